What follows belongs to an exercise in optimizing a design on an open flow for small area, a short achievable clock period and few clock cycles; a production flow would make more cautious choices.
RTL that was checked went through simulation tests only; none was proved equivalent to the original.
Runs are listed by start time; runs that overlapped did not see each other's results, and the first one shown may already differ from the original design.
Not every run is shown, and edits may drop behaviour that the tests do not exercise.
For runs 3 to 10, 16, 17, 24, 25 and 34 to 39, only the layout was checked, not whether the RTL still works.

**flow/design.v**
```verilog
package asba_pkg;
  localparam int ADC_W   = 12;
  localparam int SUM_W   = 20;
  localparam int CNT_W   = 8;
  localparam int SLOT_W  = 3;
  localparam int CHAN_W  = 3;
  localparam int UV_W    = 28;
  localparam int SCALE_W = 24;
  localparam int PROD_W  = ADC_W + SCALE_W;
  localparam int UV_SHIFT = 8;
  localparam int CFG_W   = 24;
  localparam int CFG_IDX_W = 3;
  localparam int DIV_CNT_W = 5;
  localparam logic [1:0] OP_START  = 2'd0;
  localparam logic [1:0] OP_RESULT = 2'd1;
  localparam logic [1:0] OP_STOP   = 2'd2;
  localparam logic [1:0] KIND_REQ  = 2'd0;
  localparam logic [1:0] KIND_AVG  = 2'd1;
  localparam logic [1:0] KIND_DONE = 2'd2;
  localparam logic [CFG_IDX_W-1:0] REG_SLOT_COUNT    = 3'd0;
  localparam logic [CFG_IDX_W-1:0] REG_CHANNEL_MAP   = 3'd1;
  localparam logic [CFG_IDX_W-1:0] REG_FILTER_LEN    = 3'd2;
  localparam logic [CFG_IDX_W-1:0] REG_ROUNDS_NEEDED = 3'd3;
  localparam logic [CFG_IDX_W-1:0] REG_SCALE_Q8      = 3'd4;
  localparam logic [3:0]         RST_SLOT_COUNT    = 4'd2;
  localparam logic [23:0]        RST_CHANNEL_MAP   = 24'd60;
  localparam logic [CNT_W-1:0]   RST_FILTER_LEN    = 8'd10;
  localparam logic [CNT_W-1:0]   RST_ROUNDS_NEEDED = 8'd20;
  localparam logic [SCALE_W-1:0] RST_SCALE_Q8      = 24'd156250;
  localparam logic [CNT_W-1:0] RND_MAX = 8'd255;
  typedef struct packed {
    logic [3:0]         slot_count;
    logic [23:0]        channel_map;
    logic [CNT_W-1:0]   filter_len;
    logic [CNT_W-1:0]   rounds_needed;
    logic [SCALE_W-1:0] scale_q8;
  } asba_cfg_t;
  typedef struct packed {
    logic              clear;
    logic              wr_latest;
    logic              acc;
    logic              take;
    logic              div_step;
    logic              mul;
    logic              load_out;
    logic [1:0]        kind;
    logic              last;
    logic [SLOT_W-1:0] idx;
  } asba_cmd_t;
  typedef struct packed {
    logic fire;
    logic round_short;
    logic out_free;
  } asba_sts_t;
endpackage
import asba_pkg::*;
module asba_dpath #(
  parameter int MAX_SLOTS = 8,
  parameter int CODE_BITS = 12
) (
  input  logic                          clk,
  input  logic                          rst_n,
  input  asba_pkg::asba_cfg_t           cfg,
  input  asba_pkg::asba_cmd_t           cmd,
  input  logic [asba_pkg::ADC_W-1:0]    code,
  output asba_pkg::asba_sts_t           sts,
  input  logic                          out_ready,
  output logic                          out_valid,
  output logic [1:0]                    out_kind,
  output logic [asba_pkg::SLOT_W-1:0]   out_slot,
  output logic [asba_pkg::CHAN_W-1:0]   out_chan,
  output logic [asba_pkg::ADC_W-1:0]    out_avg_code,
  output logic [asba_pkg::UV_W-1:0]     out_microvolts,
  output logic                          out_last
);
  localparam int IDX_W = (MAX_SLOTS > 1) ? $clog2(MAX_SLOTS) : 1;
  localparam int LC_W  = (CODE_BITS < ADC_W) ? CODE_BITS : ADC_W;
  logic [LC_W-1:0]  latest_r [MAX_SLOTS];
  logic [SUM_W-1:0] sum_r    [MAX_SLOTS];
  logic [CNT_W-1:0] cnt_r    [MAX_SLOTS];
  logic [CNT_W-1:0] rnd_r    [MAX_SLOTS];
  logic [IDX_W-1:0] idx;
  logic [SUM_W-1:0] quo_r, quo_nxt;
  logic [CNT_W-1:0] rem_r, rem_nxt;
  logic [CNT_W-1:0] dvs_r;
  logic [CNT_W:0]   trial;
  logic             ge;
  logic [PROD_W-1:0] prod_r;
  logic             out_valid_r;
  logic [1:0]       kind_r;
  logic [SLOT_W-1:0] slot_r;
  logic [CHAN_W-1:0] chan_r;
  logic [ADC_W-1:0] avg_r;
  logic [UV_W-1:0]  uv_r;
  logic             last_r;
  logic             is_done;
  logic             is_avg;
  assign idx = cmd.idx[IDX_W-1:0];
  assign sts.fire        = (cnt_r[idx] >= cfg.filter_len) && (cnt_r[idx] != '0);
  assign sts.round_short = rnd_r[idx] < cfg.rounds_needed;
  assign sts.out_free    = !out_valid_r || out_ready;
  always_ff @(posedge clk) begin
    if (cmd.clear) begin
      for (int i = 0; i < MAX_SLOTS; i++) begin
        latest_r[i] <= '0;
        sum_r[i]    <= '0;
        cnt_r[i]    <= '0;
        rnd_r[i]    <= '0;
      end
    end else begin
      if (cmd.wr_latest) begin
        latest_r[idx] <= code[LC_W-1:0];
      end
      if (cmd.acc) begin
        cnt_r[idx] <= cnt_r[idx] + 8'd1;
        sum_r[idx] <= sum_r[idx] + SUM_W'(latest_r[idx]);
      end
      if (cmd.take) begin
        cnt_r[idx] <= '0;
        sum_r[idx] <= '0;
        if (rnd_r[idx] != RND_MAX) begin
          rnd_r[idx] <= rnd_r[idx] + 8'd1;
        end
      end
    end
  end
  assign trial   = {rem_r, quo_r[SUM_W-1]};
  assign ge      = trial >= {1'b0, dvs_r};
  assign rem_nxt = ge ? CNT_W'(trial - {1'b0, dvs_r}) : trial[CNT_W-1:0];
  assign quo_nxt = {quo_r[SUM_W-2:0], ge};
  always_ff @(posedge clk) begin
    if (cmd.take) begin
      quo_r <= sum_r[idx];
      rem_r <= '0;
      dvs_r <= cnt_r[idx];
    end else if (cmd.div_step) begin
      quo_r <= quo_nxt;
      rem_r <= rem_nxt;
    end
    if (cmd.mul) begin
      prod_r <= PROD_W'(quo_r[ADC_W-1:0]) * PROD_W'(cfg.scale_q8);
    end
  end
  assign is_done = cmd.kind == KIND_DONE;
  assign is_avg  = cmd.kind == KIND_AVG;
  always_ff @(posedge clk) begin
    if (!rst_n) begin
      out_valid_r <= 1'b0;
    end else if (cmd.load_out) begin
      out_valid_r <= 1'b1;
    end else if (out_ready) begin
      out_valid_r <= 1'b0;
    end
  end
  always_ff @(posedge clk) begin
    if (cmd.load_out) begin
      kind_r <= cmd.kind;
      slot_r <= is_done ? '0 : cmd.idx;
      chan_r <= is_done ? '0 : cfg.channel_map[5'(cmd.idx) * 5'd3 +: CHAN_W];
      avg_r  <= is_avg ? quo_r[ADC_W-1:0] : '0;
      uv_r   <= is_avg ? prod_r[UV_SHIFT +: UV_W] : '0;
      last_r <= cmd.last;
    end
  end
  assign out_valid      = out_valid_r;
  assign out_kind       = kind_r;
  assign out_slot       = slot_r;
  assign out_chan       = chan_r;
  assign out_avg_code   = avg_r;
  assign out_microvolts = uv_r;
  assign out_last       = last_r;
endmodule
import asba_pkg::*;
module asba_ctrl #(
  parameter int MAX_SLOTS = 8
) (
  input  logic                 clk,
  input  logic                 rst_n,
  input  logic [3:0]           slot_count,
  input  logic                 in_valid,
  output logic                 in_ready,
  input  logic [1:0]           in_opcode,
  input  asba_pkg::asba_sts_t  sts,
  output asba_pkg::asba_cmd_t  cmd
);
  typedef enum logic [3:0] {
    S_IDLE, S_REQ, S_ACC, S_TEST, S_DIV, S_MUL, S_AVG, S_STEP, S_FINAL
  } state_t;
  state_t                 state_r;
  logic                   running_r;
  logic [3:0]             scan_slot_r;
  logic [SLOT_W-1:0]      walk_r;
  logic [DIV_CNT_W-1:0]   bit_cnt_r;
  logic                   all_done_r;
  logic [3:0]             n_eff;
  logic [3:0]             slot_inc;
  logic [3:0]             walk_inc;
  logic                   accept;
  assign n_eff = (slot_count == 4'd0) ? 4'd1 :
                 (slot_count > 4'(MAX_SLOTS)) ? 4'(MAX_SLOTS) : slot_count;
  assign slot_inc = scan_slot_r + 4'd1;
  assign walk_inc = {1'b0, walk_r} + 4'd1;
  assign in_ready = state_r == S_IDLE;
  assign accept   = in_valid && in_ready;
  always_comb begin
    cmd = '0;
    cmd.idx = walk_r;
    unique case (state_r)
      S_IDLE: begin
        cmd.idx = scan_slot_r[SLOT_W-1:0];
        if (accept) begin
          cmd.clear     = in_opcode == OP_START;
          cmd.wr_latest = (in_opcode == OP_RESULT) && running_r;
        end
      end
      S_REQ: begin
        cmd.idx      = scan_slot_r[SLOT_W-1:0];
        cmd.kind     = KIND_REQ;
        cmd.last     = 1'b1;
        cmd.load_out = sts.out_free;
      end
      S_ACC:  cmd.acc = 1'b1;
      S_TEST: cmd.take = sts.fire;
      S_DIV:  cmd.div_step = 1'b1;
      S_MUL:  cmd.mul = 1'b1;
      S_AVG: begin
        cmd.kind     = KIND_AVG;
        cmd.load_out = sts.out_free;
      end
      S_STEP: cmd.acc = 1'b0;
      S_FINAL: begin
        cmd.idx      = '0;
        cmd.kind     = all_done_r ? KIND_DONE : KIND_REQ;
        cmd.last     = 1'b1;
        cmd.load_out = sts.out_free;
      end
      default: cmd = '0;
    endcase
  end
  always_ff @(posedge clk) begin
    if (!rst_n) begin
      state_r     <= S_IDLE;
      running_r   <= 1'b0;
      scan_slot_r <= '0;
      walk_r      <= '0;
      bit_cnt_r   <= '0;
      all_done_r  <= 1'b0;
    end else begin
      unique case (state_r)
        S_IDLE: begin
          if (accept) begin
            unique case (in_opcode)
              OP_START: begin
                scan_slot_r <= '0;
                running_r   <= 1'b1;
                state_r     <= S_REQ;
              end
              OP_STOP: running_r <= 1'b0;
              OP_RESULT: begin
                if (running_r) begin
                  if (slot_inc < n_eff) begin
                    scan_slot_r <= slot_inc;
                    state_r     <= S_REQ;
                  end else begin
                    scan_slot_r <= '0;
                    walk_r      <= '0;
                    all_done_r  <= 1'b1;
                    state_r     <= S_ACC;
                  end
                end
              end
              default: running_r <= running_r;
            endcase
          end
        end
        S_REQ: begin
          if (sts.out_free) begin
            state_r <= S_IDLE;
          end
        end
        S_ACC: state_r <= S_TEST;
        S_TEST: begin
          bit_cnt_r <= '0;
          state_r   <= sts.fire ? S_DIV : S_STEP;
        end
        S_DIV: begin
          bit_cnt_r <= bit_cnt_r + 5'd1;
          if (bit_cnt_r == DIV_CNT_W'(SUM_W - 1)) begin
            state_r <= S_MUL;
          end
        end
        S_MUL: state_r <= S_AVG;
        S_AVG: begin
          if (sts.out_free) begin
            state_r <= S_STEP;
          end
        end
        S_STEP: begin
          if (sts.round_short) begin
            all_done_r <= 1'b0;
          end
          if (walk_inc < n_eff) begin
            walk_r  <= walk_inc[SLOT_W-1:0];
            state_r <= S_ACC;
          end else begin
            state_r <= S_FINAL;
          end
        end
        S_FINAL: begin
          if (sts.out_free) begin
            if (all_done_r) begin
              running_r <= 1'b0;
            end
            state_r <= S_IDLE;
          end
        end
        default: state_r <= S_IDLE;
      endcase
    end
  end
endmodule
import asba_pkg::*;
module adc_scan_block_averager_core #(
  parameter int MAX_SLOTS = 8,
  parameter int CODE_BITS = 12
) (
  input  logic                               clk,
  input  logic                               rst_n,
  input  logic                               in_valid,
  output logic                               in_ready,
  input  logic [1:0]                         in_opcode,
  input  logic [asba_pkg::ADC_W-1:0]         in_adc_code,
  output logic                               out_valid,
  input  logic                               out_ready,
  output logic [1:0]                         out_kind,
  output logic [asba_pkg::SLOT_W-1:0]        out_slot,
  output logic [asba_pkg::CHAN_W-1:0]        out_chan,
  output logic [asba_pkg::ADC_W-1:0]         out_avg_code,
  output logic [asba_pkg::UV_W-1:0]          out_microvolts,
  output logic                               out_last,
  input  logic                               cfg_we,
  input  logic [asba_pkg::CFG_IDX_W-1:0]     cfg_index,
  input  logic [asba_pkg::CFG_W-1:0]         cfg_wdata
);
  asba_pkg::asba_cfg_t cfg_r;
  asba_pkg::asba_cmd_t cmd;
  asba_pkg::asba_sts_t sts;
  always_ff @(posedge clk) begin
    if (!rst_n) begin
      cfg_r.slot_count    <= RST_SLOT_COUNT;
      cfg_r.channel_map   <= RST_CHANNEL_MAP;
      cfg_r.filter_len    <= RST_FILTER_LEN;
      cfg_r.rounds_needed <= RST_ROUNDS_NEEDED;
      cfg_r.scale_q8      <= RST_SCALE_Q8;
    end else if (cfg_we) begin
      unique case (cfg_index)
        REG_SLOT_COUNT:    cfg_r.slot_count    <= cfg_wdata[3:0];
        REG_CHANNEL_MAP:   cfg_r.channel_map   <= cfg_wdata[23:0];
        REG_FILTER_LEN:    cfg_r.filter_len    <= cfg_wdata[CNT_W-1:0];
        REG_ROUNDS_NEEDED: cfg_r.rounds_needed <= cfg_wdata[CNT_W-1:0];
        REG_SCALE_Q8:      cfg_r.scale_q8      <= cfg_wdata[SCALE_W-1:0];
        default:           cfg_r <= cfg_r;
      endcase
    end
  end
  asba_ctrl #(
    .MAX_SLOTS (MAX_SLOTS)
  ) u_ctrl (
    .clk        (clk),
    .rst_n      (rst_n),
    .slot_count (cfg_r.slot_count),
    .in_valid   (in_valid),
    .in_ready   (in_ready),
    .in_opcode  (in_opcode),
    .sts        (sts),
    .cmd        (cmd)
  );
  asba_dpath #(
    .MAX_SLOTS (MAX_SLOTS),
    .CODE_BITS (CODE_BITS)
  ) u_dpath (
    .clk             (clk),
    .rst_n           (rst_n),
    .cfg             (cfg_r),
    .cmd             (cmd),
    .code            (in_adc_code),
    .sts             (sts),
    .out_ready       (out_ready),
    .out_valid       (out_valid),
    .out_kind        (out_kind),
    .out_slot        (out_slot),
    .out_chan        (out_chan),
    .out_avg_code    (out_avg_code),
    .out_microvolts  (out_microvolts),
    .out_last        (out_last)
  );
endmodule
```
**flow/run.sh**
```bash
#!/bin/bash
# synth_recipe.tcl (not shown) runs the flow's synth.tcl, then flattens the netlist and writes it again
# the make line also repeats each setting of config.mk as NAME=value (left out here)
make -C /OpenROAD-flow-scripts/flow DESIGN_CONFIG=/design/flow/config.mk WORK_HOME=/design/flow/orfs CLKGATE_MAP_FILE= SYNTH_SCRIPT=/design/flow/synth_recipe.tcl finish
```
**flow/config.mk**
```make
export PLATFORM = sky130hd
export DESIGN_NAME = adc_scan_block_averager_core
export DESIGN_NICKNAME = adc_scan_block_averager_core
export VERILOG_FILES = /design/flow/design.v
export SDC_FILE = /design/flow/constraint.sdc
export NUM_CORES = 4
export LEC_CHECK = 0
export CAP_MARGIN = 20
export CORE_MARGIN = 2
export CORE_UTILIZATION = 40
export SLEW_MARGIN = 20
```
**flow/constraint.sdc**
```tcl
create_clock -name core_clock -period 7.0 [get_ports {clk}]
set_input_delay 1.4000 -clock core_clock [delete_from_list [all_inputs] [get_ports {clk}]]
set_output_delay 1.4000 -clock core_clock [all_outputs]
set_load 0.01 [all_outputs]
```
==> reports/qor.yml, run 1 <==
drt:
  wirelength_mm: 105
  viasPerCell: 5.71
  drc_errors: 0
  wl_per_cell_um: 23.0
  drtAntennaViolNets: 0
  drt-initial-drc-count: 2576
  first_pass_iters: 5
  dr_total_vias: 26179
grt:
  grtUsageTotal: 0.235
  grt_pass1_vias: 26298
  grt_max_degree: 97
  antenna_found_initial: 3
  overflow: 0
  grt_pass1_wl_mm: 162
die:
  die_x_um: 301
  start_util: 0.402
  die_area_um2: 90800
  dieHeight_um: 301
  ioPinCount: 97
  core-area_um2: 88000
  rows: 109
clock_tree:
  cts_buffer_depth: 3
  worstSkewPairLatency_ns: 0.65
  cts_sinks: 584
  clk_pin_slew_worst_paths_ns: 0.07
  postCtsSetupBuffers: 0
  holdBufCountCts: 0
  clockRootBuffer: "clkbuf_16"
  htree_levels: 3
  cts_resized: 0
  cts_tree: "built"
  cts_made_buffers: 68
worst_hold_path:
  min_path_type: "reg2reg"
final_layout:
  fillCellCount: 8152
  final_nets: 3760
  multi_input_area_um2: 16800
  stdcell_count: 4588
  syn_to_final_growth_pct: 13.8
  n_antenna_cell: 0
  final_cell_mix: "edfxtp_1 (489), nand2_1 (415), inv_1 (301)"
  layout_commonest_cell: "edfxtp_1"
  ff_latch_area_um2: 16600
  final_layout_size_suffix_gt1_frac: 0.0976
critical_path:
  max_stage_delay_ns: 0.86
  critPathKind: "reg2reg"
  crit_chain: "buf_4 -> nand2_1 -> fa_1 -> inv_1 -> fa_1 -> fa_1 -> fa_1 -> inv_1 -> fa_1 -> inv_1 -> ha_1 -> nand4_1 -> nor2_1 -> nand2_1 -> o21ai_0 -> a21oi_1 -> buf_4 -> o21ai_0 -> a311oi_1 -> xnor2_1"
  cp.required_ns: 7.40
  cp_num_buf_inv: 5
  cp.arrival_ns: 6.67
  start_kind: "register"
  crit_fanout: 19
  cp_slowest_cell: "edfxtp_1"
  endpoint_kind: "register"
  path_delay_family: "adder cells"
  cpMostUsedCell: "fa_1"
sta:
  setup_viol: 0
  worst_clock_skew_ns: 0.0470
  period_share: 0.896
  rsz0062_at_grt: "no"
  drv_slew: 0
  hold_viol_final: 0
  maxSlewHeadroom: 0.269
  fin_ws_ns: 0.728
  post-route-min-period_ns: 6.27
  tns_ns: 0
  fmax_ghz: 0.159
  tightestPinTransition_ns: 1.10
synth:
  synth_fa_ha_area_frac: 0.166
  synth_flop_cell: "edfxtp_1"
  synthSimpleGateAreaFrac: 0.173
  synth-seq-area-share: 0.469
  synth_edf_count: 489
  ys_warn_count: 3
  synth_comb_area_leader: "simple AND/OR/NAND/NOR gates"
  synthCells: 3311
  synth_seq_cells: 584
  synth_xor_area_frac: 0.0129
  syn_area_um2: 35400
  syn-num-nets: 3695
  muxShareOfSynthArea: 0.0159
  synth_compound_area_frac: 0.0996
  synth_cell_types: 94
  avgSynthCellArea_um2: 10.7
  postSynth.asyncResetShare: 0
placement:
  post-place-ws_ns: 0.779
  place.gp.congestion: 0.901
  placed_cells: 4471
  numPortBuffers: 96
  hpwlAfterDp_mm: 72.1
outcome:
  outcome: "timing/DRC/antenna clean"
job:
  max-cap-violations: 0
## Yosys cell counts (all sizes together), types with 7 or more instances
library cell | n | area share
dfxtp | 95 | 0.054
nor3 | 293 | 0.043
o21a | 17 | 0.0036
and4 | 7 | 0.0017
edfxtp | 489 | 0.42
nand3 | 80 | 0.011
o21ai | 102 | 0.015
and2 | 124 | 0.022
mux2 | 26 | 0.0083
o22a | 9 | 0.0022
ha | 117 | 0.041
and3 | 111 | 0.020
nor2b | 9 | 0.0016
a21o | 25 | 0.0053
a21oi | 111 | 0.016
a221oi | 12 | 0.0035
clkbuf | 165 | 0.018
nor2 | 94 | 0.010
o211ai | 22 | 0.0050
xnor2 | 31 | 0.0077
or2 | 9 | 0.0016
o22ai | 59 | 0.010
nand2 | 421 | 0.045
xor2 | 21 | 0.0052
a22oi | 45 | 0.0097
a22o | 12 | 0.0030
fa | 221 | 0.13
buf | 66 | 0.013
nor4 | 14 | 0.0033
mux2i | 18 | 0.0051
o2111ai | 10 | 0.0025
nand2b | 10 | 0.0018
nand4 | 33 | 0.0058
inv | 304 | 0.032
o221ai | 9 | 0.0022
a31oi | 11 | 0.0024
a211oi | 20 | 0.0047
## metrics by stage
| stage | utilization | hold WS [ns] | area [um^2] |
|---|---|---|---|
| after global routing | 0.457 | 0.470 | 40200 |
| after detailed placement | 0.432 | 0.446 | 38000 |
| after floorplan | - | 0.432 | 35400 |
| final | 0.457 | 0.453 | 40200 |
| after CTS | 0.457 | 0.454 | 40200 |
| after global placement | 0.432 | 0.443 | 38000 |
## cell families after synthesis
logic type,count (synthesis)
buf+inv,537
mux,48
simple gates,1231
compound gates,521
xor+xnor,52
fa+ha+maj,338
flops,584
## area by class of cell
type,instances,share of cell area
Clock buffer,83,0.0447
Sequential cell,584,0.412
Multi-Input combinational cell,2190,0.418
Timing Repair Buffer,226,0.0500
Tap cell,1165,0.0362
Clock inverter,34,0.0104
Inverter,306,0.0285
## path summary, 6_finish.rpt
kind	slack [ns]	endpoint	depth (start not counted)	start
max reg2reg	0.73	u_dpath.prod_r[35]	20	u_dpath.quo_r[6]
min	0.45	cfg_r[47]	2	cfg_r[47]
min reg2reg	0.45	cfg_r[47]	2	cfg_r[47]
max	0.73	u_dpath.prod_r[35]	20	u_dpath.quo_r[6]
## metal layers
layer	track usage	share of wire
met1	0.327	0.43
met2	0.368	0.46
met5	0	0.00026
met4	0.0999	0.043
met3	0.0338	0.067
## registers in the layout, indices dropped and copies added, names as in the netlist
register and cells:
u_dpath.latest_r 96, u_dpath.avg_r 12, u_ctrl.running_r 1, u_dpath.cnt_r 64, u_dpath.rem_r 8, u_dpath.dvs_r 8, u_dpath.quo_r 20, u_dpath.uv_r 28
u_dpath.sum_r 160, u_dpath.out_valid_r 1, u_dpath.kind_r 2, u_dpath.prod_r 28, u_dpath.slot_r 3, u_ctrl.bit_cnt_r 5, u_ctrl.all_done_r 1, cfg_r 68
u_dpath.chan_r 3, u_ctrl.scan_slot_r 4, u_ctrl.walk_r 3, u_dpath.last_r 1, u_ctrl.state_r 4, u_dpath.rnd_r 64
## worst register-to-register path: cells and delay by family (launching register included)
kind	cells	cell delay (ns)
fa+ha+maj	6	2.91
compound gates	4	1.00
flops	1	0.86
buf+inv	5	0.62
simple gates	4	0.47
xor+xnor	1	0.16
Testbench counts, summed over its fixed seeds: cycles 72,642.
Power of run 1 is not shown: the default activity estimate is doubtful for this run.
==> run 2, diff against run 1 <==
==> flow/design.v (replaced) <==
package asba_pkg;
  localparam int ADC_W   = 12;
  localparam int SUM_W   = 20;
  localparam int CNT_W   = 8;
  localparam int SLOT_W  = 3;
  localparam int CHAN_W  = 3;
  localparam int UV_W    = 28;
  localparam int SCALE_W = 24;
  localparam int PROD_W  = ADC_W + SCALE_W;
  localparam int UV_SHIFT = 8;
  localparam int CFG_W   = 24;
  localparam int CFG_IDX_W = 3;
  localparam int DIV_CNT_W = 5;
  localparam logic [1:0] OP_START  = 2'd0;
  localparam logic [1:0] OP_RESULT = 2'd1;
  localparam logic [1:0] OP_STOP   = 2'd2;
  localparam logic [1:0] KIND_REQ  = 2'd0;
  localparam logic [1:0] KIND_AVG  = 2'd1;
  localparam logic [1:0] KIND_DONE = 2'd2;
  localparam logic [CFG_IDX_W-1:0] REG_SLOT_COUNT    = 3'd0;
  localparam logic [CFG_IDX_W-1:0] REG_CHANNEL_MAP   = 3'd1;
  localparam logic [CFG_IDX_W-1:0] REG_FILTER_LEN    = 3'd2;
  localparam logic [CFG_IDX_W-1:0] REG_ROUNDS_NEEDED = 3'd3;
  localparam logic [CFG_IDX_W-1:0] REG_SCALE_Q8      = 3'd4;
  localparam logic [3:0]         RST_SLOT_COUNT    = 4'd2;
  localparam logic [23:0]        RST_CHANNEL_MAP   = 24'd60;
  localparam logic [CNT_W-1:0]   RST_FILTER_LEN    = 8'd10;
  localparam logic [CNT_W-1:0]   RST_ROUNDS_NEEDED = 8'd20;
  localparam logic [SCALE_W-1:0] RST_SCALE_Q8      = 24'd156250;
  localparam logic [CNT_W-1:0] RND_MAX = 8'd255;
  typedef struct packed {
    logic [3:0]         slot_count;
    logic [23:0]        channel_map;
    logic [CNT_W-1:0]   filter_len;
    logic [CNT_W-1:0]   rounds_needed;
    logic [SCALE_W-1:0] scale_q8;
  } asba_cfg_t;
  typedef struct packed {
    logic              clear;
    logic              wr_latest;
    logic              acc;
    logic              take;
    logic              div_step;
    logic              mul;
    logic              load_out;
    logic [1:0]        kind;
    logic              last;
    logic [SLOT_W-1:0] idx;
  } asba_cmd_t;
  typedef struct packed {
    logic fire;
    logic round_short;
    logic out_free;
  } asba_sts_t;
endpackage
module adc_scan_block_averager_core #(
  parameter int MAX_SLOTS = 8,
  parameter int CODE_BITS = 12
) (
  input  logic        clk,
  input  logic        rst_n,
  input  logic        in_valid,
  output logic        in_ready,
  input  logic [1:0]  in_opcode,
  input  logic [11:0] in_adc_code,
  output logic        out_valid,
  input  logic        out_ready,
  output logic [1:0]  out_kind,
  output logic [2:0]  out_slot,
  output logic [2:0]  out_chan,
  output logic [11:0] out_avg_code,
  output logic [27:0] out_microvolts,
  output logic        out_last,
  input  logic        cfg_we,
  input  logic [2:0]  cfg_index,
  input  logic [23:0] cfg_wdata
);
  localparam int K1 = 6;   
  localparam int K2 = 6;   
  logic [3:0]  sc_r;
  logic [23:0] map_r;
  logic [7:0]  flen_r;
  logic [7:0]  rn_r;
  logic [23:0] scale_r;
  always_ff @(posedge clk) begin
    if (!rst_n) begin
      sc_r    <= 4'd2;
      map_r   <= 24'd60;
      flen_r  <= 8'd10;
      rn_r    <= 8'd20;
      scale_r <= 24'd156250;
    end else if (cfg_we) begin
      case (cfg_index)
        3'd0: sc_r    <= cfg_wdata[3:0];
        3'd1: map_r   <= cfg_wdata[23:0];
        3'd2: flen_r  <= cfg_wdata[7:0];
        3'd3: rn_r    <= cfg_wdata[7:0];
        3'd4: scale_r <= cfg_wdata[23:0];
        default: ;
      endcase
    end
  end
  logic [2:0] nm1;   
  assign nm1 = (sc_r == 4'd0) ? 3'd0 : (sc_r > 4'd8) ? 3'd7 : 3'(sc_r - 4'd1);
  logic [11:0] latest_r [8];
  logic [19:0] sum_r    [8];
  logic [7:0]  cnt_r    [8];
  logic [7:0]  rnd_r    [8];
  logic [7:0] fire_v, act_v, done_v;
  logic       any_fire, all_done;
  always_comb begin
    for (int i = 0; i < 8; i++) begin
      act_v[i]  = 3'(i) <= nm1;
      fire_v[i] = (cnt_r[i] != 8'hFF) && ((9'(cnt_r[i]) + 9'd1) >= 9'(flen_r));
      done_v[i] = rnd_r[i] >= rn_r;
    end
    any_fire = |(fire_v & act_v);
    all_done = &(done_v | ~act_v);
  end
  logic       running_r;
  logic [2:0] pos_r;
  logic       rstd_r;    
  logic       wact_r;    
  logic [2:0] wptr_r;    
  logic [2:0] wend_r;    
  logic       fm_r;      
  logic       fin_r;     
  logic       ov_r;
  logic [1:0] ok_r;
  logic [2:0] os_r;
  logic [2:0] oc_r;
  logic [11:0] oa_r;
  logic [27:0] ou_r;
  logic       ol_r;
  logic roundend;
  assign roundend = pos_r >= nm1;
  logic acc, is_start, is_stop, is_res, res_run, start_step;
  assign in_ready   = !ov_r && !fm_r && !rstd_r && !(wact_r && roundend);
  assign acc        = in_valid && in_ready;
  assign is_start   = in_opcode == 2'd0;
  assign is_res     = in_opcode == 2'd1;
  assign is_stop    = in_opcode == 2'd2;
  assign res_run    = acc && is_res && running_r;
  assign start_step = res_run && roundend;
  logic       cv;
  logic [1:0] ckind;
  logic [2:0] cslot;
  logic [2:0] cchan;
  logic [2:0] pos_inc;
  assign pos_inc = pos_r + 3'd1;
  assign cv    = acc && (is_start || (is_res && running_r && !(roundend && any_fire)));
  assign ckind = (in_opcode[0] && roundend && all_done) ? 2'd2 : 2'd0;
  assign cslot = (in_opcode[0] && !roundend) ? pos_inc : 3'd0;
  assign cchan = (in_opcode[0] && roundend && all_done) ? 3'd0 : map_r[3*cslot +: 3];
  logic adv;
  assign adv = !ov_r || out_ready;
  logic        wstep;
  logic        wfm;
  logic [11:0] lat_eff;
  logic [19:0] w_sum;
  logic [7:0]  w_cnt;
  logic [7:0]  w_c;
  logic [7:0]  w_rnd;
  logic        w_fire;
  logic [2:0]  w_end;
  assign wfm    = fm_r || (start_step && any_fire);
  assign wstep  = start_step || (wact_r && (!fm_r || adv));
  assign w_end  = wact_r ? wend_r : nm1;
  assign lat_eff = (start_step && pos_r == 3'd0) ? in_adc_code : latest_r[wptr_r];
  assign w_sum  = sum_r[wptr_r] + 20'(lat_eff);
  assign w_cnt  = cnt_r[wptr_r];
  assign w_c    = w_cnt + 8'd1;
  assign w_rnd  = rnd_r[wptr_r];
  assign w_fire = wfm && fire_v[wptr_r];
  always_ff @(posedge clk) begin
    if (acc && is_start) begin
      for (int i = 0; i < 8; i++) begin
        sum_r[i] <= '0;
        cnt_r[i] <= '0;
        rnd_r[i] <= '0;
      end
    end else if (wstep) begin
      if (w_fire) begin
        sum_r[wptr_r] <= '0;
        cnt_r[wptr_r] <= '0;
        if (w_rnd != 8'hFF) rnd_r[wptr_r] <= w_rnd + 8'd1;
      end else begin
        sum_r[wptr_r] <= w_sum;
        cnt_r[wptr_r] <= w_c;
      end
    end
    if (res_run) latest_r[pos_r] <= in_adc_code;
  end
  logic        p1v, p1f, p1l;
  logic [19:0] p1S;
  logic [7:0]  p1c;
  logic [2:0]  p1s;
  logic        p2v, p2f, p2l;
  logic [7:0]  p2r;
  logic [11:0] p2x;
  logic [7:0]  p2c;
  logic [2:0]  p2s;
  logic        p3v, p3f, p3l;
  logic [11:0] p3q;
  logic [2:0]  p3s;
  logic [7:0]  a_r;
  logic [11:0] a_x;
  logic [7:0]  b_r;
  logic [11:0] b_x;
  always_comb begin
    logic [8:0] t;
    a_r = p1S[19:12];
    a_x = p1S[11:0];
    for (int k = 0; k < K1; k++) begin
      t = {a_r, a_x[11]};
      if (t >= 9'(p1c)) begin
        a_r = 8'(t - 9'(p1c));
        a_x = {a_x[10:0], 1'b1};
      end else begin
        a_r = t[7:0];
        a_x = {a_x[10:0], 1'b0};
      end
    end
    b_r = p2r;
    b_x = p2x;
    for (int k = 0; k < K2; k++) begin
      t = {b_r, b_x[11]};
      if (t >= 9'(p2c)) begin
        b_r = 8'(t - 9'(p2c));
        b_x = {b_x[10:0], 1'b1};
      end else begin
        b_r = t[7:0];
        b_x = {b_x[10:0], 1'b0};
      end
    end
  end
  logic [35:0] prod;
  assign prod = 36'(p3q) * 36'(scale_r);
  logic ld_avg, ld_fin;
  assign ld_avg = adv && p3v && p3f;
  assign ld_fin = adv && (fin_r || (p3v && p3l && !p3f));
  always_ff @(posedge clk) begin
    if (wstep && wfm) begin
      p1S <= w_sum;
      p1c <= w_c;
      p1s <= wptr_r;
      p1f <= w_fire;
      p1l <= wptr_r == w_end;
    end
    if (adv) begin
      p2r <= a_r;
      p2x <= a_x;
      p2c <= p1c;
      p2s <= p1s;
      p2f <= p1f;
      p2l <= p1l;
      p3q <= b_x;
      p3s <= p2s;
      p3f <= p2f;
      p3l <= p2l;
    end
  end
  always_ff @(posedge clk) begin
    if (!rst_n) begin
      running_r <= 1'b0;
      pos_r     <= '0;
      rstd_r    <= 1'b1;
      wact_r    <= 1'b0;
      wptr_r    <= '0;
      wend_r    <= '0;
      fm_r      <= 1'b0;
      fin_r     <= 1'b0;
      p1v       <= 1'b0;
      p2v       <= 1'b0;
      p3v       <= 1'b0;
      ov_r      <= 1'b0;
      oa_r      <= '0;
      ou_r      <= '0;
    end else begin
      rstd_r <= 1'b0;
      if (acc) begin
        if (is_start) begin
          running_r <= 1'b1;
          pos_r     <= '0;
        end else if (is_stop) begin
          running_r <= 1'b0;
        end else if (res_run) begin
          if (!roundend) begin
            pos_r <= pos_inc;
          end else begin
            pos_r <= '0;
            if (!any_fire && all_done) running_r <= 1'b0;
          end
        end
      end
      if (acc && is_start) begin
        wact_r <= 1'b0;
        wptr_r <= '0;
      end else if (wstep) begin
        if (wptr_r == w_end) begin
          wact_r <= 1'b0;
          wptr_r <= '0;
        end else begin
          wact_r <= 1'b1;
          wptr_r <= wptr_r + 3'd1;
        end
        if (start_step) wend_r <= nm1;
      end
      if (wstep && wfm) p1v <= 1'b1;
      else if (adv) p1v <= 1'b0;
      if (adv) begin
        p2v <= p1v;
        p3v <= p2v;
      end
      if (start_step && any_fire) fm_r <= 1'b1;
      if (ld_avg) fin_r <= p3l;
      else if (ld_fin) fin_r <= 1'b0;
      if (ld_fin) begin
        fm_r <= 1'b0;
        if (all_done) running_r <= 1'b0;
      end
      if (ld_avg) begin
        ov_r <= 1'b1;
        ok_r <= 2'd1;
        os_r <= p3s;
        oc_r <= map_r[3*p3s +: 3];
        oa_r <= p3q;
        ou_r <= prod[35:8];
        ol_r <= 1'b0;
      end else if (ld_fin) begin
        ov_r <= 1'b1;
        ok_r <= all_done ? 2'd2 : 2'd0;
        os_r <= '0;
        oc_r <= all_done ? 3'd0 : map_r[2:0];
        oa_r <= '0;
        ou_r <= '0;
        ol_r <= 1'b1;
      end else if (cv && !out_ready) begin
        ov_r <= 1'b1;
        ok_r <= ckind;
        os_r <= cslot;
        oc_r <= cchan;
        oa_r <= '0;
        ou_r <= '0;
        ol_r <= 1'b1;
      end else if (out_ready) begin
        ov_r <= 1'b0;
      end
    end
  end
  assign out_valid      = ov_r || cv;
  assign out_kind       = ov_r ? ok_r : ckind;
  assign out_slot       = ov_r ? os_r : cslot;
  assign out_chan       = ov_r ? oc_r : cchan;
  assign out_avg_code   = oa_r;
  assign out_microvolts = ou_r;
  assign out_last       = ov_r ? ol_r : 1'b1;
endmodule
==> reports/qor.yml, run 2 <==
synth:
  synth_xor_area_frac: 0.0319  # was 0.0129
  synth_top_area_frac: 0.335  # was 0.415
  synth_cell_types: 96  # was 94
  synth_most_common_cell: "edfxtp_1"  # unchanged
  synthTopCellsByArea: "edfxtp_1 (34%), fa_1 (11%), ha_1 (9.5%), dfxtp_1 (6.1%), mux4_2 (5.7%)"  # was edfxtp_1 (42%), fa_1 (13%), dfxtp_1 (5.4%), nand2_1 (4.4%), ha_1 (4.1%)
  syn-num-nets: 4505  # was 3695
  muxShareOfSynthArea: 0.0876  # was 0.0159
  post-synth-top-area-cell: "edfxtp_1"  # unchanged
  synth_seq_cells: 605  # was 584
  synth_compound_area_frac: 0.0873  # was 0.0996
  synth_edf_count: 476  # was 489
  ys_top_cells_by_count: "edfxtp_1 (476), nand2_1 (467), ha_1 (323)"  # was edfxtp_1 (489), nand2_1 (419), inv_1 (301)
  avgSynthCellArea_um2: 10.9  # was 10.7 um^2
  synthSimpleGateAreaFrac: 0.147  # was 0.173
  syn_area_um2: 42600  # was 35400 um^2
  synth_fa_ha_area_frac: 0.203  # was 0.166
  synth_flop_cell: "edfxtp_1"  # unchanged
  synth_comb_area_leader: "adder cells"  # was simple AND/OR/NAND/NOR gates
  synthCells: 3905  # was 3311
  synth-seq-area-share: 0.396  # was 0.469
  ys_warn_count: 1  # was 3
  postSynth.asyncResetShare: 0  # unchanged
critical_path:
  cp_slowest_cell: "or4b_4"  # was edfxtp_1
  endpoint_kind: "register"  # unchanged
  cp.required_ns: 7.38  # was 7.40 ns
  path_delay_family: "compound AO/OA/AOI/OAI gates"  # was adder cells
  critPathKind: "reg2reg"  # unchanged
  crit_fanout: 8  # was 19
  start_kind: "register"  # unchanged
  max_stage_delay_ns: 0.49  # was 0.86 ns
  cp_num_buf_inv: 8  # was 5
  cp.arrival_ns: 11.82  # was 6.67 ns
clock_tree:
  clockRootBuffer: "clkbuf_16"  # unchanged
  worstSkewPairLatency_ns: 0.67  # was 0.65 ns
  cts_tree: "built"  # unchanged
  clk_pin_slew_worst_paths_ns: 0.06  # was 0.07 ns
  cts_sinks: 605  # was 584
  holdBufCountCts: 0  # unchanged
  htree_levels: 3  # unchanged
  cts_made_buffers: 71  # was 68
  cts_buffer_depth: 3  # unchanged
sta:
  post-route-min-period_ns: 11.44  # was 6.27 ns
  fmax_ghz: 0.0874  # was 0.159 GHz
  fin_ws_ns: -4.44  # was 0.728 ns
  drv_slew: 0  # unchanged
  setup_viol: 14  # was 0
  rsz0062_at_grt: "yes"  # was no
  hold_viol_final: 0  # unchanged
  worst_clock_skew_ns: 0.0570  # was 0.0470 ns
  tightestPinTransition_ns: 1.11  # was 1.10 ns
  maxSlewHeadroom: 0.263  # was 0.269
  period_share: 1.63  # was 0.896
final_layout:
  max_flop_register: "sum_r"  # was u_dpath.sum_r
  final_layout_size_suffix_gt1_frac: 0.213  # was 0.0976
  reg.largest.list: "sum_r x160, latest_r x96"  # was u_dpath.sum_r x160, u_dpath.latest_r x96, cfg_r x68
  stdcell_count: 5788  # was 4588
  final_nets: 4939  # was 3760
  fillCellCount: 9456  # was 8152
  final_cell_mix: "edfxtp_1 (476), nand2_1 (463), buf_4 (452)"  # was edfxtp_1 (489), nand2_1 (415), inv_1 (301)
  syn_to_final_growth_pct: 21.3  # was 13.8%
  layout_commonest_cell: "edfxtp_1"  # unchanged
  largest_reg_flops: 160  # unchanged
grt:
  grt_max_degree: 102  # was 97
  overflow: 0  # unchanged
  grt_pass1_wl_mm: 183  # was 162 mm
  grtUsageTotal: 0.216  # was 0.235
  antenna_found_initial: 2  # was 3
  grt_pass1_vias: 31979  # was 26298
die:
  die_x_um: 330  # was 301 um
  rows: 119  # was 109
  die_area_um2: 109000  # was 90800 um^2
  ioPinCount: 97  # unchanged
  start_util: 0.404  # was 0.402
  core-area_um2: 105000  # was 88000 um^2
  dieHeight_um: 330  # was 301 um
drt:
  drc_errors: 0  # unchanged
  first_pass_iters: 6  # was 5
  drtAntennaViolNets: 0  # unchanged
  dr_total_vias: 31485  # was 26179
  wl_per_cell_um: 20.3  # was 23.0 um
  wirelength_mm: 117  # was 105 mm
  viasPerCell: 5.44  # was 5.71
  drt-initial-drc-count: 2237  # was 2576
placement:
  place.gp.congestion: 0.888  # was 0.901
  hpwlAfterDp_mm: 83.4  # was 72.1 mm
  numPortBuffers: 96  # unchanged
  post-place-ws_ns: -4.88  # was 0.779 ns
  placed_cells: 5567  # was 4471
outcome:
  so_faults: "negative setup slack"
  outcome: "finished with violations"  # was timing/DRC/antenna clean
job:
  max-cap-violations: 0  # unchanged
worst_hold_path:
  min_path_type: "reg2reg"  # unchanged
==> run 2: per-stage QoR <==
stage          TNS, ns  cell area (um^2)  utilization  hold slack (ns)
6_report        -48.55             51700        0.491            0.407
5_1_grt         -54.91             51700        0.491            0.413
4_1_cts         -47.11             51100        0.485            0.414
3_5_place_dp    -54.65             47900        0.454            0.405
3_3_place_gp    -51.99             47900        0.454            0.402
2_1_floorplan   -56.22             43000            -            0.400
==> run 2: path summary, 6_finish.rpt <==
| path | start | endpoint | slack, ns | cells after the start |
|---|---|---|---|---|
| setup / recovery | p1S[11] | p2r[4] | -4.44 | 58 |
| setup reg to reg | p1S[11] | p2r[4] | -4.44 | 58 |
| hold reg to reg | p2s[1] | p3s[1] | 0.41 | 0 |
| hold / removal | p2s[1] | p3s[1] | 0.41 | 0 |
==> run 2: logic make-up (layout without fill, tap and decap cells) <==
family / Yosys count / after routing
multiplexers: 228 / 228
adder cells (fa/ha/maj): 554 / 554
other: 0 / 2
XOR/XNOR: 155 / 155
AND/OR/NAND/NOR: 1276 / 1277
AO/OA/AOI/OAI: 557 / 557
buffers and inverters: 530 / 1019
flip-flops: 605 / 605
==> run 2: layer usage <==
layer  vias up  track usage  routed length [um]
met4         2       0.0514                2430
li1      14792            -                   -
met5         -            0                  13
met2       837        0.361               56000
met1     15689        0.296               52000
met3       165       0.0302                6850
==> run 2: worst register-to-register path, delay by kind of cell, from the launching register on <==
kind / cells / cell delay, ns
AO/OA/AOI/OAI: 28 / 4.90
buffers and inverters: 8 / 0.76
AND/OR/NAND/NOR: 7 / 1.32
multiplexers: 7 / 2.00
XOR/XNOR: 1 / 0.09
adder cells (fa/ha/maj): 7 / 1.71
flip-flops: 1 / 0.38
==> run 2: area by class of cell <==
class	count	area [um^2]	share of cell area
Multi-Input combinational cell	2771	24800	0.479
Sequential cell	605	16900	0.327
Timing Repair Buffer	569	4620	0.0893
Clock buffer	83	1870	0.0362
Tap cell	1391	1740	0.0337
Inverter	321	1220	0.0235
Clock inverter	46	583	0.0113
Antenna cell	2	5.00	0.0000968
==> run 2: repair_timing <==
item,4_1_cts,5_1_grt
pin swaps,57,51
setup endpoints to repair,17,99
gates resized for setup,70,82
endpoints found under the hold margin,0,0
gates cloned,1,0
setup buffers,66,25
Testbench counts for the RTL of run 2, summed over its fixed seeds: cycles 9,491.
Power of run 2 is not shown: the default activity estimate is doubtful for this run.
==> run 3, diff against run 2 <==
--- a/flow/design.v
+++ b/flow/design.v
@@ -191,73 +191,58 @@
     end
     if (res_run) latest_r[pos_r] <= in_adc_code;
   end
-  logic        p1v, p1f, p1l;
-  logic [19:0] p1S;
-  logic [7:0]  p1c;
-  logic [2:0]  p1s;
-  logic        p2v, p2f, p2l;
-  logic [7:0]  p2r;
-  logic [11:0] p2x;
-  logic [7:0]  p2c;
-  logic [2:0]  p2s;
-  logic        p3v, p3f, p3l;
-  logic [11:0] p3q;
-  logic [2:0]  p3s;
-  logic [7:0]  a_r;
-  logic [11:0] a_x;
-  logic [7:0]  b_r;
-  logic [11:0] b_x;
+  localparam int NS   = 4;
+  localparam int ROWS = 3;
+  logic        pv [NS+1];
+  logic        pf [NS+1];
+  logic [7:0]  pr [NS+1];
+  logic [11:0] px [NS+1];
+  logic [7:0]  pc [NS+1];
+  logic [7:0]  nr [NS+1];
+  logic [11:0] nx [NS+1];
   always_comb begin
     logic [8:0] t;
-    a_r = p1S[19:12];
-    a_x = p1S[11:0];
-    for (int k = 0; k < K1; k++) begin
-      t = {a_r, a_x[11]};
-      if (t >= 9'(p1c)) begin
-        a_r = 8'(t - 9'(p1c));
-        a_x = {a_x[10:0], 1'b1};
-      end else begin
-        a_r = t[7:0];
-        a_x = {a_x[10:0], 1'b0};
-      end
-    end
-    b_r = p2r;
-    b_x = p2x;
-    for (int k = 0; k < K2; k++) begin
-      t = {b_r, b_x[11]};
-      if (t >= 9'(p2c)) begin
-        b_r = 8'(t - 9'(p2c));
-        b_x = {b_x[10:0], 1'b1};
-      end else begin
-        b_r = t[7:0];
-        b_x = {b_x[10:0], 1'b0};
+    for (int j = 0; j < NS; j++) begin
+      nr[j] = pr[j];
+      nx[j] = px[j];
+      for (int k = 0; k < ROWS; k++) begin
+        t = {nr[j], nx[j][11]};
+        if (t >= 9'(pc[j])) begin
+          nr[j] = 8'(t - 9'(pc[j]));
+          nx[j] = {nx[j][10:0], 1'b1};
+        end else begin
+          nr[j] = t[7:0];
+          nx[j] = {nx[j][10:0], 1'b0};
+        end
       end
     end
+    nr[NS] = '0;
+    nx[NS] = '0;
   end
+  logic [11:0] q;
   logic [35:0] prod;
-  assign prod = 36'(p3q) * 36'(scale_r);
+  assign q    = px[NS];
+  assign prod = 36'(q) * 36'(scale_r);
+  logic [2:0] oslot_r;
+  logic       p_last;
+  assign p_last = oslot_r == wend_r;
   logic ld_avg, ld_fin;
-  assign ld_avg = adv && p3v && p3f;
-  assign ld_fin = adv && (fin_r || (p3v && p3l && !p3f));
+  assign ld_avg = adv && pv[NS] && pf[NS];
+  assign ld_fin = adv && (fin_r || (pv[NS] && p_last && !pf[NS]));
   always_ff @(posedge clk) begin
     if (wstep && wfm) begin
-      p1S <= w_sum;
-      p1c <= w_c;
-      p1s <= wptr_r;
-      p1f <= w_fire;
-      p1l <= wptr_r == w_end;
+      pr[0] <= w_sum[19:12];
+      px[0] <= w_sum[11:0];
+      pc[0] <= w_c;
+      pf[0] <= w_fire;
     end
     if (adv) begin
-      p2r <= a_r;
-      p2x <= a_x;
-      p2c <= p1c;
-      p2s <= p1s;
-      p2f <= p1f;
-      p2l <= p1l;
-      p3q <= b_x;
-      p3s <= p2s;
-      p3f <= p2f;
-      p3l <= p2l;
+      for (int j = 0; j < NS; j++) begin
+        pr[j+1] <= nr[j];
+        px[j+1] <= nx[j];
+        pc[j+1] <= pc[j];
+        pf[j+1] <= pf[j];
+      end
     end
   end
   always_ff @(posedge clk) begin
@@ -270,9 +255,8 @@
       wend_r    <= '0;
       fm_r      <= 1'b0;
       fin_r     <= 1'b0;
-      p1v       <= 1'b0;
-      p2v       <= 1'b0;
-      p3v       <= 1'b0;
+      for (int j = 0; j <= NS; j++) pv[j] <= 1'b0;
+      oslot_r   <= '0;
       ov_r      <= 1'b0;
       oa_r      <= '0;
       ou_r      <= '0;
@@ -306,14 +290,15 @@
         end
         if (start_step) wend_r <= nm1;
       end
-      if (wstep && wfm) p1v <= 1'b1;
-      else if (adv) p1v <= 1'b0;
+      if (wstep && wfm) pv[0] <= 1'b1;
+      else if (adv) pv[0] <= 1'b0;
       if (adv) begin
-        p2v <= p1v;
-        p3v <= p2v;
+        for (int j = 0; j < NS; j++) pv[j+1] <= pv[j];
+        if (pv[NS]) oslot_r <= oslot_r + 3'd1;
       end
+      if (start_step) oslot_r <= '0;
       if (start_step && any_fire) fm_r <= 1'b1;
-      if (ld_avg) fin_r <= p3l;
+      if (ld_avg) fin_r <= p_last;
       else if (ld_fin) fin_r <= 1'b0;
       if (ld_fin) begin
         fm_r <= 1'b0;
@@ -322,9 +307,9 @@
       if (ld_avg) begin
         ov_r <= 1'b1;
         ok_r <= 2'd1;
-        os_r <= p3s;
-        oc_r <= map_r[3*p3s +: 3];
-        oa_r <= p3q;
+        os_r <= oslot_r;
+        oc_r <= map_r[3*oslot_r +: 3];
+        oa_r <= q;
         ou_r <= prod[35:8];
         ol_r <= 1'b0;
       end else if (ld_fin) begin
==> reports/qor.yml, run 3 <==
outcome:
  outcome: "timing/DRC/antenna clean"  # was finished with violations
critical_path:
  regToRegSetupSlack_ns: 0.42  # was -4.44 ns
  ff2ff_path_depth: 18  # was 58
  crit_chain: "buf_4 -> and2_1 -> fa_1 -> inv_1 -> fa_1 -> fa_1 -> fa_1 -> fa_1 -> inv_1 -> ha_1 -> o21ai_0 -> o21ai_0 -> a211o_1 -> a21oi_1 -> o31a_1 -> o31a_1 -> mux2_2 -> a221o_1"
  cp.required_ns: 7.54  # was 7.38 ns
  max_stage_delay_ns: 0.60  # was 0.49 ns
  cp_slowest_cell: "edfxtp_1"  # was or4b_4
  crit_fanout: 14  # was 8
  critPathKind: "reg2reg"  # unchanged
  endpoint_kind: "register"  # unchanged
  cpMostUsedCell: "fa_1"
  start_kind: "register"  # unchanged
  cp.arrival_ns: 7.12  # was 11.82 ns
  r2r-start: "px[4][8]"  # was p1S[11]
  path_delay_family: "adder cells"  # was compound AO/OA/AOI/OAI gates
  cp_num_buf_inv: 3  # was 8
  worst_r2r_endpoint: "ou_r[26]"  # was p2r[4]
sta:
  tightestPinTransition_ns: 1.08  # was 1.11 ns
  setup_viol: 0  # was 14
  maxSlewHeadroom: 0.272  # was 0.263
  period_share: 0.941  # was 1.63
  fmax_ghz: 0.152  # was 0.0874 GHz
  tns_ns: 0  # was -48.55 ns
  post-route-min-period_ns: 6.58  # was 11.44 ns
  worst_clock_skew_ns: 0.0380  # was 0.0570 ns
  fin_ws_ns: 0.416  # was -4.44 ns
  whs_ns: 0.413  # was 0.407 ns
  rsz0062_at_grt: "no"  # was yes
  drv_slew: 0  # unchanged
  hold_viol_final: 0  # unchanged
synth:
  post-synth-top-area-cell: "edfxtp_1"  # unchanged
  synth-seq-area-share: 0.410  # was 0.396
  ys_warn_count: 8  # was 1
  synth_top_area_frac: 0.350  # was 0.335
  postSynth.asyncResetShare: 0  # unchanged
  syn-num-nets: 4663  # was 4505
  synth_seq_cells: 656  # was 605
  avgSynthCellArea_um2: 11.0  # was 10.9 um^2
  synthCells: 4062  # was 3905
  syn_area_um2: 44800  # was 42600 um^2
  synthTopCellsByArea: "edfxtp_1 (35%), fa_1 (10%), ha_1 (9.1%), dfxtp_1 (6.0%), mux4_2 (4.7%)"  # was edfxtp_1 (34%), fa_1 (11%), ha_1 (9.5%), dfxtp_1 (6.1%), mux4_2 (5.7%)
  synth_edf_count: 522  # was 476
  synth_flop_cell: "edfxtp_1"  # unchanged
  synth_cell_types: 89  # was 96
  synth_most_common_cell: "edfxtp_1"  # unchanged
  ys_top_cells_by_count: "edfxtp_1 (522), nand2_1 (462), inv_1 (386)"  # was edfxtp_1 (476), nand2_1 (467), ha_1 (323)
drt:
  drc_errors: 0  # unchanged
  viasPerCell: 5.44  # about the same
  drt-initial-drc-count: 2544  # was 2237
  first_pass_iters: 6  # unchanged
  dr_total_vias: 30929  # was 31485
  drtAntennaViolNets: 0  # unchanged
  wl_per_cell_um: 20.2  # was 20.3 um
  wirelength_mm: 115  # was 117 mm
die:
  die_area_um2: 115000  # was 109000 um^2
  rows: 122  # was 119
  ioPinCount: 97  # unchanged
  start_util: 0.404  # about the same
  core-area_um2: 111000  # was 105000 um^2
  dieHeight_um: 338  # was 330 um
  die_x_um: 338  # was 330 um
clock_tree:
  worstSkewPairLatency_ns: 0.67  # about the same
  htree_levels: 3  # unchanged
  clockRootBuffer: "clkbuf_16"  # unchanged
  cts_buffer_depth: 3  # unchanged
  cts_sinks: 656  # was 605
  cts_made_buffers: 76  # was 71
  clk_pin_slew_worst_paths_ns: 0.06  # about the same
  cts_tree: "built"  # unchanged
job:
  max-cap-violations: 0  # unchanged
final_layout:
  final_layout_size_suffix_gt1_frac: 0.107  # was 0.213
  final_nets: 4740  # was 4939
  largest_reg_flops: 160  # unchanged
  n_antenna_cell: 0  # was 2
  syn_to_final_growth_pct: 12.3  # was 21.3%
  layout_commonest_cell: "edfxtp_1"  # unchanged
  final_cell_mix: "edfxtp_1 (522), nand2_1 (462), inv_1 (384)"  # was edfxtp_1 (476), nand2_1 (463), buf_4 (452)
  max_flop_register: "sum_r"  # unchanged
  reg.largest.list: "sum_r x160, latest_r x96"  # unchanged
worst_hold_path:
  hold_path_depth: 0  # unchanged
  min-delay-start: "px[1][1]"  # was p2s[1]
  min_path_type: "reg2reg"  # unchanged
  whs_endpoint: "px[2][4]"  # was p3s[1]
grt:
  grt_pass1_wl_mm: 181  # was 183 mm
  overflow: 0  # unchanged
  antenna_found_initial: 1  # was 2
  grt_max_degree: 109  # was 102
  grt_pass1_vias: 30962  # was 31979
  grtUsageTotal: 0.199  # was 0.216
placement:
  post-place-ws_ns: 0.231  # was -4.88 ns
  hpwlAfterDp_mm: 84.2  # was 83.4 mm
  numPortBuffers: 96  # unchanged
  place.gp.congestion: 0.869  # was 0.888
## run 3: changes by cell type after synthesis, sizes merged, moves of 12 or more
| cell | before | now |
|---|---|---|
| and3 | 38 | 190 |
| o211ai | 15 | 36 |
| buf | 32 | 56 |
| nor4 | 34 | 8 |
| nor3b | 43 | 5 |
| nor3 | 234 | 174 |
| a21o | 85 | 43 |
| edfxtp | 476 | 522 |
| nand4 | 21 | 33 |
| inv | 319 | 394 |
| clkbuf | 177 | 141 |
| a21oi | 169 | 182 |
| nor2b | 50 | 29 |
| and2 | 87 | 119 |
## run 3: repair_timing
item                                    4_1_cts  5_1_grt
endpoints found under the setup margin        0       28
setup buffers                                 0        4
hold buffers                                  0        0
gates resized for setup                       0        6
## run 3: how the worst max path moves through the flow
stage,end,cells after the start,from
final,ou_r[26],18,px[4][8]
after global routing,ou_r[22],18,px[4][8]
after CTS,pr[1][1],26,pc[0][6]
after detailed placement,pr[1][4],26,pc[0][6]
after global placement,pr[1][5],26,pc[0][6]
after floorplan,pr[1][1],27,pc[0][1]
## run 3: metrics by stage
| stage | instances | area, um^2 | util |
|---|---|---|---|
| after floorplan | 4062 | 44800 | - |
| after global placement | 5545 | 47600 | 0.429 |
| after detailed placement | 5545 | 47600 | 0.429 |
| after CTS | 5685 | 50200 | 0.453 |
| after global routing | 5689 | 50300 | 0.454 |
| final | 5689 | 50300 | 0.454 |
## run 3: cells by family after synthesis
group	synth area share
simple gates	0.146
flops	0.410
compound gates	0.0827
buf+inv	0.0522
fa+ha+maj	0.195
mux	0.0840
xor+xnor	0.0303
## run 3: layer usage
metal / vias up / part of all wire / global-route usage
li1: 14641 / - / -
met4: 0 / 0.019 / 0.0510
met3: 148 / 0.054 / 0.0273
met2: 783 / 0.48 / 0.330
met1: 15357 / 0.45 / 0.276
met5: - / 0 / 0
## run 3: cell type report
| type | count | area (um^2) |
|---|---|---|
| fill | 10246 | 60600 |
| tap | 1488 | 1860 |
| multi-input combinational | 2814 | 24100 |
| inverter | 395 | 1490 |
| clock buffer | 82 | 1930 |
| clock inverter | 58 | 653 |
| sequential | 656 | 18400 |
| timing repair buffer | 196 | 1810 |
Power of run 3 is not shown: the default activity estimate is doubtful for this run.
==> run 4, diff against run 3 <==
--- a/flow/config.mk
+++ b/flow/config.mk
@@ -5,7 +5,9 @@
 export SDC_FILE = /design/flow/constraint.sdc
 export NUM_CORES = 4
 export LEC_CHECK = 0
+export ABC_CLOCK_PERIOD_IN_PS = 3500
 export CAP_MARGIN = 20
 export CORE_MARGIN = 2
 export CORE_UTILIZATION = 40
+export SETUP_SLACK_MARGIN = 3.0
 export SLEW_MARGIN = 20
==> reports/qor.yml, run 4 <==
drt:
  dr_total_vias: 33635  # was 30929
  first_pass_iters: 5  # was 6
  drt-initial-drc-count: 2845  # was 2544
  drtAntennaViolNets: 0  # unchanged
  wl_per_cell_um: 21.9  # was 20.2 um
  viasPerCell: 5.54  # was 5.44
  wirelength_mm: 133  # was 115 mm
  drc_errors: 0  # unchanged
critical_path:
  cp.required_ns: 7.56  # was 7.54 ns
  critPathKind: "reg2reg"  # unchanged
  start_kind: "register"  # unchanged
  crit_fanout: 5  # was 14
  cp.arrival_ns: 6.28  # was 7.12 ns
  endpoint_kind: "register"  # unchanged
die:
  dieHeight_um: 338  # unchanged
  rows: 122  # unchanged
  die_area_um2: 115000  # unchanged
  core-area_um2: 111000  # unchanged
  ioPinCount: 97  # unchanged
  start_util: 0.404  # unchanged
  die_x_um: 338  # unchanged
sta:
  worst_clock_skew_ns: 0.0305  # was 0.0380 ns
  setup_viol: 0  # unchanged
  period_share: 0.818  # was 0.941
  drv_slew: 0  # unchanged
  hold_viol_final: 0  # unchanged
  tns_ns: 0  # unchanged
  maxSlewHeadroom: 0.238  # was 0.272
  rsz0062_at_grt: "yes"  # was no
  fmax_ghz: 0.175  # was 0.152 GHz
  post-route-min-period_ns: 5.72  # was 6.58 ns
  tightestPinTransition_ns: 1.14  # was 1.08 ns
placement:
  hpwlAfterDp_mm: 84.3  # was 84.2 mm
  numPortBuffers: 96  # unchanged
  place.gp.congestion: 0.854  # was 0.869
synth:
  synth_most_common_cell: "edfxtp_1"  # unchanged
  synth_top_area_frac: 0.350  # unchanged
  synth_flop_cell: "edfxtp_1"  # unchanged
  syn-num-nets: 4663  # unchanged
  postSynth.asyncResetShare: 0  # unchanged
  post-synth-top-area-cell: "edfxtp_1"  # unchanged
  synth-seq-area-share: 0.410  # unchanged
  synthTopCellsByArea: "edfxtp_1 (35%), fa_1 (10%), ha_1 (9.1%), dfxtp_1 (6.0%), mux4_2 (4.7%)"  # unchanged
  synth_edf_count: 522  # unchanged
  synth_seq_cells: 656  # unchanged
  ys_top_cells_by_count: "edfxtp_1 (522), nand2_1 (462), inv_1 (386)"  # unchanged
  synth_cell_types: 89  # unchanged
  avgSynthCellArea_um2: 11.0  # unchanged
  ys_warn_count: 8  # unchanged
  synthCells: 4062  # unchanged
  syn_area_um2: 44800  # unchanged
final_layout:
  syn_to_final_growth_pct: 30.0  # was 12.3%
  final_layout_size_suffix_gt1_frac: 0.304  # was 0.107
  final_util: 0.525  # was 0.454
  reg.largest.list: "sum_r x160, latest_r x96"  # unchanged
  ff_latch_area_um2: 18400  # about the same
  n_antenna_cell: 0  # unchanged
  max_flop_register: "sum_r"  # unchanged
  final_cell_mix: "edfxtp_1 (522), nand2_1 (421), buf_4 (331)"  # was edfxtp_1 (522), nand2_1 (462), inv_1 (384)
  layout_commonest_cell: "edfxtp_1"  # unchanged
  final_nets: 5131  # was 4740
  fillCellCount: 9339  # was 10246
  multi_input_area_um2: 28100  # was 24100 um^2
  largest_reg_flops: 160  # unchanged
clock_tree:
  clockRootBuffer: "clkbuf_16"  # unchanged
  htree_levels: 3  # unchanged
  cts_made_buffers: 74  # was 76
  cts_tree: "built"  # unchanged
  cts_sinks: 656  # unchanged
  clk_pin_slew_worst_paths_ns: 0.07  # was 0.06 ns
  worstSkewPairLatency_ns: 0.67  # about the same
  cts_buffer_depth: 3  # unchanged
  holdBufCountCts: 0  # unchanged
grt:
  grtUsageTotal: 0.224  # was 0.199
  met2_usage: 0.382  # was 0.330
  grt_pass1_vias: 34193  # was 30962
  overflow: 0  # unchanged
  grt_util_met1: 0.297  # was 0.276
  antenna_found_initial: 1  # unchanged
  use_met3: 0.0285  # was 0.0273
  grt.busiest_layer: "met2"  # unchanged
  grt_max_degree: 85  # was 109
  grt_pass1_wl_mm: 201  # was 181 mm
outcome:
  outcome: "timing/DRC/antenna clean"  # unchanged
worst_hold_path:
  min_path_type: "reg2reg"  # unchanged
job:
  max-cap-violations: 0  # unchanged
==> run 4: cell counts after synthesis <==
No cell type changed its count.
==> run 4: per-layer routing <==
metal | vias to the layer above | share of wire
li1 | 15464 | -
met1 | 16966 | 0.43
met2 | 1011 | 0.49
met3 | 194 | 0.056
met4 | 0 | 0.025
met5 | - | 0
==> run 4: final timing paths <==
kind	slack, ns	from	to	cells after the start
hold reg to reg	0.40	px[0][1]	px[1][4]	0
setup / recovery	1.28	px[4][7]	ou_r[21]	22
hold / removal	0.40	px[0][1]	px[1][4]	0
setup reg to reg	1.28	px[4][7]	ou_r[21]	22
==> run 4: metrics by stage <==
stage / hold WS (ns) / worst slack (ns) / instance area (um^2) / std cells
after detailed placement: 0.405 / 0.519 / 48200 / 5511
after global routing: 0.409 / 1.06 / 58200 / 6073
after CTS: 0.406 / 1.37 / 55800 / 5959
final: 0.404 / 1.28 / 58200 / 6073
after floorplan: 0.400 / 1.50 / 45700 / 4062
after global placement: 0.401 / 0.598 / 48100 / 5509
==> run 4: what timing repair did <==
action                                  CTS  global route
endpoints found under the setup margin  685           612
pin swaps                               243           220
gates cloned                             23            10
resized for setup                       508           300
setup buffers                           294           104
==> run 4: logic make-up after synthesis <==
family	Yosys count	share of synthesized area
flip-flops	656	0.410
adder cells (fa/ha/maj)	558	0.195
AND/OR/NAND/NOR	1320	0.146
AO/OA/AOI/OAI	550	0.0827
XOR/XNOR	153	0.0303
multiplexers	233	0.0840
buffers and inverters	592	0.0522
==> run 4: area by class of cell <==
| cell class | count | area share |
|---|---|---|
| repair buffers | 575 | 0.0993 |
| multi-input cells | 2827 | 0.483 |
| repair inverters | 1 | 0.000108 |
| well taps | 1488 | 0.0320 |
| flip-flops and latches | 656 | 0.316 |
| clock inverters | 45 | 0.00985 |
| clock buffers | 86 | 0.0335 |
| inverters | 395 | 0.0264 |
==> run 4: worst max-delay path, cell delays in order, from the launching register on <==
cell and delay [ns]:
edfxtp_1 0.48, buf_12 0.19, and2_4 0.16, fa_1 0.55, inv_2 0.04, fa_1 0.49
fa_1 0.54, inv_2 0.05, fa_1 0.51, inv_2 0.04, fa_2 0.53, inv_2 0.04
ha_4 0.17, a211oi_4 0.27, o21ai_4 0.09, a211o_1 0.30, a21oi_4 0.18, buf_6 0.12
buf_6 0.10, o21ai_4 0.09, a211oi_2 0.30, nor4_2 0.09, a211o_1 0.28
Power of run 4 is not shown: the default activity estimate is doubtful for this run.
==> run 5, diff against run 4 <==
--- a/flow/design.v
+++ b/flow/design.v
@@ -75,8 +75,8 @@
   input  logic [2:0]  cfg_index,
   input  logic [23:0] cfg_wdata
 );
-  localparam int K1 = 6;   
-  localparam int K2 = 6;   
+  localparam int ROWS = 2;
+  localparam int NS   = 12 / ROWS;
   logic [3:0]  sc_r;
   logic [23:0] map_r;
   logic [7:0]  flen_r;
@@ -106,13 +106,18 @@
   logic [19:0] sum_r    [8];
   logic [7:0]  cnt_r    [8];
   logic [7:0]  rnd_r    [8];
+  logic [7:0]  stale_r;
   logic [7:0] fire_v, act_v, done_v;
   logic       any_fire, all_done;
+  logic       fire0, done0;
+  assign fire0 = flen_r <= 8'd1;
+  assign done0 = rn_r == 8'd0;
   always_comb begin
     for (int i = 0; i < 8; i++) begin
       act_v[i]  = 3'(i) <= nm1;
-      fire_v[i] = (cnt_r[i] != 8'hFF) && ((9'(cnt_r[i]) + 9'd1) >= 9'(flen_r));
-      done_v[i] = rnd_r[i] >= rn_r;
+      fire_v[i] = stale_r[i] ? fire0 :
+                  (cnt_r[i] != 8'hFF) && ((9'(cnt_r[i]) + 9'd1) >= 9'(flen_r));
+      done_v[i] = stale_r[i] ? done0 : rnd_r[i] >= rn_r;
     end
     any_fire = |(fire_v & act_v);
     all_done = &(done_v | ~act_v);
@@ -122,16 +127,17 @@
   logic       rstd_r;    
   logic       wact_r;    
   logic [2:0] wptr_r;    
+  logic [7:0] woh_r;     
   logic [2:0] wend_r;    
   logic       fm_r;      
   logic       fin_r;     
-  logic       ov_r;
-  logic [1:0] ok_r;
-  logic [2:0] os_r;
-  logic [2:0] oc_r;
+  logic        ov_r;
+  logic [1:0]  ok_r;
+  logic [2:0]  os_r;
+  logic [2:0]  oc_r;
   logic [11:0] oa_r;
   logic [27:0] ou_r;
-  logic       ol_r;
+  logic        ol_r;
   logic roundend;
   assign roundend = pos_r >= nm1;
   logic acc, is_start, is_stop, is_res, res_run, start_step;
@@ -156,73 +162,117 @@
   assign adv = !ov_r || out_ready;
   logic        wstep;
   logic        wfm;
+  logic [7:0]  rsel;
+  logic [11:0] w_lat;
   logic [11:0] lat_eff;
+  logic [19:0] w_old;
   logic [19:0] w_sum;
   logic [7:0]  w_cnt;
   logic [7:0]  w_c;
   logic [7:0]  w_rnd;
+  logic [7:0]  w_rnd_n;
   logic        w_fire;
   logic [2:0]  w_end;
-  assign wfm    = fm_r || (start_step && any_fire);
-  assign wstep  = start_step || (wact_r && (!fm_r || adv));
-  assign w_end  = wact_r ? wend_r : nm1;
-  assign lat_eff = (start_step && pos_r == 3'd0) ? in_adc_code : latest_r[wptr_r];
-  assign w_sum  = sum_r[wptr_r] + 20'(lat_eff);
-  assign w_cnt  = cnt_r[wptr_r];
-  assign w_c    = w_cnt + 8'd1;
-  assign w_rnd  = rnd_r[wptr_r];
-  assign w_fire = wfm && fire_v[wptr_r];
+  logic        cstall;
+  assign rsel = woh_r & ~stale_r;
+  always_comb begin
+    w_lat = '0;
+    w_old = '0;
+    w_cnt = '0;
+    w_rnd = '0;
+    for (int i = 0; i < 8; i++) begin
+      w_lat = w_lat | (latest_r[i] & {12{woh_r[i]}});
+      w_old = w_old | (sum_r[i] & {20{rsel[i]}});
+      w_cnt = w_cnt | (cnt_r[i] & {8{rsel[i]}});
+      w_rnd = w_rnd | (rnd_r[i] & {8{rsel[i]}});
+    end
+  end
+  assign wfm     = fm_r || (start_step && any_fire);
+  assign w_end   = wact_r ? wend_r : nm1;
+  assign lat_eff = (start_step && pos_r == 3'd0) ? in_adc_code : w_lat;
+  assign w_sum   = w_old + 20'(lat_eff);
+  assign w_c     = w_cnt + 8'd1;
+  assign w_fire  = wfm && (w_cnt != 8'hFF) && ((9'(w_cnt) + 9'd1) >= 9'(flen_r));
+  assign w_rnd_n = (w_fire && w_rnd != 8'hFF) ? w_rnd + 8'd1 : w_rnd;
+  assign wstep   = start_step || (wact_r && (!fm_r || (adv && !cstall)));
   always_ff @(posedge clk) begin
-    if (acc && is_start) begin
-      for (int i = 0; i < 8; i++) begin
-        sum_r[i] <= '0;
-        cnt_r[i] <= '0;
-        rnd_r[i] <= '0;
+    for (int i = 0; i < 8; i++) begin
+      if (wstep && woh_r[i]) begin
+        sum_r[i] <= w_fire ? 20'd0 : w_sum;
+        cnt_r[i] <= w_fire ? 8'd0 : w_c;
+        rnd_r[i] <= w_rnd_n;
       end
+      if (res_run && pos_r == 3'(i)) latest_r[i] <= in_adc_code;
+    end
+  end
+  always_ff @(posedge clk) begin
+    if (!rst_n) begin
+      stale_r <= '1;
+    end else if (acc && is_start) begin
+      stale_r <= '1;
     end else if (wstep) begin
-      if (w_fire) begin
-        sum_r[wptr_r] <= '0;
-        cnt_r[wptr_r] <= '0;
-        if (w_rnd != 8'hFF) rnd_r[wptr_r] <= w_rnd + 8'd1;
-      end else begin
-        sum_r[wptr_r] <= w_sum;
-        cnt_r[wptr_r] <= w_c;
-      end
+      stale_r <= stale_r & ~woh_r;
     end
-    if (res_run) latest_r[pos_r] <= in_adc_code;
   end
-  localparam int NS   = 4;
-  localparam int ROWS = 3;
   logic        pv [NS+1];
   logic        pf [NS+1];
   logic [7:0]  pr [NS+1];
   logic [11:0] px [NS+1];
-  logic [7:0]  pc [NS+1];
-  logic [7:0]  nr [NS+1];
-  logic [11:0] nx [NS+1];
+  logic [7:0]  nr [NS];
+  logic [11:0] nx [NS];
+  logic [7:0]  c_sh;
+  logic        inflight;
+  always_comb begin
+    inflight = 1'b0;
+    for (int j = 0; j <= NS; j++) inflight = inflight | (pv[j] & pf[j]);
+  end
+  assign cstall = w_fire && (w_c != c_sh) && inflight;
   always_comb begin
     logic [8:0] t;
+    logic [9:0] d;
     for (int j = 0; j < NS; j++) begin
       nr[j] = pr[j];
       nx[j] = px[j];
       for (int k = 0; k < ROWS; k++) begin
         t = {nr[j], nx[j][11]};
-        if (t >= 9'(pc[j])) begin
-          nr[j] = 8'(t - 9'(pc[j]));
-          nx[j] = {nx[j][10:0], 1'b1};
-        end else begin
-          nr[j] = t[7:0];
-          nx[j] = {nx[j][10:0], 1'b0};
-        end
+        d = {1'b0, t} - {2'b0, c_sh};
+        nr[j] = d[9] ? t[7:0] : d[7:0];
+        nx[j] = {nx[j][10:0], ~d[9]};
       end
     end
-    nr[NS] = '0;
-    nx[NS] = '0;
   end
+  function automatic void csa(input logic [35:0] a, input logic [35:0] b,
+                              input logic [35:0] c, output logic [35:0] s,
+                              output logic [35:0] cy);
+    s  = a ^ b ^ c;
+    cy = ((a & b) | (a & c) | (b & c)) << 1;
+  endfunction
   logic [11:0] q;
   logic [35:0] prod;
-  assign q    = px[NS];
-  assign prod = 36'(q) * 36'(scale_r);
+  always_comb begin
+    logic [35:0] pp [12];
+    logic [35:0] l1 [8];
+    logic [35:0] l2 [6];
+    logic [35:0] l3 [4];
+    logic [35:0] l4 [3];
+    logic [35:0] l5 [2];
+    for (int i = 0; i < 12; i++) pp[i] = q[i] ? (36'(scale_r) << i) : 36'd0;
+    csa(pp[0], pp[1], pp[2], l1[0], l1[1]);
+    csa(pp[3], pp[4], pp[5], l1[2], l1[3]);
+    csa(pp[6], pp[7], pp[8], l1[4], l1[5]);
+    csa(pp[9], pp[10], pp[11], l1[6], l1[7]);
+    csa(l1[0], l1[1], l1[2], l2[0], l2[1]);
+    csa(l1[3], l1[4], l1[5], l2[2], l2[3]);
+    l2[4] = l1[6];
+    l2[5] = l1[7];
+    csa(l2[0], l2[1], l2[2], l3[0], l3[1]);
+    csa(l2[3], l2[4], l2[5], l3[2], l3[3]);
+    csa(l3[0], l3[1], l3[2], l4[0], l4[1]);
+    l4[2] = l3[3];
+    csa(l4[0], l4[1], l4[2], l5[0], l5[1]);
+    prod = l5[0] + l5[1];
+  end
+  assign q = px[NS];
   logic [2:0] oslot_r;
   logic       p_last;
   assign p_last = oslot_r == wend_r;
@@ -233,14 +283,13 @@
     if (wstep && wfm) begin
       pr[0] <= w_sum[19:12];
       px[0] <= w_sum[11:0];
-      pc[0] <= w_c;
       pf[0] <= w_fire;
     end
+    if (wstep && w_fire) c_sh <= w_c;
     if (adv) begin
       for (int j = 0; j < NS; j++) begin
         pr[j+1] <= nr[j];
         px[j+1] <= nx[j];
-        pc[j+1] <= pc[j];
         pf[j+1] <= pf[j];
       end
     end
@@ -252,6 +301,7 @@
       rstd_r    <= 1'b1;
       wact_r    <= 1'b0;
       wptr_r    <= '0;
+      woh_r     <= 8'd1;
       wend_r    <= '0;
       fm_r      <= 1'b0;
       fin_r     <= 1'b0;
@@ -280,13 +330,16 @@
       if (acc && is_start) begin
         wact_r <= 1'b0;
         wptr_r <= '0;
+        woh_r  <= 8'd1;
       end else if (wstep) begin
         if (wptr_r == w_end) begin
           wact_r <= 1'b0;
           wptr_r <= '0;
+          woh_r  <= 8'd1;
         end else begin
           wact_r <= 1'b1;
           wptr_r <= wptr_r + 3'd1;
+          woh_r  <= {woh_r[6:0], 1'b0};
         end
         if (start_step) wend_r <= nm1;
       end
--- a/flow/config.mk
+++ b/flow/config.mk
@@ -5,9 +5,7 @@
 export SDC_FILE = /design/flow/constraint.sdc
 export NUM_CORES = 4
 export LEC_CHECK = 0
-export ABC_CLOCK_PERIOD_IN_PS = 3500
 export CAP_MARGIN = 20
 export CORE_MARGIN = 2
 export CORE_UTILIZATION = 40
-export SETUP_SLACK_MARGIN = 3.0
 export SLEW_MARGIN = 20
==> reports/qor.yml, run 5 <==
drt:
  drtAntennaViolNets: 0  # unchanged
  first_pass_iters: 5  # unchanged
  wirelength_mm: 112  # was 133 mm
  viasPerCell: 5.47  # was 5.54
  drt-initial-drc-count: 2219  # was 2845
  wl_per_cell_um: 21.3  # was 21.9 um
  dr_total_vias: 28802  # was 33635
  drc_errors: 0  # unchanged
job:
  max-cap-violations: 0  # unchanged
synth:
  synthTopCellsByArea: "edfxtp_1 (38%), fa_1 (11%), ha_1 (9.4%), dfxtp_1 (7.0%), and2_1 (3.4%)"  # was edfxtp_1 (35%), fa_1 (10%), ha_1 (9.1%), dfxtp_1 (6.0%), mux4_2 (4.7%)
  synth_flop_cell: "edfxtp_1"  # unchanged
  synth-seq-area-share: 0.453  # was 0.410
  synthCells: 3692  # was 4062
  synth_edf_count: 540  # was 522
  ys_top_cells_by_count: "edfxtp_1 (540), nand2_1 (330), ha_1 (320)"  # was edfxtp_1 (522), nand2_1 (462), inv_1 (386)
  synth_cell_types: 82  # was 89
  ys_warn_count: 17  # was 8
  postSynth.asyncResetShare: 0  # unchanged
  synth_seq_cells: 689  # was 656
  synth_top_area_frac: 0.382  # was 0.350
  synth_most_common_cell: "edfxtp_1"  # unchanged
  syn_area_um2: 42400  # was 44800 um^2
  post-synth-top-area-cell: "edfxtp_1"  # unchanged
  syn-num-nets: 4293  # was 4663
  avgSynthCellArea_um2: 11.5  # was 11.0 um^2
critical_path:
  cp.required_ns: 7.51  # was 7.56 ns
  endpoint_kind: "register"  # unchanged
  critPathKind: "reg2reg"  # unchanged
  cp.arrival_ns: 7.04  # was 6.28 ns
  start_kind: "register"  # unchanged
  crit_fanout: 18  # was 5
die:
  die_area_um2: 109000  # was 115000 um^2
  die_x_um: 330  # was 338 um
  core-area_um2: 105000  # was 111000 um^2
  dieHeight_um: 330  # was 338 um
  rows: 119  # was 122
  start_util: 0.403  # was 0.404
  ioPinCount: 97  # unchanged
placement:
  hpwlAfterDp_mm: 78.8  # was 84.3 mm
  place.gp.congestion: 0.899  # was 0.854
  numPortBuffers: 96  # unchanged
sta:
  drv_slew: 0  # unchanged
  tns_ns: 0  # unchanged
  fmax_ghz: 0.153  # was 0.175 GHz
  worst_clock_skew_ns: 0.0655  # was 0.0305 ns
  tightestPinTransition_ns: 1.11  # was 1.14 ns
  period_share: 0.934  # was 0.818
  rsz0062_at_grt: "no"  # was yes
  maxSlewHeadroom: 0.262  # was 0.238
  post-route-min-period_ns: 6.54  # was 5.72 ns
  setup_viol: 0  # unchanged
  hold_viol_final: 0  # unchanged
final_layout:
  fillCellCount: 9603  # was 9339
  multi_input_area_um2: 21600  # was 28100 um^2
  final_layout_size_suffix_gt1_frac: 0.0838  # was 0.304
  final_cell_mix: "edfxtp_1 (540), nand2_1 (330), ha_1 (320)"  # was edfxtp_1 (522), nand2_1 (421), buf_4 (331)
  largest_reg_flops: 160  # unchanged
  n_antenna_cell: 0  # unchanged
  layout_commonest_cell: "edfxtp_1"  # unchanged
  ff_latch_area_um2: 19200  # was 18400 um^2
  max_flop_register: "sum_r"  # unchanged
  syn_to_final_growth_pct: 13.6  # was 30.0%
  final_nets: 4415  # was 5131
  reg.largest.list: "sum_r x160, latest_r x96, px x84"  # was sum_r x160, latest_r x96
clock_tree:
  holdBufCountCts: 0  # unchanged
  worstSkewPairLatency_ns: 0.68  # was 0.67 ns
  cts_buffer_depth: 3  # unchanged
  cts_made_buffers: 79  # was 74
  cts_tree: "built"  # unchanged
  htree_levels: 3  # unchanged
  clk_pin_slew_worst_paths_ns: 0.06  # was 0.07 ns
  clockRootBuffer: "clkbuf_16"  # unchanged
  cts_sinks: 689  # was 656
grt:
  grtUsageTotal: 0.208  # was 0.224
  grt_pass1_wl_mm: 174  # was 201 mm
  overflow: 0  # unchanged
  antenna_found_initial: 1  # unchanged
  grt_pass1_vias: 28686  # was 34193
  grt_max_degree: 73  # was 85
worst_hold_path:
  min_path_type: "reg2reg"  # unchanged
outcome:
  outcome: "timing/DRC/antenna clean"  # unchanged
run 5: cell count changes in the layout (fill, tap and decap cells not counted), sizes merged, moves of 32 or more:
| cell | previous run | this run |
|---|---|---|
| a22oi | 5 | 114 |
| a221oi | 8 | 40 |
| buf | 479 | 100 |
| inv | 401 | 294 |
| and2 | 119 | 229 |
| nor2b | 29 | 63 |
| nand2 | 466 | 330 |
| a22o | 33 | 76 |
| nor3 | 174 | 35 |
| mux4 | 104 | 8 |
| and3 | 190 | 26 |
run 5: cell families after synthesis:
| group | after synthesis | synth area share |
|---|---|---|
| AOI/OAI and AO/OA | 698 | 0.114 |
| xor gates and xnor gates | 160 | 0.0340 |
| adders and majority gates | 559 | 0.206 |
| buffers and inverters | 446 | 0.0405 |
| DFF | 689 | 0.453 |
| muxes | 103 | 0.0284 |
| and+or+nand+nor | 1037 | 0.124 |
run 5: what timing repair did:
item                       CTS  global route
setup endpoints to repair    0             1
setup buffers                0             5
resized for setup            0             0
run 5: worst max-delay path, cell delays in order (launching register included):
cell and delay [ns]:
edfxtp_1 0.66, buf_4 0.28, and2_1 0.18, fa_1 0.55
inv_1 0.06, fa_1 0.46, fa_1 0.53, fa_1 0.54
inv_1 0.05, fa_1 0.48, ha_1 0.34, and3_1 0.21
a221oi_1 0.53, nand2_1 0.21, a41o_1 0.34, a22o_1 0.29
o22a_1 0.22, a21oi_1 0.18, xnor2_1 0.08, a22o_1 0.21
run 5: layer usage:
| metal | routed length [um] | GRT usage |
|---|---|---|
| met4 | 3170 | 0.0611 |
| met3 | 6780 | 0.0329 |
| met1 | 50300 | 0.288 |
| met5 | 0 | 0 |
| met2 | 52000 | 0.336 |
run 5: final cells by class:
cell class                 count  share of cell area
tap                         1391              0.0361
clock inverter                44              0.0139
inverter                     291              0.0228
sequential                   689               0.399
timing repair buffer         196              0.0373
multi-input combinational   2557               0.448
clock buffer                 100              0.0435
run 5: path summary, 6_finish.rpt:
kind	cells past startpoint	end	start	slack (ns)
setup / recovery	19	ou_r[21]	px[6][3]	0.46
hold / removal	0	px[6][11]	px[5][9]	0.41
setup reg to reg	19	ou_r[21]	px[6][3]	0.46
hold reg to reg	0	px[6][11]	px[5][9]	0.41
run 5: per-stage QoR:
step	instances	setup WS (ns)	hold WS (ns)	area [um^2]	utilization
6_report	5268	0.462	0.409	48200	0.458
3_5_place_dp	5119	0.378	0.405	45400	0.431
2_1_floorplan	3692	0.672	0.400	42400	-
5_1_grt	5268	0.0625	0.418	48200	0.458
3_3_place_gp	5119	0.453	0.401	45400	0.431
4_1_cts	5263	0.363	0.413	48100	0.457
Power of run 5 is not shown: the default activity estimate is doubtful for this run.
==> run 6, diff against run 5 <==
--- a/flow/config.mk
+++ b/flow/config.mk
@@ -8,4 +8,5 @@
 export CAP_MARGIN = 20
 export CORE_MARGIN = 2
 export CORE_UTILIZATION = 40
+export SETUP_SLACK_MARGIN = 2.8
 export SLEW_MARGIN = 20
==> reports/qor.yml, run 6 <==
drt:
  drc_errors: 0  # unchanged
  drt-initial-drc-count: 2329  # was 2219
  wirelength_mm: 127  # was 112 mm
  viasPerCell: 5.47  # about the same
  first_pass_iters: 6  # was 5
  dr_total_vias: 30746  # was 28802
  wl_per_cell_um: 22.6  # was 21.3 um
  drtAntennaViolNets: 0  # unchanged
worst_hold_path:
  hold_path_depth: 0  # unchanged
  min-delay-start: "px[4][2]"  # was px[5][9]
  min_path_type: "reg2reg"  # unchanged
  whs_endpoint: "px[5][4]"  # was px[6][11]
critical_path:
  cp.required_ns: 7.52  # was 7.51 ns
  r2r-start: "px[6][6]"  # was px[6][3]
  start_kind: "register"  # unchanged
  cp.arrival_ns: 6.29  # was 7.04 ns
  ff2ff_path_depth: 20  # was 19
  crit_fanout: 6  # was 18
  regToRegSetupSlack_ns: 1.22  # was 0.46 ns
  worst_r2r_endpoint: "ou_r[21]"  # unchanged
  critPathKind: "reg2reg"  # unchanged
  endpoint_kind: "register"  # unchanged
sta:
  maxSlewHeadroom: 0.171  # was 0.262
  tns_ns: 0  # unchanged
  worst_clock_skew_ns: 0.0403  # was 0.0655 ns
  drv_slew: 0  # unchanged
  whs_ns: 0.414  # was 0.409 ns
  fmax_ghz: 0.173  # was 0.153 GHz
  hold_viol_final: 0  # unchanged
  tightestPinTransition_ns: 1.24  # was 1.11 ns
  period_share: 0.825  # was 0.934
  rsz0062_at_grt: "yes"  # was no
  post-route-min-period_ns: 5.78  # was 6.54 ns
  setup_viol: 0  # unchanged
placement:
  place.gp.congestion: 0.895  # was 0.899
  numPortBuffers: 96  # unchanged
  hpwlAfterDp_mm: 78.1  # was 78.8 mm
synth:
  synth_cell_types: 82  # unchanged
  synth_flop_cell: "edfxtp_1"  # unchanged
  synth-seq-area-share: 0.453  # unchanged
  syn_area_um2: 42400  # unchanged
  synth_top_area_frac: 0.382  # unchanged
  ys_top_cells_by_count: "edfxtp_1 (540), nand2_1 (330), ha_1 (320)"  # unchanged
  synth_most_common_cell: "edfxtp_1"  # unchanged
  synth_edf_count: 540  # unchanged
  synthTopCellsByArea: "edfxtp_1 (38%), fa_1 (11%), ha_1 (9.4%), dfxtp_1 (7.0%), and2_1 (3.4%)"  # unchanged
  ys_warn_count: 17  # unchanged
  syn-num-nets: 4293  # unchanged
  synthCells: 3692  # unchanged
  postSynth.asyncResetShare: 0  # unchanged
  synth_seq_cells: 689  # unchanged
  avgSynthCellArea_um2: 11.5  # unchanged
  post-synth-top-area-cell: "edfxtp_1"  # unchanged
final_layout:
  final_cell_mix: "edfxtp_1 (540), nand2_1 (315), ha_1 (279)"  # was edfxtp_1 (540), nand2_1 (330), ha_1 (320)
  max_flop_register: "sum_r"  # unchanged
  fillCellCount: 8872  # was 9603
  final_layout_size_suffix_gt1_frac: 0.253  # was 0.0838
  syn_to_final_growth_pct: 29.3  # was 13.6%
  final_nets: 4766  # was 4415
  largest_reg_flops: 160  # unchanged
  final_util: 0.521  # was 0.458
  reg.largest.list: "sum_r x160, latest_r x96, px x84"  # unchanged
  layout_commonest_cell: "edfxtp_1"  # unchanged
grt:
  grtUsageTotal: 0.226  # was 0.208
  overflow: 0  # unchanged
  grt_pass1_vias: 30721  # was 28686
  grt_max_degree: 74  # was 73
  antenna_found_initial: 3  # was 1
  grt_pass1_wl_mm: 187  # was 174 mm
clock_tree:
  clockRootBuffer: "clkbuf_16"  # unchanged
  worstSkewPairLatency_ns: 0.66  # was 0.68 ns
  clk_pin_slew_worst_paths_ns: 0.06  # about the same
  cts_buffer_depth: 3  # unchanged
  cts_sinks: 689  # unchanged
  htree_levels: 3  # unchanged
  cts_made_buffers: 77  # was 79
  cts_tree: "built"  # unchanged
  holdBufCountCts: 0  # unchanged
die:
  ioPinCount: 97  # unchanged
  start_util: 0.403  # unchanged
  core-area_um2: 105000  # unchanged
  die_area_um2: 109000  # unchanged
  dieHeight_um: 330  # unchanged
  die_x_um: 330  # unchanged
  rows: 119  # unchanged
outcome:
  outcome: "timing/DRC/antenna clean"  # unchanged
job:
  max-cap-violations: 0  # unchanged
run 6: critical path: stages (launching register included):
cell       delay [ns]
edfxtp_1         0.47
buf_6            0.17
clkbuf_16        0.15
nand2_1          0.09
fa_1             0.45
fa_1             0.60
fa_2             0.45
fa_1             0.55
inv_1            0.06
fa_2             0.47
ha_2             0.20
a21o_1           0.19
a21o_1           0.17
a221o_1          0.34
a21o_1           0.16
a41o_1           0.25
a22o_1           0.28
o22a_1           0.22
a21oi_2          0.14
xnor2_1          0.07
a22o_1           0.18
run 6: final cells by class:
cell class | instances | area (um^2) | share of cell area
Multi-Input combinational cell | 2564 | 24300 | 0.443
Sequential cell | 689 | 19200 | 0.351
Clock inverter | 40 | 510 | 0.00931
Tap cell | 1391 | 1740 | 0.0317
Timing Repair Buffer | 542 | 5840 | 0.106
Antenna cell | 1 | 2.50 | 0.0000456
Inverter | 291 | 1130 | 0.0206
Clock buffer | 100 | 2080 | 0.0380
run 6: worst max-delay path by stage:
stage	start	endpoint
after floorplan	px[6][5]	ou_r[21]
after detailed placement	in_opcode[0]	sum_r[1][14]
after global routing	px[6][6]	ou_r[21]
after global placement	in_opcode[0]	sum_r[1][14]
after CTS	px[6][3]	ou_r[21]
final	px[6][6]	ou_r[21]
run 6: timing repair:
item                                    in CTS  in global routing
gates cloned                                16                 17
gates resized for setup                    367                229
pin swaps                                  130                126
setup buffers                              260                100
endpoints found under the setup margin     738                737
run 6: logic make-up after synthesis:
| group | after synthesis | synth area share |
|---|---|---|
| DFF | 689 | 0.453 |
| buffers and inverters | 446 | 0.0405 |
| and+or+nand+nor | 1037 | 0.124 |
| AOI/OAI and AO/OA | 698 | 0.114 |
| adders and majority gates | 559 | 0.206 |
| xor gates and xnor gates | 160 | 0.0340 |
| muxes | 103 | 0.0284 |
run 6: routing by layer:
| layer | wire length, um | GRT usage |
|---|---|---|
| met5 | 15 | 0 |
| met4 | 4730 | 0.0830 |
| met3 | 8690 | 0.0407 |
| met2 | 60900 | 0.374 |
| met1 | 52500 | 0.298 |
run 6: per-stage QoR:
step,cells,area [um^2],setup slack [ns]
after floorplan,3692,43400,1.56
after global placement,5084,46000,0.759
after detailed placement,5084,46000,0.675
after CTS,5500,52700,1.31
after global routing,5618,54800,1.05
final,5618,54800,1.22
Power of run 6 is not shown: the default activity estimate is doubtful for this run.
==> run 7, diff against run 6 <==
--- a/flow/design.v
+++ b/flow/design.v
@@ -78,6 +78,8 @@
   localparam int ROWS = 2;
   localparam int NS   = 12 / ROWS;
   logic [3:0]  sc_r;
+  logic [2:0]  nm1;       
+  logic [25:0] s3_r;      
   logic [23:0] map_r;
   logic [7:0]  flen_r;
   logic [7:0]  rn_r;
@@ -85,13 +87,18 @@
   always_ff @(posedge clk) begin
     if (!rst_n) begin
       sc_r    <= 4'd2;
+      nm1     <= 3'd1;
       map_r   <= 24'd60;
       flen_r  <= 8'd10;
       rn_r    <= 8'd20;
       scale_r <= 24'd156250;
     end else if (cfg_we) begin
       case (cfg_index)
-        3'd0: sc_r    <= cfg_wdata[3:0];
+        3'd0: begin
+          sc_r <= cfg_wdata[3:0];
+          nm1  <= (cfg_wdata[3:0] == 4'd0) ? 3'd0 :
+                  (cfg_wdata[3:0] > 4'd8) ? 3'd7 : 3'(cfg_wdata[3:0] - 4'd1);
+        end
         3'd1: map_r   <= cfg_wdata[23:0];
         3'd2: flen_r  <= cfg_wdata[7:0];
         3'd3: rn_r    <= cfg_wdata[7:0];
@@ -100,8 +107,7 @@
       endcase
     end
   end
-  logic [2:0] nm1;   
-  assign nm1 = (sc_r == 4'd0) ? 3'd0 : (sc_r > 4'd8) ? 3'd7 : 3'(sc_r - 4'd1);
+  always_ff @(posedge clk) s3_r <= 26'(scale_r) + {1'b0, scale_r, 1'b0};
   logic [11:0] latest_r [8];
   logic [19:0] sum_r    [8];
   logic [7:0]  cnt_r    [8];
@@ -164,7 +170,6 @@
   logic        wfm;
   logic [7:0]  rsel;
   logic [11:0] w_lat;
-  logic [11:0] lat_eff;
   logic [19:0] w_old;
   logic [19:0] w_sum;
   logic [7:0]  w_cnt;
@@ -189,12 +194,13 @@
   end
   assign wfm     = fm_r || (start_step && any_fire);
   assign w_end   = wact_r ? wend_r : nm1;
-  assign lat_eff = (start_step && pos_r == 3'd0) ? in_adc_code : w_lat;
-  assign w_sum   = w_old + 20'(lat_eff);
+  assign w_sum   = w_old + 20'(w_lat);
   assign w_c     = w_cnt + 8'd1;
   assign w_fire  = wfm && (w_cnt != 8'hFF) && ((9'(w_cnt) + 9'd1) >= 9'(flen_r));
   assign w_rnd_n = (w_fire && w_rnd != 8'hFF) ? w_rnd + 8'd1 : w_rnd;
-  assign wstep   = start_step || (wact_r && (!fm_r || (adv && !cstall)));
+  logic start_now;   
+  assign start_now = start_step && pos_r != 3'd0;
+  assign wstep   = start_now || (wact_r && (!fm_r || (adv && !cstall)));
   always_ff @(posedge clk) begin
     for (int i = 0; i < 8; i++) begin
       if (wstep && woh_r[i]) begin
@@ -250,27 +256,26 @@
   logic [11:0] q;
   logic [35:0] prod;
   always_comb begin
-    logic [35:0] pp [12];
-    logic [35:0] l1 [8];
-    logic [35:0] l2 [6];
-    logic [35:0] l3 [4];
-    logic [35:0] l4 [3];
-    logic [35:0] l5 [2];
-    for (int i = 0; i < 12; i++) pp[i] = q[i] ? (36'(scale_r) << i) : 36'd0;
+    logic [35:0] pp [6];
+    logic [35:0] l1 [4];
+    logic [35:0] l2 [3];
+    logic [35:0] l3 [2];
+    logic [25:0] m;
+    for (int k = 0; k < 6; k++) begin
+      case (q[2*k +: 2])
+        2'd0: m = 26'd0;
+        2'd1: m = 26'(scale_r);
+        2'd2: m = {1'b0, scale_r, 1'b0};
+        default: m = s3_r;
+      endcase
+      pp[k] = 36'(m) << (2 * k);
+    end
     csa(pp[0], pp[1], pp[2], l1[0], l1[1]);
     csa(pp[3], pp[4], pp[5], l1[2], l1[3]);
-    csa(pp[6], pp[7], pp[8], l1[4], l1[5]);
-    csa(pp[9], pp[10], pp[11], l1[6], l1[7]);
     csa(l1[0], l1[1], l1[2], l2[0], l2[1]);
-    csa(l1[3], l1[4], l1[5], l2[2], l2[3]);
-    l2[4] = l1[6];
-    l2[5] = l1[7];
+    l2[2] = l1[3];
     csa(l2[0], l2[1], l2[2], l3[0], l3[1]);
-    csa(l2[3], l2[4], l2[5], l3[2], l3[3]);
-    csa(l3[0], l3[1], l3[2], l4[0], l4[1]);
-    l4[2] = l3[3];
-    csa(l4[0], l4[1], l4[2], l5[0], l5[1]);
-    prod = l5[0] + l5[1];
+    prod = l3[0] + l3[1];
   end
   assign q = px[NS];
   logic [2:0] oslot_r;
@@ -331,6 +336,9 @@
         wact_r <= 1'b0;
         wptr_r <= '0;
         woh_r  <= 8'd1;
+      end else if (start_step && !start_now) begin
+        wact_r <= 1'b1;
+        wend_r <= nm1;
       end else if (wstep) begin
         if (wptr_r == w_end) begin
           wact_r <= 1'b0;
@@ -341,7 +349,7 @@
           wptr_r <= wptr_r + 3'd1;
           woh_r  <= {woh_r[6:0], 1'b0};
         end
-        if (start_step) wend_r <= nm1;
+        if (start_now) wend_r <= nm1;
       end
       if (wstep && wfm) pv[0] <= 1'b1;
       else if (adv) pv[0] <= 1'b0;
--- a/flow/config.mk
+++ b/flow/config.mk
@@ -7,6 +7,6 @@
 export LEC_CHECK = 0
 export CAP_MARGIN = 20
 export CORE_MARGIN = 2
-export CORE_UTILIZATION = 40
+export CORE_UTILIZATION = 60
 export SETUP_SLACK_MARGIN = 2.8
 export SLEW_MARGIN = 20
==> reports/qor.yml, run 7 <==
critical_path:
  start_kind: "register"  # unchanged
  max_stage_delay_ns: 0.43  # was 0.60 ns
  critPathKind: "reg2reg"  # unchanged
  cpMostUsedCell: "buf_6"
  cp.arrival_ns: 5.82  # was 6.29 ns
  endpoint_kind: "register"  # unchanged
  crit_fanout: 6  # unchanged
  cp.required_ns: 7.45  # was 7.52 ns
  cp_slowest_cell: "edfxtp_1"  # was fa_1
drt:
  first_pass_iters: 8  # was 6
  wirelength_mm: 148  # was 127 mm
  viasPerCell: 6.61  # was 5.47
  drc_errors: 0  # unchanged
  drt-initial-drc-count: 4251  # was 2329
  wl_per_cell_um: 27.4  # was 22.6 um
  drtAntennaViolNets: 0  # unchanged
  dr_total_vias: 35595  # was 30746
sta:
  tns_ns: 0  # unchanged
  hold_viol_final: 0  # unchanged
  period_share: 0.768  # was 0.825
  maxSlewHeadroom: 0.288  # was 0.171
  post-route-min-period_ns: 5.38  # was 5.78 ns
  drv_slew: 0  # unchanged
  fmax_ghz: 0.186  # was 0.173 GHz
  tightestPinTransition_ns: 1.07  # was 1.24 ns
  fin_ws_ns: 1.62  # was 1.22 ns
  worst_clock_skew_ns: 0.0440  # was 0.0403 ns
  rsz0062_at_grt: "yes"  # unchanged
  setup_viol: 0  # unchanged
synth:
  synthTopCellsByArea: "edfxtp_1 (38%), ha_1 (9.9%), dfxtp_1 (8.2%), fa_1 (4.8%), mux2_2 (4.0%)"  # was edfxtp_1 (38%), fa_1 (11%), ha_1 (9.4%), dfxtp_1 (7.0%), and2_1 (3.4%)
  postSynth.asyncResetShare: 0  # unchanged
  syn_area_um2: 42400  # about the same
  ys_top_cells_by_count: "edfxtp_1 (540), ha_1 (337), nand2_1 (323)"  # was edfxtp_1 (540), nand2_1 (330), ha_1 (320)
  post-synth-top-area-cell: "edfxtp_1"  # unchanged
  synth-seq-area-share: 0.465  # was 0.453
  avgSynthCellArea_um2: 11.2  # was 11.5 um^2
  synth_seq_cells: 714  # was 689
  synthCells: 3801  # was 3692
  synth_top_area_frac: 0.383  # was 0.382
  synth_flop_cell: "edfxtp_1"  # unchanged
  synth_edf_count: 540  # unchanged
  synth_most_common_cell: "edfxtp_1"  # unchanged
  ys_warn_count: 15  # was 17
  synth_cell_types: 88  # was 82
  syn-num-nets: 4286  # was 4293
die:
  die_area_um2: 72800  # was 109000 um^2
  dieHeight_um: 270  # was 330 um
  die_x_um: 270  # was 330 um
  core-area_um2: 70000  # was 105000 um^2
  ioPinCount: 97  # unchanged
  start_util: 0.605  # was 0.403
  rows: 97  # was 119
final_layout:
  fillCellCount: 3990  # was 8872
  final_cell_mix: "edfxtp_1 (540), buf_4 (308), nand2_1 (289)"  # was edfxtp_1 (540), nand2_1 (315), ha_1 (279)
  final_util: 0.797  # was 0.521
  largest_reg_flops: 160  # unchanged
  max_flop_register: "sum_r"  # unchanged
  syn_to_final_growth_pct: 31.6  # was 29.3%
  reg.largest.list: "sum_r x160, latest_r x96, px x84"  # unchanged
  final_nets: 4867  # was 4766
  final_layout_size_suffix_gt1_frac: 0.300  # was 0.253
  layout_commonest_cell: "edfxtp_1"  # unchanged
  fin_area_um2: 55800  # was 54800 um^2
placement:
  hpwlAfterDp_mm: 82.4  # was 78.1 mm
  numPortBuffers: 96  # unchanged
  post-place-ws_ns: 0.521  # was 0.675 ns
  place.gp.congestion: 0.953  # was 0.895
  place_area_um2: 44700  # was 46000 um^2
grt:
  overflow: 0  # unchanged
  grt_pass1_vias: 34565  # was 30721
  grt_pass1_wl_mm: 205  # was 187 mm
  grt_max_degree: 72  # was 74
  antenna_found_initial: 2  # was 3
  grtUsageTotal: 0.364  # was 0.226
clock_tree:
  cts_tree: "built"  # unchanged
  cts_sinks: 714  # was 689
  htree_levels: 3  # unchanged
  cts_made_buffers: 77  # unchanged
  clk_pin_slew_worst_paths_ns: 0.07  # was 0.06 ns
  worstSkewPairLatency_ns: 0.66  # about the same
  cts_buffer_depth: 3  # unchanged
  clockRootBuffer: "clkbuf_16"  # unchanged
  holdBufCountCts: 0  # unchanged
job:
  max-cap-violations: 0  # unchanged
outcome:
  outcome: "timing/DRC/antenna clean"  # unchanged
worst_hold_path:
  min_path_type: "reg2reg"  # unchanged
==> run 7: cell types whose count changed in the layout (fill, tap and decap cells not counted), sizes merged, moves of 71 or more <==
cell   previous run  this run
o21ai            98       170
a22o             76       163
a22oi           114       185
mux2             59       151
fa              235       102
and2            235        32
buf             440       572
==> run 7: per-stage QoR <==
stage | hold WS (ns) | instances
3_5_place_dp | 0.405 | 4722
2_1_floorplan | 0.366 | 3801
5_1_grt | 0.428 | 5383
4_1_cts | 0.418 | 5238
3_3_place_gp | 0.401 | 4722
6_report | 0.412 | 5385
==> run 7: path summary, 6_finish.rpt <==
check | from | to | cells after the start | slack [ns]
min reg2reg | px[4][8] | px[5][10] | 0 | 0.41
max | c_sh[1] | pr[4][1] | 29 | 1.62
max reg2reg | c_sh[1] | pr[4][1] | 29 | 1.62
min | px[4][8] | px[5][10] | 0 | 0.41
==> run 7: cell type report <==
| class | instances | area, um^2 | area share |
|---|---|---|---|
| diodes | 2 | 5.00 | 0.0000897 |
| clock buffers | 101 | 2060 | 0.0369 |
| clock inverters | 39 | 362 | 0.00648 |
| inverters | 243 | 950 | 0.0170 |
| multi-input cells | 2665 | 23800 | 0.426 |
| flip-flops and latches | 714 | 19800 | 0.354 |
| well taps | 940 | 1180 | 0.0211 |
| repair buffers | 681 | 7690 | 0.138 |
==> run 7: logic make-up after synthesis <==
family | synth area share
compound gates | 0.150
xor+xnor | 0.0356
fa+ha+maj | 0.148
buf+inv | 0.0398
flops | 0.465
mux | 0.0511
simple gates | 0.110
==> run 7: critical path: cells and delay by family (launching register included) <==
family / cells / cell delay (ns)
AO/OA/AOI/OAI: 11 / 1.89
AND/OR/NAND/NOR: 6 / 0.79
multiplexers: 1 / 0.34
flip-flops: 1 / 0.43
buffers and inverters: 9 / 1.20
adder cells (fa/ha/maj): 2 / 0.52
==> run 7: what timing repair did <==
action | in CTS | in global routing
cloned | 36 | 13
setup endpoints to repair | 730 | 712
setup buffers | 340 | 132
gates resized for setup | 579 | 354
pin swaps | 175 | 173
==> run 7: per-layer routing <==
layer	wire length, um	share of wire	up-vias	track usage
met1	53400	0.36	17449	0.458
li1	-	-	15240	-
met5	13	0.000088	-	0
met2	70600	0.48	2300	0.619
met4	10400	0.071	2	0.175
met3	13200	0.090	604	0.0560
Power of run 7 is not shown: the default activity estimate is doubtful for this run.
==> run 8, diff against run 7 <==
--- a/flow/config.mk
+++ b/flow/config.mk
@@ -7,6 +7,6 @@
 export LEC_CHECK = 0
 export CAP_MARGIN = 20
 export CORE_MARGIN = 2
-export CORE_UTILIZATION = 60
+export CORE_UTILIZATION = 40
 export SETUP_SLACK_MARGIN = 2.8
 export SLEW_MARGIN = 20
==> reports/qor.yml, run 8 <==
clock_tree:
  cts_sinks: 714  # unchanged
  clockRootBuffer: "clkbuf_16"  # unchanged
  holdBufCountCts: 0  # unchanged
  clk_pin_slew_worst_paths_ns: 0.06  # was 0.07 ns
  cts_buffer_depth: 3  # unchanged
  cts_made_buffers: 80  # was 77
  cts_tree: "built"  # unchanged
  worstSkewPairLatency_ns: 0.66  # about the same
  htree_levels: 3  # unchanged
final_layout:
  final_nets: 4832  # was 4867
  multi_input_area_um2: 23700  # was 23800 um^2
  fillCellCount: 8688  # was 3990
  reg.largest.list: "sum_r x160, latest_r x96, px x84"  # unchanged
  ff_latch_area_um2: 19800  # about the same
  layout_commonest_cell: "edfxtp_1"  # unchanged
  syn_to_final_growth_pct: 31.7  # was 31.6%
  max_flop_register: "sum_r"  # unchanged
  final_cell_mix: "edfxtp_1 (540), buf_4 (303), ha_1 (298)"  # was edfxtp_1 (540), buf_4 (308), nand2_1 (289)
  largest_reg_flops: 160  # unchanged
  final_layout_size_suffix_gt1_frac: 0.292  # was 0.300
synth:
  avgSynthCellArea_um2: 11.2  # unchanged
  ys_warn_count: 15  # unchanged
  postSynth.asyncResetShare: 0  # unchanged
  synth_seq_cells: 714  # unchanged
  synth-seq-area-share: 0.465  # unchanged
  ys_top_cells_by_count: "edfxtp_1 (540), ha_1 (337), nand2_1 (323)"  # unchanged
  synth_edf_count: 540  # unchanged
  synthTopCellsByArea: "edfxtp_1 (38%), ha_1 (9.9%), dfxtp_1 (8.2%), fa_1 (4.8%), mux2_2 (4.0%)"  # unchanged
  synthCells: 3801  # unchanged
  synth_flop_cell: "edfxtp_1"  # unchanged
  syn-num-nets: 4286  # unchanged
  synth_cell_types: 88  # unchanged
  post-synth-top-area-cell: "edfxtp_1"  # unchanged
  synth_most_common_cell: "edfxtp_1"  # unchanged
  syn_area_um2: 42400  # unchanged
  synth_top_area_frac: 0.383  # unchanged
sta:
  drv_slew: 0  # unchanged
  maxSlewHeadroom: 0.245  # was 0.288
  tns_ns: 0  # unchanged
  worst_clock_skew_ns: 0.0326  # was 0.0440 ns
  hold_viol_final: 0  # unchanged
  post-route-min-period_ns: 5.07  # was 5.38 ns
  fmax_ghz: 0.197  # was 0.186 GHz
  tightestPinTransition_ns: 1.13  # was 1.07 ns
  rsz0062_at_grt: "yes"  # unchanged
  setup_viol: 0  # unchanged
  period_share: 0.725  # was 0.768
drt:
  wirelength_mm: 134  # was 148 mm
  viasPerCell: 5.75  # was 6.61
  drtAntennaViolNets: 0  # unchanged
  drt-initial-drc-count: 3019  # was 4251
  dr_total_vias: 33326  # was 35595
  drc_errors: 0  # unchanged
  first_pass_iters: 6  # was 8
  wl_per_cell_um: 23.1  # was 27.4 um
die:
  rows: 119  # was 97
  dieHeight_um: 330  # was 270 um
  die_area_um2: 109000  # was 72800 um^2
  ioPinCount: 97  # unchanged
  die_x_um: 330  # was 270 um
  core-area_um2: 105000  # was 70000 um^2
  start_util: 0.403  # was 0.605
worst_hold_path:
  hold_path_depth: 0  # unchanged
  whs_endpoint: "px[5][4]"  # was px[5][10]
  min_path_type: "reg2reg"  # unchanged
  min-delay-start: "px[4][2]"  # was px[4][8]
job:
  max-cap-violations: 0  # unchanged
critical_path:
  cpMostUsedCell: "fa_1"  # was buf_6
  crit_start: "px[6][2]"  # was c_sh[1]
  r2r-start: "px[6][2]"  # was c_sh[1]
  worst_r2r_endpoint: "ou_r[25]"  # was pr[4][1]
  cp.arrival_ns: 5.62  # was 5.82 ns
  max_stage_delay_ns: 0.56  # was 0.43 ns
  regToRegSetupSlack_ns: 1.93  # was 1.62 ns
  start_kind: "register"  # unchanged
  crit_fanout: 7  # was 6
  cp.required_ns: 7.55  # was 7.45 ns
  endpoint_kind: "register"  # unchanged
  critPathKind: "reg2reg"  # unchanged
  cp_slowest_cell: "fa_1"  # was edfxtp_1
  ff2ff_path_depth: 21  # was 29
  crit_chain: "buf_6 -> buf_12 -> mux2_2 -> a22o_1 -> fa_1 -> inv_2 -> fa_1 -> inv_1 -> fa_1 -> ha_4 -> a21oi_4 -> o21ai_4 -> a2111oi_4 -> or3_4 -> o21a_1 -> o31ai_4 -> a221oi_2 -> nand2b_1 -> a21oi_2 -> xnor2_1 -> a22o_1"
grt:
  grt_pass1_vias: 32332  # was 34565
  overflow: 0  # unchanged
  antenna_found_initial: 3  # was 2
  grtUsageTotal: 0.234  # was 0.364
  grt_max_degree: 78  # was 72
  grt_pass1_wl_mm: 196  # was 205 mm
placement:
  place.gp.congestion: 0.922  # was 0.953
  numPortBuffers: 96  # unchanged
  hpwlAfterDp_mm: 80.5  # was 82.4 mm
outcome:
  outcome: "timing/DRC/antenna clean"  # unchanged
run 8: cell counts after synthesis:
No cell type changed its count.
run 8: area by class of cell:
type | count | area share
multi-input cells | 2670 | 0.425
flip-flops and latches | 714 | 0.354
repair buffers | 638 | 0.126
clock buffers | 98 | 0.0399
well taps | 1391 | 0.0312
inverters | 243 | 0.0171
clock inverters | 44 | 0.00692
diodes | 1 | 0.0000448
run 8: critical path, delay by kind of cell, from the launching register on:
kind | cells | cell delay, ns
and+or+nand+nor | 2 | 0.33
buffers and inverters | 4 | 0.38
adders and majority gates | 4 | 1.89
AOI/OAI and AO/OA | 9 | 1.59
DFF | 1 | 0.37
xor gates and xnor gates | 1 | 0.09
muxes | 1 | 0.33
run 8: stage by stage:
| step | util | setup slack, ns | instances | hold WS [ns] | area, um^2 |
|---|---|---|---|---|---|
| floorplan | - | 1.44 | 3801 | 0.366 | 42900 |
| global placement | 0.431 | 1.03 | 5182 | 0.401 | 45400 |
| detailed placement | 0.431 | 0.826 | 5182 | 0.405 | 45400 |
| CTS | 0.502 | 1.91 | 5645 | 0.414 | 52800 |
| global route | 0.530 | 1.72 | 5798 | 0.421 | 55800 |
| finish | 0.530 | 1.93 | 5799 | 0.411 | 55800 |
run 8: metal layers:
layer | routed length (um) | global-route usage | up-vias
met2 | 62300 | 0.379 | 1428
met1 | 54200 | 0.302 | 16316
met3 | 10600 | 0.0471 | 366
li1 | - | - | 15212
met5 | 17 | 0 | -
met4 | 6880 | 0.111 | 4
run 8: worst max-delay path by stage:
| stage | cells past startpoint | end |
|---|---|---|
| after floorplan | 24 | pr[1][2] |
| after global placement | 26 | pr[3][3] |
| after detailed placement | 26 | pr[4][3] |
| after CTS | 21 | ou_r[27] |
| after global routing | 21 | ou_r[25] |
| final | 21 | ou_r[25] |
run 8: kinds of logic (layout without fill, tap and decap cells):
group | after synthesis | after routing | synth area share
XOR/XNOR | 166 | 166 | 0.0356
multiplexers | 190 | 190 | 0.0511
AND/OR/NAND/NOR | 954 | 961 | 0.110
flip-flops | 714 | 714 | 0.465
AO/OA/AOI/OAI | 908 | 911 | 0.150
buffers and inverters | 427 | 1023 | 0.0398
adder cells (fa/ha/maj) | 442 | 442 | 0.148
other | 0 | 1 | 0
run 8: timing repair:
action,4_1_cts,5_1_grt
endpoints found under the setup margin,743,734
pin swaps,146,184
gates resized for setup,555,351
cloned,32,15
setup buffers,289,137
Power of run 8 is not shown: the default activity estimate is doubtful for this run.
==> run 9, diff against run 8 <==
==> flow/design.v (replaced) <==
package asba_pkg;
  localparam int ADC_W   = 12;
  localparam int SUM_W   = 20;
  localparam int CNT_W   = 8;
  localparam int SLOT_W  = 3;
  localparam int CHAN_W  = 3;
  localparam int UV_W    = 28;
  localparam int SCALE_W = 24;
  localparam int PROD_W  = ADC_W + SCALE_W;
  localparam int UV_SHIFT = 8;
  localparam int CFG_W   = 24;
  localparam int CFG_IDX_W = 3;
  localparam int DIV_CNT_W = 5;
  localparam logic [1:0] OP_START  = 2'd0;
  localparam logic [1:0] OP_RESULT = 2'd1;
  localparam logic [1:0] OP_STOP   = 2'd2;
  localparam logic [1:0] KIND_REQ  = 2'd0;
  localparam logic [1:0] KIND_AVG  = 2'd1;
  localparam logic [1:0] KIND_DONE = 2'd2;
  localparam logic [CFG_IDX_W-1:0] REG_SLOT_COUNT    = 3'd0;
  localparam logic [CFG_IDX_W-1:0] REG_CHANNEL_MAP   = 3'd1;
  localparam logic [CFG_IDX_W-1:0] REG_FILTER_LEN    = 3'd2;
  localparam logic [CFG_IDX_W-1:0] REG_ROUNDS_NEEDED = 3'd3;
  localparam logic [CFG_IDX_W-1:0] REG_SCALE_Q8      = 3'd4;
  localparam logic [3:0]         RST_SLOT_COUNT    = 4'd2;
  localparam logic [23:0]        RST_CHANNEL_MAP   = 24'd60;
  localparam logic [CNT_W-1:0]   RST_FILTER_LEN    = 8'd10;
  localparam logic [CNT_W-1:0]   RST_ROUNDS_NEEDED = 8'd20;
  localparam logic [SCALE_W-1:0] RST_SCALE_Q8      = 24'd156250;
  localparam logic [CNT_W-1:0] RND_MAX = 8'd255;
  typedef struct packed {
    logic [3:0]         slot_count;
    logic [23:0]        channel_map;
    logic [CNT_W-1:0]   filter_len;
    logic [CNT_W-1:0]   rounds_needed;
    logic [SCALE_W-1:0] scale_q8;
  } asba_cfg_t;
  typedef struct packed {
    logic              clear;
    logic              wr_latest;
    logic              acc;
    logic              take;
    logic              div_step;
    logic              mul;
    logic              load_out;
    logic [1:0]        kind;
    logic              last;
    logic [SLOT_W-1:0] idx;
  } asba_cmd_t;
  typedef struct packed {
    logic fire;
    logic round_short;
    logic out_free;
  } asba_sts_t;
endpackage
module adc_scan_block_averager_core #(
  parameter int MAX_SLOTS = 8,
  parameter int CODE_BITS = 12
) (
  input  logic        clk,
  input  logic        rst_n,
  input  logic        in_valid,
  output logic        in_ready,
  input  logic [1:0]  in_opcode,
  input  logic [11:0] in_adc_code,
  output logic        out_valid,
  input  logic        out_ready,
  output logic [1:0]  out_kind,
  output logic [2:0]  out_slot,
  output logic [2:0]  out_chan,
  output logic [11:0] out_avg_code,
  output logic [27:0] out_microvolts,
  output logic        out_last,
  input  logic        cfg_we,
  input  logic [2:0]  cfg_index,
  input  logic [23:0] cfg_wdata
);
  localparam int ROWS = 2;
  localparam int NS   = 12 / ROWS;
  logic [3:0]  sc_r;
  logic [2:0]  nm1;       
  logic [23:0] map_r;
  logic [7:0]  flen_r;
  logic [7:0]  f1_r;      
  logic [7:0]  f2_r;      
  logic [7:0]  rn_r;
  logic [23:0] scale_r;
  logic [25:0] s3_r;      
  always_ff @(posedge clk) begin
    if (!rst_n) begin
      sc_r    <= 4'd2;
      nm1     <= 3'd1;
      map_r   <= 24'd60;
      flen_r  <= 8'd10;
      f1_r    <= 8'd9;
      f2_r    <= 8'd8;
      rn_r    <= 8'd20;
      scale_r <= 24'd156250;
    end else if (cfg_we) begin
      case (cfg_index)
        3'd0: begin
          sc_r <= cfg_wdata[3:0];
          nm1  <= (cfg_wdata[3:0] == 4'd0) ? 3'd0 :
                  (cfg_wdata[3:0] > 4'd8) ? 3'd7 : 3'(cfg_wdata[3:0] - 4'd1);
        end
        3'd1: map_r   <= cfg_wdata[23:0];
        3'd2: begin
          flen_r <= cfg_wdata[7:0];
          f1_r   <= (cfg_wdata[7:0] == 8'd0) ? 8'd0 : cfg_wdata[7:0] - 8'd1;
          f2_r   <= (cfg_wdata[7:0] <= 8'd1) ? 8'd0 : cfg_wdata[7:0] - 8'd2;
        end
        3'd3: rn_r    <= cfg_wdata[7:0];
        3'd4: scale_r <= cfg_wdata[23:0];
        default: ;
      endcase
    end
  end
  always_ff @(posedge clk) s3_r <= 26'(scale_r) + {1'b0, scale_r, 1'b0};
  logic [11:0] latest_r [8];
  logic [19:0] sum_r    [8];
  logic [7:0]  cnt_r    [8];
  logic [7:0]  rnd_r    [8];
  logic [7:0]  zsc_r;
  logic [7:0]  zr_r;
  logic [7:0]  pend_r;
  logic       running_r;
  logic [2:0] pos_r;
  logic [7:0] posoh_r;   
  logic       rstd_r;    
  logic       fm_r;      
  logic       spec_r;    
  logic       wact_r;    
  logic [2:0] wptr_r;
  logic [7:0] woh_r;     
  logic        ov_r;
  logic [1:0]  ok_r;
  logic [2:0]  os_r;
  logic [2:0]  oc_r;
  logic [11:0] oa_r;
  logic [27:0] ou_r;
  logic        ol_r;
  logic roundend;
  assign roundend = pos_r >= nm1;
  logic acc, is_start, is_stop, is_res, res_run, rend;
  assign in_ready = !ov_r && !fm_r && !rstd_r;
  assign acc      = in_valid && in_ready;
  assign is_start = in_opcode == 2'd0;
  assign is_res   = in_opcode == 2'd1;
  assign is_stop  = in_opcode == 2'd2;
  assign res_run  = acc && is_res && running_r;
  assign rend     = res_run && roundend;
  logic [7:0]  rsel;
  logic [11:0] r_lat;
  logic [19:0] r_sum;
  logic [7:0]  r_cnt;
  logic        r_pend;
  assign rsel = wact_r ? woh_r : posoh_r;
  always_comb begin
    r_lat  = '0;
    r_sum  = '0;
    r_cnt  = '0;
    r_pend = 1'b0;
    for (int i = 0; i < 8; i++) begin
      r_lat  = r_lat | (latest_r[i] & {12{rsel[i]}});
      r_sum  = r_sum | (sum_r[i] & {20{rsel[i] & ~zsc_r[i]}});
      r_cnt  = r_cnt | (cnt_r[i] & {8{rsel[i] & ~zsc_r[i]}});
      r_pend = r_pend | (pend_r[i] & rsel[i]);
    end
  end
  logic [11:0] r_add;
  logic [11:0] r_x;
  logic [19:0] r_c;      
  logic [7:0]  r_cc;     
  logic [19:0] r_s;      
  logic [7:0]  r_div;    
  logic        r_fire;
  assign r_add  = (wact_r || r_pend) ? r_lat : 12'd0;
  assign r_x    = wact_r ? 12'd0 : in_adc_code;
  assign r_c    = r_sum + 20'(r_add);
  assign r_cc   = r_cnt + 8'(r_pend && !wact_r);
  assign r_s    = r_sum + 20'(r_add) + 20'(r_x);
  assign r_div  = r_cc + 8'd1;
  logic [7:0] fire_v;
  assign r_fire = wact_r ? (r_cnt >= f1_r) : |(fire_v & posoh_r);
  logic [7:0] act_v, done_v;
  logic       any_fire, all_done;
  always_comb begin
    for (int i = 0; i < 8; i++) begin
      act_v[i]  = 3'(i) <= nm1;
      fire_v[i] = (zsc_r[i] ? 8'd0 : cnt_r[i]) >= (pend_r[i] ? f2_r : f1_r);
      done_v[i] = zr_r[i] ? (rn_r == 8'd0) : (rnd_r[i] >= rn_r);
    end
    any_fire = |(fire_v & act_v);
    all_done = &(done_v | ~act_v);
  end
  logic       cv;
  logic [1:0] ckind;
  logic [2:0] cslot;
  logic [2:0] cchan;
  logic [2:0] pos_inc;
  assign pos_inc = pos_r + 3'd1;
  assign cv    = acc && (is_start || (is_res && running_r && !(roundend && any_fire)));
  assign ckind = (in_opcode[0] && roundend && all_done) ? 2'd2 : 2'd0;
  assign cslot = (in_opcode[0] && !roundend) ? pos_inc : 3'd0;
  assign cchan = (in_opcode[0] && roundend && all_done) ? 3'd0 : map_r[3*cslot +: 3];
  logic adv;
  assign adv = !ov_r || out_ready;
  logic        pv   [NS+1];
  logic [2:0]  ptag [NS+1];
  logic [7:0]  pr   [NS+1];
  logic [11:0] px   [NS+1];
  logic [7:0]  nr   [NS];
  logic [11:0] nx   [NS];
  logic        mv   [NS+1];
  logic [7:0]  c_sh;
  logic        busy;    
  logic        ld_avg;
  logic ld_now;
  logic full_up [NS+1];   
  assign ld_now = rend && spec_r && pv[NS] && adv && (!r_fire || r_div == c_sh);
  assign ld_avg = (fm_r || ld_now) && adv && pv[NS];
  always_comb begin
    full_up[NS] = 1'b1;
    for (int j = NS - 1; j >= 0; j--) full_up[j] = full_up[j+1] && pv[j+1];
    mv[NS] = ld_avg;
    for (int j = NS - 1; j >= 0; j--) mv[j] = pv[j] && (!full_up[j] || ld_avg);
    busy = 1'b0;
    for (int j = 0; j <= NS; j++) busy = busy | pv[j];
  end
  always_comb begin
    logic [8:0] t;
    logic [9:0] d;
    for (int j = 0; j < NS; j++) begin
      nr[j] = pr[j];
      nx[j] = px[j];
      for (int k = 0; k < ROWS; k++) begin
        t = {nr[j], nx[j][11]};
        d = {1'b0, t} - {2'b0, c_sh};
        nr[j] = d[9] ? t[7:0] : d[7:0];
        nx[j] = {nx[j][10:0], ~d[9]};
      end
    end
  end
  logic s0_free, c_ok;
  logic feed_arr, spec_fail, feed_walk, wstep, wlast;
  assign s0_free   = !pv[0] || mv[0];
  assign c_ok      = !busy || (r_div == c_sh);
  assign feed_arr  = res_run && spec_r && r_fire && (pos_r <= nm1) && s0_free && c_ok;
  assign spec_fail = res_run && r_fire && (pos_r <= nm1) && !(s0_free && c_ok);
  assign wstep     = wact_r && (!r_fire || (s0_free && c_ok));
  assign feed_walk = wstep && r_fire;
  assign wlast     = wptr_r == nm1;
  logic feed;
  assign feed = feed_arr || feed_walk;
  logic flush;
  assign flush = (acc && (is_start || is_stop)) || cfg_we;
  logic fast;
  assign fast = spec_r && !spec_fail;
  always_ff @(posedge clk) begin
    if (feed) begin
      pr[0]   <= r_s[19:12];
      px[0]   <= r_s[11:0];
      ptag[0] <= rsel[1] ? 3'd1 : rsel[2] ? 3'd2 : rsel[3] ? 3'd3 : rsel[4] ? 3'd4 :
                 rsel[5] ? 3'd5 : rsel[6] ? 3'd6 : rsel[7] ? 3'd7 : 3'd0;
      c_sh    <= r_div;
    end
    for (int j = 0; j < NS; j++) begin
      if (mv[j]) begin
        pr[j+1]   <= nr[j];
        px[j+1]   <= nx[j];
        ptag[j+1] <= ptag[j];
      end
    end
  end
  always_ff @(posedge clk) begin
    if (!rst_n || flush || (rend && !(any_fire && fast))) begin
      for (int j = 0; j <= NS; j++) pv[j] <= 1'b0;
    end else begin
      pv[0] <= feed || (pv[0] && !mv[0]);
      for (int j = 0; j < NS; j++) pv[j+1] <= mv[j] || (pv[j+1] && !mv[j+1]);
    end
  end
  function automatic void csa(input logic [35:0] a, input logic [35:0] b,
                              input logic [35:0] c, output logic [35:0] s,
                              output logic [35:0] cy);
    s  = a ^ b ^ c;
    cy = ((a & b) | (a & c) | (b & c)) << 1;
  endfunction
  logic [11:0] q;
  logic [35:0] prod;
  assign q = px[NS];
  always_comb begin
    logic [35:0] pp [6];
    logic [35:0] l1 [4];
    logic [35:0] l2 [3];
    logic [35:0] l3 [2];
    logic [25:0] m;
    for (int k = 0; k < 6; k++) begin
      case (q[2*k +: 2])
        2'd0: m = 26'd0;
        2'd1: m = 26'(scale_r);
        2'd2: m = {1'b0, scale_r, 1'b0};
        default: m = s3_r;
      endcase
      pp[k] = 36'(m) << (2 * k);
    end
    csa(pp[0], pp[1], pp[2], l1[0], l1[1]);
    csa(pp[3], pp[4], pp[5], l1[2], l1[3]);
    csa(l1[0], l1[1], l1[2], l2[0], l2[1]);
    l2[2] = l1[3];
    csa(l2[0], l2[1], l2[2], l3[0], l3[1]);
    prod = l3[0] + l3[1];
  end
  logic [2:0] etag;
  logic [7:0] eoh;       
  logic [7:0] e_rnd;
  assign etag = ptag[NS];
  always_comb begin
    e_rnd = '0;
    for (int i = 0; i < 8; i++) begin
      eoh[i] = etag == 3'(i);
      e_rnd  = e_rnd | (rnd_r[i] & {8{eoh[i] & ~zr_r[i]}});
    end
  end
  always_ff @(posedge clk) begin
    for (int i = 0; i < 8; i++) begin
      if (res_run && posoh_r[i]) begin
        latest_r[i] <= in_adc_code;
        sum_r[i]    <= r_c;
        cnt_r[i]    <= r_cc;
      end
      if (ld_avg && eoh[i]) begin
        rnd_r[i] <= (e_rnd == 8'hFF) ? e_rnd : e_rnd + 8'd1;
      end
    end
  end
  always_ff @(posedge clk) begin
    if (!rst_n) begin
      zsc_r  <= '1;
      zr_r   <= '1;
      pend_r <= '0;
    end else if (acc && is_start) begin
      zsc_r  <= '1;
      zr_r   <= '1;
      pend_r <= '0;
    end else begin
      for (int i = 0; i < 8; i++) begin
        if (rend && act_v[i]) begin
          if (fire_v[i] && fast) begin
            zsc_r[i]  <= 1'b1;
            pend_r[i] <= 1'b0;
          end else if (fire_v[i]) begin
            zsc_r[i]  <= posoh_r[i] ? 1'b0 : zsc_r[i];
            pend_r[i] <= 1'b0;
          end else begin
            zsc_r[i]  <= posoh_r[i] ? 1'b0 : zsc_r[i];
            pend_r[i] <= 1'b1;
          end
        end else if (res_run && posoh_r[i]) begin
          zsc_r[i]  <= 1'b0;
          pend_r[i] <= 1'b0;
        end else if (wstep && woh_r[i] && r_fire) begin
          zsc_r[i]  <= 1'b1;
        end
        if (ld_avg && eoh[i]) zr_r[i] <= 1'b0;
      end
    end
  end
  logic ld_fin;
  assign ld_fin = fm_r && adv && !wact_r && !busy;
  always_ff @(posedge clk) begin
    if (!rst_n) begin
      running_r <= 1'b0;
      pos_r     <= '0;
      posoh_r   <= 8'd1;
      rstd_r    <= 1'b1;
      fm_r      <= 1'b0;
      spec_r    <= 1'b1;
      wact_r    <= 1'b0;
      wptr_r    <= '0;
      woh_r     <= 8'd1;
      ov_r      <= 1'b0;
      oa_r      <= '0;
      ou_r      <= '0;
    end else begin
      rstd_r <= 1'b0;
      if (acc) begin
        if (is_start) begin
          running_r <= 1'b1;
          pos_r     <= '0;
          posoh_r   <= 8'd1;
          spec_r    <= 1'b1;
        end else if (is_stop) begin
          running_r <= 1'b0;
        end else if (res_run) begin
          if (!roundend) begin
            pos_r   <= pos_inc;
            posoh_r <= {posoh_r[6:0], 1'b0};
            if (spec_fail) spec_r <= 1'b0;
          end else begin
            pos_r   <= '0;
            posoh_r <= 8'd1;
            spec_r  <= 1'b1;
            if (any_fire) begin
              fm_r <= 1'b1;
              if (!fast) wact_r <= 1'b1;
            end else if (all_done) begin
              running_r <= 1'b0;
            end
          end
        end
      end
      if (cfg_we && pos_r != 3'd0) spec_r <= 1'b0;
      if (wstep) begin
        if (wlast) begin
          wact_r <= 1'b0;
          wptr_r <= '0;
          woh_r  <= 8'd1;
        end else begin
          wptr_r <= wptr_r + 3'd1;
          woh_r  <= {woh_r[6:0], 1'b0};
        end
      end
      if (ld_fin) begin
        fm_r <= 1'b0;
        if (all_done) running_r <= 1'b0;
      end
      if (ld_avg) begin
        ov_r <= 1'b1;
        ok_r <= 2'd1;
        os_r <= etag;
        oc_r <= map_r[3*etag +: 3];
        oa_r <= q;
        ou_r <= prod[35:8];
        ol_r <= 1'b0;
      end else if (ld_fin) begin
        ov_r <= 1'b1;
        ok_r <= all_done ? 2'd2 : 2'd0;
        os_r <= '0;
        oc_r <= all_done ? 3'd0 : map_r[2:0];
        oa_r <= '0;
        ou_r <= '0;
        ol_r <= 1'b1;
      end else if (cv && !out_ready) begin
        ov_r <= 1'b1;
        ok_r <= ckind;
        os_r <= cslot;
        oc_r <= cchan;
        oa_r <= '0;
        ou_r <= '0;
        ol_r <= 1'b1;
      end else if (out_ready) begin
        ov_r <= 1'b0;
      end
    end
  end
  assign out_valid      = ov_r || cv;
  assign out_kind       = ov_r ? ok_r : ckind;
  assign out_slot       = ov_r ? os_r : cslot;
  assign out_chan       = ov_r ? oc_r : cchan;
  assign out_avg_code   = oa_r;
  assign out_microvolts = ou_r;
  assign out_last       = ov_r ? ol_r : 1'b1;
endmodule
--- a/flow/config.mk
+++ b/flow/config.mk
@@ -7,6 +7,6 @@
 export LEC_CHECK = 0
 export CAP_MARGIN = 20
 export CORE_MARGIN = 2
-export CORE_UTILIZATION = 40
-export SETUP_SLACK_MARGIN = 2.8
+export CORE_UTILIZATION = 50
+export SETUP_SLACK_MARGIN = 2.2
 export SLEW_MARGIN = 20
==> reports/qor.yml, run 9 <==
outcome:
  outcome: "timing/DRC/antenna clean"  # unchanged
clock_tree:
  holdBufCountCts: 0  # unchanged
  cts_made_buffers: 84  # was 80
  cts_sinks: 754  # was 714
  cts_buffer_depth: 3  # unchanged
  clk_pin_slew_worst_paths_ns: 0.06  # about the same
  worstSkewPairLatency_ns: 0.69  # was 0.66 ns
  cts_tree: "built"  # unchanged
  htree_levels: 3  # unchanged
  clockRootBuffer: "clkbuf_16"  # unchanged
grt:
  antenna_found_initial: 2  # was 3
  grt_max_degree: 88  # was 78
  grtUsageTotal: 0.295  # was 0.234
  grt_pass1_wl_mm: 213  # was 196 mm
  grt_pass1_vias: 35314  # was 32332
  overflow: 0  # unchanged
synth:
  ys_warn_count: 17  # was 15
  synth_flop_cell: "edfxtp_1"  # unchanged
  synth_cell_types: 92  # was 88
  syn-num-nets: 4699  # was 4286
  post-synth-top-area-cell: "edfxtp_1"  # unchanged
  synth_most_common_cell: "edfxtp_1"  # unchanged
  synth-seq-area-share: 0.455  # was 0.465
  ys_top_cells_by_count: "edfxtp_1 (554), nand2_1 (368), ha_1 (341)"  # was edfxtp_1 (540), ha_1 (337), nand2_1 (323)
  synthCells: 4209  # was 3801
  synth_top_area_frac: 0.367  # was 0.383
  avgSynthCellArea_um2: 10.8  # was 11.2 um^2
  synth_edf_count: 554  # was 540
  syn_area_um2: 45300  # was 42400 um^2
  synth_seq_cells: 754  # was 714
  postSynth.asyncResetShare: 0  # unchanged
  synthTopCellsByArea: "edfxtp_1 (37%), ha_1 (9.4%), dfxtp_1 (8.8%), mux2i_1 (5.3%), fa_1 (4.5%)"  # was edfxtp_1 (38%), ha_1 (9.9%), dfxtp_1 (8.2%), fa_1 (4.8%), mux2_2 (4.0%)
drt:
  drtAntennaViolNets: 0  # unchanged
  drc_errors: 0  # unchanged
  wl_met1_mm: 58.1  # was 54.2 mm
  routed.top_layer: "met4"  # was met5
  wl_per_cell_um: 23.6  # was 23.1 um
  viasPerCell: 5.99  # was 5.75
  met2_length_mm: 68.7  # was 62.3 mm
  met3_length_mm: 8.80  # was 10.6 mm
  dr_total_vias: 35673  # was 33326
  wirelength_mm: 141  # was 134 mm
  first_pass_iters: 6  # unchanged
  drt-initial-drc-count: 3089  # was 3019
critical_path:
  start_kind: "register"  # unchanged
  cpMostUsedCell: "a21o_1"  # was fa_1
  endpoint_kind: "output port"  # was register
  cp_num_buf_inv: 3  # was 4
  crit_fanout: 6  # was 7
  cp_slowest_cell: "dfxtp_4"  # was fa_1
  max_stage_delay_ns: 0.38  # was 0.56 ns
  path_delay_family: "compound AO/OA/AOI/OAI gates"  # was adder cells
  cp.arrival_ns: 3.81  # was 5.62 ns
  crit_chain: "buf_6 -> ha_4 -> nand2b_4 -> a21o_1 -> a21o_1 -> a21o_1 -> a211o_1 -> a21oi_2 -> o21ai_2 -> a41oi_2 -> a2111o_1 -> buf_6 -> and3_4 -> o31a_1 -> buf_2"  # was buf_6 -> buf_12 -> mux2_2 -> a22o_1 -> fa_1 -> inv_2 -> fa_1 -> inv_1 -> fa_1 -> ha_4 -> a21oi_4 -> o21ai_4 -> a2111oi_4 -> or3_4 -> o21a_1 -> o31ai_4 -> a221oi_2 -> nand2b_1 -> a21oi_2 -> xnor2_1 -> a22o_1
  critPathKind: "reg2out"  # was reg2reg
  cp.required_ns: 5.60  # was 7.55 ns
placement:
  place_area_um2: 48200  # was 45400 um^2
  numPortBuffers: 96  # unchanged
  hpwlAfterDp_mm: 89.4  # was 80.5 mm
  place.gp.congestion: 0.955  # was 0.922
sta:
  maxSlewHeadroom: 0.224  # was 0.245
  tns_ns: 0  # unchanged
  hold_viol_final: 0  # unchanged
  tightestPinTransition_ns: 1.16  # was 1.13 ns
  drv_slew: 0  # unchanged
  worst_clock_skew_ns: 0.0489  # was 0.0326 ns
  period_share: 0.745  # was 0.725
  rsz0062_at_grt: "yes"  # unchanged
  setup_viol: 0  # unchanged
  fmax_ghz: 0.192  # was 0.197 GHz
  post-route-min-period_ns: 5.21  # was 5.07 ns
final_layout:
  max_flop_register: "sum_r"  # unchanged
  final_layout_size_suffix_gt1_frac: 0.254  # was 0.292
  final_cell_mix: "edfxtp_1 (554), nand2_1 (347), buf_4 (347)"  # was edfxtp_1 (540), buf_4 (303), ha_1 (298)
  layout_commonest_cell: "edfxtp_1"  # unchanged
  reg.largest.list: "sum_r x160, latest_r x96, px x84"  # unchanged
  final_util: 0.646  # was 0.530
  syn_to_final_growth_pct: 28.1  # was 31.7%
  fin_area_um2: 58000  # was 55800 um^2
  final_nets: 5196  # was 4832
  largest_reg_flops: 160  # unchanged
die:
  core-area_um2: 89900  # was 105000 um^2
  dieHeight_um: 305  # was 330 um
  die_area_um2: 93100  # was 109000 um^2
  die_x_um: 305  # was 330 um
  ioPinCount: 97  # unchanged
  rows: 110  # was 119
  start_util: 0.504  # was 0.403
job:
  max-cap-violations: 0  # unchanged
worst_hold_path:
  min_path_type: "reg2reg"  # unchanged
-- run 9: layout make-up --
class	instances	area [um^2]
repair inverters	1	7.51
inverters	300	1190
clock inverters	62	648
flip-flops and latches	754	20700
multi-input cells	2958	25500
repair buffers	607	6280
diodes	2	5.00
well taps	1176	1470
fillers	7009	31800
clock buffers	96	2180
-- run 9: worst paths after layout --
kind	startpoint	end	slack, ns	cells past startpoint
min reg2reg	px[3][0]	px[4][2]	0.41	0
max reg2reg	posoh_r[1]	pr[0][7]	1.80	25
max	rn_r[0]	out_chan[2]	1.79	15
min	px[3][0]	px[4][2]	0.41	0
-- run 9: kinds of logic (layout without fill, tap and decap cells) --
group,count (synthesis),count (layout),share of synthesized area
fa+ha+maj,445,445,0.140
compound gates,1017,1018,0.150
mux,309,312,0.0723
other cells,0,2,0
xor+xnor,158,158,0.0313
simple gates,1023,1025,0.108
buf+inv,503,1066,0.0430
flops,754,754,0.455
-- run 9: routing by layer --
| metal | vias to the layer above | global-route usage |
|---|---|---|
| li1 | 16437 | - |
| met1 | 17536 | 0.384 |
| met2 | 1398 | 0.503 |
| met3 | 302 | 0.0394 |
| met4 | 0 | 0.106 |
| met5 | - | 0 |
-- run 9: what timing repair did --
item,in CTS,in global routing
gates cloned,27,6
setup buffers,302,83
pin swaps,162,171
resized for setup,516,268
setup endpoints to repair,453,417
-- run 9: through the flow --
step | instances | hold WS (ns) | worst slack [ns]
global placement | 5377 | 0.401 | 1.04
CTS | 5864 | 0.409 | 1.76
finish | 5956 | 0.408 | 1.79
detailed placement | 5377 | 0.405 | 0.941
global route | 5956 | 0.418 | 1.64
floorplan | 4209 | 0.366 | 1.80
Power of run 9 is not shown: the default activity estimate is doubtful for this run.
==> run 10, diff against run 9 <==
--- a/flow/config.mk
+++ b/flow/config.mk
@@ -8,5 +8,5 @@
 export CAP_MARGIN = 20
 export CORE_MARGIN = 2
 export CORE_UTILIZATION = 50
-export SETUP_SLACK_MARGIN = 2.2
+export SETUP_SLACK_MARGIN = 2.8
 export SLEW_MARGIN = 20
==> reports/qor.yml, run 10 <==
grt:
  overflow: 0  # unchanged
  grt_pass1_wl_mm: 217  # was 213 mm
  grt_pass1_vias: 35280  # was 35314
  grt_max_degree: 71  # was 88
  grtUsageTotal: 0.304  # was 0.295
  antenna_found_initial: 2  # unchanged
clock_tree:
  htree_levels: 3  # unchanged
  cts_made_buffers: 84  # unchanged
  clockRootBuffer: "clkbuf_16"  # unchanged
  cts_tree: "built"  # unchanged
  cts_buffer_depth: 3  # unchanged
  holdBufCountCts: 0  # unchanged
  clk_pin_slew_worst_paths_ns: 0.06  # about the same
  worstSkewPairLatency_ns: 0.67  # was 0.69 ns
  cts_sinks: 754  # unchanged
critical_path:
  critPathKind: "reg2out"  # unchanged
  critPathCapture: "out_valid"  # was out_chan[2]
  ff2ff_path_depth: 27  # was 25
  regToRegSetupSlack_ns: 1.67  # was 1.80 ns
  worst_r2r_endpoint: "pr[0][7]"  # unchanged
  endpoint_kind: "output port"  # unchanged
  crit_fanout: 11  # was 6
  start_kind: "register"  # unchanged
  cp.required_ns: 5.60  # about the same
  r2r-start: "wact_r"  # was posoh_r[1]
  crit_start: "zsc_r[0]"  # was rn_r[0]
  cp.arrival_ns: 3.95  # was 3.81 ns
final_layout:
  layout_commonest_cell: "edfxtp_1"  # unchanged
  reg.largest.list: "sum_r x160, latest_r x96, px x84"  # unchanged
  final_cell_mix: "edfxtp_1 (554), buf_4 (353), nand2_1 (346)"  # was edfxtp_1 (554), nand2_1 (347), buf_4 (347)
  syn_to_final_growth_pct: 32.5  # was 28.1%
  fillCellCount: 6695  # was 7009
  largest_reg_flops: 160  # unchanged
  final_layout_size_suffix_gt1_frac: 0.292  # was 0.254
  max_flop_register: "sum_r"  # unchanged
  final_nets: 5277  # was 5196
sta:
  hold_viol_final: 0  # unchanged
  period_share: 0.764  # was 0.745
  drv_slew: 0  # unchanged
  tightestPinTransition_ns: 1.14  # was 1.16 ns
  tns_ns: 0  # unchanged
  post-route-min-period_ns: 5.35  # was 5.21 ns
  rsz0062_at_grt: "yes"  # unchanged
  worst_clock_skew_ns: 0.0315  # was 0.0489 ns
  maxSlewHeadroom: 0.237  # was 0.224
  fmax_ghz: 0.187  # was 0.192 GHz
  setup_viol: 0  # unchanged
synth:
  synthTopCellsByArea: "edfxtp_1 (37%), ha_1 (9.4%), dfxtp_1 (8.8%), mux2i_1 (5.3%), fa_1 (4.5%)"  # unchanged
  synth_top_area_frac: 0.367  # unchanged
  synthCells: 4209  # unchanged
  synth_flop_cell: "edfxtp_1"  # unchanged
  synth_most_common_cell: "edfxtp_1"  # unchanged
  post-synth-top-area-cell: "edfxtp_1"  # unchanged
  ys_top_cells_by_count: "edfxtp_1 (554), nand2_1 (368), ha_1 (341)"  # unchanged
  synth_seq_cells: 754  # unchanged
  synth_cell_types: 92  # unchanged
  postSynth.asyncResetShare: 0  # unchanged
  synth_edf_count: 554  # unchanged
  synth-seq-area-share: 0.455  # unchanged
  ys_warn_count: 17  # unchanged
  syn_area_um2: 45300  # unchanged
  syn-num-nets: 4699  # unchanged
  avgSynthCellArea_um2: 10.8  # unchanged
die:
  die_x_um: 305  # unchanged
  dieHeight_um: 305  # unchanged
  ioPinCount: 97  # unchanged
  start_util: 0.504  # unchanged
  die_area_um2: 93100  # unchanged
  rows: 110  # unchanged
  core-area_um2: 89900  # unchanged
worst_hold_path:
  min_path_type: "reg2reg"  # unchanged
drt:
  wirelength_mm: 146  # was 141 mm
  viasPerCell: 6.03  # was 5.99
  first_pass_iters: 6  # unchanged
  wl_per_cell_um: 24.3  # was 23.6 um
  drc_errors: 0  # unchanged
  drtAntennaViolNets: 0  # unchanged
  dr_total_vias: 36352  # was 35673
  drt-initial-drc-count: 3114  # was 3089
job:
  max-cap-violations: 0  # unchanged
placement:
  numPortBuffers: 96  # unchanged
  hpwlAfterDp_mm: 88.9  # was 89.4 mm
  place.gp.congestion: 0.907  # was 0.955
outcome:
  outcome: "timing/DRC/antenna clean"  # unchanged
[run 10: cell counts after synthesis]
Identical to the previous run, type by type.
[run 10: metrics by stage]
stage / std cells / setup WS [ns] / hold WS, ns / area (um^2) / util
after global placement: 5351 / 0.850 / 0.401 / 48500 / 0.539
after detailed placement: 5351 / 0.661 / 0.405 / 48500 / 0.539
after floorplan: 4209 / 1.80 / 0.366 / 46700 / -
after global routing: 6032 / 1.46 / 0.406 / 60100 / 0.668
final: 6032 / 1.65 / 0.393 / 60100 / 0.668
after CTS: 5921 / 1.66 / 0.395 / 57800 / 0.643
[run 10: worst min-delay path by stage]
stage	startpoint	end	slack [ns]	depth (start not counted)
3_5_place_dp	ptag[0][2]	ptag[1][2]	0.40	0
5_1_grt	px[0][0]	px[1][2]	0.41	0
6_report	px[2][2]	px[3][4]	0.39	0
2_1_floorplan	scale_r[0]	s3_r[0]	0.37	0
3_3_place_gp	px[1][3]	px[2][5]	0.40	0
4_1_cts	px[0][0]	px[1][2]	0.40	0
[run 10: cell families after synthesis]
family | after synthesis | synth area share
AO/OA/AOI/OAI | 1017 | 0.150
XOR/XNOR | 158 | 0.0313
adder cells (fa/ha/maj) | 445 | 0.140
buffers and inverters | 503 | 0.0430
flip-flops | 754 | 0.455
multiplexers | 309 | 0.0723
AND/OR/NAND/NOR | 1023 | 0.108
[run 10: routing by layer]
layer	wire, um	track usage
met1	59100	0.389
met2	71100	0.517
met3	9070	0.0433
met4	7170	0.129
met5	0	0
[run 10: what timing repair did]
item | 4_1_cts | 5_1_grt
endpoints found under the setup margin | 516 | 464
setup buffers | 369 | 108
gates cloned | 47 | 2
resized for setup | 607 | 273
pin swaps | 247 | 273
[run 10: layout make-up]
type / count / area [um^2] / area share
inverter: 300 / 1200 / 0.0200
sequential: 754 / 20700 / 0.345
timing repair inverter: 1 / 7.51 / 0.000125
multi-input combinational: 2967 / 26600 / 0.443
antenna: 1 / 2.50 / 0.0000417
clock inverter: 47 / 440 / 0.00733
clock buffer: 107 / 2330 / 0.0387
timing repair buffer: 679 / 7260 / 0.121
tap: 1176 / 1470 / 0.0245
[run 10: worst max-delay path, cell delays in order, from the launching register on]
cell       delay (ns)
dfxtp_4          0.55
nand2b_1         0.21
ha_4             0.21
nand2b_4         0.12
a21o_1           0.15
a21o_1           0.19
a21o_1           0.19
a21o_1           0.23
a2111oi_4        0.42
buf_4            0.18
o211ai_1         0.11
o32ai_2          0.19
a211o_1          0.21
a21o_1           0.18
buf_2            0.15
Power of run 10 is not shown: the default activity estimate is doubtful for this run.
==> run 11, diff against run 10 <==
--- a/flow/design.v
+++ b/flow/design.v
@@ -130,8 +130,9 @@
   logic       fm_r;      
   logic       spec_r;    
   logic       wact_r;    
-  logic [2:0] wptr_r;
-  logic [7:0] woh_r;     
+  logic       dirty_r;   
+  logic       any_fire_r;
+  logic       all_done_r;
   logic        ov_r;
   logic [1:0]  ok_r;
   logic [2:0]  os_r;
@@ -142,7 +143,7 @@
   logic roundend;
   assign roundend = pos_r >= nm1;
   logic acc, is_start, is_stop, is_res, res_run, rend;
-  assign in_ready = !ov_r && !fm_r && !rstd_r;
+  assign in_ready = !ov_r && !fm_r && !rstd_r && !(dirty_r && roundend);
   assign acc      = in_valid && in_ready;
   assign is_start = in_opcode == 2'd0;
   assign is_res   = in_opcode == 2'd1;
@@ -154,7 +155,7 @@
   logic [19:0] r_sum;
   logic [7:0]  r_cnt;
   logic        r_pend;
-  assign rsel = wact_r ? woh_r : posoh_r;
+  assign rsel = posoh_r;
   always_comb begin
     r_lat  = '0;
     r_sum  = '0;
@@ -199,10 +200,10 @@
   logic [2:0] cchan;
   logic [2:0] pos_inc;
   assign pos_inc = pos_r + 3'd1;
-  assign cv    = acc && (is_start || (is_res && running_r && !(roundend && any_fire)));
-  assign ckind = (in_opcode[0] && roundend && all_done) ? 2'd2 : 2'd0;
+  assign cv    = acc && (is_start || (is_res && running_r && !(roundend && any_fire_r)));
+  assign ckind = (in_opcode[0] && roundend && all_done_r) ? 2'd2 : 2'd0;
   assign cslot = (in_opcode[0] && !roundend) ? pos_inc : 3'd0;
-  assign cchan = (in_opcode[0] && roundend && all_done) ? 3'd0 : map_r[3*cslot +: 3];
+  assign cchan = (in_opcode[0] && roundend && all_done_r) ? 3'd0 : map_r[3*cslot +: 3];
   logic adv;
   assign adv = !ov_r || out_ready;
   logic        pv   [NS+1];
@@ -213,11 +214,15 @@
   logic [11:0] nx   [NS];
   logic        mv   [NS+1];
   logic [7:0]  c_sh;
+  logic [7:0]  csm1;     
+  logic [7:0]  csm2;     
+  logic        ceq;      
   logic        busy;    
   logic        ld_avg;
   logic ld_now;
   logic full_up [NS+1];   
-  assign ld_now = rend && spec_r && pv[NS] && adv && (!r_fire || r_div == c_sh);
+  assign ceq    = r_cnt == ((r_pend && !wact_r) ? csm2 : csm1);
+  assign ld_now = rend && spec_r && pv[NS] && adv && (!r_fire || ceq);
   assign ld_avg = (fm_r || ld_now) && adv && pv[NS];
   always_comb begin
     full_up[NS] = 1'b1;
@@ -244,12 +249,12 @@
   logic s0_free, c_ok;
   logic feed_arr, spec_fail, feed_walk, wstep, wlast;
   assign s0_free   = !pv[0] || mv[0];
-  assign c_ok      = !busy || (r_div == c_sh);
+  assign c_ok      = !busy || ceq;
   assign feed_arr  = res_run && spec_r && r_fire && (pos_r <= nm1) && s0_free && c_ok;
   assign spec_fail = res_run && r_fire && (pos_r <= nm1) && !(s0_free && c_ok);
   assign wstep     = wact_r && (!r_fire || (s0_free && c_ok));
   assign feed_walk = wstep && r_fire;
-  assign wlast     = wptr_r == nm1;
+  assign wlast     = pos_r == nm1;
   logic feed;
   assign feed = feed_arr || feed_walk;
   logic flush;
@@ -263,6 +268,8 @@
       ptag[0] <= rsel[1] ? 3'd1 : rsel[2] ? 3'd2 : rsel[3] ? 3'd3 : rsel[4] ? 3'd4 :
                  rsel[5] ? 3'd5 : rsel[6] ? 3'd6 : rsel[7] ? 3'd7 : 3'd0;
       c_sh    <= r_div;
+      csm1    <= r_cc;
+      csm2    <= r_cc - 8'd1;
     end
     for (int j = 0; j < NS; j++) begin
       if (mv[j]) begin
@@ -273,7 +280,7 @@
     end
   end
   always_ff @(posedge clk) begin
-    if (!rst_n || flush || (rend && !(any_fire && fast))) begin
+    if (!rst_n || flush || (rend && !(any_fire_r && fast))) begin
       for (int j = 0; j <= NS; j++) pv[j] <= 1'b0;
     end else begin
       pv[0] <= feed || (pv[0] && !mv[0]);
@@ -359,7 +366,7 @@
         end else if (res_run && posoh_r[i]) begin
           zsc_r[i]  <= 1'b0;
           pend_r[i] <= 1'b0;
-        end else if (wstep && woh_r[i] && r_fire) begin
+        end else if (wstep && posoh_r[i] && r_fire) begin
           zsc_r[i]  <= 1'b1;
         end
         if (ld_avg && eoh[i]) zr_r[i] <= 1'b0;
@@ -377,13 +384,17 @@
       fm_r      <= 1'b0;
       spec_r    <= 1'b1;
       wact_r    <= 1'b0;
-      wptr_r    <= '0;
-      woh_r     <= 8'd1;
+      dirty_r   <= 1'b1;
+      any_fire_r <= 1'b0;
+      all_done_r <= 1'b0;
       ov_r      <= 1'b0;
       oa_r      <= '0;
       ou_r      <= '0;
     end else begin
-      rstd_r <= 1'b0;
+      rstd_r     <= 1'b0;
+      dirty_r    <= cfg_we || (acc && is_start) || rend || fm_r;
+      any_fire_r <= any_fire;
+      all_done_r <= all_done;
       if (acc) begin
         if (is_start) begin
           running_r <= 1'b1;
@@ -401,10 +412,10 @@
             pos_r   <= '0;
             posoh_r <= 8'd1;
             spec_r  <= 1'b1;
-            if (any_fire) begin
+            if (any_fire_r) begin
               fm_r <= 1'b1;
               if (!fast) wact_r <= 1'b1;
-            end else if (all_done) begin
+            end else if (all_done_r) begin
               running_r <= 1'b0;
             end
           end
@@ -413,12 +424,12 @@
       if (cfg_we && pos_r != 3'd0) spec_r <= 1'b0;
       if (wstep) begin
         if (wlast) begin
-          wact_r <= 1'b0;
-          wptr_r <= '0;
-          woh_r  <= 8'd1;
+          wact_r  <= 1'b0;
+          pos_r   <= '0;
+          posoh_r <= 8'd1;
         end else begin
-          wptr_r <= wptr_r + 3'd1;
-          woh_r  <= {woh_r[6:0], 1'b0};
+          pos_r   <= pos_inc;
+          posoh_r <= {posoh_r[6:0], 1'b0};
         end
       end
       if (ld_fin) begin
==> reports/qor.yml, run 11 <==
outcome:
  outcome: "timing/DRC/antenna clean"  # unchanged
drt:
  drtAntennaViolNets: 0  # unchanged
  first_pass_iters: 6  # unchanged
  wirelength_mm: 133  # was 146 mm
  dr_total_vias: 34348  # was 36352
  wl_per_cell_um: 23.1  # was 24.3 um
  drt-initial-drc-count: 3031  # was 3114
  drc_errors: 0  # unchanged
  viasPerCell: 5.96  # was 6.03
final_layout:
  final_nets: 5005  # was 5277
  reg.largest.list: "sum_r x160, latest_r x96, px x84"  # unchanged
  fillCellCount: 7177  # was 6695
  layout_commonest_cell: "edfxtp_1"  # unchanged
  final_cell_mix: "edfxtp_1 (569), buf_4 (336), ha_1 (295)"  # was edfxtp_1 (554), buf_4 (353), nand2_1 (346)
  multi_input_area_um2: 25300  # was 26600 um^2
  final_layout_size_suffix_gt1_frac: 0.260  # was 0.292
  n_antenna_cell: 0  # was 1
  syn_to_final_growth_pct: 24.7  # was 32.5%
  max_flop_register: "sum_r"  # unchanged
  ff_latch_area_um2: 21000  # was 20700 um^2
  largest_reg_flops: 160  # unchanged
critical_path:
  cp_slowest_cell: "fa_1"  # was dfxtp_4
  critPathKind: "reg2reg"  # was reg2out
  crit_start: "px[6][6]"  # was zsc_r[0]
  cp.required_ns: 7.56  # was 5.60 ns
  crit_fanout: 11  # unchanged
  regToRegSetupSlack_ns: 1.79  # was 1.67 ns
  crit_chain: "buf_6 -> clkbuf_16 -> mux2_2 -> a22o_1 -> fa_1 -> inv_1 -> fa_1 -> inv_1 -> fa_1 -> ha_4 -> o21a_1 -> o21a_1 -> o21ai_2 -> a31oi_4 -> o31ai_4 -> o31ai_4 -> a211oi_2 -> o21bai_2 -> a21oi_2 -> mux2i_1 -> a221o_1"  # was nand2b_1 -> ha_4 -> nand2b_4 -> a21o_1 -> a21o_1 -> a21o_1 -> a21o_1 -> a2111oi_4 -> buf_4 -> o211ai_1 -> o32ai_2 -> a211o_1 -> a21o_1 -> buf_2
  cpMostUsedCell: "fa_1"  # was a21o_1
  max_stage_delay_ns: 0.56  # was 0.55 ns
  critPathCapture: "ou_r[27]"  # was out_valid
  endpoint_kind: "register"  # was output port
  worst_r2r_endpoint: "ou_r[27]"  # was pr[0][7]
  r2r-start: "px[6][6]"  # was wact_r
  cp.arrival_ns: 5.77  # was 3.95 ns
  start_kind: "register"  # unchanged
  ff2ff_path_depth: 21  # was 27
job:
  max-cap-violations: 0  # unchanged
synth:
  synth_flop_cell: "edfxtp_1"  # unchanged
  ys_warn_count: 17  # unchanged
  ys_top_cells_by_count: "edfxtp_1 (569), ha_1 (341), nand2_1 (268)"  # was edfxtp_1 (554), nand2_1 (368), ha_1 (341)
  synth_seq_cells: 761  # was 754
  syn_area_um2: 45400  # was 45300 um^2
  synth_edf_count: 569  # was 554
  postSynth.asyncResetShare: 0  # unchanged
  synth_top_area_frac: 0.376  # was 0.367
  synthTopCellsByArea: "edfxtp_1 (38%), ha_1 (9.4%), dfxtp_1 (8.5%), fa_1 (4.5%), mux2_2 (4.3%)"  # was edfxtp_1 (37%), ha_1 (9.4%), dfxtp_1 (8.8%), mux2i_1 (5.3%), fa_1 (4.5%)
  synth-seq-area-share: 0.461  # was 0.455
  synthCells: 4083  # was 4209
  avgSynthCellArea_um2: 11.1  # was 10.8 um^2
  synth_most_common_cell: "edfxtp_1"  # unchanged
  syn-num-nets: 4573  # was 4699
  post-synth-top-area-cell: "edfxtp_1"  # unchanged
  synth_cell_types: 91  # was 92
grt:
  grt_max_degree: 77  # was 71
  grt_pass1_vias: 33713  # was 35280
  antenna_found_initial: 1  # was 2
  grtUsageTotal: 0.278  # was 0.304
  grt_pass1_wl_mm: 201  # was 217 mm
  overflow: 0  # unchanged
clock_tree:
  worstSkewPairLatency_ns: 0.68  # was 0.67 ns
  cts_buffer_depth: 3  # unchanged
  clockRootBuffer: "clkbuf_16"  # unchanged
  cts_made_buffers: 83  # was 84
  htree_levels: 3  # unchanged
  holdBufCountCts: 0  # unchanged
  cts_tree: "built"  # unchanged
  clk_pin_slew_worst_paths_ns: 0.06  # about the same
  cts_sinks: 761  # was 754
placement:
  place.gp.congestion: 0.902  # was 0.907
  hpwlAfterDp_mm: 86.4  # was 88.9 mm
  numPortBuffers: 96  # unchanged
sta:
  hold_viol_final: 0  # unchanged
  drv_slew: 0  # unchanged
  maxSlewHeadroom: 0.314  # was 0.237
  worst_clock_skew_ns: 0.0416  # was 0.0315 ns
  post-route-min-period_ns: 5.21  # was 5.35 ns
  tns_ns: 0  # unchanged
  fmax_ghz: 0.192  # was 0.187 GHz
  rsz0062_at_grt: "yes"  # unchanged
  setup_viol: 0  # unchanged
  tightestPinTransition_ns: 1.03  # was 1.14 ns
  period_share: 0.745  # was 0.764
die:
  rows: 110  # unchanged
  die_x_um: 305  # about the same
  die_area_um2: 93300  # was 93100 um^2
  dieHeight_um: 305  # about the same
  core-area_um2: 90000  # was 89900 um^2
  ioPinCount: 97  # unchanged
  start_util: 0.505  # was 0.504
worst_hold_path:
  min_path_type: "reg2reg"  # unchanged
## run 11: changes by cell type in the layout (fill, tap and decap cells not counted), sizes merged, moves of 27 or more
cell   change
a21o      -27
a21oi     -30
a22o     +108
a22oi     +49
buf      -119
inv       -44
mux2     +109
mux2i    -144
nand2     -99
nor2b     +27
o21ai     -81
o32ai     -42
## run 11: repair_timing
action                     CTS  global route
cloned                      10             5
setup buffers              243            88
pin swaps                  156           134
gates resized for setup    361           234
setup endpoints to repair  467           429
## run 11: cell families (layout without fill, tap and decap cells)
| logic type | count (synthesis) | after routing | share of synthesized area |
|---|---|---|---|
| compound gates | 1034 | 1034 | 0.160 |
| xor+xnor | 154 | 154 | 0.0297 |
| buf+inv | 469 | 966 | 0.0400 |
| flops | 761 | 761 | 0.461 |
| fa+ha+maj | 445 | 445 | 0.139 |
| simple gates | 944 | 946 | 0.102 |
| mux | 276 | 277 | 0.0678 |
## run 11: area by class of cell
class	instances	area share
multi-input cells	2856	0.446
well taps	1176	0.0260
flip-flops and latches	761	0.370
clock inverters	40	0.00777
repair buffers	556	0.0926
clock buffers	113	0.0392
inverters	257	0.0178
## run 11: metrics by stage
step	instance area [um^2]	utilization	cells	hold slack [ns]	setup WS (ns)
3_5_place_dp	48500	0.538	5260	0.405	1.10
6_report	56700	0.629	5759	0.402	1.79
4_1_cts	54900	0.609	5666	0.401	1.83
2_1_floorplan	46200	-	4083	0.366	2.01
5_1_grt	56700	0.629	5759	0.419	1.59
3_3_place_gp	48500	0.538	5260	0.401	1.18
## run 11: worst max-delay path: cells and delay by family (launching register included)
kind                     cells  cell delay (ns)
multiplexers                 2             0.44
adder cells (fa/ha/maj)      4             1.80
flip-flops                   1             0.50
buffers and inverters        4             0.45
AO/OA/AOI/OAI               11             1.90
## run 11: worst min path at each step
stage / from / to / slack, ns / cells past startpoint
after floorplan: scale_r[0] / s3_r[0] / 0.37 / 0
after global placement: px[1][2] / px[2][4] / 0.40 / 0
after detailed placement: px[1][2] / px[2][4] / 0.40 / 0
after CTS: px[1][2] / px[2][4] / 0.40 / 0
after global routing: px[1][2] / px[2][4] / 0.42 / 0
final: px[1][2] / px[2][4] / 0.40 / 0
## run 11: per-layer routing
| layer | routed length [um] | track usage | vias up |
|---|---|---|---|
| met4 | 4650 | 0.0920 | 0 |
| li1 | - | - | 16037 |
| met3 | 7620 | 0.0406 | 262 |
| met2 | 63800 | 0.465 | 1157 |
| met1 | 57100 | 0.370 | 16892 |
| met5 | 0 | 0 | - |
Testbench counts for the RTL of run 11, summed over its fixed seeds: cycles 9,084.
Power of run 11 is not shown: the default activity estimate is doubtful for this run.
==> run 12, diff against run 11 <==
--- a/flow/config.mk
+++ b/flow/config.mk
@@ -8,5 +8,5 @@
 export CAP_MARGIN = 20
 export CORE_MARGIN = 2
 export CORE_UTILIZATION = 50
-export SETUP_SLACK_MARGIN = 2.8
+export SETUP_SLACK_MARGIN = 2.0
 export SLEW_MARGIN = 20
==> reports/qor.yml, run 12 <==
final_layout:
  final_cell_mix: "edfxtp_1 (569), ha_1 (321), nand2_1 (260)"  # was edfxtp_1 (569), buf_4 (336), ha_1 (295)
  final_util: 0.598  # was 0.629
  final_nets: 4854  # was 5005
  stdcell_count: 5610  # was 5759
  max_flop_register: "sum_r"  # unchanged
  n_antenna_cell: 0  # unchanged
  syn_to_final_growth_pct: 18.5  # was 24.7%
  reg.largest.list: "sum_r x160, latest_r x96, px x84"  # unchanged
  largest_reg_flops: 160  # unchanged
  layout_commonest_cell: "edfxtp_1"  # unchanged
  final_layout_size_suffix_gt1_frac: 0.189  # was 0.260
grt:
  met2_usage: 0.451  # was 0.465
  grt_max_degree: 47  # was 77
  overflow: 0  # unchanged
  grt_pass1_wl_mm: 199  # was 201 mm
  antenna_found_initial: 0  # was 1
  grtUsageTotal: 0.273  # was 0.278
  grt_util_met1: 0.368  # was 0.370
  grt_pass1_vias: 33054  # was 33713
  grt.busiest_layer: "met2"  # unchanged
  use_met3: 0.0363  # was 0.0406
die:
  core-area_um2: 90000  # unchanged
  dieHeight_um: 305  # unchanged
  start_util: 0.505  # unchanged
  rows: 110  # unchanged
  ioPinCount: 97  # unchanged
  die_area_um2: 93300  # unchanged
  die_x_um: 305  # unchanged
critical_path:
  endpoint_kind: "register"  # unchanged
  crit_fanout: 6  # was 11
  r2r-start: "px[6][2]"  # was px[6][6]
  cp.required_ns: 7.55  # was 7.56 ns
  cp.arrival_ns: 5.81  # was 5.77 ns
  crit_chain: "buf_8 -> mux2_4 -> a22o_1 -> fa_1 -> inv_1 -> fa_1 -> inv_2 -> fa_1 -> ha_4 -> a21o_1 -> a21o_1 -> a21oi_2 -> nand2_2 -> o31ai_4 -> o31ai_4 -> a211oi_2 -> o21bai_2 -> a21oi_2 -> mux2i_1 -> a221o_1"  # was buf_6 -> clkbuf_16 -> mux2_2 -> a22o_1 -> fa_1 -> inv_1 -> fa_1 -> inv_1 -> fa_1 -> ha_4 -> o21a_1 -> o21a_1 -> o21ai_2 -> a31oi_4 -> o31ai_4 -> o31ai_4 -> a211oi_2 -> o21bai_2 -> a21oi_2 -> mux2i_1 -> a221o_1
  crit_start: "px[6][2]"  # was px[6][6]
  max_stage_delay_ns: 0.55  # was 0.56 ns
  start_kind: "register"  # unchanged
  cpMostUsedCell: "fa_1"  # unchanged
  ff2ff_path_depth: 20  # was 21
  critPathKind: "reg2reg"  # unchanged
  worst_r2r_endpoint: "ou_r[27]"  # unchanged
  cp_slowest_cell: "fa_1"  # unchanged
  regToRegSetupSlack_ns: 1.74  # was 1.79 ns
synth:
  synth_flop_cell: "edfxtp_1"  # unchanged
  avgSynthCellArea_um2: 11.1  # unchanged
  ys_warn_count: 17  # unchanged
  synth_top_area_frac: 0.376  # unchanged
  synth_xor_area_frac: 0.0297  # unchanged
  synth_fa_ha_area_frac: 0.139  # unchanged
  synth_cell_types: 91  # unchanged
  synthTopCellsByArea: "edfxtp_1 (38%), ha_1 (9.4%), dfxtp_1 (8.5%), fa_1 (4.5%), mux2_2 (4.3%)"  # unchanged
  syn-num-nets: 4573  # unchanged
  synth_comb_area_leader: "compound AO/OA/AOI/OAI gates"  # unchanged
  synth_compound_area_frac: 0.160  # unchanged
  synthSimpleGateAreaFrac: 0.102  # unchanged
  ys_top_cells_by_count: "edfxtp_1 (569), ha_1 (341), nand2_1 (268)"  # unchanged
  syn_area_um2: 45400  # unchanged
  synth-seq-area-share: 0.461  # unchanged
  synth_edf_count: 569  # unchanged
  synth_seq_cells: 761  # unchanged
  muxShareOfSynthArea: 0.0678  # unchanged
  postSynth.asyncResetShare: 0  # unchanged
  post-synth-top-area-cell: "edfxtp_1"  # unchanged
  synth_most_common_cell: "edfxtp_1"  # unchanged
  synthCells: 4083  # unchanged
sta:
  setup_viol: 0  # unchanged
  hold_viol_final: 0  # unchanged
  drv_slew: 0  # unchanged
  post-route-min-period_ns: 5.26  # was 5.21 ns
  maxSlewHeadroom: 0.240  # was 0.314
  fmax_ghz: 0.190  # was 0.192 GHz
  worst_clock_skew_ns: 0.0329  # was 0.0416 ns
  period_share: 0.751  # was 0.745
  rsz0062_at_grt: "yes"  # unchanged
  tns_ns: 0  # unchanged
  tightestPinTransition_ns: 1.11  # was 1.03 ns
  fin_ws_ns: 1.74  # was 1.79 ns
placement:
  numPortBuffers: 96  # unchanged
  post-place-ws_ns: 1.14  # was 1.10 ns
  placed_cells: 5274  # was 5260
  place.gp.congestion: 0.907  # was 0.902
  hpwlAfterDp_mm: 87.6  # was 86.4 mm
drt:
  wirelength_mm: 130  # was 133 mm
  drc_errors: 0  # unchanged
  viasPerCell: 6.00  # was 5.96
  wl_per_cell_um: 23.2  # was 23.1 um
  drtAntennaViolNets: 0  # unchanged
  drt-initial-drc-count: 3290  # was 3031
  first_pass_iters: 6  # unchanged
  dr_total_vias: 33667  # was 34348
job:
  max-cap-violations: 0  # unchanged
worst_hold_path:
  hold_path_depth: 0  # unchanged
  min-delay-start: "px[4][1]"  # was px[1][2]
  whs_endpoint: "px[5][3]"  # was px[2][4]
  min_path_type: "reg2reg"  # unchanged
clock_tree:
  clockRootBuffer: "clkbuf_16"  # unchanged
  cts_sinks: 761  # unchanged
  cts_buffer_depth: 3  # unchanged
  htree_levels: 3  # unchanged
  cts_made_buffers: 84  # was 83
  worstSkewPairLatency_ns: 0.67  # was 0.68 ns
  clk_pin_slew_worst_paths_ns: 0.06  # about the same
  cts_tree: "built"  # unchanged
outcome:
  outcome: "timing/DRC/antenna clean"  # unchanged
-- run 12: worst max-delay path by stage --
stage	slack (ns)	end	cells after the start
finish	1.74	ou_r[27]	20
global route	1.49	ou_r[27]	22
CTS	1.82	ou_r[27]	20
detailed placement	1.14	ou_r[27]	20
global placement	1.22	ou_r[27]	20
floorplan	1.92	pr[2][3]	25
-- run 12: cells by family after synthesis --
logic type / after synthesis
DFF: 761
buffers and inverters: 469
muxes: 276
xor gates and xnor gates: 154
adders and majority gates: 445
and+or+nand+nor: 944
AOI/OAI and AO/OA: 1034
-- run 12: final cells by class --
cell class | count | area, um^2
flip-flops and latches | 761 | 21000
clock inverters | 49 | 618
well taps | 1176 | 1470
multi-input cells | 2857 | 23900
clock buffers | 107 | 2210
repair buffers | 403 | 3730
inverters | 257 | 987
fillers | 7503 | 36200
-- run 12: metal layers --
layer	vias to the layer above	wire length, um
met2	1190	61500
met1	16476	55900
met4	0	5090
met3	283	7530
met5	-	0
li1	15718	-
-- run 12: worst max-delay path, delay by kind of cell, from the launching register on --
| kind | cells | cell delay [ns] |
|---|---|---|
| compound gates | 10 | 2.03 |
| fa+ha+maj | 4 | 1.80 |
| flops | 1 | 0.51 |
| mux | 2 | 0.38 |
| buf+inv | 3 | 0.29 |
| simple gates | 1 | 0.10 |
-- run 12: repair_timing --
item                       4_1_cts  5_1_grt
resized for setup              159      136
gates cloned                    10        5
hold endpoints to repair         0        0
hold buffers                     0        0
setup buffers                   69       94
setup endpoints to repair      227      164
pin swaps                       47       99
-- run 12: stage by stage --
step | hold WS (ns) | cell area, um^2
after floorplan | 0.366 | 45700
after global placement | 0.401 | 48200
after detailed placement | 0.405 | 48200
after CTS | 0.412 | 52400
after global routing | 0.422 | 53800
final | 0.412 | 53800
Power of run 12 is not shown: the default activity estimate is doubtful for this run.
==> run 13, diff against run 12 <==
--- a/flow/config.mk
+++ b/flow/config.mk
@@ -7,6 +7,6 @@
 export LEC_CHECK = 0
 export CAP_MARGIN = 20
 export CORE_MARGIN = 2
-export CORE_UTILIZATION = 50
+export CORE_UTILIZATION = 65
 export SETUP_SLACK_MARGIN = 2.0
 export SLEW_MARGIN = 20
==> reports/qor.yml, run 13 <==
synth:
  ys_warn_count: 17  # unchanged
  synth_edf_count: 569  # unchanged
  synthCells: 4083  # unchanged
  synth_top_area_frac: 0.376  # unchanged
  postSynth.asyncResetShare: 0  # unchanged
  synth_flop_cell: "edfxtp_1"  # unchanged
  synth_most_common_cell: "edfxtp_1"  # unchanged
  synthTopCellsByArea: "edfxtp_1 (38%), ha_1 (9.4%), dfxtp_1 (8.5%), fa_1 (4.5%), mux2_2 (4.3%)"  # unchanged
  avgSynthCellArea_um2: 11.1  # unchanged
  ys_top_cells_by_count: "edfxtp_1 (569), ha_1 (341), nand2_1 (268)"  # unchanged
  synth_cell_types: 91  # unchanged
  post-synth-top-area-cell: "edfxtp_1"  # unchanged
  syn_area_um2: 45400  # unchanged
  synth-seq-area-share: 0.461  # unchanged
  synth_seq_cells: 761  # unchanged
  syn-num-nets: 4573  # unchanged
critical_path:
  ff2ff_path_depth: 22  # was 20
  cp_num_buf_inv: 5  # was 3
  cp_slowest_cell: "fa_2"  # was fa_1
  critPathKind: "reg2reg"  # unchanged
  cp.required_ns: 7.54  # was 7.55 ns
  endpoint_kind: "register"  # unchanged
  crit_chain: "buf_12 -> nor2b_4 -> buf_6 -> buf_4 -> a22o_1 -> fa_1 -> inv_1 -> fa_1 -> inv_1 -> fa_2 -> ha_4 -> a22oi_2 -> nand2_1 -> nor2_2 -> nand2_2 -> o31ai_4 -> o31ai_4 -> a211oi_2 -> o21bai_2 -> a21oi_2 -> mux2i_1 -> a221o_1"  # was buf_8 -> mux2_4 -> a22o_1 -> fa_1 -> inv_1 -> fa_1 -> inv_2 -> fa_1 -> ha_4 -> a21o_1 -> a21o_1 -> a21oi_2 -> nand2_2 -> o31ai_4 -> o31ai_4 -> a211oi_2 -> o21bai_2 -> a21oi_2 -> mux2i_1 -> a221o_1
  crit_start: "px[6][4]"  # was px[6][2]
  cp.arrival_ns: 5.88  # was 5.81 ns
  r2r-start: "px[6][4]"  # was px[6][2]
  regToRegSetupSlack_ns: 1.66  # was 1.74 ns
  path_delay_family: "adder cells"  # was compound AO/OA/AOI/OAI gates
  max_stage_delay_ns: 0.60  # was 0.55 ns
  start_kind: "register"  # unchanged
  crit_fanout: 6  # unchanged
  worst_r2r_endpoint: "ou_r[27]"  # unchanged
drt:
  dr_total_vias: 35607  # was 33667
  wl_per_cell_um: 25.4  # was 23.2 um
  wirelength_mm: 137  # was 130 mm
  viasPerCell: 6.61  # was 6.00
  drtAntennaViolNets: 0  # unchanged
  first_pass_iters: 6  # unchanged
  drt-initial-drc-count: 3894  # was 3290
  drc_errors: 0  # unchanged
sta:
  drv_slew: 0  # unchanged
  hold_viol_final: 0  # unchanged
  post-route-min-period_ns: 5.34  # was 5.26 ns
  tightestPinTransition_ns: 1.10  # was 1.11 ns
  maxSlewHeadroom: 0.259  # was 0.240
  setup_viol: 0  # unchanged
  tns_ns: 0  # unchanged
  period_share: 0.763  # was 0.751
  fmax_ghz: 0.187  # was 0.190 GHz
  rsz0062_at_grt: "yes"  # unchanged
  worst_clock_skew_ns: 0.0579  # was 0.0329 ns
final_layout:
  multi_input_area_um2: 24300  # was 23900 um^2
  final_layout_size_suffix_gt1_frac: 0.210  # was 0.189
  n_antenna_cell: 0  # unchanged
  final_nets: 4885  # was 4854
  final_cell_mix: "edfxtp_1 (569), ha_1 (314), nand2_1 (257)"  # was edfxtp_1 (569), ha_1 (321), nand2_1 (260)
  reg.largest.list: "sum_r x160, latest_r x96, px x84"  # unchanged
  fillCellCount: 4252  # was 7503
  stdcell_count: 5389  # was 5610
  largest_reg_flops: 160  # unchanged
  syn_to_final_growth_pct: 19.2  # was 18.5%
  max_flop_register: "sum_r"  # unchanged
  layout_commonest_cell: "edfxtp_1"  # unchanged
  ff_latch_area_um2: 21000  # unchanged
worst_hold_path:
  min_path_type: "reg2reg"  # unchanged
  whs_endpoint: "px[6][7]"  # was px[5][3]
  hold_path_depth: 0  # unchanged
  min-delay-start: "px[5][5]"  # was px[4][1]
die:
  rows: 96  # was 110
  core-area_um2: 68900  # was 90000 um^2
  dieHeight_um: 268  # was 305 um
  die_area_um2: 72000  # was 93300 um^2
  start_util: 0.659  # was 0.505
  ioPinCount: 97  # unchanged
  die_x_um: 268  # was 305 um
clock_tree:
  cts_made_buffers: 80  # was 84
  worstSkewPairLatency_ns: 0.66  # was 0.67 ns
  clockRootBuffer: "clkbuf_16"  # unchanged
  cts_buffer_depth: 3  # unchanged
  cts_sinks: 761  # unchanged
  cts_tree: "built"  # unchanged
  clk_pin_slew_worst_paths_ns: 0.06  # about the same
  htree_levels: 3  # unchanged
outcome:
  outcome: "timing/DRC/antenna clean"  # unchanged
grt:
  overflow: 0  # unchanged
  grt_pass1_wl_mm: 200  # was 199 mm
  grt.busiest_layer: "met2"  # unchanged
  antenna_found_initial: 1  # was 0
  grt_pass1_vias: 35273  # was 33054
  grt_util_met1: 0.464  # was 0.368
  use_met3: 0.0556  # was 0.0363
  grtUsageTotal: 0.361  # was 0.273
  met2_usage: 0.604  # was 0.451
  grt_max_degree: 82  # was 47
job:
  max-cap-violations: 0  # unchanged
placement:
  numPortBuffers: 96  # unchanged
  place.gp.congestion: 0.963  # was 0.907
  placed_cells: 5016  # was 5274
  hpwlAfterDp_mm: 86.7  # was 87.6 mm
[run 13: worst max-delay path by stage]
stage                     endpoint  depth (start not counted)
after floorplan           pr[2][3]                         25
after CTS                 ou_r[27]                         21
final                     ou_r[27]                         22
after global routing      ou_r[27]                         22
after detailed placement  ou_r[27]                         20
after global placement    ou_r[27]                         19
[run 13: repair_timing]
item	CTS	global route
pin swaps	61	110
hold buffers	0	0
setup buffers	97	117
endpoints found under the hold margin	0	0
cloned	11	3
gates resized for setup	190	242
setup endpoints to repair	225	289
[run 13: cell families (layout without fill, tap and decap cells)]
| family | after synthesis | in the layout | share of synthesized area |
|---|---|---|---|
| AO/OA/AOI/OAI | 1034 | 1036 | 0.160 |
| XOR/XNOR | 154 | 154 | 0.0297 |
| adder cells (fa/ha/maj) | 445 | 445 | 0.139 |
| buffers and inverters | 469 | 842 | 0.0400 |
| flip-flops | 761 | 761 | 0.461 |
| multiplexers | 276 | 276 | 0.0678 |
| AND/OR/NAND/NOR | 944 | 944 | 0.102 |
[run 13: final cells by class]
cell class	count	area share
Multi-Input combinational cell	2855	0.449
Sequential cell	761	0.387
Timing Repair Buffer	439	0.0752
Clock buffer	112	0.0405
Tap cell	931	0.0215
Inverter	257	0.0183
Clock inverter	33	0.00866
Timing Repair inverter	1	0.000139
[run 13: through the flow]
stage	util	instance area, um^2	hold WS [ns]	worst slack [ns]
floorplan	-	45700	0.366	1.92
global placement	0.693	47800	0.400	1.27
detailed placement	0.694	47800	0.405	1.11
CTS	0.758	52300	0.418	1.79
global route	0.786	54200	0.421	1.50
finish	0.786	54200	0.418	1.66
[run 13: routing by layer]
metal / part of all wire / routed length [um] / vias to the layer above
met5: 0 / 0 / -
met4: 0.052 / 7170 / 0
met3: 0.083 / 11400 / 470
met2: 0.48 / 65500 / 2034
met1: 0.39 / 52700 / 17358
li1: - / - / 15745
Power of run 13 is not shown: the default activity estimate is doubtful for this run.
==> run 14, diff against run 13 <==
--- a/flow/design.v
+++ b/flow/design.v
@@ -138,7 +138,9 @@
   logic [2:0]  os_r;
   logic [2:0]  oc_r;
   logic [11:0] oa_r;
-  logic [27:0] ou_r;
+  logic [27:0] ou_s;      
+  logic [27:0] ou_c;      
+  logic        ou_k;
   logic        ol_r;
   logic roundend;
   assign roundend = pos_r >= nm1;
@@ -178,11 +180,18 @@
   assign r_add  = (wact_r || r_pend) ? r_lat : 12'd0;
   assign r_x    = wact_r ? 12'd0 : in_adc_code;
   assign r_c    = r_sum + 20'(r_add);
-  assign r_cc   = r_cnt + 8'(r_pend && !wact_r);
-  assign r_s    = r_sum + 20'(r_add) + 20'(r_x);
+  assign r_cc   = r_cnt + 8'(r_pend);
+  always_comb begin
+    logic [19:0] a, b, u, v;
+    a = 20'(r_add);
+    b = 20'(r_x);
+    u = r_sum ^ a ^ b;
+    v = ((r_sum & a) | (r_sum & b) | (a & b)) << 1;
+    r_s = u + v;
+  end
   assign r_div  = r_cc + 8'd1;
   logic [7:0] fire_v;
-  assign r_fire = wact_r ? (r_cnt >= f1_r) : |(fire_v & posoh_r);
+  assign r_fire = |(fire_v & posoh_r);
   logic [7:0] act_v, done_v;
   logic       any_fire, all_done;
   always_comb begin
@@ -203,7 +212,14 @@
   assign cv    = acc && (is_start || (is_res && running_r && !(roundend && any_fire_r)));
   assign ckind = (in_opcode[0] && roundend && all_done_r) ? 2'd2 : 2'd0;
   assign cslot = (in_opcode[0] && !roundend) ? pos_inc : 3'd0;
-  assign cchan = (in_opcode[0] && roundend && all_done_r) ? 3'd0 : map_r[3*cslot +: 3];
+  logic [2:0] chan_nx;   
+  always_comb begin
+    chan_nx = '0;
+    for (int i = 0; i < 7; i++) chan_nx = chan_nx | (map_r[3*(i+1) +: 3] & {3{posoh_r[i]}});
+  end
+  assign cchan = !in_opcode[0] ? map_r[2:0] :
+                 !roundend ? chan_nx :
+                 all_done_r ? 3'd0 : map_r[2:0];
   logic adv;
   assign adv = !ov_r || out_ready;
   logic        pv   [NS+1];
@@ -221,7 +237,7 @@
   logic        ld_avg;
   logic ld_now;
   logic full_up [NS+1];   
-  assign ceq    = r_cnt == ((r_pend && !wact_r) ? csm2 : csm1);
+  assign ceq    = r_cnt == (r_pend ? csm2 : csm1);
   assign ld_now = rend && spec_r && pv[NS] && adv && (!r_fire || ceq);
   assign ld_avg = (fm_r || ld_now) && adv && pv[NS];
   always_comb begin
@@ -294,7 +310,9 @@
     cy = ((a & b) | (a & c) | (b & c)) << 1;
   endfunction
   logic [11:0] q;
-  logic [35:0] prod;
+  logic [35:0] pv_s, pv_c;
+  logic        lo_cy;    
+  assign lo_cy = (9'(pv_s[7:0]) + 9'(pv_c[7:0])) >> 8 != 9'd0;
   assign q = px[NS];
   always_comb begin
     logic [35:0] pp [6];
@@ -316,7 +334,8 @@
     csa(l1[0], l1[1], l1[2], l2[0], l2[1]);
     l2[2] = l1[3];
     csa(l2[0], l2[1], l2[2], l3[0], l3[1]);
-    prod = l3[0] + l3[1];
+    pv_s = l3[0];
+    pv_c = l3[1];
   end
   logic [2:0] etag;
   logic [7:0] eoh;       
@@ -352,13 +371,10 @@
       pend_r <= '0;
     end else begin
       for (int i = 0; i < 8; i++) begin
-        if (rend && act_v[i]) begin
-          if (fire_v[i] && fast) begin
+        if (rend && act_v[i] && (fast || !any_fire_r)) begin
+          if (fire_v[i]) begin
             zsc_r[i]  <= 1'b1;
             pend_r[i] <= 1'b0;
-          end else if (fire_v[i]) begin
-            zsc_r[i]  <= posoh_r[i] ? 1'b0 : zsc_r[i];
-            pend_r[i] <= 1'b0;
           end else begin
             zsc_r[i]  <= posoh_r[i] ? 1'b0 : zsc_r[i];
             pend_r[i] <= 1'b1;
@@ -366,8 +382,9 @@
         end else if (res_run && posoh_r[i]) begin
           zsc_r[i]  <= 1'b0;
           pend_r[i] <= 1'b0;
-        end else if (wstep && posoh_r[i] && r_fire) begin
-          zsc_r[i]  <= 1'b1;
+        end else if (wstep && posoh_r[i]) begin
+          if (r_fire) zsc_r[i] <= 1'b1;
+          else pend_r[i] <= 1'b1;
         end
         if (ld_avg && eoh[i]) zr_r[i] <= 1'b0;
       end
@@ -389,7 +406,9 @@
       all_done_r <= 1'b0;
       ov_r      <= 1'b0;
       oa_r      <= '0;
-      ou_r      <= '0;
+      ou_s      <= '0;
+      ou_c      <= '0;
+      ou_k      <= 1'b0;
     end else begin
       rstd_r     <= 1'b0;
       dirty_r    <= cfg_we || (acc && is_start) || rend || fm_r;
@@ -442,7 +461,9 @@
         os_r <= etag;
         oc_r <= map_r[3*etag +: 3];
         oa_r <= q;
-        ou_r <= prod[35:8];
+        ou_s <= pv_s[35:8];
+        ou_c <= pv_c[35:8];
+        ou_k <= lo_cy;
         ol_r <= 1'b0;
       end else if (ld_fin) begin
         ov_r <= 1'b1;
@@ -450,7 +471,9 @@
         os_r <= '0;
         oc_r <= all_done ? 3'd0 : map_r[2:0];
         oa_r <= '0;
-        ou_r <= '0;
+        ou_s <= '0;
+        ou_c <= '0;
+        ou_k <= 1'b0;
         ol_r <= 1'b1;
       end else if (cv && !out_ready) begin
         ov_r <= 1'b1;
@@ -458,7 +481,9 @@
         os_r <= cslot;
         oc_r <= cchan;
         oa_r <= '0;
-        ou_r <= '0;
+        ou_s <= '0;
+        ou_c <= '0;
+        ou_k <= 1'b0;
         ol_r <= 1'b1;
       end else if (out_ready) begin
         ov_r <= 1'b0;
@@ -470,6 +495,6 @@
   assign out_slot       = ov_r ? os_r : cslot;
   assign out_chan       = ov_r ? oc_r : cchan;
   assign out_avg_code   = oa_r;
-  assign out_microvolts = ou_r;
+  assign out_microvolts = ou_s + ou_c + 28'(ou_k);
   assign out_last       = ov_r ? ol_r : 1'b1;
 endmodule
--- a/flow/config.mk
+++ b/flow/config.mk
@@ -7,6 +7,6 @@
 export LEC_CHECK = 0
 export CAP_MARGIN = 20
 export CORE_MARGIN = 2
-export CORE_UTILIZATION = 65
-export SETUP_SLACK_MARGIN = 2.0
+export CORE_UTILIZATION = 50
+export SETUP_SLACK_MARGIN = 2.5
 export SLEW_MARGIN = 20
==> reports/qor.yml, run 14 <==
synth:
  ys_top_cells_by_count: "edfxtp_1 (569), ha_1 (332), nand2_1 (275)"  # was edfxtp_1 (569), ha_1 (341), nand2_1 (268)
  synth_compound_area_frac: 0.158  # was 0.160
  synth_cell_types: 92  # was 91
  synth_top_area_frac: 0.370  # was 0.376
  synth_edf_count: 569  # unchanged
  synth_xor_area_frac: 0.0292  # was 0.0297
  avgSynthCellArea_um2: 11.3  # was 11.1 um^2
  synthSimpleGateAreaFrac: 0.0990  # was 0.102
  synth_most_common_cell: "edfxtp_1"  # unchanged
  synthCells: 4079  # was 4083
  synth_comb_area_leader: "compound AO/OA/AOI/OAI gates"  # unchanged
  synth_seq_cells: 790  # was 761
  postSynth.asyncResetShare: 0  # unchanged
  synth-seq-area-share: 0.465  # was 0.461
  synthTopCellsByArea: "edfxtp_1 (37%), dfxtp_1 (9.6%), ha_1 (9.0%), fa_1 (5.1%), mux2_2 (4.7%)"  # was edfxtp_1 (38%), ha_1 (9.4%), dfxtp_1 (8.5%), fa_1 (4.5%), mux2_2 (4.3%)
  syn-num-nets: 4574  # was 4573
  ys_warn_count: 17  # unchanged
  syn_area_um2: 46200  # was 45400 um^2
  synth_flop_cell: "edfxtp_1"  # unchanged
  muxShareOfSynthArea: 0.0696  # was 0.0678
  synth_fa_ha_area_frac: 0.141  # was 0.139
  post-synth-top-area-cell: "edfxtp_1"  # unchanged
critical_path:
  cp.arrival_ns: 3.44  # was 5.88 ns
  critPathKind: "reg2out"  # was reg2reg
  regToRegSetupSlack_ns: 2.34  # was 1.66 ns
  path_delay_family: "compound AO/OA/AOI/OAI gates"  # was adder cells
  crit_start: "ou_s[0]"  # was px[6][4]
  crit_chain: "inv_2 -> fa_2 -> inv_2 -> fa_2 -> nand3_2 -> a21oi_2 -> nor2_2 -> o21ai_2 -> a211oi_2 -> nor3_2 -> a221oi_2 -> buf_4 -> o31ai_4 -> o211ai_1 -> xnor2_1 -> buf_2"  # was buf_12 -> nor2b_4 -> buf_6 -> buf_4 -> a22o_1 -> fa_1 -> inv_1 -> fa_1 -> inv_1 -> fa_2 -> ha_4 -> a22oi_2 -> nand2_1 -> nor2_2 -> nand2_2 -> o31ai_4 -> o31ai_4 -> a211oi_2 -> o21bai_2 -> a21oi_2 -> mux2i_1 -> a221o_1
  crit_fanout: 3  # was 6
  cp_num_buf_inv: 4  # was 5
  endpoint_kind: "output port"  # was register
  cp.required_ns: 5.60  # was 7.54 ns
  cp_slowest_cell: "fa_2"  # unchanged
  max_stage_delay_ns: 0.38  # was 0.60 ns
  r2r-start: "c_sh[1]"  # was px[6][4]
  start_kind: "register"  # unchanged
clock_tree:
  clockRootBuffer: "clkbuf_16"  # unchanged
  cts_tree: "built"  # unchanged
  cts_made_buffers: 87  # was 80
  worstSkewPairLatency_ns: 0.69  # was 0.66 ns
  holdBufCountCts: 0  # unchanged
  cts_sinks: 790  # was 761
  clk_pin_slew_worst_paths_ns: 0.06  # about the same
  htree_levels: 3  # unchanged
  cts_buffer_depth: 3  # unchanged
sta:
  drv_slew: 0  # unchanged
  tns_ns: 0  # unchanged
  period_share: 0.692  # was 0.763
  rsz0062_at_grt: "yes"  # unchanged
  tightestPinTransition_ns: 1.11  # was 1.10 ns
  hold_viol_final: 0  # unchanged
  fmax_ghz: 0.207  # was 0.187 GHz
  worst_clock_skew_ns: 0.0540  # was 0.0579 ns
  maxSlewHeadroom: 0.262  # was 0.259
  whs_ns: 0.399  # was 0.418 ns
  setup_viol: 0  # unchanged
  post-route-min-period_ns: 4.84  # was 5.34 ns
placement:
  place.gp.congestion: 0.927  # was 0.963
  numPortBuffers: 96  # unchanged
  hpwlAfterDp_mm: 89.4  # was 86.7 mm
die:
  core-area_um2: 91700  # was 68900 um^2
  die_x_um: 308  # was 268 um
  die_area_um2: 94900  # was 72000 um^2
  rows: 111  # was 96
  dieHeight_um: 308  # was 268 um
  start_util: 0.504  # was 0.659
  ioPinCount: 97  # unchanged
grt:
  grt_pass1_wl_mm: 199  # was 200 mm
  overflow: 0  # unchanged
  grtUsageTotal: 0.273  # was 0.361
  grt_pass1_vias: 33001  # was 35273
  antenna_found_initial: 5  # was 1
  grt_max_degree: 67  # was 82
final_layout:
  layout_commonest_cell: "edfxtp_1"  # unchanged
  final_layout_size_suffix_gt1_frac: 0.206  # was 0.210
  reg.largest.list: "sum_r x160, latest_r x96, px x84"  # unchanged
  syn_to_final_growth_pct: 18.0  # was 19.2%
  final_nets: 4827  # was 4885
  max_flop_register: "sum_r"  # unchanged
  n_antenna_cell: 0  # unchanged
  largest_reg_flops: 160  # unchanged
  final_cell_mix: "edfxtp_1 (569), ha_1 (312), nand2_1 (268)"  # was edfxtp_1 (569), ha_1 (314), nand2_1 (257)
drt:
  drtAntennaViolNets: 0  # unchanged
  dr_total_vias: 33538  # was 35607
  wirelength_mm: 131  # was 137 mm
  first_pass_iters: 6  # unchanged
  drt-initial-drc-count: 2803  # was 3894
  viasPerCell: 6.00  # was 6.61
  wl_per_cell_um: 23.4  # was 25.4 um
  drc_errors: 0  # unchanged
job:
  max-cap-violations: 0  # unchanged
worst_hold_path:
  min-delay-start: "ptag[4][0]"  # was px[5][5]
  min_path_type: "reg2reg"  # unchanged
outcome:
  outcome: "timing/DRC/antenna clean"  # unchanged
==> run 14: cell types whose count changed in the layout (fill, tap and decap cells not counted), sizes merged, moves of 14 or more <==
cell / previous run / this run
a22o: 146 / 127
buf: 344 / 302
clkdlybuf4s50: 91 / 67
dfxtp: 192 / 221
fa: 103 / 117
inv: 244 / 229
mux2: 173 / 193
nor2: 227 / 186
nor3: 42 / 57
o21ai: 157 / 139
o2bb2ai: 1 / 40
or3: 11 / 28
==> run 14: cell families (layout without fill, tap and decap cells) <==
family / Yosys count / after routing
and+or+nand+nor: 917 / 918
buffers and inverters: 453 / 773
DFF: 790 / 790
muxes: 290 / 290
adders and majority gates: 450 / 450
AOI/OAI and AO/OA: 1025 / 1025
xor gates and xnor gates: 154 / 154
==> run 14: cell type report <==
cell class / instances / area, um^2
fill: 7537 / 37100
multi-input combinational: 2837 / 24300
sequential: 790 / 21600
timing repair buffer: 386 / 3390
clock buffer: 120 / 2460
tap: 1186 / 1480
inverter: 230 / 890
clock inverter: 37 / 434
==> run 14: repair_timing <==
item,in CTS,in global routing
gates resized for setup,236,168
endpoints found under the setup margin,353,291
setup buffers,155,40
pin swaps,92,93
gates cloned,2,1
==> run 14: metrics by stage <==
| step | instances | worst slack, ns | utilization | cell area [um^2] |
|---|---|---|---|---|
| after floorplan | 4079 | 1.99 | - | 46500 |
| after global placement | 5228 | 1.48 | 0.531 | 48700 |
| after detailed placement | 5228 | 1.41 | 0.531 | 48700 |
| after CTS | 5542 | 2.07 | 0.583 | 53500 |
| after global routing | 5586 | 1.98 | 0.595 | 54500 |
| final | 5586 | 2.16 | 0.595 | 54500 |
==> run 14: routing by layer <==
| metal | global-route usage | routed length [um] | vias to the layer above |
|---|---|---|---|
| met5 | 0 | 19 | - |
| met4 | 0.0828 | 3730 | 4 |
| met3 | 0.0381 | 7440 | 236 |
| met2 | 0.445 | 61800 | 1032 |
| met1 | 0.377 | 57900 | 16538 |
| li1 | - | - | 15728 |
==> run 14: worst paths after layout <==
| kind | end | cells past startpoint |
|---|---|---|
| setup / recovery | out_microvolts[26] | 16 |
| hold / removal | ptag[5][0] | 0 |
| hold reg to reg | ptag[5][0] | 0 |
| setup reg to reg | pr[2][5] | 30 |
Testbench counts for the RTL of run 14, summed over its fixed seeds: cycles 9,084.
Power of run 14 is not shown: the default activity estimate is doubtful for this run.
==> run 15, diff against run 14 <==
--- a/flow/config.mk
+++ b/flow/config.mk
@@ -8,5 +8,5 @@
 export CAP_MARGIN = 20
 export CORE_MARGIN = 2
 export CORE_UTILIZATION = 50
-export SETUP_SLACK_MARGIN = 2.5
+export SETUP_SLACK_MARGIN = 2.0
 export SLEW_MARGIN = 20
==> reports/qor.yml, run 15 <==
die:
  ioPinCount: 97  # unchanged
  start_util: 0.504  # unchanged
  dieHeight_um: 308  # unchanged
  die_x_um: 308  # unchanged
  rows: 111  # unchanged
  die_area_um2: 94900  # unchanged
  core-area_um2: 91700  # unchanged
critical_path:
  crit_fanout: 3  # unchanged
  max_stage_delay_ns: 0.37  # was 0.38 ns
  crit_chain: "inv_2 -> fa_2 -> inv_2 -> fa_2 -> nand3_2 -> a21oi_2 -> nor2_2 -> o21ai_2 -> a211oi_2 -> nor3_2 -> a221oi_2 -> o31ai_2 -> buf_4 -> o211ai_1 -> xnor2_1 -> buf_2"  # was inv_2 -> fa_2 -> inv_2 -> fa_2 -> nand3_2 -> a21oi_2 -> nor2_2 -> o21ai_2 -> a211oi_2 -> nor3_2 -> a221oi_2 -> buf_4 -> o31ai_4 -> o211ai_1 -> xnor2_1 -> buf_2
  start_kind: "register"  # unchanged
  cp.arrival_ns: 3.55  # was 3.44 ns
  cp.required_ns: 5.60  # about the same
  path_delay_family: "compound AO/OA/AOI/OAI gates"  # unchanged
  endpoint_kind: "output port"  # unchanged
  cp_slowest_cell: "fa_2"  # unchanged
  critPathKind: "reg2out"  # unchanged
  cp_num_buf_inv: 4  # unchanged
sta:
  fmax_ghz: 0.202  # was 0.207 GHz
  drv_slew: 0  # unchanged
  tns_ns: 0  # unchanged
  period_share: 0.708  # was 0.692
  rsz0062_at_grt: "yes"  # unchanged
  hold_viol_final: 0  # unchanged
  whs_ns: 0.394  # was 0.399 ns
  post-route-min-period_ns: 4.95  # was 4.84 ns
  setup_viol: 0  # unchanged
  worst_clock_skew_ns: 0.0354  # was 0.0540 ns
  maxSlewHeadroom: 0.294  # was 0.262
  tightestPinTransition_ns: 1.06  # was 1.11 ns
synth:
  avgSynthCellArea_um2: 11.3  # unchanged
  synth_seq_cells: 790  # unchanged
  postSynth.asyncResetShare: 0  # unchanged
  synth_cell_types: 92  # unchanged
  synthCells: 4079  # unchanged
  post-synth-top-area-cell: "edfxtp_1"  # unchanged
  synth-seq-area-share: 0.465  # unchanged
  syn-num-nets: 4574  # unchanged
  ys_top_cells_by_count: "edfxtp_1 (569), ha_1 (332), nand2_1 (275)"  # unchanged
  synth_most_common_cell: "edfxtp_1"  # unchanged
  synthTopCellsByArea: "edfxtp_1 (37%), dfxtp_1 (9.6%), ha_1 (9.0%), fa_1 (5.1%), mux2_2 (4.7%)"  # unchanged
  syn_area_um2: 46200  # unchanged
  synth_top_area_frac: 0.370  # unchanged
  ys_warn_count: 17  # unchanged
  synth_edf_count: 569  # unchanged
  synth_flop_cell: "edfxtp_1"  # unchanged
final_layout:
  multi_input_area_um2: 23300  # was 24300 um^2
  final_layout_size_suffix_gt1_frac: 0.142  # was 0.206
  final_cell_mix: "edfxtp_1 (569), ha_1 (331), nand2_1 (271)"  # was edfxtp_1 (569), ha_1 (312), nand2_1 (268)
  final_nets: 4678  # was 4827
  largest_reg_flops: 160  # unchanged
  ff_latch_area_um2: 21500  # was 21600 um^2
  fillCellCount: 7940  # was 7537
  max_flop_register: "sum_r"  # unchanged
  syn_to_final_growth_pct: 12.8  # was 18.0%
  stdcell_count: 5441  # was 5586
  layout_commonest_cell: "edfxtp_1"  # unchanged
  reg.largest.list: "sum_r x160, latest_r x96, px x84"  # unchanged
outcome:
  outcome: "timing/DRC/antenna clean"  # unchanged
clock_tree:
  cts_sinks: 790  # unchanged
  holdBufCountCts: 0  # unchanged
  clk_pin_slew_worst_paths_ns: 0.06  # about the same
  htree_levels: 3  # unchanged
  worstSkewPairLatency_ns: 0.68  # was 0.69 ns
  cts_tree: "built"  # unchanged
  cts_buffer_depth: 3  # unchanged
  clockRootBuffer: "clkbuf_16"  # unchanged
  cts_made_buffers: 87  # unchanged
grt:
  grt_pass1_vias: 31757  # was 33001
  grtUsageTotal: 0.269  # was 0.273
  grt_pass1_wl_mm: 195  # was 199 mm
  overflow: 0  # unchanged
  grt_max_degree: 70  # was 67
  antenna_found_initial: 3  # was 5
placement:
  place.gp.congestion: 0.854  # was 0.927
  numPortBuffers: 96  # unchanged
  hpwlAfterDp_mm: 89.5  # was 89.4 mm
  placed_cells: 5224  # was 5228
drt:
  drtAntennaViolNets: 0  # unchanged
  dr_total_vias: 32848  # was 33538
  drc_errors: 0  # unchanged
  viasPerCell: 6.04  # was 6.00
  drt-initial-drc-count: 2759  # was 2803
  wirelength_mm: 128  # was 131 mm
  wl_per_cell_um: 23.4  # about the same
  first_pass_iters: 5  # was 6
job:
  max-cap-violations: 0  # unchanged
worst_hold_path:
  min_path_type: "reg2reg"  # unchanged
==> run 15: worst register-to-register path, stage by stage (launching register included) <==
cell,delay (ns)
dfxtp_1,0.31
buf_4,0.21
mux2_2,0.37
ha_1,0.26
nand2b_1,0.14
a2111o_1,0.41
a31oi_1,0.39
o31ai_1,0.14
a211o_1,0.31
a2111oi_4,0.33
buf_4,0.25
o21bai_4,0.13
nand2_4,0.15
nand2_4,0.15
nor3_1,0.87
==> run 15: repair_timing <==
action	in CTS	in global routing
cloned	0	1
setup buffers	22	32
hold endpoints to repair	0	0
pin swaps	14	36
resized for setup	97	84
setup endpoints to repair	120	183
==> run 15: cells by family after synthesis <==
logic type | after synthesis | share of synthesized area
AOI/OAI and AO/OA | 1025 | 0.158
xor gates and xnor gates | 154 | 0.0292
adders and majority gates | 450 | 0.141
buffers and inverters | 453 | 0.0385
DFF | 790 | 0.465
muxes | 290 | 0.0696
and+or+nand+nor | 917 | 0.0990
==> run 15: worst paths after layout <==
path | from | endpoint | slack (ns) | cells past startpoint
max | ou_s[0] | out_microvolts[26] | 2.05 | 16
min | ptag[2][2] | ptag[3][2] | 0.39 | 0
max reg2reg | pend_r[3] | rnd_r[0][3] | 2.21 | 14
min reg2reg | ptag[2][2] | ptag[3][2] | 0.39 | 0
==> run 15: per-stage QoR <==
step / area [um^2] / worst slack, ns / util
4_1_cts: 51600 / 1.81 / 0.563
3_5_place_dp: 48500 / 0.783 / 0.529
6_report: 52100 / 2.05 / 0.569
3_3_place_gp: 48500 / 0.869 / 0.529
2_1_floorplan: 46200 / 1.51 / -
5_1_grt: 52100 / 1.90 / 0.569
==> run 15: final cells by class <==
class / instances / share of cell area
clock buffers: 109 / 0.0448
diodes: 3 / 0.000144
well taps: 1186 / 0.0285
clock inverters: 49 / 0.00890
inverters: 230 / 0.0167
multi-input cells: 2836 / 0.447
repair buffers: 238 / 0.0403
flip-flops and latches: 790 / 0.413
==> run 15: layer usage <==
metal / part of all wire / vias to the layer above / global-route usage
li1: - / 15428 / -
met1: 0.47 / 16203 / 0.393
met2: 0.44 / 1045 / 0.414
met3: 0.067 / 172 / 0.0437
met4: 0.023 / 0 / 0.0727
met5: 0 / - / 0
Power of run 15 is not shown: the default activity estimate is doubtful for this run.
==> run 16, diff against run 15 <==
--- a/flow/design.v
+++ b/flow/design.v
@@ -131,7 +131,6 @@
   logic       spec_r;    
   logic       wact_r;    
   logic       dirty_r;   
-  logic       any_fire_r;
   logic       all_done_r;
   logic        ov_r;
   logic [1:0]  ok_r;
@@ -190,17 +189,14 @@
     r_s = u + v;
   end
   assign r_div  = r_cc + 8'd1;
-  logic [7:0] fire_v;
-  assign r_fire = |(fire_v & posoh_r);
+  assign r_fire = r_cnt >= (r_pend ? f2_r : f1_r);
   logic [7:0] act_v, done_v;
-  logic       any_fire, all_done;
+  logic       all_done;
   always_comb begin
     for (int i = 0; i < 8; i++) begin
       act_v[i]  = 3'(i) <= nm1;
-      fire_v[i] = (zsc_r[i] ? 8'd0 : cnt_r[i]) >= (pend_r[i] ? f2_r : f1_r);
       done_v[i] = zr_r[i] ? (rn_r == 8'd0) : (rnd_r[i] >= rn_r);
     end
-    any_fire = |(fire_v & act_v);
     all_done = &(done_v | ~act_v);
   end
   logic       cv;
@@ -209,7 +205,8 @@
   logic [2:0] cchan;
   logic [2:0] pos_inc;
   assign pos_inc = pos_r + 3'd1;
-  assign cv    = acc && (is_start || (is_res && running_r && !(roundend && any_fire_r)));
+  logic fire_e;
+  assign cv    = acc && (is_start || (is_res && running_r && !(roundend && fire_e)));
   assign ckind = (in_opcode[0] && roundend && all_done_r) ? 2'd2 : 2'd0;
   assign cslot = (in_opcode[0] && !roundend) ? pos_inc : 3'd0;
   logic [2:0] chan_nx;   
@@ -276,7 +273,8 @@
   logic flush;
   assign flush = (acc && (is_start || is_stop)) || cfg_we;
   logic fast;
-  assign fast = spec_r && !spec_fail;
+  assign fast   = spec_r && !spec_fail;
+  assign fire_e = !fast || busy || (r_fire && pos_r <= nm1);
   always_ff @(posedge clk) begin
     if (feed) begin
       pr[0]   <= r_s[19:12];
@@ -296,7 +294,7 @@
     end
   end
   always_ff @(posedge clk) begin
-    if (!rst_n || flush || (rend && !(any_fire_r && fast))) begin
+    if (!rst_n || flush || (rend && !fast)) begin
       for (int j = 0; j <= NS; j++) pv[j] <= 1'b0;
     end else begin
       pv[0] <= feed || (pv[0] && !mv[0]);
@@ -371,20 +369,17 @@
       pend_r <= '0;
     end else begin
       for (int i = 0; i < 8; i++) begin
-        if (rend && act_v[i] && (fast || !any_fire_r)) begin
-          if (fire_v[i]) begin
-            zsc_r[i]  <= 1'b1;
-            pend_r[i] <= 1'b0;
-          end else begin
-            zsc_r[i]  <= posoh_r[i] ? 1'b0 : zsc_r[i];
-            pend_r[i] <= 1'b1;
-          end
+        if (ld_avg && eoh[i]) begin
+          zsc_r[i]  <= 1'b1;
+          pend_r[i] <= 1'b0;
+        end else if (rend && act_v[i] && fast) begin
+          zsc_r[i]  <= posoh_r[i] ? 1'b0 : zsc_r[i];
+          pend_r[i] <= 1'b1;
         end else if (res_run && posoh_r[i]) begin
           zsc_r[i]  <= 1'b0;
           pend_r[i] <= 1'b0;
-        end else if (wstep && posoh_r[i]) begin
-          if (r_fire) zsc_r[i] <= 1'b1;
-          else pend_r[i] <= 1'b1;
+        end else if (wstep && posoh_r[i] && !r_fire) begin
+          pend_r[i] <= 1'b1;
         end
         if (ld_avg && eoh[i]) zr_r[i] <= 1'b0;
       end
@@ -402,7 +397,6 @@
       spec_r    <= 1'b1;
       wact_r    <= 1'b0;
       dirty_r   <= 1'b1;
-      any_fire_r <= 1'b0;
       all_done_r <= 1'b0;
       ov_r      <= 1'b0;
       oa_r      <= '0;
@@ -412,7 +406,6 @@
     end else begin
       rstd_r     <= 1'b0;
       dirty_r    <= cfg_we || (acc && is_start) || rend || fm_r;
-      any_fire_r <= any_fire;
       all_done_r <= all_done;
       if (acc) begin
         if (is_start) begin
@@ -431,7 +424,7 @@
             pos_r   <= '0;
             posoh_r <= 8'd1;
             spec_r  <= 1'b1;
-            if (any_fire_r) begin
+            if (fire_e) begin
               fm_r <= 1'b1;
               if (!fast) wact_r <= 1'b1;
             end else if (all_done_r) begin
@@ -495,6 +488,8 @@
   assign out_slot       = ov_r ? os_r : cslot;
   assign out_chan       = ov_r ? oc_r : cchan;
   assign out_avg_code   = oa_r;
-  assign out_microvolts = ou_s + ou_c + 28'(ou_k);
+  logic [28:0] uv_sum;
+  assign uv_sum         = {ou_s, 1'b1} + {ou_c, ou_k};
+  assign out_microvolts = uv_sum[28:1];
   assign out_last       = ov_r ? ol_r : 1'b1;
 endmodule
==> reports/qor.yml, run 16 <==
synth:
  synth_most_common_cell: "edfxtp_1"  # unchanged
  ys_warn_count: 17  # unchanged
  syn-num-nets: 4285  # was 4574
  synth_top_area_frac: 0.387  # was 0.370
  post-synth-top-area-cell: "edfxtp_1"  # unchanged
  synth_seq_cells: 789  # was 790
  synth_flop_cell: "edfxtp_1"  # unchanged
  synth-seq-area-share: 0.486  # was 0.465
  synth_edf_count: 569  # unchanged
  avgSynthCellArea_um2: 11.5  # was 11.3 um^2
  postSynth.asyncResetShare: 0  # unchanged
  synthCells: 3846  # was 4079
  syn_area_um2: 44200  # was 46200 um^2
  synthTopCellsByArea: "edfxtp_1 (39%), dfxtp_1 (10%), ha_1 (7.8%), fa_1 (5.3%), mux2_2 (4.6%)"  # was edfxtp_1 (37%), dfxtp_1 (9.6%), ha_1 (9.0%), fa_1 (5.1%), mux2_2 (4.7%)
  synth_cell_types: 90  # was 92
  ys_top_cells_by_count: "edfxtp_1 (569), ha_1 (277), nor2_1 (273)"  # was edfxtp_1 (569), ha_1 (332), nand2_1 (275)
drt:
  dr_total_vias: 30925  # was 32848
  drc_errors: 0  # unchanged
  drtAntennaViolNets: 0  # unchanged
  wl_per_cell_um: 22.9  # was 23.4 um
  viasPerCell: 5.87  # was 6.04
  first_pass_iters: 7  # was 5
  wirelength_mm: 121  # was 128 mm
  drt-initial-drc-count: 2529  # was 2759
clock_tree:
  cts_made_buffers: 87  # unchanged
  cts_sinks: 789  # was 790
  cts_buffer_depth: 3  # unchanged
  cts_tree: "built"  # unchanged
  clockRootBuffer: "clkbuf_16"  # unchanged
  clk_pin_slew_worst_paths_ns: 0.06  # about the same
  htree_levels: 3  # unchanged
  worstSkewPairLatency_ns: 0.65  # was 0.68 ns
grt:
  met2_usage: 0.457  # was 0.414
  grt_util_met1: 0.339  # was 0.393
  grt_max_degree: 72  # was 70
  grt.busiest_layer: "met2"  # unchanged
  use_met3: 0.0343  # was 0.0437
  overflow: 0  # unchanged
  grtUsageTotal: 0.264  # was 0.269
  grt_pass1_vias: 30827  # was 31757
  antenna_found_initial: 1  # was 3
  grt_pass1_wl_mm: 185  # was 195 mm
final_layout:
  syn_to_final_growth_pct: 15.7  # was 12.8%
  largest_reg_flops: 160  # unchanged
  reg.largest.list: "sum_r x160, latest_r x96, px x84"  # unchanged
  layout_commonest_cell: "edfxtp_1"  # unchanged
  max_flop_register: "sum_r"  # unchanged
  fin_area_um2: 51100  # was 52100 um^2
  final_nets: 4466  # was 4678
  fillCellCount: 7373  # was 7940
  final_cell_mix: "edfxtp_1 (569), ha_1 (271), nor2_1 (268)"  # was edfxtp_1 (569), ha_1 (331), nand2_1 (271)
  final_layout_size_suffix_gt1_frac: 0.173  # was 0.142
placement:
  numPortBuffers: 96  # unchanged
  place_area_um2: 46700  # was 48500 um^2
  place.gp.congestion: 0.908  # was 0.854
  hpwlAfterDp_mm: 83.1  # was 89.5 mm
sta:
  worst_clock_skew_ns: 0.0399  # was 0.0354 ns
  fmax_ghz: 0.196  # was 0.202 GHz
  hold_viol_final: 0  # unchanged
  setup_viol: 0  # unchanged
  period_share: 0.731  # was 0.708
  post-route-min-period_ns: 5.11  # was 4.95 ns
  rsz0062_at_grt: "yes"  # unchanged
  drv_slew: 0  # unchanged
  whs_ns: 0.412  # was 0.394 ns
  tightestPinTransition_ns: 1.16  # was 1.06 ns
  tns_ns: 0  # unchanged
  maxSlewHeadroom: 0.226  # was 0.294
critical_path:
  start_kind: "register"  # unchanged
  cp.required_ns: 5.60  # about the same
  endpoint_kind: "output port"  # unchanged
  ff2ff_path_depth: 25  # was 14
  cp.arrival_ns: 3.71  # was 3.55 ns
  crit_fanout: 11  # was 3
  critPathKind: "reg2out"  # unchanged
worst_hold_path:
  hold_path_depth: 0  # unchanged
  min_path_type: "reg2reg"  # unchanged
die:
  start_util: 0.502  # was 0.504
  core-area_um2: 88000  # was 91700 um^2
  rows: 109  # was 111
  die_area_um2: 90700  # was 94900 um^2
  dieHeight_um: 301  # was 308 um
  die_x_um: 301  # was 308 um
  ioPinCount: 97  # unchanged
job:
  max-cap-violations: 0  # unchanged
outcome:
  outcome: "timing/DRC/antenna clean"  # unchanged
-- run 16: changes by cell type in the layout (fill, tap and decap cells not counted), sizes merged, moves of 35 or more --
cell,before,now
nor2,186,277
o2bb2ai,40,0
nand2,278,243
a22o,127,92
ha,332,277
buf,143,183
mux2i,91,49
nor2b,126,69
a22oi,205,257
-- run 16: area by class of cell --
class,count,area [um^2],share of cell area
tap,1165,1460,0.0285
antenna,1,2.50,0.0000490
multi-input combinational,2634,21800,0.426
sequential,789,21500,0.421
clock inverter,50,488,0.00955
timing repair buffer,280,2630,0.0515
clock buffer,111,2350,0.0460
inverter,235,896,0.0175
-- run 16: critical path: stages (launching register included) --
cell       delay (ns)
dfxtp_4          0.37
buf_12           0.15
and3b_2          0.23
a2111oi_4        0.37
and3_4           0.27
inv_2            0.06
ha_4             0.26
and3_1           0.15
a21oi_1          0.05
o21ai_2          0.07
o21ai_2          0.08
o2111a_2         0.31
or3_4            0.39
a21o_1           0.16
buf_2            0.13
-- run 16: routing by layer --
metal / up-vias / routed length (um)
met1: 15214 / 50600
met3: 232 / 5770
met4: 0 / 4610
met5: - / 0
li1: 14577 / -
met2: 902 / 59700
-- run 16: path summary, 6_finish.rpt --
| check | start | slack [ns] | to |
|---|---|---|---|
| setup / recovery | posoh_r[5] | 1.89 | out_valid |
| hold / removal | ptag[1][0] | 0.41 | ptag[2][0] |
| setup reg to reg | c_sh[1] | 2.20 | pr[1][2] |
| hold reg to reg | ptag[1][0] | 0.41 | ptag[2][0] |
-- run 16: timing repair --
action	4_1_cts	5_1_grt
setup endpoints to repair	158	102
cloned	1	2
gates resized for setup	102	94
pin swaps	17	51
setup buffers	33	58
hold buffers	0	0
-- run 16: cell families after synthesis --
kind of cell	synth area share
buf+inv	0.0380
compound gates	0.156
mux	0.0600
xor+xnor	0.0315
fa+ha+maj	0.131
simple gates	0.0966
flops	0.486
-- run 16: stage by stage --
step / instances / util / worst slack (ns)
after CTS: 5204 / 0.571 / 1.76
after global routing: 5265 / 0.581 / 1.74
after detailed placement: 5009 / 0.531 / 1.16
after floorplan: 3846 / - / 1.68
final: 5265 / 0.581 / 1.89
after global placement: 5009 / 0.531 / 1.20
Power of run 16 is not shown: the default activity estimate is doubtful for this run.
==> run 17, diff against run 16 <==
--- a/flow/config.mk
+++ b/flow/config.mk
@@ -8,5 +8,5 @@
 export CAP_MARGIN = 20
 export CORE_MARGIN = 2
 export CORE_UTILIZATION = 50
-export SETUP_SLACK_MARGIN = 2.0
+export SETUP_SLACK_MARGIN = 1.5
 export SLEW_MARGIN = 20
==> reports/qor.yml, run 17 <==
outcome:
  outcome: "timing/DRC/antenna clean"  # unchanged
worst_hold_path:
  min-delay-start: "ptag[1][0]"  # unchanged
  min_path_type: "reg2reg"  # unchanged
drt:
  drc_errors: 0  # unchanged
  wirelength_mm: 117  # was 121 mm
  drt-initial-drc-count: 2335  # was 2529
  drtAntennaViolNets: 0  # unchanged
  dr_total_vias: 30493  # was 30925
  first_pass_iters: 6  # was 7
  wl_per_cell_um: 22.6  # was 22.9 um
  viasPerCell: 5.90  # was 5.87
synth:
  synth_cell_types: 90  # unchanged
  synth_seq_cells: 789  # unchanged
  synth_comb_area_leader: "compound AO/OA/AOI/OAI gates"  # unchanged
  postSynth.asyncResetShare: 0  # unchanged
  synth-seq-area-share: 0.486  # unchanged
  ys_top_cells_by_count: "edfxtp_1 (569), ha_1 (277), nor2_1 (273)"  # unchanged
  synthSimpleGateAreaFrac: 0.0966  # unchanged
  synth_top_area_frac: 0.387  # unchanged
  post-synth-top-area-cell: "edfxtp_1"  # unchanged
  avgSynthCellArea_um2: 11.5  # unchanged
  synthTopCellsByArea: "edfxtp_1 (39%), dfxtp_1 (10%), ha_1 (7.8%), fa_1 (5.3%), mux2_2 (4.6%)"  # unchanged
  synth_xor_area_frac: 0.0315  # unchanged
  syn-num-nets: 4285  # unchanged
  synth_most_common_cell: "edfxtp_1"  # unchanged
  synth_compound_area_frac: 0.156  # unchanged
  ys_warn_count: 17  # unchanged
  synthCells: 3846  # unchanged
  synth_edf_count: 569  # unchanged
  muxShareOfSynthArea: 0.0600  # unchanged
  synth_fa_ha_area_frac: 0.131  # unchanged
  synth_flop_cell: "edfxtp_1"  # unchanged
  syn_area_um2: 44200  # unchanged
clock_tree:
  cts_made_buffers: 85  # was 87
  cts_sinks: 789  # unchanged
  cts_tree: "built"  # unchanged
  cts_buffer_depth: 3  # unchanged
  htree_levels: 3  # unchanged
  worstSkewPairLatency_ns: 0.66  # was 0.65 ns
  clockRootBuffer: "clkbuf_16"  # unchanged
  clk_pin_slew_worst_paths_ns: 0.06  # about the same
sta:
  worst_clock_skew_ns: 0.0283  # was 0.0399 ns
  tns_ns: 0  # unchanged
  hold_viol_final: 0  # unchanged
  tightestPinTransition_ns: 1.09  # was 1.16 ns
  post-route-min-period_ns: 5.26  # was 5.11 ns
  setup_viol: 0  # unchanged
  fmax_ghz: 0.190  # was 0.196 GHz
  drv_slew: 0  # unchanged
  period_share: 0.751  # was 0.731
  rsz0062_at_grt: "yes"  # unchanged
  maxSlewHeadroom: 0.270  # was 0.226
placement:
  placed_cells: 5001  # was 5009
  numPortBuffers: 96  # unchanged
  place.gp.congestion: 0.877  # was 0.908
  hpwlAfterDp_mm: 80.6  # was 83.1 mm
critical_path:
  critPathKind: "reg2out"  # unchanged
  r2r-start: "c_sh[1]"  # unchanged
  cp_slowest_cell: "clkdlybuf4s50_1"  # was or3_4
  endpoint_kind: "output port"  # unchanged
  cp.arrival_ns: 3.86  # was 3.71 ns
  start_kind: "register"  # unchanged
  crit_fanout: 5  # was 11
  crit_start: "ou_s[4]"  # was posoh_r[5]
  cp.required_ns: 5.60  # about the same
  crit_chain: "ha_2 -> o21a_1 -> o21a_1 -> o2111a_1 -> o31ai_2 -> a211oi_2 -> buf_4 -> buf_4 -> or3_1 -> a21oi_1 -> o21ai_0 -> xor2_1 -> clkdlybuf4s50_1"  # was buf_12 -> and3b_2 -> a2111oi_4 -> and3_4 -> inv_2 -> ha_4 -> and3_1 -> a21oi_1 -> o21ai_2 -> o21ai_2 -> o2111a_2 -> or3_4 -> a21o_1 -> buf_2
  max_stage_delay_ns: 0.56  # was 0.39 ns
grt:
  grtUsageTotal: 0.258  # was 0.264
  grt_pass1_wl_mm: 181  # was 185 mm
  grt_pass1_vias: 30564  # was 30827
  antenna_found_initial: 1  # unchanged
  grt_max_degree: 81  # was 72
  overflow: 0  # unchanged
die:
  dieHeight_um: 301  # unchanged
  core-area_um2: 88000  # unchanged
  ioPinCount: 97  # unchanged
  die_area_um2: 90700  # unchanged
  rows: 109  # unchanged
  start_util: 0.502  # unchanged
  die_x_um: 301  # unchanged
final_layout:
  layout_commonest_cell: "edfxtp_1"  # unchanged
  ff_latch_area_um2: 21500  # about the same
  final_cell_mix: "edfxtp_1 (569), ha_1 (276), nor2_1 (269)"  # was edfxtp_1 (569), ha_1 (271), nor2_1 (268)
  largest_reg_flops: 160  # unchanged
  multi_input_area_um2: 21400  # was 21800 um^2
  syn_to_final_growth_pct: 12.7  # was 15.7%
  final_nets: 4375  # was 4466
  fillCellCount: 7519  # was 7373
  reg.largest.list: "sum_r x160, latest_r x96, px x84"  # unchanged
  stdcell_count: 5172  # was 5265
  max_flop_register: "sum_r"  # unchanged
  final_layout_size_suffix_gt1_frac: 0.140  # was 0.173
job:
  max-cap-violations: 0  # unchanged
## run 17: layout make-up
| type | instances | area share |
|---|---|---|
| multi-input combinational | 2634 | 0.430 |
| inverter | 235 | 0.0178 |
| timing repair buffer | 191 | 0.0357 |
| clock inverter | 42 | 0.00902 |
| clock buffer | 114 | 0.0464 |
| sequential | 789 | 0.432 |
| antenna | 2 | 0.000101 |
| tap | 1165 | 0.0293 |
## run 17: critical path: cells and delay by family (launching register included)
kind | cells | cell delay [ns]
flip-flops | 1 | 0.38
buffers and inverters | 3 | 0.85
adder cells (fa/ha/maj) | 1 | 0.33
AND/OR/NAND/NOR | 1 | 0.30
AO/OA/AOI/OAI | 7 | 1.21
XOR/XNOR | 1 | 0.14
## run 17: worst paths after layout
kind         depth (start not counted)                 end  slack [ns]
max                                 13  out_microvolts[19]        1.74
min                                  0          ptag[2][0]        0.42
max reg2reg                         25            pr[3][2]        1.86
min reg2reg                          0          ptag[2][0]        0.42
## run 17: layer usage
metal / global-route usage / share of wire
met1: 0.331 / 0.42
met2: 0.439 / 0.49
met3: 0.0416 / 0.053
met4: 0.0991 / 0.038
met5: 0 / 0
## run 17: kinds of logic after synthesis
kind of cell             Yosys count
AND/OR/NAND/NOR                  878
AO/OA/AOI/OAI                    969
multiplexers                     235
flip-flops                       789
XOR/XNOR                         158
adder cells (fa/ha/maj)          394
buffers and inverters            423
## run 17: through the flow
| step | hold WS [ns] | utilization | worst slack (ns) | area (um^2) |
|---|---|---|---|---|
| global route | 0.421 | 0.566 | 1.33 | 49800 |
| detailed placement | 0.405 | 0.529 | 1.04 | 46500 |
| floorplan | 0.366 | - | 1.21 | 44200 |
| global placement | 0.401 | 0.529 | 1.12 | 46500 |
| CTS | 0.411 | 0.563 | 1.39 | 49500 |
| finish | 0.416 | 0.566 | 1.74 | 49800 |
## run 17: timing repair
action,CTS,global route
endpoints found under the hold margin,0,0
hold buffers,0,0
gates resized for setup,63,44
setup buffers,8,5
setup endpoints to repair,55,57
pin swaps,9,6
Power of run 17 is not shown: the default activity estimate is doubtful for this run.
==> run 18, diff against run 17 <==
--- a/flow/design.v
+++ b/flow/design.v
@@ -230,12 +230,35 @@
   logic [7:0]  csm1;     
   logic [7:0]  csm2;     
   logic        ceq;      
+  logic        feed;
   logic        busy;    
   logic        ld_avg;
   logic ld_now;
   logic full_up [NS+1];   
   assign ceq    = r_cnt == (r_pend ? csm2 : csm1);
-  assign ld_now = rend && spec_r && pv[NS] && adv && (!r_fire || ceq);
+  logic [7:0] nm1oh;
+  logic [7:0] l_cnt;
+  logic       l_pend;
+  logic       fire_last_r;
+  logic       ceq_last_r;
+  logic [7:0] csm1_d, csm2_d;
+  always_comb begin
+    l_cnt  = '0;
+    l_pend = 1'b0;
+    for (int i = 0; i < 8; i++) begin
+      nm1oh[i] = nm1 == 3'(i);
+      l_cnt    = l_cnt | (cnt_r[i] & {8{nm1oh[i] & ~zsc_r[i]}});
+      l_pend   = l_pend | (pend_r[i] & nm1oh[i]);
+    end
+  end
+  always_ff @(posedge clk) begin
+    fire_last_r <= l_cnt >= (l_pend ? f2_r : f1_r);
+    ceq_last_r  <= l_cnt == (l_pend ? csm2_d : csm1_d);
+  end
+  logic a_fire, a_ceq;
+  assign a_fire = roundend ? (fire_last_r && pos_r == nm1) : r_fire;
+  assign a_ceq  = roundend ? ceq_last_r : ceq;
+  assign ld_now = rend && spec_r && pv[NS] && adv && (!a_fire || a_ceq);
   assign ld_avg = (fm_r || ld_now) && adv && pv[NS];
   always_comb begin
     full_up[NS] = 1'b1;
@@ -262,19 +285,20 @@
   logic s0_free, c_ok;
   logic feed_arr, spec_fail, feed_walk, wstep, wlast;
   assign s0_free   = !pv[0] || mv[0];
-  assign c_ok      = !busy || ceq;
-  assign feed_arr  = res_run && spec_r && r_fire && (pos_r <= nm1) && s0_free && c_ok;
-  assign spec_fail = res_run && r_fire && (pos_r <= nm1) && !(s0_free && c_ok);
-  assign wstep     = wact_r && (!r_fire || (s0_free && c_ok));
+  assign c_ok      = !busy || a_ceq;
+  assign feed_arr  = res_run && spec_r && a_fire && (pos_r <= nm1) && s0_free && c_ok;
+  assign spec_fail = res_run && a_fire && (pos_r <= nm1) && !(s0_free && c_ok);
+  assign wstep     = wact_r && (!r_fire || (s0_free && (!busy || ceq)));
   assign feed_walk = wstep && r_fire;
   assign wlast     = pos_r == nm1;
-  logic feed;
   assign feed = feed_arr || feed_walk;
+  assign csm1_d = feed ? r_cc : csm1;
+  assign csm2_d = feed ? r_cc - 8'd1 : csm2;
   logic flush;
   assign flush = (acc && (is_start || is_stop)) || cfg_we;
   logic fast;
   assign fast   = spec_r && !spec_fail;
-  assign fire_e = !fast || busy || (r_fire && pos_r <= nm1);
+  assign fire_e = !fast || busy || (a_fire && pos_r <= nm1);
   always_ff @(posedge clk) begin
     if (feed) begin
       pr[0]   <= r_s[19:12];
@@ -282,8 +306,8 @@
       ptag[0] <= rsel[1] ? 3'd1 : rsel[2] ? 3'd2 : rsel[3] ? 3'd3 : rsel[4] ? 3'd4 :
                  rsel[5] ? 3'd5 : rsel[6] ? 3'd6 : rsel[7] ? 3'd7 : 3'd0;
       c_sh    <= r_div;
-      csm1    <= r_cc;
-      csm2    <= r_cc - 8'd1;
+      csm1    <= csm1_d;
+      csm2    <= csm2_d;
     end
     for (int j = 0; j < NS; j++) begin
       if (mv[j]) begin
--- a/flow/config.mk
+++ b/flow/config.mk
@@ -8,5 +8,5 @@
 export CAP_MARGIN = 20
 export CORE_MARGIN = 2
 export CORE_UTILIZATION = 50
-export SETUP_SLACK_MARGIN = 1.5
+export SETUP_SLACK_MARGIN = 2.0
 export SLEW_MARGIN = 20
==> reports/qor.yml, run 18 <==
sta:
  tns_ns: 0  # unchanged
  period_share: 0.700  # was 0.751
  hold_viol_final: 0  # unchanged
  fin_ws_ns: 2.10  # was 1.74 ns
  worst_clock_skew_ns: 0.0436  # was 0.0283 ns
  setup_viol: 0  # unchanged
  maxSlewHeadroom: 0.231  # was 0.270
  tightestPinTransition_ns: 1.15  # was 1.09 ns
  fmax_ghz: 0.204  # was 0.190 GHz
  post-route-min-period_ns: 4.90  # was 5.26 ns
  drv_slew: 0  # unchanged
  whs_ns: 0.415  # was 0.416 ns
  rsz0062_at_grt: "yes"  # unchanged
grt:
  grtUsageTotal: 0.260  # was 0.258
  grt_pass1_vias: 31203  # was 30564
  overflow: 0  # unchanged
  antenna_found_initial: 2  # was 1
  grt_pass1_wl_mm: 185  # was 181 mm
  grt_max_degree: 70  # was 81
final_layout:
  final_layout_size_suffix_gt1_frac: 0.162  # was 0.140
  reg.largest.list: "sum_r x160, latest_r x96, px x84"  # unchanged
  n_antenna_cell: 0  # was 2
  largest_reg_flops: 160  # unchanged
  final_cell_mix: "edfxtp_1 (570), nand2_1 (291), ha_1 (274)"  # was edfxtp_1 (569), ha_1 (276), nor2_1 (269)
  layout_commonest_cell: "edfxtp_1"  # unchanged
  syn_to_final_growth_pct: 15.0  # was 12.7%
  max_flop_register: "sum_r"  # unchanged
  final_nets: 4561  # was 4375
critical_path:
  cp_slowest_cell: "clkdlybuf4s50_1"  # unchanged
  worst_r2r_endpoint: "pr[5][5]"  # was pr[3][2]
  max_stage_delay_ns: 0.53  # was 0.56 ns
  cp_num_buf_inv: 2  # was 3
  r2r-start: "c_sh[1]"  # unchanged
  path_delay_family: "buffers and inverters"  # was compound AO/OA/AOI/OAI gates
  regToRegSetupSlack_ns: 2.13  # was 1.86 ns
  crit_cells: 7  # was 13
  critPathKind: "in2out"  # was reg2out
  crit_start: "in_valid"  # was ou_s[4]
  crit_fanout: 7  # was 5
  crit_chain: "clkdlybuf4s50_1 -> nor4b_4 -> o21ai_2 -> nor3_4 -> a21oi_1 -> nand2b_1 -> clkdlybuf4s50_1"  # was ha_2 -> o21a_1 -> o21a_1 -> o2111a_1 -> o31ai_2 -> a211oi_2 -> buf_4 -> buf_4 -> or3_1 -> a21oi_1 -> o21ai_0 -> xor2_1 -> clkdlybuf4s50_1
  critPathCapture: "out_valid"  # was out_microvolts[19]
  cp.arrival_ns: 3.50  # was 3.86 ns
  cpMostUsedCell: "clkdlybuf4s50_1"
  ff2ff_path_depth: 28  # was 25
  start_kind: "primary input"  # was register
  cp.required_ns: 5.60  # about the same
  endpoint_kind: "output port"  # unchanged
drt:
  viasPerCell: 5.96  # was 5.90
  first_pass_iters: 7  # was 6
  drt-initial-drc-count: 2687  # was 2335
  wirelength_mm: 120  # was 117 mm
  dr_total_vias: 31878  # was 30493
  drtAntennaViolNets: 0  # unchanged
  drc_errors: 0  # unchanged
  wl_per_cell_um: 22.5  # was 22.6 um
die:
  dieHeight_um: 303  # was 301 um
  rows: 109  # unchanged
  die_area_um2: 91900  # was 90700 um^2
  start_util: 0.506  # was 0.502
  die_x_um: 303  # was 301 um
  core-area_um2: 88500  # was 88000 um^2
  ioPinCount: 97  # unchanged
synth:
  synth-seq-area-share: 0.482  # was 0.486
  synth_top_area_frac: 0.382  # was 0.387
  post-synth-top-area-cell: "edfxtp_1"  # unchanged
  syn-num-nets: 4395  # was 4285
  synth_seq_cells: 792  # was 789
  synthCells: 3948  # was 3846
  postSynth.asyncResetShare: 0  # unchanged
  synth_most_common_cell: "edfxtp_1"  # unchanged
  synth_edf_count: 570  # was 569
  ys_warn_count: 17  # unchanged
  avgSynthCellArea_um2: 11.3  # was 11.5 um^2
  synth_cell_types: 86  # was 90
  syn_area_um2: 44800  # was 44200 um^2
  synth_flop_cell: "edfxtp_1"  # unchanged
  synthTopCellsByArea: "edfxtp_1 (38%), dfxtp_1 (9.9%), ha_1 (8.0%), fa_1 (5.2%), mux2_2 (4.3%)"  # was edfxtp_1 (39%), dfxtp_1 (10%), ha_1 (7.8%), fa_1 (5.3%), mux2_2 (4.6%)
  ys_top_cells_by_count: "edfxtp_1 (570), nand2_1 (298), ha_1 (285)"  # was edfxtp_1 (569), ha_1 (277), nor2_1 (273)
placement:
  hpwlAfterDp_mm: 80.0  # was 80.6 mm
  post-place-ws_ns: 0.757  # was 1.04 ns
  place.gp.congestion: 0.849  # was 0.877
  numPortBuffers: 96  # unchanged
clock_tree:
  holdBufCountCts: 0  # unchanged
  htree_levels: 3  # unchanged
  clk_pin_slew_worst_paths_ns: 0.06  # about the same
  cts_tree: "built"  # unchanged
  cts_sinks: 792  # was 789
  cts_buffer_depth: 3  # unchanged
  worstSkewPairLatency_ns: 0.66  # about the same
  clockRootBuffer: "clkbuf_16"  # unchanged
  cts_made_buffers: 86  # was 85
worst_hold_path:
  min_path_type: "reg2reg"  # unchanged
job:
  max-cap-violations: 0  # unchanged
outcome:
  outcome: "timing/DRC/antenna clean"  # unchanged
run 18: cell count changes after synthesis, moves of 14 or more:
cell	change
nand2_1	+55
o21ai_0	+39
a22o_1	+39
nand2b_1	+17
clkbuf_1	+22
a22oi_2	-16
mux2i_1	+15
nor2_1	-77
and2_1	+14
a21oi_2	-26
nand3_1	+18
xnor2_1	+17
run 18: area by class of cell:
type                    instances  area (um^2)
fillers                      7466        37000
multi-input cells            2723        22400
flip-flops and latches        792        21600
repair buffers                274         2410
clock buffers                 121         2410
well taps                    1165         1460
inverters                     237          906
clock inverters                37          375
run 18: cells by family (layout without fill, tap and decap cells):
family          Yosys count  after routing  share of synthesized area
xor+xnor                179            179                     0.0352
simple gates            897            899                     0.0986
fa+ha+maj               401            401                      0.132
buf+inv                 435            669                     0.0376
flops                   792            792                      0.482
compound gates         1002           1002                      0.154
mux                     242            242                     0.0611
run 18: how the worst min path moves through the flow:
| stage | from | to | slack, ns | depth (start not counted) |
|---|---|---|---|---|
| 6_report | ptag[1][2] | ptag[2][2] | 0.41 | 0 |
| 5_1_grt | ptag[1][2] | ptag[2][2] | 0.42 | 0 |
| 4_1_cts | ptag[1][2] | ptag[2][2] | 0.41 | 0 |
| 3_5_place_dp | ptag[1][2] | ptag[2][2] | 0.40 | 0 |
| 3_3_place_gp | px[3][8] | px[4][10] | 0.40 | 0 |
| 2_1_floorplan | scale_r[0] | s3_r[0] | 0.36 | 0 |
run 18: metrics by stage:
stage / instance area, um^2 / utilization / std cells
2_1_floorplan: 44800 / - / 3948
3_3_place_gp: 47200 / 0.534 / 5110
3_5_place_dp: 47200 / 0.534 / 5111
4_1_cts: 50700 / 0.573 / 5306
5_1_grt: 51500 / 0.582 / 5349
6_report: 51500 / 0.582 / 5349
run 18: timing repair:
action / in CTS / in global routing
gates cloned: 0 / 2
gates resized for setup: 114 / 137
pin swaps: 20 / 82
setup buffers: 37 / 40
endpoints found under the setup margin: 140 / 138
run 18: worst reg2reg max path, delay by kind of cell, from the launching register on:
| kind | cells | cell delay, ns |
|---|---|---|
| compound gates | 11 | 1.85 |
| fa+ha+maj | 2 | 0.47 |
| buf+inv | 5 | 0.52 |
| flops | 1 | 0.34 |
| mux | 1 | 0.34 |
| simple gates | 9 | 1.08 |
run 18: metal layers:
layer	share of wire	GRT usage	up-vias	wire, um
met4	0.024	0.0671	0	2900
li1	-	-	14999	-
met3	0.056	0.0326	199	6740
met1	0.45	0.371	15670	54800
met2	0.47	0.421	1010	56000
met5	0	0	-	0
Testbench counts for the RTL of run 18, summed over its fixed seeds: cycles 9,084.
Power of run 18 is not shown: the default activity estimate is doubtful for this run.
==> run 19, diff against run 18 <==
--- a/flow/config.mk
+++ b/flow/config.mk
@@ -8,5 +8,5 @@
 export CAP_MARGIN = 20
 export CORE_MARGIN = 2
 export CORE_UTILIZATION = 50
-export SETUP_SLACK_MARGIN = 2.0
+export SETUP_SLACK_MARGIN = 2.5
 export SLEW_MARGIN = 20
==> reports/qor.yml, run 19 <==
outcome:
  outcome: "timing/DRC/antenna clean"  # unchanged
sta:
  period_share: 0.682  # was 0.700
  drv_slew: 0  # unchanged
  rsz0062_at_grt: "yes"  # unchanged
  post-route-min-period_ns: 4.77  # was 4.90 ns
  worst_clock_skew_ns: 0.0259  # was 0.0436 ns
  hold_viol_final: 0  # unchanged
  tightestPinTransition_ns: 1.19  # was 1.15 ns
  setup_viol: 0  # unchanged
  fmax_ghz: 0.209  # was 0.204 GHz
  tns_ns: 0  # unchanged
  maxSlewHeadroom: 0.207  # was 0.231
  fin_ws_ns: 2.23  # was 2.10 ns
synth:
  synth_top_area_frac: 0.382  # unchanged
  syn-num-nets: 4395  # unchanged
  syn_area_um2: 44800  # unchanged
  synth_flop_cell: "edfxtp_1"  # unchanged
  synth_cell_types: 86  # unchanged
  synth_edf_count: 570  # unchanged
  synthTopCellsByArea: "edfxtp_1 (38%), dfxtp_1 (9.9%), ha_1 (8.0%), fa_1 (5.2%), mux2_2 (4.3%)"  # unchanged
  synth_most_common_cell: "edfxtp_1"  # unchanged
  avgSynthCellArea_um2: 11.3  # unchanged
  post-synth-top-area-cell: "edfxtp_1"  # unchanged
  postSynth.asyncResetShare: 0  # unchanged
  synthCells: 3948  # unchanged
  ys_top_cells_by_count: "edfxtp_1 (570), nand2_1 (298), ha_1 (285)"  # unchanged
  synth_seq_cells: 792  # unchanged
  ys_warn_count: 17  # unchanged
  synth-seq-area-share: 0.482  # unchanged
die:
  die_area_um2: 91900  # unchanged
  start_util: 0.506  # unchanged
  ioPinCount: 97  # unchanged
  die_x_um: 303  # unchanged
  rows: 109  # unchanged
  dieHeight_um: 303  # unchanged
  core-area_um2: 88500  # unchanged
final_layout:
  multi_input_area_um2: 22800  # was 22400 um^2
  fin_area_um2: 53600  # was 51500 um^2
  layout_commonest_cell: "edfxtp_1"  # unchanged
  syn_to_final_growth_pct: 19.7  # was 15.0%
  fillCellCount: 7224  # was 7466
  largest_reg_flops: 160  # unchanged
  n_antenna_cell: 0  # unchanged
  reg.largest.list: "sum_r x160, latest_r x96, px x84"  # unchanged
  stdcell_count: 5521  # was 5349
  final_nets: 4730  # was 4561
  final_cell_mix: "edfxtp_1 (570), buf_4 (305), nand2_1 (285)"  # was edfxtp_1 (570), nand2_1 (291), ha_1 (274)
  max_flop_register: "sum_r"  # unchanged
  final_layout_size_suffix_gt1_frac: 0.221  # was 0.162
  ff_latch_area_um2: 21600  # about the same
clock_tree:
  cts_sinks: 792  # unchanged
  clk_pin_slew_worst_paths_ns: 0.06  # about the same
  cts_buffer_depth: 3  # unchanged
  worstSkewPairLatency_ns: 0.68  # was 0.66 ns
  cts_made_buffers: 87  # was 86
  clockRootBuffer: "clkbuf_16"  # unchanged
  cts_tree: "built"  # unchanged
  htree_levels: 3  # unchanged
critical_path:
  crit_fanout: 7  # unchanged
  ff2ff_path_depth: 29  # was 28
  cp.required_ns: 7.41  # was 5.60 ns
  cp.arrival_ns: 5.18  # was 3.50 ns
  endpoint_kind: "register"  # was output port
  start_kind: "register"  # was primary input
  critPathKind: "reg2reg"  # was in2out
  cp_slowest_cell: "edfxtp_1"  # was clkdlybuf4s50_1
  max_stage_delay_ns: 0.41  # was 0.53 ns
  cpMostUsedCell: "buf_4"  # was clkdlybuf4s50_1
worst_hold_path:
  hold_path_depth: 0  # unchanged
  min_path_type: "reg2reg"  # unchanged
grt:
  antenna_found_initial: 1  # was 2
  grt_pass1_wl_mm: 188  # was 185 mm
  overflow: 0  # unchanged
  grtUsageTotal: 0.266  # was 0.260
  grt_max_degree: 70  # unchanged
  grt_pass1_vias: 32149  # was 31203
drt:
  viasPerCell: 5.93  # was 5.96
  wirelength_mm: 123  # was 120 mm
  drc_errors: 0  # unchanged
  wl_per_cell_um: 22.3  # was 22.5 um
  dr_total_vias: 32721  # was 31878
  drt-initial-drc-count: 2563  # was 2687
  drtAntennaViolNets: 0  # unchanged
  first_pass_iters: 8  # was 7
placement:
  post-place-ws_ns: 1.22  # was 0.757 ns
  hpwlAfterDp_mm: 79.3  # was 80.0 mm
  numPortBuffers: 96  # unchanged
  place.gp.congestion: 0.841  # was 0.849
  place_area_um2: 47400  # was 47200 um^2
  placed_cells: 5102  # was 5111
job:
  max-cap-violations: 0  # unchanged
## run 19: layout make-up
class,count,area share
Multi-Input combinational cell,2722,0.426
Sequential cell,792,0.403
Timing Repair Buffer,443,0.0719
Clock buffer,115,0.0441
Tap cell,1165,0.0272
Inverter,237,0.0170
Clock inverter,47,0.0102
## run 19: what timing repair did
item | CTS | global route
gates cloned | 5 | 0
hold buffers | 0 | 0
gates resized for setup | 296 | 119
pin swaps | 107 | 77
endpoints found under the setup margin | 241 | 155
setup buffers | 194 | 58
## run 19: worst max-delay path: cells and delay by family (launching register included)
family,cells,cell delay [ns]
AOI/OAI and AO/OA,5,0.55
adders and majority gates,2,0.54
buffers and inverters,14,1.82
DFF,1,0.41
muxes,2,0.62
and+or+nand+nor,6,0.58
## run 19: routing by layer
layer  global-route usage  routed length [um]
met1                0.365               54300
met2                0.435               58100
met3               0.0369                7340
met4               0.0893                3360
met5                    0                   0
## run 19: worst paths after layout
check                           slack, ns          to  startpoint
worst max-delay path                 2.23    pr[5][3]     c_sh[1]
worst min-delay path                 0.41  ptag[2][2]  ptag[1][2]
worst max register to register       2.23    pr[5][3]     c_sh[1]
worst min register to register       0.41  ptag[2][2]  ptag[1][2]
## run 19: cell families after synthesis
family	synth area share
AOI/OAI and AO/OA	0.154
and+or+nand+nor	0.0986
DFF	0.482
buffers and inverters	0.0376
adders and majority gates	0.132
muxes	0.0611
xor gates and xnor gates	0.0352
## run 19: stage by stage
stage                util  hold slack [ns]
floorplan               -            0.364
global placement    0.535            0.401
detailed placement  0.535            0.405
CTS                 0.596            0.413
global route        0.606            0.415
finish              0.606            0.415
Power of run 19 is not shown: the default activity estimate is doubtful for this run.
==> run 20, diff against run 19 <==
--- a/flow/config.mk
+++ b/flow/config.mk
@@ -8,5 +8,7 @@
 export CAP_MARGIN = 20
 export CORE_MARGIN = 2
 export CORE_UTILIZATION = 50
-export SETUP_SLACK_MARGIN = 2.5
+export CTS_CLUSTER_DIAMETER = 80
+export CTS_CLUSTER_SIZE = 30
+export SETUP_SLACK_MARGIN = 2.0
 export SLEW_MARGIN = 20
==> reports/qor.yml, run 20 <==
outcome:
  outcome: "timing/DRC/antenna clean"  # unchanged
synth:
  synth_comb_area_leader: "compound AO/OA/AOI/OAI gates"  # unchanged
  syn_area_um2: 44800  # unchanged
  synth_xor_area_frac: 0.0352  # unchanged
  synth_seq_cells: 792  # unchanged
  synth_edf_count: 570  # unchanged
  synth_most_common_cell: "edfxtp_1"  # unchanged
  ys_top_cells_by_count: "edfxtp_1 (570), nand2_1 (298), ha_1 (285)"  # unchanged
  avgSynthCellArea_um2: 11.3  # unchanged
  syn-num-nets: 4395  # unchanged
  synth_fa_ha_area_frac: 0.132  # unchanged
  ys_warn_count: 17  # unchanged
  synth_flop_cell: "edfxtp_1"  # unchanged
  synth_cell_types: 86  # unchanged
  postSynth.asyncResetShare: 0  # unchanged
  synthTopCellsByArea: "edfxtp_1 (38%), dfxtp_1 (9.9%), ha_1 (8.0%), fa_1 (5.2%), mux2_2 (4.3%)"  # unchanged
  muxShareOfSynthArea: 0.0611  # unchanged
  synthCells: 3948  # unchanged
  synth_top_area_frac: 0.382  # unchanged
  post-synth-top-area-cell: "edfxtp_1"  # unchanged
  synth_compound_area_frac: 0.154  # unchanged
  synth-seq-area-share: 0.482  # unchanged
  synthSimpleGateAreaFrac: 0.0986  # unchanged
sta:
  whs_ns: 0.419  # was 0.415 ns
  fmax_ghz: 0.204  # was 0.209 GHz
  tns_ns: 0  # unchanged
  fin_ws_ns: 2.10  # was 2.23 ns
  post-route-min-period_ns: 4.90  # was 4.77 ns
  rsz0062_at_grt: "yes"  # unchanged
  worst_clock_skew_ns: 0.0564  # was 0.0259 ns
  maxSlewHeadroom: 0.223  # was 0.207
  tightestPinTransition_ns: 1.16  # was 1.19 ns
  drv_slew: 0  # unchanged
  period_share: 0.701  # was 0.682
  hold_viol_final: 0  # unchanged
  setup_viol: 0  # unchanged
drt:
  wirelength_mm: 119  # was 123 mm
  viasPerCell: 6.00  # was 5.93
  drc_errors: 0  # unchanged
  wl_per_cell_um: 22.5  # was 22.3 um
  dr_total_vias: 31558  # was 32721
  first_pass_iters: 6  # was 8
  drtAntennaViolNets: 0  # unchanged
  drt-initial-drc-count: 2505  # was 2563
clock_tree:
  cts_made_buffers: 41  # was 87
  htree_levels: 2  # was 3
  clk_pin_slew_worst_paths_ns: 0.11  # was 0.06 ns
  clockRootBuffer: "clkbuf_16"  # unchanged
  worstSkewPairLatency_ns: 0.64  # was 0.68 ns
  cts_sinks: 792  # unchanged
  cts_buffer_depth: 3  # unchanged
  holdBufCountCts: 0  # unchanged
  cts_tree: "built"  # unchanged
critical_path:
  endpoint_kind: "output port"  # was register
  crit_start: "in_valid"  # was c_sh[1]
  crit_fanout: 7  # unchanged
  cp.arrival_ns: 3.50  # was 5.18 ns
  critPathKind: "in2out"  # was reg2reg
  cp.required_ns: 5.60  # was 7.41 ns
  r2r-start: "c_sh[1]"  # unchanged
  start_kind: "primary input"  # was register
final_layout:
  max_flop_register: "sum_r"  # unchanged
  final_layout_size_suffix_gt1_frac: 0.150  # was 0.221
  reg.largest.list: "sum_r x160, latest_r x96, px x84"  # unchanged
  n_antenna_cell: 0  # unchanged
  multi_input_area_um2: 22300  # was 22800 um^2
  largest_reg_flops: 160  # unchanged
  final_cell_mix: "edfxtp_1 (570), nand2_1 (290), ha_1 (278)"  # was edfxtp_1 (570), buf_4 (305), nand2_1 (285)
  fillCellCount: 7601  # was 7224
  syn_to_final_growth_pct: 11.8  # was 19.7%
  final_nets: 4515  # was 4730
  layout_commonest_cell: "edfxtp_1"  # unchanged
  ff_latch_area_um2: 21600  # about the same
placement:
  numPortBuffers: 96  # unchanged
  place.gp.congestion: 0.849  # was 0.841
  post-place-ws_ns: 0.757  # was 1.22 ns
  hpwlAfterDp_mm: 80.0  # was 79.3 mm
worst_hold_path:
  min-delay-start: "px[2][1]"  # was ptag[1][2]
  min_path_type: "reg2reg"  # unchanged
die:
  start_util: 0.506  # unchanged
  rows: 109  # unchanged
  die_area_um2: 91900  # unchanged
  core-area_um2: 88500  # unchanged
  dieHeight_um: 303  # unchanged
  ioPinCount: 97  # unchanged
  die_x_um: 303  # unchanged
job:
  max-cap-violations: 0  # unchanged
grt:
  antenna_found_initial: 1  # unchanged
  overflow: 0  # unchanged
  grt_pass1_vias: 30800  # was 32149
  grt_max_degree: 70  # unchanged
  grt_pass1_wl_mm: 183  # was 188 mm
  grtUsageTotal: 0.256  # was 0.266
## run 20: layer usage
metal	routed length, um	GRT usage	vias up
li1	-	-	14848
met1	54400	0.368	15628
met2	55300	0.419	911
met3	6240	0.0239	171
met4	2710	0.0619	0
met5	0	0	-
## run 20: final timing paths
check / to / slack [ns] / depth (start not counted)
max: out_valid / 2.10 / 7
min: px[3][3] / 0.42 / 0
max reg2reg: pr[5][2] / 2.15 / 28
min reg2reg: px[3][3] / 0.42 / 0
## run 20: kinds of logic (layout without fill, tap and decap cells)
| kind of cell | Yosys count | after routing |
|---|---|---|
| and+or+nand+nor | 897 | 899 |
| adders and majority gates | 401 | 401 |
| AOI/OAI and AO/OA | 1002 | 1002 |
| xor gates and xnor gates | 179 | 179 |
| muxes | 242 | 242 |
| buffers and inverters | 435 | 582 |
| DFF | 792 | 792 |
## run 20: cell type report
class | count | area share
clock buffer | 45 | 0.0210
clock inverter | 27 | 0.00785
inverter | 237 | 0.0181
multi-input combinational | 2723 | 0.445
sequential | 792 | 0.431
tap | 1165 | 0.0291
timing repair buffer | 273 | 0.0477
## run 20: critical path: stages
cell             delay, ns
clkdlybuf4s50_1       0.52
nor4b_4               0.29
o21ai_2               0.22
nor3_4                0.26
a21oi_1               0.16
nand2b_1              0.12
clkdlybuf4s50_1       0.53
## run 20: timing repair
action / CTS / global route
setup endpoints to repair: 140 / 138
setup buffers: 37 / 39
gates cloned: 0 / 2
gates resized for setup: 110 / 129
pin swaps: 20 / 75
## run 20: per-stage QoR
| step | area, um^2 | instances | util |
|---|---|---|---|
| 5_1_grt | 50100 | 5262 | 0.566 |
| 3_5_place_dp | 47200 | 5111 | 0.534 |
| 6_report | 50100 | 5262 | 0.566 |
| 4_1_cts | 49300 | 5220 | 0.557 |
| 3_3_place_gp | 47200 | 5110 | 0.534 |
| 2_1_floorplan | 44800 | 3948 | - |
Power of run 20 is not shown: the default activity estimate is doubtful for this run.
==> run 21, diff against run 20 <==
--- a/flow/config.mk
+++ b/flow/config.mk
@@ -8,7 +8,7 @@
 export CAP_MARGIN = 20
 export CORE_MARGIN = 2
 export CORE_UTILIZATION = 50
-export CTS_CLUSTER_DIAMETER = 80
-export CTS_CLUSTER_SIZE = 30
+export CTS_BUF_LIST = sky130_fd_sc_hd__clkbuf_8
+export CTS_CLUSTER_SIZE = 20
 export SETUP_SLACK_MARGIN = 2.0
 export SLEW_MARGIN = 20
==> reports/qor.yml, run 21 <==
final_layout:
  reg.largest.list: "sum_r x160, latest_r x96, px x84"  # unchanged
  final_layout_size_suffix_gt1_frac: 0.176  # was 0.150
  fillCellCount: 7484  # was 7601
  final_nets: 4612  # was 4515
  layout_commonest_cell: "edfxtp_1"  # unchanged
  final_cell_mix: "edfxtp_1 (570), nand2_1 (289), ha_1 (274)"  # was edfxtp_1 (570), nand2_1 (290), ha_1 (278)
  largest_reg_flops: 160  # unchanged
  stdcell_count: 5440  # was 5262
  syn_to_final_growth_pct: 15.0  # was 11.8%
  max_flop_register: "sum_r"  # unchanged
worst_hold_path:
  hold_path_depth: 0  # unchanged
  min-delay-start: "px[5][7]"  # was px[2][1]
  min_path_type: "reg2reg"  # unchanged
  whs_endpoint: "px[6][9]"  # was px[3][3]
grt:
  grt_max_degree: 70  # unchanged
  grtUsageTotal: 0.263  # was 0.256
  antenna_found_initial: 2  # was 1
  grt_pass1_vias: 31888  # was 30800
  grt_pass1_wl_mm: 187  # was 183 mm
  overflow: 0  # unchanged
placement:
  hpwlAfterDp_mm: 80.0  # unchanged
  numPortBuffers: 96  # unchanged
  placed_cells: 5111  # unchanged
  post-place-ws_ns: 0.757  # unchanged
  place.gp.congestion: 0.849  # unchanged
drt:
  wirelength_mm: 121  # was 119 mm
  first_pass_iters: 8  # was 6
  dr_total_vias: 32172  # was 31558
  viasPerCell: 5.91  # was 6.00
  wl_per_cell_um: 22.2  # was 22.5 um
  drc_errors: 0  # unchanged
  drt-initial-drc-count: 2418  # was 2505
  drtAntennaViolNets: 0  # unchanged
clock_tree:
  cts_made_buffers: 137  # was 41
  cts_sinks: 792  # unchanged
  clk_pin_slew_worst_paths_ns: 0.06  # was 0.11 ns
  worstSkewPairLatency_ns: 0.83  # was 0.64 ns
  htree_levels: 4  # was 2
  cts_tree: "built"  # unchanged
  holdBufCountCts: 0  # unchanged
  cts_buffer_depth: 3  # unchanged
  clockRootBuffer: "clkbuf_8"  # was clkbuf_16
sta:
  period_share: 0.705  # was 0.701
  worst_clock_skew_ns: 0.0439  # was 0.0564 ns
  hold_viol_final: 0  # unchanged
  rsz0062_at_grt: "yes"  # unchanged
  post-route-min-period_ns: 4.93  # was 4.90 ns
  tightestPinTransition_ns: 1.15  # was 1.16 ns
  fmax_ghz: 0.203  # was 0.204 GHz
  setup_viol: 0  # unchanged
  fin_ws_ns: 2.07  # was 2.10 ns
  drv_slew: 0  # unchanged
  tns_ns: 0  # unchanged
  maxSlewHeadroom: 0.215  # was 0.223
  whs_ns: 0.400  # was 0.419 ns
synth:
  synth_most_common_cell: "edfxtp_1"  # unchanged
  synth-seq-area-share: 0.482  # unchanged
  synth_edf_count: 570  # unchanged
  synth_flop_cell: "edfxtp_1"  # unchanged
  postSynth.asyncResetShare: 0  # unchanged
  syn_area_um2: 44800  # unchanged
  synthTopCellsByArea: "edfxtp_1 (38%), dfxtp_1 (9.9%), ha_1 (8.0%), fa_1 (5.2%), mux2_2 (4.3%)"  # unchanged
  post-synth-top-area-cell: "edfxtp_1"  # unchanged
  synth_cell_types: 86  # unchanged
  ys_top_cells_by_count: "edfxtp_1 (570), nand2_1 (298), ha_1 (285)"  # unchanged
  syn-num-nets: 4395  # unchanged
  ys_warn_count: 17  # unchanged
  avgSynthCellArea_um2: 11.3  # unchanged
  synthCells: 3948  # unchanged
  synth_top_area_frac: 0.382  # unchanged
  synth_seq_cells: 792  # unchanged
die:
  die_x_um: 303  # unchanged
  core-area_um2: 88500  # unchanged
  die_area_um2: 91900  # unchanged
  start_util: 0.506  # unchanged
  dieHeight_um: 303  # unchanged
  rows: 109  # unchanged
  ioPinCount: 97  # unchanged
critical_path:
  crit_fanout: 14  # was 7
  start_kind: "register"  # was primary input
  cp.required_ns: 5.60  # about the same
  endpoint_kind: "output port"  # unchanged
  cp.arrival_ns: 3.53  # was 3.50 ns
  critPathKind: "reg2out"  # was in2out
  regToRegSetupSlack_ns: 2.18  # was 2.15 ns
  ff2ff_path_depth: 20  # was 28
  worst_r2r_endpoint: "sum_r[1][18]"  # was pr[5][2]
  r2r-start: "zsc_r[5]"  # was c_sh[1]
job:
  max-cap-violations: 0  # unchanged
outcome:
  outcome: "timing/DRC/antenna clean"  # unchanged
## run 21: cell types whose count changed in the layout (fill, tap and decap cells not counted), sizes merged, moves of 2 or more
| cell | previous run | this run |
|---|---|---|
| clkinvlp | 4 | 9 |
| dlymetal6s2s | 3 | 0 |
| bufinv | 1 | 8 |
| clkinv | 12 | 43 |
| clkdlybuf4s15 | 1 | 3 |
| inv | 247 | 269 |
| buf | 179 | 184 |
| diode | 0 | 3 |
| clkbuf | 46 | 154 |
## run 21: worst max-delay path, stage by stage, from the launching register on
cell,delay (ns)
dfxtp_2,0.52
inv_1,0.24
ha_1,0.41
a21o_1,0.42
nand3_1,0.16
o21ai_0,0.35
clkdlybuf4s50_1,0.61
## run 21: area by class of cell
type	instances	area (um^2)	share of cell area
diodes	3	7.51	0.000146
inverters	237	906	0.0176
multi-input cells	2722	22400	0.435
well taps	1165	1460	0.0283
clock inverters	92	661	0.0128
flip-flops and latches	792	21600	0.419
repair buffers	275	2380	0.0462
clock buffers	154	2120	0.0412
## run 21: cells by family after synthesis
logic type               Yosys count  synth area share
AO/OA/AOI/OAI                   1002             0.154
AND/OR/NAND/NOR                  897            0.0986
adder cells (fa/ha/maj)          401             0.132
buffers and inverters            435            0.0376
XOR/XNOR                         179            0.0352
flip-flops                       792             0.482
multiplexers                     242            0.0611
## run 21: per-stage QoR
stage,instance area (um^2),util
CTS,50800,0.574
floorplan,44800,-
detailed placement,47200,0.534
global placement,47200,0.534
finish,51500,0.582
global route,51500,0.582
## run 21: layer usage
| layer | vias up | global-route usage | share of wire | routed length, um |
|---|---|---|---|---|
| li1 | 15110 | - | - | - |
| met1 | 15816 | 0.367 | 0.45 | 54500 |
| met2 | 1039 | 0.422 | 0.46 | 56200 |
| met3 | 207 | 0.0410 | 0.060 | 7280 |
| met4 | 0 | 0.0873 | 0.024 | 2940 |
| met5 | - | 0 | 0 | 0 |
## run 21: how the worst max path moves through the flow
stage                     startpoint            endpoint  slack (ns)  depth (start not counted)
after floorplan              c_sh[1]            pr[1][2]        1.30                         26
after global placement       c_sh[1]            pr[5][6]        0.91                         26
after detailed placement     c_sh[1]            pr[2][2]        0.76                         26
after CTS                    ou_c[1]  out_microvolts[23]        1.90                         14
after global routing         c_sh[1]            pr[3][3]        1.92                         27
final                         nm1[2]         out_kind[1]        2.07                          6
## run 21: what timing repair did
action | CTS | global route
resized for setup | 144 | 126
endpoints found under the setup margin | 145 | 139
setup buffers | 40 | 38
pin swaps | 31 | 71
cloned | 0 | 1
Power of run 21 is not shown: the default activity estimate is doubtful for this run.
==> run 22, diff against run 21 <==
--- a/flow/config.mk
+++ b/flow/config.mk
@@ -8,7 +8,7 @@
 export CAP_MARGIN = 20
 export CORE_MARGIN = 2
 export CORE_UTILIZATION = 50
-export CTS_BUF_LIST = sky130_fd_sc_hd__clkbuf_8
-export CTS_CLUSTER_SIZE = 20
+export CTS_CLUSTER_DIAMETER = 80
+export CTS_CLUSTER_SIZE = 24
 export SETUP_SLACK_MARGIN = 2.0
 export SLEW_MARGIN = 20
==> reports/qor.yml, run 22 <==
critical_path:
  crit_fanout: 7  # was 14
  ff2ff_path_depth: 27  # was 20
  critPathKind: "in2out"  # was reg2out
  r2r-start: "c_sh[1]"  # was zsc_r[5]
  cp.required_ns: 5.60  # about the same
  regToRegSetupSlack_ns: 2.21  # was 2.18 ns
  cp.arrival_ns: 3.48  # was 3.53 ns
  endpoint_kind: "output port"  # unchanged
  start_kind: "primary input"  # was register
  crit_start: "in_valid"  # was nm1[2]
  worst_r2r_endpoint: "pr[2][6]"  # was sum_r[1][18]
synth:
  ys_top_cells_by_count: "edfxtp_1 (570), nand2_1 (298), ha_1 (285)"  # unchanged
  syn_area_um2: 44800  # unchanged
  synth_flop_cell: "edfxtp_1"  # unchanged
  synth_top_area_frac: 0.382  # unchanged
  synth_most_common_cell: "edfxtp_1"  # unchanged
  synth_cell_types: 86  # unchanged
  post-synth-top-area-cell: "edfxtp_1"  # unchanged
  synth-seq-area-share: 0.482  # unchanged
  syn-num-nets: 4395  # unchanged
  synthCells: 3948  # unchanged
  postSynth.asyncResetShare: 0  # unchanged
  synth_edf_count: 570  # unchanged
  synthTopCellsByArea: "edfxtp_1 (38%), dfxtp_1 (9.9%), ha_1 (8.0%), fa_1 (5.2%), mux2_2 (4.3%)"  # unchanged
  ys_warn_count: 17  # unchanged
  avgSynthCellArea_um2: 11.3  # unchanged
  synth_seq_cells: 792  # unchanged
sta:
  worst_clock_skew_ns: 0.0373  # was 0.0439 ns
  setup_viol: 0  # unchanged
  period_share: 0.698  # was 0.705
  drv_slew: 0  # unchanged
  maxSlewHeadroom: 0.218  # was 0.215
  rsz0062_at_grt: "yes"  # unchanged
  post-route-min-period_ns: 4.88  # was 4.93 ns
  fmax_ghz: 0.205  # was 0.203 GHz
  tns_ns: 0  # unchanged
  tightestPinTransition_ns: 1.17  # was 1.15 ns
  hold_viol_final: 0  # unchanged
worst_hold_path:
  min-delay-start: "px[4][5]"  # was px[5][7]
  hold_path_depth: 0  # unchanged
  whs_endpoint: "px[5][7]"  # was px[6][9]
  min_path_type: "reg2reg"  # unchanged
drt:
  first_pass_iters: 6  # was 8
  wl_per_cell_um: 22.6  # was 22.2 um
  viasPerCell: 6.01  # was 5.91
  drc_errors: 0  # unchanged
  drtAntennaViolNets: 0  # unchanged
  wirelength_mm: 119  # was 121 mm
  dr_total_vias: 31564  # was 32172
  drt-initial-drc-count: 2540  # was 2418
clock_tree:
  htree_levels: 2  # was 4
  cts_made_buffers: 44  # was 137
  cts_tree: "built"  # unchanged
  cts_buffer_depth: 3  # unchanged
  holdBufCountCts: 0  # unchanged
  cts_sinks: 792  # unchanged
  clockRootBuffer: "clkbuf_16"  # was clkbuf_8
  clk_pin_slew_worst_paths_ns: 0.09  # was 0.06 ns
  worstSkewPairLatency_ns: 0.63  # was 0.83 ns
die:
  rows: 109  # unchanged
  die_area_um2: 91900  # unchanged
  start_util: 0.506  # unchanged
  dieHeight_um: 303  # unchanged
  die_x_um: 303  # unchanged
  core-area_um2: 88500  # unchanged
  ioPinCount: 97  # unchanged
final_layout:
  final_cell_mix: "edfxtp_1 (570), nand2_1 (291), ha_1 (276)"  # was edfxtp_1 (570), nand2_1 (289), ha_1 (274)
  layout_commonest_cell: "edfxtp_1"  # unchanged
  n_antenna_cell: 0  # was 3
  final_nets: 4512  # was 4612
  largest_reg_flops: 160  # unchanged
  fillCellCount: 7604  # was 7484
  max_flop_register: "sum_r"  # unchanged
  final_layout_size_suffix_gt1_frac: 0.148  # was 0.176
  reg.largest.list: "sum_r x160, latest_r x96, px x84"  # unchanged
  syn_to_final_growth_pct: 11.6  # was 15.0%
  fin_area_um2: 50000  # was 51500 um^2
grt:
  grtUsageTotal: 0.256  # was 0.263
  grt_max_degree: 70  # unchanged
  antenna_found_initial: 4  # was 2
  met2_usage: 0.419  # was 0.422
  grt_util_met1: 0.368  # was 0.367
  overflow: 0  # unchanged
  grt_pass1_wl_mm: 183  # was 187 mm
  use_met3: 0.0268  # was 0.0410
  grt_pass1_vias: 30816  # was 31888
  grt.busiest_layer: "met2"  # unchanged
placement:
  place.gp.congestion: 0.849  # unchanged
  place_area_um2: 47200  # unchanged
  numPortBuffers: 96  # unchanged
  hpwlAfterDp_mm: 80.0  # unchanged
outcome:
  outcome: "timing/DRC/antenna clean"  # unchanged
job:
  max-cap-violations: 0  # unchanged
## run 22: cell counts after synthesis
Identical to the previous run, type by type.
## run 22: kinds of logic (layout without fill, tap and decap cells)
logic type / count (synthesis) / count (layout) / synth area share
DFF: 792 / 792 / 0.482
AOI/OAI and AO/OA: 1002 / 1002 / 0.154
buffers and inverters: 435 / 576 / 0.0376
xor gates and xnor gates: 179 / 179 / 0.0352
adders and majority gates: 401 / 401 / 0.132
muxes: 242 / 242 / 0.0611
and+or+nand+nor: 897 / 899 / 0.0986
## run 22: how the worst max path moves through the flow
stage | endpoint | slack [ns] | cells past startpoint
5_1_grt | pr[2][6] | 1.94 | 27
3_5_place_dp | pr[2][2] | 0.76 | 26
2_1_floorplan | pr[1][2] | 1.30 | 26
3_3_place_gp | pr[5][6] | 0.91 | 26
6_report | out_valid | 2.12 | 7
4_1_cts | sum_r[0][16] | 2.00 | 20
## run 22: area by class of cell
type	instances	area (um^2)	area share
clock buffer	54	1160	0.0232
clock inverter	18	241	0.00483
inverter	237	906	0.0181
multi-input combinational	2723	22300	0.446
sequential	792	21600	0.432
tap	1165	1460	0.0292
timing repair buffer	267	2330	0.0466
## run 22: per-stage QoR
stage	hold WS (ns)	cells	util	worst slack [ns]
global placement	0.401	5110	0.534	0.906
global route	0.425	5256	0.564	1.94
CTS	0.420	5218	0.557	2.00
finish	0.418	5256	0.564	2.12
detailed placement	0.405	5111	0.534	0.757
floorplan	0.364	3948	-	1.30
## run 22: metal layers
metal  vias to the layer above  part of all wire
li1                      14832                 -
met1                     15625              0.46
met2                       939              0.47
met3                       166             0.055
met4                         2             0.022
met5                         -           0.00011
## run 22: timing repair
| item | 4_1_cts | 5_1_grt |
|---|---|---|
| cloned | 0 | 2 |
| setup buffers | 35 | 35 |
| pin swaps | 20 | 72 |
| setup endpoints to repair | 140 | 137 |
| resized for setup | 110 | 126 |
## run 22: critical path: stages
cell and delay [ns]:
clkdlybuf4s50_1 0.52, nor4b_4 0.29, o21ai_2 0.22, nor3_4 0.25, a21oi_1 0.15, nand2b_1 0.11
clkdlybuf4s50_1 0.53
Power of run 22 is not shown: the default activity estimate is doubtful for this run.
==> run 23, diff against run 22 <==
--- a/flow/config.mk
+++ b/flow/config.mk
@@ -12,3 +12,4 @@
 export CTS_CLUSTER_SIZE = 24
 export SETUP_SLACK_MARGIN = 2.0
 export SLEW_MARGIN = 20
+export TNS_END_PERCENT = 10
==> reports/qor.yml, run 23 <==
final_layout:
  reg.largest.list: "sum_r x160, latest_r x96, px x84"  # unchanged
  final_cell_mix: "edfxtp_1 (570), nand2_1 (293), ha_1 (283)"  # was edfxtp_1 (570), nand2_1 (291), ha_1 (276)
  largest_reg_flops: 160  # unchanged
  multi_input_area_um2: 22100  # was 22300 um^2
  max_flop_register: "sum_r"  # unchanged
  final_nets: 4491  # was 4512
  fillCellCount: 7630  # was 7604
  final_layout_size_suffix_gt1_frac: 0.132  # was 0.148
  ff_latch_area_um2: 21600  # about the same
  syn_to_final_growth_pct: 10.9  # was 11.6%
  layout_commonest_cell: "edfxtp_1"  # unchanged
drt:
  drc_errors: 0  # unchanged
  first_pass_iters: 6  # unchanged
  wl_per_cell_um: 22.6  # about the same
  viasPerCell: 5.96  # was 6.01
  dr_total_vias: 31250  # was 31564
  wirelength_mm: 118  # was 119 mm
  drt-initial-drc-count: 2587  # was 2540
  drtAntennaViolNets: 0  # unchanged
sta:
  worst_clock_skew_ns: 0.0459  # was 0.0373 ns
  period_share: 0.741  # was 0.698
  fin_ws_ns: 1.81  # was 2.12 ns
  tightestPinTransition_ns: 1.13  # was 1.17 ns
  fmax_ghz: 0.193  # was 0.205 GHz
  hold_viol_final: 0  # unchanged
  rsz0062_at_grt: "yes"  # unchanged
  post-route-min-period_ns: 5.19  # was 4.88 ns
  tns_ns: 0  # unchanged
  setup_viol: 0  # unchanged
  maxSlewHeadroom: 0.239  # was 0.218
  drv_slew: 0  # unchanged
grt:
  overflow: 0  # unchanged
  grt_pass1_vias: 30745  # was 30816
  grt_max_degree: 70  # unchanged
  grt_pass1_wl_mm: 183  # about the same
  grtUsageTotal: 0.257  # was 0.256
  antenna_found_initial: 4  # unchanged
worst_hold_path:
  hold_path_depth: 0  # unchanged
  min_path_type: "reg2reg"  # unchanged
  whs_endpoint: "px[2][11]"  # was px[5][7]
  min-delay-start: "px[1][9]"  # was px[4][5]
critical_path:
  crit_fanout: 14  # was 7
  endpoint_kind: "output port"  # unchanged
  r2r-start: "posoh_r[6]"  # was c_sh[1]
  crit_start: "nm1[2]"  # was in_valid
  ff2ff_path_depth: 18  # was 27
  critPathKind: "reg2out"  # was in2out
  start_kind: "register"  # was primary input
  cp.required_ns: 5.60  # about the same
  worst_r2r_endpoint: "ceq_last_r"  # was pr[2][6]
  cp.arrival_ns: 3.79  # was 3.48 ns
  regToRegSetupSlack_ns: 1.98  # was 2.21 ns
placement:
  hpwlAfterDp_mm: 79.7  # was 80.0 mm
  numPortBuffers: 96  # unchanged
  post-place-ws_ns: 0.902  # was 0.757 ns
  place.gp.congestion: 0.852  # was 0.849
clock_tree:
  cts_sinks: 792  # unchanged
  htree_levels: 2  # unchanged
  cts_made_buffers: 46  # was 44
  clk_pin_slew_worst_paths_ns: 0.10  # was 0.09 ns
  cts_tree: "built"  # unchanged
  holdBufCountCts: 0  # unchanged
  cts_buffer_depth: 3  # unchanged
  worstSkewPairLatency_ns: 0.64  # was 0.63 ns
  clockRootBuffer: "clkbuf_16"  # unchanged
synth:
  avgSynthCellArea_um2: 11.3  # unchanged
  synth-seq-area-share: 0.482  # unchanged
  synthTopCellsByArea: "edfxtp_1 (38%), dfxtp_1 (9.9%), ha_1 (8.0%), fa_1 (5.2%), mux2_2 (4.3%)"  # unchanged
  synth_cell_types: 86  # unchanged
  syn-num-nets: 4395  # unchanged
  synth_seq_cells: 792  # unchanged
  synth_flop_cell: "edfxtp_1"  # unchanged
  post-synth-top-area-cell: "edfxtp_1"  # unchanged
  ys_warn_count: 17  # unchanged
  synthCells: 3948  # unchanged
  synth_most_common_cell: "edfxtp_1"  # unchanged
  synth_edf_count: 570  # unchanged
  ys_top_cells_by_count: "edfxtp_1 (570), nand2_1 (298), ha_1 (285)"  # unchanged
  synth_top_area_frac: 0.382  # unchanged
  postSynth.asyncResetShare: 0  # unchanged
  syn_area_um2: 44800  # unchanged
die:
  die_area_um2: 91900  # unchanged
  rows: 109  # unchanged
  ioPinCount: 97  # unchanged
  dieHeight_um: 303  # unchanged
  core-area_um2: 88500  # unchanged
  start_util: 0.506  # unchanged
  die_x_um: 303  # unchanged
job:
  max-cap-violations: 0  # unchanged
outcome:
  outcome: "timing/DRC/antenna clean"  # unchanged
## run 23: cell counts after synthesis
No cell type changed its count.
## run 23: kinds of logic (layout without fill, tap and decap cells)
kind of cell | after synthesis | in the layout | synth area share
adders and majority gates | 401 | 401 | 0.132
xor gates and xnor gates | 179 | 179 | 0.0352
muxes | 242 | 242 | 0.0611
AOI/OAI and AO/OA | 1002 | 1003 | 0.154
other | 0 | 1 | 0
DFF | 792 | 792 | 0.482
and+or+nand+nor | 897 | 897 | 0.0986
buffers and inverters | 435 | 560 | 0.0376
## run 23: critical path: stages (launching register included)
cell and delay [ns]:
dfxtp_1 0.75, inv_1 0.31, ha_1 0.40, a21oi_2 0.31, o21ai_2 0.20, nor3_4 0.31, a21oi_1 0.22, nand2b_1 0.12
clkdlybuf4s50_1 0.53
## run 23: cell type report
type / count / share of cell area
clock inverters: 23 / 0.00506
well taps: 1165 / 0.0294
clock buffers: 55 / 0.0251
flip-flops and latches: 792 / 0.434
multi-input cells: 2722 / 0.445
inverters: 237 / 0.0181
repair buffers: 245 / 0.0430
diodes: 1 / 0.0000504
## run 23: through the flow
| stage | hold slack [ns] | instance area [um^2] | util | instances |
|---|---|---|---|---|
| floorplan | 0.364 | 44800 | - | 3948 |
| global placement | 0.401 | 47200 | 0.533 | 5105 |
| detailed placement | 0.405 | 47200 | 0.533 | 5105 |
| CTS | 0.421 | 49100 | 0.555 | 5201 |
| global route | 0.430 | 49700 | 0.561 | 5240 |
| finish | 0.417 | 49700 | 0.561 | 5240 |
## run 23: how the worst max path moves through the flow
stage,endpoint,depth (start not counted)
after floorplan,pr[1][2],26
after global placement,pr[4][2],26
after detailed placement,pr[4][6],26
after CTS,pr[0][7],22
after global routing,out_microvolts[19],15
final,out_valid,8
## run 23: layer usage
layer / global-route usage / part of all wire / vias up
li1: - / - / 14803
met1: 0.359 / 0.45 / 15339
met3: 0.0276 / 0.053 / 174
met4: 0.0616 / 0.021 / 0
met5: 0 / 0 / -
met2: 0.429 / 0.47 / 934
## run 23: repair_timing
item | in CTS | in global routing
gates cloned | 0 | 1
gates resized for setup | 75 | 70
pin swaps | 10 | 34
setup buffers | 18 | 37
endpoints found under the setup margin | 147 | 159
Power of run 23 is not shown: the default activity estimate is doubtful for this run.
==> run 24, diff against run 23 <==
--- a/flow/design.v
+++ b/flow/design.v
@@ -122,6 +122,7 @@
   logic [7:0]  rnd_r    [8];
   logic [7:0]  zsc_r;
   logic [7:0]  zr_r;
+  logic [7:0]  d_r;       
   logic [7:0]  pend_r;
   logic       running_r;
   logic [2:0] pos_r;
@@ -131,6 +132,8 @@
   logic       spec_r;    
   logic       wact_r;    
   logic       dirty_r;   
+  logic       rc_r;      
+  logic [2:0] rc_ptr;
   logic       all_done_r;
   logic        ov_r;
   logic [1:0]  ok_r;
@@ -144,7 +147,7 @@
   logic roundend;
   assign roundend = pos_r >= nm1;
   logic acc, is_start, is_stop, is_res, res_run, rend;
-  assign in_ready = !ov_r && !fm_r && !rstd_r && !(dirty_r && roundend);
+  assign in_ready = !ov_r && !fm_r && !rstd_r && !((dirty_r || rc_r) && roundend);
   assign acc      = in_valid && in_ready;
   assign is_start = in_opcode == 2'd0;
   assign is_res   = in_opcode == 2'd1;
@@ -190,14 +193,13 @@
   end
   assign r_div  = r_cc + 8'd1;
   assign r_fire = r_cnt >= (r_pend ? f2_r : f1_r);
-  logic [7:0] act_v, done_v;
+  logic [7:0] act_v;
   logic       all_done;
   always_comb begin
     for (int i = 0; i < 8; i++) begin
       act_v[i]  = 3'(i) <= nm1;
-      done_v[i] = zr_r[i] ? (rn_r == 8'd0) : (rnd_r[i] >= rn_r);
     end
-    all_done = &(done_v | ~act_v);
+    all_done = &(d_r | ~act_v);
   end
   logic       cv;
   logic [1:0] ckind;
@@ -362,11 +364,38 @@
   logic [2:0] etag;
   logic [7:0] eoh;       
   logic [7:0] e_rnd;
+  logic [7:0] rnd_new;
+  assign rnd_new = (e_rnd == 8'hFF) ? e_rnd : e_rnd + 8'd1;
+  always_ff @(posedge clk) begin
+    if (!rst_n) begin
+      d_r    <= '0;
+      rc_r   <= 1'b0;
+      rc_ptr <= '0;
+    end else begin
+      if (cfg_we && cfg_index == 3'd3 && running_r) begin
+        rc_r   <= 1'b1;
+        rc_ptr <= '0;
+      end else if (rc_r) begin
+        rc_ptr <= rc_ptr + 3'd1;
+        if (rc_ptr == 3'd7) rc_r <= 1'b0;
+      end
+      if (acc && is_start) begin
+        d_r <= {8{rn_r == 8'd0}};
+      end else begin
+        for (int i = 0; i < 8; i++) begin
+          if (ld_avg && eoh[i]) d_r[i] <= rnd_new >= rn_r;
+          else if (rc_r && eoh[i]) d_r[i] <= e_rnd >= rn_r;
+        end
+      end
+    end
+  end
   assign etag = ptag[NS];
+  logic [2:0] rtag;      
+  assign rtag = rc_r ? rc_ptr : etag;   
   always_comb begin
     e_rnd = '0;
     for (int i = 0; i < 8; i++) begin
-      eoh[i] = etag == 3'(i);
+      eoh[i] = rtag == 3'(i);
       e_rnd  = e_rnd | (rnd_r[i] & {8{eoh[i] & ~zr_r[i]}});
     end
   end
@@ -377,9 +406,7 @@
         sum_r[i]    <= r_c;
         cnt_r[i]    <= r_cc;
       end
-      if (ld_avg && eoh[i]) begin
-        rnd_r[i] <= (e_rnd == 8'hFF) ? e_rnd : e_rnd + 8'd1;
-      end
+      if (ld_avg && eoh[i]) rnd_r[i] <= rnd_new;
     end
   end
   always_ff @(posedge clk) begin
@@ -429,7 +456,7 @@
       ou_k      <= 1'b0;
     end else begin
       rstd_r     <= 1'b0;
-      dirty_r    <= cfg_we || (acc && is_start) || rend || fm_r;
+      dirty_r    <= cfg_we || (acc && is_start) || rend || fm_r || rc_r;
       all_done_r <= all_done;
       if (acc) begin
         if (is_start) begin
--- a/flow/config.mk
+++ b/flow/config.mk
@@ -12,4 +12,3 @@
 export CTS_CLUSTER_SIZE = 24
 export SETUP_SLACK_MARGIN = 2.0
 export SLEW_MARGIN = 20
-export TNS_END_PERCENT = 10
==> reports/qor.yml, run 24 <==
grt:
  met2_usage: 0.440  # was 0.429
  grt.busiest_layer: "met2"  # unchanged
  grt_util_met1: 0.373  # was 0.359
  grtUsageTotal: 0.266  # was 0.257
  antenna_found_initial: 0  # was 4
  use_met3: 0.0319  # was 0.0276
  grt_pass1_wl_mm: 189  # was 183 mm
  grt_pass1_vias: 31443  # was 30745
  overflow: 0  # unchanged
  grt_max_degree: 77  # was 70
final_layout:
  largest_reg_flops: 160  # unchanged
  reg.largest.list: "sum_r x160, latest_r x96, px x84"  # unchanged
  final_layout_size_suffix_gt1_frac: 0.183  # was 0.132
  layout_commonest_cell: "edfxtp_1"  # unchanged
  final_cell_mix: "edfxtp_1 (570), nor2_1 (348), nand2_1 (291)"  # was edfxtp_1 (570), nand2_1 (293), ha_1 (283)
  n_antenna_cell: 0  # was 1
  final_nets: 4639  # was 4491
  final_util: 0.581  # was 0.561
  max_flop_register: "sum_r"  # unchanged
  syn_to_final_growth_pct: 14.9  # was 10.9%
synth:
  synth_cell_types: 88  # was 86
  synth_edf_count: 570  # unchanged
  synth-seq-area-share: 0.486  # was 0.482
  synth_most_common_cell: "edfxtp_1"  # unchanged
  synth_top_area_frac: 0.382  # about the same
  ys_warn_count: 17  # unchanged
  synthTopCellsByArea: "edfxtp_1 (38%), dfxtp_1 (10%), ha_1 (6.7%), fa_1 (5.2%), a22oi_1 (4.4%)"  # was edfxtp_1 (38%), dfxtp_1 (9.9%), ha_1 (8.0%), fa_1 (5.2%), mux2_2 (4.3%)
  syn-num-nets: 4453  # was 4395
  synth_seq_cells: 804  # was 792
  synth_flop_cell: "edfxtp_1"  # unchanged
  post-synth-top-area-cell: "edfxtp_1"  # unchanged
  synthCells: 4052  # was 3948
  postSynth.asyncResetShare: 0  # unchanged
  syn_area_um2: 44900  # was 44800 um^2
  ys_top_cells_by_count: "edfxtp_1 (570), nor2_1 (354), nand2_1 (306)"  # was edfxtp_1 (570), nand2_1 (298), ha_1 (285)
  avgSynthCellArea_um2: 11.1  # was 11.3 um^2
clock_tree:
  clockRootBuffer: "clkbuf_16"  # unchanged
  worstSkewPairLatency_ns: 0.68  # was 0.64 ns
  holdBufCountCts: 0  # unchanged
  clk_pin_slew_worst_paths_ns: 0.10  # about the same
  cts_made_buffers: 47  # was 46
  cts_sinks: 804  # was 792
  cts_tree: "built"  # unchanged
  htree_levels: 2  # unchanged
  cts_buffer_depth: 3  # unchanged
die:
  rows: 109  # unchanged
  die_x_um: 304  # was 303 um
  die_area_um2: 92100  # was 91900 um^2
  start_util: 0.506  # about the same
  ioPinCount: 97  # unchanged
  dieHeight_um: 304  # was 303 um
  core-area_um2: 88600  # was 88500 um^2
sta:
  hold_viol_final: 0  # unchanged
  fmax_ghz: 0.192  # was 0.193 GHz
  tns_ns: 0  # unchanged
  drv_slew: 0  # unchanged
  post-route-min-period_ns: 5.20  # was 5.19 ns
  period_share: 0.743  # was 0.741
  worst_clock_skew_ns: 0.0562  # was 0.0459 ns
  tightestPinTransition_ns: 1.24  # was 1.13 ns
  rsz0062_at_grt: "yes"  # unchanged
  setup_viol: 0  # unchanged
  maxSlewHeadroom: 0.170  # was 0.239
worst_hold_path:
  min_path_type: "reg2reg"  # unchanged
drt:
  wirelength_mm: 125  # was 118 mm
  first_pass_iters: 7  # was 6
  wl_per_cell_um: 23.0  # was 22.6 um
  drt-initial-drc-count: 2677  # was 2587
  dr_total_vias: 32531  # was 31250
  drc_errors: 0  # unchanged
  viasPerCell: 5.99  # was 5.96
  drtAntennaViolNets: 0  # unchanged
critical_path:
  endpoint_kind: "output port"  # unchanged
  cp.required_ns: 5.60  # about the same
  crit_fanout: 4  # was 14
  critPathKind: "reg2out"  # unchanged
  crit_chain: "buf_6 -> and3b_2 -> a2111oi_4 -> and3_4 -> inv_4 -> ha_4 -> and4_4 -> a2111oi_4 -> o31a_1 -> o31ai_4 -> or3_4 -> nand2_4 -> a21oi_4 -> nand2b_1 -> buf_2"  # was inv_1 -> ha_1 -> a21oi_2 -> o21ai_2 -> nor3_4 -> a21oi_1 -> nand2b_1 -> clkdlybuf4s50_1
  cp.arrival_ns: 3.80  # was 3.79 ns
  cp_slowest_cell: "dfxtp_4"  # was dfxtp_1
  cpMostUsedCell: "a2111oi_4"
  max_stage_delay_ns: 0.40  # was 0.75 ns
  start_kind: "register"  # unchanged
placement:
  place.gp.congestion: 0.856  # was 0.852
  hpwlAfterDp_mm: 83.4  # was 79.7 mm
  numPortBuffers: 96  # unchanged
job:
  max-cap-violations: 0  # unchanged
outcome:
  outcome: "timing/DRC/antenna clean"  # unchanged
[run 24: cell count changes after synthesis, moves of 17 or more]
cell / change
a21boi_0: +19
a21o_1: -39
nand3b_1: +17
nor2_1: +158
o21ai_0: -24
a22oi_1: +25
a21oi_1: +45
ha_1: -46
a22o_1: -39
[run 24: timing repair]
action	in CTS	in global routing
setup buffers	73	83
endpoints found under the setup margin	205	198
pin swaps	54	94
cloned	5	3
gates resized for setup	208	170
[run 24: critical path: cells and delay by family, from the launching register on]
kind,cells,cell delay [ns]
compound gates,5,1.05
simple gates,6,1.20
fa+ha+maj,1,0.21
flops,1,0.40
buf+inv,3,0.28
[run 24: logic make-up (layout without fill, tap and decap cells)]
kind of cell    Yosys count  after routing  share of synthesized area
compound gates          999           1002                      0.152
xor+xnor                165            165                     0.0331
fa+ha+maj               355            355                      0.118
buf+inv                 433            646                     0.0375
flops                   804            804                      0.486
mux                     248            248                     0.0627
simple gates           1048           1048                      0.110
[run 24: metal layers]
layer	share of wire	wire, um	vias up
li1	-	-	15264
met1	0.44	54800	16027
met2	0.48	59900	1037
met3	0.058	7250	203
met4	0.025	3180	0
met5	0	0	-
[run 24: per-stage QoR]
step | std cells | worst slack (ns) | cell area [um^2] | hold WS, ns
global placement | 5190 | 1.10 | 47200 | 0.401
detailed placement | 5190 | 1.10 | 47200 | 0.405
floorplan | 4052 | 2.01 | 45000 | 0.364
CTS | 5347 | 1.75 | 50200 | 0.421
global route | 5433 | 1.62 | 51500 | 0.430
finish | 5433 | 1.80 | 51500 | 0.423
[run 24: worst paths after layout]
check,end,cells past startpoint,startpoint,slack [ns]
max,out_valid,15,zsc_r[0],1.80
min,px[2][3],0,px[1][1],0.42
max reg2reg,pr[3][5],26,c_sh[1],2.15
min reg2reg,px[2][3],0,px[1][1],0.42
[run 24: cell type report]
| cell class | instances | area (um^2) |
|---|---|---|
| clock buffers | 58 | 1250 |
| clock inverters | 21 | 319 |
| fillers | 7537 | 37100 |
| inverters | 223 | 857 |
| multi-input cells | 2818 | 22700 |
| flip-flops and latches | 804 | 21900 |
| well taps | 1165 | 1460 |
| repair buffers | 344 | 3090 |
Power of run 24 is not shown: the default activity estimate is doubtful for this run.
==> run 25, diff against run 24 <==
--- a/flow/config.mk
+++ b/flow/config.mk
@@ -7,7 +7,7 @@
 export LEC_CHECK = 0
 export CAP_MARGIN = 20
 export CORE_MARGIN = 2
-export CORE_UTILIZATION = 50
+export CORE_UTILIZATION = 60
 export CTS_CLUSTER_DIAMETER = 80
 export CTS_CLUSTER_SIZE = 24
 export SETUP_SLACK_MARGIN = 2.0
==> reports/qor.yml, run 25 <==
drt:
  drt-initial-drc-count: 3501  # was 2677
  met3_length_mm: 9.36  # was 7.25 mm
  met2_length_mm: 59.7  # was 59.9 mm
  wl_per_cell_um: 24.1  # was 23.0 um
  wl_met1_mm: 53.6  # was 54.8 mm
  routed.top_layer: "met4"  # unchanged
  wirelength_mm: 127  # was 125 mm
  dr_total_vias: 33818  # was 32531
  first_pass_iters: 8  # was 7
  drc_errors: 0  # unchanged
  drtAntennaViolNets: 0  # unchanged
  viasPerCell: 6.43  # was 5.99
critical_path:
  ff2ff_path_depth: 27  # was 26
  crit_start: "posoh_r[2]"  # was zsc_r[0]
  cp_num_buf_inv: 3  # unchanged
  crit_cells: 13  # was 15
  endpoint_kind: "output port"  # unchanged
  crit_fanout: 18  # was 4
  crit_chain: "nor2b_4 -> buf_4 -> a22oi_1 -> and3_1 -> inv_1 -> ha_1 -> nor2_1 -> o31ai_4 -> or3_4 -> nand2_4 -> a21oi_4 -> nand2b_1 -> buf_2"  # was buf_6 -> and3b_2 -> a2111oi_4 -> and3_4 -> inv_4 -> ha_4 -> and4_4 -> a2111oi_4 -> o31a_1 -> o31ai_4 -> or3_4 -> nand2_4 -> a21oi_4 -> nand2b_1 -> buf_2
  regToRegSetupSlack_ns: 1.98  # was 2.15 ns
  path_delay_family: "simple AND/OR/NAND/NOR gates"  # unchanged
  critPathCapture: "out_valid"  # unchanged
  critPathKind: "reg2out"  # unchanged
  r2r-start: "c_sh[1]"  # unchanged
  cp_slowest_cell: "buf_4"  # was dfxtp_4
  cp.arrival_ns: 3.78  # was 3.80 ns
  worst_r2r_endpoint: "pr[5][5]"  # was pr[3][5]
  max_stage_delay_ns: 0.40  # about the same
  start_kind: "register"  # unchanged
  cp.required_ns: 5.60  # about the same
outcome:
  outcome: "timing/DRC/antenna clean"  # unchanged
synth:
  ys_top_cells_by_count: "edfxtp_1 (570), nor2_1 (354), nand2_1 (306)"  # unchanged
  syn_area_um2: 44900  # unchanged
  syn-num-nets: 4453  # unchanged
  synth_cell_types: 88  # unchanged
  synth_seq_cells: 804  # unchanged
  ys_warn_count: 17  # unchanged
  synthTopCellsByArea: "edfxtp_1 (38%), dfxtp_1 (10%), ha_1 (6.7%), fa_1 (5.2%), a22oi_1 (4.4%)"  # unchanged
  synthCells: 4052  # unchanged
  synth_flop_cell: "edfxtp_1"  # unchanged
  avgSynthCellArea_um2: 11.1  # unchanged
  synth_top_area_frac: 0.382  # unchanged
  post-synth-top-area-cell: "edfxtp_1"  # unchanged
  synth_edf_count: 570  # unchanged
  synth-seq-area-share: 0.486  # unchanged
  synth_most_common_cell: "edfxtp_1"  # unchanged
  postSynth.asyncResetShare: 0  # unchanged
grt:
  grt_pass1_wl_mm: 193  # was 189 mm
  overflow: 0  # unchanged
  grt_pass1_vias: 33378  # was 31443
  antenna_found_initial: 0  # unchanged
  grt_max_degree: 92  # was 77
  grtUsageTotal: 0.320  # was 0.266
die:
  ioPinCount: 97  # unchanged
  dieHeight_um: 277  # was 304 um
  die_area_um2: 77000  # was 92100 um^2
  start_util: 0.605  # was 0.506
  die_x_um: 277  # was 304 um
  core-area_um2: 74200  # was 88600 um^2
  rows: 100  # was 109
placement:
  hpwlAfterDp_mm: 84.6  # was 83.4 mm
  place.gp.congestion: 0.934  # was 0.856
  post-place-ws_ns: 1.10  # about the same
  numPortBuffers: 96  # unchanged
sta:
  hold_viol_final: 0  # unchanged
  tns_ns: 0  # unchanged
  rsz0062_at_grt: "yes"  # unchanged
  worst_clock_skew_ns: 0.0400  # was 0.0562 ns
  fmax_ghz: 0.193  # was 0.192 GHz
  setup_viol: 0  # unchanged
  period_share: 0.739  # was 0.743
  fin_ws_ns: 1.82  # was 1.80 ns
  drv_slew: 0  # unchanged
  post-route-min-period_ns: 5.18  # was 5.20 ns
  maxSlewHeadroom: 0.281  # was 0.170
  tightestPinTransition_ns: 1.07  # was 1.24 ns
final_layout:
  max_flop_register: "sum_r"  # unchanged
  final_layout_size_suffix_gt1_frac: 0.183  # about the same
  final_cell_mix: "edfxtp_1 (570), nor2_1 (348), nand2_1 (292)"  # was edfxtp_1 (570), nor2_1 (348), nand2_1 (291)
  n_antenna_cell: 0  # unchanged
  layout_commonest_cell: "edfxtp_1"  # unchanged
  syn_to_final_growth_pct: 14.7  # was 14.9%
  reg.largest.list: "sum_r x160, latest_r x96, px x84"  # unchanged
  final_nets: 4652  # was 4639
  largest_reg_flops: 160  # unchanged
clock_tree:
  clk_pin_slew_worst_paths_ns: 0.10  # about the same
  cts_buffer_depth: 3  # unchanged
  cts_tree: "built"  # unchanged
  cts_sinks: 804  # unchanged
  worstSkewPairLatency_ns: 0.64  # was 0.68 ns
  cts_made_buffers: 46  # was 47
  htree_levels: 2  # unchanged
  clockRootBuffer: "clkbuf_16"  # unchanged
  holdBufCountCts: 0  # unchanged
worst_hold_path:
  min_path_type: "reg2reg"  # unchanged
job:
  max-cap-violations: 0  # unchanged
run 25: cell counts after synthesis:
Identical to the previous run, type by type.
run 25: final cells by class:
class	count	area, um^2
clock buffer	67	1290
tap	969	1210
clock inverter	18	235
inverter	223	855
fill	5456	22700
multi-input combinational	2818	22700
timing repair buffer	358	3250
sequential	804	21900
run 25: stage by stage:
| step | instances | utilization | hold slack, ns | cell area [um^2] |
|---|---|---|---|---|
| 5_1_grt | 5257 | 0.693 | 0.432 | 51400 |
| 2_1_floorplan | 4052 | - | 0.364 | 45000 |
| 6_report | 5257 | 0.693 | 0.418 | 51400 |
| 4_1_cts | 5137 | 0.669 | 0.422 | 49700 |
| 3_5_place_dp | 4984 | 0.632 | 0.405 | 46900 |
| 3_3_place_gp | 4984 | 0.632 | 0.400 | 46900 |
run 25: worst min-delay path by stage:
stage | startpoint | end | cells past startpoint
after CTS | ptag[1][1] | ptag[2][1] | 0
after detailed placement | ptag[1][0] | ptag[2][0] | 0
after global placement | px[3][8] | px[4][10] | 0
after global routing | ptag[1][0] | ptag[2][0] | 0
after floorplan | scale_r[0] | s3_r[0] | 0
final | ptag[1][1] | ptag[2][1] | 0
run 25: kinds of logic after synthesis:
family | Yosys count | synth area share
buffers and inverters | 433 | 0.0375
xor gates and xnor gates | 165 | 0.0331
DFF | 804 | 0.486
and+or+nand+nor | 1048 | 0.110
muxes | 248 | 0.0627
adders and majority gates | 355 | 0.118
AOI/OAI and AO/OA | 999 | 0.152
run 25: repair_timing:
action | in CTS | in global routing
pin swaps | 47 | 113
gates resized for setup | 195 | 177
setup buffers | 67 | 115
endpoints found under the setup margin | 309 | 205
gates cloned | 1 | 4
run 25: metal layers:
metal / GRT usage / up-vias
met2: 0.525 / 1480
met3: 0.0399 / 255
met1: 0.447 / 16794
met5: 0 / -
met4: 0.0953 / 0
li1: - / 15289
Power of run 25 is not shown: the default activity estimate is doubtful for this run.
==> run 26, diff against run 25 <==
==> flow/design.v: back to that of run 18 <==
--- a/flow/config.mk
+++ b/flow/config.mk
@@ -7,8 +7,9 @@
 export LEC_CHECK = 0
 export CAP_MARGIN = 20
 export CORE_MARGIN = 2
-export CORE_UTILIZATION = 60
+export CORE_UTILIZATION = 50
 export CTS_CLUSTER_DIAMETER = 80
 export CTS_CLUSTER_SIZE = 24
+export PLACE_DENSITY = 0.7
 export SETUP_SLACK_MARGIN = 2.0
 export SLEW_MARGIN = 20
==> reports/qor.yml, run 26 <==
synth:
  ys_warn_count: 17  # unchanged
  synthCells: 3948  # was 4052
  muxShareOfSynthArea: 0.0611  # was 0.0627
  postSynth.asyncResetShare: 0  # unchanged
  post-synth-top-area-cell: "edfxtp_1"  # unchanged
  synth_compound_area_frac: 0.154  # was 0.152
  synth_seq_cells: 792  # was 804
  synth-seq-area-share: 0.482  # was 0.486
  synthSimpleGateAreaFrac: 0.0986  # was 0.110
  synth_cell_types: 86  # was 88
  synth_fa_ha_area_frac: 0.132  # was 0.118
  syn-num-nets: 4395  # was 4453
  synth_comb_area_leader: "compound AO/OA/AOI/OAI gates"  # unchanged
  synth_edf_count: 570  # unchanged
  synth_xor_area_frac: 0.0352  # was 0.0331
  ys_top_cells_by_count: "edfxtp_1 (570), nand2_1 (298), ha_1 (285)"  # was edfxtp_1 (570), nor2_1 (354), nand2_1 (306)
  avgSynthCellArea_um2: 11.3  # was 11.1 um^2
  synth_top_area_frac: 0.382  # about the same
  synthTopCellsByArea: "edfxtp_1 (38%), dfxtp_1 (9.9%), ha_1 (8.0%), fa_1 (5.2%), mux2_2 (4.3%)"  # was edfxtp_1 (38%), dfxtp_1 (10%), ha_1 (6.7%), fa_1 (5.2%), a22oi_1 (4.4%)
  synth_flop_cell: "edfxtp_1"  # unchanged
  syn_area_um2: 44800  # was 44900 um^2
  synth_most_common_cell: "edfxtp_1"  # unchanged
sta:
  fmax_ghz: 0.205  # was 0.193 GHz
  tightestPinTransition_ns: 1.06  # was 1.07 ns
  setup_viol: 0  # unchanged
  maxSlewHeadroom: 0.293  # was 0.281
  hold_viol_final: 0  # unchanged
  worst_clock_skew_ns: 0.0582  # was 0.0400 ns
  tns_ns: 0  # unchanged
  post-route-min-period_ns: 4.87  # was 5.18 ns
  period_share: 0.696  # was 0.739
  rsz0062_at_grt: "yes"  # unchanged
  drv_slew: 0  # unchanged
worst_hold_path:
  min-delay-start: "ptag[4][1]"  # was ptag[1][1]
  whs_endpoint: "ptag[5][1]"  # was ptag[2][1]
  hold_path_depth: 0  # unchanged
  min_path_type: "reg2reg"  # unchanged
clock_tree:
  clockRootBuffer: "clkbuf_16"  # unchanged
  htree_levels: 2  # unchanged
  cts_made_buffers: 45  # was 46
  cts_tree: "built"  # unchanged
  cts_sinks: 792  # was 804
  clk_pin_slew_worst_paths_ns: 0.09  # was 0.10 ns
  holdBufCountCts: 0  # unchanged
  cts_buffer_depth: 3  # unchanged
  worstSkewPairLatency_ns: 0.65  # was 0.64 ns
drt:
  drt-initial-drc-count: 2963  # was 3501
  drtAntennaViolNets: 0  # unchanged
  viasPerCell: 6.02  # was 6.43
  wl_per_cell_um: 21.9  # was 24.1 um
  dr_total_vias: 31673  # was 33818
  drc_errors: 0  # unchanged
  first_pass_iters: 8  # unchanged
  wirelength_mm: 115  # was 127 mm
grt:
  overflow: 0  # unchanged
  antenna_found_initial: 2  # was 0
  grt_pass1_wl_mm: 177  # was 193 mm
  grt_pass1_vias: 30924  # was 33378
  grtUsageTotal: 0.247  # was 0.320
  grt_max_degree: 70  # was 92
outcome:
  outcome: "timing/DRC/antenna clean"  # unchanged
final_layout:
  max_flop_register: "sum_r"  # unchanged
  reg.largest.list: "sum_r x160, latest_r x96, px x84"  # unchanged
  n_antenna_cell: 0  # unchanged
  final_layout_size_suffix_gt1_frac: 0.148  # was 0.183
  final_nets: 4511  # was 4652
  layout_commonest_cell: "edfxtp_1"  # unchanged
  syn_to_final_growth_pct: 11.9  # was 14.7%
  final_cell_mix: "edfxtp_1 (570), nand2_1 (287), ha_1 (275)"  # was edfxtp_1 (570), nor2_1 (348), nand2_1 (292)
  largest_reg_flops: 160  # unchanged
critical_path:
  crit_fanout: 7  # was 18
  cp.arrival_ns: 3.47  # was 3.78 ns
  r2r-start: "posoh_r[4]"  # was c_sh[1]
  worst_r2r_endpoint: "pr[0][7]"  # was pr[5][5]
  critPathKind: "in2out"  # was reg2out
  regToRegSetupSlack_ns: 2.18  # was 1.98 ns
  endpoint_kind: "output port"  # unchanged
  start_kind: "primary input"  # was register
  cp.required_ns: 5.60  # about the same
  ff2ff_path_depth: 23  # was 27
die:
  dieHeight_um: 303  # was 277 um
  rows: 109  # was 100
  die_area_um2: 91900  # was 77000 um^2
  start_util: 0.506  # was 0.605
  die_x_um: 303  # was 277 um
  core-area_um2: 88500  # was 74200 um^2
  ioPinCount: 97  # unchanged
placement:
  hpwlAfterDp_mm: 76.8  # was 84.6 mm
  place.gp.congestion: 0.888  # was 0.934
  numPortBuffers: 96  # unchanged
job:
  max-cap-violations: 0  # unchanged
run 26: changes by cell type in the layout (fill, tap and decap cells not counted), sizes merged, moves of 20 or more:
cell	delta
a21boi	-20
a21o	+39
a21oi	-44
a22o	+39
a22oi	-23
buf	-90
ha	+46
nor2	-157
o21ai	+24
run 26: kinds of logic after synthesis:
logic type / count (synthesis)
DFF: 792
xor gates and xnor gates: 179
and+or+nand+nor: 897
buffers and inverters: 435
AOI/OAI and AO/OA: 1002
adders and majority gates: 401
muxes: 242
run 26: worst max path at each step:
stage,start,cells after the start,slack (ns),to
2_1_floorplan,c_sh[1],26,1.30,pr[1][2]
3_3_place_gp,c_sh[2],25,1.33,pr[4][2]
3_5_place_dp,c_sh[2],25,1.17,pr[4][2]
4_1_cts,ou_s[0],15,1.88,out_microvolts[27]
5_1_grt,posoh_r[0],23,1.90,pr[0][7]
6_report,in_valid,7,2.13,out_valid
run 26: per-layer routing:
metal  track usage  share of wire  up-vias
met3        0.0374          0.070      206
met4        0.0795          0.030        4
met1         0.337           0.43    15519
met2         0.405           0.47     1116
met5             0        0.00023        -
li1              -              -    14828
run 26: final cells by class:
cell class	instances	area, um^2
Inverter	237	900
Sequential cell	792	21600
Clock buffer	57	1180
Timing Repair Buffer	266	2330
Fill cell	7406	38400
Clock inverter	21	325
Tap cell	1165	1460
Multi-Input combinational cell	2722	22300
run 26: repair_timing:
item                       4_1_cts  5_1_grt
setup endpoints to repair      138      177
resized for setup              119      137
gates cloned                     0        1
pin swaps                       24       67
setup buffers                   30       43
run 26: worst max-delay path, cell delays in order:
cell and delay (ns):
clkdlybuf4s50_1 0.49, nor4b_2 0.30, o21ai_2 0.23, nor3_4 0.23, a21oi_1 0.16, nand2b_1 0.10
clkdlybuf4s50_1 0.54
run 26: through the flow:
step / setup slack, ns / hold slack, ns / utilization / instances / area, um^2
after floorplan: 1.30 / 0.364 / - / 3948 / 44800
after detailed placement: 1.17 / 0.405 / 0.533 / 5108 / 47200
after CTS: 1.88 / 0.415 / 0.557 / 5216 / 49300
after global placement: 1.33 / 0.401 / 0.533 / 5108 / 47200
final: 2.13 / 0.410 / 0.566 / 5260 / 50100
after global routing: 1.90 / 0.424 / 0.566 / 5260 / 50100
Testbench counts for the RTL of run 26, summed over its fixed seeds: cycles 9,084.
Power of run 26 is not shown: the default activity estimate is doubtful for this run.
==> run 27, diff against run 26 <==
--- a/flow/config.mk
+++ b/flow/config.mk
@@ -10,6 +10,5 @@
 export CORE_UTILIZATION = 50
 export CTS_CLUSTER_DIAMETER = 80
 export CTS_CLUSTER_SIZE = 24
-export PLACE_DENSITY = 0.7
-export SETUP_SLACK_MARGIN = 2.0
+export SETUP_SLACK_MARGIN = 2.2
 export SLEW_MARGIN = 20
==> reports/qor.yml, run 27 <==
final_layout:
  n_antenna_cell: 0  # unchanged
  final_layout_size_suffix_gt1_frac: 0.174  # was 0.148
  max_flop_register: "sum_r"  # unchanged
  final_nets: 4558  # was 4511
  largest_reg_flops: 160  # unchanged
  reg.largest.list: "sum_r x160, latest_r x96, px x84"  # unchanged
  syn_to_final_growth_pct: 13.5  # was 11.9%
  fillCellCount: 7527  # was 7406
  ff_latch_area_um2: 21600  # about the same
  layout_commonest_cell: "edfxtp_1"  # unchanged
  final_cell_mix: "edfxtp_1 (570), nand2_1 (284), ha_1 (267)"  # was edfxtp_1 (570), nand2_1 (287), ha_1 (275)
  multi_input_area_um2: 22700  # was 22300 um^2
grt:
  overflow: 0  # unchanged
  antenna_found_initial: 3  # was 2
  grt_pass1_vias: 31040  # was 30924
  grtUsageTotal: 0.258  # was 0.247
  grt_pass1_wl_mm: 185  # was 177 mm
  grt_util_met1: 0.372  # was 0.337
  grt.busiest_layer: "met2"  # unchanged
  use_met3: 0.0246  # was 0.0374
  grt_max_degree: 70  # unchanged
  met2_usage: 0.422  # was 0.405
job:
  max-cap-violations: 0  # unchanged
sta:
  drv_slew: 0  # unchanged
  maxSlewHeadroom: 0.224  # was 0.293
  post-route-min-period_ns: 4.84  # was 4.87 ns
  period_share: 0.691  # was 0.696
  setup_viol: 0  # unchanged
  rsz0062_at_grt: "yes"  # unchanged
  fmax_ghz: 0.207  # was 0.205 GHz
  hold_viol_final: 0  # unchanged
  worst_clock_skew_ns: 0.0374  # was 0.0582 ns
  tns_ns: 0  # unchanged
  tightestPinTransition_ns: 1.16  # was 1.06 ns
worst_hold_path:
  whs_endpoint: "px[4][10]"  # was ptag[5][1]
  min_path_type: "reg2reg"  # unchanged
  min-delay-start: "px[3][8]"  # was ptag[4][1]
  hold_path_depth: 0  # unchanged
synth:
  synth_seq_cells: 792  # unchanged
  ys_top_cells_by_count: "edfxtp_1 (570), nand2_1 (298), ha_1 (285)"  # unchanged
  avgSynthCellArea_um2: 11.3  # unchanged
  synth_top_area_frac: 0.382  # unchanged
  syn-num-nets: 4395  # unchanged
  ys_warn_count: 17  # unchanged
  postSynth.asyncResetShare: 0  # unchanged
  synth_most_common_cell: "edfxtp_1"  # unchanged
  synth_flop_cell: "edfxtp_1"  # unchanged
  syn_area_um2: 44800  # unchanged
  synth_edf_count: 570  # unchanged
  synth_cell_types: 86  # unchanged
  post-synth-top-area-cell: "edfxtp_1"  # unchanged
  synthTopCellsByArea: "edfxtp_1 (38%), dfxtp_1 (9.9%), ha_1 (8.0%), fa_1 (5.2%), mux2_2 (4.3%)"  # unchanged
  synthCells: 3948  # unchanged
  synth-seq-area-share: 0.482  # unchanged
drt:
  drt-initial-drc-count: 2712  # was 2963
  first_pass_iters: 7  # was 8
  wirelength_mm: 120  # was 115 mm
  drtAntennaViolNets: 0  # unchanged
  dr_total_vias: 31762  # was 31673
  drc_errors: 0  # unchanged
  wl_per_cell_um: 22.7  # was 21.9 um
  viasPerCell: 5.99  # was 6.02
placement:
  hpwlAfterDp_mm: 80.0  # was 76.8 mm
  place.gp.congestion: 0.849  # was 0.888
  numPortBuffers: 96  # unchanged
critical_path:
  crit_start: "c_sh[1]"  # was in_valid
  cp.arrival_ns: 5.21  # was 3.47 ns
  worst_r2r_endpoint: "pr[5][6]"  # was pr[0][7]
  ff2ff_path_depth: 29  # was 23
  cpMostUsedCell: "o21ai_2"  # was clkdlybuf4s50_1
  start_kind: "register"  # was primary input
  regToRegSetupSlack_ns: 2.16  # was 2.18 ns
  endpoint_kind: "register"  # was output port
  r2r-start: "c_sh[1]"  # was posoh_r[4]
  critPathKind: "reg2reg"  # was in2out
  max_stage_delay_ns: 0.38  # was 0.54 ns
  cp_slowest_cell: "a211o_4"  # was clkdlybuf4s50_1
  cp.required_ns: 7.37  # was 5.60 ns
  crit_fanout: 6  # was 7
clock_tree:
  cts_tree: "built"  # unchanged
  clk_pin_slew_worst_paths_ns: 0.09  # about the same
  cts_sinks: 792  # unchanged
  cts_buffer_depth: 3  # unchanged
  worstSkewPairLatency_ns: 0.63  # was 0.65 ns
  htree_levels: 2  # unchanged
  cts_made_buffers: 44  # was 45
  clockRootBuffer: "clkbuf_16"  # unchanged
outcome:
  outcome: "timing/DRC/antenna clean"  # unchanged
die:
  start_util: 0.506  # unchanged
  die_area_um2: 91900  # unchanged
  ioPinCount: 97  # unchanged
  dieHeight_um: 303  # unchanged
  die_x_um: 303  # unchanged
  core-area_um2: 88500  # unchanged
  rows: 109  # unchanged
-- run 27: area by class of cell --
class,count,share of cell area
Clock buffer,54,0.0228
Clock inverter,18,0.00475
Inverter,237,0.0179
Multi-Input combinational cell,2722,0.446
Sequential cell,792,0.425
Tap cell,1165,0.0287
Timing Repair Buffer,314,0.0552
-- run 27: worst max-delay path by stage --
stage	to	cells past startpoint	slack, ns
after floorplan	pr[1][2]	26	1.30
after global routing	pr[5][6]	29	1.95
final	pr[5][6]	29	2.16
after global placement	pr[5][6]	26	0.91
after CTS	out_microvolts[23]	14	2.10
after detailed placement	pr[2][2]	26	0.76
-- run 27: cells by family (layout without fill, tap and decap cells) --
| group | Yosys count | after routing | share of synthesized area |
|---|---|---|---|
| compound gates | 1002 | 1002 | 0.154 |
| simple gates | 897 | 898 | 0.0986 |
| xor+xnor | 179 | 179 | 0.0352 |
| flops | 792 | 792 | 0.482 |
| fa+ha+maj | 401 | 401 | 0.132 |
| mux | 242 | 242 | 0.0611 |
| buf+inv | 435 | 623 | 0.0376 |
-- run 27: repair_timing --
item / 4_1_cts / 5_1_grt
hold buffers: 0 / 0
resized for setup: 187 / 175
setup buffers: 66 / 50
hold endpoints to repair: 0 / 0
pin swaps: 52 / 114
endpoints found under the setup margin: 179 / 179
gates cloned: 0 / 2
-- run 27: stage by stage --
step	instance area, um^2	hold slack, ns	worst slack, ns	std cells	util
after CTS	49700	0.420	2.10	5249	0.561
after global placement	47200	0.401	0.906	5110	0.534
after floorplan	44800	0.364	1.30	3948	-
after global routing	50800	0.425	1.95	5302	0.574
final	50800	0.419	2.16	5302	0.574
after detailed placement	47200	0.405	0.757	5111	0.534
-- run 27: worst max-delay path: cells and delay by family (launching register included) --
family | cells | cell delay, ns
AOI/OAI and AO/OA | 11 | 1.78
adders and majority gates | 2 | 0.40
buffers and inverters | 6 | 0.65
DFF | 1 | 0.35
muxes | 1 | 0.36
and+or+nand+nor | 9 | 1.04
-- run 27: layer usage --
metal / up-vias / wire (um)
met5: - / 0
li1: 14931 / -
met1: 15771 / 54800
met3: 183 / 6290
met4: 0 / 2690
met2: 877 / 56700
Power of run 27 is not shown: the default activity estimate is doubtful for this run.
==> run 28, diff against run 27 <==
--- a/flow/config.mk
+++ b/flow/config.mk
@@ -7,8 +7,8 @@
 export LEC_CHECK = 0
 export CAP_MARGIN = 20
 export CORE_MARGIN = 2
-export CORE_UTILIZATION = 50
+export CORE_UTILIZATION = 45
 export CTS_CLUSTER_DIAMETER = 80
 export CTS_CLUSTER_SIZE = 24
-export SETUP_SLACK_MARGIN = 2.2
+export SETUP_SLACK_MARGIN = 2.0
 export SLEW_MARGIN = 20
==> reports/qor.yml, run 28 <==
outcome:
  outcome: "timing/DRC/antenna clean"  # unchanged
clock_tree:
  cts_sinks: 792  # unchanged
  holdBufCountCts: 0  # unchanged
  cts_buffer_depth: 3  # unchanged
  cts_tree: "built"  # unchanged
  cts_made_buffers: 47  # was 44
  clk_pin_slew_worst_paths_ns: 0.10  # was 0.09 ns
  htree_levels: 2  # unchanged
  clockRootBuffer: "clkbuf_16"  # unchanged
  worstSkewPairLatency_ns: 0.70  # was 0.63 ns
die:
  ioPinCount: 97  # unchanged
  core-area_um2: 98600  # was 88500 um^2
  die_x_um: 319  # was 303 um
  start_util: 0.454  # was 0.506
  die_area_um2: 102000  # was 91900 um^2
  rows: 115  # was 109
  dieHeight_um: 319  # was 303 um
drt:
  first_pass_iters: 6  # was 7
  drtAntennaViolNets: 0  # unchanged
  drc_errors: 0  # unchanged
  dr_total_vias: 31659  # was 31762
  wirelength_mm: 120  # about the same
  drt-initial-drc-count: 2683  # was 2712
  viasPerCell: 5.88  # was 5.99
  wl_per_cell_um: 22.3  # was 22.7 um
sta:
  worst_clock_skew_ns: 0.0585  # was 0.0374 ns
  tns_ns: 0  # unchanged
  fmax_ghz: 0.204  # was 0.207 GHz
  post-route-min-period_ns: 4.90  # was 4.84 ns
  setup_viol: 0  # unchanged
  hold_viol_final: 0  # unchanged
  tightestPinTransition_ns: 0.992  # was 1.16 ns
  rsz0062_at_grt: "yes"  # unchanged
  period_share: 0.700  # was 0.691
  drv_slew: 0  # unchanged
  maxSlewHeadroom: 0.337  # was 0.224
synth:
  synth_most_common_cell: "edfxtp_1"  # unchanged
  synth_seq_cells: 792  # unchanged
  ys_top_cells_by_count: "edfxtp_1 (570), nand2_1 (298), ha_1 (285)"  # unchanged
  ys_warn_count: 17  # unchanged
  synth_top_area_frac: 0.382  # unchanged
  postSynth.asyncResetShare: 0  # unchanged
  synth-seq-area-share: 0.482  # unchanged
  synth_cell_types: 86  # unchanged
  syn-num-nets: 4395  # unchanged
  synthCells: 3948  # unchanged
  synth_flop_cell: "edfxtp_1"  # unchanged
  post-synth-top-area-cell: "edfxtp_1"  # unchanged
  synth_edf_count: 570  # unchanged
  syn_area_um2: 44800  # unchanged
  synthTopCellsByArea: "edfxtp_1 (38%), dfxtp_1 (9.9%), ha_1 (8.0%), fa_1 (5.2%), mux2_2 (4.3%)"  # unchanged
  avgSynthCellArea_um2: 11.3  # unchanged
critical_path:
  ff2ff_path_depth: 27  # was 29
  cp.arrival_ns: 3.50  # was 5.21 ns
  endpoint_kind: "output port"  # was register
  cp.required_ns: 5.60  # was 7.37 ns
  start_kind: "register"  # unchanged
  worst_r2r_endpoint: "pr[1][6]"  # was pr[5][6]
  crit_fanout: 13  # was 6
  critPathKind: "reg2out"  # was reg2reg
  r2r-start: "c_sh[1]"  # unchanged
  regToRegSetupSlack_ns: 2.16  # about the same
final_layout:
  final_cell_mix: "edfxtp_1 (570), nand2_1 (287), ha_1 (275)"  # was edfxtp_1 (570), nand2_1 (284), ha_1 (267)
  max_flop_register: "sum_r"  # unchanged
  fillCellCount: 8716  # was 7527
  layout_commonest_cell: "edfxtp_1"  # unchanged
  final_layout_size_suffix_gt1_frac: 0.156  # was 0.174
  multi_input_area_um2: 22400  # was 22700 um^2
  final_nets: 4514  # was 4558
  syn_to_final_growth_pct: 12.6  # was 13.5%
  largest_reg_flops: 160  # unchanged
  reg.largest.list: "sum_r x160, latest_r x96, px x84"  # unchanged
  ff_latch_area_um2: 21600  # about the same
placement:
  place.gp.congestion: 0.864  # was 0.849
  hpwlAfterDp_mm: 80.1  # was 80.0 mm
  numPortBuffers: 96  # unchanged
worst_hold_path:
  hold_path_depth: 0  # unchanged
  min-delay-start: "ptag[3][0]"  # was px[3][8]
  min_path_type: "reg2reg"  # unchanged
  whs_endpoint: "ptag[4][0]"  # was px[4][10]
grt:
  grt_pass1_wl_mm: 184  # was 185 mm
  grt_max_degree: 70  # unchanged
  grt_pass1_vias: 30888  # was 31040
  grtUsageTotal: 0.231  # was 0.258
  overflow: 0  # unchanged
  antenna_found_initial: 4  # was 3
job:
  max-cap-violations: 0  # unchanged
## run 28: cell counts after synthesis
No cell type changed its count.
## run 28: worst max path at each step
stage               startpoint  slack [ns]            endpoint  cells past startpoint
floorplan              c_sh[1]        1.30            pr[1][2]                     26
global placement       c_sh[1]        0.72            pr[5][5]                     25
detailed placement     c_sh[1]        0.61            pr[2][3]                     25
CTS                    ou_s[0]        1.94  out_microvolts[27]                     16
global route           c_sh[1]        1.86            pr[2][6]                     26
finish                  nm1[0]        2.10            in_ready                      7
## run 28: final cells by class
class | instances | share of cell area
well taps | 1287 | 0.0319
diodes | 2 | 0.0000993
flip-flops and latches | 792 | 0.428
clock inverters | 28 | 0.00747
repair buffers | 267 | 0.0460
multi-input cells | 2722 | 0.444
inverters | 237 | 0.0180
clock buffers | 52 | 0.0241
## run 28: logic make-up (layout without fill, tap and decap cells)
group                      Yosys count  after routing  synth area share
AOI/OAI and AO/OA                 1002           1002             0.154
and+or+nand+nor                    897            898            0.0986
DFF                                792            792             0.482
buffers and inverters              435            584            0.0376
adders and majority gates          401            401             0.132
muxes                              242            242            0.0611
xor gates and xnor gates           179            179            0.0352
other                                0              2                 0
## run 28: metrics by stage
stage / cells / cell area [um^2] / hold slack, ns / util / worst slack, ns
floorplan: 3948 / 44800 / 0.364 / - / 1.30
global placement: 5230 / 47400 / 0.401 / 0.481 / 0.724
detailed placement: 5230 / 47400 / 0.405 / 0.481 / 0.607
CTS: 5346 / 49600 / 0.417 / 0.503 / 1.94
global route: 5385 / 50400 / 0.424 / 0.511 / 1.86
finish: 5387 / 50400 / 0.413 / 0.511 / 2.10
## run 28: worst max-delay path, cell delays in order (launching register included)
cell and delay (ns):
dfxtp_2 0.55, ha_1 0.30, nand2b_1 0.14, a21o_1 0.20
a21o_1 0.32, a2111oi_4 0.47, buf_4 0.18, clkdlybuf4s50_1 0.66
## run 28: routing by layer
layer / part of all wire / track usage
met4: 0.028 / 0.0741
met3: 0.059 / 0.0295
met5: 0.00028 / 0
met1: 0.45 / 0.319
met2: 0.46 / 0.377
## run 28: repair_timing
action,CTS,global route
hold endpoints to repair,0,0
pin swaps,26,94
setup buffers,36,38
resized for setup,132,144
gates cloned,0,1
setup endpoints to repair,143,135
Power of run 28 is not shown: the default activity estimate is doubtful for this run.
==> run 29, diff against run 28 <==
--- a/flow/config.mk
+++ b/flow/config.mk
@@ -7,8 +7,8 @@
 export LEC_CHECK = 0
 export CAP_MARGIN = 20
 export CORE_MARGIN = 2
-export CORE_UTILIZATION = 45
+export CORE_UTILIZATION = 50
 export CTS_CLUSTER_DIAMETER = 80
 export CTS_CLUSTER_SIZE = 24
-export SETUP_SLACK_MARGIN = 2.0
+export SETUP_SLACK_MARGIN = 1.8
 export SLEW_MARGIN = 20
==> reports/qor.yml, run 29 <==
outcome:
  outcome: "timing/DRC/antenna clean"  # unchanged
clock_tree:
  cts_buffer_depth: 3  # unchanged
  cts_made_buffers: 47  # unchanged
  cts_tree: "built"  # unchanged
  holdBufCountCts: 0  # unchanged
  worstSkewPairLatency_ns: 0.63  # was 0.70 ns
  cts_sinks: 792  # unchanged
  clockRootBuffer: "clkbuf_16"  # unchanged
  clk_pin_slew_worst_paths_ns: 0.09  # was 0.10 ns
  htree_levels: 2  # unchanged
worst_hold_path:
  min-delay-start: "ptag[3][1]"  # was ptag[3][0]
  min_path_type: "reg2reg"  # unchanged
  hold_path_depth: 0  # unchanged
  whs_endpoint: "ptag[4][1]"  # was ptag[4][0]
drt:
  first_pass_iters: 6  # unchanged
  dr_total_vias: 31376  # was 31659
  drc_errors: 0  # unchanged
  drt-initial-drc-count: 2665  # was 2683
  viasPerCell: 5.96  # was 5.88
  wirelength_mm: 118  # was 120 mm
  drtAntennaViolNets: 0  # unchanged
  wl_per_cell_um: 22.5  # was 22.3 um
die:
  core-area_um2: 88500  # was 98600 um^2
  dieHeight_um: 303  # was 319 um
  start_util: 0.506  # was 0.454
  rows: 109  # was 115
  die_x_um: 303  # was 319 um
  die_area_um2: 91900  # was 102000 um^2
  ioPinCount: 97  # unchanged
sta:
  setup_viol: 0  # unchanged
  worst_clock_skew_ns: 0.0248  # was 0.0585 ns
  fmax_ghz: 0.196  # was 0.204 GHz
  tns_ns: 0  # unchanged
  period_share: 0.728  # was 0.700
  post-route-min-period_ns: 5.09  # was 4.90 ns
  hold_viol_final: 0  # unchanged
  whs_ns: 0.417  # was 0.413 ns
  rsz0062_at_grt: "yes"  # unchanged
  drv_slew: 0  # unchanged
  tightestPinTransition_ns: 0.992  # about the same
  maxSlewHeadroom: 0.322  # was 0.337
final_layout:
  final_nets: 4510  # was 4514
  n_antenna_cell: 0  # was 2
  reg.largest.list: "sum_r x160, latest_r x96, px x84"  # unchanged
  stdcell_count: 5261  # was 5387
  final_util: 0.563  # was 0.511
  largest_reg_flops: 160  # unchanged
  fillCellCount: 7620  # was 8716
  layout_commonest_cell: "edfxtp_1"  # unchanged
  final_layout_size_suffix_gt1_frac: 0.137  # was 0.156
  final_cell_mix: "edfxtp_1 (570), nand2_1 (291), ha_1 (282)"  # was edfxtp_1 (570), nand2_1 (287), ha_1 (275)
  ff_latch_area_um2: 21600  # about the same
  multi_input_area_um2: 22100  # was 22400 um^2
  syn_to_final_growth_pct: 11.4  # was 12.6%
  max_flop_register: "sum_r"  # unchanged
synth:
  synth_most_common_cell: "edfxtp_1"  # unchanged
  synth_seq_cells: 792  # unchanged
  avgSynthCellArea_um2: 11.3  # unchanged
  syn_area_um2: 44800  # unchanged
  synth_top_area_frac: 0.382  # unchanged
  synth-seq-area-share: 0.482  # unchanged
  syn-num-nets: 4395  # unchanged
  ys_warn_count: 17  # unchanged
  postSynth.asyncResetShare: 0  # unchanged
  synth_cell_types: 86  # unchanged
  synthTopCellsByArea: "edfxtp_1 (38%), dfxtp_1 (9.9%), ha_1 (8.0%), fa_1 (5.2%), mux2_2 (4.3%)"  # unchanged
  synth_flop_cell: "edfxtp_1"  # unchanged
  synth_edf_count: 570  # unchanged
  ys_top_cells_by_count: "edfxtp_1 (570), nand2_1 (298), ha_1 (285)"  # unchanged
  post-synth-top-area-cell: "edfxtp_1"  # unchanged
  synthCells: 3948  # unchanged
critical_path:
  cp.required_ns: 7.34  # was 5.60 ns
  ff2ff_path_depth: 17  # was 27
  worst_r2r_endpoint: "sum_r[2][15]"  # was pr[1][6]
  critPathKind: "reg2reg"  # was reg2out
  r2r-start: "posoh_r[0]"  # was c_sh[1]
  start_kind: "register"  # unchanged
  regToRegSetupSlack_ns: 1.91  # was 2.16 ns
  crit_fanout: 22  # was 13
  cp.arrival_ns: 5.43  # was 3.50 ns
  endpoint_kind: "register"  # was output port
job:
  max-cap-violations: 0  # unchanged
placement:
  place.gp.congestion: 0.861  # was 0.864
  hpwlAfterDp_mm: 80.2  # was 80.1 mm
  placed_cells: 5109  # was 5230
  numPortBuffers: 96  # unchanged
grt:
  overflow: 0  # unchanged
  grt_max_degree: 70  # unchanged
  grt_pass1_wl_mm: 183  # was 184 mm
  grtUsageTotal: 0.255  # was 0.231
  grt_pass1_vias: 30880  # was 30888
  antenna_found_initial: 2  # was 4
-- run 29: cell count changes in the layout (fill, tap and decap cells not counted), moves of 6 or more --
cell	previous run	this run
a21oi_2	17	10
nand2_2	10	2
dfxtp_4	7	0
and2_1	14	21
ha_4	10	3
ha_1	275	282
o21ai_0	131	142
dfxtp_1	205	211
and2_4	15	8
o21ai_2	21	7
a21oi_1	176	183
-- run 29: timing repair --
action | 4_1_cts | 5_1_grt
resized for setup | 72 | 89
setup buffers | 12 | 56
cloned | 0 | 1
hold endpoints to repair | 0 | 0
pin swaps | 11 | 35
endpoints found under the setup margin | 92 | 159
-- run 29: worst max path at each step --
stage                               to  slack, ns       start
global route              sum_r[5][15]       1.70  posoh_r[0]
global placement              pr[4][2]       1.03     c_sh[1]
finish                    sum_r[2][15]       1.91  posoh_r[0]
CTS                 out_microvolts[26]       1.79     ou_s[0]
detailed placement            pr[2][6]       0.97     c_sh[1]
floorplan                     pr[1][2]       1.30     c_sh[1]
-- run 29: cell type report --
class / count / area share
multi-input cells: 2722 / 0.443
flip-flops and latches: 792 / 0.433
repair buffers: 263 / 0.0456
well taps: 1165 / 0.0292
clock buffers: 57 / 0.0248
inverters: 237 / 0.0180
clock inverters: 25 / 0.00693
-- run 29: kinds of logic (layout without fill, tap and decap cells) --
kind of cell             after synthesis  in the layout  synth area share
multiplexers                         242            242            0.0611
adder cells (fa/ha/maj)              401            401             0.132
AND/OR/NAND/NOR                      897            897            0.0986
AO/OA/AOI/OAI                       1002           1003             0.154
XOR/XNOR                             179            179            0.0352
buffers and inverters                435            582            0.0376
flip-flops                           792            792             0.482
-- run 29: metal layers --
| layer | up-vias | global-route usage | share of wire |
|---|---|---|---|
| li1 | 14830 | - | - |
| met1 | 15512 | 0.359 | 0.45 |
| met2 | 895 | 0.426 | 0.48 |
| met3 | 139 | 0.0284 | 0.054 |
| met4 | 0 | 0.0558 | 0.019 |
| met5 | - | 0 | 0 |
-- run 29: critical path, cell delays in order, from the launching register on --
cell,delay [ns]
dfxtp_1,0.32
buf_4,0.20
nor2b_2,0.18
buf_4,0.27
a22o_1,0.27
or4_1,0.59
ha_1,0.27
a21o_1,0.16
a21oi_1,0.23
o21bai_1,0.14
a21oi_1,0.31
o21bai_1,0.11
a21oi_1,0.24
o21bai_1,0.14
a2111o_1,0.46
a31oi_2,0.28
nor2_1,0.10
xnor2_1,0.53
-- run 29: metrics by stage --
step	setup slack [ns]	cell area [um^2]
after floorplan	1.30	44800
after global placement	1.03	47200
after detailed placement	0.971	47200
after CTS	1.79	49100
after global routing	1.70	49800
final	1.91	49800
Power of run 29 is not shown: the default activity estimate is doubtful for this run.
==> run 30, diff against run 29 <==
--- a/flow/config.mk
+++ b/flow/config.mk
@@ -9,6 +9,6 @@
 export CORE_MARGIN = 2
 export CORE_UTILIZATION = 50
 export CTS_CLUSTER_DIAMETER = 80
-export CTS_CLUSTER_SIZE = 24
-export SETUP_SLACK_MARGIN = 1.8
+export CTS_CLUSTER_SIZE = 28
+export SETUP_SLACK_MARGIN = 2.0
 export SLEW_MARGIN = 20
==> reports/qor.yml, run 30 <==
outcome:
  outcome: "timing/DRC/antenna clean"  # unchanged
critical_path:
  critPathKind: "in2out"  # was reg2reg
  cp_num_buf_inv: 2  # unchanged
  crit_chain: "clkdlybuf4s50_1 -> nor4b_4 -> o21ai_2 -> nor3_4 -> a21oi_1 -> nand2b_1 -> clkdlybuf4s50_1"  # was buf_4 -> nor2b_2 -> buf_4 -> a22o_1 -> or4_1 -> ha_1 -> a21o_1 -> a21oi_1 -> o21bai_1 -> a21oi_1 -> o21bai_1 -> a21oi_1 -> o21bai_1 -> a2111o_1 -> a31oi_2 -> nor2_1 -> xnor2_1
  crit_fanout: 7  # was 22
  path_delay_family: "buffers and inverters"  # was compound AO/OA/AOI/OAI gates
  cp.required_ns: 5.60  # was 7.34 ns
  endpoint_kind: "output port"  # was register
  cp.arrival_ns: 3.49  # was 5.43 ns
  cpMostUsedCell: "clkdlybuf4s50_1"
  regToRegSetupSlack_ns: 2.14  # was 1.91 ns
  start_kind: "primary input"  # was register
  cp_slowest_cell: "clkdlybuf4s50_1"  # was or4_1
  max_stage_delay_ns: 0.53  # was 0.59 ns
sta:
  tns_ns: 0  # unchanged
  tightestPinTransition_ns: 1.15  # was 0.992 ns
  post-route-min-period_ns: 4.89  # was 5.09 ns
  period_share: 0.698  # was 0.728
  fmax_ghz: 0.205  # was 0.196 GHz
  rsz0062_at_grt: "yes"  # unchanged
  setup_viol: 0  # unchanged
  maxSlewHeadroom: 0.230  # was 0.322
  drv_slew: 0  # unchanged
  hold_viol_final: 0  # unchanged
  worst_clock_skew_ns: 0.0396  # was 0.0248 ns
synth:
  synth_edf_count: 570  # unchanged
  synth-seq-area-share: 0.482  # unchanged
  ys_warn_count: 17  # unchanged
  avgSynthCellArea_um2: 11.3  # unchanged
  synthCells: 3948  # unchanged
  post-synth-top-area-cell: "edfxtp_1"  # unchanged
  syn-num-nets: 4395  # unchanged
  synthTopCellsByArea: "edfxtp_1 (38%), dfxtp_1 (9.9%), ha_1 (8.0%), fa_1 (5.2%), mux2_2 (4.3%)"  # unchanged
  syn_area_um2: 44800  # unchanged
  synth_seq_cells: 792  # unchanged
  synth_top_area_frac: 0.382  # unchanged
  synth_flop_cell: "edfxtp_1"  # unchanged
  synth_cell_types: 86  # unchanged
  ys_top_cells_by_count: "edfxtp_1 (570), nand2_1 (298), ha_1 (285)"  # unchanged
  synth_most_common_cell: "edfxtp_1"  # unchanged
  postSynth.asyncResetShare: 0  # unchanged
placement:
  place.gp.congestion: 0.849  # was 0.861
  hpwlAfterDp_mm: 80.0  # was 80.2 mm
  numPortBuffers: 96  # unchanged
clock_tree:
  cts_buffer_depth: 3  # unchanged
  cts_sinks: 792  # unchanged
  clockRootBuffer: "clkbuf_16"  # unchanged
  cts_tree: "built"  # unchanged
  clk_pin_slew_worst_paths_ns: 0.10  # was 0.09 ns
  htree_levels: 2  # unchanged
  worstSkewPairLatency_ns: 0.63  # about the same
  cts_made_buffers: 41  # was 47
grt:
  grtUsageTotal: 0.256  # was 0.255
  grt_pass1_vias: 30793  # was 30880
  grt_pass1_wl_mm: 183  # about the same
  antenna_found_initial: 3  # was 2
  grt_max_degree: 70  # unchanged
  overflow: 0  # unchanged
drt:
  first_pass_iters: 7  # was 6
  viasPerCell: 5.99  # was 5.96
  drc_errors: 0  # unchanged
  wl_per_cell_um: 22.6  # was 22.5 um
  drt-initial-drc-count: 2569  # was 2665
  drtAntennaViolNets: 0  # unchanged
  dr_total_vias: 31497  # was 31376
  wirelength_mm: 119  # was 118 mm
final_layout:
  reg.largest.list: "sum_r x160, latest_r x96, px x84"  # unchanged
  ff_latch_area_um2: 21600  # about the same
  final_cell_mix: "edfxtp_1 (570), nand2_1 (290), ha_1 (277)"  # was edfxtp_1 (570), nand2_1 (291), ha_1 (282)
  final_layout_size_suffix_gt1_frac: 0.150  # was 0.137
  multi_input_area_um2: 22300  # was 22100 um^2
  n_antenna_cell: 0  # unchanged
  max_flop_register: "sum_r"  # unchanged
  final_util: 0.565  # was 0.563
  syn_to_final_growth_pct: 11.8  # was 11.4%
  fillCellCount: 7612  # was 7620
  largest_reg_flops: 160  # unchanged
  final_nets: 4510  # unchanged
  layout_commonest_cell: "edfxtp_1"  # unchanged
die:
  start_util: 0.506  # unchanged
  ioPinCount: 97  # unchanged
  die_x_um: 303  # unchanged
  rows: 109  # unchanged
  core-area_um2: 88500  # unchanged
  die_area_um2: 91900  # unchanged
  dieHeight_um: 303  # unchanged
worst_hold_path:
  min_path_type: "reg2reg"  # unchanged
job:
  max-cap-violations: 0  # unchanged
## run 30: timing repair
action | 4_1_cts | 5_1_grt
setup buffers | 35 | 36
cloned | 0 | 2
pin swaps | 20 | 79
hold buffers | 0 | 0
setup endpoints to repair | 139 | 138
resized for setup | 110 | 134
## run 30: path summary, 6_finish.rpt
kind,from,depth (start not counted),to
setup / recovery,in_valid,7,out_valid
hold / removal,px[3][9],0,px[4][11]
setup reg to reg,c_sh[1],28,pr[5][2]
hold reg to reg,px[3][9],0,px[4][11]
## run 30: layout make-up
| cell class | count | share of cell area |
|---|---|---|
| flip-flops and latches | 792 | 0.431 |
| inverters | 237 | 0.0182 |
| well taps | 1165 | 0.0291 |
| clock buffers | 46 | 0.0219 |
| clock inverters | 24 | 0.00730 |
| repair buffers | 268 | 0.0467 |
| multi-input cells | 2723 | 0.446 |
## run 30: logic make-up after synthesis
kind of cell    count (synthesis)  share of synthesized area
fa+ha+maj                     401                      0.132
xor+xnor                      179                     0.0352
compound gates               1002                      0.154
buf+inv                       435                     0.0376
mux                           242                     0.0611
simple gates                  897                     0.0986
flops                         792                      0.482
## run 30: per-stage QoR
| step | cell area [um^2] | instances | hold WS (ns) | setup slack (ns) |
|---|---|---|---|---|
| final | 50000 | 5255 | 0.421 | 2.11 |
| after floorplan | 44800 | 3948 | 0.364 | 1.30 |
| after global routing | 50000 | 5255 | 0.420 | 1.87 |
| after CTS | 49300 | 5216 | 0.420 | 2.00 |
| after global placement | 47200 | 5110 | 0.401 | 0.906 |
| after detailed placement | 47200 | 5111 | 0.405 | 0.757 |
## run 30: per-layer routing
metal	vias up	wire, um	global-route usage
met1	15572	54300	0.368
met3	156	6610	0.0266
met4	2	2530	0.0590
li1	14837	-	-
met2	930	55400	0.418
met5	-	13	0
Power of run 30 is not shown: the default activity estimate is doubtful for this run.
==> run 31, diff against run 30 <==
--- a/flow/config.mk
+++ b/flow/config.mk
@@ -5,10 +5,10 @@
 export SDC_FILE = /design/flow/constraint.sdc
 export NUM_CORES = 4
 export LEC_CHECK = 0
-export CAP_MARGIN = 20
+export CAP_MARGIN = 10
 export CORE_MARGIN = 2
 export CORE_UTILIZATION = 50
 export CTS_CLUSTER_DIAMETER = 80
-export CTS_CLUSTER_SIZE = 28
+export CTS_CLUSTER_SIZE = 24
 export SETUP_SLACK_MARGIN = 2.0
-export SLEW_MARGIN = 20
+export SLEW_MARGIN = 10
==> reports/qor.yml, run 31 <==
final_layout:
  syn_to_final_growth_pct: 11.7  # was 11.8%
  reg.largest.list: "sum_r x160, latest_r x96, px x84"  # unchanged
  max_flop_register: "sum_r"  # unchanged
  final_util: 0.565  # about the same
  final_nets: 4517  # was 4510
  final_cell_mix: "edfxtp_1 (570), nand2_1 (288), ha_1 (269)"  # was edfxtp_1 (570), nand2_1 (290), ha_1 (277)
  largest_reg_flops: 160  # unchanged
  layout_commonest_cell: "edfxtp_1"  # unchanged
  final_layout_size_suffix_gt1_frac: 0.152  # was 0.150
  n_antenna_cell: 0  # unchanged
synth:
  synth_fa_ha_area_frac: 0.132  # unchanged
  synthSimpleGateAreaFrac: 0.0986  # unchanged
  synthCells: 3948  # unchanged
  synth_top_area_frac: 0.382  # unchanged
  synthTopCellsByArea: "edfxtp_1 (38%), dfxtp_1 (9.9%), ha_1 (8.0%), fa_1 (5.2%), mux2_2 (4.3%)"  # unchanged
  avgSynthCellArea_um2: 11.3  # unchanged
  ys_warn_count: 17  # unchanged
  syn-num-nets: 4395  # unchanged
  synth_edf_count: 570  # unchanged
  synth_cell_types: 86  # unchanged
  synth_xor_area_frac: 0.0352  # unchanged
  synth_compound_area_frac: 0.154  # unchanged
  muxShareOfSynthArea: 0.0611  # unchanged
  synth-seq-area-share: 0.482  # unchanged
  synth_comb_area_leader: "compound AO/OA/AOI/OAI gates"  # unchanged
  syn_area_um2: 44800  # unchanged
  synth_seq_cells: 792  # unchanged
  post-synth-top-area-cell: "edfxtp_1"  # unchanged
  synth_flop_cell: "edfxtp_1"  # unchanged
  postSynth.asyncResetShare: 0  # unchanged
  ys_top_cells_by_count: "edfxtp_1 (570), nand2_1 (298), ha_1 (285)"  # unchanged
  synth_most_common_cell: "edfxtp_1"  # unchanged
drt:
  wirelength_mm: 119  # about the same
  wl_per_cell_um: 22.6  # about the same
  drt-initial-drc-count: 2360  # was 2569
  dr_total_vias: 31327  # was 31497
  viasPerCell: 5.96  # was 5.99
  drc_errors: 0  # unchanged
  drtAntennaViolNets: 0  # unchanged
  first_pass_iters: 7  # unchanged
die:
  die_area_um2: 91900  # unchanged
  start_util: 0.506  # unchanged
  die_x_um: 303  # unchanged
  core-area_um2: 88500  # unchanged
  dieHeight_um: 303  # unchanged
  rows: 109  # unchanged
  ioPinCount: 97  # unchanged
critical_path:
  worst_r2r_endpoint: "pr[4][4]"  # was pr[5][2]
  crit_fanout: 7  # unchanged
  regToRegSetupSlack_ns: 2.13  # was 2.14 ns
  endpoint_kind: "output port"  # unchanged
  cp.arrival_ns: 3.49  # about the same
  ff2ff_path_depth: 27  # was 28
  critPathKind: "in2out"  # unchanged
  cp.required_ns: 5.60  # about the same
  r2r-start: "c_sh[1]"  # unchanged
  start_kind: "primary input"  # unchanged
clock_tree:
  holdBufCountCts: 0  # unchanged
  clockRootBuffer: "clkbuf_16"  # unchanged
  htree_levels: 2  # unchanged
  cts_made_buffers: 42  # was 41
  cts_tree: "built"  # unchanged
  cts_buffer_depth: 3  # unchanged
  cts_sinks: 792  # unchanged
  clk_pin_slew_worst_paths_ns: 0.09  # was 0.10 ns
  worstSkewPairLatency_ns: 0.63  # about the same
grt:
  grtUsageTotal: 0.256  # about the same
  antenna_found_initial: 5  # was 3
  grt_max_degree: 70  # unchanged
  overflow: 0  # unchanged
  grt_pass1_vias: 30916  # was 30793
  grt_pass1_wl_mm: 183  # about the same
placement:
  post-place-ws_ns: 0.736  # was 0.757 ns
  place.gp.congestion: 0.849  # unchanged
  numPortBuffers: 96  # unchanged
  hpwlAfterDp_mm: 80.1  # was 80.0 mm
sta:
  drv_slew: 0  # unchanged
  rsz0062_at_grt: "yes"  # unchanged
  fmax_ghz: 0.205  # about the same
  hold_viol_final: 0  # unchanged
  setup_viol: 0  # unchanged
  whs_ns: 0.414  # was 0.421 ns
  fin_ws_ns: 2.11  # about the same
  post-route-min-period_ns: 4.89  # about the same
  worst_clock_skew_ns: 0.0374  # was 0.0396 ns
  maxSlewHeadroom: 0.156  # was 0.230
  tightestPinTransition_ns: 1.26  # was 1.15 ns
  period_share: 0.698  # about the same
  tns_ns: 0  # unchanged
worst_hold_path:
  min_path_type: "reg2reg"  # unchanged
  min-delay-start: "px[5][6]"  # was px[3][9]
  hold_path_depth: 0  # unchanged
  whs_endpoint: "px[6][8]"  # was px[4][11]
job:
  max-cap-violations: 0  # unchanged
outcome:
  outcome: "timing/DRC/antenna clean"  # unchanged
==> run 31: worst max-delay path, stage by stage <==
cell and delay [ns]:
clkdlybuf4s50_1 0.52, nor4b_4 0.29, o21ai_2 0.22, nor3_4 0.24, a21oi_1 0.17, nand2b_1 0.11
clkdlybuf4s50_1 0.53
==> run 31: repair_timing <==
item,CTS,global route
setup endpoints to repair,140,138
resized for setup,113,144
setup buffers,42,36
cloned,0,3
pin swaps,26,84
==> run 31: area by class of cell <==
| cell class | instances | area, um^2 |
|---|---|---|
| Clock buffer | 50 | 1100 |
| Inverter | 237 | 908 |
| Timing Repair Buffer | 273 | 2390 |
| Multi-Input combinational cell | 2724 | 22400 |
| Sequential cell | 792 | 21600 |
| Clock inverter | 17 | 165 |
| Tap cell | 1165 | 1460 |
| Fill cell | 7581 | 38500 |
==> run 31: worst max-delay path by stage <==
stage                  start         to  slack, ns  cells past startpoint
finish              in_valid  out_valid       2.11                      7
global route         c_sh[1]   pr[4][3]       1.83                     26
CTS                  c_sh[2]   pr[4][3]       1.98                     27
detailed placement   c_sh[1]   pr[2][3]       0.74                     26
global placement     c_sh[1]   pr[5][6]       0.91                     26
floorplan            c_sh[1]   pr[1][2]       1.30                     26
==> run 31: through the flow <==
stage	instance area [um^2]	std cells
6_report	50000	5258
5_1_grt	50000	5258
4_1_cts	49200	5219
3_5_place_dp	47200	5110
3_3_place_gp	47200	5110
2_1_floorplan	44800	3948
==> run 31: logic make-up (layout without fill, tap and decap cells) <==
group	after synthesis	in the layout
AO/OA/AOI/OAI	1002	1003
AND/OR/NAND/NOR	897	899
flip-flops	792	792
buffers and inverters	435	577
adder cells (fa/ha/maj)	401	401
multiplexers	242	242
XOR/XNOR	179	179
==> run 31: routing by layer <==
metal  global-route usage  routed length [um]  vias up
met2                0.420               55500      912
li1                     -                   -    14834
met5                    0                  13        -
met4               0.0633                2860        2
met1                0.363               53800    15417
met3               0.0313                6770      162
Power of run 31 is not shown: the default activity estimate is doubtful for this run.
==> run 32, diff against run 31 <==
--- a/flow/config.mk
+++ b/flow/config.mk
@@ -5,10 +5,11 @@
 export SDC_FILE = /design/flow/constraint.sdc
 export NUM_CORES = 4
 export LEC_CHECK = 0
-export CAP_MARGIN = 10
+export ABC_AREA = 1
+export CAP_MARGIN = 20
 export CORE_MARGIN = 2
 export CORE_UTILIZATION = 50
 export CTS_CLUSTER_DIAMETER = 80
 export CTS_CLUSTER_SIZE = 24
 export SETUP_SLACK_MARGIN = 2.0
-export SLEW_MARGIN = 10
+export SLEW_MARGIN = 20
==> reports/qor.yml, run 32 <==
sta:
  worst_clock_skew_ns: 0.0568  # was 0.0374 ns
  maxSlewHeadroom: 0.241  # was 0.156
  rsz0062_at_grt: "yes"  # unchanged
  period_share: 0.713  # was 0.698
  post-route-min-period_ns: 4.99  # was 4.89 ns
  tightestPinTransition_ns: 1.14  # was 1.26 ns
  fmax_ghz: 0.200  # was 0.205 GHz
  drv_slew: 0  # unchanged
  tns_ns: 0  # unchanged
  hold_viol_final: 0  # unchanged
  setup_viol: 0  # unchanged
clock_tree:
  cts_sinks: 792  # unchanged
  cts_buffer_depth: 3  # unchanged
  htree_levels: 2  # unchanged
  clockRootBuffer: "clkbuf_16"  # unchanged
  cts_made_buffers: 50  # was 42
  clk_pin_slew_worst_paths_ns: 0.10  # was 0.09 ns
  cts_tree: "built"  # unchanged
  worstSkewPairLatency_ns: 0.68  # was 0.63 ns
synth:
  synth_flop_cell: "edfxtp_1"  # unchanged
  postSynth.asyncResetShare: 0  # unchanged
  synth_top_area_frac: 0.382  # about the same
  synthCells: 4705  # was 3948
  syn_area_um2: 44800  # about the same
  ys_top_cells_by_count: "nand2_1 (947), edfxtp_1 (570), inv_1 (503)"  # was edfxtp_1 (570), nand2_1 (298), ha_1 (285)
  synth_seq_cells: 792  # unchanged
  ys_warn_count: 17  # unchanged
  synthTopCellsByArea: "edfxtp_1 (38%), dfxtp_1 (9.9%), ha_1 (8.0%), nand2_1 (7.9%), fa_1 (5.2%)"  # was edfxtp_1 (38%), dfxtp_1 (9.9%), ha_1 (8.0%), fa_1 (5.2%), mux2_2 (4.3%)
  syn-num-nets: 5152  # was 4395
  synth_most_common_cell: "nand2_1"  # was edfxtp_1
  synth-seq-area-share: 0.481  # was 0.482
  post-synth-top-area-cell: "edfxtp_1"  # unchanged
  synth_edf_count: 570  # unchanged
  avgSynthCellArea_um2: 9.52  # was 11.3 um^2
  synth_cell_types: 59  # was 86
grt:
  grt_max_degree: 73  # was 70
  antenna_found_initial: 5  # unchanged
  grt_pass1_wl_mm: 202  # was 183 mm
  grtUsageTotal: 0.287  # was 0.256
  overflow: 0  # unchanged
  grt_pass1_vias: 33627  # was 30916
worst_hold_path:
  hold_path_depth: 0  # unchanged
  min_path_type: "reg2reg"  # unchanged
placement:
  place.gp.congestion: 0.947  # was 0.849
  place_area_um2: 47200  # about the same
  hpwlAfterDp_mm: 94.5  # was 80.1 mm
  numPortBuffers: 96  # unchanged
final_layout:
  multi_input_area_um2: 21100  # was 22400 um^2
  syn_to_final_growth_pct: 11.9  # was 11.7%
  final_cell_mix: "nand2_1 (938), edfxtp_1 (570), inv_1 (488)"  # was edfxtp_1 (570), nand2_1 (288), ha_1 (269)
  ff_latch_area_um2: 21600  # about the same
  final_nets: 5290  # was 4517
  fin_area_um2: 50100  # was 50000 um^2
  largest_reg_flops: 160  # unchanged
  fillCellCount: 7922  # was 7581
  max_flop_register: "sum_r"  # unchanged
  final_layout_size_suffix_gt1_frac: 0.0915  # was 0.152
  reg.largest.list: "sum_r x160, latest_r x96, px x84"  # unchanged
  layout_commonest_cell: "nand2_1"  # was edfxtp_1
drt:
  drtAntennaViolNets: 0  # unchanged
  first_pass_iters: 7  # unchanged
  drc_errors: 0  # unchanged
  drt-initial-drc-count: 3640  # was 2360
  wl_per_cell_um: 22.0  # was 22.6 um
  wirelength_mm: 133  # was 119 mm
  viasPerCell: 5.84  # was 5.96
  dr_total_vias: 35359  # was 31327
die:
  dieHeight_um: 303  # about the same
  die_x_um: 303  # about the same
  core-area_um2: 88600  # was 88500 um^2
  die_area_um2: 92000  # was 91900 um^2
  start_util: 0.506  # about the same
  ioPinCount: 97  # unchanged
  rows: 109  # unchanged
critical_path:
  crit_fanout: 19  # was 7
  endpoint_kind: "register"  # was output port
  cp_slowest_cell: "edfxtp_1"  # was clkdlybuf4s50_1
  regToRegSetupSlack_ns: 2.01  # was 2.13 ns
  max_stage_delay_ns: 1.00  # was 0.53 ns
  cp.arrival_ns: 5.58  # was 3.49 ns
  crit_chain: "nand2_1 -> inv_1 -> a221oi_1 -> fa_1 -> fa_1 -> inv_1 -> fa_1 -> or2_2 -> a21oi_1"  # was clkdlybuf4s50_1 -> nor4b_4 -> o21ai_2 -> nor3_4 -> a21oi_1 -> nand2b_1 -> clkdlybuf4s50_1
  critPathKind: "reg2reg"  # was in2out
  ff2ff_path_depth: 9  # was 27
  cpMostUsedCell: "fa_1"  # was clkdlybuf4s50_1
  cp.required_ns: 7.59  # was 5.60 ns
  start_kind: "register"  # was primary input
job:
  max-cap-violations: 0  # unchanged
outcome:
  outcome: "timing/DRC/antenna clean"  # unchanged
-- run 32: changes by cell type after synthesis, moves of 137 or more --
cell	before	now
a22oi_1	237	1
o21ai_0	173	310
mux2_2	170	1
nand3_1	53	199
nand2_1	298	947
a21oi_1	194	374
inv_1	234	503
-- run 32: worst paths after layout --
kind,from,endpoint
worst min register to register,px[0][9],px[1][11]
worst max-delay path,px[6][1],ou_s[10]
worst max register to register,px[6][1],ou_s[10]
worst min-delay path,px[0][9],px[1][11]
-- run 32: worst max-delay path, delay by kind of cell (launching register included) --
| family | cells | cell delay (ns) |
|---|---|---|
| compound gates | 2 | 0.40 |
| fa+ha+maj | 3 | 1.70 |
| buf+inv | 2 | 0.76 |
| flops | 1 | 1.00 |
| simple gates | 2 | 1.06 |
-- run 32: area by class of cell --
cell class	count	share of cell area
Sequential cell	792	0.431
Clock inverter	30	0.00764
Antenna cell	1	0.0000499
Multi-Input combinational cell	3226	0.422
Timing Repair Buffer	243	0.0446
Tap cell	1165	0.0291
Timing Repair inverter	3	0.000449
Clock buffer	64	0.0260
Inverter	527	0.0402
-- run 32: per-layer routing --
layer  GRT usage  vias up  routed length [um]  part of all wire
met5           0        -                  53           0.00040
met4      0.0857        8                4150             0.031
met3      0.0529      263               11400             0.085
met2       0.455     1452               60100              0.45
met1       0.403    16978               57600              0.43
li1            -    16658                   -                 -
-- run 32: through the flow --
step	utilization	hold WS, ns	cells	worst slack, ns
detailed placement	0.532	0.405	5874	1.01
global placement	0.532	0.401	5874	1.14
floorplan	-	0.389	4705	2.00
global route	0.566	0.424	6051	1.94
finish	0.566	0.418	6051	2.01
CTS	0.558	0.418	6011	1.94
-- run 32: kinds of logic (layout without fill, tap and decap cells) --
logic type      after synthesis  count (layout)  synth area share
mux                           1               1          0.000251
buf+inv                     690             867            0.0594
xor+xnor                    168             168            0.0328
simple gates               1589            1592             0.151
other cells                   0               1                 0
flops                       792             792             0.481
compound gates             1064            1064             0.144
fa+ha+maj                   401             401             0.131
-- run 32: repair_timing --
item	4_1_cts	5_1_grt
gates resized for setup	111	89
cloned	2	4
pin swaps	18	30
endpoints found under the setup margin	145	133
hold buffers	0	0
setup buffers	41	34
Power of run 32 is not shown: the default activity estimate is doubtful for this run.
==> run 33, diff against run 32 <==
--- a/flow/config.mk
+++ b/flow/config.mk
@@ -11,5 +11,5 @@
 export CORE_UTILIZATION = 50
 export CTS_CLUSTER_DIAMETER = 80
 export CTS_CLUSTER_SIZE = 24
-export SETUP_SLACK_MARGIN = 2.0
+export SETUP_SLACK_MARGIN = 2.4
 export SLEW_MARGIN = 20
==> reports/qor.yml, run 33 <==
sta:
  hold_viol_final: 0  # unchanged
  tns_ns: 0  # unchanged
  drv_slew: 0  # unchanged
  setup_viol: 0  # unchanged
  tightestPinTransition_ns: 1.17  # was 1.14 ns
  period_share: 0.685  # was 0.713
  maxSlewHeadroom: 0.215  # was 0.241
  post-route-min-period_ns: 4.79  # was 4.99 ns
  worst_clock_skew_ns: 0.0497  # was 0.0568 ns
  rsz0062_at_grt: "yes"  # unchanged
  fmax_ghz: 0.209  # was 0.200 GHz
drt:
  wl_per_cell_um: 21.9  # was 22.0 um
  drt-initial-drc-count: 3701  # was 3640
  drtAntennaViolNets: 0  # unchanged
  viasPerCell: 5.87  # was 5.84
  first_pass_iters: 7  # unchanged
  wirelength_mm: 133  # about the same
  drc_errors: 0  # unchanged
  dr_total_vias: 35716  # was 35359
synth:
  synthTopCellsByArea: "edfxtp_1 (38%), dfxtp_1 (9.9%), ha_1 (8.0%), nand2_1 (7.9%), fa_1 (5.2%)"  # unchanged
  post-synth-top-area-cell: "edfxtp_1"  # unchanged
  synth_flop_cell: "edfxtp_1"  # unchanged
  syn_area_um2: 44800  # unchanged
  synth_cell_types: 59  # unchanged
  synthCells: 4705  # unchanged
  synth_top_area_frac: 0.382  # unchanged
  syn-num-nets: 5152  # unchanged
  synth_edf_count: 570  # unchanged
  ys_top_cells_by_count: "nand2_1 (947), edfxtp_1 (570), inv_1 (503)"  # unchanged
  ys_warn_count: 17  # unchanged
  synth_seq_cells: 792  # unchanged
  synth_most_common_cell: "nand2_1"  # unchanged
  avgSynthCellArea_um2: 9.52  # unchanged
  postSynth.asyncResetShare: 0  # unchanged
  synth-seq-area-share: 0.481  # unchanged
clock_tree:
  cts_buffer_depth: 3  # unchanged
  worstSkewPairLatency_ns: 0.67  # was 0.68 ns
  cts_tree: "built"  # unchanged
  holdBufCountCts: 0  # unchanged
  clockRootBuffer: "clkbuf_16"  # unchanged
  cts_made_buffers: 47  # was 50
  clk_pin_slew_worst_paths_ns: 0.10  # about the same
  htree_levels: 2  # unchanged
  cts_sinks: 792  # unchanged
critical_path:
  cpMostUsedCell: "nand2_2"  # was fa_1
  endpoint_kind: "output port"  # was register
  crit_fanout: 9  # was 19
  cp_slowest_cell: "dfxtp_4"  # was edfxtp_1
  cp.arrival_ns: 3.39  # was 5.58 ns
  ff2ff_path_depth: 31  # was 9
  max_stage_delay_ns: 0.42  # was 1.00 ns
  start_kind: "register"  # unchanged
  cp.required_ns: 5.60  # was 7.59 ns
  critPathKind: "reg2out"  # was reg2reg
  crit_chain: "inv_2 -> nor2_4 -> nand2_1 -> nand2_1 -> nor2_1 -> nand2_2 -> ha_1 -> nand2_2 -> o21a_1 -> a21boi_2 -> nand2_2 -> inv_2 -> o22ai_4 -> inv_2 -> nand2_2 -> o21ai_2 -> nand2_2 -> nand3_4 -> buf_6"  # was nand2_1 -> inv_1 -> a221oi_1 -> fa_1 -> fa_1 -> inv_1 -> fa_1 -> or2_2 -> a21oi_1
final_layout:
  final_nets: 5321  # was 5290
  final_util: 0.578  # was 0.566
  final_layout_size_suffix_gt1_frac: 0.127  # was 0.0915
  reg.largest.list: "sum_r x160, latest_r x96, px x84"  # unchanged
  max_flop_register: "sum_r"  # unchanged
  fillCellCount: 7744  # was 7922
  layout_commonest_cell: "nand2_1"  # unchanged
  final_cell_mix: "nand2_1 (904), edfxtp_1 (570), inv_1 (476)"  # was nand2_1 (938), edfxtp_1 (570), inv_1 (488)
  syn_to_final_growth_pct: 14.3  # was 11.9%
  multi_input_area_um2: 21900  # was 21100 um^2
  largest_reg_flops: 160  # unchanged
  ff_latch_area_um2: 21600  # about the same
  fin_area_um2: 51200  # was 50100 um^2
grt:
  grtUsageTotal: 0.285  # was 0.287
  grt_max_degree: 89  # was 73
  grt_pass1_vias: 33597  # was 33627
  grt_pass1_wl_mm: 201  # was 202 mm
  overflow: 0  # unchanged
  antenna_found_initial: 4  # was 5
die:
  die_x_um: 303  # unchanged
  die_area_um2: 92000  # unchanged
  start_util: 0.506  # unchanged
  core-area_um2: 88600  # unchanged
  rows: 109  # unchanged
  dieHeight_um: 303  # unchanged
  ioPinCount: 97  # unchanged
worst_hold_path:
  min_path_type: "reg2reg"  # unchanged
  hold_path_depth: 0  # unchanged
placement:
  place_area_um2: 47300  # was 47200 um^2
  place.gp.congestion: 0.979  # was 0.947
  numPortBuffers: 96  # unchanged
  hpwlAfterDp_mm: 93.2  # was 94.5 mm
outcome:
  outcome: "timing/DRC/antenna clean"  # unchanged
job:
  max-cap-violations: 0  # unchanged
[run 33: cell counts after synthesis]
Identical to the previous run, type by type.
[run 33: timing repair]
item / CTS / global route
endpoints found under the hold margin: 0 / 0
setup endpoints to repair: 608 / 302
pin swaps: 37 / 75
cloned: 3 / 7
resized for setup: 178 / 221
setup buffers: 61 / 55
[run 33: layout make-up]
cell class                      instances  share of cell area
Multi-Input combinational cell       3226               0.427
Tap cell                             1165              0.0285
Clock buffer                           61              0.0248
Clock inverter                         27             0.00701
Timing Repair inverter                  3            0.000415
Antenna cell                            2           0.0000977
Inverter                              527              0.0400
Sequential cell                       792               0.422
Timing Repair Buffer                  277              0.0506
[run 33: worst paths after layout]
| path | startpoint | to | slack [ns] |
|---|---|---|---|
| worst max register to register | c_sh[1] | pr[5][2] | 2.47 |
| worst min register to register | px[0][0] | px[1][2] | 0.40 |
| worst min-delay path | px[0][0] | px[1][2] | 0.40 |
| worst max-delay path | posoh_r[6] | out_valid | 2.21 |
[run 33: worst max-delay path, delay by kind of cell (launching register included)]
| kind | cells | cell delay [ns] |
|---|---|---|
| buf+inv | 4 | 0.53 |
| simple gates | 10 | 0.94 |
| compound gates | 4 | 0.54 |
| flops | 1 | 0.42 |
| fa+ha+maj | 1 | 0.33 |
[run 33: metal layers]
metal / wire length [um] / vias to the layer above / track usage
li1: - / 16718 / -
met1: 59000 / 17281 / 0.410
met2: 58700 / 1448 / 0.441
met3: 10700 / 267 / 0.0462
met4: 4420 / 2 / 0.0893
met5: 13 / - / 0
[run 33: kinds of logic (layout without fill, tap and decap cells)]
logic type               after synthesis  after routing  synth area share
buffers and inverters                690            895            0.0594
AND/OR/NAND/NOR                     1589           1592             0.151
flip-flops                           792            792             0.481
XOR/XNOR                             168            168            0.0328
AO/OA/AOI/OAI                       1064           1064             0.144
other                                  0              2                 0
adder cells (fa/ha/maj)              401            401             0.131
multiplexers                           1              1          0.000251
[run 33: through the flow]
step | setup slack [ns] | hold slack (ns) | cells
2_1_floorplan | 2.37 | 0.389 | 4705
3_3_place_gp | 1.39 | 0.401 | 5863
3_5_place_dp | 1.38 | 0.405 | 5863
4_1_cts | 2.13 | 0.405 | 6015
5_1_grt | 2.11 | 0.417 | 6079
6_report | 2.21 | 0.404 | 6080
Power of run 33 is not shown: the default activity estimate is doubtful for this run.
==> run 34, diff against run 33 <==
--- a/flow/design.v
+++ b/flow/design.v
@@ -220,7 +220,7 @@
   logic adv;
   assign adv = !ov_r || out_ready;
   logic        pv   [NS+1];
-  logic [2:0]  ptag [NS+1];
+  logic [7:0]  fed_r;    
   logic [7:0]  pr   [NS+1];
   logic [11:0] px   [NS+1];
   logic [7:0]  nr   [NS];
@@ -228,20 +228,19 @@
   logic        mv   [NS+1];
   logic [7:0]  c_sh;
   logic [7:0]  csm1;     
-  logic [7:0]  csm2;     
   logic        ceq;      
   logic        feed;
   logic        busy;    
   logic        ld_avg;
   logic ld_now;
   logic full_up [NS+1];   
-  assign ceq    = r_cnt == (r_pend ? csm2 : csm1);
+  assign ceq    = r_cc == csm1;
   logic [7:0] nm1oh;
   logic [7:0] l_cnt;
   logic       l_pend;
   logic       fire_last_r;
   logic       ceq_last_r;
-  logic [7:0] csm1_d, csm2_d;
+  logic [7:0] csm1_d;
   always_comb begin
     l_cnt  = '0;
     l_pend = 1'b0;
@@ -253,7 +252,7 @@
   end
   always_ff @(posedge clk) begin
     fire_last_r <= l_cnt >= (l_pend ? f2_r : f1_r);
-    ceq_last_r  <= l_cnt == (l_pend ? csm2_d : csm1_d);
+    ceq_last_r  <= l_cnt + 8'(l_pend) == csm1_d;
   end
   logic a_fire, a_ceq;
   assign a_fire = roundend ? (fire_last_r && pos_r == nm1) : r_fire;
@@ -293,7 +292,6 @@
   assign wlast     = pos_r == nm1;
   assign feed = feed_arr || feed_walk;
   assign csm1_d = feed ? r_cc : csm1;
-  assign csm2_d = feed ? r_cc - 8'd1 : csm2;
   logic flush;
   assign flush = (acc && (is_start || is_stop)) || cfg_we;
   logic fast;
@@ -303,24 +301,22 @@
     if (feed) begin
       pr[0]   <= r_s[19:12];
       px[0]   <= r_s[11:0];
-      ptag[0] <= rsel[1] ? 3'd1 : rsel[2] ? 3'd2 : rsel[3] ? 3'd3 : rsel[4] ? 3'd4 :
-                 rsel[5] ? 3'd5 : rsel[6] ? 3'd6 : rsel[7] ? 3'd7 : 3'd0;
       c_sh    <= r_div;
       csm1    <= csm1_d;
-      csm2    <= csm2_d;
     end
     for (int j = 0; j < NS; j++) begin
       if (mv[j]) begin
         pr[j+1]   <= nr[j];
         px[j+1]   <= nx[j];
-        ptag[j+1] <= ptag[j];
       end
     end
   end
   always_ff @(posedge clk) begin
     if (!rst_n || flush || (rend && !fast)) begin
       for (int j = 0; j <= NS; j++) pv[j] <= 1'b0;
+      fed_r <= '0;
     end else begin
+      fed_r <= (fed_r & ~(eoh & {8{ld_avg}})) | (rsel & {8{feed}});
       pv[0] <= feed || (pv[0] && !mv[0]);
       for (int j = 0; j < NS; j++) pv[j+1] <= mv[j] || (pv[j+1] && !mv[j+1]);
     end
@@ -362,7 +358,10 @@
   logic [2:0] etag;
   logic [7:0] eoh;       
   logic [7:0] e_rnd;
-  assign etag = ptag[NS];
+  always_comb begin
+    etag = 3'd0;
+    for (int i = 7; i >= 0; i--) if (fed_r[i]) etag = 3'(i);
+  end
   always_comb begin
     e_rnd = '0;
     for (int i = 0; i < 8; i++) begin
--- a/flow/config.mk
+++ b/flow/config.mk
@@ -5,11 +5,10 @@
 export SDC_FILE = /design/flow/constraint.sdc
 export NUM_CORES = 4
 export LEC_CHECK = 0
-export ABC_AREA = 1
 export CAP_MARGIN = 20
 export CORE_MARGIN = 2
 export CORE_UTILIZATION = 50
 export CTS_CLUSTER_DIAMETER = 80
 export CTS_CLUSTER_SIZE = 24
-export SETUP_SLACK_MARGIN = 2.4
+export SETUP_SLACK_MARGIN = 2.0
 export SLEW_MARGIN = 20
==> reports/qor.yml, run 34 <==
drt:
  drtAntennaViolNets: 0  # unchanged
  drt-initial-drc-count: 2693  # was 3701
  wirelength_mm: 120  # was 133 mm
  first_pass_iters: 8  # was 7
  viasPerCell: 6.02  # was 5.87
  wl_per_cell_um: 22.7  # was 21.9 um
  drc_errors: 0  # unchanged
  dr_total_vias: 31664  # was 35716
sta:
  post-route-min-period_ns: 5.27  # was 4.79 ns
  setup_viol: 0  # unchanged
  hold_viol_final: 0  # unchanged
  tightestPinTransition_ns: 1.10  # was 1.17 ns
  period_share: 0.753  # was 0.685
  rsz0062_at_grt: "yes"  # unchanged
  worst_clock_skew_ns: 0.0423  # was 0.0497 ns
  tns_ns: 0  # unchanged
  fmax_ghz: 0.190  # was 0.209 GHz
  maxSlewHeadroom: 0.265  # was 0.215
  fin_ws_ns: 1.73  # was 2.21 ns
  drv_slew: 0  # unchanged
synth:
  synthTopCellsByArea: "edfxtp_1 (37%), dfxtp_1 (10%), ha_1 (8.1%), fa_1 (5.2%), mux2_2 (4.5%)"  # was edfxtp_1 (38%), dfxtp_1 (9.9%), ha_1 (8.0%), nand2_1 (7.9%), fa_1 (5.2%)
  synth_most_common_cell: "edfxtp_1"  # was nand2_1
  postSynth.asyncResetShare: 0  # unchanged
  synthCells: 3935  # was 4705
  synth_cell_types: 95  # was 59
  ys_top_cells_by_count: "edfxtp_1 (541), nand2_1 (291), ha_1 (286)"  # was nand2_1 (947), edfxtp_1 (570), inv_1 (503)
  avgSynthCellArea_um2: 11.3  # was 9.52 um^2
  post-synth-top-area-cell: "edfxtp_1"  # unchanged
  syn_area_um2: 44300  # was 44800 um^2
  synth_top_area_frac: 0.367  # was 0.382
  synth_seq_cells: 771  # was 792
  synth_edf_count: 541  # was 570
  syn-num-nets: 4383  # was 5152
  ys_warn_count: 16  # was 17
  synth_flop_cell: "edfxtp_1"  # unchanged
  synth-seq-area-share: 0.471  # was 0.481
grt:
  grtUsageTotal: 0.258  # was 0.285
  grt_max_degree: 70  # was 89
  grt_pass1_vias: 30526  # was 33597
  overflow: 0  # unchanged
  antenna_found_initial: 1  # was 4
  grt_pass1_wl_mm: 183  # was 201 mm
job:
  max-cap-violations: 0  # unchanged
die:
  core-area_um2: 88100  # was 88600 um^2
  start_util: 0.503  # was 0.506
  die_area_um2: 91000  # was 92000 um^2
  die_x_um: 302  # was 303 um
  rows: 109  # unchanged
  dieHeight_um: 302  # was 303 um
  ioPinCount: 97  # unchanged
outcome:
  outcome: "timing/DRC/antenna clean"  # unchanged
placement:
  place.gp.congestion: 0.887  # was 0.979
  hpwlAfterDp_mm: 82.6  # was 93.2 mm
  numPortBuffers: 96  # unchanged
  post-place-ws_ns: 1.20  # was 1.38 ns
final_layout:
  multi_input_area_um2: 22500  # was 21900 um^2
  final_layout_size_suffix_gt1_frac: 0.155  # was 0.127
  ff_latch_area_um2: 20900  # was 21600 um^2
  final_nets: 4515  # was 5321
  layout_commonest_cell: "edfxtp_1"  # was nand2_1
  largest_reg_flops: 160  # unchanged
  final_cell_mix: "edfxtp_1 (541), nand2_1 (284), ha_1 (277)"  # was nand2_1 (904), edfxtp_1 (570), inv_1 (476)
  reg.largest.list: "sum_r x160, latest_r x96, px x84"  # unchanged
  syn_to_final_growth_pct: 12.2  # was 14.3%
  max_flop_register: "sum_r"  # unchanged
  n_antenna_cell: 0  # was 2
  fillCellCount: 7591  # was 7744
clock_tree:
  clk_pin_slew_worst_paths_ns: 0.10  # about the same
  worstSkewPairLatency_ns: 0.65  # was 0.67 ns
  htree_levels: 2  # unchanged
  cts_tree: "built"  # unchanged
  cts_buffer_depth: 3  # unchanged
  cts_made_buffers: 46  # was 47
  clockRootBuffer: "clkbuf_16"  # unchanged
  cts_sinks: 771  # was 792
critical_path:
  max_stage_delay_ns: 0.51  # was 0.42 ns
  crit_fanout: 4  # was 9
  crit_start: "zsc_r[4]"  # was posoh_r[6]
  cp.arrival_ns: 3.87  # was 3.39 ns
  crit_chain: "and2b_2 -> a22o_1 -> or4_4 -> inv_2 -> ha_4 -> nand2b_4 -> a21o_1 -> a21oi_2 -> o21ai_1 -> a31o_2 -> a211oi_4 -> o21ai_1 -> a21oi_2 -> or2_4 -> buf_6"  # was inv_2 -> nor2_4 -> nand2_1 -> nand2_1 -> nor2_1 -> nand2_2 -> ha_1 -> nand2_2 -> o21a_1 -> a21boi_2 -> nand2_2 -> inv_2 -> o22ai_4 -> inv_2 -> nand2_2 -> o21ai_2 -> nand2_2 -> nand3_4 -> buf_6
  start_kind: "register"  # unchanged
  endpoint_kind: "output port"  # unchanged
  critPathKind: "reg2out"  # unchanged
  r2r-start: "c_sh[1]"  # unchanged
  cp_slowest_cell: "or4_4"  # was dfxtp_4
  cp.required_ns: 5.60  # about the same
worst_hold_path:
  min-delay-start: "px[5][3]"  # was px[0][0]
  min_path_type: "reg2reg"  # unchanged
run 34: cell count changes after synthesis, sizes merged, moves of 156 or more:
cell / previous run / this run
mux2: 1 / 177
nand2: 965 / 292
a22oi: 1 / 215
nand3: 205 / 49
a21oi: 376 / 185
inv: 517 / 233
run 34: layer usage:
metal  track usage  up-vias  share of wire
li1              -    14874              -
met1         0.381    15752           0.47
met2         0.408      894           0.45
met3        0.0308      142          0.056
met4        0.0555        2          0.021
met5             0        -        0.00011
run 34: timing repair:
item / CTS / global route
gates cloned: 0 / 3
endpoints found under the hold margin: 0 / 0
setup buffers: 44 / 59
hold buffers: 0 / 0
pin swaps: 34 / 68
endpoints found under the setup margin: 130 / 150
resized for setup: 111 / 92
run 34: area by class of cell:
cell class / count / area share
multi-input cells: 2732 / 0.453
flip-flops and latches: 771 / 0.420
repair buffers: 280 / 0.0490
well taps: 1165 / 0.0293
clock buffers: 53 / 0.0241
inverters: 236 / 0.0180
clock inverters: 25 / 0.00674
run 34: kinds of logic after synthesis:
family,count (synthesis),synth area share
flops,771,0.471
xor+xnor,178,0.0366
buf+inv,435,0.0381
simple gates,894,0.101
fa+ha+maj,402,0.133
mux,233,0.0577
compound gates,1022,0.163
run 34: path summary, 6_finish.rpt:
path | slack [ns] | depth (start not counted) | end
setup reg to reg | 2.17 | 27 | pr[4][6]
hold reg to reg | 0.43 | 0 | px[6][5]
setup / recovery | 1.73 | 15 | out_valid
hold / removal | 0.43 | 0 | px[6][5]
run 34: worst max-delay path, delay by kind of cell (launching register included):
family / cells / cell delay [ns]
compound gates: 8 / 1.41
buf+inv: 2 / 0.20
flops: 1 / 0.37
simple gates: 4 / 1.07
fa+ha+maj: 1 / 0.19
run 34: metrics by stage:
step                cell area (um^2)   util  hold slack [ns]  std cells
global placement               46600  0.529            0.402       5078
floorplan                      44400      -            0.364       3935
global route                   49700  0.564            0.433       5262
finish                         49700  0.564            0.425       5262
detailed placement             46700  0.530            0.405       5078
CTS                            48900  0.555            0.427       5200
Power of run 34 is not shown: the default activity estimate is doubtful for this run.
==> run 35, diff against run 34 <==
--- a/flow/config.mk
+++ b/flow/config.mk
@@ -10,5 +10,5 @@
 export CORE_UTILIZATION = 50
 export CTS_CLUSTER_DIAMETER = 80
 export CTS_CLUSTER_SIZE = 24
-export SETUP_SLACK_MARGIN = 2.0
+export SETUP_SLACK_MARGIN = 2.3
 export SLEW_MARGIN = 20
==> reports/qor.yml, run 35 <==
clock_tree:
  cts_sinks: 771  # unchanged
  worstSkewPairLatency_ns: 0.66  # was 0.65 ns
  htree_levels: 2  # unchanged
  clk_pin_slew_worst_paths_ns: 0.10  # about the same
  holdBufCountCts: 0  # unchanged
  clockRootBuffer: "clkbuf_16"  # unchanged
  cts_tree: "built"  # unchanged
  cts_buffer_depth: 3  # unchanged
  cts_made_buffers: 45  # was 46
synth:
  synth_seq_cells: 771  # unchanged
  ys_top_cells_by_count: "edfxtp_1 (541), nand2_1 (291), ha_1 (286)"  # unchanged
  postSynth.asyncResetShare: 0  # unchanged
  synth_top_area_frac: 0.367  # unchanged
  ys_warn_count: 16  # unchanged
  post-synth-top-area-cell: "edfxtp_1"  # unchanged
  syn-num-nets: 4383  # unchanged
  synth_most_common_cell: "edfxtp_1"  # unchanged
  synth_flop_cell: "edfxtp_1"  # unchanged
  synthTopCellsByArea: "edfxtp_1 (37%), dfxtp_1 (10%), ha_1 (8.1%), fa_1 (5.2%), mux2_2 (4.5%)"  # unchanged
  synth_edf_count: 541  # unchanged
  synth-seq-area-share: 0.471  # unchanged
  syn_area_um2: 44300  # unchanged
  synth_cell_types: 95  # unchanged
  avgSynthCellArea_um2: 11.3  # unchanged
  synthCells: 3935  # unchanged
die:
  die_x_um: 302  # unchanged
  die_area_um2: 91000  # unchanged
  start_util: 0.503  # unchanged
  rows: 109  # unchanged
  ioPinCount: 97  # unchanged
  core-area_um2: 88100  # unchanged
  dieHeight_um: 302  # unchanged
sta:
  drv_slew: 0  # unchanged
  tns_ns: 0  # unchanged
  whs_ns: 0.423  # was 0.425 ns
  fmax_ghz: 0.195  # was 0.190 GHz
  maxSlewHeadroom: 0.237  # was 0.265
  post-route-min-period_ns: 5.14  # was 5.27 ns
  tightestPinTransition_ns: 1.14  # was 1.10 ns
  worst_clock_skew_ns: 0.0507  # was 0.0423 ns
  setup_viol: 0  # unchanged
  rsz0062_at_grt: "yes"  # unchanged
  period_share: 0.734  # was 0.753
  hold_viol_final: 0  # unchanged
final_layout:
  syn_to_final_growth_pct: 16.8  # was 12.2%
  max_flop_register: "sum_r"  # unchanged
  n_antenna_cell: 0  # unchanged
  largest_reg_flops: 160  # unchanged
  final_cell_mix: "edfxtp_1 (541), buf_4 (290), nand2_1 (280)"  # was edfxtp_1 (541), nand2_1 (284), ha_1 (277)
  final_nets: 4669  # was 4515
  final_util: 0.587  # was 0.564
  layout_commonest_cell: "edfxtp_1"  # unchanged
  reg.largest.list: "sum_r x160, latest_r x96, px x84"  # unchanged
  stdcell_count: 5413  # was 5262
  final_layout_size_suffix_gt1_frac: 0.209  # was 0.155
critical_path:
  critPathKind: "reg2out"  # unchanged
  regToRegSetupSlack_ns: 2.11  # was 2.17 ns
  crit_fanout: 7  # was 4
  start_kind: "register"  # unchanged
  ff2ff_path_depth: 33  # was 27
  worst_r2r_endpoint: "pr[2][4]"  # was pr[4][6]
  cp.arrival_ns: 3.74  # was 3.87 ns
  endpoint_kind: "output port"  # unchanged
  cp.required_ns: 5.60  # about the same
  r2r-start: "c_sh[1]"  # unchanged
grt:
  overflow: 0  # unchanged
  grt_max_degree: 70  # unchanged
  met2_usage: 0.452  # was 0.408
  grtUsageTotal: 0.271  # was 0.258
  grt_pass1_vias: 32178  # was 30526
  antenna_found_initial: 0  # was 1
  grt_util_met1: 0.378  # was 0.381
  grt_pass1_wl_mm: 191  # was 183 mm
  grt.busiest_layer: "met2"  # unchanged
  use_met3: 0.0300  # was 0.0308
worst_hold_path:
  min_path_type: "reg2reg"  # unchanged
  hold_path_depth: 0  # unchanged
  whs_endpoint: "px[6][7]"  # was px[6][5]
  min-delay-start: "px[5][5]"  # was px[5][3]
placement:
  hpwlAfterDp_mm: 81.8  # was 82.6 mm
  numPortBuffers: 96  # unchanged
  place.gp.congestion: 0.881  # was 0.887
  placed_cells: 5082  # was 5078
drt:
  dr_total_vias: 32234  # was 31664
  first_pass_iters: 7  # was 8
  viasPerCell: 5.95  # was 6.02
  drt-initial-drc-count: 2896  # was 2693
  wirelength_mm: 125  # was 120 mm
  drtAntennaViolNets: 0  # unchanged
  drc_errors: 0  # unchanged
  wl_per_cell_um: 23.0  # was 22.7 um
outcome:
  outcome: "timing/DRC/antenna clean"  # unchanged
job:
  max-cap-violations: 0  # unchanged
==> run 35: cell counts after synthesis <==
Identical to the previous run, type by type.
==> run 35: how the worst max path moves through the flow <==
stage | from | slack (ns) | to | depth (start not counted)
2_1_floorplan | c_sh[1] | 1.95 | pr[1][3] | 25
3_3_place_gp | posoh_r[1] | 1.37 | out_valid | 15
3_5_place_dp | posoh_r[6] | 1.32 | out_valid | 15
4_1_cts | posoh_r[7] | 1.80 | out_valid | 16
5_1_grt | posoh_r[0] | 1.69 | out_valid | 15
6_report | zsc_r[1] | 1.86 | out_valid | 15
==> run 35: cell type report <==
type,instances,area [um^2]
Clock buffer,50,1190
Multi-Input combinational cell,2729,23100
Fill cell,7408,36400
Tap cell,1165,1460
Inverter,236,900
Timing Repair Buffer,438,3910
Sequential cell,771,20900
Clock inverter,24,277
==> run 35: metrics by stage <==
stage,setup WS (ns),instance area (um^2)
floorplan,1.95,44500
global placement,1.37,46700
detailed placement,1.32,46700
CTS,1.80,50700
global route,1.69,51700
finish,1.86,51700
==> run 35: timing repair <==
item / 4_1_cts / 5_1_grt
gates cloned: 4 / 0
pin swaps: 100 / 86
setup buffers: 209 / 44
gates resized for setup: 225 / 144
endpoints found under the setup margin: 291 / 157
==> run 35: kinds of logic (layout without fill, tap and decap cells) <==
family,Yosys count,in the layout,synth area share
xor gates and xnor gates,178,178,0.0366
DFF,771,771,0.471
AOI/OAI and AO/OA,1022,1022,0.163
adders and majority gates,402,402,0.133
muxes,233,233,0.0577
buffers and inverters,435,748,0.0381
and+or+nand+nor,894,894,0.101
==> run 35: metal layers <==
metal / share of wire / vias to the layer above
li1: - / 15152
met1: 0.45 / 15927
met2: 0.47 / 977
met3: 0.057 / 178
met4: 0.024 / 0
met5: 0 / -
==> run 35: critical path, cell delays in order (launching register included) <==
cell and delay (ns):
dfxtp_4 0.41, and2b_1 0.21, a22o_1 0.18, or4_4 0.51, inv_4 0.07, ha_4 0.18, nand2b_4 0.12, a21o_1 0.16
a21oi_2 0.13, o21ai_1 0.08, a31o_2 0.25, a211oi_4 0.26, o21ai_1 0.10, a21oi_2 0.17, or2_4 0.14, buf_6 0.10
Power of run 35 is not shown: the default activity estimate is doubtful for this run.
==> run 36, diff against run 35 <==
--- a/flow/design.v
+++ b/flow/design.v
@@ -206,7 +206,9 @@
   logic [2:0] pos_inc;
   assign pos_inc = pos_r + 3'd1;
   logic fire_e;
-  assign cv    = acc && (is_start || (is_res && running_r && !(roundend && fire_e)));
+  logic ok_res;
+  assign ok_res = in_ready && running_r && !(roundend && fire_e);
+  assign cv    = in_valid && ((is_start && in_ready) || (is_res && ok_res));
   assign ckind = (in_opcode[0] && roundend && all_done_r) ? 2'd2 : 2'd0;
   assign cslot = (in_opcode[0] && !roundend) ? pos_inc : 3'd0;
   logic [2:0] chan_nx;   
@@ -220,7 +222,7 @@
   logic adv;
   assign adv = !ov_r || out_ready;
   logic        pv   [NS+1];
-  logic [7:0]  fed_r;    
+  logic [2:0]  ptag [NS+1];
   logic [7:0]  pr   [NS+1];
   logic [11:0] px   [NS+1];
   logic [7:0]  nr   [NS];
@@ -228,19 +230,20 @@
   logic        mv   [NS+1];
   logic [7:0]  c_sh;
   logic [7:0]  csm1;     
+  logic [7:0]  csm2;     
   logic        ceq;      
   logic        feed;
   logic        busy;    
   logic        ld_avg;
   logic ld_now;
   logic full_up [NS+1];   
-  assign ceq    = r_cc == csm1;
+  assign ceq    = r_cnt == (r_pend ? csm2 : csm1);
   logic [7:0] nm1oh;
   logic [7:0] l_cnt;
   logic       l_pend;
   logic       fire_last_r;
   logic       ceq_last_r;
-  logic [7:0] csm1_d;
+  logic [7:0] csm1_d, csm2_d;
   always_comb begin
     l_cnt  = '0;
     l_pend = 1'b0;
@@ -252,7 +255,7 @@
   end
   always_ff @(posedge clk) begin
     fire_last_r <= l_cnt >= (l_pend ? f2_r : f1_r);
-    ceq_last_r  <= l_cnt + 8'(l_pend) == csm1_d;
+    ceq_last_r  <= l_cnt == (l_pend ? csm2_d : csm1_d);
   end
   logic a_fire, a_ceq;
   assign a_fire = roundend ? (fire_last_r && pos_r == nm1) : r_fire;
@@ -292,31 +295,37 @@
   assign wlast     = pos_r == nm1;
   assign feed = feed_arr || feed_walk;
   assign csm1_d = feed ? r_cc : csm1;
+  assign csm2_d = feed ? r_cc - 8'd1 : csm2;
   logic flush;
   assign flush = (acc && (is_start || is_stop)) || cfg_we;
   logic fast;
   assign fast   = spec_r && !spec_fail;
-  assign fire_e = !fast || busy || (a_fire && pos_r <= nm1);
+  logic s0_free_e, fail_e;
+  assign s0_free_e = !pv[0] || !full_up[0] || (spec_r && pv[NS] && adv && (!a_fire || a_ceq));
+  assign fail_e    = a_fire && (pos_r <= nm1) && !(s0_free_e && c_ok);
+  assign fire_e    = !spec_r || fail_e || busy || (a_fire && pos_r <= nm1);
   always_ff @(posedge clk) begin
     if (feed) begin
       pr[0]   <= r_s[19:12];
       px[0]   <= r_s[11:0];
+      ptag[0] <= rsel[1] ? 3'd1 : rsel[2] ? 3'd2 : rsel[3] ? 3'd3 : rsel[4] ? 3'd4 :
+                 rsel[5] ? 3'd5 : rsel[6] ? 3'd6 : rsel[7] ? 3'd7 : 3'd0;
       c_sh    <= r_div;
       csm1    <= csm1_d;
+      csm2    <= csm2_d;
     end
     for (int j = 0; j < NS; j++) begin
       if (mv[j]) begin
         pr[j+1]   <= nr[j];
         px[j+1]   <= nx[j];
+        ptag[j+1] <= ptag[j];
       end
     end
   end
   always_ff @(posedge clk) begin
     if (!rst_n || flush || (rend && !fast)) begin
       for (int j = 0; j <= NS; j++) pv[j] <= 1'b0;
-      fed_r <= '0;
     end else begin
-      fed_r <= (fed_r & ~(eoh & {8{ld_avg}})) | (rsel & {8{feed}});
       pv[0] <= feed || (pv[0] && !mv[0]);
       for (int j = 0; j < NS; j++) pv[j+1] <= mv[j] || (pv[j+1] && !mv[j+1]);
     end
@@ -358,10 +367,7 @@
   logic [2:0] etag;
   logic [7:0] eoh;       
   logic [7:0] e_rnd;
-  always_comb begin
-    etag = 3'd0;
-    for (int i = 7; i >= 0; i--) if (fed_r[i]) etag = 3'(i);
-  end
+  assign etag = ptag[NS];
   always_comb begin
     e_rnd = '0;
     for (int i = 0; i < 8; i++) begin
--- a/flow/config.mk
+++ b/flow/config.mk
@@ -10,5 +10,5 @@
 export CORE_UTILIZATION = 50
 export CTS_CLUSTER_DIAMETER = 80
 export CTS_CLUSTER_SIZE = 24
-export SETUP_SLACK_MARGIN = 2.3
+export SETUP_SLACK_MARGIN = 2.0
 export SLEW_MARGIN = 20
==> reports/qor.yml, run 36 <==
outcome:
  outcome: "timing/DRC/antenna clean"  # unchanged
drt:
  first_pass_iters: 10  # was 7
  drt-initial-drc-count: 2664  # was 2896
  drc_errors: 0  # unchanged
  drtAntennaViolNets: 0  # unchanged
  dr_total_vias: 32886  # was 32234
  wirelength_mm: 125  # about the same
  viasPerCell: 6.02  # was 5.95
  wl_per_cell_um: 22.8  # was 23.0 um
clock_tree:
  clockRootBuffer: "clkbuf_16"  # unchanged
  cts_made_buffers: 47  # was 45
  cts_sinks: 792  # was 771
  holdBufCountCts: 0  # unchanged
  clk_pin_slew_worst_paths_ns: 0.10  # about the same
  htree_levels: 2  # unchanged
  worstSkewPairLatency_ns: 0.63  # was 0.66 ns
  cts_tree: "built"  # unchanged
  cts_buffer_depth: 3  # unchanged
grt:
  overflow: 0  # unchanged
  grtUsageTotal: 0.262  # was 0.271
  antenna_found_initial: 5  # was 0
  grt_max_degree: 96  # was 70
  grt_pass1_vias: 32256  # was 32178
  grt_pass1_wl_mm: 190  # was 191 mm
synth:
  synth_most_common_cell: "edfxtp_1"  # unchanged
  syn_area_um2: 45200  # was 44300 um^2
  synth_edf_count: 570  # was 541
  postSynth.asyncResetShare: 0  # unchanged
  synth-seq-area-share: 0.477  # was 0.471
  synthCells: 4086  # was 3935
  ys_top_cells_by_count: "edfxtp_1 (570), nor2_1 (292), nand2_1 (287)"  # was edfxtp_1 (541), nand2_1 (291), ha_1 (286)
  synthTopCellsByArea: "edfxtp_1 (38%), dfxtp_1 (9.8%), ha_1 (7.9%), fa_1 (5.1%), a22oi_1 (4.5%)"  # was edfxtp_1 (37%), dfxtp_1 (10%), ha_1 (8.1%), fa_1 (5.2%), mux2_2 (4.5%)
  synth_top_area_frac: 0.379  # was 0.367
  avgSynthCellArea_um2: 11.1  # was 11.3 um^2
  synth_seq_cells: 792  # was 771
  post-synth-top-area-cell: "edfxtp_1"  # unchanged
  ys_warn_count: 17  # was 16
  syn-num-nets: 4533  # was 4383
  synth_cell_types: 83  # was 95
  synth_flop_cell: "edfxtp_1"  # unchanged
critical_path:
  cp.arrival_ns: 3.77  # was 3.74 ns
  cpMostUsedCell: "buf_4"
  regToRegSetupSlack_ns: 2.11  # about the same
  start_kind: "register"  # unchanged
  ff2ff_path_depth: 26  # was 33
  max_stage_delay_ns: 0.45  # was 0.51 ns
  crit_start: "posoh_r[2]"  # was zsc_r[1]
  critPathKind: "reg2out"  # unchanged
  endpoint_kind: "output port"  # unchanged
  cp.required_ns: 5.60  # about the same
  crit_chain: "buf_4 -> and3b_1 -> a2111oi_1 -> and3_1 -> inv_1 -> ha_1 -> o21ai_0 -> o21ai_1 -> o41ai_2 -> buf_4 -> o2111ai_4 -> a21bo_2 -> a21oi_4 -> or2_4 -> buf_6"  # was and2b_1 -> a22o_1 -> or4_4 -> inv_4 -> ha_4 -> nand2b_4 -> a21o_1 -> a21oi_2 -> o21ai_1 -> a31o_2 -> a211oi_4 -> o21ai_1 -> a21oi_2 -> or2_4 -> buf_6
  worst_r2r_endpoint: "pr[1][6]"  # was pr[2][4]
  crit_fanout: 5  # was 7
  cp_slowest_cell: "a2111oi_1"  # was or4_4
  r2r-start: "c_sh[1]"  # unchanged
placement:
  place.gp.congestion: 0.874  # was 0.881
  hpwlAfterDp_mm: 84.3  # was 81.8 mm
  numPortBuffers: 96  # unchanged
  placed_cells: 5240  # was 5082
die:
  die_area_um2: 92800  # was 91000 um^2
  core-area_um2: 89900  # was 88100 um^2
  die_x_um: 305  # was 302 um
  dieHeight_um: 305  # was 302 um
  rows: 110  # was 109
  ioPinCount: 97  # unchanged
  start_util: 0.503  # about the same
sta:
  setup_viol: 0  # unchanged
  post-route-min-period_ns: 5.17  # was 5.14 ns
  worst_clock_skew_ns: 0.0267  # was 0.0507 ns
  tns_ns: 0  # unchanged
  hold_viol_final: 0  # unchanged
  tightestPinTransition_ns: 1.16  # was 1.14 ns
  maxSlewHeadroom: 0.218  # was 0.237
  rsz0062_at_grt: "yes"  # unchanged
  drv_slew: 0  # unchanged
  period_share: 0.739  # was 0.734
  fmax_ghz: 0.193  # was 0.195 GHz
job:
  max-cap-violations: 0  # unchanged
final_layout:
  final_layout_size_suffix_gt1_frac: 0.164  # was 0.209
  largest_reg_flops: 160  # unchanged
  multi_input_area_um2: 23000  # was 23100 um^2
  stdcell_count: 5466  # was 5413
  layout_commonest_cell: "edfxtp_1"  # unchanged
  reg.largest.list: "sum_r x160, latest_r x96, px x84"  # unchanged
  syn_to_final_growth_pct: 13.7  # was 16.8%
  final_nets: 4701  # was 4669
  max_flop_register: "sum_r"  # unchanged
  fillCellCount: 7641  # was 7408
  final_cell_mix: "edfxtp_1 (570), nor2_1 (291), nand2_1 (279)"  # was edfxtp_1 (541), buf_4 (290), nand2_1 (280)
  ff_latch_area_um2: 21600  # was 20900 um^2
worst_hold_path:
  whs_endpoint: "px[3][6]"  # was px[6][7]
  min-delay-start: "px[2][4]"  # was px[5][5]
  min_path_type: "reg2reg"  # unchanged
  hold_path_depth: 0  # unchanged
-- run 36: worst max-delay path by stage --
stage                end  slack [ns]  cells past startpoint
2_1_floorplan   pr[2][2]        2.00                     25
3_3_place_gp    pr[0][5]        1.11                     18
3_5_place_dp    pr[0][7]        1.10                     11
4_1_cts        out_valid        1.69                     16
5_1_grt        out_valid        1.76                     15
6_report       out_valid        1.83                     15
-- run 36: cell families after synthesis --
family / after synthesis / share of synthesized area
AOI/OAI and AO/OA: 1057 / 0.159
adders and majority gates: 402 / 0.130
xor gates and xnor gates: 169 / 0.0333
buffers and inverters: 448 / 0.0376
DFF: 792 / 0.477
and+or+nand+nor: 976 / 0.103
muxes: 242 / 0.0599
-- run 36: area by class of cell --
| type | instances | share of cell area |
|---|---|---|
| multi-input combinational | 2850 | 0.447 |
| sequential | 792 | 0.420 |
| inverter | 240 | 0.0179 |
| clock buffer | 57 | 0.0244 |
| antenna | 2 | 0.0000974 |
| clock inverter | 26 | 0.00599 |
| tap | 1176 | 0.0286 |
| timing repair buffer | 323 | 0.0554 |
-- run 36: per-layer routing --
metal | share of wire | vias up | GRT usage
li1 | - | 15427 | -
met1 | 0.42 | 16209 | 0.342
met2 | 0.49 | 1010 | 0.453
met3 | 0.052 | 234 | 0.0305
met4 | 0.032 | 6 | 0.0854
met5 | 0.00036 | - | 0
-- run 36: through the flow --
step / instance area [um^2] / setup slack [ns] / hold slack, ns / util
2_1_floorplan: 45400 / 2.00 / 0.364 / -
3_3_place_gp: 47700 / 1.11 / 0.401 / 0.531
3_5_place_dp: 47700 / 1.10 / 0.405 / 0.531
4_1_cts: 50200 / 1.69 / 0.422 / 0.559
5_1_grt: 51400 / 1.76 / 0.426 / 0.572
6_report: 51400 / 1.83 / 0.415 / 0.572
-- run 36: what timing repair did --
action                     4_1_cts  5_1_grt
resized for setup              141      148
gates cloned                     3        4
setup buffers                   50       84
pin swaps                       37       89
setup endpoints to repair      168      185
-- run 36: critical path: cells and delay by family (launching register included) --
| kind | cells | cell delay (ns) |
|---|---|---|
| AOI/OAI and AO/OA | 7 | 1.36 |
| DFF | 1 | 0.38 |
| buffers and inverters | 4 | 0.51 |
| and+or+nand+nor | 3 | 0.59 |
| adders and majority gates | 1 | 0.29 |
Power of run 36 is not shown: the default activity estimate is doubtful for this run.
==> run 37, diff against run 36 <==
--- a/flow/design.v
+++ b/flow/design.v
@@ -222,7 +222,7 @@
   logic adv;
   assign adv = !ov_r || out_ready;
   logic        pv   [NS+1];
-  logic [2:0]  ptag [NS+1];
+  logic [7:0]  fed_r;    
   logic [7:0]  pr   [NS+1];
   logic [11:0] px   [NS+1];
   logic [7:0]  nr   [NS];
@@ -230,20 +230,19 @@
   logic        mv   [NS+1];
   logic [7:0]  c_sh;
   logic [7:0]  csm1;     
-  logic [7:0]  csm2;     
   logic        ceq;      
   logic        feed;
   logic        busy;    
   logic        ld_avg;
   logic ld_now;
   logic full_up [NS+1];   
-  assign ceq    = r_cnt == (r_pend ? csm2 : csm1);
+  assign ceq    = r_cc == csm1;
   logic [7:0] nm1oh;
   logic [7:0] l_cnt;
   logic       l_pend;
   logic       fire_last_r;
   logic       ceq_last_r;
-  logic [7:0] csm1_d, csm2_d;
+  logic [7:0] csm1_d;
   always_comb begin
     l_cnt  = '0;
     l_pend = 1'b0;
@@ -255,7 +254,7 @@
   end
   always_ff @(posedge clk) begin
     fire_last_r <= l_cnt >= (l_pend ? f2_r : f1_r);
-    ceq_last_r  <= l_cnt == (l_pend ? csm2_d : csm1_d);
+    ceq_last_r  <= l_cnt + 8'(l_pend) == csm1_d;
   end
   logic a_fire, a_ceq;
   assign a_fire = roundend ? (fire_last_r && pos_r == nm1) : r_fire;
@@ -295,7 +294,6 @@
   assign wlast     = pos_r == nm1;
   assign feed = feed_arr || feed_walk;
   assign csm1_d = feed ? r_cc : csm1;
-  assign csm2_d = feed ? r_cc - 8'd1 : csm2;
   logic flush;
   assign flush = (acc && (is_start || is_stop)) || cfg_we;
   logic fast;
@@ -308,24 +306,22 @@
     if (feed) begin
       pr[0]   <= r_s[19:12];
       px[0]   <= r_s[11:0];
-      ptag[0] <= rsel[1] ? 3'd1 : rsel[2] ? 3'd2 : rsel[3] ? 3'd3 : rsel[4] ? 3'd4 :
-                 rsel[5] ? 3'd5 : rsel[6] ? 3'd6 : rsel[7] ? 3'd7 : 3'd0;
       c_sh    <= r_div;
       csm1    <= csm1_d;
-      csm2    <= csm2_d;
     end
     for (int j = 0; j < NS; j++) begin
       if (mv[j]) begin
         pr[j+1]   <= nr[j];
         px[j+1]   <= nx[j];
-        ptag[j+1] <= ptag[j];
       end
     end
   end
   always_ff @(posedge clk) begin
     if (!rst_n || flush || (rend && !fast)) begin
       for (int j = 0; j <= NS; j++) pv[j] <= 1'b0;
+      fed_r <= '0;
     end else begin
+      fed_r <= (fed_r & ~(eoh & {8{ld_avg}})) | (rsel & {8{feed}});
       pv[0] <= feed || (pv[0] && !mv[0]);
       for (int j = 0; j < NS; j++) pv[j+1] <= mv[j] || (pv[j+1] && !mv[j+1]);
     end
@@ -367,7 +363,10 @@
   logic [2:0] etag;
   logic [7:0] eoh;       
   logic [7:0] e_rnd;
-  assign etag = ptag[NS];
+  always_comb begin
+    etag = 3'd0;
+    for (int i = 7; i >= 0; i--) if (fed_r[i]) etag = 3'(i);
+  end
   always_comb begin
     e_rnd = '0;
     for (int i = 0; i < 8; i++) begin
==> reports/qor.yml, run 37 <==
synth:
  ys_top_cells_by_count: "edfxtp_1 (541), nor2_1 (307), nand2_1 (288)"  # was edfxtp_1 (570), nor2_1 (292), nand2_1 (287)
  postSynth.asyncResetShare: 0  # unchanged
  synthTopCellsByArea: "edfxtp_1 (37%), dfxtp_1 (10%), ha_1 (8.1%), fa_1 (5.2%), mux2_2 (4.5%)"  # was edfxtp_1 (38%), dfxtp_1 (9.8%), ha_1 (7.9%), fa_1 (5.1%), a22oi_1 (4.5%)
  syn-num-nets: 4493  # was 4533
  ys_warn_count: 16  # was 17
  synth_top_area_frac: 0.366  # was 0.379
  synth_seq_cells: 771  # was 792
  synth_most_common_cell: "edfxtp_1"  # unchanged
  avgSynthCellArea_um2: 11.0  # was 11.1 um^2
  post-synth-top-area-cell: "edfxtp_1"  # unchanged
  synth-seq-area-share: 0.470  # was 0.477
  synthCells: 4045  # was 4086
  synth_edf_count: 541  # was 570
  synth_cell_types: 83  # unchanged
  synth_flop_cell: "edfxtp_1"  # unchanged
  syn_area_um2: 44400  # was 45200 um^2
clock_tree:
  clockRootBuffer: "clkbuf_16"  # unchanged
  worstSkewPairLatency_ns: 0.64  # was 0.63 ns
  htree_levels: 2  # unchanged
  clk_pin_slew_worst_paths_ns: 0.10  # about the same
  cts_tree: "built"  # unchanged
  cts_buffer_depth: 3  # unchanged
  cts_sinks: 771  # was 792
  cts_made_buffers: 46  # was 47
die:
  die_x_um: 302  # was 305 um
  rows: 109  # was 110
  die_area_um2: 91200  # was 92800 um^2
  dieHeight_um: 302  # was 305 um
  ioPinCount: 97  # unchanged
  start_util: 0.503  # about the same
  core-area_um2: 88200  # was 89900 um^2
sta:
  period_share: 0.741  # was 0.739
  setup_viol: 0  # unchanged
  tns_ns: 0  # unchanged
  fmax_ghz: 0.193  # about the same
  worst_clock_skew_ns: 0.0513  # was 0.0267 ns
  rsz0062_at_grt: "yes"  # unchanged
  drv_slew: 0  # unchanged
  maxSlewHeadroom: 0.277  # was 0.218
  post-route-min-period_ns: 5.19  # was 5.17 ns
  tightestPinTransition_ns: 1.08  # was 1.16 ns
  hold_viol_final: 0  # unchanged
final_layout:
  final_layout_size_suffix_gt1_frac: 0.158  # was 0.164
  syn_to_final_growth_pct: 13.0  # was 13.7%
  stdcell_count: 5369  # was 5466
  largest_reg_flops: 160  # unchanged
  reg.largest.list: "sum_r x160, latest_r x96, px x84"  # unchanged
  max_flop_register: "sum_r"  # unchanged
  final_util: 0.569  # was 0.572
  layout_commonest_cell: "edfxtp_1"  # unchanged
  fin_area_um2: 50200  # was 51400 um^2
  final_nets: 4621  # was 4701
  final_cell_mix: "edfxtp_1 (541), nor2_1 (305), nand2_1 (275)"  # was edfxtp_1 (570), nor2_1 (291), nand2_1 (279)
grt:
  grt_pass1_vias: 31413  # was 32256
  use_met3: 0.0287  # was 0.0305
  grt_util_met1: 0.354  # was 0.342
  grt_max_degree: 81  # was 96
  grt.busiest_layer: "met2"  # unchanged
  overflow: 0  # unchanged
  grt_pass1_wl_mm: 184  # was 190 mm
  met2_usage: 0.441  # was 0.453
  antenna_found_initial: 2  # was 5
  grtUsageTotal: 0.259  # was 0.262
drt:
  first_pass_iters: 6  # was 10
  dr_total_vias: 32089  # was 32886
  drt-initial-drc-count: 2554  # was 2664
  drtAntennaViolNets: 0  # unchanged
  wirelength_mm: 120  # was 125 mm
  wl_per_cell_um: 22.3  # was 22.8 um
  viasPerCell: 5.98  # was 6.02
  drc_errors: 0  # unchanged
critical_path:
  cp.arrival_ns: 3.79  # was 3.77 ns
  start_kind: "register"  # unchanged
  path_delay_family: "compound AO/OA/AOI/OAI gates"  # unchanged
  endpoint_kind: "output port"  # unchanged
  regToRegSetupSlack_ns: 2.08  # was 2.11 ns
  max_stage_delay_ns: 0.56  # was 0.45 ns
  crit_chain: "nor2b_4 -> a22o_1 -> or4_4 -> inv_2 -> ha_4 -> nand2b_4 -> a21o_1 -> a21oi_1 -> o211ai_1 -> a31oi_2 -> nand3_2 -> a21bo_2 -> a21oi_4 -> or2_4 -> buf_6"  # was buf_4 -> and3b_1 -> a2111oi_1 -> and3_1 -> inv_1 -> ha_1 -> o21ai_0 -> o21ai_1 -> o41ai_2 -> buf_4 -> o2111ai_4 -> a21bo_2 -> a21oi_4 -> or2_4 -> buf_6
  critPathKind: "reg2out"  # unchanged
  cp.required_ns: 5.60  # about the same
  crit_fanout: 5  # unchanged
  cp_slowest_cell: "or4_4"  # was a2111oi_1
  cp_num_buf_inv: 2  # was 4
placement:
  numPortBuffers: 96  # unchanged
  hpwlAfterDp_mm: 81.2  # was 84.3 mm
  place_area_um2: 46800  # was 47700 um^2
  placed_cells: 5170  # was 5240
  place.gp.congestion: 0.861  # was 0.874
job:
  max-cap-violations: 0  # unchanged
worst_hold_path:
  min_path_type: "reg2reg"  # unchanged
outcome:
  outcome: "timing/DRC/antenna clean"  # unchanged
-- run 37: cells by family (layout without fill, tap and decap cells) --
kind of cell | count (synthesis) | after routing | synth area share
xor+xnor | 158 | 158 | 0.0329
fa+ha+maj | 402 | 402 | 0.133
simple gates | 992 | 992 | 0.107
flops | 771 | 771 | 0.470
mux | 235 | 235 | 0.0581
compound gates | 1029 | 1033 | 0.160
other cells | 0 | 1 | 0
buf+inv | 458 | 612 | 0.0398
-- run 37: area by class of cell --
type,instances,area [um^2]
Clock inverter,23,308
Antenna cell,1,2.50
Fill cell,7517,38100
Multi-Input combinational cell,2820,22800
Clock buffer,55,1230
Tap cell,1165,1460
Inverter,245,933
Timing Repair Buffer,289,2530
Sequential cell,771,20900
-- run 37: per-stage QoR --
step | hold slack [ns] | setup WS, ns
4_1_cts | 0.421 | 1.76
6_report | 0.420 | 1.81
2_1_floorplan | 0.364 | 1.82
3_3_place_gp | 0.403 | 1.09
5_1_grt | 0.431 | 1.68
3_5_place_dp | 0.405 | 1.00
-- run 37: path summary, 6_finish.rpt --
check             startpoint   endpoint  cells past startpoint
setup / recovery  posoh_r[0]  out_valid                     15
hold / removal      px[2][1]   px[3][3]                      0
setup reg to reg     c_sh[1]   pr[1][2]                     27
hold reg to reg     px[2][1]   px[3][3]                      0
-- run 37: layer usage --
metal / vias up / share of wire
li1: 15160 / -
met1: 15895 / 0.45
met3: 162 / 0.049
met5: - / 0
met2: 872 / 0.48
met4: 0 / 0.023
-- run 37: repair_timing --
action	4_1_cts	5_1_grt
resized for setup	123	105
endpoints found under the setup margin	183	159
pin swaps	32	82
endpoints found under the hold margin	0	0
hold buffers	0	0
gates cloned	0	4
setup buffers	34	81
Power of run 37 is not shown: the default activity estimate is doubtful for this run.
==> run 38, diff against run 37 <==
--- a/flow/design.v
+++ b/flow/design.v
@@ -259,7 +259,9 @@
   logic a_fire, a_ceq;
   assign a_fire = roundend ? (fire_last_r && pos_r == nm1) : r_fire;
   assign a_ceq  = roundend ? ceq_last_r : ceq;
-  assign ld_now = rend && spec_r && pv[NS] && adv && (!a_fire || a_ceq);
+  logic fl;   
+  assign fl     = fire_last_r && pos_r == nm1;
+  assign ld_now = rend && spec_r && pv[NS] && adv && (!fl || ceq_last_r);
   assign ld_avg = (fm_r || ld_now) && adv && pv[NS];
   always_comb begin
     full_up[NS] = 1'b1;
@@ -299,9 +301,9 @@
   logic fast;
   assign fast   = spec_r && !spec_fail;
   logic s0_free_e, fail_e;
-  assign s0_free_e = !pv[0] || !full_up[0] || (spec_r && pv[NS] && adv && (!a_fire || a_ceq));
-  assign fail_e    = a_fire && (pos_r <= nm1) && !(s0_free_e && c_ok);
-  assign fire_e    = !spec_r || fail_e || busy || (a_fire && pos_r <= nm1);
+  assign s0_free_e = !pv[0] || !full_up[0] || (spec_r && pv[NS] && adv && (!fl || ceq_last_r));
+  assign fail_e    = fl && !(s0_free_e && (!busy || ceq_last_r));
+  assign fire_e    = !spec_r || fail_e || busy || fl;
   always_ff @(posedge clk) begin
     if (feed) begin
       pr[0]   <= r_s[19:12];
==> reports/qor.yml, run 38 <==
sta:
  drv_slew: 0  # unchanged
  hold_viol_final: 0  # unchanged
  tightestPinTransition_ns: 1.07  # was 1.08 ns
  post-route-min-period_ns: 5.04  # was 5.19 ns
  rsz0062_at_grt: "yes"  # unchanged
  worst_clock_skew_ns: 0.0327  # was 0.0513 ns
  maxSlewHeadroom: 0.289  # was 0.277
  setup_viol: 0  # unchanged
  fmax_ghz: 0.198  # was 0.193 GHz
  tns_ns: 0  # unchanged
  period_share: 0.720  # was 0.741
die:
  rows: 109  # unchanged
  die_area_um2: 90800  # was 91200 um^2
  start_util: 0.502  # was 0.503
  dieHeight_um: 301  # was 302 um
  core-area_um2: 88000  # was 88200 um^2
  die_x_um: 301  # was 302 um
  ioPinCount: 97  # unchanged
clock_tree:
  cts_made_buffers: 46  # unchanged
  worstSkewPairLatency_ns: 0.62  # was 0.64 ns
  clockRootBuffer: "clkbuf_16"  # unchanged
  clk_pin_slew_worst_paths_ns: 0.08  # was 0.10 ns
  cts_tree: "built"  # unchanged
  htree_levels: 2  # unchanged
  cts_sinks: 771  # unchanged
  cts_buffer_depth: 3  # unchanged
synth:
  muxShareOfSynthArea: 0.0580  # was 0.0581
  synth_flop_cell: "edfxtp_1"  # unchanged
  synth_edf_count: 541  # unchanged
  synth_top_area_frac: 0.368  # was 0.366
  postSynth.asyncResetShare: 0  # unchanged
  synthTopCellsByArea: "edfxtp_1 (37%), dfxtp_1 (10%), ha_1 (8.1%), fa_1 (5.3%), mux2_2 (4.4%)"  # was edfxtp_1 (37%), dfxtp_1 (10%), ha_1 (8.1%), fa_1 (5.2%), mux2_2 (4.5%)
  synth_compound_area_frac: 0.159  # was 0.160
  syn_area_um2: 44200  # was 44400 um^2
  synth_cell_types: 81  # was 83
  synthCells: 3998  # was 4045
  post-synth-top-area-cell: "edfxtp_1"  # unchanged
  synth_xor_area_frac: 0.0354  # was 0.0329
  syn-num-nets: 4446  # was 4493
  synth_most_common_cell: "edfxtp_1"  # unchanged
  synth_comb_area_leader: "compound AO/OA/AOI/OAI gates"  # unchanged
  synthSimpleGateAreaFrac: 0.104  # was 0.107
  ys_top_cells_by_count: "edfxtp_1 (541), nor2_1 (297), ha_1 (286)"  # was edfxtp_1 (541), nor2_1 (307), nand2_1 (288)
  synth_fa_ha_area_frac: 0.134  # was 0.133
  synth-seq-area-share: 0.472  # was 0.470
  avgSynthCellArea_um2: 11.1  # was 11.0 um^2
  ys_warn_count: 16  # unchanged
  synth_seq_cells: 771  # unchanged
final_layout:
  reg.largest.list: "sum_r x160, latest_r x96, px x84"  # unchanged
  largest_reg_flops: 160  # unchanged
  final_layout_size_suffix_gt1_frac: 0.152  # was 0.158
  max_flop_register: "sum_r"  # unchanged
  fillCellCount: 7651  # was 7517
  final_nets: 4594  # was 4621
  layout_commonest_cell: "edfxtp_1"  # unchanged
  final_cell_mix: "edfxtp_1 (541), nor2_1 (292), ha_1 (281)"  # was edfxtp_1 (541), nor2_1 (305), nand2_1 (275)
  syn_to_final_growth_pct: 12.5  # was 13.0%
drt:
  wirelength_mm: 120  # about the same
  drt-initial-drc-count: 2615  # was 2554
  wl_per_cell_um: 22.4  # was 22.3 um
  drc_errors: 0  # unchanged
  first_pass_iters: 6  # unchanged
  drtAntennaViolNets: 0  # unchanged
  viasPerCell: 5.94  # was 5.98
  dr_total_vias: 31739  # was 32089
placement:
  place.gp.congestion: 0.861  # about the same
  numPortBuffers: 96  # unchanged
  hpwlAfterDp_mm: 81.2  # about the same
critical_path:
  start_kind: "register"  # unchanged
  cp.required_ns: 5.60  # about the same
  max_stage_delay_ns: 0.42  # was 0.56 ns
  endpoint_kind: "output port"  # unchanged
  cp_slowest_cell: "fa_2"  # was or4_4
  cp.arrival_ns: 3.64  # was 3.79 ns
  critPathKind: "reg2out"  # unchanged
  crit_chain: "inv_2 -> fa_2 -> nor2b_4 -> o21ai_2 -> a21boi_2 -> o21a_1 -> o21ai_2 -> a21o_1 -> a21boi_2 -> o31a_1 -> o211ai_1 -> buf_4 -> a31o_2 -> o21bai_1 -> a21oi_2 -> xnor2_2 -> buf_2"  # was nor2b_4 -> a22o_1 -> or4_4 -> inv_2 -> ha_4 -> nand2b_4 -> a21o_1 -> a21oi_1 -> o211ai_1 -> a31oi_2 -> nand3_2 -> a21bo_2 -> a21oi_4 -> or2_4 -> buf_6
  crit_fanout: 2  # was 5
grt:
  grtUsageTotal: 0.261  # was 0.259
  grt_pass1_vias: 31276  # was 31413
  overflow: 0  # unchanged
  antenna_found_initial: 4  # was 2
  grt_max_degree: 85  # was 81
  grt_pass1_wl_mm: 185  # was 184 mm
outcome:
  outcome: "timing/DRC/antenna clean"  # unchanged
worst_hold_path:
  min_path_type: "reg2reg"  # unchanged
job:
  max-cap-violations: 0  # unchanged
==> run 38: changes by cell type in the layout (fill, tap and decap cells not counted), moves of 12 or more <==
cell,before,now
ha_4,15,3
nand2_1,275,246
nand2b_1,44,60
nor2_1,305,292
nor3_1,36,49
o21ai_0,89,104
xor2_1,25,45
==> run 38: per-stage QoR <==
stage	worst slack [ns]	std cells	cell area [um^2]	utilization	hold slack (ns)
after floorplan	1.67	3998	44200	-	0.364
after global placement	0.967	5140	46600	0.529	0.400
after detailed placement	0.930	5140	46600	0.529	0.405
after CTS	1.90	5264	48800	0.554	0.422
after global routing	1.78	5339	49700	0.565	0.428
final	1.96	5340	49700	0.565	0.425
==> run 38: worst paths after layout <==
check / from / to / slack (ns) / cells after the start
max reg2reg: zsc_r[6] / ceq_last_r / 2.16 / 17
min: px[5][8] / px[6][10] / 0.42 / 0
max: ou_k / out_microvolts[21] / 1.96 / 17
min reg2reg: px[5][8] / px[6][10] / 0.42 / 0
==> run 38: critical path, delay by kind of cell, from the launching register on <==
kind                     cells  cell delay (ns)
XOR/XNOR                     1             0.14
AO/OA/AOI/OAI               11             1.65
adder cells (fa/ha/maj)      1             0.42
buffers and inverters        3             0.37
AND/OR/NAND/NOR              1             0.13
flip-flops                   1             0.35
==> run 38: what timing repair did <==
item | CTS | global route
hold buffers | 0 | 0
gates cloned | 1 | 2
setup endpoints to repair | 209 | 169
pin swaps | 34 | 64
setup buffers | 47 | 73
resized for setup | 126 | 131
==> run 38: per-layer routing <==
layer	global-route usage	routed length, um	up-vias
met4	0.0544	2270	2
met2	0.443	57300	950
met1	0.362	53100	15635
li1	-	-	14998
met5	0	13	-
met3	0.0285	6830	154
==> run 38: kinds of logic (layout without fill, tap and decap cells) <==
family | Yosys count | in the layout
multiplexers | 232 | 232
AND/OR/NAND/NOR | 955 | 955
buffers and inverters | 447 | 621
other | 0 | 1
AO/OA/AOI/OAI | 1017 | 1019
adder cells (fa/ha/maj) | 402 | 402
XOR/XNOR | 174 | 174
flip-flops | 771 | 771
==> run 38: area by class of cell <==
type	count	area, um^2	area share
clock buffers	52	1190	0.0240
repair buffers	298	2580	0.0520
well taps	1165	1460	0.0293
diodes	1	2.50	0.0000504
clock inverters	24	300	0.00604
repair inverters	1	6.26	0.000126
multi-input cells	2782	22300	0.449
inverters	246	950	0.0191
flip-flops and latches	771	20900	0.420
Power of run 38 is not shown: the default activity estimate is doubtful for this run.
==> run 39, diff against run 38 <==
--- a/flow/config.mk
+++ b/flow/config.mk
@@ -10,5 +10,5 @@
 export CORE_UTILIZATION = 50
 export CTS_CLUSTER_DIAMETER = 80
 export CTS_CLUSTER_SIZE = 24
-export SETUP_SLACK_MARGIN = 2.0
+export SETUP_SLACK_MARGIN = 2.4
 export SLEW_MARGIN = 20
==> reports/qor.yml, run 39 <==
clock_tree:
  cts_buffer_depth: 3  # unchanged
  clk_pin_slew_worst_paths_ns: 0.09  # was 0.08 ns
  htree_levels: 2  # unchanged
  cts_sinks: 771  # unchanged
  clockRootBuffer: "clkbuf_16"  # unchanged
  cts_tree: "built"  # unchanged
  holdBufCountCts: 0  # unchanged
  cts_made_buffers: 46  # unchanged
  worstSkewPairLatency_ns: 0.63  # was 0.62 ns
sta:
  whs_ns: 0.415  # was 0.425 ns
  period_share: 0.713  # was 0.720
  fmax_ghz: 0.200  # was 0.198 GHz
  post-route-min-period_ns: 4.99  # was 5.04 ns
  tns_ns: 0  # unchanged
  setup_viol: 0  # unchanged
  fin_ws_ns: 2.01  # was 1.96 ns
  worst_clock_skew_ns: 0.0424  # was 0.0327 ns
  rsz0062_at_grt: "yes"  # unchanged
  tightestPinTransition_ns: 1.11  # was 1.07 ns
  drv_slew: 0  # unchanged
  maxSlewHeadroom: 0.259  # was 0.289
  hold_viol_final: 0  # unchanged
synth:
  synth_edf_count: 541  # unchanged
  synth-seq-area-share: 0.472  # unchanged
  post-synth-top-area-cell: "edfxtp_1"  # unchanged
  avgSynthCellArea_um2: 11.1  # unchanged
  ys_top_cells_by_count: "edfxtp_1 (541), nor2_1 (297), ha_1 (286)"  # unchanged
  synth_top_area_frac: 0.368  # unchanged
  synth_flop_cell: "edfxtp_1"  # unchanged
  synth_cell_types: 81  # unchanged
  synth_most_common_cell: "edfxtp_1"  # unchanged
  ys_warn_count: 16  # unchanged
  postSynth.asyncResetShare: 0  # unchanged
  synthCells: 3998  # unchanged
  synth_seq_cells: 771  # unchanged
  syn-num-nets: 4446  # unchanged
  synthTopCellsByArea: "edfxtp_1 (37%), dfxtp_1 (10%), ha_1 (8.1%), fa_1 (5.3%), mux2_2 (4.4%)"  # unchanged
  syn_area_um2: 44200  # unchanged
grt:
  use_met3: 0.0284  # was 0.0285
  grt_max_degree: 78  # was 85
  grt.busiest_layer: "met2"  # unchanged
  grt_pass1_wl_mm: 189  # was 185 mm
  met2_usage: 0.454  # was 0.443
  grtUsageTotal: 0.267  # was 0.261
  antenna_found_initial: 3  # was 4
  grt_pass1_vias: 32175  # was 31276
  grt_util_met1: 0.365  # was 0.362
  overflow: 0  # unchanged
placement:
  hpwlAfterDp_mm: 80.2  # was 81.2 mm
  place.gp.congestion: 0.857  # was 0.861
  post-place-ws_ns: 1.08  # was 0.930 ns
  numPortBuffers: 96  # unchanged
  place_area_um2: 46700  # was 46600 um^2
final_layout:
  final_nets: 4727  # was 4594
  final_layout_size_suffix_gt1_frac: 0.217  # was 0.152
  final_cell_mix: "edfxtp_1 (541), nor2_1 (281), buf_4 (268)"  # was edfxtp_1 (541), nor2_1 (292), ha_1 (281)
  syn_to_final_growth_pct: 17.5  # was 12.5%
  n_antenna_cell: 0  # was 1
  max_flop_register: "sum_r"  # unchanged
  reg.largest.list: "sum_r x160, latest_r x96, px x84"  # unchanged
  layout_commonest_cell: "edfxtp_1"  # unchanged
  fillCellCount: 7318  # was 7651
  fin_area_um2: 51900  # was 49700 um^2
  largest_reg_flops: 160  # unchanged
critical_path:
  cp.required_ns: 5.60  # about the same
  critPathKind: "reg2out"  # unchanged
  endpoint_kind: "output port"  # unchanged
  crit_fanout: 2  # unchanged
  regToRegSetupSlack_ns: 2.08  # was 2.16 ns
  cp.arrival_ns: 3.59  # was 3.64 ns
  start_kind: "register"  # unchanged
die:
  dieHeight_um: 301  # unchanged
  rows: 109  # unchanged
  ioPinCount: 97  # unchanged
  die_x_um: 301  # unchanged
  start_util: 0.502  # unchanged
  die_area_um2: 90800  # unchanged
  core-area_um2: 88000  # unchanged
drt:
  wl_per_cell_um: 22.6  # was 22.4 um
  dr_total_vias: 32716  # was 31739
  first_pass_iters: 6  # unchanged
  wirelength_mm: 124  # was 120 mm
  drt-initial-drc-count: 2615  # unchanged
  drtAntennaViolNets: 0  # unchanged
  drc_errors: 0  # unchanged
  viasPerCell: 5.98  # was 5.94
job:
  max-cap-violations: 0  # unchanged
outcome:
  outcome: "timing/DRC/antenna clean"  # unchanged
worst_hold_path:
  min_path_type: "reg2reg"  # unchanged
-- run 39: cell counts after synthesis --
No cell type changed its count.
-- run 39: timing repair --
item,4_1_cts,5_1_grt
setup buffers,180,73
cloned,5,0
pin swaps,121,141
resized for setup,279,209
setup endpoints to repair,202,232
-- run 39: cells by family after synthesis --
group | Yosys count | synth area share
AO/OA/AOI/OAI | 1017 | 0.159
buffers and inverters | 447 | 0.0389
AND/OR/NAND/NOR | 955 | 0.104
XOR/XNOR | 174 | 0.0354
adder cells (fa/ha/maj) | 402 | 0.134
flip-flops | 771 | 0.472
multiplexers | 232 | 0.0580
-- run 39: metal layers --
| layer | share of wire | vias to the layer above |
|---|---|---|
| li1 | - | 15291 |
| met1 | 0.43 | 16212 |
| met2 | 0.49 | 1012 |
| met3 | 0.056 | 195 |
| met4 | 0.025 | 6 |
| met5 | 0.00036 | - |
-- run 39: area by class of cell --
cell class | count | area [um^2] | share of cell area
Sequential cell | 771 | 20900 | 0.403
Clock inverter | 25 | 344 | 0.00663
Inverter | 246 | 975 | 0.0188
Timing Repair inverter | 2 | 17.5 | 0.000337
Clock buffer | 54 | 1220 | 0.0236
Multi-Input combinational cell | 2780 | 23100 | 0.445
Timing Repair Buffer | 432 | 3880 | 0.0747
Tap cell | 1165 | 1460 | 0.0281
-- run 39: stage by stage --
step                      instances   util
after floorplan                3998      -
final                          5475  0.590
after global routing           5475  0.590
after global placement         5137  0.531
after detailed placement       5138  0.531
after CTS                      5402  0.574
-- run 39: path summary, 6_finish.rpt --
kind,start,endpoint,cells after the start
setup / recovery,ou_k,out_microvolts[27],17
hold / removal,px[5][3],px[6][5],0
setup reg to reg,posoh_r[7],pr[0][7],26
hold reg to reg,px[5][3],px[6][5],0
-- run 39: critical path, cell delays in order (launching register included) --
cell and delay, ns:
dfxtp_2 0.35, inv_2 0.04, fa_2 0.41, nor2b_4 0.12, o21ai_2 0.07, a21boi_2 0.17, o21a_1 0.18, o21ai_2 0.08
a21o_1 0.18, a21boi_2 0.16, o31a_1 0.18, buf_6 0.12, o21ai_4 0.06, o211ai_1 0.24, a31o_2 0.20, a21oi_2 0.05
xnor2_1 0.19, buf_2 0.18
Power of run 39 is not shown: the default activity estimate is doubtful for this run.

## afterwards: timing with drivers on the ports
No port has a modelled driver above. Below, the same layouts with a new extraction and two added sets of constraints.
Step 1 sets driving cells, clkbuf_16 on the clock port and buf_2 on the other inputs (assumed; they add their load-dependent delay and slew).
Step 2 also shifts input and output timing later by t, the mid clock arrival at the registers, as if the neighbouring blocks saw the same clock.
Three values: ideal ports, drivers, drivers and shift; two values: the first two.
run	t (ns)	setup WS [ns]	pins driven straight from the clock port
run 1	0.689	0.728 / 0.728 / 0.728	1
run 2	0.719	-4.440 / -4.440 / -4.440	1
run 3	0.724	0.416 / 0.416 / 0.416	1
run 4	0.730	1.277 / 1.277 / 1.277	1
run 5	0.716	0.462 / 0.462 / 0.415	1
run 6	0.714	1.224 / 1.224 / 0.991	1
run 7	0.710	1.622 / 1.622 / 1.622	1
run 8	0.716	1.925 / 1.925 / 1.925	1
run 9	0.736	1.785 / 1.720 / 1.801	1
run 10	0.722	1.653 / 1.586 / 1.666	1
run 11	0.728	1.788 / 1.788 / 1.788	1
run 12	0.716	1.742 / 1.742 / 1.742	1
run 13	0.711	1.656 / 1.656 / 1.656	1
run 14	0.734	2.159 / 2.087 / 2.019	1
run 15	0.732	2.045 / 1.975 / 1.665	1
run 16	0.697	1.885 / 1.822 / 1.592	1
run 17	0.708	1.741 / 1.676 / 1.442	1
run 18	0.718	2.100 / 2.057 / 1.520	1
run 19	0.731	2.226 / 2.226 / 1.975	1
run 20	0.692	2.095 / 2.070 / 1.555	1
run 21	0.879	2.065 / 1.995 / 1.532	1
run 22	0.692	2.117 / 2.094 / 1.508	1
run 23	0.691	1.810 / 1.736 / 1.442	1
run 24	0.722	1.798 / 1.724 / 1.531	1
run 25	0.689	1.824 / 1.755 / 1.487	1
run 26	0.697	2.128 / 2.065 / 1.571	1
run 27	0.691	2.162 / 2.162 / 1.686	1
run 28	0.738	2.098 / 1.977 / 1.539	1
run 29	0.684	1.906 / 1.900 / 1.487	1
run 30	0.691	2.111 / 2.067 / 1.550	1
run 31	0.684	2.115 / 2.051 / 1.554	1
run 32	0.722	2.010 / 1.979 / 1.794	1
run 33	0.714	2.205 / 2.133 / 2.032	1
run 34	0.695	1.731 / 1.666 / 1.604	1
run 35	0.702	1.861 / 1.789 / 1.720	1
run 36	0.683	1.828 / 1.761 / 1.534	1
run 37	0.684	1.813 / 1.746 / 1.502	1
run 38	0.677	1.961 / 1.890 / 1.806	1
run 39	0.683	2.008 / 1.938 / 1.636	1
The setup slack of run 22, which loses most, moves by -0.023 ns with the drivers and by -0.609 ns with both steps.
